Background: an optimization exercise with open tools, aiming at small area. Do not read the settings as production practice.
Where RTL was checked, it was by simulation tests only, not by an equivalence proof against the original.
The runs stand in the order in which they began. Some may have run side by side, so a run need not build on the results above it, and the first need not be the original design.
The series may have gaps, and a smaller design here may also do less where the tests do not look.
Only the layout flow was run in runs 5 to 10, 22, 27, 29, 31 and 35; the RTL was not checked for function there.
Power is estimated from default activity; no workload was simulated.

[flow/config.mk]
export PLATFORM = sky130hd
export DESIGN_NAME = fir_q15
export DESIGN_NICKNAME = fir_q15
export VERILOG_FILES = /design/flow/design.v
export SDC_FILE = /design/flow/constraint.sdc
export NUM_CORES = 4
export LEC_CHECK = 0
export CAP_MARGIN = 20
export CORE_MARGIN = 2
export CORE_UTILIZATION = 40
export SLEW_MARGIN = 20
[flow/constraint.sdc]
create_clock -name core_clock -period 10.0 [get_ports {clk}]
set_input_delay 2.0000 -clock core_clock [delete_from_list [all_inputs] [get_ports {clk}]]
set_output_delay 2.0000 -clock core_clock [all_outputs]
set_load 0.01 [all_outputs]
[flow/design.v]
module fir_mac_serial (
  input  logic               clk,
  input  logic               reset,
  input  logic               in_valid_i,
  output logic               in_ready_o,
  input  logic signed [15:0] in_data_i,
  input  logic               coef_we_i,
  input  logic [3:0]         coef_addr_i,
  input  logic signed [15:0] coef_data_i,
  output logic               coef_err_o,
  output logic               out_valid_o,
  output logic signed [15:0] out_data_o,
  output logic               busy_o
);
  localparam logic [2:0] S_INIT = 3'd0, S_IDLE = 3'd1, S_PEND = 3'd2,
                         S_WAIT = 3'd3, S_COMP = 3'd4, S_OUTV = 3'd5;
  logic [2:0]   st;
  logic [7:0]   t;
  logic [3:0]   base, j;
  logic         cerr;
  logic [255:0] hq;
  logic [15:0]  xq [0:15];
  logic [20:0]  r;
  logic init, idle, pend, wait_s, comp, outv;
  assign init   = (st == S_INIT);
  assign idle   = (st == S_IDLE);
  assign pend   = (st == S_PEND);
  assign wait_s = (st == S_WAIT);
  assign comp   = (st == S_COMP);
  assign outv   = (st == S_OUTV);
  logic [7:0] t_n;
  assign t_n = t + 8'd1;
  logic wr_ph, wr, acc;
  assign wr_ph      = (t[7:4] == 4'hf) && (t[3:0] == coef_addr_i);
  assign in_ready_o = idle && (!coef_we_i || wr_ph);
  assign busy_o     = !in_ready_o;
  assign wr         = coef_we_i && in_ready_o;
  assign acc        = in_valid_i && in_ready_o;
  logic k15;
  assign k15 = (t_n[3:0] == base);
  logic hbit, neg, shift, cin, ins;
  logic [20:0] rm, add, sum;
  assign hbit  = hq[8'(9'd256 - {5'd0, base})];
  assign neg   = (j == 4'hf);
  assign shift = comp && k15 && !neg;
  assign cin   = comp && ((hbit && neg) || ((j == 4'he) && k15));
  assign rm    = (comp || pend) ? r : 21'd0;
  assign add   = idle ? {{5{in_data_i[15]}}, in_data_i} :
                 (comp && hbit) ? {{5{xq[0][15] ^ neg}}, xq[0] ^ {16{neg}}} : 21'd0;
  assign sum   = rm + add + {20'd0, cin};
  assign ins   = init || (pend && k15);
  always_ff @(posedge clk) begin
    for (int q = 0; q < 255; q++) hq[q] <= hq[q+1];
    for (int m = 0; m < 15; m++) if (wr) hq[16*m+15] <= coef_data_i[m];
    hq[255] <= wr ? coef_data_i[15] : init ? (t == 8'd0) : hq[0];
    for (int s = 0; s < 15; s++) xq[s] <= xq[s+1];
    xq[15] <= ins ? r[15:0] : xq[0];
    r <= shift ? {sum[20], sum[20:1]} : sum;
  end
  always_ff @(posedge clk or posedge reset) begin
    if (reset) begin
      st   <= S_INIT;
      t    <= 8'd0;
      base <= 4'd0;
      j    <= 4'd0;
      cerr <= 1'b0;
    end else begin
      t    <= t_n;
      cerr <= coef_we_i && !in_ready_o;
      if (comp && k15) j <= j + 4'd1;
      case (st)
        S_INIT: if (t == 8'hff) st <= S_IDLE;
        S_IDLE: if (acc) st <= S_PEND;
        S_PEND: if (k15) begin
          st   <= S_WAIT;
          base <= base - 4'd1;
        end
        S_WAIT: if (t_n == {4'd0, base}) st <= S_COMP;
        S_COMP: if (k15 && neg) st <= S_OUTV;
        default: st <= S_IDLE;
      endcase
    end
  end
  logic ovf;
  assign ovf         = !((&r[20:15]) || !(|r[20:15]));
  assign out_data_o  = ovf ? {r[20], {15{!r[20]}}} : r[15:0];
  assign out_valid_o = outv;
  assign coef_err_o  = cerr;
endmodule
module fir_q15 (
  input  logic               clk,
  input  logic               reset,
  input  logic               in_valid_i,
  output logic               in_ready_o,
  input  logic signed [15:0] in_data_i,
  input  logic               coef_we_i,
  input  logic [3:0]         coef_addr_i,
  input  logic signed [15:0] coef_data_i,
  output logic               coef_err_o,
  output logic               out_valid_o,
  output logic signed [15:0] out_data_o,
  output logic               busy_o
);
  fir_mac_serial u_fir (
    .clk(clk), .reset(reset),
    .in_valid_i(in_valid_i), .in_ready_o(in_ready_o), .in_data_i(in_data_i),
    .coef_we_i(coef_we_i), .coef_addr_i(coef_addr_i), .coef_data_i(coef_data_i),
    .coef_err_o(coef_err_o),
    .out_valid_o(out_valid_o), .out_data_o(out_data_o), .busy_o(busy_o)
  );
endmodule
[flow/run.sh]
#!/bin/bash
# synth_recipe.tcl (not shown) runs the flow's synth.tcl, then flattens the netlist and writes it again
# the make line also repeats each setting of config.mk as NAME=value (left out here)
make -C /OpenROAD-flow-scripts/flow DESIGN_CONFIG=/design/flow/config.mk WORK_HOME=/design/flow/orfs CLKGATE_MAP_FILE= SYNTH_SCRIPT=/design/flow/synth_recipe.tcl finish
==> results of run 1 <==
-- synth_stat cells (2+ instances only) --
| master | n | area (um^2) |
|---|---|---|
| dfrtp_1 | 20 | 500 |
| buf_6 | 3 | 33.8 |
| a22oi_1 | 2 | 15.0 |
| o21ai_1 | 23 | 115 |
| inv_1 | 16 | 60.1 |
| nand2_1 | 46 | 173 |
| and4_1 | 2 | 17.5 |
| fa_1 | 2 | 40.0 |
| xor2_1 | 28 | 245 |
| nor3_1 | 8 | 40.0 |
| clkbuf_1 | 11 | 41.3 |
| nor2_1 | 25 | 93.8 |
| nor4_1 | 3 | 18.8 |
| mux2i_1 | 10 | 100 |
| mux4_2 | 3 | 67.6 |
| buf_2 | 3 | 15.0 |
| nand3_1 | 8 | 40.0 |
| a21oi_1 | 18 | 90.1 |
| dfxtp_1 | 533 | 10700 |
| and3_1 | 3 | 18.8 |
| nand4_1 | 6 | 37.5 |
| nor2b_1 | 4 | 25.0 |
| o31a_1 | 2 | 17.5 |
| a21o_1 | 23 | 173 |
| a211o_1 | 3 | 26.3 |
| mux2_1 | 45 | 507 |
| nand2b_1 | 3 | 18.8 |
| and2_1 | 22 | 138 |
| o211ai_1 | 3 | 22.5 |
| mux2_2 | 4 | 45.0 |
| xnor2_1 | 26 | 228 |
| o21ai_0 | 9 | 45.0 |
| o21a_1 | 4 | 30.0 |
| buf_4 | 2 | 15.0 |
| a211oi_1 | 4 | 30.0 |
| ha_1 | 24 | 300 |
-- how the worst max path moves through the flow --
| stage | start | endpoint | slack [ps] | cells after the start |
|---|---|---|---|---|
| 3_3_place_gp | coef_addr_i[2] | in_ready_o | 4240 | 7 |
| 5_1_grt | u_fir.base[0] | u_fir.r[16] | 3640 | 20 |
| 4_1_cts | u_fir.base[0] | u_fir.r[14] | 4060 | 20 |
| 3_5_place_dp | u_fir.base[0] | u_fir.r[14] | 4080 | 20 |
| 6_report | u_fir.base[0] | u_fir.r[14] | 4160 | 20 |
| 2_1_floorplan | coef_addr_i[1] | in_ready_o | 5380 | 5 |
-- power groups by stage --
stage	registers, uW	clock network (uW)	logic, uW
6_report	2960	2030	969
5_1_grt	3030	2180	1070
4_1_cts	2980	2080	984
3_5_place_dp	3010	0	974
3_3_place_gp	3000	0	974
2_1_floorplan	2920	0	621
-- registers in the layout, summed over array words and instances (netlist names) --
name        cells
u_fir.xq      256
u_fir.hq      256
u_fir.base      4
u_fir.j         4
u_fir.t         8
u_fir.st        3
u_fir.r        21
u_fir.cerr      1
-- placed cells by master (no fill, tap or decap), drive strengths merged, types with 5 or more instances in the layout --
master	synthesis	routed
dfxtp	533	533
clkbuf	11	67
clkdlybuf4s50	0	59
mux2	49	49
nand2	47	47
o21ai	32	32
xor2	28	28
xnor2	26	26
nor2	26	26
ha	24	24
a21o	23	23
and2	22	22
inv	17	22
dfrtp	20	20
a21oi	18	18
clkinv	0	11
mux2i	10	10
nor3	9	9
nand3	8	8
bufinv	0	8
nand4	6	6
buf	8	5
-- final cells by class --
class	instances	area [um^2]	share of cell area, %
clock inverters	27	382	2.23
inverters	17	63.8	0.372
repair buffers	64	628	3.66
flip-flops and latches	553	11200	65.2
multi-input cells	381	2870	16.8
well taps	461	577	3.36
clock buffers	67	1450	8.44
-- cells by family (layout without fill, tap and decap cells) --
logic type / after synthesis / after routing / share of synthesized area [%]
compound gates: 103 / 103 / 4.71
simple gates: 136 / 136 / 4.73
flops: 553 / 553 / 78.6
xor+xnor: 54 / 54 / 3.33
mux: 62 / 62 / 5.06
buf+inv: 36 / 175 / 1.19
fa+ha+maj: 26 / 26 / 2.39
-- metal layers --
metal | GRT usage (%) | share of wire [%] | vias up
li1 | - | - | 3412
met5 | 0 | 0.062 | -
met3 | 3.07 | 3.6 | 56
met1 | 16.4 | 51 | 3170
met4 | 5.49 | 3.6 | 2
met2 | 17.1 | 42 | 98
-- through the flow --
stage / instances / total power, uW / util (%)
after floorplan: 970 / 3540 / -
after global placement: 1476 / 3970 / 43.4
after detailed placement: 1476 / 3990 / 43.4
after CTS: 1570 / 6040 / 48.5
after global routing: 1570 / 6270 / 48.5
final: 1570 / 5960 / 48.5
==> run notes, run 1 <==
* Switching pwr at 1480 uW
* Hold_ws at 315 ps
* Post-Syn Instances at 970
* # DRC at 0
* Fmax at 0.171 GHz
* DRT Wirelength at 20,900 um
* Avg Cell Area, Syn at 14.7 um^2
* Endpoints failing hold at 0
* Num rows at 69
* GRT Total Usage at 11.8%
* Fraction of registers with async set/reset at 3.62%
* Outcome: no timing/DRC/antenna violations
* Sum Neg Setup Slack at 0 ps
* Filler cells at 3,027
* Number of port buffers at 59
* Final Cell Area at 17,100 um^2
* Data arrival time of the worst path at 6290 ps
* 1st-iter DRT viols at 242
* Final Max Tran Viols at 0
* Worst Hold Endpoint: u_fir.hq[125]
* R2R setup slack at 4160 ps
* Initial antenna violation count at 1
* Max Cap Violations at 0
* DR WL/cell at 13.3 um
* Wire length of the first global-routing pass at 34,100 um
* Synth warnings at 2
* Setup Skew at 19.5 ps
* Clk buf depth at 3
* Hold path cells at 0
* CTS tree: done
* Post-Place Cell Area at 15,300 um^2
* Htree depth at 2
* WS Path Type: flop to flop
* Postcts setup bufs at 0
* Hold WC Path Type: flop to flop
* Clock share of power at 34.0%
* Ant. Diodes at 0
* Clock Sinks at 553
* Clock latency (worst-skew pair) at 560 ps
* Starting Density at 40.3%
* Crit-path slowest cell: ha_1
* CP Buf/Inv Count at 2
* Leak Pwr at 0.00721 uW
* Clk root buf: clkbuf_16
* Die Y at 193 um
* DR vias at 6,738
* Num CTS Buffers at 51
* Overflow after GRT at 0
* Worst r2r dst: u_fir.r[14]
* Max-slew headroom at 40.3%
* Final setup fails at 0
* Reg2reg start: u_fir.base[0]
* Sequential fraction of the synthesis area at 78.6%
* First-pass DRT Iterations at 4
* Critical Path Max Stage Delay at 640 ps
* Peak supply drop at 0.000166 V
* Routability cong. at 0.779
* Slew @ Worst Pin at 894 ps
* Net count, final at 1,134
* Resized Gates After CTS at 0
* Die X at 193 um
* Antenna-violating nets left at 0
* CP most frequent cell: o21ai_1
* Area delta synth->final at 20.6%
* Core Footprint at 35,300 um^2
* Smallest setup slack after layout at 4160 ps
* Number of synthesized flops with an enable pin at 0
* Yosys reg bits at 553
* Startpoint types: flop
* Worst setup EP type: flop
* Via density at 4.29
* Clock transition at path regs at 60 ps
* Kind of cell adding the most delay to the critical path: compound AO/OA/AOI/OAI gates
* Synthesized cell area at 14,200 um^2
* Part of the cycle the worst path needs at 58.4%
* Tmin final at 5840 ps
* Vias in the first global route at 6,542
* Total power density per cell area at 348 nW/um^2
* Hold_buf cts at 0
* Worst Reg-to-Reg Cells at 20
* CP Max Fanout at 16
* RSZ-0062 raised after global routing: no
* Hold_sp: u_fir.hq[126]
* Comb pwr share at 16.2%
* Ports at 60
* Worst Path Required at 10,450 ps
* Share of post-route cells with drive strength above 1 at 9.56%
* Sequential share of power at 49.7%
* Synth cell types at 55
* P_int at 4480 uW
* CP cell instances: inv_1 > ha_1 > mux4_2 > nand2_1 > o311a_1 > a22o_1 > o21ai_1 > nand2_1 > o21ai_1 > fa_1 > inv_1 > fa_1 > nor2b_1 > o31a_1 > o41ai_1 > o21ai_1 > a21o_1 > a21oi_1 > xnor2_1 > mux2_2
* DP HPWL at 13,100 um
* Sw Share at 24.9%
* Top_reg_cell synth: dfxtp_1
* Worst slack, placed at 4080 ps
* Largest net degree at the start of global routing at 24
* Die area at 37,100 um^2
==> inputs of run 2 (changes only) <==
--- a/flow/config.mk
+++ b/flow/config.mk
@@ -8,4 +8,5 @@
 export CAP_MARGIN = 20
 export CORE_MARGIN = 2
 export CORE_UTILIZATION = 40
+export CTS_BUF_LIST = sky130_fd_sc_hd__clkbuf_4
 export SLEW_MARGIN = 20
==> run notes, run 2 <==
* Outcome: no timing/DRC/antenna violations (unchanged)
* Sum Neg Setup Slack at 0 ps (unchanged)
* DRT Wirelength at 21,500 um (was 20,900 um)
* Hold WC Path Type: flop to flop (unchanged)
* Via density at 4.22 (was 4.29)
* RSZ-0062 raised after global routing: no (unchanged)
* Synth area leaders: dfxtp_1 (75%), mux2_1 (3.6%), dfrtp_1 (3.5%) (unchanged)
* Synth warnings at 2 (unchanged)
* Antenna-violating nets left at 0 (unchanged)
* Wire length of the first global-routing pass at 35,400 um (was 34,100 um)
* Worst Path Required at 10,660 ps (was 10,450 ps)
* Critical Path Max Stage Delay at 630 ps (was 640 ps)
* CP most frequent cell: o21ai_1 (unchanged)
* CP cell instances: inv_1 > ha_1 > mux4_2 > nand2_1 > o311a_1 > a22o_1 > o21ai_1 > nand2_1 > o21ai_1 > fa_1 > inv_1 > fa_1 > nor2b_1 > o31a_1 > o41ai_1 > o21ai_1 > a21o_1 > a21oi_1 > xnor2_1 > mux2_2 (unchanged)
* Largest registers: u_fir.hq x256, u_fir.xq x256, u_fir.r x21 (unchanged)
* Overall power at 5830 uW (was 5960 uW)
* Worst Reg-to-Reg Cells at 20 (unchanged)
* DR vias at 7,253 (was 6,738)
* Clk buf depth at 3 (unchanged)
* Reg2reg start: u_fir.base[0] (unchanged)
* Ports at 60 (unchanged)
* First-pass DRT Iterations at 4 (unchanged)
* Hold path cells at 0 (unchanged)
* Most frequent cells in the layout: dfxtp_1 (533), clkbuf_4 (196), clkdlybuf4s50_1 (59), nand2_1 (46), mux2_1 (45) (was dfxtp_1 (533), clkdlybuf4s50_1 (59), clkbuf_16 (52), nand2_1 (46), mux2_1 (45))
* Yosys reg bits at 553 (unchanged)
* Post-Syn Instances at 970 (unchanged)
* Total power density per cell area at 340 nW/um^2 (was 348 nW/um^2)
* Hold_buf cts at 0 (unchanged)
* Num rows at 69 (unchanged)
* DR WL/cell at 12.5 um (was 13.3 um)
* 1st-iter DRT viols at 188 (was 242)
* Routability cong. at 0.779 (unchanged)
* CP Buf/Inv Count at 2 (unchanged)
* Endpoints failing hold at 0 (unchanged)
* Sequential fraction of the synthesis area at 78.6% (unchanged)
* Vias in the first global route at 7,448 (was 6,542)
* Fmax at 0.171 GHz (about the same)
* Worst Hold Endpoint: u_fir.hq[179] (was u_fir.hq[125])
* Clock Sinks at 553 (unchanged)
* Number of synthesized flops with an enable pin at 0 (unchanged)
* Startpoint types: flop (unchanged)
* Postcts setup bufs at 0 (unchanged)
* Avg Cell Area, Syn at 14.7 um^2 (unchanged)
* Worst r2r dst: u_fir.r[14] (unchanged)
* Peak supply drop at 0.000157 V (was 0.000166 V)
* Share of post-route cells with drive strength above 1 at 18.6% (was 9.56%)
* Net count, final at 1,219 (was 1,134)
* GRT Total Usage at 12.4% (was 11.8%)
* DP HPWL at 13,100 um (unchanged)
* Hold_sp: u_fir.hq[180] (was u_fir.hq[126])
* Area share of the largest cell type after synthesis at 75.1% (unchanged)
* Die area at 37,100 um^2 (unchanged)
* Area delta synth->final at 20.7% (was 20.6%)
* Kind of cell adding the most delay to the critical path: compound AO/OA/AOI/OAI gates (unchanged)
* Die Y at 193 um (unchanged)
* Final Max Tran Viols at 0 (unchanged)
* Core Footprint at 35,300 um^2 (unchanged)
* Htree depth at 4 (was 2)
* Tmin final at 5840 ps (about the same)
* Setup Skew at 32.7 ps (was 19.5 ps)
* CTS tree: done (unchanged)
* Number of cells on the critical path at 20 (unchanged)
* Num CTS Buffers at 136 (was 51)
* Worst setup EP type: flop (unchanged)
* Fin cells at 1,718 (was 1,570)
* Synth top cells by count: dfxtp_1 (533), nand2_1 (46), mux2_1 (45) (unchanged)
* Initial antenna violation count at 2 (was 1)
* Number of port buffers at 59 (unchanged)
* Clock latency (worst-skew pair) at 790 ps (was 560 ps)
* CP Max Fanout at 16 (unchanged)
* Area leader, netlist: dfxtp_1 (unchanged)
* Fraction of registers with async set/reset at 3.62% (unchanged)
* Resized Gates After CTS at 0 (unchanged)
* Overflow after GRT at 0 (unchanged)
* WS Path Type: flop to flop (unchanged)
* Most frequent cell after synthesis: dfxtp_1 (unchanged)
* Part of the cycle the worst path needs at 58.4% (about the same)
* Crit-path slowest cell: ha_1 (unchanged)
* R2R setup slack at 4160 ps (about the same)
* Leak Pwr at 0.00739 uW (was 0.00721 uW)
* Data arrival time of the worst path at 6500 ps (was 6290 ps)
* Clock transition at path regs at 70 ps (was 60 ps)
* Starting Density at 40.3% (unchanged)
* Clk root buf: clkbuf_4 (was clkbuf_16)
* Synthesized cell area at 14,200 um^2 (unchanged)
* # DRC at 0 (unchanged)
* Largest net degree at the start of global routing at 24 (unchanged)
* Slew @ Worst Pin at 937 ps (was 894 ps)
* Top_reg_cell synth: dfxtp_1 (unchanged)
* Max Cap Violations at 0 (unchanged)
* Util after Layout at 48.6% (was 48.5%)
* Die X at 193 um (unchanged)
* Dpl cells at 1,476 (unchanged)
* Commonest non-fill, non-tap cell in the layout: dfxtp_1 (unchanged)
* Synth cell types at 55 (unchanged)
* Final setup fails at 0 (unchanged)
* Max-slew headroom at 37.4% (was 40.3%)
## run 2: cell types whose count changed in the layout (fill, tap and decap cells not counted), moves of 4 or more
| cell | change |
|---|---|
| clkbuf_8 | -9 |
| clkbuf_1 | -6 |
| clkbuf_16 | -52 |
| clkinv_1 | +26 |
| inv_2 | +4 |
| clkbuf_4 | +196 |
## run 2: worst max path at each step
| stage | startpoint | to |
|---|---|---|
| after floorplan | coef_addr_i[1] | in_ready_o |
| after global placement | coef_addr_i[2] | in_ready_o |
| after detailed placement | u_fir.base[0] | u_fir.r[14] |
| after CTS | u_fir.base[0] | u_fir.r[14] |
| after global routing | u_fir.base[0] | u_fir.r[14] |
| final | u_fir.base[0] | u_fir.r[14] |
## run 2: report_power, final
group | total (uW) | internal, uW | switching, uW
Sequential | 2960 | 2760 | 197
Combinational | 971 | 481 | 491
Clock | 1900 | 1090 | 814
Total | 5830 | 4330 | 1500
## run 2: area by class of cell
| cell class | count | area [um^2] |
|---|---|---|
| fillers | 3139 | 18200 |
| flip-flops and latches | 553 | 11200 |
| multi-input cells | 381 | 2870 |
| clock buffers | 196 | 1470 |
| repair buffers | 64 | 628 |
| well taps | 461 | 577 |
| clock inverters | 45 | 372 |
| inverters | 17 | 63.8 |
| diodes | 1 | 2.50 |
## run 2: routing by layer
layer,up-vias,wire (um),track usage (%),part of all wire [%]
met4,2,603,7.40,2.8
li1,3670,-,-,-
met2,125,9370,17.8,43
met1,3415,10500,15.6,49
met3,41,1020,5.22,4.7
met5,-,13,0,0.060
## run 2: cells by family (layout without fill, tap and decap cells)
group | Yosys count | in the layout | synth area share, %
and+or+nand+nor | 136 | 136 | 4.73
buffers and inverters | 36 | 322 | 1.19
muxes | 62 | 62 | 5.06
xor gates and xnor gates | 54 | 54 | 3.33
adders and majority gates | 26 | 26 | 2.39
other | 0 | 1 | 0
AOI/OAI and AO/OA | 103 | 103 | 4.71
DFF | 553 | 553 | 78.6
## run 2: stage by stage
stage | hold WS [ps] | setup slack, ps | cell area, um^2
4_1_cts | 303 | 4050 | 17200
2_1_floorplan | 310 | 5380 | 14200
3_3_place_gp | 310 | 4240 | 15300
6_report | 305 | 4160 | 17200
3_5_place_dp | 312 | 4080 | 15300
5_1_grt | 311 | 3660 | 17200
==> inputs of run 3 (changes only) <==
--- a/flow/config.mk
+++ b/flow/config.mk
@@ -7,6 +7,8 @@
 export LEC_CHECK = 0
 export CAP_MARGIN = 20
 export CORE_MARGIN = 2
-export CORE_UTILIZATION = 40
-export CTS_BUF_LIST = sky130_fd_sc_hd__clkbuf_4
+export CORE_UTILIZATION = 70
+export CTS_BUF_LIST = sky130_fd_sc_hd__clkbuf_16
+export CTS_CLUSTER_DIAMETER = 60
+export CTS_CLUSTER_SIZE = 30
 export SLEW_MARGIN = 20
==> run notes, run 3 <==
* Outcome: no timing/DRC/antenna violations (unchanged)
* DR vias at 6,656 (was 7,253)
* Num rows at 52 (was 69)
* Synthesized cell area at 14,200 um^2 (unchanged)
* GRT Total Usage at 22.0% (was 12.4%)
* R2R setup slack at 4160 ps (about the same)
* Die X at 146 um (was 193 um)
* Area leader, netlist: dfxtp_1 (unchanged)
* CP cell instances: inv_1 > ha_1 > mux4_2 > nand2_1 > o311a_1 > a22o_1 > o21ai_1 > nand2_1 > o21ai_1 > fa_1 > inv_1 > fa_1 > nor2b_1 > o31a_1 > o41ai_1 > o21ai_1 > a21o_1 > a21oi_1 > xnor2_1 > mux2_2 (unchanged)
* Util after Layout at 79.2% (was 48.6%)
* DP HPWL at 12,900 um (was 13,100 um)
* DRT Wirelength at 22,800 um (was 21,500 um)
* Synth area leaders: dfxtp_1 (75%), mux2_1 (3.6%), dfrtp_1 (3.5%) (unchanged)
* Top_reg_cell synth: dfxtp_1 (unchanged)
* Worst Path Required at 10,450 ps (was 10,660 ps)
* Final Max Tran Viols at 0 (unchanged)
* Die area at 21,500 um^2 (was 37,100 um^2)
* Die Y at 146 um (was 193 um)
* Data arrival time of the worst path at 6290 ps (was 6500 ps)
* Postcts setup bufs at 0 (unchanged)
* Clock transition at path regs at 100 ps (was 70 ps)
* Tmin final at 5840 ps (about the same)
* Clock latency (worst-skew pair) at 560 ps (was 790 ps)
* Final setup fails at 0 (unchanged)
* Net count, final at 1,107 (was 1,219)
* Sum Neg Setup Slack at 0 ps (unchanged)
* Overflow after GRT at 0 (unchanged)
* Max Cap Violations at 0 (unchanged)
* WS Path Type: flop to flop (unchanged)
* Number of synthesized flops with an enable pin at 0 (unchanged)
* Routability cong. at 0.878 (was 0.779)
* Via density at 5.03 (was 4.22)
* Clk root buf: clkbuf_16 (was clkbuf_4)
* Commonest non-fill, non-tap cell in the layout: dfxtp_1 (unchanged)
* Initial antenna violation count at 1 (was 2)
* Share of post-route cells with drive strength above 1 at 5.13% (was 18.6%)
* Reg2reg start: u_fir.base[0] (unchanged)
* Endpoints failing hold at 0 (unchanged)
* CTS tree: done (unchanged)
* Num CTS Buffers at 25 (was 136)
* Slew @ Worst Pin at 929 ps (was 937 ps)
* Worst Hold Endpoint: u_fir.xq[1][6] (was u_fir.hq[179])
* First-pass DRT Iterations at 4 (unchanged)
* Hold WC Path Type: flop to flop (unchanged)
* Wire length of the first global-routing pass at 37,100 um (was 35,400 um)
* Critical Path Max Stage Delay at 630 ps (about the same)
* Worst setup EP type: flop (unchanged)
* Leak Pwr at 0.00672 uW (was 0.00739 uW)
* RSZ-0062 raised after global routing: no (unchanged)
* Kind of cell adding the most delay to the critical path: compound AO/OA/AOI/OAI gates (unchanged)
* Most frequent cell after synthesis: dfxtp_1 (unchanged)
* Hold_sp: u_fir.xq[2][6] (was u_fir.hq[180])
* Startpoint types: flop (unchanged)
* DR WL/cell at 17.2 um (was 12.5 um)
* Worst Reg-to-Reg Cells at 20 (unchanged)
* Fraction of registers with async set/reset at 3.62% (unchanged)
* Core Footprint at 20,100 um^2 (was 35,300 um^2)
* Ports at 60 (unchanged)
* Clock Sinks at 553 (unchanged)
* # DRC at 0 (unchanged)
* Resized Gates After CTS at 0 (unchanged)
* Post-Syn Instances at 970 (unchanged)
* CP most frequent cell: o21ai_1 (unchanged)
* Largest registers: u_fir.hq x256, u_fir.xq x256, u_fir.r x21 (unchanged)
* Total power density per cell area at 327 nW/um^2 (was 340 nW/um^2)
* Worst r2r dst: u_fir.r[14] (unchanged)
* Crit-path slowest cell: ha_1 (unchanged)
* Synth top cells by count: dfxtp_1 (533), nand2_1 (46), mux2_1 (45) (unchanged)
* Most frequent cells in the layout: dfxtp_1 (533), clkdlybuf4s50_1 (59), nand2_1 (46), mux2_1 (45), xor2_1 (28) (was dfxtp_1 (533), clkbuf_4 (196), clkdlybuf4s50_1 (59), nand2_1 (46), mux2_1 (45))
* Max-slew headroom at 38.1% (was 37.4%)
* Largest net degree at the start of global routing at 32 (was 24)
* Sequential fraction of the synthesis area at 78.6% (unchanged)
* Hold path cells at 0 (unchanged)
* Starting Density at 70.7% (was 40.3%)
* Synth warnings at 2 (unchanged)
* Synth cell types at 55 (unchanged)
* CP Buf/Inv Count at 2 (unchanged)
* Part of the cycle the worst path needs at 58.4% (about the same)
* Number of port buffers at 59 (unchanged)
* Htree depth at 1 (was 4)
* Yosys reg bits at 553 (unchanged)
* Fmax at 0.171 GHz (about the same)
* 1st-iter DRT viols at 267 (was 188)
* Vias in the first global route at 7,127 (was 7,448)
* Setup Skew at 25.7 ps (was 32.7 ps)
* Peak supply drop at 0.000237 V (was 0.000157 V)
* Avg Cell Area, Syn at 14.7 um^2 (unchanged)
* Area delta synth->final at 12.1% (was 20.7%)
* Area share of the largest cell type after synthesis at 75.1% (unchanged)
* CP Max Fanout at 16 (unchanged)
* Clk buf depth at 3 (unchanged)
* Hold_buf cts at 0 (unchanged)
* Antenna-violating nets left at 0 (unchanged)
[run 3: cells by family after synthesis]
kind of cell             after synthesis  synth area share (%)
AO/OA/AOI/OAI                        103                  4.71
XOR/XNOR                              54                  3.33
adder cells (fa/ha/maj)               26                  2.39
buffers and inverters                 36                  1.19
flip-flops                           553                  78.6
multiplexers                          62                  5.06
AND/OR/NAND/NOR                      136                  4.73
[run 3: worst register-to-register path, delay by kind of cell (launching register included)]
family                   cells  cell delay, ps
AO/OA/AOI/OAI                9            1940
XOR/XNOR                     1             140
adder cells (fa/ha/maj)      3            1320
buffers and inverters        2             240
flip-flops                   1             580
multiplexers                 2             860
AND/OR/NAND/NOR              3             630
[run 3: how the worst max path moves through the flow]
stage,startpoint,endpoint,slack [ps],depth (start not counted)
2_1_floorplan,coef_addr_i[1],in_ready_o,5380,5
3_3_place_gp,u_fir.base[0],u_fir.r[14],4360,20
3_5_place_dp,u_fir.base[0],u_fir.r[14],4280,20
4_1_cts,u_fir.base[0],u_fir.r[14],4100,20
5_1_grt,u_fir.base[0],u_fir.r[14],3620,20
6_report,u_fir.base[0],u_fir.r[14],4160,20
[run 3: per-stage QoR]
stage	power, uW	instances	area [um^2]	setup WS, ps	hold slack (ps)
6_report	5210	1324	15900	4160	316
5_1_grt	5450	1323	15900	3620	318
4_1_cts	5250	1323	15900	4100	317
3_5_place_dp	3980	1284	15100	4280	312
3_3_place_gp	3950	1284	15100	4360	310
2_1_floorplan	3540	970	14200	5380	310
[run 3: routing by layer]
metal | GRT usage (%) | share of wire [%] | wire, um
met5 | 0 | 0 | 0
met4 | 5.87 | 2.2 | 507
met3 | 3.28 | 3.0 | 690
met2 | 37.5 | 48 | 11000
met1 | 29.8 | 47 | 10600
[run 3: power breakdown]
part	internal (uW)	switching, uW	leakage [uW]
logic	478	486	0.00171
registers	2760	240	0.00460
clock network	560	685	0.000415
[run 3: cell type report]
cell class                      count  area (um^2)
Timing Repair Buffer               63          621
Inverter                           17         63.8
Fill cell                        1065         4180
Antenna cell                        1         2.50
Tap cell                          270          338
Clock buffer                       25          626
Sequential cell                   553        11200
Multi-Input combinational cell    381         2880
Clock inverter                     14          228
==> inputs of run 4 (changes only) <==
==> flow/config.mk (replaced) <==
export PLATFORM = sky130hd
export DESIGN_NAME = fir_q15
export DESIGN_NICKNAME = fir_q15
export VERILOG_FILES = /design/flow/design.v
export SDC_FILE = /design/flow/constraint.sdc
export NUM_CORES = 4
export LEC_CHECK = 0
export ABC_AREA = 1
export CAP_MARGIN = 20
export CORE_MARGIN = 2
export CORE_UTILIZATION = 60
export CTS_BUF_LIST = sky130_fd_sc_hd__clkbuf_8
export CTS_CLUSTER_DIAMETER = 60
export CTS_CLUSTER_SIZE = 15
export SLEW_MARGIN = 20
==> run notes, run 4 <==
* Outcome: no timing/DRC/antenna violations (unchanged)
* Htree depth at 2 (was 1)
* First-pass DRT Iterations at 5 (was 4)
* DRT Wirelength at 22,700 um (was 22,800 um)
* Clock Sinks at 553 (unchanged)
* Fraction of registers with async set/reset at 3.62% (unchanged)
* Area share of the largest cell type after synthesis at 73.5% (was 75.1%)
* Max Cap Violations at 0 (unchanged)
* Most frequent cell after synthesis: dfxtp_1 (unchanged)
* Share of post-route cells with drive strength above 1 at 6.04% (was 5.13%)
* Data arrival time of the worst path at 3990 ps (was 6290 ps)
* Commonest non-fill, non-tap cell in the layout: dfxtp_1 (unchanged)
* Worst setup EP type: output pin (was flop)
* CP cell instances: clkdlybuf4s50_1 > xor2_1 > nor4_1 > nor2_1 > nor2_4 > clkdlybuf4s50_1 (was inv_1 > ha_1 > mux4_2 > nand2_1 > o311a_1 > a22o_1 > o21ai_1 > nand2_1 > o21ai_1 > fa_1 > inv_1 > fa_1 > nor2b_1 > o31a_1 > o41ai_1 > o21ai_1 > a21o_1 > a21oi_1 > xnor2_1 > mux2_2)
* Die Y at 160 um (was 146 um)
* Crit-path slowest cell: clkdlybuf4s50_1 (was ha_1)
* Part of the cycle the worst path needs at 59.9% (was 58.4%)
* Avg Cell Area, Syn at 12.1 um^2 (was 14.7 um^2)
* CTS tree: done (unchanged)
* Area leader, netlist: dfxtp_1 (unchanged)
* Startpoint types: input port (was flop)
* Total power density per cell area at 323 nW/um^2 (was 327 nW/um^2)
* WS Path Type: input port to output pin (was flop to flop)
* Num rows at 56 (was 52)
* Endpoints failing hold at 0 (unchanged)
* Final Max Tran Viols at 0 (unchanged)
* Synth area leaders: dfxtp_1 (74%), nand2_1 (4.2%), dfrtp_1 (3.4%) (was dfxtp_1 (75%), mux2_1 (3.6%), dfrtp_1 (3.5%))
* Fmax at 0.167 GHz (was 0.171 GHz)
* Initial antenna violation count at 0 (was 1)
* GRT Total Usage at 18.1% (was 22.0%)
* Synthesized cell area at 14,500 um^2 (was 14,200 um^2)
* Wire length of the first global-routing pass at 36,900 um (was 37,100 um)
* Core Footprint at 23,600 um^2 (was 20,100 um^2)
* Sum Neg Setup Slack at 0 ps (unchanged)
* Tmin final at 5990 ps (was 5840 ps)
* Filler cells at 1,815 (was 1,065)
* Largest registers: u_fir.hq x256, u_fir.xq x256, u_fir.r x21 (unchanged)
* RSZ-0062 raised after global routing: no (unchanged)
* Hold WC Path Type: flop to flop (unchanged)
* DP HPWL at 15,200 um (was 12,900 um)
* Setup Skew at 30.3 ps (was 25.7 ps)
* Final setup fails at 0 (unchanged)
* Largest net degree at the start of global routing at 33 (was 32)
* CP Max Fanout at 19 (was 16)
* Ports at 60 (unchanged)
* CP most frequent cell: clkdlybuf4s50_1 (was o21ai_1)
* Die X at 160 um (was 146 um)
* Max-slew headroom at 30.4% (was 38.1%)
* Clock latency (worst-skew pair) at 590 ps (was 560 ps)
* Via density at 4.72 (was 5.03)
* Routability cong. at 0.863 (was 0.878)
* Starting Density at 61.5% (was 70.7%)
* Overflow after GRT at 0 (unchanged)
* Area delta synth->final at 11.2% (was 12.1%)
* Peak supply drop at 0.000255 V (was 0.000237 V)
* Num CTS Buffers at 45 (was 25)
* Leak Pwr at 0.00691 uW (was 0.00672 uW)
* Vias in the first global route at 7,366 (was 7,127)
* Clock transition at path regs at 100 ps (about the same)
* Die area at 25,400 um^2 (was 21,500 um^2)
* Critical Path Max Stage Delay at 610 ps (was 630 ps)
* Resized Gates After CTS at 0 (unchanged)
* Top_reg_cell synth: dfxtp_1 (unchanged)
* Synth warnings at 2 (unchanged)
* DR vias at 7,598 (was 6,656)
* Postcts setup bufs at 0 (unchanged)
* Post-Syn Instances at 1,198 (was 970)
* Final Cell Area at 16,100 um^2 (was 15,900 um^2)
* Clk buf depth at 3 (unchanged)
* Hold_buf cts at 0 (unchanged)
* Clk root buf: clkbuf_8 (was clkbuf_16)
* Synth cell types at 43 (was 55)
* Sequential fraction of the synthesis area at 77.0% (was 78.6%)
* 1st-iter DRT viols at 416 (was 267)
* Slew @ Worst Pin at 1040 ps (was 929 ps)
* Ant. Diodes at 0 (was 1)
* Worst Path Required at 8000 ps (was 10,450 ps)
* DR WL/cell at 14.1 um (was 17.2 um)
* Yosys reg bits at 553 (unchanged)
* Antenna-violating nets left at 0 (unchanged)
* Net count, final at 1,346 (was 1,107)
* Most frequent cells in the layout: dfxtp_1 (533), nand2_1 (161), inv_1 (87), nor2_1 (68), nand3_1 (68) (was dfxtp_1 (533), clkdlybuf4s50_1 (59), nand2_1 (46), mux2_1 (45), xor2_1 (28))
* Number of synthesized flops with an enable pin at 0 (unchanged)
* # DRC at 0 (unchanged)
* Synth top cells by count: dfxtp_1 (533), nand2_1 (161), inv_1 (82) (was dfxtp_1 (533), nand2_1 (46), mux2_1 (45))
* Post-Place Cell Area at 15,400 um^2 (was 15,100 um^2)
* Util after Layout at 68.3% (was 79.2%)
* Number of port buffers at 59 (unchanged)
## run 4: cell types whose count changed after synthesis, sizes merged, moves of 18 or more
cell	before	now
a21o	23	5
a21oi	18	41
and2	22	1
inv	17	87
mux2	49	0
nand2	47	165
nand3	8	69
nor2	26	72
o21ai	32	68
## run 4: path summary, 6_finish.rpt
path | from | endpoint | slack [ps] | cells past startpoint
max in group asynchronous | reset | u_fir.j[1] | 7620 | 2
worst min register to register | u_fir.xq[4][15] | u_fir.xq[3][15] | 310 | 0
worst max register to register | u_fir.base[0] | u_fir.r[20] | 5070 | 19
min in group asynchronous | reset | u_fir.t[1] | 1860 | 2
worst min-delay path | u_fir.xq[4][15] | u_fir.xq[3][15] | 310 | 0
worst max-delay path | coef_addr_i[2] | in_ready_o | 4010 | 6
## run 4: layout make-up
class	instances	area, um^2	share of cell area (%)
clock buffers	46	633	3.93
clock inverters	13	109	0.675
inverters	87	327	2.02
multi-input cells	533	2890	17.9
flip-flops and latches	553	11200	69.3
well taps	319	399	2.47
repair buffers	60	598	3.71
## run 4: where the power goes
part / total [uW] / leakage, uW / internal [uW] / switching [uW]
Clock: 1090 / 0.000401 / 434 / 660
Sequential: 3270 / 0.00468 / 3040 / 233
Combinational: 851 / 0.00182 / 327 / 524
## run 4: cells by family after synthesis
kind of cell,share of synthesized area [%]
AOI/OAI and AO/OA,4.77
xor gates and xnor gates,2.54
adders and majority gates,2.35
buffers and inverters,3.11
DFF,77.0
muxes,0.276
and+or+nand+nor,9.98
## run 4: critical path, delay by kind of cell
kind          cells  cell delay, ps
simple gates      3             800
xor+xnor          1             150
buf+inv           2            1030
## run 4: metal layers
layer	part of all wire (%)	up-vias	GRT usage, %
met2	42	102	27.3
met3	3.3	49	3.49
met4	2.4	0	6.07
li1	-	3957	-
met5	0	-	0
met1	52	3490	26.6
## run 4: per-stage QoR
| stage | total power, uW | cells | setup slack, ps | hold WS, ps |
|---|---|---|---|---|
| 3_5_place_dp | 4180 | 1552 | 4020 | 312 |
| 3_3_place_gp | 4140 | 1552 | 4070 | 310 |
| 4_1_cts | 5280 | 1611 | 4010 | 320 |
| 6_report | 5220 | 1611 | 4010 | 313 |
| 5_1_grt | 5530 | 1611 | 3860 | 318 |
| 2_1_floorplan | 3800 | 1198 | 4970 | 310 |
==> inputs of run 5 (changes only) <==
--- a/flow/design.v
+++ b/flow/design.v
@@ -13,20 +13,22 @@
   output logic               busy_o
 );
   localparam logic [2:0] S_INIT = 3'd0, S_IDLE = 3'd1, S_PEND = 3'd2,
-                         S_WAIT = 3'd3, S_COMP = 3'd4, S_OUTV = 3'd5;
+                         S_WAIT = 3'd3, S_COMP = 3'd4, S_NEG = 3'd5,
+                         S_OUTV = 3'd6;
   logic [2:0]   st;
   logic [7:0]   t;
-  logic [3:0]   base, j;
+  logic [3:0]   base;
   logic         cerr;
   logic [255:0] hq;
   logic [15:0]  xq [0:15];
   logic [20:0]  r;
-  logic init, idle, pend, wait_s, comp, outv;
+  logic init, idle, pend, wait_s, comp, neg, outv;
   assign init   = (st == S_INIT);
   assign idle   = (st == S_IDLE);
   assign pend   = (st == S_PEND);
   assign wait_s = (st == S_WAIT);
   assign comp   = (st == S_COMP);
+  assign neg    = (st == S_NEG);
   assign outv   = (st == S_OUTV);
   logic [7:0] t_n;
   assign t_n = t + 8'd1;
@@ -36,17 +38,18 @@
   assign busy_o     = !in_ready_o;
   assign wr         = coef_we_i && in_ready_o;
   assign acc        = in_valid_i && in_ready_o;
-  logic k15;
+  logic k15, hi0, hif;
   assign k15 = (t_n[3:0] == base);
-  logic hbit, neg, shift, cin, ins;
+  assign hi0 = (t_n[7:4] == 4'h0);
+  assign hif = (t_n[7:4] == 4'hf);
+  logic hbit, shift, cin, ins;
   logic [20:0] rm, add, sum;
   assign hbit  = hq[8'(9'd256 - {5'd0, base})];
-  assign neg   = (j == 4'hf);
-  assign shift = comp && k15 && !neg;
-  assign cin   = comp && ((hbit && neg) || ((j == 4'he) && k15));
-  assign rm    = (comp || pend) ? r : 21'd0;
+  assign shift = comp && k15;
+  assign cin   = (neg && hbit) || (comp && k15 && hif);
+  assign rm    = (comp || neg || pend) ? r : 21'd0;
   assign add   = idle ? {{5{in_data_i[15]}}, in_data_i} :
-                 (comp && hbit) ? {{5{xq[0][15] ^ neg}}, xq[0] ^ {16{neg}}} : 21'd0;
+                 ((comp || neg) && hbit) ? {{5{xq[0][15] ^ neg}}, xq[0] ^ {16{neg}}} : 21'd0;
   assign sum   = rm + add + {20'd0, cin};
   assign ins   = init || (pend && k15);
   always_ff @(posedge clk) begin
@@ -62,12 +65,10 @@
       st   <= S_INIT;
       t    <= 8'd0;
       base <= 4'd0;
-      j    <= 4'd0;
       cerr <= 1'b0;
     end else begin
       t    <= t_n;
       cerr <= coef_we_i && !in_ready_o;
-      if (comp && k15) j <= j + 4'd1;
       case (st)
         S_INIT: if (t == 8'hff) st <= S_IDLE;
         S_IDLE: if (acc) st <= S_PEND;
@@ -75,8 +76,9 @@
           st   <= S_WAIT;
           base <= base - 4'd1;
         end
-        S_WAIT: if (t_n == {4'd0, base}) st <= S_COMP;
-        S_COMP: if (k15 && neg) st <= S_OUTV;
+        S_WAIT: if (k15 && hi0) st <= S_COMP;
+        S_COMP: if (k15 && hif) st <= S_NEG;
+        S_NEG:  if (k15) st <= S_OUTV;
         default: st <= S_IDLE;
       endcase
     end
==> flow/config.mk (replaced) <==
export PLATFORM = sky130hd
export DESIGN_NAME = fir_q15
export DESIGN_NICKNAME = fir_q15
export VERILOG_FILES = /design/flow/design.v
export SDC_FILE = /design/flow/constraint.sdc
export NUM_CORES = 4
export LEC_CHECK = 0
export CAP_MARGIN = 20
export CORE_MARGIN = 2
export CORE_UTILIZATION = 60
export CTS_BUF_LIST = sky130_fd_sc_hd__clkbuf_8
export CTS_CLUSTER_DIAMETER = 100
export CTS_CLUSTER_SIZE = 16
export SLEW_MARGIN = 20
==> run notes, run 5 <==
* Startpoint types: flop (was input port)
* Setup Skew at 26.8 ps (was 30.3 ps)
* Commonest non-fill, non-tap cell in the layout: dfxtp_1 (unchanged)
* Via density at 4.72 (about the same)
* CTS tree: done (unchanged)
* Sequential fraction of the synthesis area at 78.5% (was 77.0%)
* Fmax at 0.167 GHz (about the same)
* Synth warnings at 2 (unchanged)
* Starting Density at 60.7% (was 61.5%)
* Overflow after GRT at 0 (unchanged)
* Die X at 157 um (was 160 um)
* Max Cap Violations at 0 (unchanged)
* Hold_buf cts at 0 (unchanged)
* Antenna-violating nets left at 0 (unchanged)
* Final Max Tran Viols at 0 (unchanged)
* Worst setup EP type: flop (was output pin)
* Data arrival time of the worst path at 6440 ps (was 3990 ps)
* WS Path Type: flop to flop (was input port to output pin)
* Die area at 24,800 um^2 (was 25,400 um^2)
* CP Max Fanout at 17 (was 19)
* Clock Sinks at 549 (was 553)
* DP HPWL at 11,900 um (was 15,200 um)
* 1st-iter DRT viols at 335 (was 416)
* Largest registers: u_fir.hq x256, u_fir.xq x256, u_fir.r x21 (unchanged)
* Num CTS Buffers at 40 (was 45)
* Met2 wire len at 8050 um (was 9620 um)
* Avg Cell Area, Syn at 14.6 um^2 (was 12.1 um^2)
* Routability cong. at 0.841 (was 0.863)
* Vias in the first global route at 6,273 (was 7,366)
* Largest net degree at the start of global routing at 22 (was 33)
* Reg2reg start: u_fir.base[0] (unchanged)
* Most frequent cell after synthesis: dfxtp_1 (unchanged)
* Ports at 60 (unchanged)
* Number of port buffers at 59 (unchanged)
* Area share of the largest cell type after synthesis at 75.6% (was 73.5%)
* Crit. Startpoint: u_fir.base[0] (was coef_addr_i[2])
* Final setup fails at 0 (unchanged)
* Initial antenna violation count at 0 (unchanged)
* Clk root buf: clkbuf_8 (unchanged)
* Top_reg_cell synth: dfxtp_1 (unchanged)
* DR vias at 6,465 (was 7,598)
* Hold WC Path Type: flop to flop (unchanged)
* Endpoints failing hold at 0 (unchanged)
* Area leader, netlist: dfxtp_1 (unchanged)
* Sum Neg Setup Slack at 0 ps (unchanged)
* Postcts setup bufs at 0 (unchanged)
* First-pass DRT Iterations at 4 (was 5)
* RSZ-0062 raised after global routing: no (unchanged)
* Area delta synth->final at 10.5% (was 11.2%)
* Yosys reg bits at 549 (was 553)
* DRT Wirelength at 19,100 um (was 22,700 um)
* Resized Gates After CTS at 0 (unchanged)
* Clock transition at path regs at 110 ps (was 100 ps)
* Synth area leaders: dfxtp_1 (76%), mux2_2 (3.9%), dfrtp_1 (2.8%) (was dfxtp_1 (74%), nand2_1 (4.2%), dfrtp_1 (3.4%))
* Htree depth at 2 (unchanged)
* Synth top cells by count: dfxtp_1 (533), mux2_2 (49), nand2_1 (42) (was dfxtp_1 (533), nand2_1 (161), inv_1 (82))
* Synthesized cell area at 14,100 um^2 (was 14,500 um^2)
* Outcome: no timing/DRC/antenna violations (unchanged)
* # DRC at 0 (unchanged)
* Synth cell types at 55 (was 43)
* Top Layer Used: met4 (unchanged)
* Fraction of registers with async set/reset at 2.91% (was 3.62%)
* Part of the cycle the worst path needs at 59.8% (was 59.9%)
* Core Footprint at 23,300 um^2 (was 23,600 um^2)
* Number of synthesized flops with an enable pin at 0 (unchanged)
* Clk buf depth at 3 (unchanged)
* Detail Route met3 WL at 924 um (was 759 um)
* Slew @ Worst Pin at 885 ps (was 1040 ps)
* Share of post-route cells with drive strength above 1 at 10.4% (was 6.04%)
* Wl on met1 at 9770 um (was 11,800 um)
* Ant. Diodes at 0 (unchanged)
* DR WL/cell at 14.0 um (was 14.1 um)
* Max-slew headroom at 40.9% (was 30.4%)
* Clock latency (worst-skew pair) at 560 ps (was 590 ps)
* Die Y at 157 um (was 160 um)
* R2R setup slack at 4020 ps (was 5070 ps)
* Tmin final at 5980 ps (was 5990 ps)
* Net count, final at 1,110 (was 1,346)
* Most frequent cells in the layout: dfxtp_1 (533), clkdlybuf4s50_1 (59), mux2_2 (49), nand2_1 (42), clkbuf_8 (40) (was dfxtp_1 (533), nand2_1 (161), inv_1 (87), nor2_1 (68), nand3_1 (68))
* Worst Path Required at 10,450 ps (was 8000 ps)
* Hold_sp: u_fir.hq[1] (was u_fir.xq[4][15])
* Post-Syn Instances at 964 (was 1,198)
* GRT Total Usage at 15.8% (was 18.1%)
* Num rows at 56 (unchanged)
* Wire length of the first global-routing pass at 31,100 um (was 36,900 um)
## run 5: cell types whose count changed after synthesis, moves of 8 or more
| cell | before | now |
|---|---|---|
| and2_1 | 1 | 20 |
| xnor2_1 | 9 | 39 |
| nand3_1 | 69 | 8 |
| o21ai_1 | 9 | 1 |
| a21oi_1 | 40 | 21 |
| xor2_1 | 33 | 13 |
| nand2_1 | 161 | 42 |
| o21ai_0 | 57 | 36 |
| nor2_1 | 68 | 26 |
| inv_1 | 82 | 10 |
| mux2_2 | 0 | 49 |
| a21o_1 | 5 | 19 |
## run 5: layout make-up
cell class | instances | area [um^2]
clock buffer | 40 | 551
clock inverter | 6 | 43.8
fill | 1739 | 7670
inverter | 10 | 37.5
multi-input combinational | 381 | 2860
sequential | 549 | 11100
tap | 319 | 399
timing repair buffer | 64 | 628
## run 5: cells by family (layout without fill, tap and decap cells)
logic type	after synthesis	count (layout)	share of synthesized area [%]
compound gates	103	103	4.50
buf+inv	34	120	1.31
mux	61	61	5.22
simple gates	141	141	5.04
flops	549	549	78.5
xor+xnor	52	52	3.23
fa+ha+maj	24	24	2.23
## run 5: through the flow
stage | worst slack [ps] | cell area [um^2] | util, % | instances | hold slack (ps)
floorplan | 5110 | 14100 | - | 964 | 310
global placement | 4090 | 15000 | 64.5 | 1323 | 310
detailed placement | 4070 | 15000 | 64.5 | 1323 | 312
CTS | 4010 | 15600 | 67.0 | 1369 | 321
global route | 3660 | 15600 | 67.0 | 1369 | 321
finish | 4020 | 15600 | 67.0 | 1369 | 318
## run 5: worst paths after layout
check,end,depth (start not counted)
min in group asynchronous,u_fir.cerr,2
worst min register to register,u_fir.hq[0],0
worst max register to register,u_fir.r[19],19
worst max-delay path,u_fir.r[19],19
max in group asynchronous,u_fir.base[2],2
worst min-delay path,u_fir.hq[0],0
## run 5: worst max-delay path: stages, from the launching register on
cell       delay [ps]
dfrtp_1           510
inv_1             210
ha_1              600
mux2_1            210
o22ai_1            80
a2111oi_0         400
or3_1             210
nand3_1           500
nor2_1            260
a21oi_1            80
fa_1              470
fa_1              430
nor2b_1           150
o31a_1            180
o31a_1            170
o21ai_0           220
or3_2             540
a41o_1            230
xor2_1            150
mux2_4            250
## run 5: metal layers
| layer | vias up | GRT usage, % |
|---|---|---|
| met5 | - | 0 |
| met4 | 0 | 4.89 |
| met3 | 31 | 3.94 |
| met2 | 108 | 23.7 |
| met1 | 3012 | 22.9 |
| li1 | 3314 | - |
Power of run 5 is not shown: the default activity estimate is doubtful for this run.
==> inputs of run 6 (changes only) <==
--- a/flow/config.mk
+++ b/flow/config.mk
@@ -8,7 +8,7 @@
 export CAP_MARGIN = 20
 export CORE_MARGIN = 2
 export CORE_UTILIZATION = 60
-export CTS_BUF_LIST = sky130_fd_sc_hd__clkbuf_8
-export CTS_CLUSTER_DIAMETER = 100
-export CTS_CLUSTER_SIZE = 16
+export CTS_BUF_LIST = sky130_fd_sc_hd__clkbuf_8 sky130_fd_sc_hd__clkbuf_16
+export CTS_CLUSTER_DIAMETER = 80
+export CTS_CLUSTER_SIZE = 18
 export SLEW_MARGIN = 20
==> run notes, run 6 <==
* Outcome: no timing/DRC/antenna violations (unchanged)
* First-pass DRT Iterations at 4 (unchanged)
* Synth top cells by count: dfxtp_1 (533), mux2_2 (49), nand2_1 (42) (unchanged)
* Via density at 4.74 (was 4.72)
* DRT Wirelength at 19,400 um (was 19,100 um)
* Routability cong. at 0.841 (unchanged)
* Core Footprint at 23,300 um^2 (unchanged)
* Num CTS Buffers at 36 (was 40)
* Fraction of registers with async set/reset at 2.91% (unchanged)
* 1st-iter DRT viols at 317 (was 335)
* Initial antenna violation count at 0 (unchanged)
* Max-slew headroom at 39.7% (was 40.9%)
* Final Max Tran Viols at 0 (unchanged)
* R2R setup slack at 4020 ps (about the same)
* Net count, final at 1,106 (was 1,110)
* Worst setup EP type: flop (unchanged)
* Die area at 24,800 um^2 (unchanged)
* Ant. Diodes at 0 (unchanged)
* Max Cap Violations at 0 (unchanged)
* Worst Path Required at 10,420 ps (was 10,450 ps)
* Antenna-violating nets left at 0 (unchanged)
* Hold path cells at 0 (unchanged)
* Data arrival time of the worst path at 6390 ps (was 6440 ps)
* Post-Place Cell Area at 15,000 um^2 (unchanged)
* Setup Skew at 21.4 ps (was 26.8 ps)
* Clk root buf: clkbuf_16 (was clkbuf_8)
* CP Max Fanout at 17 (unchanged)
* Number of synthesized flops with an enable pin at 0 (unchanged)
* Hold_buf cts at 0 (unchanged)
* Starting Density at 60.7% (unchanged)
* Final setup fails at 0 (unchanged)
* Share of post-route cells with drive strength above 1 at 10.1% (was 10.4%)
* Htree depth at 2 (unchanged)
* Commonest non-fill, non-tap cell in the layout: dfxtp_1 (unchanged)
* Area share of the largest cell type after synthesis at 75.6% (unchanged)
* Reg2reg start: u_fir.base[0] (unchanged)
* Largest net degree at the start of global routing at 22 (unchanged)
* Sequential fraction of the synthesis area at 78.5% (unchanged)
* Final Cell Area at 16,000 um^2 (was 15,600 um^2)
* Clock latency (worst-skew pair) at 530 ps (was 560 ps)
* Worst r2r dst: u_fir.r[19] (unchanged)
* Overflow after GRT at 0 (unchanged)
* DR WL/cell at 14.2 um (was 14.0 um)
* Postcts setup bufs at 0 (unchanged)
* Hold WC Path Type: flop to flop (unchanged)
* Num rows at 56 (unchanged)
* Startpoint types: flop (unchanged)
* Number of port buffers at 59 (unchanged)
* Resized Gates After CTS at 0 (unchanged)
* Vias in the first global route at 6,320 (was 6,273)
* CTS tree: done (unchanged)
* Die X at 157 um (unchanged)
* GRT Total Usage at 16.1% (was 15.8%)
* Largest registers: u_fir.hq x256, u_fir.xq x256, u_fir.r x21 (unchanged)
* Area delta synth->final at 13.2% (was 10.5%)
* # DRC at 0 (unchanged)
* Worst Reg-to-Reg Cells at 19 (unchanged)
* Most frequent cell after synthesis: dfxtp_1 (unchanged)
* Ports at 60 (unchanged)
* Hold_sp: u_fir.hq[1] (unchanged)
* DR vias at 6,478 (was 6,465)
* WS Path Type: flop to flop (unchanged)
* Most frequent cells in the layout: dfxtp_1 (533), clkdlybuf4s50_1 (59), mux2_2 (49), nand2_1 (42), xnor2_1 (39) (was dfxtp_1 (533), clkdlybuf4s50_1 (59), mux2_2 (49), nand2_1 (42), clkbuf_8 (40))
* DP HPWL at 11,900 um (unchanged)
* Filler cells at 1,696 (was 1,739)
* Top_reg_cell synth: dfxtp_1 (unchanged)
* Area leader, netlist: dfxtp_1 (unchanged)
* Synth cell types at 55 (unchanged)
* Post-Syn Instances at 964 (unchanged)
* Part of the cycle the worst path needs at 59.8% (about the same)
* Clock Sinks at 549 (unchanged)
* Yosys reg bits at 549 (unchanged)
* Wire length of the first global-routing pass at 31,400 um (was 31,100 um)
* Fmax at 0.167 GHz (about the same)
* Tmin final at 5980 ps (about the same)
* RSZ-0062 raised after global routing: no (unchanged)
* Worst Hold Endpoint: u_fir.hq[0] (unchanged)
* Sum Neg Setup Slack at 0 ps (unchanged)
* Avg Cell Area, Syn at 14.6 um^2 (unchanged)
* Die Y at 157 um (unchanged)
* Synth warnings at 2 (unchanged)
* Synthesized cell area at 14,100 um^2 (unchanged)
* Endpoints failing hold at 0 (unchanged)
* Synth area leaders: dfxtp_1 (76%), mux2_2 (3.9%), dfrtp_1 (2.8%) (unchanged)
* Clock transition at path regs at 80 ps (was 110 ps)
* Clk buf depth at 3 (unchanged)
* Slew @ Worst Pin at 902 ps (was 885 ps)
-- run 6: cell counts after synthesis --
Identical to the previous run, type by type.
-- run 6: final cells by class --
cell class,instances,area [um^2],area share (%)
Inverter,10,37.5,0.235
Clock inverter,7,67.6,0.423
Sequential cell,549,11100,69.3
Multi-Input combinational cell,381,2860,17.9
Clock buffer,36,901,5.64
Timing Repair Buffer,64,628,3.93
Tap cell,319,399,2.50
-- run 6: how the worst max path moves through the flow --
stage | depth (start not counted) | slack [ps] | start | endpoint
floorplan | 21 | 5110 | u_fir.base[0] | u_fir.r[19]
global placement | 19 | 4090 | u_fir.base[0] | u_fir.r[19]
detailed placement | 19 | 4070 | u_fir.base[0] | u_fir.r[19]
CTS | 19 | 4020 | u_fir.base[0] | u_fir.r[19]
global route | 19 | 3650 | u_fir.base[0] | u_fir.r[19]
finish | 19 | 4020 | u_fir.base[0] | u_fir.r[19]
-- run 6: kinds of logic after synthesis --
family / count (synthesis) / synth area share [%]
flops: 549 / 78.5
simple gates: 141 / 5.04
compound gates: 103 / 4.50
mux: 61 / 5.22
xor+xnor: 52 / 3.23
buf+inv: 34 / 1.31
fa+ha+maj: 24 / 2.23
-- run 6: stage by stage --
stage / hold WS, ps / setup WS, ps / std cells / util (%)
2_1_floorplan: 310 / 5110 / 964 / -
3_3_place_gp: 310 / 4090 / 1323 / 64.5
3_5_place_dp: 312 / 4070 / 1323 / 64.5
4_1_cts: 312 / 4020 / 1366 / 68.6
5_1_grt: 317 / 3650 / 1366 / 68.6
6_report: 307 / 4020 / 1366 / 68.6
-- run 6: metal layers --
metal / GRT usage [%] / vias to the layer above / wire length (um)
met5: 0 / - / 0
met4: 4.68 / 0 / 271
met3: 3.85 / 25 / 898
met2: 24.3 / 91 / 8290
met1: 23.2 / 3041 / 9930
li1: - / 3321 / -
-- run 6: critical path, cell delays in order (launching register included) --
cell and delay (ps):
dfrtp_1 500, inv_1 200, ha_1 590, mux2_1 220, o22ai_1 90, a2111oi_0 410, or3_1 210, nand3_1 500
nor2_1 260, a21oi_1 80, fa_1 470, fa_1 430, nor2b_1 150, o31a_1 180, o31a_1 170, o21ai_0 220
or3_2 540, a41o_1 230, xor2_1 150, mux2_4 250
Power of run 6 is not shown: the default activity estimate is doubtful for this run.
==> inputs of run 7 (changes only) <==
--- a/flow/design.v
+++ b/flow/design.v
@@ -50,7 +50,12 @@
   assign rm    = (comp || neg || pend) ? r : 21'd0;
   assign add   = idle ? {{5{in_data_i[15]}}, in_data_i} :
                  ((comp || neg) && hbit) ? {{5{xq[0][15] ^ neg}}, xq[0] ^ {16{neg}}} : 21'd0;
-  assign sum   = rm + add + {20'd0, cin};
+  logic [21:0] cy;
+  assign cy[0] = cin;
+  for (genvar b = 0; b < 21; b++) begin : g_add
+    assign sum[b]  = rm[b] ^ add[b] ^ cy[b];
+    assign cy[b+1] = (rm[b] & add[b]) | (rm[b] & cy[b]) | (add[b] & cy[b]);
+  end
   assign ins   = init || (pend && k15);
   always_ff @(posedge clk) begin
     for (int q = 0; q < 255; q++) hq[q] <= hq[q+1];
--- a/flow/config.mk
+++ b/flow/config.mk
@@ -8,7 +8,7 @@
 export CAP_MARGIN = 20
 export CORE_MARGIN = 2
 export CORE_UTILIZATION = 60
-export CTS_BUF_LIST = sky130_fd_sc_hd__clkbuf_8 sky130_fd_sc_hd__clkbuf_16
-export CTS_CLUSTER_DIAMETER = 80
-export CTS_CLUSTER_SIZE = 18
+export CTS_BUF_LIST = sky130_fd_sc_hd__clkbuf_8
+export CTS_CLUSTER_DIAMETER = 100
+export CTS_CLUSTER_SIZE = 16
 export SLEW_MARGIN = 20
==> run notes, run 7 <==
* Outcome: finished with violations (was no timing/DRC/antenna violations)
* SO Faults: negative setup slack
* Synth area leaders: dfxtp_1 (78%), dfrtp_1 (2.9%), fa_1 (2.9%) (was dfxtp_1 (76%), mux2_2 (3.9%), dfrtp_1 (2.8%))
* Simple-gate portion of the synthesized area at 4.17% (was 5.04%)
* RSZ-0062 raised after global routing: yes (was no)
* Synthesized cell area at 13,700 um^2 (was 14,100 um^2)
* Synth top cells by count: dfxtp_1 (533), nand2_1 (40), xnor2_1 (34) (was dfxtp_1 (533), mux2_2 (49), nand2_1 (42))
* Critical Path Max Stage Delay at 410 ps (was 590 ps)
* Post-Place Cell Area at 14,800 um^2 (was 15,000 um^2)
* Mux cell area share after synthesis at 4.37% (was 5.22%)
* Synth cell types at 55 (unchanged)
* Routability cong. at 0.824 (was 0.841)
* Number of synthesized flops with an enable pin at 0 (unchanged)
* Number of port buffers at 59 (unchanged)
* Vias in the first global route at 6,453 (was 6,320)
* Worst setup EP type: flop (unchanged)
* Clock transition at path regs at 110 ps (was 80 ps)
* Tmin final at 10,050 ps (was 5980 ps)
* Clk root buf: clkbuf_8 (was clkbuf_16)
* Fmax at 0.0995 GHz (was 0.167 GHz)
* Initial antenna violation count at 0 (unchanged)
* CTS tree: done (unchanged)
* Clock latency (worst-skew pair) at 570 ps (was 530 ps)
* Hold_buf cts at 0 (unchanged)
* Yosys reg bits at 549 (unchanged)
* DR vias at 6,238 (was 6,478)
* DR WL/cell at 15.0 um (was 14.2 um)
* Wire length of the first global-routing pass at 32,100 um (was 31,400 um)
* Share of post-route cells with drive strength above 1 at 14.7% (was 10.1%)
* Ports at 60 (unchanged)
* Synth warnings at 2 (unchanged)
* FF+latch area at 11,100 um^2 (unchanged)
* Ant. Diodes at 0 (unchanged)
* Post-Syn Instances at 907 (was 964)
* Data arrival time of the worst path at 10,520 ps (was 6390 ps)
* Starting Density at 60.9% (was 60.7%)
* Worst Path Required at 10,470 ps (was 10,420 ps)
* Crit-path slowest cell: fa_2 (was ha_1)
* Num rows at 55 (was 56)
* Area delta synth->final at 12.6% (was 13.2%)
* Sequential fraction of the synthesis area at 80.5% (was 78.5%)
* Die Y at 155 um (was 157 um)
* Die X at 155 um (was 157 um)
* DP HPWL at 11,800 um (was 11,900 um)
* Largest registers: u_fir.hq x256, u_fir.xq x256, u_fir.r x21 (unchanged)
* Max-slew headroom at 48.0% (was 39.7%)
* Via density at 4.83 (was 4.74)
* Part of the cycle the worst path needs at 101% (was 59.8%)
* Largest family of logic cells by synthesized area: multiplexers (unchanged)
* Complex-gate fraction of the synthesized area at 3.30% (was 4.50%)
* Clock Sinks at 549 (unchanged)
* Hold WC Path Type: flop to flop (unchanged)
* Top_reg_cell synth: dfxtp_1 (unchanged)
* Most frequent cell after synthesis: dfxtp_1 (unchanged)
* Kind of cell adding the most delay to the critical path: adder cells (was simple AND/OR/NAND/NOR gates)
* # DRC at 0 (unchanged)
* Setup Skew at 28.9 ps (was 21.4 ps)
* Num CTS Buffers at 40 (was 36)
* Net count, final at 1,064 (was 1,106)
* Sum Neg Setup Slack at -50.0 ps (was 0 ps)
* Commonest non-fill, non-tap cell in the layout: dfxtp_1 (unchanged)
* First-pass DRT Iterations at 4 (unchanged)
* Clk buf depth at 3 (unchanged)
* Startpoint types: flop (unchanged)
* Avg Cell Area, Syn at 15.2 um^2 (was 14.6 um^2)
* Most frequent cells in the layout: dfxtp_1 (533), clkdlybuf4s50_1 (59), nand2_1 (40), clkbuf_8 (40) (was dfxtp_1 (533), clkdlybuf4s50_1 (59), mux2_2 (49), nand2_1 (42), xnor2_1 (39))
* Overflow after GRT at 0 (unchanged)
* Fraction of registers with async set/reset at 2.91% (unchanged)
* Die area at 24,100 um^2 (was 24,800 um^2)
* Final Cell Area at 15,500 um^2 (was 16,000 um^2)
* 1st-iter DRT viols at 303 (was 317)
* Multi-input gate area at 2580 um^2 (was 2860 um^2)
* CP most frequent cell: fa_2
* Endpoints failing hold at 0 (unchanged)
* Filler cells at 1,578 (was 1,696)
* Antenna-violating nets left at 0 (unchanged)
* Slew @ Worst Pin at 779 ps (was 902 ps)
* Adder-Cell Fraction of Synth Area at 3.19% (was 2.23%)
* Core Footprint at 22,600 um^2 (was 23,300 um^2)
* Largest net degree at the start of global routing at 32 (was 22)
* Max Cap Violations at 0 (unchanged)
* Htree depth at 2 (unchanged)
* GRT Total Usage at 16.5% (was 16.1%)
* CP Buf/Inv Count at 3 (was 1)
* Final setup fails at 1 (was 0)
* WS Path Type: flop to flop (unchanged)
* Smallest setup slack after layout at -50.0 ps (was 4020 ps)
* CP Max Fanout at 6 (was 17)
* Final Max Tran Viols at 0 (unchanged)
* Xor/xnor share of the synthesized area at 2.67% (was 3.23%)
* Area leader, netlist: dfxtp_1 (unchanged)
* DRT Wirelength at 19,400 um (about the same)
* Area share of the largest cell type after synthesis at 77.6% (was 75.6%)
## run 7: cell count changes after synthesis, moves of 7 or more
cell    change
mux2_2     -30
a21o_1     -19
and2_1     -19
ha_1       -19
fa_1       +18
inv_1      +17
mux2_4     +17
xor2_1      -7
## run 7: cells by family after synthesis
family / Yosys count
simple gates: 116
mux: 46
buf+inv: 55
compound gates: 77
fa+ha+maj: 23
xor+xnor: 41
flops: 549
## run 7: stage by stage
| step | worst slack [ps] | cells | util, % | hold WS [ps] |
|---|---|---|---|---|
| 6_report | -50.0 | 1291 | 68.6 | 322 |
| 5_1_grt | -406 | 1291 | 68.6 | 325 |
| 4_1_cts | -37.4 | 1287 | 68.2 | 315 |
| 3_5_place_dp | -685 | 1238 | 65.4 | 312 |
| 3_3_place_gp | -536 | 1238 | 65.4 | 310 |
| 2_1_floorplan | 5.61 | 907 | - | 310 |
## run 7: layout make-up
cell class | instances | share of cell area, %
tap | 285 | 2.30
clock inverter | 7 | 0.436
sequential | 549 | 71.5
clock buffer | 40 | 3.56
timing repair buffer | 80 | 4.88
inverter | 27 | 0.655
multi-input combinational | 303 | 16.7
## run 7: layer usage
metal / track usage (%) / up-vias / part of all wire, %
met5: 0 / - / 0
met4: 6.47 / 0 / 3.0
met3: 3.48 / 57 / 4.4
met2: 25.3 / 119 / 44
met1: 23.4 / 2979 / 48
li1: - / 3083 / -
## run 7: worst paths after layout
check,from,to,slack (ps),cells after the start
max,u_fir.base[0],u_fir.r[19],-50,33
max reg2reg,u_fir.base[0],u_fir.r[19],-50,33
min,u_fir.hq[205],u_fir.hq[204],320,0
max in group asynchronous,reset,u_fir.t[7],7790,2
min in group asynchronous,reset,u_fir.base[3],1790,2
min reg2reg,u_fir.hq[205],u_fir.hq[204],320,0
## run 7: timing repair
action	CTS	global route
pin swaps	5	3
gates cloned	0	0
gates resized for setup	8	10
setup buffers	2	4
endpoints found under the setup margin	1	3
Power of run 7 is not shown: the default activity estimate is doubtful for this run.
==> inputs of run 8 (changes only) <==
==> flow/flow/run.sh (new file) <==
#!/bin/bash
# The standard layout, with the port buffers made from the smallest buffer cell.
set -euo pipefail
export BUFFER_PORTS_ARGS="-buffer_cell sky130_fd_sc_hd__buf_1"
bash standard.sh > standard.log 2>&1
==> flow/standard.sh (new file) <==
#!/bin/bash
# synth_recipe.tcl (not shown) runs the flow's synth.tcl, then flattens the netlist and writes it again
# the make line also repeats each setting of config.mk as NAME=value (left out here)
make -C /OpenROAD-flow-scripts/flow DESIGN_CONFIG=/design/flow/config.mk WORK_HOME=/design/flow/orfs CLKGATE_MAP_FILE= SYNTH_SCRIPT=/design/flow/synth_recipe.tcl "${@:-finish}"
removed: flow/run.sh
==> run notes, run 8 <==
* Avg Cell Area, Syn at 15.2 um^2 (unchanged)
* Synth top cells by count: dfxtp_1 (533), nand2_1 (40), xnor2_1 (34) (unchanged)
* First-pass DRT Iterations at 5 (was 4)
* GRT Total Usage at 16.3% (was 16.5%)
* Htree depth at 2 (unchanged)
* Endpoints failing hold at 0 (unchanged)
* Max-slew headroom at 50.3% (was 48.0%)
* Clk buf depth at 3 (unchanged)
* Die Y at 155 um (unchanged)
* Final setup fails at 1 (unchanged)
* Top_reg_cell synth: dfxtp_1 (unchanged)
* DR WL/cell at 14.7 um (was 15.0 um)
* Outcome: finished with violations (unchanged)
* Most frequent cells in the layout: dfxtp_1 (533), buf_1 (59), nand2_1 (40), clkbuf_8 (40) (was dfxtp_1 (533), clkdlybuf4s50_1 (59), nand2_1 (40), clkbuf_8 (40))
* Ant. Diodes at 0 (unchanged)
* Number of synthesized flops with an enable pin at 0 (unchanged)
* Post-Syn Instances at 907 (unchanged)
* Reg2reg start: u_fir.base[0] (unchanged)
* Num CTS Buffers at 40 (unchanged)
* Clock latency (worst-skew pair) at 570 ps (about the same)
* Worst setup EP type: flop (unchanged)
* Max Cap Violations at 0 (unchanged)
* Startpoint types: flop (unchanged)
* Routability cong. at 0.816 (was 0.824)
* Fin cells at 1,290 (was 1,291)
* Synth warnings at 2 (unchanged)
* Area leader, netlist: dfxtp_1 (unchanged)
* Die area at 24,100 um^2 (unchanged)
* Clock transition at path regs at 100 ps (was 110 ps)
* Commonest non-fill, non-tap cell in the layout: dfxtp_1 (unchanged)
* Die X at 155 um (unchanged)
* Final Cell Area at 15,100 um^2 (was 15,500 um^2)
* DP HPWL at 11,600 um (was 11,800 um)
* Fraction of registers with async set/reset at 2.91% (unchanged)
* Starting Density at 60.9% (unchanged)
* Num rows at 55 (unchanged)
* CP most frequent cell: fa_2 (unchanged)
* Initial antenna violation count at 0 (unchanged)
* Fmax at 0.0999 GHz (was 0.0995 GHz)
* Part of the cycle the worst path needs at 100% (was 101%)
* Share of post-route cells with drive strength above 1 at 14.4% (was 14.7%)
* Yosys reg bits at 549 (unchanged)
* # DRC at 0 (unchanged)
* Clock Sinks at 549 (unchanged)
* Area share of the largest cell type after synthesis at 77.6% (unchanged)
* Antenna-violating nets left at 0 (unchanged)
* Util after Layout at 66.8% (was 68.6%)
* 1st-iter DRT viols at 401 (was 303)
* RSZ-0062 raised after global routing: yes (unchanged)
* Area delta synth->final at 9.69% (was 12.6%)
* Vias in the first global route at 6,347 (was 6,453)
* CTS tree: done (unchanged)
* Post-Place Cell Area at 14,400 um^2 (was 14,800 um^2)
* Critical Path Max Stage Delay at 410 ps (about the same)
* CP Max Fanout at 8 (was 6)
* Worst Path Required at 10,460 ps (was 10,470 ps)
* Largest net degree at the start of global routing at 32 (unchanged)
* Synth cell types at 55 (unchanged)
* Sequential fraction of the synthesis area at 80.5% (unchanged)
* Tmin final at 10,010 ps (was 10,050 ps)
* WS Path Type: flop to flop (unchanged)
* Synthesized cell area at 13,700 um^2 (unchanged)
* Most frequent cell after synthesis: dfxtp_1 (unchanged)
* Synth area leaders: dfxtp_1 (78%), dfrtp_1 (2.9%), fa_1 (2.9%) (unchanged)
* DR vias at 6,176 (was 6,238)
* Smallest setup slack after layout at -5.76 ps (was -50.0 ps)
* SO Faults: negative setup slack (unchanged)
* Dpl cells at 1,237 (was 1,238)
* Slew @ Worst Pin at 745 ps (was 779 ps)
* Via density at 4.79 (was 4.83)
* Worst slack, placed at -292 ps (was -685 ps)
* Wire length of the first global-routing pass at 31,600 um (was 32,100 um)
* Hold WC Path Type: flop to flop (unchanged)
* DRT Wirelength at 19,000 um (was 19,400 um)
* Setup Skew at 27.0 ps (was 28.9 ps)
* Largest registers: u_fir.hq x256, u_fir.xq x256, u_fir.r x21 (unchanged)
* Filler cells at 1,647 (was 1,578)
* Ports at 60 (unchanged)
* Crit. Startpoint: u_fir.base[0] (unchanged)
* Core Footprint at 22,600 um^2 (unchanged)
* Hold_sp: u_fir.xq[3][4] (was u_fir.hq[205])
* Number of port buffers at 59 (unchanged)
* Data arrival time of the worst path at 10,460 ps (was 10,520 ps)
* Crit-path slowest cell: fa_2 (unchanged)
* Final Max Tran Viols at 0 (unchanged)
* Net count, final at 1,063 (was 1,064)
* Clk root buf: clkbuf_8 (unchanged)
* Overflow after GRT at 0 (unchanged)
==> run 8: cell counts after synthesis <==
Identical to the previous run, type by type.
==> run 8: cells by family (layout without fill, tap and decap cells) <==
group | count (synthesis) | count (layout) | synth area share (%)
XOR/XNOR | 41 | 41 | 2.67
AO/OA/AOI/OAI | 77 | 77 | 3.30
adder cells (fa/ha/maj) | 23 | 23 | 3.19
flip-flops | 549 | 549 | 80.5
multiplexers | 46 | 46 | 4.37
AND/OR/NAND/NOR | 116 | 116 | 4.17
buffers and inverters | 55 | 153 | 1.77
==> run 8: repair_timing <==
item | CTS | global route
hold buffers | 0 | 0
endpoints found under the setup margin | 1 | 3
pin swaps | 0 | 3
gates cloned | 0 | 0
resized for setup | 3 | 9
setup buffers | 0 | 6
==> run 8: through the flow <==
stage          hold WS (ps)  setup TNS (ps)
2_1_floorplan           310               0
3_5_place_dp            312            -483
6_report                317           -5.76
3_3_place_gp            310            -301
5_1_grt                 321            -626
4_1_cts                 323           -57.0
==> run 8: worst max-delay path, delay by kind of cell, from the launching register on <==
family                     cells  cell delay (ps)
muxes                          2              540
buffers and inverters          2              100
DFF                            1              370
AOI/OAI and AO/OA              4              940
and+or+nand+nor                1              100
xor gates and xnor gates       2              300
adders and majority gates     21             7560
==> run 8: final cells by class <==
cell class / instances / area [um^2] / area share, %
Tap cell: 285 / 357 / 2.36
Inverter: 27 / 101 / 0.672
Clock inverter: 7 / 67.6 / 0.448
Clock buffer: 40 / 551 / 3.65
Multi-Input combinational cell: 303 / 2560 / 17.0
Sequential cell: 549 / 11100 / 73.4
Timing Repair Buffer: 79 / 375 / 2.49
==> run 8: final timing paths <==
kind / to / slack, ps / cells after the start
max: u_fir.r[19] / -6 / 32
min: u_fir.xq[2][4] / 320 / 0
max reg2reg: u_fir.r[19] / -6 / 32
min reg2reg: u_fir.xq[2][4] / 320 / 0
max in group asynchronous: u_fir.st[1] / 8100 / 2
min in group asynchronous: u_fir.cerr / 1480 / 2
==> run 8: per-layer routing <==
layer / routed length (um) / track usage (%)
met1: 9410 / 23.2
met2: 8240 / 24.6
met3: 856 / 3.82
met4: 512 / 6.25
met5: 0 / 0
Power of run 8 is not shown: the default activity estimate is doubtful for this run.
==> inputs of run 9 (changes only) <==
--- a/flow/design.v
+++ b/flow/design.v
@@ -17,11 +17,12 @@
                          S_OUTV = 3'd6;
   logic [2:0]   st;
   logic [7:0]   t;
-  logic [3:0]   base;
+  logic [3:0]   bm;
   logic         cerr;
   logic [255:0] hq;
   logic [15:0]  xq [0:15];
   logic [20:0]  r;
+  logic         hb;
   logic init, idle, pend, wait_s, comp, neg, outv;
   assign init   = (st == S_INIT);
   assign idle   = (st == S_IDLE);
@@ -39,28 +40,30 @@
   assign wr         = coef_we_i && in_ready_o;
   assign acc        = in_valid_i && in_ready_o;
   logic k15, hi0, hif;
-  assign k15 = (t_n[3:0] == base);
+  assign k15 = (t[3:0] == bm);
   assign hi0 = (t_n[7:4] == 4'h0);
   assign hif = (t_n[7:4] == 4'hf);
-  logic hbit, shift, cin, ins;
+  logic mac, shift, ins;
   logic [20:0] rm, add, sum;
-  assign hbit  = hq[8'(9'd256 - {5'd0, base})];
+  assign mac   = comp || neg;
   assign shift = comp && k15;
-  assign cin   = (neg && hbit) || (comp && k15 && hif);
-  assign rm    = (comp || neg || pend) ? r : 21'd0;
+  assign rm    = (mac || pend) ? r : 21'd0;
   assign add   = idle ? {{5{in_data_i[15]}}, in_data_i} :
-                 ((comp || neg) && hbit) ? {{5{xq[0][15] ^ neg}}, xq[0] ^ {16{neg}}} : 21'd0;
-  logic [21:0] cy;
-  assign cy[0] = cin;
-  for (genvar b = 0; b < 21; b++) begin : g_add
+                 (mac && hb) ? {{5{xq[0][15] ^ neg}}, xq[0] ^ {16{neg}}} :
+                 {6'd0, wait_s, 14'd0};
+  assign ins   = init || (pend && k15);
+  logic [16:0] cy;
+  assign cy[0] = neg && hb;
+  for (genvar b = 0; b < 16; b++) begin : g_add
     assign sum[b]  = rm[b] ^ add[b] ^ cy[b];
     assign cy[b+1] = (rm[b] & add[b]) | (rm[b] & cy[b]) | (add[b] & cy[b]);
   end
-  assign ins   = init || (pend && k15);
+  assign sum[20:16] = rm[20:16] + add[20:16] + {4'd0, cy[16]};
   always_ff @(posedge clk) begin
     for (int q = 0; q < 255; q++) hq[q] <= hq[q+1];
     for (int m = 0; m < 15; m++) if (wr) hq[16*m+15] <= coef_data_i[m];
     hq[255] <= wr ? coef_data_i[15] : init ? (t == 8'd0) : hq[0];
+    hb <= (bm == 4'hf) ? hq[1] : hq[8'(9'd256 - {5'd0, bm})];
     for (int s = 0; s < 15; s++) xq[s] <= xq[s+1];
     xq[15] <= ins ? r[15:0] : xq[0];
     r <= shift ? {sum[20], sum[20:1]} : sum;
@@ -69,7 +72,7 @@
     if (reset) begin
       st   <= S_INIT;
       t    <= 8'd0;
-      base <= 4'd0;
+      bm   <= 4'hf;
       cerr <= 1'b0;
     end else begin
       t    <= t_n;
@@ -78,8 +81,8 @@
         S_INIT: if (t == 8'hff) st <= S_IDLE;
         S_IDLE: if (acc) st <= S_PEND;
         S_PEND: if (k15) begin
-          st   <= S_WAIT;
-          base <= base - 4'd1;
+          st <= S_WAIT;
+          bm <= bm - 4'd1;
         end
         S_WAIT: if (k15 && hi0) st <= S_COMP;
         S_COMP: if (k15 && hif) st <= S_NEG;
==> run notes, run 9 <==
* Num rows at 55 (unchanged)
* Comb pwr share at 13.6%
* Net count, final at 1,032 (was 1,063)
* Via density at 4.89 (was 4.79)
* Synth warnings at 2 (unchanged)
* Hold_buf cts at 0 (unchanged)
* Fraction of registers with async set/reset at 2.91% (about the same)
* Xor/xnor share of the synthesized area at 1.51% (was 2.67%)
* Total power density per cell area at 324 nW/um^2
* Mux cell area share after synthesis at 5.44% (was 4.37%)
* Complex-gate fraction of the synthesized area at 4.15% (was 3.30%)
* Hold path cells at 0 (unchanged)
* Htree depth at 2 (unchanged)
* Hold WC Path Type: flop to flop (unchanged)
* Share of post-route cells with drive strength above 1 at 12.9% (was 14.4%)
* Die area at 24,400 um^2 (was 24,100 um^2)
* Commonest non-fill, non-tap cell in the layout: dfxtp_1 (unchanged)
* Worst r2r dst: u_fir.r[19] (unchanged)
* Part of the cycle the worst path needs at 97.0% (was 100%)
* Leak Pwr at 0.00616 uW
* Worst Hold Endpoint: u_fir.xq[4][15] (was u_fir.xq[2][4])
* Slew @ Worst Pin at 1040 ps (was 745 ps)
* Worst Reg-to-Reg Cells at 30 (was 32)
* Met3 Use GR at 3.78% (was 3.82%)
* Antenna-violating nets left at 0 (unchanged)
* DR WL/cell at 14.9 um (was 14.7 um)
* Adder-Cell Fraction of Synth Area at 3.32% (was 3.19%)
* Crit-path slowest cell: fa_2 (unchanged)
* Switching pwr at 1200 uW
* Hold_ws at 315 ps (was 317 ps)
* Area delta synth->final at 7.82% (was 9.69%)
* Overflow after GRT at 0 (unchanged)
* CP most frequent cell: fa_2 (unchanged)
* Largest family of logic cells by synthesized area: multiplexers (unchanged)
* Resized Gates After CTS at 0 (was 3)
* Synth top cells by count: dfxtp_1 (534), mux2_2 (34), inv_1 (29) (was dfxtp_1 (533), nand2_1 (40), xnor2_1 (34))
* Critical Path Max Stage Delay at 410 ps (about the same)
* Number of port buffers at 59 (unchanged)
* Max-slew headroom at 30.2% (was 50.3%)
* Data arrival time of the worst path at 10,160 ps (was 10,460 ps)
* Fmax at 0.103 GHz (was 0.0999 GHz)
* Top_reg_cell synth: dfxtp_1 (unchanged)
* Reg2reg start: u_fir.st[1] (was u_fir.base[0])
* Area share of the largest cell type after synthesis at 77.0% (was 77.6%)
* P_int at 3650 uW
* Overall power at 4850 uW
* Clk buf depth at 3 (unchanged)
* Clock share of power at 20.3%
* First-pass DRT Iterations at 4 (was 5)
* Startpoint types: input port (was flop)
* Clock latency (worst-skew pair) at 560 ps (was 570 ps)
* Postcts setup bufs at 0 (unchanged)
* Setup Skew at 24.3 ps (was 27.0 ps)
* Routability cong. at 0.826 (was 0.816)
* Synth area leaders: dfxtp_1 (77%), mux2_2 (2.8%), fa_1 (2.6%) (was dfxtp_1 (78%), dfrtp_1 (2.9%), fa_1 (2.9%))
* Fin cells at 1,257 (was 1,290)
* Max Cap Violations at 0 (unchanged)
* WS Path Type: input port to flop (was flop to flop)
* Endpoints failing hold at 0 (unchanged)
* Hold_sp: u_fir.xq[5][15] (was u_fir.xq[3][4])
* DR vias at 6,141 (was 6,176)
* RSZ-0062 raised after global routing: no (was yes)
* Largest registers: u_fir.hq x256, u_fir.xq x256, u_fir.r x21 (unchanged)
* Util after Layout at 65.9% (was 66.8%)
* Clock Sinks at 550 (was 549)
* CP Max Fanout at 2 (was 8)
* Largest net degree at the start of global routing at 33 (was 32)
* DRT Wirelength at 18,800 um (was 19,000 um)
* Synthesized cell area at 13,900 um^2 (was 13,700 um^2)
* Yosys reg bits at 550 (was 549)
* R2R setup slack at 450 ps (was -6 ps)
* GRT Total Usage at 16.2% (was 16.3%)
* Sw Share at 24.7%
* Clock transition at path regs at 90 ps (was 100 ps)
* Tmin final at 9700 ps (was 10,010 ps)
* Smallest setup slack after layout at 301 ps (was -5.76 ps)
* Ports at 60 (unchanged)
* Die Y at 156 um (was 155 um)
* Num CTS Buffers at 40 (unchanged)
* Number of synthesized flops with an enable pin at 0 (unchanged)
* Most frequent cell after synthesis: dfxtp_1 (unchanged)
* DP HPWL at 11,700 um (was 11,600 um)
* Avg Cell Area, Syn at 15.6 um^2 (was 15.2 um^2)
* Worst setup EP type: flop (unchanged)
* Dpl cells at 1,209 (was 1,237)
* Sequential fraction of the synthesis area at 79.9% (was 80.5%)
* Post-Syn Instances at 889 (was 907)
* Clk root buf: clkbuf_8 (unchanged)
* Core Footprint at 22,700 um^2 (was 22,600 um^2)
* Synth cell types at 55 (unchanged)
* M1 GR Usage at 23.1% (was 23.2%)
* Wire length of the first global-routing pass at 31,200 um (was 31,600 um)
* Vias in the first global route at 6,329 (was 6,347)
* Busiest grt layer: met2 (unchanged)
* Sequential share of power at 66.1%
* Most frequent cells in the layout: dfxtp_1 (534), buf_1 (59), clkbuf_8 (40), mux2_2 (34), inv_1 (32) (was dfxtp_1 (533), buf_1 (59), nand2_1 (40), clkbuf_8 (40))
* CTS tree: done (unchanged)
* Peak supply drop at 0.000185 V
* Worst slack, placed at -321 ps (was -292 ps)
* Worst Path Required at 10,460 ps (about the same)
* M2 GR Usage at 24.7% (was 24.6%)
* Area leader, netlist: dfxtp_1 (unchanged)
* 1st-iter DRT viols at 398 (was 401)
* Initial antenna violation count at 1 (was 0)
* Final Max Tran Viols at 0 (unchanged)
* Outcome: no timing/DRC/antenna violations (was finished with violations)
* Simple-gate portion of the synthesized area at 3.58% (was 4.17%)
* Starting Density at 61.2% (was 60.9%)
* # DRC at 0 (unchanged)
* Final setup fails at 0 (was 1)
* Die X at 156 um (was 155 um)
run 9: changes by cell type in the layout (fill, tap and decap cells not counted), sizes merged, moves of 5 or more:
cell   previous run  this run
o22ai             1        16
xnor2            34        19
a22o              1        16
nor2             30        14
buf              79        65
ha                3         8
nand2            40        22
o21a              1        14
mux2             38        46
a21oi            22         9
nor2b             7        20
o21ai            36         8
run 9: per-stage QoR:
stage / TNS (ps) / instance area [um^2]
after floorplan: 0 / 13900
after global placement: -196 / 14400
after detailed placement: -393 / 14400
after CTS: 0 / 15000
after global routing: 0 / 15000
final: 0 / 15000
run 9: how the worst max path moves through the flow:
stage                             from     endpoint  slack [ps]
after global placement    in_data_i[0]  u_fir.r[19]        -200
after global routing       u_fir.st[1]  u_fir.r[19]          40
final                     in_data_i[0]  u_fir.r[19]         300
after floorplan           in_data_i[0]  u_fir.r[19]           4
after CTS                 in_data_i[0]  u_fir.r[19]         290
after detailed placement  in_data_i[0]  u_fir.r[19]        -320
run 9: metal layers:
metal,vias to the layer above,routed length [um]
li1,3038,-
met5,-,13
met1,2951,9210
met3,24,1110
met2,126,8140
met4,2,278
run 9: worst max-delay path, delay by kind of cell:
kind / cells / cell delay [ps]
adders and majority gates: 18 / 6740
buffers and inverters: 4 / 270
xor gates and xnor gates: 2 / 260
muxes: 1 / 280
AOI/OAI and AO/OA: 4 / 600
run 9: power by group through the flow:
stage / clock (uW) / sequential, uW / combinational [uW]
after floorplan: 0 / 3130 / 527
after global placement: 0 / 3240 / 642
after detailed placement: 0 / 3260 / 663
after CTS: 1030 / 3220 / 668
after global routing: 1110 / 3290 / 734
final: 983 / 3210 / 659
run 9: layout make-up:
cell class | instances | area, um^2
Sequential cell | 550 | 11100
Timing Repair Buffer | 65 | 267
Multi-Input combinational cell | 280 | 2540
Clock inverter | 7 | 50.0
Tap cell | 285 | 357
Clock buffer | 40 | 551
Fill cell | 1672 | 7730
Inverter | 29 | 109
Antenna cell | 1 | 2.50
run 9: logic make-up (layout without fill, tap and decap cells):
family,Yosys count,after routing
compound gates,81,81
fa+ha+maj,26,26
other cells,0,1
mux,57,57
xor+xnor,24,24
buf+inv,59,141
simple gates,92,92
flops,550,550
==> inputs of run 10 (changes only) <==
==> flow/run.sh (new file) <==
#!/bin/bash
# synth_recipe.tcl (not shown) runs the flow's synth.tcl, then flattens the netlist and writes it again
# the make line also repeats each setting of config.mk as NAME=value (left out here)
make -C /OpenROAD-flow-scripts/flow DESIGN_CONFIG=/design/flow/config.mk WORK_HOME=/design/flow/orfs CLKGATE_MAP_FILE= SYNTH_SCRIPT=/design/flow/synth_recipe.tcl finish
removed: flow/flow/run.sh
removed: flow/standard.sh
==> run notes, run 10 <==
* Die X at 156 um (unchanged)
* Num CTS Buffers at 40 (unchanged)
* Outcome: no timing/DRC/antenna violations (unchanged)
* R2R setup slack at 410 ps (was 450 ps)
* Area delta synth->final at 10.9% (was 7.82%)
* DP HPWL at 11,800 um (was 11,700 um)
* Net count, final at 1,035 (was 1,032)
* Filler cells at 1,646 (was 1,672)
* WS Path Type: input port to flop (unchanged)
* Kind of cell adding the most delay to the critical path: adder cells (unchanged)
* Synth cell types at 55 (unchanged)
* Clock latency (worst-skew pair) at 570 ps (was 560 ps)
* Area share of the largest cell type after synthesis at 77.0% (unchanged)
* Sw Share at 24.5% (was 24.7%)
* Setup Skew at 25.9 ps (was 24.3 ps)
* DR vias at 6,217 (was 6,141)
* Startpoint types: input port (unchanged)
* Starting Density at 61.2% (unchanged)
* Total power density per cell area at 321 nW/um^2 (was 324 nW/um^2)
* Crit. Startpoint: in_data_i[0] (unchanged)
* Final Max Tran Viols at 0 (unchanged)
* Hold WC Path Type: flop to flop (unchanged)
* Setup crit end: u_fir.r[19] (unchanged)
* Worst r2r dst: u_fir.r[19] (unchanged)
* Clock share of power at 20.1% (was 20.3%)
* Hold_buf cts at 0 (unchanged)
* Antenna-violating nets left at 0 (unchanged)
* Data arrival time of the worst path at 10,240 ps (was 10,160 ps)
* Sequential share of power at 64.8% (was 66.1%)
* Worst setup EP type: flop (unchanged)
* Leak Pwr at 0.00635 uW (was 0.00616 uW)
* Number of synthesized flops with an enable pin at 0 (unchanged)
* Switching pwr at 1210 uW (was 1200 uW)
* Number of port buffers at 59 (unchanged)
* Core Footprint at 22,700 um^2 (unchanged)
* CP Max Fanout at 2 (unchanged)
* Part of the cycle the worst path needs at 98.0% (was 97.0%)
* Htree depth at 2 (unchanged)
* Tmin final at 9800 ps (was 9700 ps)
* Clock Sinks at 550 (unchanged)
* Sequential fraction of the synthesis area at 79.9% (unchanged)
* CP Buf/Inv Count at 4 (unchanged)
* Hold_ws at 318 ps (was 315 ps)
* Clock transition at path regs at 100 ps (was 90 ps)
* Fraction of registers with async set/reset at 2.91% (unchanged)
* Peak supply drop at 0.000177 V (was 0.000185 V)
* P_int at 3740 uW (was 3650 uW)
* Yosys reg bits at 550 (unchanged)
* Ant. Diodes at 0 (was 1)
* Worst Reg-to-Reg Cells at 30 (unchanged)
* Most frequent cell after synthesis: dfxtp_1 (unchanged)
* Avg Cell Area, Syn at 15.6 um^2 (unchanged)
* DRT Wirelength at 19,300 um (was 18,800 um)
* Max-slew headroom at 32.5% (was 30.2%)
* Die area at 24,400 um^2 (unchanged)
* Wire length of the first global-routing pass at 31,800 um (was 31,200 um)
* Ports at 60 (unchanged)
* Num rows at 55 (unchanged)
* Max Cap Violations at 0 (unchanged)
* Clk buf depth at 3 (unchanged)
* Largest net degree at the start of global routing at 33 (unchanged)
* 1st-iter DRT viols at 309 (was 398)
* Post-Syn Instances at 889 (unchanged)
* Commonest non-fill, non-tap cell in the layout: dfxtp_1 (unchanged)
* Comb pwr share at 15.1% (was 13.6%)
* Reg2reg start: u_fir.st[1] (unchanged)
* Top_reg_cell synth: dfxtp_1 (unchanged)
* Die Y at 156 um (unchanged)
* GRT Total Usage at 16.3% (was 16.2%)
* Clk root buf: clkbuf_8 (unchanged)
* CTS tree: done (unchanged)
* Synth warnings at 2 (unchanged)
* Util after Layout at 67.8% (was 65.9%)
* Vias in the first global route at 6,380 (was 6,329)
* DR WL/cell at 15.3 um (was 14.9 um)
* Synth area leaders: dfxtp_1 (77%), mux2_2 (2.8%), fa_1 (2.6%) (unchanged)
* RSZ-0062 raised after global routing: yes (was no)
* Share of post-route cells with drive strength above 1 at 13.9% (was 12.9%)
* # DRC at 0 (unchanged)
* CP most frequent cell: fa_2 (unchanged)
* Initial antenna violation count at 1 (unchanged)
* Crit-path slowest cell: fa_2 (unchanged)
* Overflow after GRT at 0 (unchanged)
* Via density at 4.93 (was 4.89)
* Synthesized cell area at 13,900 um^2 (unchanged)
* Most frequent cells in the layout: dfxtp_1 (534), clkdlybuf4s50_1 (58), clkbuf_8 (40), mux2_2 (33), inv_1 (30) (was dfxtp_1 (534), buf_1 (59), clkbuf_8 (40), mux2_2 (34), inv_1 (32))
* Critical Path Max Stage Delay at 420 ps (was 410 ps)
* Fmax at 0.102 GHz (was 0.103 GHz)
* Area leader, netlist: dfxtp_1 (unchanged)
* Synth top cells by count: dfxtp_1 (534), mux2_2 (34), inv_1 (29) (unchanged)
* Slew @ Worst Pin at 1000 ps (was 1040 ps)
* Number of cells on the critical path at 29 (unchanged)
* Largest registers: u_fir.hq x256, u_fir.xq x256, u_fir.r x21 (unchanged)
* Hold path cells at 0 (unchanged)
* Final setup fails at 0 (unchanged)
* First-pass DRT Iterations at 4 (unchanged)
* Worst Path Required at 10,440 ps (was 10,460 ps)
* Endpoints failing hold at 0 (unchanged)
* Routability cong. at 0.802 (was 0.826)
## run 10: cell types whose count changed in the layout (fill, tap and decap cells not counted), moves of 3 or more
cell / delta
buf_1: -59
inv_2: +3
buf_4: +3
clkdlybuf4s50_1: +58
## run 10: cells by family (layout without fill, tap and decap cells)
kind of cell	after synthesis	in the layout	synth area share, %
DFF	550	550	79.9
adders and majority gates	26	26	3.32
and+or+nand+nor	92	92	3.58
AOI/OAI and AO/OA	81	81	4.15
buffers and inverters	59	145	2.12
muxes	57	57	5.44
xor gates and xnor gates	24	24	1.51
## run 10: through the flow
step           instance area, um^2  total power, uW  worst slack, ps  instances  TNS (ps)
4_1_cts                      15400             5010              157       1260         0
2_1_floorplan                13900             3660             3.83        889         0
3_3_place_gp                 14700             3960             -552       1208     -1120
5_1_grt                      15400             5220            -71.4       1260     -71.4
6_report                     15400             4950              198       1260         0
3_5_place_dp                 14700             4000             -683       1208     -1720
## run 10: final cells by class
cell class / instances / area [um^2] / area share, %
Sequential cell: 550 / 11100 / 72.0
Tap cell: 285 / 357 / 2.32
Clock buffer: 40 / 551 / 3.57
Inverter: 29 / 109 / 0.707
Clock inverter: 8 / 67.6 / 0.439
Timing Repair Buffer: 68 / 659 / 4.28
Multi-Input combinational cell: 280 / 2560 / 16.6
## run 10: power groups by stage
stage,clock network [uW],registers (uW),logic (uW)
after global routing,1120,3290,815
after floorplan,0,3130,527
final,996,3210,745
after detailed placement,0,3260,739
after global placement,0,3240,719
after CTS,1030,3220,754
## run 10: per-layer routing
layer | GRT usage (%) | share of wire [%] | routed length, um
met1 | 22.8 | 49 | 9360
met2 | 25.7 | 44 | 8540
met3 | 3.58 | 5.0 | 959
met4 | 5.42 | 2.0 | 385
met5 | 0 | 0.067 | 13
## run 10: worst min-delay path by stage
stage	from	endpoint	slack, ps
after CTS	u_fir.xq[9][13]	u_fir.xq[8][13]	310
after floorplan	u_fir.hq[101]	u_fir.hq[100]	310
after detailed placement	u_fir.hq[110]	u_fir.hq[109]	310
after global routing	u_fir.xq[9][8]	u_fir.xq[8][8]	320
after global placement	u_fir.xq[2][15]	u_fir.xq[1][15]	310
final	u_fir.hq[163]	u_fir.hq[162]	320
## run 10: timing repair
action | in CTS | in global routing
setup endpoints to repair | 1 | 2
pin swaps | 23 | 24
setup buffers | 4 | 1
resized for setup | 6 | 5
## run 10: worst register-to-register path, delay by kind of cell, from the launching register on
family                   cells  cell delay (ps)
adder cells (fa/ha/maj)     19             7130
AO/OA/AOI/OAI                3              610
flip-flops                   1              590
multiplexers                 1              300
buffers and inverters        3              290
AND/OR/NAND/NOR              2              280
XOR/XNOR                     2              270
==> inputs of run 11 (changes only) <==
--- a/flow/design.v
+++ b/flow/design.v
@@ -31,18 +31,16 @@
   assign comp   = (st == S_COMP);
   assign neg    = (st == S_NEG);
   assign outv   = (st == S_OUTV);
-  logic [7:0] t_n;
-  assign t_n = t + 8'd1;
   logic wr_ph, wr, acc;
-  assign wr_ph      = (t[7:4] == 4'hf) && (t[3:0] == coef_addr_i);
+  assign wr_ph      = thf && (t[3:0] == coef_addr_i);
   assign in_ready_o = idle && (!coef_we_i || wr_ph);
   assign busy_o     = !in_ready_o;
   assign wr         = coef_we_i && in_ready_o;
   assign acc        = in_valid_i && in_ready_o;
-  logic k15, hi0, hif;
+  logic k15, th0, thf;
   assign k15 = (t[3:0] == bm);
-  assign hi0 = (t_n[7:4] == 4'h0);
-  assign hif = (t_n[7:4] == 4'hf);
+  assign th0 = (t[7:4] == 4'h0);
+  assign thf = (t[7:4] == 4'hf);
   logic mac, shift, ins;
   logic [20:0] rm, add, sum;
   assign mac   = comp || neg;
@@ -59,11 +57,15 @@
     assign cy[b+1] = (rm[b] & add[b]) | (rm[b] & cy[b]) | (add[b] & cy[b]);
   end
   assign sum[20:16] = rm[20:16] + add[20:16] + {4'd0, cy[16]};
+  logic [15:0] taps;
+  for (genvar i = 0; i < 16; i++) begin : g_tap
+    assign taps[i] = hq[(256 - i) % 256];
+  end
   always_ff @(posedge clk) begin
     for (int q = 0; q < 255; q++) hq[q] <= hq[q+1];
     for (int m = 0; m < 15; m++) if (wr) hq[16*m+15] <= coef_data_i[m];
     hq[255] <= wr ? coef_data_i[15] : init ? (t == 8'd0) : hq[0];
-    hb <= (bm == 4'hf) ? hq[1] : hq[8'(9'd256 - {5'd0, bm})];
+    hb <= taps[bm];
     for (int s = 0; s < 15; s++) xq[s] <= xq[s+1];
     xq[15] <= ins ? r[15:0] : xq[0];
     r <= shift ? {sum[20], sum[20:1]} : sum;
@@ -75,7 +77,7 @@
       bm   <= 4'hf;
       cerr <= 1'b0;
     end else begin
-      t    <= t_n;
+      t    <= t + 8'd1;
       cerr <= coef_we_i && !in_ready_o;
       case (st)
         S_INIT: if (t == 8'hff) st <= S_IDLE;
@@ -84,8 +86,8 @@
           st <= S_WAIT;
           bm <= bm - 4'd1;
         end
-        S_WAIT: if (k15 && hi0) st <= S_COMP;
-        S_COMP: if (k15 && hif) st <= S_NEG;
+        S_WAIT: if (k15 && th0) st <= S_COMP;
+        S_COMP: if (k15 && thf) st <= S_NEG;
         S_NEG:  if (k15) st <= S_OUTV;
         default: st <= S_IDLE;
       endcase
==> run notes, run 11 <==
* Outcome: no timing/DRC/antenna violations (unchanged)
* Top_reg_cell synth: dfxtp_1 (unchanged)
* DR vias at 6,033 (was 6,217)
* Ports at 60 (unchanged)
* Crit-path slowest cell: fa_1 (was fa_2)
* Core Footprint at 22,000 um^2 (was 22,700 um^2)
* Fraction of registers with async set/reset at 2.91% (unchanged)
* Worst Path Required at 10,460 ps (was 10,440 ps)
* Die X at 154 um (was 156 um)
* Kind of cell adding the most delay to the critical path: adder cells (unchanged)
* Data arrival time of the worst path at 10,220 ps (was 10,240 ps)
* DRT Wirelength at 18,700 um (was 19,300 um)
* Initial antenna violation count at 0 (was 1)
* Fmax at 0.102 GHz (about the same)
* 1st-iter DRT viols at 178 (was 309)
* Vias in the first global route at 6,264 (was 6,380)
* Die Y at 154 um (was 156 um)
* Filler cells at 1,548 (was 1,646)
* Number of synthesized flops with an enable pin at 0 (unchanged)
* DP HPWL at 11,700 um (was 11,800 um)
* Sequential fraction of the synthesis area at 82.1% (was 79.9%)
* Area share of the largest cell type after synthesis at 79.1% (was 77.0%)
* Wl on met1 at 9060 um (was 9360 um)
* CTS tree: done (unchanged)
* Worst setup EP type: flop (unchanged)
* Max Cap Violations at 0 (unchanged)
* Final Max Tran Viols at 0 (unchanged)
* Post-Syn Instances at 891 (was 889)
* Detail Route met3 WL at 938 um (was 959 um)
* CP Buf/Inv Count at 6 (was 4)
* Htree depth at 2 (unchanged)
* Number of port buffers at 59 (unchanged)
* Net count, final at 1,041 (was 1,035)
* Synth top cells by count: dfxtp_1 (534), inv_1 (48), nand2_1 (34) (was dfxtp_1 (534), mux2_2 (34), inv_1 (29))
* DR WL/cell at 14.8 um (was 15.3 um)
* Antenna-violating nets left at 0 (unchanged)
* GRT Total Usage at 16.6% (was 16.3%)
* Num rows at 54 (was 55)
* First-pass DRT Iterations at 5 (was 4)
* Sum Neg Setup Slack at 0 ps (unchanged)
* Synthesized cell area at 13,500 um^2 (was 13,900 um^2)
* Worst slack, placed at -650 ps (was -683 ps)
* Clock transition at path regs at 110 ps (was 100 ps)
* Routability cong. at 0.806 (was 0.802)
* Share of post-route cells with drive strength above 1 at 10.8% (was 13.9%)
* WS Path Type: input port to flop (unchanged)
* Avg Cell Area, Syn at 15.2 um^2 (was 15.6 um^2)
* Via density at 4.78 (was 4.93)
* Synth area leaders: dfxtp_1 (79%), fa_1 (2.7%), mux2_2 (2.6%) (was dfxtp_1 (77%), mux2_2 (2.8%), fa_1 (2.6%))
* Met2 wire len at 8260 um (was 8540 um)
* Commonest non-fill, non-tap cell in the layout: dfxtp_1 (unchanged)
* Slew @ Worst Pin at 1090 ps (was 1000 ps)
* Area leader, netlist: dfxtp_1 (unchanged)
* Postcts setup bufs at 0 (was 4)
* Overflow after GRT at 0 (unchanged)
* Synth cell types at 41 (was 55)
* Most frequent cell after synthesis: dfxtp_1 (unchanged)
* Smallest setup slack after layout at 237 ps (was 198 ps)
* Hold_ws at 318 ps (about the same)
* Hold path cells at 0 (unchanged)
* Clock latency (worst-skew pair) at 580 ps (was 570 ps)
* Final setup fails at 0 (unchanged)
* Fin cells at 1,263 (was 1,260)
* Most frequent cells in the layout: dfxtp_1 (534), clkdlybuf4s50_1 (59), inv_1 (53), clkbuf_8 (40), nand2_1 (34) (was dfxtp_1 (534), clkdlybuf4s50_1 (58), clkbuf_8 (40), mux2_2 (33), inv_1 (30))
* Part of the cycle the worst path needs at 97.6% (was 98.0%)
* Setup Skew at 28.1 ps (was 25.9 ps)
* Die area at 23,700 um^2 (was 24,400 um^2)
* Ant. Diodes at 0 (unchanged)
* # DRC at 0 (unchanged)
* Top Layer Used: met4 (was met5)
* Worst Reg-to-Reg Cells at 32 (was 30)
* Max-slew headroom at 27.3% (was 32.5%)
* Clock Sinks at 550 (unchanged)
* Hold WC Path Type: flop to flop (unchanged)
* Area delta synth->final at 11.5% (was 10.9%)
* Largest net degree at the start of global routing at 32 (was 33)
* CP most frequent cell: fa_1 (was fa_2)
* Clk buf depth at 3 (unchanged)
* Tmin final at 9760 ps (was 9800 ps)
* Critical Path Max Stage Delay at 430 ps (was 420 ps)
* Dpl cells at 1,214 (was 1,208)
* Startpoint types: input port (unchanged)
* Num CTS Buffers at 40 (unchanged)
* CP Max Fanout at 2 (unchanged)
* Number of cells on the critical path at 31 (was 29)
* Wire length of the first global-routing pass at 31,400 um (was 31,800 um)
* Clk root buf: clkbuf_8 (unchanged)
* Yosys reg bits at 550 (unchanged)
* Largest registers: u_fir.hq x256, u_fir.xq x256, u_fir.r x21 (unchanged)
* Starting Density at 61.5% (was 61.2%)
* Endpoints failing hold at 0 (unchanged)
* Synth warnings at 2 (unchanged)
## run 11: per-stage QoR
step	util (%)	instance area, um^2
after floorplan	-	13500
after global placement	65.6	14400
after detailed placement	65.7	14400
after CTS	68.5	15000
after global routing	68.6	15100
final	68.6	15100
## run 11: layout make-up
class / instances / area (um^2) / area share [%]
multi-input combinational: 269 / 2170 / 14.4
tap: 280 / 350 / 2.33
clock buffer: 40 / 551 / 3.65
inverter: 48 / 180 / 1.20
timing repair buffer: 67 / 654 / 4.34
sequential: 550 / 11100 / 73.7
clock inverter: 9 / 57.6 / 0.382
## run 11: layer usage
| metal | global-route usage (%) | vias up |
|---|---|---|
| met5 | 0 | - |
| li1 | - | 3005 |
| met4 | 6.23 | 0 |
| met1 | 23.2 | 2872 |
| met3 | 3.89 | 38 |
| met2 | 25.4 | 118 |
## run 11: final timing paths
kind / start / end / slack (ps)
worst max-delay path: in_data_i[0] / u_fir.r[19] / 240
min in group asynchronous: reset / u_fir.st[2] / 1800
worst min-delay path: u_fir.xq[1][13] / u_fir.xq[0][13] / 320
max in group asynchronous: reset / u_fir.t[1] / 7790
worst min register to register: u_fir.xq[1][13] / u_fir.xq[0][13] / 320
worst max register to register: u_fir.st[1] / u_fir.r[19] / 760
## run 11: worst reg2reg max path: cells and delay by family, from the launching register on
family / cells / cell delay, ps
AOI/OAI and AO/OA: 3 / 550
xor gates and xnor gates: 2 / 250
adders and majority gates: 19 / 6680
buffers and inverters: 5 / 480
DFF: 1 / 540
muxes: 1 / 280
and+or+nand+nor: 2 / 350
## run 11: cells by family (layout without fill, tap and decap cells)
kind of cell	count (synthesis)	in the layout	share of synthesized area, %
and+or+nand+nor	97	97	3.37
AOI/OAI and AO/OA	85	85	3.91
muxes	41	41	3.86
adders and majority gates	25	25	3.31
buffers and inverters	72	164	2.07
DFF	550	550	82.1
xor gates and xnor gates	21	21	1.36
## run 11: repair_timing
item                       4_1_cts  5_1_grt
resized for setup                2        6
hold buffers                     0        0
setup endpoints to repair        1        2
Power of run 11 is not shown: the default activity estimate is doubtful for this run.
==> inputs of run 12 (changes only) <==
==> flow/flow/run.sh (new file) <==
#!/bin/bash
# The standard layout, with the port buffers made from the smallest buffer cell.
set -euo pipefail
export BUFFER_PORTS_ARGS="-buffer_cell sky130_fd_sc_hd__buf_1"
bash standard.sh > standard.log 2>&1
==> flow/standard.sh (new file) <==
#!/bin/bash
# synth_recipe.tcl (not shown) runs the flow's synth.tcl, then flattens the netlist and writes it again
# the make line also repeats each setting of config.mk as NAME=value (left out here)
make -C /OpenROAD-flow-scripts/flow DESIGN_CONFIG=/design/flow/config.mk WORK_HOME=/design/flow/orfs CLKGATE_MAP_FILE= SYNTH_SCRIPT=/design/flow/synth_recipe.tcl "${@:-finish}"
removed: flow/run.sh
==> run notes, run 12 <==
* Die Y at 154 um (unchanged)
* Area leader, netlist: dfxtp_1 (unchanged)
* Synth cell types at 41 (unchanged)
* Final setup fails at 0 (unchanged)
* Hold_buf cts at 0 (unchanged)
* Most frequent cells in the layout: dfxtp_1 (534), buf_1 (59), inv_1 (54), clkbuf_8 (42), nand2_1 (34) (was dfxtp_1 (534), clkdlybuf4s50_1 (59), inv_1 (53), clkbuf_8 (40), nand2_1 (34))
* Clk buf depth at 3 (unchanged)
* Busiest grt layer: met2 (unchanged)
* Clock transition at path regs at 100 ps (was 110 ps)
* Clock Sinks at 550 (unchanged)
* Worst Path Required at 10,470 ps (was 10,460 ps)
* Avg Cell Area, Syn at 15.2 um^2 (unchanged)
* Max-slew headroom at 51.5% (was 27.3%)
* Sequential fraction of the synthesis area at 82.1% (unchanged)
* RSZ-0062 raised after global routing: no
* Synth warnings at 2 (unchanged)
* Met3 Use GR at 3.92% (was 3.89%)
* Startpoint types: input port (unchanged)
* Number of port buffers at 59 (unchanged)
* Endpoints failing hold at 0 (unchanged)
* Num rows at 54 (unchanged)
* Tmin final at 9670 ps (was 9760 ps)
* R2R setup slack at 520 ps (was 760 ps)
* GRT Total Usage at 16.5% (was 16.6%)
* Final Max Tran Viols at 0 (unchanged)
* Core Footprint at 22,000 um^2 (unchanged)
* First-pass DRT Iterations at 4 (was 5)
* M1 GR Usage at 23.2% (about the same)
* Net count, final at 1,039 (was 1,041)
* Via density at 4.80 (was 4.78)
* Post-Syn Instances at 891 (unchanged)
* Hold WC Path Type: flop to flop (unchanged)
* CTS tree: done (unchanged)
* Initial antenna violation count at 0 (unchanged)
* Synth area leaders: dfxtp_1 (79%), fa_1 (2.7%), mux2_2 (2.6%) (unchanged)
* Complex-gate fraction of the synthesized area at 3.91% (unchanged)
* Max Cap Violations at 0 (unchanged)
* Outcome: no timing/DRC/antenna violations (unchanged)
* Largest net degree at the start of global routing at 32 (unchanged)
* Htree depth at 2 (unchanged)
* Worst setup EP type: flop (unchanged)
* DRT Wirelength at 18,900 um (was 18,700 um)
* Critical Path Max Stage Delay at 430 ps (about the same)
* Clk root buf: clkbuf_8 (unchanged)
* Most frequent cell after synthesis: dfxtp_1 (unchanged)
* DP HPWL at 11,500 um (was 11,700 um)
* Starting Density at 61.5% (unchanged)
* # DRC at 0 (unchanged)
* DR WL/cell at 15.0 um (was 14.8 um)
* Crit-path slowest cell: fa_1 (unchanged)
* Num CTS Buffers at 40 (unchanged)
* Fraction of registers with async set/reset at 2.91% (unchanged)
* CP most frequent cell: fa_1 (unchanged)
* Top_reg_cell synth: dfxtp_1 (unchanged)
* Clock latency (worst-skew pair) at 570 ps (was 580 ps)
* Overflow after GRT at 0 (unchanged)
* Slew @ Worst Pin at 725 ps (was 1090 ps)
* Part of the cycle the worst path needs at 96.7% (was 97.6%)
* Number of synthesized flops with an enable pin at 0 (unchanged)
* Area delta synth->final at 8.64% (was 11.5%)
* Setup Skew at 26.2 ps (was 28.1 ps)
* Vias in the first global route at 6,350 (was 6,264)
* Simple-gate portion of the synthesized area at 3.37% (unchanged)
* Largest family of logic cells by synthesized area: compound AO/OA/AOI/OAI gates (unchanged)
* Share of post-route cells with drive strength above 1 at 10.3% (was 10.8%)
* Ports at 60 (unchanged)
* Synthesized cell area at 13,500 um^2 (unchanged)
* Data arrival time of the worst path at 10,140 ps (was 10,220 ps)
* Mux cell area share after synthesis at 3.86% (unchanged)
* Xor/xnor share of the synthesized area at 1.36% (unchanged)
* Synth top cells by count: dfxtp_1 (534), inv_1 (48), nand2_1 (34) (unchanged)
* WS Path Type: input port to flop (unchanged)
* Commonest non-fill, non-tap cell in the layout: dfxtp_1 (unchanged)
* Die X at 154 um (unchanged)
* Ant. Diodes at 0 (unchanged)
* M2 GR Usage at 24.7% (was 25.4%)
* Area share of the largest cell type after synthesis at 79.1% (unchanged)
* Util after Layout at 66.9% (was 68.6%)
* 1st-iter DRT viols at 301 (was 178)
* Wire length of the first global-routing pass at 31,400 um (about the same)
* Adder-Cell Fraction of Synth Area at 3.31% (unchanged)
* Fmax at 0.103 GHz (was 0.102 GHz)
* Routability cong. at 0.801 (was 0.806)
* Yosys reg bits at 550 (unchanged)
* Largest registers: u_fir.hq x256, u_fir.xq x256, u_fir.r x21 (unchanged)
* Filler cells at 1,577 (was 1,548)
* Antenna-violating nets left at 0 (unchanged)
* CP Max Fanout at 2 (unchanged)
* DR vias at 6,055 (was 6,033)
* Die area at 23,700 um^2 (unchanged)
## run 12: repair_timing
item,4_1_cts,5_1_grt
endpoints found under the setup margin,0,1
gates resized for setup,0,3
setup buffers,0,0
## run 12: final cells by class
type,count,area [um^2],area share [%]
clock buffer,42,578,3.94
clock inverter,8,42.5,0.290
inverter,48,180,1.23
multi-input combinational,269,2170,14.8
sequential,550,11100,75.6
tap,280,350,2.39
timing repair buffer,65,267,1.82
## run 12: kinds of logic (layout without fill, tap and decap cells)
logic type | after synthesis | count (layout)
adder cells (fa/ha/maj) | 25 | 25
XOR/XNOR | 21 | 21
multiplexers | 41 | 41
AND/OR/NAND/NOR | 97 | 97
AO/OA/AOI/OAI | 85 | 85
buffers and inverters | 72 | 163
flip-flops | 550 | 550
## run 12: worst max-delay path: cells and delay by family
kind | cells | cell delay (ps)
buffers and inverters | 6 | 420
xor gates and xnor gates | 2 | 260
muxes | 1 | 280
AOI/OAI and AO/OA | 4 | 610
adders and majority gates | 18 | 6570
## run 12: stage by stage
stage                     setup WS (ps)  instance area [um^2]  hold slack [ps]  setup TNS (ps)  instances
after CTS                           293                 14700              313               0       1262
after floorplan                     185                 13500              310               0        891
after global routing               7.09                 14700              318               0       1262
final                               335                 14700              308               0       1262
after detailed placement           -253                 14000              312            -253       1212
after global placement             -133                 14000              310            -133       1212
## run 12: path summary, 6_finish.rpt
path,from,to,cells after the start
min reg2reg,u_fir.xq[7][15],u_fir.xq[6][15],0
min,u_fir.xq[7][15],u_fir.xq[6][15],0
max,in_data_i[0],u_fir.r[19],31
max in group asynchronous,reset,u_fir.st[1],2
max reg2reg,u_fir.st[1],u_fir.r[19],32
min in group asynchronous,reset,u_fir.t[4],2
## run 12: routing by layer
metal / vias up / routed length (um)
li1: 3002 / -
met3: 48 / 1050
met2: 131 / 8130
met5: - / 0
met1: 2874 / 9150
met4: 0 / 542
Power of run 12 is not shown: the default activity estimate is doubtful for this run.
==> inputs of run 13 (changes only) <==
--- a/flow/config.mk
+++ b/flow/config.mk
@@ -7,8 +7,9 @@
 export LEC_CHECK = 0
 export CAP_MARGIN = 20
 export CORE_MARGIN = 2
-export CORE_UTILIZATION = 60
+export CORE_UTILIZATION = 70
 export CTS_BUF_LIST = sky130_fd_sc_hd__clkbuf_8
-export CTS_CLUSTER_DIAMETER = 100
+export CTS_CLUSTER_DIAMETER = 60
 export CTS_CLUSTER_SIZE = 16
+export PLACE_DENSITY = 0.85
 export SLEW_MARGIN = 20
==> run notes, run 13 <==
* Avg Cell Area, Syn at 15.2 um^2 (unchanged)
* Outcome: no timing/DRC/antenna violations (unchanged)
* DR vias at 6,122 (was 6,055)
* Clock latency (worst-skew pair) at 570 ps (about the same)
* Most frequent cell after synthesis: dfxtp_1 (unchanged)
* Vias in the first global route at 6,341 (was 6,350)
* Largest registers: u_fir.hq x256, u_fir.xq x256, u_fir.r x21 (unchanged)
* Dpl cells at 1,193 (was 1,212)
* DRT Wirelength at 20,500 um (was 18,900 um)
* Htree depth at 2 (unchanged)
* Synth warnings at 2 (unchanged)
* First-pass DRT Iterations at 4 (unchanged)
* Clock Sinks at 550 (unchanged)
* Worst Reg-to-Reg Cells at 32 (unchanged)
* Synthesized cell area at 13,500 um^2 (unchanged)
* R2R setup slack at 490 ps (was 520 ps)
* Worst Path Required at 10,470 ps (about the same)
* Routability cong. at 0.793 (was 0.801)
* Endpoints failing hold at 0 (unchanged)
* Final setup fails at 0 (unchanged)
* Worst setup EP type: flop (unchanged)
* CTS tree: done (unchanged)
* Largest net degree at the start of global routing at 32 (unchanged)
* Post-Syn Instances at 891 (unchanged)
* DR WL/cell at 16.5 um (was 15.0 um)
* Number of port buffers at 59 (unchanged)
* Die X at 143 um (was 154 um)
* Critical Path Max Stage Delay at 420 ps (was 430 ps)
* Hold WC Path Type: flop to flop (unchanged)
* Synth area leaders: dfxtp_1 (79%), fa_1 (2.7%), mux2_2 (2.6%) (unchanged)
* Die Y at 143 um (was 154 um)
* Net count, final at 1,040 (was 1,039)
* Sequential fraction of the synthesis area at 82.1% (unchanged)
* Clk root buf: clkbuf_8 (unchanged)
* Tmin final at 9680 ps (was 9670 ps)
* Synth cell types at 41 (unchanged)
* Max Cap Violations at 0 (unchanged)
* Yosys reg bits at 550 (unchanged)
* Wire length of the first global-routing pass at 32,400 um (was 31,400 um)
* Worst r2r dst: u_fir.r[19] (unchanged)
* Area share of the largest cell type after synthesis at 79.1% (unchanged)
* Starting Density at 71.8% (was 61.5%)
* Max-slew headroom at 26.7% (was 51.5%)
* Part of the cycle the worst path needs at 96.8% (was 96.7%)
* CP most frequent cell: fa_1 (unchanged)
* Hold_ws at 320 ps (was 308 ps)
* Slew @ Worst Pin at 1090 ps (was 725 ps)
* Antenna-violating nets left at 0 (unchanged)
* Hold_buf cts at 0 (unchanged)
* Area delta synth->final at 8.60% (was 8.64%)
* Data arrival time of the worst path at 10,150 ps (was 10,140 ps)
* WS Path Type: input port to flop (unchanged)
* Postcts setup bufs at 0 (unchanged)
* Via density at 4.92 (was 4.80)
* Overflow after GRT at 0 (unchanged)
* Hold path cells at 0 (unchanged)
* Clock transition at path regs at 100 ps (about the same)
* Area leader, netlist: dfxtp_1 (unchanged)
* GRT Total Usage at 21.0% (was 16.5%)
* Num rows at 50 (was 54)
* Most frequent cells in the layout: dfxtp_1 (534), buf_1 (59), inv_1 (53), clkbuf_8 (40), nand2_1 (34) (was dfxtp_1 (534), buf_1 (59), inv_1 (54), clkbuf_8 (42), nand2_1 (34))
* Sum Neg Setup Slack at 0 ps (unchanged)
* Num CTS Buffers at 40 (unchanged)
* Setup Skew at 30.4 ps (was 26.2 ps)
* Final Max Tran Viols at 0 (unchanged)
* Initial antenna violation count at 1 (was 0)
* Synth top cells by count: dfxtp_1 (534), inv_1 (48), nand2_1 (34) (unchanged)
* Die area at 20,400 um^2 (was 23,700 um^2)
* Ports at 60 (unchanged)
* DP HPWL at 12,800 um (was 11,500 um)
* Fraction of registers with async set/reset at 2.91% (unchanged)
* Worst Hold Endpoint: u_fir.hq[18] (was u_fir.xq[6][15])
* Core Footprint at 18,800 um^2 (was 22,000 um^2)
* Commonest non-fill, non-tap cell in the layout: dfxtp_1 (unchanged)
* 1st-iter DRT viols at 238 (was 301)
* RSZ-0062 raised after global routing: no (unchanged)
* Fin cells at 1,244 (was 1,262)
* Fmax at 0.103 GHz (about the same)
* Clk buf depth at 3 (unchanged)
* Hold_sp: u_fir.hq[19] (was u_fir.xq[7][15])
* Share of post-route cells with drive strength above 1 at 10.3% (about the same)
* # DRC at 0 (unchanged)
* Top_reg_cell synth: dfxtp_1 (unchanged)
* Reg2reg start: u_fir.st[1] (unchanged)
* Startpoint types: input port (unchanged)
* CP Max Fanout at 2 (unchanged)
* Filler cells at 1,051 (was 1,577)
* Number of synthesized flops with an enable pin at 0 (unchanged)
* Crit-path slowest cell: fa_1 (unchanged)
-- run 13: layout make-up --
class / count / area, um^2 / area share [%]
well taps: 260 / 325 / 2.22
diodes: 1 / 2.50 / 0.0171
flip-flops and latches: 550 / 11100 / 75.6
clock inverters: 10 / 85.1 / 0.580
repair buffers: 66 / 274 / 1.87
clock buffers: 40 / 551 / 3.75
multi-input cells: 269 / 2160 / 14.7
inverters: 48 / 180 / 1.23
-- run 13: what timing repair did --
item / CTS / global route
endpoints found under the setup margin: 0 / 1
endpoints found under the hold margin: 0 / 0
resized for setup: 0 / 3
-- run 13: worst max path at each step --
stage / start / endpoint / cells after the start
final: in_data_i[0] / u_fir.r[19] / 31
after detailed placement: in_data_i[0] / u_fir.r[19] / 31
after global placement: in_data_i[0] / u_fir.r[19] / 31
after CTS: in_data_i[0] / u_fir.r[19] / 31
after floorplan: in_data_i[0] / u_fir.r[19] / 30
after global routing: in_data_i[0] / u_fir.r[19] / 31
-- run 13: cells by family (layout without fill, tap and decap cells) --
logic type      Yosys count  in the layout  synth area share [%]
other cells               0              1                     0
xor+xnor                 21             21                  1.36
mux                      41             41                  3.86
compound gates           85             85                  3.91
simple gates             97             97                  3.37
flops                   550            550                  82.1
fa+ha+maj                25             25                  3.31
buf+inv                  72            164                  2.07
-- run 13: worst max-delay path: cells and delay by family --
family	cells	cell delay, ps
AO/OA/AOI/OAI	4	600
adder cells (fa/ha/maj)	18	6530
buffers and inverters	6	370
XOR/XNOR	2	330
multiplexers	1	300
-- run 13: per-stage QoR --
| step | util [%] | worst slack [ps] | area, um^2 |
|---|---|---|---|
| 3_5_place_dp | 74.4 | -269 | 14000 |
| 2_1_floorplan | - | 185 | 13500 |
| 4_1_cts | 77.8 | 240 | 14700 |
| 5_1_grt | 77.9 | 52.8 | 14700 |
| 6_report | 77.9 | 316 | 14700 |
| 3_3_place_gp | 74.4 | -79.3 | 14000 |
-- run 13: routing by layer --
metal	track usage (%)	vias to the layer above	share of wire (%)
li1	-	3015	-
met2	33.8	132	47
met1	28.0	2935	45
met5	0	-	0
met4	7.92	0	2.7
met3	4.93	40	5.3
Power of run 13 is not shown: the default activity estimate is doubtful for this run.
==> inputs of run 14 (changes only) <==
==> flow/config.mk (replaced) <==
export PLATFORM = sky130hd
export DESIGN_NAME = fir_q15
export DESIGN_NICKNAME = fir_q15
export VERILOG_FILES = /design/flow/design.v
export SDC_FILE = /design/flow/constraint.sdc
export NUM_CORES = 4
export LEC_CHECK = 0
export CAP_MARGIN = 20
export CORE_MARGIN = 2
export CORE_UTILIZATION = 60
export CTS_BUF_LIST = sky130_fd_sc_hd__clkbuf_4
export CTS_CLUSTER_DIAMETER = 40
export CTS_CLUSTER_SIZE = 8
export SLEW_MARGIN = 20
==> run notes, run 14 <==
* Outcome: no timing/DRC/antenna violations (unchanged)
* Final Max Tran Viols at 0 (unchanged)
* Slew @ Worst Pin at 712 ps (was 1090 ps)
* Clk buf depth at 3 (unchanged)
* Avg Cell Area, Syn at 15.2 um^2 (unchanged)
* Worst Reg-to-Reg Cells at 32 (unchanged)
* Fmax at 0.104 GHz (was 0.103 GHz)
* Worst Path Required at 10,570 ps (was 10,470 ps)
* Endpoints failing hold at 0 (unchanged)
* Filler cells at 1,578 (was 1,051)
* Smallest setup slack after layout at 386 ps (was 316 ps)
* Detail Route met3 WL at 938 um (was 1090 um)
* Hold_buf cts at 0 (unchanged)
* Resized Gates After CTS at 0 (unchanged)
* DR vias at 6,273 (was 6,122)
* Yosys reg bits at 550 (unchanged)
* Number of synthesized flops with an enable pin at 0 (unchanged)
* Synthesized cell area at 13,500 um^2 (unchanged)
* Synth warnings at 2 (unchanged)
* GRT Total Usage at 17.1% (was 21.0%)
* Via density at 4.79 (was 4.92)
* Wire length of the first global-routing pass at 32,400 um (about the same)
* RSZ-0062 raised after global routing: no (unchanged)
* CP most frequent cell: fa_1 (unchanged)
* Max-slew headroom at 52.4% (was 26.7%)
* Clock latency (worst-skew pair) at 690 ps (was 570 ps)
* R2R setup slack at 500 ps (was 490 ps)
* Crit-path slowest cell: fa_1 (unchanged)
* Sequential fraction of the synthesis area at 82.1% (unchanged)
* Final setup fails at 0 (unchanged)
* Most frequent cell after synthesis: dfxtp_1 (unchanged)
* Top_reg_cell synth: dfxtp_1 (unchanged)
* Net count, final at 1,079 (was 1,040)
* DRT Wirelength at 19,300 um (was 20,500 um)
* Hold WC Path Type: flop to flop (unchanged)
* CP Max Fanout at 2 (unchanged)
* Worst setup EP type: flop (unchanged)
* Overflow after GRT at 0 (unchanged)
* Commonest non-fill, non-tap cell in the layout: dfxtp_1 (unchanged)
* Most frequent cells in the layout: dfxtp_1 (534), clkbuf_4 (86), buf_1 (59), inv_1 (48), nand2_1 (34) (was dfxtp_1 (534), buf_1 (59), inv_1 (53), clkbuf_8 (40), nand2_1 (34))
* Largest registers: u_fir.hq x256, u_fir.xq x256, u_fir.r x21 (unchanged)
* Htree depth at 3 (was 2)
* Synth top cells by count: dfxtp_1 (534), inv_1 (48), nand2_1 (34) (unchanged)
* Num CTS Buffers at 80 (was 40)
* Initial antenna violation count at 1 (unchanged)
* Core Footprint at 22,000 um^2 (was 18,800 um^2)
* Postcts setup bufs at 0 (unchanged)
* Share of post-route cells with drive strength above 1 at 14.8% (was 10.3%)
* Util after Layout at 67.6% (was 77.9%)
* DR WL/cell at 14.7 um (was 16.5 um)
* Setup Skew at 37.0 ps (was 30.4 ps)
* Tmin final at 9610 ps (was 9680 ps)
* Hold_sp: u_fir.xq[15][3] (was u_fir.hq[19])
* 1st-iter DRT viols at 369 (was 238)
* Die Y at 154 um (was 143 um)
* Synth area leaders: dfxtp_1 (79%), fa_1 (2.7%), mux2_2 (2.6%) (unchanged)
* Top Layer Used: met4 (unchanged)
* Die X at 154 um (was 143 um)
* DP HPWL at 11,500 um (was 12,800 um)
* Reg2reg start: u_fir.st[1] (unchanged)
* Area delta synth->final at 9.80% (was 8.60%)
* First-pass DRT Iterations at 4 (unchanged)
* Number of port buffers at 59 (unchanged)
* Hold path cells at 0 (unchanged)
* Max Cap Violations at 0 (unchanged)
* Num rows at 54 (was 50)
* Clock transition at path regs at 80 ps (was 100 ps)
* CTS tree: done (unchanged)
* Fraction of registers with async set/reset at 2.91% (unchanged)
* Routability cong. at 0.801 (was 0.793)
* Vias in the first global route at 6,773 (was 6,341)
* Critical Path Max Stage Delay at 420 ps (about the same)
* Met2 wire len at 8510 um (was 9680 um)
* # DRC at 0 (unchanged)
* Ports at 60 (unchanged)
* Die area at 23,700 um^2 (was 20,400 um^2)
* Area leader, netlist: dfxtp_1 (unchanged)
* Area share of the largest cell type after synthesis at 79.1% (unchanged)
* Post-Syn Instances at 891 (unchanged)
* Worst r2r dst: u_fir.r[19] (unchanged)
* Startpoint types: input port (unchanged)
* Clk root buf: clkbuf_4 (was clkbuf_8)
* Wl on met1 at 9410 um (was 9170 um)
* Worst Hold Endpoint: u_fir.xq[14][3] (was u_fir.hq[18])
* Clock Sinks at 550 (unchanged)
* Antenna-violating nets left at 0 (unchanged)
* Synth cell types at 41 (unchanged)
* WS Path Type: input port to flop (unchanged)
* Part of the cycle the worst path needs at 96.1% (was 96.8%)
* Worst slack, placed at -253 ps (was -269 ps)
* Largest net degree at the start of global routing at 32 (unchanged)
* Data arrival time of the worst path at 10,180 ps (was 10,150 ps)
* Starting Density at 61.5% (was 71.8%)
==> run 14: changes by cell type in the layout (fill, tap and decap cells not counted), moves of 2 or more <==
cell       before  now
inv_2           0    3
clkinv_2        0    2
fa_1           16   18
inv_1          53   48
clkbuf_4        0   86
bufinv_16       1    3
fa_2            2    0
clkbuf_8       40    0
==> run 14: how the worst max path moves through the flow <==
stage / from / to / slack [ps] / depth (start not counted)
floorplan: in_data_i[0] / u_fir.r[19] / 190 / 30
global placement: in_data_i[0] / u_fir.r[19] / -130 / 31
detailed placement: in_data_i[0] / u_fir.r[19] / -250 / 31
CTS: u_fir.st[1] / u_fir.r[19] / 340 / 32
global route: u_fir.st[1] / u_fir.r[19] / 40 / 32
finish: in_data_i[0] / u_fir.r[19] / 390 / 31
==> run 14: metrics by stage <==
stage / hold slack (ps) / instances / setup TNS, ps / instance area [um^2]
4_1_cts: 299 / 1309 / 0 / 14800
3_3_place_gp: 310 / 1212 / -133 / 14000
3_5_place_dp: 312 / 1212 / -253 / 14000
6_report: 309 / 1310 / 0 / 14800
5_1_grt: 298 / 1310 / 0 / 14800
2_1_floorplan: 310 / 891 / 0 / 13500
==> run 14: cell families (layout without fill, tap and decap cells) <==
| family | Yosys count | after routing | synth area share, % |
|---|---|---|---|
| DFF | 550 | 550 | 82.1 |
| other | 0 | 1 | 0 |
| xor gates and xnor gates | 21 | 21 | 1.36 |
| adders and majority gates | 25 | 25 | 3.31 |
| muxes | 41 | 41 | 3.86 |
| buffers and inverters | 72 | 210 | 2.07 |
| and+or+nand+nor | 97 | 97 | 3.37 |
| AOI/OAI and AO/OA | 85 | 85 | 3.91 |
==> run 14: cell type report <==
cell class	count	area [um^2]	share of cell area, %
clock inverters	11	131	0.885
multi-input cells	269	2160	14.6
repair buffers	65	267	1.80
well taps	280	350	2.36
inverters	48	180	1.21
clock buffers	86	646	4.35
diodes	1	2.50	0.0169
flip-flops and latches	550	11100	74.8
==> run 14: routing by layer <==
metal	vias up	track usage, %
met5	-	0
met2	164	25.3
li1	3112	-
met4	0	8.86
met3	49	4.65
met1	2948	23.4
==> run 14: critical path, delay by kind of cell <==
kind,cells,cell delay [ps]
mux,1,280
compound gates,4,610
fa+ha+maj,18,6630
xor+xnor,2,260
buf+inv,6,390
Power of run 14 is not shown: the default activity estimate is doubtful for this run.
==> inputs of run 15 (changes only) <==
==> flow/config.mk (replaced) <==
export PLATFORM = sky130hd
export DESIGN_NAME = fir_q15
export DESIGN_NICKNAME = fir_q15
export VERILOG_FILES = /design/flow/design.v
export SDC_FILE = /design/flow/constraint.sdc
export NUM_CORES = 4
export LEC_CHECK = 0
export CAP_MARGIN = 20
export CORE_MARGIN = 2
export CORE_UTILIZATION = 70
export CTS_BUF_LIST = sky130_fd_sc_hd__clkbuf_16
export CTS_CLUSTER_DIAMETER = 50
export CTS_CLUSTER_SIZE = 30
export SLEW_MARGIN = 20
==> run notes, run 15 <==
* Reg2reg start: u_fir.st[1] (unchanged)
* Die Y at 143 um (was 154 um)
* Top Layer Used: met4 (unchanged)
* Num CTS Buffers at 36 (was 80)
* Share of post-route cells with drive strength above 1 at 12.0% (was 14.8%)
* Kind of cell adding the most delay to the critical path: adder cells (unchanged)
* Detail Route met3 WL at 961 um (was 938 um)
* Critical Path Max Stage Delay at 430 ps (was 420 ps)
* Htree depth at 2 (was 3)
* Ant. Diodes at 0 (was 1)
* Via density at 5.03 (was 4.79)
* GRT Total Usage at 21.5% (was 17.1%)
* Synth cell types at 41 (unchanged)
* DRT Wirelength at 21,300 um (was 19,300 um)
* Max-slew headroom at 50.5% (was 52.4%)
* Crit. Startpoint: in_data_i[0] (unchanged)
* Clk root buf: clkbuf_16 (was clkbuf_4)
* Sum Neg Setup Slack at 0 ps (unchanged)
* Clk buf depth at 3 (unchanged)
* Die X at 143 um (was 154 um)
* 1st-iter DRT viols at 362 (was 369)
* RSZ-0062 raised after global routing: no (unchanged)
* CP Max Fanout at 2 (unchanged)
* Post-Syn Instances at 891 (unchanged)
* Data arrival time of the worst path at 10,170 ps (was 10,180 ps)
* Endpoints failing hold at 0 (unchanged)
* CP Buf/Inv Count at 6 (unchanged)
* Synthesized cell area at 13,500 um^2 (unchanged)
* Number of port buffers at 59 (unchanged)
* Routability cong. at 0.835 (was 0.801)
* Largest net degree at the start of global routing at 32 (unchanged)
* Util after Layout at 81.3% (was 67.6%)
* Final Max Tran Viols at 0 (unchanged)
* # DRC at 0 (unchanged)
* Worst setup EP type: flop (unchanged)
* Die area at 20,400 um^2 (was 23,700 um^2)
* Filler cells at 985 (was 1,578)
* Max Cap Violations at 0 (unchanged)
* Number of synthesized flops with an enable pin at 0 (unchanged)
* Setup Skew at 26.8 ps (was 37.0 ps)
* Synth area leaders: dfxtp_1 (79%), fa_1 (2.7%), mux2_2 (2.6%) (unchanged)
* Net count, final at 1,036 (was 1,079)
* Clock latency (worst-skew pair) at 520 ps (was 690 ps)
* Yosys reg bits at 550 (unchanged)
* Final setup fails at 0 (unchanged)
* DR vias at 6,319 (was 6,273)
* Top_reg_cell synth: dfxtp_1 (unchanged)
* Most frequent cells in the layout: dfxtp_1 (534), buf_1 (59), inv_1 (49), clkbuf_16 (37), nand2_1 (34) (was dfxtp_1 (534), clkbuf_4 (86), buf_1 (59), inv_1 (48), nand2_1 (34))
* Ports at 60 (unchanged)
* Largest registers: u_fir.hq x256, u_fir.xq x256, u_fir.r x21 (unchanged)
* Fraction of registers with async set/reset at 2.91% (unchanged)
* First-pass DRT Iterations at 5 (was 4)
* Antenna-violating nets left at 0 (unchanged)
* Clock Sinks at 550 (unchanged)
* CTS tree: done (unchanged)
* Outcome: no timing/DRC/antenna violations (unchanged)
* Sequential fraction of the synthesis area at 82.1% (unchanged)
* Fmax at 0.103 GHz (was 0.104 GHz)
* Postcts setup bufs at 0 (unchanged)
* Commonest non-fill, non-tap cell in the layout: dfxtp_1 (unchanged)
* Startpoint types: input port (unchanged)
* Worst Path Required at 10,420 ps (was 10,570 ps)
* Tmin final at 9750 ps (was 9610 ps)
* Area delta synth->final at 13.3% (was 9.80%)
* Num rows at 50 (was 54)
* Starting Density at 71.8% (was 61.5%)
* Synth warnings at 2 (unchanged)
* Part of the cycle the worst path needs at 97.5% (was 96.1%)
* Vias in the first global route at 6,704 (was 6,773)
* Clock transition at path regs at 90 ps (was 80 ps)
* Area share of the largest cell type after synthesis at 79.1% (unchanged)
* DP HPWL at 12,200 um (was 11,500 um)
* Wire length of the first global-routing pass at 34,200 um (was 32,400 um)
* Fin cells at 1,257 (was 1,310)
* Avg Cell Area, Syn at 15.2 um^2 (unchanged)
* Hold_sp: u_fir.hq[234] (was u_fir.xq[15][3])
* WS Path Type: input port to flop (unchanged)
* Slew @ Worst Pin at 740 ps (was 712 ps)
* Initial antenna violation count at 0 (was 1)
* Core Footprint at 18,800 um^2 (was 22,000 um^2)
* Hold WC Path Type: flop to flop (unchanged)
* Overflow after GRT at 0 (unchanged)
* Dpl cells at 1,193 (was 1,212)
* Synth top cells by count: dfxtp_1 (534), inv_1 (48), nand2_1 (34) (unchanged)
* Most frequent cell after synthesis: dfxtp_1 (unchanged)
* Hold_ws at 317 ps (was 309 ps)
* DR WL/cell at 16.9 um (was 14.7 um)
* CP most frequent cell: fa_1 (unchanged)
* Crit-path slowest cell: fa_1 (unchanged)
* Met2 wire len at 10,300 um (was 8510 um)
* Wl on met1 at 9420 um (was 9410 um)
* Area leader, netlist: dfxtp_1 (unchanged)
-- run 15: cell counts after synthesis --
No cell type changed its count.
-- run 15: cells by family after synthesis --
logic type	Yosys count	share of synthesized area, %
DFF	550	82.1
and+or+nand+nor	97	3.37
AOI/OAI and AO/OA	85	3.91
buffers and inverters	72	2.07
muxes	41	3.86
adders and majority gates	25	3.31
xor gates and xnor gates	21	1.36
-- run 15: per-layer routing --
metal,track usage (%),up-vias
met1,28.6,3058
met3,3.69,52
met2,36.1,184
li1,-,3025
met4,7.30,0
met5,0,-
-- run 15: repair_timing --
action                     CTS  global route
hold buffers                 0             0
gates resized for setup      0             4
setup endpoints to repair    0             1
-- run 15: worst paths after layout --
check | to | slack, ps | cells after the start
max | u_fir.r[19] | 250 | 31
min | u_fir.hq[233] | 320 | 0
max reg2reg | u_fir.r[19] | 370 | 32
min reg2reg | u_fir.hq[233] | 320 | 0
max in group asynchronous | u_fir.t[3] | 8080 | 2
min in group asynchronous | u_fir.st[2] | 1510 | 2
-- run 15: area by class of cell --
cell class / instances / area [um^2] / area share (%)
multi-input cells: 269 / 2170 / 14.2
clock inverters: 27 / 337 / 2.20
flip-flops and latches: 550 / 11100 / 72.5
well taps: 260 / 325 / 2.13
repair buffers: 66 / 274 / 1.79
inverters: 48 / 180 / 1.18
clock buffers: 37 / 926 / 6.05
-- run 15: per-stage QoR --
step           worst slack (ps)  cell area, um^2
2_1_floorplan               185            13500
3_3_place_gp               -107            14000
3_5_place_dp               -462            14000
4_1_cts                     123            15300
5_1_grt                    45.4            15300
6_report                    252            15300
Power of run 15 is not shown: the default activity estimate is doubtful for this run.
==> inputs of run 16 (changes only) <==
==> flow/flow/run.sh (replaced) <==
#!/bin/bash
# The standard layout, with the port buffers made from the smallest buffer cell
# and the clock tree built from fewer, larger sink clusters.
set -euo pipefail
export BUFFER_PORTS_ARGS="-buffer_cell sky130_fd_sc_hd__buf_1"
export CTS_ARGS="-sink_clustering_enable -repair_clock_nets -sink_clustering_size 20 -sink_clustering_max_diameter 50 -buf_list sky130_fd_sc_hd__clkbuf_8 -dont_use_dummy_load"
bash standard.sh > standard.log 2>&1
==> flow/config.mk (replaced) <==
export PLATFORM = sky130hd
export DESIGN_NAME = fir_q15
export DESIGN_NICKNAME = fir_q15
export VERILOG_FILES = /design/flow/design.v
export SDC_FILE = /design/flow/constraint.sdc
export NUM_CORES = 4
export LEC_CHECK = 0
export CAP_MARGIN = 20
export CORE_MARGIN = 2
export CORE_UTILIZATION = 60
export SLEW_MARGIN = 20
==> run notes, run 16 <==
* Reg2reg start: u_fir.st[1] (unchanged)
* Final Cell Area at 14,600 um^2 (was 15,300 um^2)
* Clock Sinks at 550 (unchanged)
* Clock transition at path regs at 110 ps (was 90 ps)
* Num rows at 54 (was 50)
* Core Footprint at 22,000 um^2 (was 18,800 um^2)
* Most frequent cells in the layout: dfxtp_1 (534), buf_1 (59), inv_1 (48), clkbuf_8 (37), nand2_1 (34) (was dfxtp_1 (534), buf_1 (59), inv_1 (49), clkbuf_16 (37), nand2_1 (34))
* Slew @ Worst Pin at 1090 ps (was 740 ps)
* Hold_sp: u_fir.hq[149] (was u_fir.hq[234])
* Sum Neg Setup Slack at 0 ps (unchanged)
* Post-Place Cell Area at 14,000 um^2 (about the same)
* Clock latency (worst-skew pair) at 560 ps (was 520 ps)
* Endpoints failing hold at 0 (unchanged)
* Avg Cell Area, Syn at 15.2 um^2 (unchanged)
* Worst r2r dst: u_fir.r[19] (unchanged)
* Hold_ws at 302 ps (was 317 ps)
* Synth top cells by count: dfxtp_1 (534), inv_1 (48), nand2_1 (34) (unchanged)
* Clk buf depth at 3 (unchanged)
* Setup Skew at 67.2 ps (was 26.8 ps)
* Synth cell types at 41 (unchanged)
* Area leader, netlist: dfxtp_1 (unchanged)
* WS Path Type: input port to flop (unchanged)
* Crit-path slowest cell: fa_1 (unchanged)
* Part of the cycle the worst path needs at 96.6% (was 97.5%)
* DR vias at 5,993 (was 6,319)
* Fraction of registers with async set/reset at 2.91% (unchanged)
* R2R setup slack at 490 ps (was 370 ps)
* Busiest grt layer: met2 (unchanged)
* Vias in the first global route at 6,242 (was 6,704)
* Hold WC Path Type: flop to flop (unchanged)
* Util after Layout at 66.3% (was 81.3%)
* M2 GR Usage at 24.2% (was 36.1%)
* Synth area leaders: dfxtp_1 (79%), fa_1 (2.7%), mux2_2 (2.6%) (unchanged)
* Initial antenna violation count at 0 (unchanged)
* Share of post-route cells with drive strength above 1 at 9.70% (was 12.0%)
* Wire length of the first global-routing pass at 30,700 um (was 34,200 um)
* Number of synthesized flops with an enable pin at 0 (unchanged)
* Net count, final at 1,036 (unchanged)
* Overflow after GRT at 0 (unchanged)
* Via density at 4.80 (was 5.03)
* Max-slew headroom at 26.9% (was 50.5%)
* Ports at 60 (unchanged)
* Startpoint types: input port (unchanged)
* Tmin final at 9660 ps (was 9750 ps)
* RSZ-0062 raised after global routing: no (unchanged)
* Htree depth at 2 (unchanged)
* Sequential fraction of the synthesis area at 82.1% (unchanged)
* Outcome: no timing/DRC/antenna violations (unchanged)
* Worst Path Required at 10,450 ps (was 10,420 ps)
* Num CTS Buffers at 37 (was 36)
* Worst Hold Endpoint: u_fir.hq[148] (was u_fir.hq[233])
* Starting Density at 61.5% (was 71.8%)
* Largest net degree at the start of global routing at 32 (unchanged)
* Commonest non-fill, non-tap cell in the layout: dfxtp_1 (unchanged)
* CP most frequent cell: fa_1 (unchanged)
* M1 GR Usage at 23.2% (was 28.6%)
* Area delta synth->final at 7.82% (was 13.3%)
* Max Cap Violations at 0 (unchanged)
* Area share of the largest cell type after synthesis at 79.1% (unchanged)
* Met3 Use GR at 3.33% (was 3.69%)
* Post-Syn Instances at 891 (unchanged)
* GRT Total Usage at 16.2% (was 21.5%)
* # DRC at 0 (unchanged)
* 1st-iter DRT viols at 265 (was 362)
* DRT Wirelength at 18,600 um (was 21,300 um)
* Synth warnings at 2 (unchanged)
* Number of port buffers at 59 (unchanged)
* CP Max Fanout at 2 (unchanged)
* Antenna-violating nets left at 0 (unchanged)
* Routability cong. at 0.801 (was 0.835)
* Die Y at 154 um (was 143 um)
* CTS tree: done (unchanged)
* Data arrival time of the worst path at 10,110 ps (was 10,170 ps)
* DR WL/cell at 14.9 um (was 16.9 um)
* Final Max Tran Viols at 0 (unchanged)
* Critical Path Max Stage Delay at 420 ps (was 430 ps)
* Clk root buf: clkbuf_8 (was clkbuf_16)
* Top_reg_cell synth: dfxtp_1 (unchanged)
* Final setup fails at 0 (unchanged)
* Worst setup EP type: flop (unchanged)
* DP HPWL at 11,500 um (was 12,200 um)
* Largest registers: u_fir.hq x256, u_fir.xq x256, u_fir.r x21 (unchanged)
* Fmax at 0.103 GHz (about the same)
* Ant. Diodes at 0 (unchanged)
* Most frequent cell after synthesis: dfxtp_1 (unchanged)
* Die X at 154 um (was 143 um)
* Die area at 23,700 um^2 (was 20,400 um^2)
* First-pass DRT Iterations at 4 (was 5)
* Synthesized cell area at 13,500 um^2 (unchanged)
* Hold path cells at 0 (unchanged)
* Yosys reg bits at 550 (unchanged)
* Worst Reg-to-Reg Cells at 32 (unchanged)
==> run 16: cell counts after synthesis <==
Identical to the previous run, type by type.
==> run 16: logic make-up (layout without fill, tap and decap cells) <==
logic type      after synthesis  after routing  synth area share (%)
mux                          41             41                  3.86
xor+xnor                     21             21                  1.36
buf+inv                      72            150                  2.07
flops                       550            550                  82.1
simple gates                 97             97                  3.37
compound gates               85             85                  3.91
fa+ha+maj                    25             25                  3.31
==> run 16: metrics by stage <==
| stage | worst slack, ps | cells |
|---|---|---|
| 2_1_floorplan | 185 | 891 |
| 3_3_place_gp | -133 | 1212 |
| 3_5_place_dp | -253 | 1212 |
| 4_1_cts | 312 | 1249 |
| 5_1_grt | 45.6 | 1249 |
| 6_report | 336 | 1249 |
==> run 16: worst max-delay path by stage <==
stage	start	endpoint	cells past startpoint
6_report	in_data_i[0]	u_fir.r[19]	31
5_1_grt	in_data_i[0]	u_fir.r[19]	31
4_1_cts	in_data_i[0]	u_fir.r[19]	31
3_5_place_dp	in_data_i[0]	u_fir.r[19]	31
3_3_place_gp	in_data_i[0]	u_fir.r[19]	31
2_1_floorplan	in_data_i[0]	u_fir.r[19]	30
==> run 16: cell type report <==
| type | count | area [um^2] |
|---|---|---|
| flip-flops and latches | 550 | 11100 |
| fillers | 1587 | 7390 |
| multi-input cells | 269 | 2170 |
| clock buffers | 37 | 509 |
| well taps | 280 | 350 |
| repair buffers | 65 | 267 |
| inverters | 48 | 180 |
==> run 16: critical path, delay by kind of cell <==
family	cells	cell delay (ps)
muxes	1	280
xor gates and xnor gates	2	260
AOI/OAI and AO/OA	4	610
buffers and inverters	6	400
adders and majority gates	18	6530
==> run 16: timing repair <==
action,4_1_cts,5_1_grt
hold buffers,0,0
setup buffers,0,0
gates resized for setup,0,3
endpoints found under the setup margin,0,1
==> run 16: per-layer routing <==
metal,wire [um],vias to the layer above
met5,0,-
met3,1020,56
met2,7810,141
li1,-,2983
met1,9170,2813
met4,575,0
Power of run 16 is not shown: the default activity estimate is doubtful for this run.
==> inputs of run 17 (changes only) <==
==> flow/flow/run.sh (replaced) <==
#!/bin/bash
# The standard layout, with the port buffers made from the smallest buffer cell
# and the clock tree built from fewer, larger sink clusters.
set -euo pipefail
export BUFFER_PORTS_ARGS="-buffer_cell sky130_fd_sc_hd__buf_1"
export CTS_ARGS="-sink_clustering_enable -repair_clock_nets -sink_clustering_size 32 -sink_clustering_max_diameter 45 -buf_list sky130_fd_sc_hd__clkbuf_16 -dont_use_dummy_load"
bash standard.sh > standard.log 2>&1
==> run notes, run 17 <==
* Number of cells on the critical path at 31 (unchanged)
* Critical Path Max Stage Delay at 430 ps (was 420 ps)
* Fmax at 0.103 GHz (about the same)
* Die Y at 154 um (unchanged)
* Fraction of registers with async set/reset at 2.91% (unchanged)
* Routability cong. at 0.801 (unchanged)
* Final Max Tran Viols at 0 (unchanged)
* Ant. Diodes at 0 (unchanged)
* Area delta synth->final at 10.9% (was 7.82%)
* Vias in the first global route at 6,278 (was 6,242)
* Area share of the largest cell type after synthesis at 79.1% (unchanged)
* Startpoint types: input port (unchanged)
* Most frequent cell after synthesis: dfxtp_1 (unchanged)
* Crit. Startpoint: in_data_i[0] (unchanged)
* Worst Reg-to-Reg Cells at 32 (unchanged)
* Number of synthesized flops with an enable pin at 0 (unchanged)
* Largest registers: u_fir.hq x256, u_fir.xq x256, u_fir.r x21 (unchanged)
* Initial antenna violation count at 0 (unchanged)
* Number of port buffers at 59 (unchanged)
* DR WL/cell at 15.0 um (was 14.9 um)
* Most frequent cells in the layout: dfxtp_1 (534), buf_1 (59), inv_1 (48), clkbuf_16 (37), nand2_1 (34) (was dfxtp_1 (534), buf_1 (59), inv_1 (48), clkbuf_8 (37), nand2_1 (34))
* GRT Total Usage at 16.3% (was 16.2%)
* Max Cap Violations at 0 (unchanged)
* Synth warnings at 2 (unchanged)
* Slew @ Worst Pin at 1090 ps (about the same)
* Synth cell types at 41 (unchanged)
* Data arrival time of the worst path at 10,060 ps (was 10,110 ps)
* Filler cells at 1,520 (was 1,587)
* Multi-input gate area at 2170 um^2 (about the same)
* CP Buf/Inv Count at 6 (unchanged)
* Overflow after GRT at 0 (unchanged)
* Starting Density at 61.5% (unchanged)
* Endpoints failing hold at 0 (unchanged)
* Reg2reg start: u_fir.st[1] (unchanged)
* Final setup fails at 0 (unchanged)
* WS Path Type: input port to flop (unchanged)
* Tmin final at 9680 ps (was 9660 ps)
* Synth area leaders: dfxtp_1 (79%), fa_1 (2.7%), mux2_2 (2.6%) (unchanged)
* DRT Wirelength at 18,700 um (was 18,600 um)
* Core Footprint at 22,000 um^2 (unchanged)
* Setup crit end: u_fir.r[19] (unchanged)
* Yosys reg bits at 550 (unchanged)
* CTS tree: done (unchanged)
* Synth top cells by count: dfxtp_1 (534), inv_1 (48), nand2_1 (34) (unchanged)
* Clock Sinks at 550 (unchanged)
* FF+latch area at 11,100 um^2 (unchanged)
* Util after Layout at 68.3% (was 66.3%)
* DR vias at 6,019 (was 5,993)
* Num CTS Buffers at 37 (unchanged)
* DP HPWL at 11,500 um (unchanged)
* Max-slew headroom at 27.3% (was 26.9%)
* Num rows at 54 (unchanged)
* Die X at 154 um (unchanged)
* Largest net degree at the start of global routing at 32 (unchanged)
* Ports at 60 (unchanged)
* Synthesized cell area at 13,500 um^2 (unchanged)
* Kind of cell adding the most delay to the critical path: adder cells (unchanged)
* Sequential fraction of the synthesis area at 82.1% (unchanged)
* Hold WC Path Type: flop to flop (unchanged)
* CP most frequent cell: fa_1 (unchanged)
* Die area at 23,700 um^2 (unchanged)
* Antenna-violating nets left at 0 (unchanged)
* Outcome: no timing/DRC/antenna violations (unchanged)
* Wire length of the first global-routing pass at 30,800 um (was 30,700 um)
* Htree depth at 2 (unchanged)
* Commonest non-fill, non-tap cell in the layout: dfxtp_1 (unchanged)
* Crit-path slowest cell: fa_1 (unchanged)
* Clock latency (worst-skew pair) at 530 ps (was 560 ps)
* Worst Path Required at 10,380 ps (was 10,450 ps)
* Worst r2r dst: u_fir.r[19] (unchanged)
* Top_reg_cell synth: dfxtp_1 (unchanged)
* Worst setup EP type: flop (unchanged)
* Share of post-route cells with drive strength above 1 at 9.80% (was 9.70%)
* Postcts setup bufs at 0 (unchanged)
* Via density at 4.82 (was 4.80)
* First-pass DRT Iterations at 4 (unchanged)
* # DRC at 0 (unchanged)
* Post-Syn Instances at 891 (unchanged)
* Area leader, netlist: dfxtp_1 (unchanged)
* Part of the cycle the worst path needs at 96.8% (was 96.6%)
* RSZ-0062 raised after global routing: no (unchanged)
* Net count, final at 1,036 (unchanged)
* Clk buf depth at 3 (unchanged)
* Clk root buf: clkbuf_16 (was clkbuf_8)
* CP Max Fanout at 2 (unchanged)
* Clock transition at path regs at 80 ps (was 110 ps)
* Setup Skew at 57.2 ps (was 67.2 ps)
* 1st-iter DRT viols at 297 (was 265)
* R2R setup slack at 530 ps (was 490 ps)
* Avg Cell Area, Syn at 15.2 um^2 (unchanged)
## run 17: cell counts after synthesis
No cell type changed its count.
## run 17: worst min path at each step
stage	startpoint	to	slack [ps]	cells past startpoint
global route	u_fir.xq[9][15]	u_fir.xq[8][15]	290	0
detailed placement	u_fir.hq[148]	u_fir.hq[147]	310	0
CTS	u_fir.xq[6][15]	u_fir.xq[5][15]	290	0
global placement	u_fir.xq[3][15]	u_fir.xq[2][15]	310	0
floorplan	u_fir.hq[1]	u_fir.hq[0]	310	0
finish	u_fir.xq[6][15]	u_fir.xq[5][15]	290	0
## run 17: routing by layer
metal  vias up  GRT usage, %  part of all wire (%)
met2       146          24.6                    43
met3        35          3.78                   5.9
li1       2984             -                     -
met5         -             0                     0
met1      2854          23.2                    49
met4         0          6.01                   2.4
## run 17: cell type report
cell class                      count  area share [%]
Multi-Input combinational cell    269            14.5
Inverter                           48            1.20
Timing Repair Buffer               65            1.78
Sequential cell                   550            74.0
Tap cell                          280            2.34
Clock buffer                       37            6.18
## run 17: stage by stage
stage               hold WS, ps  setup slack, ps  setup TNS [ps]  cells  instance area (um^2)
finish                      288              320               0   1249                 15000
global route                293             6.53               0   1249                 15000
CTS                         292              219               0   1249                 15000
detailed placement          312             -253            -253   1212                 14000
global placement            310             -133            -133   1212                 14000
floorplan                   310              185               0    891                 13500
## run 17: timing repair
item / CTS / global route
hold buffers: 0 / 0
endpoints found under the setup margin: 0 / 1
resized for setup: 0 / 4
## run 17: worst reg2reg max path, delay by kind of cell, from the launching register on
kind                     cells  cell delay [ps]
adder cells (fa/ha/maj)     19             6810
AND/OR/NAND/NOR              2              520
buffers and inverters        5              430
AO/OA/AOI/OAI                3              640
flip-flops                   1              450
multiplexers                 1              280
XOR/XNOR                     2              260
## run 17: cells by family (layout without fill, tap and decap cells)
logic type / after synthesis / after routing / synth area share [%]
buffers and inverters: 72 / 150 / 2.07
xor gates and xnor gates: 21 / 21 / 1.36
muxes: 41 / 41 / 3.86
AOI/OAI and AO/OA: 85 / 85 / 3.91
DFF: 550 / 550 / 82.1
and+or+nand+nor: 97 / 97 / 3.37
adders and majority gates: 25 / 25 / 3.31
Power of run 17 is not shown: the default activity estimate is doubtful for this run.
==> inputs of run 18 (changes only) <==
==> flow/flow/run.sh (replaced) <==
#!/bin/bash
# The standard layout, with the port buffers made from the smallest buffer cell
# and the clock tree built from fewer, larger sink clusters.
set -euo pipefail
export BUFFER_PORTS_ARGS="-buffer_cell sky130_fd_sc_hd__buf_1"
export CTS_ARGS="-sink_clustering_enable -repair_clock_nets -sink_clustering_size 24 -sink_clustering_max_diameter 45 -buf_list sky130_fd_sc_hd__clkbuf_8 -dont_use_dummy_load"
bash standard.sh > standard.log 2>&1
==> run notes, run 18 <==
* Synth area leaders: dfxtp_1 (79%), fa_1 (2.7%), mux2_2 (2.6%) (unchanged)
* Ant. Diodes at 0 (unchanged)
* Data arrival time of the worst path at 10,100 ps (was 10,060 ps)
* Die Y at 154 um (unchanged)
* Area delta synth->final at 7.92% (was 10.9%)
* Clock Sinks at 550 (unchanged)
* Num CTS Buffers at 38 (was 37)
* DP HPWL at 11,500 um (unchanged)
* Wire length of the first global-routing pass at 30,700 um (was 30,800 um)
* Startpoint types: input port (unchanged)
* Fraction of registers with async set/reset at 2.91% (unchanged)
* GRT Total Usage at 16.2% (was 16.3%)
* Max Cap Violations at 0 (unchanged)
* Clock latency (worst-skew pair) at 570 ps (was 530 ps)
* Hold_buf cts at 0 (unchanged)
* Die X at 154 um (unchanged)
* Sum Neg Setup Slack at 0 ps (unchanged)
* Antenna-violating nets left at 0 (unchanged)
* Area leader, netlist: dfxtp_1 (unchanged)
* Part of the cycle the worst path needs at 96.9% (was 96.8%)
* CP Max Fanout at 2 (unchanged)
* Xor/xnor share of the synthesized area at 1.36% (unchanged)
* Synth top cells by count: dfxtp_1 (534), inv_1 (48), nand2_1 (34) (unchanged)
* Worst Reg-to-Reg Cells at 32 (unchanged)
* Num rows at 54 (unchanged)
* Yosys reg bits at 550 (unchanged)
* Starting Density at 61.5% (unchanged)
* Largest net degree at the start of global routing at 32 (unchanged)
* Worst setup EP type: flop (unchanged)
* Synthesized cell area at 13,500 um^2 (unchanged)
* Net count, final at 1,037 (was 1,036)
* Hold_sp: u_fir.xq[6][15] (unchanged)
* Core Footprint at 22,000 um^2 (unchanged)
* Worst Path Required at 10,410 ps (was 10,380 ps)
* Share of post-route cells with drive strength above 1 at 9.79% (was 9.80%)
* First-pass DRT Iterations at 4 (unchanged)
* Crit. Startpoint: in_data_i[0] (unchanged)
* Avg Cell Area, Syn at 15.2 um^2 (unchanged)
* Largest family of logic cells by synthesized area: compound AO/OA/AOI/OAI gates (unchanged)
* Most frequent cells in the layout: dfxtp_1 (534), buf_1 (59), inv_1 (48), clkbuf_8 (38), nand2_1 (34) (was dfxtp_1 (534), buf_1 (59), inv_1 (48), clkbuf_16 (37), nand2_1 (34))
* Synth warnings at 2 (unchanged)
* Reg2reg start: u_fir.st[1] (unchanged)
* Htree depth at 2 (unchanged)
* Slew @ Worst Pin at 1080 ps (was 1090 ps)
* Ports at 60 (unchanged)
* Die area at 23,700 um^2 (unchanged)
* Tmin final at 9690 ps (was 9680 ps)
* Sequential fraction of the synthesis area at 82.1% (unchanged)
* Number of port buffers at 59 (unchanged)
* Clk root buf: clkbuf_8 (was clkbuf_16)
* CP most frequent cell: fa_1 (unchanged)
* Endpoints failing hold at 0 (unchanged)
* Initial antenna violation count at 0 (unchanged)
* R2R setup slack at 480 ps (was 530 ps)
* Area share of the largest cell type after synthesis at 79.1% (unchanged)
* Complex-gate fraction of the synthesized area at 3.91% (unchanged)
* Crit-path slowest cell: fa_1 (unchanged)
* Most frequent cell after synthesis: dfxtp_1 (unchanged)
* # DRC at 0 (unchanged)
* Final setup fails at 0 (unchanged)
* Number of synthesized flops with an enable pin at 0 (unchanged)
* Worst r2r dst: u_fir.r[19] (unchanged)
* Critical Path Max Stage Delay at 430 ps (about the same)
* Vias in the first global route at 6,252 (was 6,278)
* Synth cell types at 41 (unchanged)
* Top_reg_cell synth: dfxtp_1 (unchanged)
* Worst slack, placed at -253 ps (unchanged)
* Worst Hold Endpoint: u_fir.xq[5][15] (unchanged)
* DRT Wirelength at 18,500 um (was 18,700 um)
* Hold path cells at 0 (unchanged)
* Setup Skew at 72.0 ps (was 57.2 ps)
* Util after Layout at 66.4% (was 68.3%)
* WS Path Type: input port to flop (unchanged)
* DR vias at 5,994 (was 6,019)
* Fmax at 0.103 GHz (about the same)
* Mux cell area share after synthesis at 3.86% (unchanged)
* Routability cong. at 0.801 (unchanged)
* CTS tree: done (unchanged)
* Largest registers: u_fir.hq x256, u_fir.xq x256, u_fir.r x21 (unchanged)
* Adder-Cell Fraction of Synth Area at 3.31% (unchanged)
* Resized Gates After CTS at 0 (unchanged)
* 1st-iter DRT viols at 258 (was 297)
* Simple-gate portion of the synthesized area at 3.37% (unchanged)
* Post-Syn Instances at 891 (unchanged)
* Overflow after GRT at 0 (unchanged)
* Max-slew headroom at 27.6% (was 27.3%)
* Outcome: no timing/DRC/antenna violations (unchanged)
* Via density at 4.80 (was 4.82)
* Commonest non-fill, non-tap cell in the layout: dfxtp_1 (unchanged)
* DR WL/cell at 14.8 um (was 15.0 um)
* Clock transition at path regs at 110 ps (was 80 ps)
* Clk buf depth at 3 (unchanged)
* Smallest setup slack after layout at 308 ps (was 320 ps)
* Postcts setup bufs at 0 (unchanged)
* RSZ-0062 raised after global routing: no (unchanged)
* Hold WC Path Type: flop to flop (unchanged)
* Final Max Tran Viols at 0 (unchanged)
run 18: changes by cell type in the layout (fill, tap and decap cells not counted):
cell,before,now
fa_2,3,2
fa_1,15,16
clkbuf_16,37,0
clkbuf_8,0,38
run 18: per-layer routing:
layer	global-route usage, %	vias to the layer above	part of all wire, %
met4	6.63	0	2.9
met1	23.1	2839	50
met3	3.69	41	4.9
li1	-	2985	-
met5	0	-	0
met2	24.1	129	42
run 18: area by class of cell:
cell class | instances | area, um^2
Fill cell | 1572 | 7380
Inverter | 48 | 180
Timing Repair Buffer | 65 | 267
Clock buffer | 38 | 523
Tap cell | 280 | 350
Multi-Input combinational cell | 269 | 2170
Sequential cell | 550 | 11100
run 18: worst max path at each step:
stage | to | slack, ps | cells after the start
3_5_place_dp | u_fir.r[19] | -250 | 31
6_report | u_fir.r[19] | 310 | 31
4_1_cts | u_fir.r[19] | 280 | 31
2_1_floorplan | u_fir.r[19] | 190 | 30
5_1_grt | u_fir.r[19] | 10 | 31
3_3_place_gp | u_fir.r[19] | -130 | 31
run 18: cell families after synthesis:
| kind of cell | after synthesis |
|---|---|
| xor+xnor | 21 |
| compound gates | 85 |
| mux | 41 |
| flops | 550 |
| fa+ha+maj | 25 |
| buf+inv | 72 |
| simple gates | 97 |
run 18: per-stage QoR:
step | std cells | cell area, um^2 | hold slack [ps]
after floorplan | 891 | 13500 | 310
after global placement | 1212 | 14000 | 310
after detailed placement | 1212 | 14000 | 312
after CTS | 1250 | 14600 | 286
after global routing | 1250 | 14600 | 293
final | 1250 | 14600 | 285
run 18: critical path, delay by kind of cell:
| kind | cells | cell delay, ps |
|---|---|---|
| XOR/XNOR | 2 | 260 |
| buffers and inverters | 6 | 390 |
| AO/OA/AOI/OAI | 4 | 610 |
| multiplexers | 1 | 280 |
| adder cells (fa/ha/maj) | 18 | 6530 |
Power of run 18 is not shown: the default activity estimate is doubtful for this run.
==> inputs of run 19 (changes only) <==
==> flow/flow/run.sh (replaced) <==
#!/bin/bash
# The standard layout, with the port buffers made from the smallest buffer cell
# and the clock tree built from fewer, larger sink clusters.
set -euo pipefail
export BUFFER_PORTS_ARGS="-buffer_cell sky130_fd_sc_hd__buf_1"
export CTS_ARGS="-sink_clustering_enable -repair_clock_nets -sink_clustering_size 30 -sink_clustering_max_diameter 80 -buf_list sky130_fd_sc_hd__clkbuf_16 -dont_use_dummy_load"
bash standard.sh > standard.log 2>&1
==> run notes, run 19 <==
* Crit-path slowest cell: fa_1 (unchanged)
* Hold_buf cts at 0 (unchanged)
* Post-Place Cell Area at 14,000 um^2 (unchanged)
* CTS tree: done (unchanged)
* Tmin final at 9650 ps (was 9690 ps)
* Commonest non-fill, non-tap cell in the layout: dfxtp_1 (unchanged)
* # DRC at 0 (unchanged)
* Via density at 4.79 (was 4.80)
* Fmax at 0.104 GHz (was 0.103 GHz)
* Most frequent cell after synthesis: dfxtp_1 (unchanged)
* Net count, final at 1,021 (was 1,037)
* Antenna-violating nets left at 0 (unchanged)
* Clock transition at path regs at 100 ps (was 110 ps)
* Sequential fraction of the synthesis area at 82.1% (unchanged)
* Initial antenna violation count at 0 (unchanged)
* 1st-iter DRT viols at 331 (was 258)
* Reg2reg start: u_fir.st[1] (unchanged)
* Starting Density at 61.5% (unchanged)
* DR WL/cell at 15.0 um (was 14.8 um)
* Util after Layout at 66.5% (was 66.4%)
* Overflow after GRT at 0 (unchanged)
* Startpoint types: input port (unchanged)
* DRT Wirelength at 18,500 um (about the same)
* Outcome: no timing/DRC/antenna violations (unchanged)
* Setup Skew at 45.5 ps (was 72.0 ps)
* Wire length of the first global-routing pass at 30,600 um (was 30,700 um)
* Final setup fails at 0 (unchanged)
* Max-slew headroom at 52.2% (was 27.6%)
* Num rows at 54 (unchanged)
* Die X at 154 um (unchanged)
* Hold_sp: u_fir.hq[165] (was u_fir.xq[6][15])
* Area delta synth->final at 8.14% (was 7.92%)
* R2R setup slack at 560 ps (was 480 ps)
* Worst Hold Endpoint: u_fir.hq[164] (was u_fir.xq[5][15])
* Clk root buf: clkbuf_16 (was clkbuf_8)
* Die Y at 154 um (unchanged)
* Synth area leaders: dfxtp_1 (79%), fa_1 (2.7%), mux2_2 (2.6%) (unchanged)
* Largest net degree at the start of global routing at 32 (unchanged)
* Htree depth at 1 (was 2)
* Synth warnings at 2 (unchanged)
* M1 GR Usage at 23.6% (was 23.1%)
* Clk buf depth at 3 (unchanged)
* Core Footprint at 22,000 um^2 (unchanged)
* Data arrival time of the worst path at 10,090 ps (was 10,100 ps)
* Num CTS Buffers at 22 (was 38)
* Endpoints failing hold at 0 (unchanged)
* RSZ-0062 raised after global routing: no (unchanged)
* Clock Sinks at 550 (unchanged)
* Fraction of registers with async set/reset at 2.91% (unchanged)
* Max Cap Violations at 0 (unchanged)
* Met3 Use GR at 2.93% (was 3.69%)
* DR vias at 5,906 (was 5,994)
* Critical Path Max Stage Delay at 430 ps (about the same)
* Dpl cells at 1,212 (unchanged)
* Hold WC Path Type: flop to flop (unchanged)
* CP Max Fanout at 2 (unchanged)
* Synth cell types at 41 (unchanged)
* Number of port buffers at 59 (unchanged)
* Worst setup EP type: flop (unchanged)
* Ant. Diodes at 0 (unchanged)
* Worst Path Required at 10,440 ps (was 10,410 ps)
* Vias in the first global route at 6,111 (was 6,252)
* Largest registers: u_fir.hq x256, u_fir.xq x256, u_fir.r x21 (unchanged)
* Die area at 23,700 um^2 (unchanged)
* Synthesized cell area at 13,500 um^2 (unchanged)
* Most frequent cells in the layout: dfxtp_1 (534), buf_1 (59), inv_1 (48), nand2_1 (34), mux2_2 (31) (was dfxtp_1 (534), buf_1 (59), inv_1 (48), clkbuf_8 (38), nand2_1 (34))
* Final Max Tran Viols at 0 (unchanged)
* Avg Cell Area, Syn at 15.2 um^2 (unchanged)
* Sum Neg Setup Slack at 0 ps (unchanged)
* Yosys reg bits at 550 (unchanged)
* Slew @ Worst Pin at 714 ps (was 1080 ps)
* Top_reg_cell synth: dfxtp_1 (unchanged)
* Clock latency (worst-skew pair) at 540 ps (was 570 ps)
* Part of the cycle the worst path needs at 96.5% (was 96.9%)
* Final Cell Area at 14,600 um^2 (about the same)
* M2 GR Usage at 24.2% (was 24.1%)
* Area share of the largest cell type after synthesis at 79.1% (unchanged)
* Worst r2r dst: u_fir.r[19] (unchanged)
* Synth top cells by count: dfxtp_1 (534), inv_1 (48), nand2_1 (34) (unchanged)
* Ports at 60 (unchanged)
* Busiest grt layer: met2 (unchanged)
* Fin cells at 1,234 (was 1,250)
* WS Path Type: input port to flop (unchanged)
* Share of post-route cells with drive strength above 1 at 8.39% (was 9.79%)
* Routability cong. at 0.801 (unchanged)
* CP most frequent cell: fa_1 (unchanged)
* Number of synthesized flops with an enable pin at 0 (unchanged)
* DP HPWL at 11,500 um (unchanged)
* GRT Total Usage at 16.0% (was 16.2%)
* Hold path cells at 0 (unchanged)
* Worst Reg-to-Reg Cells at 32 (unchanged)
* Area leader, netlist: dfxtp_1 (unchanged)
* Post-Syn Instances at 891 (unchanged)
* First-pass DRT Iterations at 5 (was 4)
==> run 19: cell counts after synthesis <==
Identical to the previous run, type by type.
==> run 19: routing by layer <==
layer  share of wire [%]  vias up
met5                   0        -
met4                 2.6        0
met3                 4.8       43
met2                  42      132
met1                  50     2776
li1                    -     2955
==> run 19: layout make-up <==
class,count,area [um^2]
inverter,48,180
timing repair buffer,65,267
fill,1577,7350
sequential,550,11100
tap,280,350
clock buffer,22,551
multi-input combinational,269,2170
==> run 19: cell families (layout without fill, tap and decap cells) <==
logic type | after synthesis | count (layout) | share of synthesized area, %
compound gates | 85 | 85 | 3.91
xor+xnor | 21 | 21 | 1.36
fa+ha+maj | 25 | 25 | 3.31
buf+inv | 72 | 135 | 2.07
flops | 550 | 550 | 82.1
mux | 41 | 41 | 3.86
simple gates | 97 | 97 | 3.37
==> run 19: timing repair <==
action                                 CTS  global route
gates resized for setup                  0             4
setup endpoints to repair                0             1
setup buffers                            0             0
endpoints found under the hold margin    0             0
==> run 19: critical path: cells and delay by family <==
family                     cells  cell delay [ps]
adders and majority gates     18             6520
buffers and inverters          6              380
AOI/OAI and AO/OA              4              630
xor gates and xnor gates       2              250
muxes                          1              280
==> run 19: worst max-delay path by stage <==
stage            startpoint           to  slack [ps]  depth (start not counted)
2_1_floorplan  in_data_i[0]  u_fir.r[19]         190                         30
3_3_place_gp   in_data_i[0]  u_fir.r[19]        -130                         31
3_5_place_dp   in_data_i[0]  u_fir.r[19]        -250                         31
4_1_cts        in_data_i[0]  u_fir.r[19]         280                         31
5_1_grt        in_data_i[0]  u_fir.r[19]          30                         31
6_report       in_data_i[0]  u_fir.r[19]         350                         31
==> run 19: through the flow <==
stage / hold slack [ps] / worst slack [ps]
finish: 276 / 345
floorplan: 310 / 185
global route: 277 / 34.2
CTS: 281 / 284
detailed placement: 312 / -253
global placement: 310 / -133
Power of run 19 is not shown: the default activity estimate is doubtful for this run.
==> inputs of run 20 (changes only) <==
==> flow/flow/run.sh (replaced) <==
#!/bin/bash
# The standard layout, with the port buffers made from the smallest buffer cell
# and the clock tree built from fewer, larger sink clusters.
set -euo pipefail
export BUFFER_PORTS_ARGS="-buffer_cell sky130_fd_sc_hd__buf_1"
export CTS_ARGS="-sink_clustering_enable -repair_clock_nets -sink_clustering_size 22 -sink_clustering_max_diameter 60 -buf_list sky130_fd_sc_hd__clkbuf_8 -dont_use_dummy_load"
bash standard.sh > standard.log 2>&1
==> run notes, run 20 <==
* DP HPWL at 11,500 um (unchanged)
* Crit-path slowest cell: fa_1 (unchanged)
* Post-Syn Instances at 891 (unchanged)
* Dpl cells at 1,212 (unchanged)
* Avg Cell Area, Syn at 15.2 um^2 (unchanged)
* Synthesized cell area at 13,500 um^2 (unchanged)
* Met2 wire len at 7890 um (was 7870 um)
* Worst setup EP type: flop (unchanged)
* Die Y at 154 um (unchanged)
* Synth top cells by count: dfxtp_1 (534), inv_1 (48), nand2_1 (34) (unchanged)
* Part of the cycle the worst path needs at 96.7% (was 96.5%)
* Outcome: no timing/DRC/antenna violations (unchanged)
* Hold_ws at 292 ps (was 276 ps)
* Wire length of the first global-routing pass at 30,500 um (was 30,600 um)
* Sum Neg Setup Slack at 0 ps (unchanged)
* Num CTS Buffers at 31 (was 22)
* Worst Path Required at 10,520 ps (was 10,440 ps)
* Clk buf depth at 3 (unchanged)
* Ports at 60 (unchanged)
* Final Max Tran Viols at 0 (unchanged)
* GRT Total Usage at 15.9% (was 16.0%)
* Via density at 4.81 (was 4.79)
* Synth cell types at 41 (unchanged)
* Data arrival time of the worst path at 10,190 ps (was 10,090 ps)
* Final setup fails at 0 (unchanged)
* Top Layer Used: met4 (unchanged)
* Max Cap Violations at 0 (unchanged)
* Num rows at 54 (unchanged)
* Synth warnings at 2 (unchanged)
* Clock latency (worst-skew pair) at 620 ps (was 540 ps)
* Max-slew headroom at 52.4% (was 52.2%)
* CP Max Fanout at 2 (unchanged)
* Starting Density at 61.5% (unchanged)
* Initial antenna violation count at 0 (unchanged)
* Endpoints failing hold at 0 (unchanged)
* RSZ-0062 raised after global routing: no (unchanged)
* Most frequent cell after synthesis: dfxtp_1 (unchanged)
* Fin cells at 1,243 (was 1,234)
* Net count, final at 1,030 (was 1,021)
* DR WL/cell at 14.8 um (was 15.0 um)
* Overflow after GRT at 0 (unchanged)
* DRT Wirelength at 18,400 um (was 18,500 um)
* Antenna-violating nets left at 0 (unchanged)
* Vias in the first global route at 6,179 (was 6,111)
* Hold path cells at 0 (unchanged)
* Clk root buf: clkbuf_8 (was clkbuf_16)
* Area share of the largest cell type after synthesis at 79.1% (unchanged)
* First-pass DRT Iterations at 4 (was 5)
* Most frequent cells in the layout: dfxtp_1 (534), buf_1 (59), inv_1 (48), nand2_1 (34) (was dfxtp_1 (534), buf_1 (59), inv_1 (48), nand2_1 (34), mux2_2 (31))
* Post-Place Cell Area at 14,000 um^2 (unchanged)
* Filler cells at 1,581 (was 1,577)
* Area delta synth->final at 7.19% (was 8.14%)
* Number of synthesized flops with an enable pin at 0 (unchanged)
* Tmin final at 9670 ps (was 9650 ps)
* Detail Route met3 WL at 926 um (was 892 um)
* Commonest non-fill, non-tap cell in the layout: dfxtp_1 (unchanged)
* Core Footprint at 22,000 um^2 (unchanged)
* Area leader, netlist: dfxtp_1 (unchanged)
* # DRC at 0 (unchanged)
* Largest registers: u_fir.hq x256, u_fir.xq x256, u_fir.r x21 (unchanged)
* Fmax at 0.103 GHz (was 0.104 GHz)
* WS Path Type: input port to flop (unchanged)
* CTS tree: done (unchanged)
* Worst Reg-to-Reg Cells at 32 (unchanged)
* Htree depth at 1 (unchanged)
* Die area at 23,700 um^2 (unchanged)
* CP most frequent cell: fa_1 (unchanged)
* Startpoint types: input port (unchanged)
* Ant. Diodes at 0 (unchanged)
* Clock transition at path regs at 130 ps (was 100 ps)
* Synth area leaders: dfxtp_1 (79%), fa_1 (2.7%), mux2_2 (2.6%) (unchanged)
* 1st-iter DRT viols at 313 (was 331)
* Number of port buffers at 59 (unchanged)
* Share of post-route cells with drive strength above 1 at 9.03% (was 8.39%)
* Wl on met1 at 9050 um (was 9310 um)
* Die X at 154 um (unchanged)
* Clock Sinks at 550 (unchanged)
* Slew @ Worst Pin at 711 ps (was 714 ps)
* Yosys reg bits at 550 (unchanged)
* Critical Path Max Stage Delay at 420 ps (was 430 ps)
* Hold WC Path Type: flop to flop (unchanged)
* Setup Skew at 83.7 ps (was 45.5 ps)
* Routability cong. at 0.801 (unchanged)
* Largest net degree at the start of global routing at 32 (unchanged)
* Top_reg_cell synth: dfxtp_1 (unchanged)
* Sequential fraction of the synthesis area at 82.1% (unchanged)
* DR vias at 5,975 (was 5,906)
* Final Cell Area at 14,500 um^2 (was 14,600 um^2)
* Fraction of registers with async set/reset at 2.91% (unchanged)
run 20: cell counts after synthesis:
Identical to the previous run, type by type.
run 20: area by class of cell:
cell class,count,area [um^2],share of cell area [%]
sequential,550,11100,76.6
multi-input combinational,269,2160,14.9
clock buffer,31,427,2.95
tap,280,350,2.42
timing repair buffer,65,267,1.84
inverter,48,180,1.24
run 20: cell families (layout without fill, tap and decap cells):
group           count (synthesis)  after routing  synth area share [%]
buf+inv                        72            144                  2.07
mux                            41             41                  3.86
xor+xnor                       21             21                  1.36
flops                         550            550                  82.1
simple gates                   97             97                  3.37
compound gates                 85             85                  3.91
fa+ha+maj                      25             25                  3.31
run 20: routing by layer:
| layer | up-vias | GRT usage, % |
|---|---|---|
| met3 | 38 | 3.04 |
| li1 | 2972 | - |
| met5 | - | 0 |
| met2 | 144 | 24.0 |
| met4 | 0 | 5.70 |
| met1 | 2821 | 23.1 |
run 20: critical path: cells and delay by family:
family | cells | cell delay (ps)
fa+ha+maj | 18 | 6630
xor+xnor | 2 | 260
compound gates | 4 | 610
mux | 1 | 280
buf+inv | 6 | 400
run 20: per-stage QoR:
step                utilization, %  worst slack [ps]
finish                        66.0               331
detailed placement            63.9              -253
global route                  66.0              6.15
global placement              63.9              -133
floorplan                        -               185
CTS                           65.9               324
run 20: worst paths after layout:
check,from,to,slack (ps)
worst min-delay path,u_fir.hq[164],u_fir.hq[163],290
worst min register to register,u_fir.hq[164],u_fir.hq[163],290
worst max-delay path,in_data_i[0],u_fir.r[19],330
worst max register to register,u_fir.st[1],u_fir.r[19],490
max in group asynchronous,reset,u_fir.st[0],8130
min in group asynchronous,reset,u_fir.t[5],1400
run 20: timing repair:
action,4_1_cts,5_1_grt
endpoints found under the setup margin,0,1
gates resized for setup,0,2
setup buffers,0,0
hold buffers,0,0
Power of run 20 is not shown: the default activity estimate is doubtful for this run.
==> inputs of run 21 (changes only) <==
==> flow/flow/run.sh (replaced) <==
#!/bin/bash
# The standard layout, with the port buffers made from the smallest buffer cell
# and the clock tree built from fewer, larger sink clusters.
set -euo pipefail
export BUFFER_PORTS_ARGS="-buffer_cell sky130_fd_sc_hd__buf_1"
export CTS_ARGS="-sink_clustering_enable -repair_clock_nets -sink_clustering_size 20 -sink_clustering_max_diameter 60 -buf_list sky130_fd_sc_hd__clkbuf_8 -dont_use_dummy_load"
bash standard.sh > standard.log 2>&1
==> run notes, run 21 <==
* Outcome: no timing/DRC/antenna violations (unchanged)
* Num CTS Buffers at 34 (was 31)
* Yosys reg bits at 550 (unchanged)
* Initial antenna violation count at 0 (unchanged)
* Clock Sinks at 550 (unchanged)
* Antenna-violating nets left at 0 (unchanged)
* Tmin final at 9670 ps (about the same)
* Final Cell Area at 14,500 um^2 (about the same)
* Starting Density at 61.5% (unchanged)
* Largest net degree at the start of global routing at 32 (unchanged)
* Number of port buffers at 59 (unchanged)
* Post-Syn Instances at 891 (unchanged)
* Top_reg_cell synth: dfxtp_1 (unchanged)
* Data arrival time of the worst path at 10,110 ps (was 10,190 ps)
* Die X at 154 um (unchanged)
* Number of synthesized flops with an enable pin at 0 (unchanged)
* Num rows at 54 (unchanged)
* Ant. Diodes at 0 (unchanged)
* Vias in the first global route at 6,253 (was 6,179)
* CTS tree: done (unchanged)
* Smallest setup slack after layout at 332 ps (was 331 ps)
* CP Max Fanout at 2 (unchanged)
* Clock transition at path regs at 120 ps (was 130 ps)
* Worst Path Required at 10,440 ps (was 10,520 ps)
* Wire length of the first global-routing pass at 31,000 um (was 30,500 um)
* CP most frequent cell: fa_1 (unchanged)
* # DRC at 0 (unchanged)
* Final Max Tran Viols at 0 (unchanged)
* DR WL/cell at 14.8 um (about the same)
* Most frequent cell after synthesis: dfxtp_1 (unchanged)
* RSZ-0062 raised after global routing: no (unchanged)
* Fraction of registers with async set/reset at 2.91% (unchanged)
* Synth cell types at 41 (unchanged)
* Fmax at 0.103 GHz (about the same)
* Area leader, netlist: dfxtp_1 (unchanged)
* Sequential fraction of the synthesis area at 82.1% (unchanged)
* Area share of the largest cell type after synthesis at 79.1% (unchanged)
* Htree depth at 2 (was 1)
* Clk buf depth at 3 (unchanged)
* First-pass DRT Iterations at 4 (unchanged)
* Final setup fails at 0 (unchanged)
* Max Cap Violations at 0 (unchanged)
* Largest registers: u_fir.hq x256, u_fir.xq x256, u_fir.r x21 (unchanged)
* WS Path Type: input port to flop (unchanged)
* Part of the cycle the worst path needs at 96.7% (about the same)
* DRT Wirelength at 18,500 um (was 18,400 um)
* Ports at 60 (unchanged)
* Clock latency (worst-skew pair) at 560 ps (was 620 ps)
* Post-Place Cell Area at 14,000 um^2 (unchanged)
* Die Y at 154 um (unchanged)
* Synth warnings at 2 (unchanged)
* Net count, final at 1,033 (was 1,030)
* Slew @ Worst Pin at 1080 ps (was 711 ps)
* Setup Skew at 70.0 ps (was 83.7 ps)
* Most frequent cells in the layout: dfxtp_1 (534), buf_1 (59), inv_1 (48), nand2_1 (34), clkbuf_8 (34) (was dfxtp_1 (534), buf_1 (59), inv_1 (48), nand2_1 (34))
* Share of post-route cells with drive strength above 1 at 9.42% (was 9.03%)
* Avg Cell Area, Syn at 15.2 um^2 (unchanged)
* Max-slew headroom at 28.0% (was 52.4%)
* Synthesized cell area at 13,500 um^2 (unchanged)
* Area delta synth->final at 7.51% (was 7.19%)
* Critical Path Max Stage Delay at 430 ps (was 420 ps)
* Endpoints failing hold at 0 (unchanged)
* Kind of cell adding the most delay to the critical path: adder cells (unchanged)
* Worst setup EP type: flop (unchanged)
* Routability cong. at 0.801 (unchanged)
* Clk root buf: clkbuf_8 (unchanged)
* Worst slack, placed at -253 ps (unchanged)
* 1st-iter DRT viols at 296 (was 313)
* Synth top cells by count: dfxtp_1 (534), inv_1 (48), nand2_1 (34) (unchanged)
* Synth area leaders: dfxtp_1 (79%), fa_1 (2.7%), mux2_2 (2.6%) (unchanged)
* Overflow after GRT at 0 (unchanged)
* Via density at 4.78 (was 4.81)
* Commonest non-fill, non-tap cell in the layout: dfxtp_1 (unchanged)
* Crit-path slowest cell: fa_1 (unchanged)
* Hold WC Path Type: flop to flop (unchanged)
* Die area at 23,700 um^2 (unchanged)
* GRT Total Usage at 16.3% (was 15.9%)
* Core Footprint at 22,000 um^2 (unchanged)
* DP HPWL at 11,500 um (unchanged)
* DR vias at 5,958 (was 5,975)
* CP Buf/Inv Count at 6 (unchanged)
* Startpoint types: input port (unchanged)
[run 21: cell families (layout without fill, tap and decap cells)]
logic type / Yosys count / in the layout / synth area share [%]
DFF: 550 / 550 / 82.1
xor gates and xnor gates: 21 / 21 / 1.36
AOI/OAI and AO/OA: 85 / 85 / 3.91
adders and majority gates: 25 / 25 / 3.31
muxes: 41 / 41 / 3.86
and+or+nand+nor: 97 / 97 / 3.37
buffers and inverters: 72 / 147 / 2.07
[run 21: what timing repair did]
item | 4_1_cts | 5_1_grt
setup endpoints to repair | 0 | 1
hold endpoints to repair | 0 | 0
setup buffers | 0 | 0
gates resized for setup | 0 | 3
hold buffers | 0 | 0
[run 21: area by class of cell]
class / count / area [um^2]
tap: 280 / 350
clock buffer: 34 / 468
sequential: 550 / 11100
timing repair buffer: 65 / 267
fill: 1582 / 7430
inverter: 48 / 180
multi-input combinational: 269 / 2170
[run 21: path summary, 6_finish.rpt]
path                                       from              end  slack, ps  cells past startpoint
min in group asynchronous                 reset       u_fir.t[4]       1490                      2
worst max register to register      u_fir.st[1]      u_fir.r[19]        530                     32
worst max-delay path               in_data_i[0]      u_fir.r[19]        330                     31
worst min register to register  u_fir.xq[15][1]  u_fir.xq[14][1]        300                      0
max in group asynchronous                 reset      u_fir.st[1]       8010                      2
worst min-delay path            u_fir.xq[15][1]  u_fir.xq[14][1]        300                      0
[run 21: through the flow]
stage               utilization [%]  setup TNS, ps  hold WS (ps)  instances
floorplan                         -              0           310        891
global placement               63.9           -133           310       1212
detailed placement             63.9           -253           312       1212
CTS                            66.0              0           300       1246
global route                   66.2              0           296       1246
finish                         66.2              0           296       1246
[run 21: routing by layer]
| layer | routed length (um) | global-route usage (%) |
|---|---|---|
| met1 | 9220 | 23.3 |
| met2 | 7800 | 24.3 |
| met3 | 905 | 3.35 |
| met4 | 574 | 6.76 |
| met5 | 0 | 0 |
Power of run 21 is not shown: the default activity estimate is doubtful for this run.
==> inputs of run 22 (changes only) <==
--- a/flow/design.v
+++ b/flow/design.v
@@ -17,7 +17,8 @@
                          S_OUTV = 3'd6;
   logic [2:0]   st;
   logic [7:0]   t;
-  logic [3:0]   bm;
+  logic [3:0]   nb, bm;
+  assign bm = ~nb;
   logic         cerr;
   logic [255:0] hq;
   logic [15:0]  xq [0:15];
@@ -46,9 +47,10 @@
   assign mac   = comp || neg;
   assign shift = comp && k15;
   assign rm    = (mac || pend) ? r : 21'd0;
-  assign add   = idle ? {{5{in_data_i[15]}}, in_data_i} :
-                 (mac && hb) ? {{5{xq[0][15] ^ neg}}, xq[0] ^ {16{neg}}} :
-                 {6'd0, wait_s, 14'd0};
+  logic [15:0] xo;
+  assign xo    = ({16{idle}} & in_data_i) | ({16{mac && hb}} & (xq[0] ^ {16{neg}})) |
+                 {1'b0, wait_s, 14'd0};
+  assign add   = {{5{xo[15]}}, xo};
   assign ins   = init || (pend && k15);
   logic [16:0] cy;
   assign cy[0] = neg && hb;
@@ -74,7 +76,7 @@
     if (reset) begin
       st   <= S_INIT;
       t    <= 8'd0;
-      bm   <= 4'hf;
+      nb   <= 4'h0;
       cerr <= 1'b0;
     end else begin
       t    <= t + 8'd1;
@@ -84,7 +86,7 @@
         S_IDLE: if (acc) st <= S_PEND;
         S_PEND: if (k15) begin
           st <= S_WAIT;
-          bm <= bm - 4'd1;
+          nb <= nb + 4'd1;
         end
         S_WAIT: if (k15 && th0) st <= S_COMP;
         S_COMP: if (k15 && thf) st <= S_NEG;
==> run notes, run 22 <==
* Most frequent cell after synthesis: dfxtp_1 (unchanged)
* Area leader, netlist: dfxtp_1 (unchanged)
* Top_reg_cell synth: dfxtp_1 (unchanged)
* Setup Skew at 77.6 ps (was 70.0 ps)
* CP most frequent cell: fa_1 (unchanged)
* Area share of the largest cell type after synthesis at 78.9% (was 79.1%)
* # DRC at 0 (unchanged)
* Overflow after GRT at 0 (unchanged)
* Synth cell types at 52 (was 41)
* Num CTS Buffers at 34 (unchanged)
* Sequential fraction of the synthesis area at 81.9% (was 82.1%)
* Data arrival time of the worst path at 9890 ps (was 10,110 ps)
* Fmax at 0.105 GHz (was 0.103 GHz)
* Wire length of the first global-routing pass at 30,800 um (was 31,000 um)
* Clk buf depth at 3 (unchanged)
* Fraction of registers with async set/reset at 2.91% (unchanged)
* Number of port buffers at 59 (unchanged)
* Critical Path Max Stage Delay at 440 ps (was 430 ps)
* Complex-gate fraction of the synthesized area at 3.95% (was 3.91%)
* Sum Neg Setup Slack at 0 ps (unchanged)
* DR vias at 5,915 (was 5,958)
* WS Path Type: input port to flop (unchanged)
* Max Cap Violations at 0 (unchanged)
* Xor/xnor share of the synthesized area at 1.42% (was 1.36%)
* CTS tree: done (unchanged)
* Tmin final at 9550 ps (was 9670 ps)
* Hold WC Path Type: flop to flop (unchanged)
* Largest registers: u_fir.hq x256, u_fir.xq x256, u_fir.r x21 (unchanged)
* Clock Sinks at 550 (unchanged)
* CP Max Fanout at 2 (unchanged)
* Final setup fails at 0 (unchanged)
* Commonest non-fill, non-tap cell in the layout: dfxtp_1 (unchanged)
* Avg Cell Area, Syn at 15.2 um^2 (about the same)
* Vias in the first global route at 6,266 (was 6,253)
* M1 GR Usage at 23.2% (was 23.3%)
* GRT Total Usage at 16.2% (was 16.3%)
* Ports at 60 (unchanged)
* Yosys reg bits at 550 (unchanged)
* Worst Path Required at 10,340 ps (was 10,440 ps)
* Postcts setup bufs at 0 (unchanged)
* Number of synthesized flops with an enable pin at 0 (unchanged)
* Largest net degree at the start of global routing at 32 (unchanged)
* Num rows at 54 (unchanged)
* RSZ-0062 raised after global routing: no (unchanged)
* Adder-Cell Fraction of Synth Area at 3.21% (was 3.31%)
* Slew @ Worst Pin at 976 ps (was 1080 ps)
* Ant. Diodes at 0 (unchanged)
* Die Y at 154 um (about the same)
* Outcome: no timing/DRC/antenna violations (unchanged)
* Synth top cells by count: dfxtp_1 (534), nand2_1 (54), inv_1 (42) (was dfxtp_1 (534), inv_1 (48), nand2_1 (34))
* Most frequent cells in the layout: dfxtp_1 (534), buf_1 (59), nand2_1 (54), inv_1 (42), clkbuf_8 (34) (was dfxtp_1 (534), buf_1 (59), inv_1 (48), nand2_1 (34), clkbuf_8 (34))
* Util after Layout at 65.8% (was 66.2%)
* Share of post-route cells with drive strength above 1 at 7.28% (was 9.42%)
* Mux cell area share after synthesis at 3.87% (was 3.86%)
* Synthesized cell area at 13,500 um^2 (about the same)
* Antenna-violating nets left at 0 (unchanged)
* Crit-path slowest cell: fa_1 (unchanged)
* Die X at 154 um (about the same)
* Resized Gates After CTS at 0 (unchanged)
* Worst setup EP type: flop (unchanged)
* Busiest grt layer: met2 (unchanged)
* Synth area leaders: dfxtp_1 (79%), dfrtp_1 (3.0%), fa_1 (2.7%) (was dfxtp_1 (79%), fa_1 (2.7%), mux2_2 (2.6%))
* DRT Wirelength at 18,800 um (was 18,500 um)
* Endpoints failing hold at 0 (unchanged)
* Starting Density at 61.5% (about the same)
* Net count, final at 1,028 (was 1,033)
* 1st-iter DRT viols at 259 (was 296)
* Via density at 4.76 (was 4.78)
* DP HPWL at 11,900 um (was 11,500 um)
* Simple-gate portion of the synthesized area at 3.51% (was 3.37%)
* Final Max Tran Viols at 0 (unchanged)
* Max-slew headroom at 34.7% (was 28.0%)
* Synth warnings at 2 (unchanged)
* M2 GR Usage at 25.0% (was 24.3%)
* CP Buf/Inv Count at 4 (was 6)
* R2R setup slack at 680 ps (was 530 ps)
* Hold_buf cts at 0 (unchanged)
* Initial antenna violation count at 0 (unchanged)
* Met3 Use GR at 3.36% (was 3.35%)
* Startpoint types: input port (unchanged)
* Filler cells at 1,627 (was 1,582)
* DR WL/cell at 15.1 um (was 14.8 um)
* Clock transition at path regs at 110 ps (was 120 ps)
* Htree depth at 2 (unchanged)
* Post-Syn Instances at 890 (was 891)
* Clock latency (worst-skew pair) at 550 ps (was 560 ps)
* Kind of cell adding the most delay to the critical path: adder cells (unchanged)
* Largest family of logic cells by synthesized area: compound AO/OA/AOI/OAI gates (unchanged)
* Part of the cycle the worst path needs at 95.5% (was 96.7%)
* Die area at 23,800 um^2 (was 23,700 um^2)
* Routability cong. at 0.875 (was 0.801)
* Core Footprint at 22,000 um^2 (about the same)
* Area delta synth->final at 7.05% (was 7.51%)
* Clk root buf: clkbuf_8 (unchanged)
* First-pass DRT Iterations at 4 (unchanged)
[run 22: cell count changes in the layout (fill, tap and decap cells not counted), sizes merged, moves of 4 or more]
cell	before	now
inv	48	42
mux2i	3	16
nand2	34	54
dfstp	4	0
mux2	33	19
nor2	30	16
dfrtp	12	16
[run 22: cells by family after synthesis]
logic type / Yosys count
AO/OA/AOI/OAI: 86
XOR/XNOR: 22
buffers and inverters: 68
multiplexers: 40
adder cells (fa/ha/maj): 24
AND/OR/NAND/NOR: 100
flip-flops: 550
[run 22: area by class of cell]
cell class	count	area, um^2	share of cell area [%]
flip-flops and latches	550	11100	76.5
clock buffers	34	468	3.23
well taps	280	350	2.42
multi-input cells	272	2180	15.0
repair buffers	64	259	1.79
inverters	42	158	1.09
[run 22: stage by stage]
step / worst slack, ps / hold WS (ps) / std cells / instance area [um^2]
floorplan: 582 / 310 / 890 / 13500
global placement: 250 / 310 / 1208 / 14000
detailed placement: 30.2 / 312 / 1208 / 14000
CTS: 522 / 265 / 1242 / 14500
global route: 223 / 262 / 1242 / 14500
finish: 452 / 264 / 1242 / 14500
[run 22: final timing paths]
kind,to,cells past startpoint,start
hold reg to reg,u_fir.hq[40],0,u_fir.hq[41]
setup / recovery,u_fir.r[19],30,in_data_i[0]
setup reg to reg,u_fir.r[19],28,u_fir.st[1]
hold / removal,u_fir.hq[40],0,u_fir.hq[41]
max in group asynchronous,u_fir.t[4],2,reset
min in group asynchronous,u_fir.cerr,2,reset
[run 22: layer usage]
layer	up-vias	share of wire [%]
met1	2813	50
li1	2969	-
met4	0	2.2
met2	94	44
met5	-	0
met3	39	4.5
Power of run 22 is not shown: the default activity estimate is doubtful for this run.
==> inputs of run 23 (changes only) <==
--- a/flow/design.v
+++ b/flow/design.v
@@ -17,8 +17,7 @@
                          S_OUTV = 3'd6;
   logic [2:0]   st;
   logic [7:0]   t;
-  logic [3:0]   nb, bm;
-  assign bm = ~nb;
+  logic [3:0]   bm;
   logic         cerr;
   logic [255:0] hq;
   logic [15:0]  xq [0:15];
@@ -76,7 +75,7 @@
     if (reset) begin
       st   <= S_INIT;
       t    <= 8'd0;
-      nb   <= 4'h0;
+      bm   <= 4'hf;
       cerr <= 1'b0;
     end else begin
       t    <= t + 8'd1;
@@ -86,7 +85,7 @@
         S_IDLE: if (acc) st <= S_PEND;
         S_PEND: if (k15) begin
           st <= S_WAIT;
-          nb <= nb + 4'd1;
+          bm <= bm - 4'd1;
         end
         S_WAIT: if (k15 && th0) st <= S_COMP;
         S_COMP: if (k15 && thf) st <= S_NEG;
==> run notes, run 23 <==
* Overflow after GRT at 0 (unchanged)
* Synth top cells by count: dfxtp_1 (534), nand2_1 (52), inv_1 (28) (was dfxtp_1 (534), nand2_1 (54), inv_1 (42))
* R2R setup slack at 660 ps (was 680 ps)
* Fraction of registers with async set/reset at 2.91% (unchanged)
* Core Footprint at 21,900 um^2 (was 22,000 um^2)
* Clk buf depth at 3 (unchanged)
* First-pass DRT Iterations at 4 (unchanged)
* Commonest non-fill, non-tap cell in the layout: dfxtp_1 (unchanged)
* Data arrival time of the worst path at 9740 ps (was 9890 ps)
* Antenna-violating nets left at 0 (unchanged)
* Net count, final at 1,008 (was 1,028)
* Number of synthesized flops with an enable pin at 0 (unchanged)
* Most frequent cells in the layout: dfxtp_1 (534), buf_1 (59), nand2_1 (52), clkbuf_8 (34), inv_1 (28) (was dfxtp_1 (534), buf_1 (59), nand2_1 (54), inv_1 (42), clkbuf_8 (34))
* DR vias at 5,782 (was 5,915)
* Die area at 23,600 um^2 (was 23,800 um^2)
* Max Cap Violations at 0 (unchanged)
* Hold WC Path Type: flop to flop (unchanged)
* Ports at 60 (unchanged)
* Synth area leaders: dfxtp_1 (80%), fa_1 (2.7%), dfrtp_1 (2.2%) (was dfxtp_1 (79%), dfrtp_1 (3.0%), fa_1 (2.7%))
* 1st-iter DRT viols at 239 (was 259)
* Setup Skew at 51.5 ps (was 77.6 ps)
* # DRC at 0 (unchanged)
* Worst Hold Endpoint: u_fir.xq[9][14] (was u_fir.hq[40])
* CTS tree: done (unchanged)
* Util after Layout at 65.8% (about the same)
* Final setup fails at 0 (unchanged)
* Area delta synth->final at 7.41% (was 7.05%)
* Critical Path Max Stage Delay at 590 ps (was 440 ps)
* Sequential fraction of the synthesis area at 82.7% (was 81.9%)
* Avg Cell Area, Syn at 15.5 um^2 (was 15.2 um^2)
* Synthesized cell area at 13,400 um^2 (was 13,500 um^2)
* Worst r2r dst: u_fir.r[19] (unchanged)
* Synth warnings at 2 (unchanged)
* Tmin final at 9340 ps (was 9550 ps)
* DP HPWL at 11,300 um (was 11,900 um)
* DRT Wirelength at 18,000 um (was 18,800 um)
* Resized Gates After CTS at 0 (unchanged)
* Post-Syn Instances at 866 (was 890)
* Largest registers: u_fir.hq x256, u_fir.xq x256, u_fir.r x21 (unchanged)
* Startpoint types: flop (was input port)
* Outcome: no timing/DRC/antenna violations (unchanged)
* RSZ-0062 raised after global routing: no (unchanged)
* Die Y at 154 um (about the same)
* WS Path Type: flop to flop (was input port to flop)
* Slew @ Worst Pin at 1070 ps (was 976 ps)
* Num rows at 54 (unchanged)
* DR WL/cell at 14.7 um (was 15.1 um)
* Area share of the largest cell type after synthesis at 79.7% (was 78.9%)
* Final Max Tran Viols at 0 (unchanged)
* Routability cong. at 0.773 (was 0.875)
* Htree depth at 2 (unchanged)
* Max-slew headroom at 27.8% (was 34.7%)
* Initial antenna violation count at 2 (was 0)
* Clk root buf: clkbuf_8 (unchanged)
* Num CTS Buffers at 34 (unchanged)
* Most frequent cell after synthesis: dfxtp_1 (unchanged)
* Hold_buf cts at 0 (unchanged)
* Share of post-route cells with drive strength above 1 at 7.33% (was 7.28%)
* Yosys reg bits at 550 (unchanged)
* Die X at 154 um (about the same)
* Hold_sp: u_fir.xq[10][14] (was u_fir.hq[41])
* Clock Sinks at 550 (unchanged)
* Worst Path Required at 10,410 ps (was 10,340 ps)
* Postcts setup bufs at 0 (unchanged)
* Sum Neg Setup Slack at 0 ps (unchanged)
* Worst setup EP type: flop (unchanged)
* Fmax at 0.107 GHz (was 0.105 GHz)
* Area leader, netlist: dfxtp_1 (unchanged)
* Number of port buffers at 59 (unchanged)
* Kind of cell adding the most delay to the critical path: adder cells (unchanged)
* GRT Total Usage at 15.7% (was 16.2%)
* Starting Density at 61.3% (was 61.5%)
* CP Buf/Inv Count at 2 (was 4)
* Crit-path slowest cell: a21o_1 (was fa_1)
* Hold path cells at 0 (unchanged)
* Endpoints failing hold at 0 (unchanged)
* Reg2reg start: u_fir.st[2] (was u_fir.st[1])
* Synth cell types at 42 (was 52)
* Largest net degree at the start of global routing at 32 (unchanged)
* Clock transition at path regs at 110 ps (about the same)
* Vias in the first global route at 5,955 (was 6,266)
* Clock latency (worst-skew pair) at 540 ps (was 550 ps)
* CP most frequent cell: fa_1 (unchanged)
* Worst Reg-to-Reg Cells at 28 (unchanged)
* Top_reg_cell synth: dfxtp_1 (unchanged)
* Via density at 4.73 (was 4.76)
* CP Max Fanout at 21 (was 2)
* Part of the cycle the worst path needs at 93.4% (was 95.5%)
* Wire length of the first global-routing pass at 29,800 um (was 30,800 um)
## run 23: per-stage QoR
step / instance area [um^2] / instances / hold WS [ps] / setup slack (ps)
6_report: 14400 / 1222 / 307 / 663
5_1_grt: 14400 / 1221 / 323 / 189
4_1_cts: 14400 / 1221 / 302 / 677
3_5_place_dp: 13900 / 1187 / 312 / 180
3_3_place_gp: 13900 / 1187 / 309 / 433
2_1_floorplan: 13400 / 866 / 310 / 685
## run 23: area by class of cell
cell class | instances | area (um^2)
tap | 280 | 350
multi-input combinational | 266 | 2140
antenna | 1 | 2.50
inverter | 29 | 109
clock buffer | 34 | 468
sequential | 550 | 11100
timing repair buffer | 62 | 244
fill | 1587 | 7480
## run 23: cell families after synthesis
family | after synthesis | share of synthesized area, %
xor gates and xnor gates | 36 | 2.35
buffers and inverters | 50 | 1.48
and+or+nand+nor | 93 | 3.23
DFF | 550 | 82.7
AOI/OAI and AO/OA | 70 | 3.10
adders and majority gates | 25 | 3.34
muxes | 42 | 3.80
## run 23: worst max path at each step
stage / startpoint / endpoint / slack, ps / depth (start not counted)
6_report: u_fir.st[2] / u_fir.r[19] / 660 / 28
5_1_grt: u_fir.st[2] / u_fir.r[19] / 190 / 28
3_5_place_dp: in_data_i[0] / u_fir.r[19] / 180 / 28
4_1_cts: u_fir.st[1] / u_fir.r[19] / 680 / 29
2_1_floorplan: in_data_i[0] / u_fir.r[19] / 690 / 27
3_3_place_gp: in_data_i[0] / u_fir.r[19] / 430 / 28
## run 23: routing by layer
metal  part of all wire, %  GRT usage [%]  vias to the layer above
met2                    43           23.0                      118
li1                      -              -                     2890
met4                   2.0           5.07                        2
met5                 0.072              0                        -
met3                   5.3           4.26                       29
met1                    50           22.9                     2743
Power of run 23 is not shown: the default activity estimate is doubtful for this run.
==> inputs of run 24 (changes only) <==
--- a/flow/design.v
+++ b/flow/design.v
@@ -13,84 +13,76 @@
   output logic               busy_o
 );
   localparam logic [2:0] S_INIT = 3'd0, S_IDLE = 3'd1, S_PEND = 3'd2,
-                         S_WAIT = 3'd3, S_COMP = 3'd4, S_NEG = 3'd5,
-                         S_OUTV = 3'd6;
+                         S_SPLICE = 3'd3, S_WAIT = 3'd4, S_COMP = 3'd5,
+                         S_NEG = 3'd6, S_OUTV = 3'd7;
   logic [2:0]   st;
   logic [7:0]   t;
-  logic [3:0]   bm;
   logic         cerr;
   logic [255:0] hq;
   logic [15:0]  xq [0:15];
   logic [20:0]  r;
-  logic         hb;
-  logic init, idle, pend, wait_s, comp, neg, outv;
+  logic init, idle, pend, splice, wait_s, comp, neg, outv;
   assign init   = (st == S_INIT);
   assign idle   = (st == S_IDLE);
   assign pend   = (st == S_PEND);
+  assign splice = (st == S_SPLICE);
   assign wait_s = (st == S_WAIT);
   assign comp   = (st == S_COMP);
   assign neg    = (st == S_NEG);
   assign outv   = (st == S_OUTV);
+  logic k15, thd, the, thf;
+  assign k15 = (t[3:0] == 4'hf);
+  assign thd = (t[7:4] == 4'hd);
+  assign the = (t[7:4] == 4'he);
+  assign thf = (t[7:4] == 4'hf);
   logic wr_ph, wr, acc;
   assign wr_ph      = thf && (t[3:0] == coef_addr_i);
   assign in_ready_o = idle && (!coef_we_i || wr_ph);
   assign busy_o     = !in_ready_o;
   assign wr         = coef_we_i && in_ready_o;
   assign acc        = in_valid_i && in_ready_o;
-  logic k15, th0, thf;
-  assign k15 = (t[3:0] == bm);
-  assign th0 = (t[7:4] == 4'h0);
-  assign thf = (t[7:4] == 4'hf);
-  logic mac, shift, ins;
+  logic mac, shift;
+  logic [15:0] xo;
   logic [20:0] rm, add, sum;
   assign mac   = comp || neg;
   assign shift = comp && k15;
   assign rm    = (mac || pend) ? r : 21'd0;
-  logic [15:0] xo;
-  assign xo    = ({16{idle}} & in_data_i) | ({16{mac && hb}} & (xq[0] ^ {16{neg}})) |
+  assign xo    = idle ? in_data_i :
+                 ((mac && hq[0]) || splice) ? (xq[0] ^ {16{neg}}) :
                  {1'b0, wait_s, 14'd0};
   assign add   = {{5{xo[15]}}, xo};
-  assign ins   = init || (pend && k15);
   logic [16:0] cy;
-  assign cy[0] = neg && hb;
+  assign cy[0] = neg && hq[0];
   for (genvar b = 0; b < 16; b++) begin : g_add
     assign sum[b]  = rm[b] ^ add[b] ^ cy[b];
     assign cy[b+1] = (rm[b] & add[b]) | (rm[b] & cy[b]) | (add[b] & cy[b]);
   end
   assign sum[20:16] = rm[20:16] + add[20:16] + {4'd0, cy[16]};
-  logic [15:0] taps;
-  for (genvar i = 0; i < 16; i++) begin : g_tap
-    assign taps[i] = hq[(256 - i) % 256];
-  end
   always_ff @(posedge clk) begin
     for (int q = 0; q < 255; q++) hq[q] <= hq[q+1];
     for (int m = 0; m < 15; m++) if (wr) hq[16*m+15] <= coef_data_i[m];
     hq[255] <= wr ? coef_data_i[15] : init ? (t == 8'd0) : hq[0];
-    hb <= taps[bm];
     for (int s = 0; s < 15; s++) xq[s] <= xq[s+1];
-    xq[15] <= ins ? r[15:0] : xq[0];
+    xq[15] <= (init || splice) ? r[15:0] : xq[0];
     r <= shift ? {sum[20], sum[20:1]} : sum;
   end
   always_ff @(posedge clk or posedge reset) begin
     if (reset) begin
       st   <= S_INIT;
       t    <= 8'd0;
-      bm   <= 4'hf;
       cerr <= 1'b0;
     end else begin
       t    <= t + 8'd1;
       cerr <= coef_we_i && !in_ready_o;
       case (st)
-        S_INIT: if (t == 8'hff) st <= S_IDLE;
-        S_IDLE: if (acc) st <= S_PEND;
-        S_PEND: if (k15) begin
-          st <= S_WAIT;
-          bm <= bm - 4'd1;
-        end
-        S_WAIT: if (k15 && th0) st <= S_COMP;
-        S_COMP: if (k15 && thf) st <= S_NEG;
-        S_NEG:  if (k15) st <= S_OUTV;
-        default: st <= S_IDLE;
+        S_INIT:   if (k15 && thf) st <= S_IDLE;
+        S_IDLE:   if (acc) st <= S_PEND;
+        S_PEND:   if (k15 && thd) st <= S_SPLICE;
+        S_SPLICE: if (k15) st <= S_WAIT;
+        S_WAIT:   if (k15) st <= S_COMP;
+        S_COMP:   if (k15 && the) st <= S_NEG;
+        S_NEG:    if (k15) st <= S_OUTV;
+        default:  st <= S_IDLE;
       endcase
     end
   end
==> run notes, run 24 <==
* Outcome: no timing/DRC/antenna violations (unchanged)
* Reg2reg start: u_fir.st[1] (was u_fir.st[2])
* Slew @ Worst Pin at 834 ps (was 1070 ps)
* Multi-input gate area at 1970 um^2 (was 2140 um^2)
* Clock transition at path regs at 110 ps (about the same)
* Via density at 4.64 (was 4.73)
* Adder-Cell Fraction of Synth Area at 3.59% (was 3.34%)
* R2R setup slack at 750 ps (was 660 ps)
* CTS tree: done (unchanged)
* Yosys reg bits at 545 (was 550)
* Synth area leaders: dfxtp_1 (81%), fa_1 (2.7%), nand2_1 (2.5%) (was dfxtp_1 (80%), fa_1 (2.7%), dfrtp_1 (2.2%))
* CP most frequent cell: fa_1 (unchanged)
* Num rows at 54 (unchanged)
* Largest family of logic cells by synthesized area: simple AND/OR/NAND/NOR gates (was multiplexers)
* Data arrival time of the worst path at 10,020 ps (was 9740 ps)
* Crit-path slowest cell: fa_1 (was a21o_1)
* Worst setup EP type: flop (unchanged)
* Number of port buffers at 59 (unchanged)
* Die Y at 152 um (was 154 um)
* Overflow after GRT at 0 (unchanged)
* Core Footprint at 21,700 um^2 (was 21,900 um^2)
* Sequential fraction of the synthesis area at 83.4% (was 82.7%)
* CP Max Fanout at 2 (was 21)
* 1st-iter DRT viols at 256 (was 239)
* Area delta synth->final at 7.13% (was 7.41%)
* Post-Place Cell Area at 13,700 um^2 (was 13,900 um^2)
* Tmin final at 9530 ps (was 9340 ps)
* Max-slew headroom at 44.4% (was 27.8%)
* RSZ-0062 raised after global routing: no (unchanged)
* Final setup fails at 0 (unchanged)
* Synth top cells by count: dfxtp_1 (533), nand2_1 (88), o21ai_0 (33) (was dfxtp_1 (534), nand2_1 (52), inv_1 (28))
* Critical Path Max Stage Delay at 450 ps (was 590 ps)
* Commonest non-fill, non-tap cell in the layout: dfxtp_1 (unchanged)
* Hold WC Path Type: flop to flop (unchanged)
* Worst Path Required at 10,500 ps (was 10,410 ps)
* Die area at 23,100 um^2 (was 23,600 um^2)
* Fraction of registers with async set/reset at 2.20% (was 2.91%)
* Final Max Tran Viols at 0 (unchanged)
* Hold path cells at 0 (unchanged)
* Synth warnings at 2 (unchanged)
* Complex-gate fraction of the synthesized area at 2.90% (was 3.10%)
* Part of the cycle the worst path needs at 95.3% (was 93.4%)
* Wire length of the first global-routing pass at 29,500 um (was 29,800 um)
* GRT Total Usage at 15.5% (was 15.7%)
* Fmax at 0.105 GHz (was 0.107 GHz)
* Worst Hold Endpoint: u_fir.hq[232] (was u_fir.xq[9][14])
* First-pass DRT Iterations at 4 (unchanged)
* Hold_buf cts at 0 (unchanged)
* Ports at 60 (unchanged)
* Startpoint types: input port (was flop)
* Postcts setup bufs at 0 (unchanged)
* Most frequent cells in the layout: dfxtp_1 (533), nand2_1 (88), buf_1 (59), o21ai_0 (33), clkbuf_8 (31) (was dfxtp_1 (534), buf_1 (59), nand2_1 (52), clkbuf_8 (34), inv_1 (28))
* WS Path Type: input port to flop (was flop to flop)
* Synth cell types at 44 (was 42)
* Largest registers: u_fir.hq x256, u_fir.xq x256, u_fir.r x21 (unchanged)
* Clk root buf: clkbuf_8 (unchanged)
* Resized Gates After CTS at 0 (unchanged)
* Largest net degree at the start of global routing at 32 (unchanged)
* Initial antenna violation count at 0 (was 2)
* Share of post-route cells with drive strength above 1 at 6.37% (was 7.33%)
* Most frequent cell after synthesis: dfxtp_1 (unchanged)
* Xor/xnor share of the synthesized area at 1.93% (was 2.35%)
* Area leader, netlist: dfxtp_1 (unchanged)
* Ant. Diodes at 0 (was 1)
* Top_reg_cell synth: dfxtp_1 (unchanged)
* Area share of the largest cell type after synthesis at 81.1% (was 79.7%)
* Net count, final at 1,027 (was 1,008)
* Simple-gate portion of the synthesized area at 4.69% (was 3.23%)
* Worst Reg-to-Reg Cells at 31 (was 28)
* Starting Density at 60.7% (was 61.3%)
* DR WL/cell at 14.2 um (was 14.7 um)
* # DRC at 0 (unchanged)
* Filler cells at 1,629 (was 1,587)
* DR vias at 5,748 (was 5,782)
* Final Cell Area at 14,100 um^2 (was 14,400 um^2)
* Max Cap Violations at 0 (unchanged)
* Number of synthesized flops with an enable pin at 0 (unchanged)
* Routability cong. at 0.813 (was 0.773)
* FF+latch area at 11,000 um^2 (was 11,100 um^2)
* Die X at 152 um (was 154 um)
* DP HPWL at 11,000 um (was 11,300 um)
* Worst r2r dst: u_fir.r[19] (unchanged)
* Post-Syn Instances at 884 (was 866)
* DRT Wirelength at 17,600 um (was 18,000 um)
* Vias in the first global route at 5,922 (was 5,955)
* Antenna-violating nets left at 0 (unchanged)
* Avg Cell Area, Syn at 14.9 um^2 (was 15.5 um^2)
* Clock latency (worst-skew pair) at 600 ps (was 540 ps)
* Synthesized cell area at 13,200 um^2 (was 13,400 um^2)
* Setup Skew at 31.3 ps (was 51.5 ps)
* Hold_sp: u_fir.hq[233] (was u_fir.xq[10][14])
* Htree depth at 1 (was 2)
* Endpoints failing hold at 0 (unchanged)
* Clk buf depth at 3 (unchanged)
* Clock Sinks at 545 (was 550)
* Num CTS Buffers at 31 (was 34)
* Mux cell area share after synthesis at 1.79% (was 3.80%)
[run 24: changes by cell type in the layout (fill, tap and decap cells not counted), sizes merged, moves of 5 or more]
cell / delta
nor2: +12
o21ai: +10
a22oi: -11
nand2: +36
xnor2: -16
mux2i: -15
and2: -6
nor2b: +7
xor2: +9
mux4: -5
[run 24: worst max-delay path, delay by kind of cell]
kind	cells	cell delay, ps
xor gates and xnor gates	2	310
AOI/OAI and AO/OA	2	190
muxes	1	290
adders and majority gates	18	6760
buffers and inverters	4	290
and+or+nand+nor	2	160
[run 24: cells by family after synthesis]
kind of cell    Yosys count
compound gates           68
xor+xnor                 29
fa+ha+maj                27
flops                   545
buf+inv                  51
simple gates            143
mux                      21
[run 24: stage by stage]
step	hold slack [ps]	utilization (%)	std cells	setup TNS, ps	worst slack, ps
floorplan	310	-	884	0	474
detailed placement	312	63.0	1206	-149	-149
global placement	310	63.0	1206	0	65.9
finish	316	65.0	1238	0	473
global route	330	65.0	1238	0	221
CTS	318	64.9	1237	0	484
[run 24: how the worst max path moves through the flow]
stage / end / depth (start not counted) / from
global placement: u_fir.r[19] / 29 / in_data_i[0]
detailed placement: u_fir.r[19] / 29 / in_data_i[0]
finish: u_fir.r[19] / 29 / in_data_i[0]
floorplan: u_fir.r[19] / 28 / in_data_i[0]
global route: u_fir.r[19] / 29 / in_data_i[0]
CTS: u_fir.r[19] / 29 / in_data_i[0]
[run 24: layer usage]
| layer | wire, um | GRT usage, % | vias up |
|---|---|---|---|
| li1 | - | - | 2894 |
| met1 | 8690 | 22.3 | 2727 |
| met2 | 7880 | 24.4 | 92 |
| met3 | 639 | 2.71 | 35 |
| met4 | 367 | 4.54 | 0 |
| met5 | 0 | 0 | - |
[run 24: layout make-up]
cell class	count	area share, %
repair buffers	65	1.89
clock buffers	31	3.03
flip-flops and latches	545	77.8
well taps	280	2.49
inverters	29	0.772
multi-input cells	288	14.0
Power of run 24 is not shown: the default activity estimate is doubtful for this run.
==> inputs of run 25 (changes only) <==
==> flow/flow/run.sh (replaced) <==
#!/bin/bash
# The standard layout, with the port buffers made from the smallest buffer cell
# and the clock tree built from fewer, larger sink clusters.
set -euo pipefail
export BUFFER_PORTS_ARGS="-buffer_cell sky130_fd_sc_hd__buf_1"
export CTS_ARGS="-sink_clustering_enable -repair_clock_nets -sink_clustering_size 22 -sink_clustering_max_diameter 55 -buf_list sky130_fd_sc_hd__clkbuf_8 -dont_use_dummy_load"
bash standard.sh > standard.log 2>&1
==> run notes, run 25 <==
* Number of port buffers at 59 (unchanged)
* Worst setup EP type: flop (unchanged)
* Data arrival time of the worst path at 10,010 ps (was 10,020 ps)
* Most frequent cells in the layout: dfxtp_1 (533), nand2_1 (88), buf_1 (59), o21ai_0 (33), clkbuf_8 (31) (unchanged)
* Part of the cycle the worst path needs at 95.4% (was 95.3%)
* Largest net degree at the start of global routing at 32 (unchanged)
* Hold_buf cts at 0 (unchanged)
* Antenna-violating nets left at 0 (unchanged)
* Share of post-route cells with drive strength above 1 at 6.37% (unchanged)
* Synth cell types at 44 (unchanged)
* Clock Sinks at 545 (unchanged)
* Avg Cell Area, Syn at 14.9 um^2 (unchanged)
* Area share of the largest cell type after synthesis at 81.1% (unchanged)
* CP Buf/Inv Count at 4 (unchanged)
* Yosys reg bits at 545 (unchanged)
* # DRC at 0 (unchanged)
* CP most frequent cell: fa_1 (unchanged)
* Routability cong. at 0.813 (unchanged)
* Sum Neg Setup Slack at 0 ps (unchanged)
* Htree depth at 1 (unchanged)
* Max Cap Violations at 0 (unchanged)
* Detail Route met3 WL at 706 um (was 639 um)
* Outcome: no timing/DRC/antenna violations (unchanged)
* Wire length of the first global-routing pass at 29,400 um (was 29,500 um)
* Vias in the first global route at 5,919 (was 5,922)
* Fmax at 0.105 GHz (about the same)
* DRT Wirelength at 17,500 um (was 17,600 um)
* Critical Path Max Stage Delay at 450 ps (about the same)
* Ant. Diodes at 0 (unchanged)
* Die area at 23,100 um^2 (unchanged)
* Postcts setup bufs at 0 (unchanged)
* Via density at 4.63 (was 4.64)
* Hold WC Path Type: flop to flop (unchanged)
* Final Max Tran Viols at 0 (unchanged)
* Clock transition at path regs at 110 ps (about the same)
* Synth top cells by count: dfxtp_1 (533), nand2_1 (88), o21ai_0 (33) (unchanged)
* Resized Gates After CTS at 0 (unchanged)
* CP Max Fanout at 2 (unchanged)
* Starting Density at 60.7% (unchanged)
* Met2 wire len at 7750 um (was 7880 um)
* Fraction of registers with async set/reset at 2.20% (unchanged)
* Final Cell Area at 14,100 um^2 (unchanged)
* Clk root buf: clkbuf_8 (unchanged)
* Wl on met1 at 8510 um (was 8690 um)
* Synth area leaders: dfxtp_1 (81%), fa_1 (2.7%), nand2_1 (2.5%) (unchanged)
* Area leader, netlist: dfxtp_1 (unchanged)
* Crit-path slowest cell: fa_1 (unchanged)
* Most frequent cell after synthesis: dfxtp_1 (unchanged)
* Top_reg_cell synth: dfxtp_1 (unchanged)
* First-pass DRT Iterations at 6 (was 4)
* Synth warnings at 2 (unchanged)
* Initial antenna violation count at 0 (unchanged)
* Post-Syn Instances at 884 (unchanged)
* GRT Total Usage at 15.4% (was 15.5%)
* CTS tree: done (unchanged)
* Top Layer Used: met4 (unchanged)
* Largest registers: u_fir.hq x256, u_fir.xq x256, u_fir.r x21 (unchanged)
* Setup Skew at 76.1 ps (was 31.3 ps)
* Die Y at 152 um (unchanged)
* Sequential fraction of the synthesis area at 83.4% (unchanged)
* Clk buf depth at 3 (unchanged)
* Core Footprint at 21,700 um^2 (unchanged)
* Max-slew headroom at 45.2% (was 44.4%)
* Area delta synth->final at 7.13% (unchanged)
* Util after Layout at 65.0% (unchanged)
* Number of synthesized flops with an enable pin at 0 (unchanged)
* 1st-iter DRT viols at 237 (was 256)
* Overflow after GRT at 0 (unchanged)
* Endpoints failing hold at 0 (unchanged)
* Kind of cell adding the most delay to the critical path: adder cells (unchanged)
* DR WL/cell at 14.1 um (was 14.2 um)
* DR vias at 5,732 (was 5,748)
* WS Path Type: input port to flop (unchanged)
* Num CTS Buffers at 31 (unchanged)
* Net count, final at 1,027 (unchanged)
* Ports at 60 (unchanged)
* Worst Path Required at 10,470 ps (was 10,500 ps)
* Tmin final at 9540 ps (was 9530 ps)
* Die X at 152 um (unchanged)
* Slew @ Worst Pin at 822 ps (was 834 ps)
* RSZ-0062 raised after global routing: no (unchanged)
* Startpoint types: input port (unchanged)
* Final setup fails at 0 (unchanged)
* Commonest non-fill, non-tap cell in the layout: dfxtp_1 (unchanged)
* Post-Place Cell Area at 13,700 um^2 (unchanged)
* DP HPWL at 11,000 um (unchanged)
* Clock latency (worst-skew pair) at 620 ps (was 600 ps)
* Synthesized cell area at 13,200 um^2 (unchanged)
* Num rows at 54 (unchanged)
## run 25: cell counts after synthesis
Identical to the previous run, type by type.
## run 25: per-layer routing
metal	GRT usage (%)	vias to the layer above
met3	2.97	34
li1	-	2897
met5	0	-
met1	22.2	2708
met4	4.90	0
met2	24.1	93
## run 25: final timing paths
path / start / to / slack [ps] / depth (start not counted)
worst max-delay path: in_data_i[0] / u_fir.r[19] / 460 / 29
worst min-delay path: u_fir.hq[68] / u_fir.hq[67] / 260 / 0
worst max register to register: u_fir.st[1] / u_fir.r[19] / 760 / 31
worst min register to register: u_fir.hq[68] / u_fir.hq[67] / 260 / 0
max in group asynchronous: reset / u_fir.t[6] / 8230 / 2
min in group asynchronous: reset / u_fir.t[2] / 1360 / 2
## run 25: layout make-up
type / instances / area (um^2)
multi-input combinational: 288 / 1970
inverter: 29 / 109
clock buffer: 31 / 427
tap: 280 / 350
fill: 1612 / 7590
sequential: 545 / 11000
timing repair buffer: 65 / 267
## run 25: worst register-to-register path: cells and delay by family (launching register included)
kind	cells	cell delay [ps]
buffers and inverters	4	280
DFF	1	410
adders and majority gates	19	7070
xor gates and xnor gates	2	300
and+or+nand+nor	1	110
AOI/OAI and AO/OA	4	690
muxes	1	290
## run 25: cells by family (layout without fill, tap and decap cells)
logic type	Yosys count	count (layout)	share of synthesized area, %
mux	21	21	1.79
fa+ha+maj	27	27	3.59
xor+xnor	29	29	1.93
compound gates	68	68	2.90
buf+inv	51	125	1.73
flops	545	545	83.4
simple gates	143	143	4.69
## run 25: through the flow
stage | std cells | hold slack (ps) | setup slack [ps]
floorplan | 884 | 310 | 474
global placement | 1206 | 310 | 65.9
detailed placement | 1206 | 312 | -149
CTS | 1237 | 265 | 450
global route | 1238 | 267 | 211
finish | 1238 | 263 | 463
Power of run 25 is not shown: the default activity estimate is doubtful for this run.
==> inputs of run 26 (changes only) <==
==> flow/flow/run.sh (replaced) <==
#!/bin/bash
# The standard layout, with the port buffers made from the smallest buffer cell
# and the clock tree built from fewer, larger sink clusters.
set -euo pipefail
export BUFFER_PORTS_ARGS="-buffer_cell sky130_fd_sc_hd__buf_1"
export CTS_ARGS="-sink_clustering_enable -repair_clock_nets -sink_clustering_size 20 -sink_clustering_max_diameter 60 -buf_list sky130_fd_sc_hd__clkbuf_8 -dont_use_dummy_load"
bash standard.sh > standard.log 2>&1
--- a/flow/config.mk
+++ b/flow/config.mk
@@ -8,4 +8,5 @@
 export CAP_MARGIN = 20
 export CORE_MARGIN = 2
 export CORE_UTILIZATION = 60
+export PLACE_DENSITY = 0.75
 export SLEW_MARGIN = 20
==> run notes, run 26 <==
* CTS tree: done (unchanged)
* Starting Density at 60.7% (unchanged)
* Critical Path Max Stage Delay at 470 ps (was 450 ps)
* Crit-path slowest cell: fa_1 (unchanged)
* Synthesized cell area at 13,200 um^2 (unchanged)
* Synth top cells by count: dfxtp_1 (533), nand2_1 (88), o21ai_0 (33) (unchanged)
* Htree depth at 1 (unchanged)
* Largest registers: u_fir.hq x256, u_fir.xq x256, u_fir.r x21 (unchanged)
* GRT Total Usage at 15.0% (was 15.4%)
* Fraction of registers with async set/reset at 2.20% (unchanged)
* First-pass DRT Iterations at 4 (was 6)
* Area delta synth->final at 7.15% (was 7.13%)
* CP most frequent cell: fa_1 (unchanged)
* Die Y at 152 um (unchanged)
* Ports at 60 (unchanged)
* Clock transition at path regs at 110 ps (about the same)
* Endpoints failing hold at 0 (unchanged)
* # DRC at 0 (unchanged)
* Largest net degree at the start of global routing at 32 (unchanged)
* Top Layer Used: met4 (unchanged)
* Num rows at 54 (unchanged)
* Detail Route met3 WL at 608 um (was 706 um)
* Clock latency (worst-skew pair) at 600 ps (was 620 ps)
* Post-Place Cell Area at 13,700 um^2 (about the same)
* Worst setup EP type: flop (unchanged)
* Share of post-route cells with drive strength above 1 at 6.47% (was 6.37%)
* Setup Skew at 61.4 ps (was 76.1 ps)
* DRT Wirelength at 17,200 um (was 17,500 um)
* Area leader, netlist: dfxtp_1 (unchanged)
* Die area at 23,100 um^2 (unchanged)
* Wire length of the first global-routing pass at 28,000 um (was 29,400 um)
* Fin cells at 1,238 (unchanged)
* Max Cap Violations at 0 (unchanged)
* Resized Gates After CTS at 0 (unchanged)
* Outcome: no timing/DRC/antenna violations (unchanged)
* Yosys reg bits at 545 (unchanged)
* Worst Path Required at 10,500 ps (was 10,470 ps)
* Number of port buffers at 59 (unchanged)
* Slew @ Worst Pin at 888 ps (was 822 ps)
* Synth warnings at 2 (unchanged)
* Net count, final at 1,027 (unchanged)
* Synth cell types at 44 (unchanged)
* DR vias at 5,672 (was 5,732)
* Core Footprint at 21,700 um^2 (unchanged)
* Sequential fraction of the synthesis area at 83.4% (unchanged)
* DR WL/cell at 13.9 um (was 14.1 um)
* Synth area leaders: dfxtp_1 (81%), fa_1 (2.7%), nand2_1 (2.5%) (unchanged)
* RSZ-0062 raised after global routing: no (unchanged)
* Initial antenna violation count at 0 (unchanged)
* Final Cell Area at 14,100 um^2 (about the same)
* Antenna-violating nets left at 0 (unchanged)
* Dpl cells at 1,207 (was 1,206)
* Clk root buf: clkbuf_8 (unchanged)
* Ant. Diodes at 0 (unchanged)
* 1st-iter DRT viols at 261 (was 237)
* CP Max Fanout at 2 (unchanged)
* WS Path Type: input port to flop (unchanged)
* Data arrival time of the worst path at 9980 ps (was 10,010 ps)
* Final Max Tran Viols at 0 (unchanged)
* Fmax at 0.105 GHz (about the same)
* Overflow after GRT at 0 (unchanged)
* Part of the cycle the worst path needs at 94.8% (was 95.4%)
* Clock Sinks at 545 (unchanged)
* Die X at 152 um (unchanged)
* Hold_buf cts at 0 (unchanged)
* Filler cells at 1,551 (was 1,612)
* Final setup fails at 0 (unchanged)
* Max-slew headroom at 40.8% (was 45.2%)
* Top_reg_cell synth: dfxtp_1 (unchanged)
* Area share of the largest cell type after synthesis at 81.1% (unchanged)
* Wl on met1 at 8910 um (was 8510 um)
* Via density at 4.58 (was 4.63)
* DP HPWL at 11,000 um (about the same)
* Util after Layout at 65.0% (about the same)
* Clk buf depth at 3 (unchanged)
* Most frequent cells in the layout: dfxtp_1 (533), nand2_1 (88), buf_1 (59), o21ai_0 (33), clkbuf_8 (31) (unchanged)
* Postcts setup bufs at 0 (unchanged)
* Vias in the first global route at 5,615 (was 5,919)
* Hold WC Path Type: flop to flop (unchanged)
* Post-Syn Instances at 884 (unchanged)
* Met2 wire len at 7320 um (was 7750 um)
* Avg Cell Area, Syn at 14.9 um^2 (unchanged)
* Startpoint types: input port (unchanged)
* Number of synthesized flops with an enable pin at 0 (unchanged)
* Commonest non-fill, non-tap cell in the layout: dfxtp_1 (unchanged)
* Tmin final at 9480 ps (was 9540 ps)
* Most frequent cell after synthesis: dfxtp_1 (unchanged)
* Num CTS Buffers at 31 (unchanged)
* Routability cong. at 0.794 (was 0.813)
## run 26: kinds of logic (layout without fill, tap and decap cells)
family          after synthesis  in the layout  share of synthesized area (%)
compound gates               68             68                           2.90
xor+xnor                     29             29                           1.93
fa+ha+maj                    27             27                           3.59
buf+inv                      51            125                           1.73
flops                       545            545                           83.4
mux                          21             21                           1.79
simple gates                143            143                           4.69
## run 26: stage by stage
step                worst slack, ps  hold slack (ps)  setup TNS [ps]
floorplan                       474              310               0
global placement               60.9              311               0
detailed placement            -57.7              312           -57.7
CTS                             579              295               0
global route                    272              279               0
finish                          519              288               0
## run 26: area by class of cell
| type | count | area, um^2 | share of cell area [%] |
|---|---|---|---|
| clock buffers | 31 | 427 | 3.03 |
| well taps | 280 | 350 | 2.48 |
| multi-input cells | 288 | 1980 | 14.0 |
| flip-flops and latches | 545 | 11000 | 77.8 |
| inverters | 29 | 109 | 0.772 |
| repair buffers | 65 | 267 | 1.89 |
## run 26: metal layers
| metal | vias up | global-route usage [%] |
|---|---|---|
| li1 | 2899 | - |
| met1 | 2667 | 22.5 |
| met2 | 75 | 22.7 |
| met3 | 31 | 3.11 |
| met4 | 0 | 3.83 |
| met5 | - | 0 |
## run 26: worst max-delay path: cells and delay by family
| family | cells | cell delay (ps) |
|---|---|---|
| compound gates | 2 | 180 |
| xor+xnor | 2 | 290 |
| fa+ha+maj | 18 | 6760 |
| buf+inv | 4 | 300 |
| mux | 1 | 280 |
| simple gates | 2 | 180 |
## run 26: path summary, 6_finish.rpt
| path | startpoint | endpoint | slack (ps) | cells past startpoint |
|---|---|---|---|---|
| setup / recovery | in_data_i[0] | u_fir.r[19] | 520 | 29 |
| hold / removal | u_fir.hq[66] | u_fir.hq[65] | 290 | 0 |
| setup reg to reg | u_fir.st[0] | u_fir.r[19] | 800 | 31 |
| hold reg to reg | u_fir.hq[66] | u_fir.hq[65] | 290 | 0 |
| max in group asynchronous | reset | u_fir.st[2] | 8260 | 2 |
| min in group asynchronous | reset | u_fir.t[1] | 1360 | 2 |
Power of run 26 is not shown: the default activity estimate is doubtful for this run.
==> inputs of run 27 (changes only) <==
--- a/flow/design.v
+++ b/flow/design.v
@@ -13,40 +13,41 @@
   output logic               busy_o
 );
   localparam logic [2:0] S_INIT = 3'd0, S_IDLE = 3'd1, S_PEND = 3'd2,
-                         S_SPLICE = 3'd3, S_WAIT = 3'd4, S_COMP = 3'd5,
-                         S_NEG = 3'd6, S_OUTV = 3'd7;
+                         S_COMP = 3'd3, S_OUTV = 3'd4;
   logic [2:0]   st;
   logic [7:0]   t;
   logic         cerr;
   logic [255:0] hq;
   logic [15:0]  xq [0:15];
   logic [20:0]  r;
-  logic init, idle, pend, splice, wait_s, comp, neg, outv;
+  logic k15, thd, the, thf, t255;
+  assign k15  = (t[3:0] == 4'hf);
+  assign thd  = (t[7:4] == 4'hd);
+  assign the  = (t[7:4] == 4'he);
+  assign thf  = (t[7:4] == 4'hf);
+  assign t255 = k15 && thf;
+  logic init, idle, pend, hold, splice, wait_s, mac, comp, neg, outv;
   assign init   = (st == S_INIT);
   assign idle   = (st == S_IDLE);
   assign pend   = (st == S_PEND);
-  assign splice = (st == S_SPLICE);
-  assign wait_s = (st == S_WAIT);
-  assign comp   = (st == S_COMP);
-  assign neg    = (st == S_NEG);
+  assign hold   = pend && !the && !thf;
+  assign splice = pend && the;
+  assign wait_s = pend && thf;
+  assign mac    = (st == S_COMP);
+  assign comp   = mac && !thf;
+  assign neg    = mac && thf;
   assign outv   = (st == S_OUTV);
-  logic k15, thd, the, thf;
-  assign k15 = (t[3:0] == 4'hf);
-  assign thd = (t[7:4] == 4'hd);
-  assign the = (t[7:4] == 4'he);
-  assign thf = (t[7:4] == 4'hf);
   logic wr_ph, wr, acc;
-  assign wr_ph      = thf && (t[3:0] == coef_addr_i);
-  assign in_ready_o = idle && (!coef_we_i || wr_ph);
+  assign wr_ph      = thd && (t[3:0] == coef_addr_i);
+  assign in_ready_o = idle && !the && !thf && (!coef_we_i || wr_ph);
   assign busy_o     = !in_ready_o;
   assign wr         = coef_we_i && in_ready_o;
   assign acc        = in_valid_i && in_ready_o;
-  logic mac, shift;
+  logic shift;
   logic [15:0] xo;
   logic [20:0] rm, add, sum;
-  assign mac   = comp || neg;
   assign shift = comp && k15;
-  assign rm    = (mac || pend) ? r : 21'd0;
+  assign rm    = (mac || hold) ? r : 21'd0;
   assign xo    = idle ? in_data_i :
                  ((mac && hq[0]) || splice) ? (xq[0] ^ {16{neg}}) :
                  {1'b0, wait_s, 14'd0};
@@ -60,8 +61,8 @@
   assign sum[20:16] = rm[20:16] + add[20:16] + {4'd0, cy[16]};
   always_ff @(posedge clk) begin
     for (int q = 0; q < 255; q++) hq[q] <= hq[q+1];
-    for (int m = 0; m < 15; m++) if (wr) hq[16*m+15] <= coef_data_i[m];
-    hq[255] <= wr ? coef_data_i[15] : init ? (t == 8'd0) : hq[0];
+    for (int m = 0; m < 15; m++) if (wr) hq[16*m+15] <= coef_data_i[(m+14)%16];
+    hq[255] <= wr ? coef_data_i[13] : init ? (t == 8'd0) : hq[0];
     for (int s = 0; s < 15; s++) xq[s] <= xq[s+1];
     xq[15] <= (init || splice) ? r[15:0] : xq[0];
     r <= shift ? {sum[20], sum[20:1]} : sum;
@@ -75,14 +76,11 @@
       t    <= t + 8'd1;
       cerr <= coef_we_i && !in_ready_o;
       case (st)
-        S_INIT:   if (k15 && thf) st <= S_IDLE;
-        S_IDLE:   if (acc) st <= S_PEND;
-        S_PEND:   if (k15 && thd) st <= S_SPLICE;
-        S_SPLICE: if (k15) st <= S_WAIT;
-        S_WAIT:   if (k15) st <= S_COMP;
-        S_COMP:   if (k15 && the) st <= S_NEG;
-        S_NEG:    if (k15) st <= S_OUTV;
-        default:  st <= S_IDLE;
+        S_INIT: if (t255) st <= S_IDLE;
+        S_IDLE: if (acc) st <= S_PEND;
+        S_PEND: if (t255) st <= S_COMP;
+        S_COMP: if (t255) st <= S_OUTV;
+        default: st <= S_IDLE;
       endcase
     end
   end
--- a/flow/config.mk
+++ b/flow/config.mk
@@ -8,5 +8,4 @@
 export CAP_MARGIN = 20
 export CORE_MARGIN = 2
 export CORE_UTILIZATION = 60
-export PLACE_DENSITY = 0.75
 export SLEW_MARGIN = 20
==> run notes, run 27 <==
* Clk buf depth at 3 (unchanged)
* Setup Skew at 86.4 ps (was 61.4 ps)
* First-pass DRT Iterations at 5 (was 4)
* Ports at 60 (unchanged)
* Final setup fails at 0 (unchanged)
* Overall power at 4000 uW
* Total power density per cell area at 283 nW/um^2
* P_int at 3030 uW
* GRT Total Usage at 15.8% (was 15.0%)
* DRT Wirelength at 17,900 um (was 17,200 um)
* Comb pwr share at 11.4%
* Initial antenna violation count at 0 (unchanged)
* R2R setup slack at 810 ps (was 800 ps)
* DP HPWL at 11,000 um (about the same)
* Part of the cycle the worst path needs at 95.8% (was 94.8%)
* Clock share of power at 22.3%
* WS Path Type: input port to flop (unchanged)
* 1st-iter DRT viols at 242 (was 261)
* Hold_sp: u_fir.xq[3][14] (was u_fir.hq[66])
* Die Y at 152 um (about the same)
* Via density at 4.71 (was 4.58)
* Critical Path Max Stage Delay at 440 ps (was 470 ps)
* Sw Share at 24.3%
* DR WL/cell at 14.7 um (was 13.9 um)
* DR vias at 5,739 (was 5,672)
* Routability cong. at 0.831 (was 0.794)
* Starting Density at 60.8% (was 60.7%)
* Max Cap Violations at 0 (unchanged)
* Worst r2r dst: u_fir.r[19] (unchanged)
* Slew @ Worst Pin at 985 ps (was 888 ps)
* Num rows at 54 (unchanged)
* Switching pwr at 974 uW
* Synth warnings at 2 (unchanged)
* RSZ-0062 raised after global routing: no (unchanged)
* Most frequent cell after synthesis: dfxtp_1 (unchanged)
* Synthesized cell area at 13,200 um^2 (about the same)
* Final Max Tran Viols at 0 (unchanged)
* Synth cell types at 48 (was 44)
* Core Footprint at 21,700 um^2 (unchanged)
* Ant. Diodes at 0 (unchanged)
* CTS tree: done (unchanged)
* Yosys reg bits at 545 (unchanged)
* Hold_ws at 238 ps (was 288 ps)
* Filler cells at 1,604 (was 1,551)
* Top_reg_cell synth: dfxtp_1 (unchanged)
* Sequential share of power at 66.3%
* Clock transition at path regs at 100 ps (was 110 ps)
* Htree depth at 2 (was 1)
* Worst setup EP type: flop (unchanged)
* Number of port buffers at 59 (unchanged)
* CP Max Fanout at 2 (unchanged)
* Synth top cells by count: dfxtp_1 (533), nand2_1 (73), mux2_2 (31) (was dfxtp_1 (533), nand2_1 (88), o21ai_0 (33))
* Worst Hold Endpoint: u_fir.xq[2][14] (was u_fir.hq[65])
* Tmin final at 9580 ps (was 9480 ps)
* Commonest non-fill, non-tap cell in the layout: dfxtp_1 (unchanged)
* Fraction of registers with async set/reset at 2.20% (unchanged)
* Sequential fraction of the synthesis area at 83.2% (was 83.4%)
* Peak supply drop at 0.000180 V
* Area leader, netlist: dfxtp_1 (unchanged)
* Largest registers: u_fir.hq x256, u_fir.xq x256, u_fir.r x21 (unchanged)
* Worst Reg-to-Reg Cells at 30 (was 31)
* Antenna-violating nets left at 0 (unchanged)
* Max-slew headroom at 34.3% (was 40.8%)
* Largest net degree at the start of global routing at 21 (was 32)
* Most frequent cells in the layout: dfxtp_1 (533), nand2_1 (73), buf_1 (59), clkbuf_8 (35), mux2_2 (31) (was dfxtp_1 (533), nand2_1 (88), buf_1 (59), o21ai_0 (33), clkbuf_8 (31))
* Outcome: no timing/DRC/antenna violations (unchanged)
* Crit-path slowest cell: fa_1 (unchanged)
* Fmax at 0.104 GHz (was 0.105 GHz)
* Hold_buf cts at 0 (unchanged)
* Endpoints failing hold at 0 (unchanged)
* FF+latch area at 11,000 um^2 (unchanged)
* Hold path cells at 0 (unchanged)
* Hold WC Path Type: flop to flop (unchanged)
* Net count, final at 1,004 (was 1,027)
* Num CTS Buffers at 35 (was 31)
* Data arrival time of the worst path at 9930 ps (was 9980 ps)
* Area share of the largest cell type after synthesis at 80.9% (was 81.1%)
* Share of post-route cells with drive strength above 1 at 8.41% (was 6.47%)
* Wire length of the first global-routing pass at 29,700 um (was 28,000 um)
* Leak Pwr at 0.00570 uW
* Resized Gates After CTS at 0 (unchanged)
* Reg2reg start: u_fir.t[4] (was u_fir.st[0])
* Number of synthesized flops with an enable pin at 0 (unchanged)
* Startpoint types: input port (unchanged)
* CP most frequent cell: fa_1 (unchanged)
* Die X at 152 um (about the same)
* Clock latency (worst-skew pair) at 550 ps (was 600 ps)
* Area delta synth->final at 7.32% (was 7.15%)
* Overflow after GRT at 0 (unchanged)
* # DRC at 0 (unchanged)
* Clk root buf: clkbuf_8 (unchanged)
* Avg Cell Area, Syn at 15.3 um^2 (was 14.9 um^2)
* Clock Sinks at 545 (unchanged)
* Synth area leaders: dfxtp_1 (81%), fa_1 (2.7%), mux2_2 (2.6%) (was dfxtp_1 (81%), fa_1 (2.7%), nand2_1 (2.5%))
* Multi-input gate area at 2000 um^2 (was 1980 um^2)
* Die area at 23,200 um^2 (was 23,100 um^2)
* Postcts setup bufs at 0 (unchanged)
* Worst Path Required at 10,360 ps (was 10,500 ps)
* Post-Syn Instances at 864 (was 884)
* Vias in the first global route at 5,881 (was 5,615)
==> run 27: changes by cell type after synthesis, sizes merged, moves of 4 or more <==
cell	change
o21ai	-15
nor3	+17
ha	-4
buf	+4
mux2	+12
xnor2	+12
nor2	-13
and2	+4
nor2b	-5
nand2	-15
xor2	-12
==> run 27: metrics by stage <==
| step | utilization (%) | area (um^2) | worst slack [ps] | cells | setup TNS, ps |
|---|---|---|---|---|---|
| 2_1_floorplan | - | 13200 | 500 | 864 | 0 |
| 3_3_place_gp | 63.0 | 13700 | 164 | 1184 | 0 |
| 3_5_place_dp | 63.0 | 13700 | -20.9 | 1184 | -20.9 |
| 4_1_cts | 65.2 | 14100 | 487 | 1219 | 0 |
| 5_1_grt | 65.2 | 14100 | 102 | 1219 | 0 |
| 6_report | 65.2 | 14100 | 425 | 1219 | 0 |
==> run 27: cell families (layout without fill, tap and decap cells) <==
family / Yosys count / after routing / share of synthesized area (%)
AOI/OAI and AO/OA: 49 / 49 / 2.12
buffers and inverters: 49 / 124 / 1.69
muxes: 34 / 34 / 2.89
and+or+nand+nor: 135 / 135 / 4.96
adders and majority gates: 23 / 23 / 3.21
DFF: 545 / 545 / 83.2
xor gates and xnor gates: 29 / 29 / 1.93
==> run 27: per-layer routing <==
metal / global-route usage, % / up-vias / wire, um
li1: - / 2854 / -
met1: 23.1 / 2728 / 9030
met2: 23.1 / 116 / 7500
met3: 3.90 / 41 / 824
met4: 6.14 / 0 / 512
met5: 0 / - / 0
==> run 27: layout make-up <==
| type | count | area share (%) |
|---|---|---|
| inverters | 26 | 0.690 |
| flip-flops and latches | 545 | 77.5 |
| well taps | 280 | 2.48 |
| repair buffers | 63 | 1.78 |
| clock buffers | 35 | 3.40 |
| multi-input cells | 270 | 14.1 |
==> run 27: how the worst max path moves through the flow <==
stage,startpoint,to,slack [ps],cells past startpoint
final,in_data_i[0],u_fir.r[19],420,29
after global routing,in_data_i[0],u_fir.r[19],100,29
after CTS,in_data_i[0],u_fir.r[19],490,29
after detailed placement,in_data_i[0],u_fir.r[19],-20,29
after global placement,in_data_i[0],u_fir.r[19],160,29
after floorplan,in_data_i[0],u_fir.r[19],500,28
==> run 27: critical path: cells and delay by family <==
family	cells	cell delay, ps
AOI/OAI and AO/OA	2	190
xor gates and xnor gates	2	280
adders and majority gates	18	6720
buffers and inverters	4	290
muxes	1	270
and+or+nand+nor	2	170
==> run 27: power groups by stage <==
stage	sequential [uW]	clock, uW	combinational (uW)
after floorplan	2650	0	317
after global placement	2700	0	451
after detailed placement	2710	0	459
after CTS	2660	928	462
after global routing	2690	1000	511
final	2650	894	455
==> inputs of run 28 (changes only) <==
--- a/flow/design.v
+++ b/flow/design.v
@@ -47,9 +47,8 @@
   logic [15:0] xo;
   logic [20:0] rm, add, sum;
   assign shift = comp && k15;
-  assign rm    = (mac || hold) ? r : 21'd0;
-  assign xo    = idle ? in_data_i :
-                 ((mac && hq[0]) || splice) ? (xq[0] ^ {16{neg}}) :
+  assign rm    = (mac || hold) ? r : idle ? {{5{in_data_i[15]}}, in_data_i} : 21'd0;
+  assign xo    = ((mac && hq[0]) || splice) ? (xq[0] ^ {16{neg}}) :
                  {1'b0, wait_s, 14'd0};
   assign add   = {{5{xo[15]}}, xo};
   logic [16:0] cy;
==> run notes, run 28 <==
* Hold WC Path Type: flop to flop (unchanged)
* Worst Path Required at 10,470 ps (was 10,360 ps)
* Peak supply drop at 0.000168 V (was 0.000180 V)
* Fraction of registers with async set/reset at 2.20% (unchanged)
* Area share of the largest cell type after synthesis at 81.7% (was 80.9%)
* Overflow after GRT at 0 (unchanged)
* Core Footprint at 21,200 um^2 (was 21,700 um^2)
* Commonest non-fill, non-tap cell in the layout: dfxtp_1 (unchanged)
* Number of port buffers at 59 (unchanged)
* Most frequent cell after synthesis: dfxtp_1 (unchanged)
* Number of synthesized flops with an enable pin at 0 (unchanged)
* Routability cong. at 0.803 (was 0.831)
* Antenna-violating nets left at 0 (unchanged)
* Clk root buf: clkbuf_8 (unchanged)
* Reg2reg start: u_fir.st[0] (was u_fir.t[4])
* Via density at 4.62 (was 4.71)
* Clk buf depth at 3 (unchanged)
* Share of post-route cells with drive strength above 1 at 8.73% (was 8.41%)
* Hold path cells at 0 (unchanged)
* Top_reg_cell synth: dfxtp_1 (unchanged)
* Net count, final at 970 (was 1,004)
* CP most frequent cell: fa_1 (unchanged)
* Sequential fraction of the synthesis area at 84.0% (was 83.2%)
* Dpl cells at 1,149 (was 1,184)
* Vias in the first global route at 5,457 (was 5,881)
* Sum Neg Setup Slack at 0 ps (unchanged)
* Num rows at 53 (was 54)
* Clock latency (worst-skew pair) at 600 ps (was 550 ps)
* Fmax at 0.106 GHz (was 0.104 GHz)
* Fin cells at 1,180 (was 1,219)
* Tmin final at 9430 ps (was 9580 ps)
* Final Max Tran Viols at 0 (unchanged)
* Area leader, netlist: dfxtp_1 (unchanged)
* CP Buf/Inv Count at 6 (was 4)
* Clock transition at path regs at 120 ps (was 100 ps)
* Worst r2r dst: u_fir.r[19] (unchanged)
* Synthesized cell area at 13,100 um^2 (was 13,200 um^2)
* Yosys reg bits at 545 (unchanged)
* Synth cell types at 45 (was 48)
* DR vias at 5,454 (was 5,739)
* Num CTS Buffers at 31 (was 35)
* Avg Cell Area, Syn at 15.8 um^2 (was 15.3 um^2)
* First-pass DRT Iterations at 4 (was 5)
* Area delta synth->final at 7.28% (was 7.32%)
* Ant. Diodes at 0 (unchanged)
* Slew @ Worst Pin at 712 ps (was 985 ps)
* Resized Gates After CTS at 0 (unchanged)
* GRT Total Usage at 15.2% (was 15.8%)
* Critical Path Max Stage Delay at 430 ps (was 440 ps)
* R2R setup slack at 1020 ps (was 810 ps)
* Htree depth at 1 (was 2)
* Kind of cell adding the most delay to the critical path: adder cells (unchanged)
* Ports at 60 (unchanged)
* CTS tree: done (unchanged)
* Worst Hold Endpoint: u_fir.hq[83] (was u_fir.xq[2][14])
* RSZ-0062 raised after global routing: no (unchanged)
* Hold_ws at 311 ps (was 238 ps)
* 1st-iter DRT viols at 186 (was 242)
* Hold_sp: u_fir.hq[84] (was u_fir.xq[3][14])
* Crit-path slowest cell: fa_1 (unchanged)
* Clock Sinks at 545 (unchanged)
* Starting Density at 61.6% (was 60.8%)
* # DRC at 0 (unchanged)
* CP Max Fanout at 2 (unchanged)
* Outcome: no timing/DRC/antenna violations (unchanged)
* Hold_buf cts at 0 (unchanged)
* Synth area leaders: dfxtp_1 (82%), fa_1 (2.8%), mux2_2 (2.5%) (was dfxtp_1 (81%), fa_1 (2.7%), mux2_2 (2.6%))
* WS Path Type: input port to flop (unchanged)
* Most frequent cells in the layout: dfxtp_1 (533), buf_1 (59), clkbuf_8 (31), mux2_2 (29), inv_1 (28) (was dfxtp_1 (533), nand2_1 (73), buf_1 (59), clkbuf_8 (35), mux2_2 (31))
* Overall power at 3840 uW (was 4000 uW)
* DRT Wirelength at 16,800 um (was 17,900 um)
* Postcts setup bufs at 0 (unchanged)
* Max Cap Violations at 0 (unchanged)
* Worst setup EP type: flop (unchanged)
* Wire length of the first global-routing pass at 27,400 um (was 29,700 um)
* Worst Reg-to-Reg Cells at 30 (unchanged)
* Synth warnings at 2 (unchanged)
* Largest net degree at the start of global routing at 32 (was 21)
* Setup Skew at 37.4 ps (was 86.4 ps)
* Synth top cells by count: dfxtp_1 (533), mux2_2 (29), inv_1 (28) (was dfxtp_1 (533), nand2_1 (73), mux2_2 (31))
* Max-slew headroom at 52.5% (was 34.3%)
* DP HPWL at 10,600 um (was 11,000 um)
* Final setup fails at 0 (unchanged)
* Die Y at 152 um (about the same)
* Data arrival time of the worst path at 9910 ps (was 9930 ps)
* Endpoints failing hold at 0 (unchanged)
* Total power density per cell area at 274 nW/um^2 (was 283 nW/um^2)
* Initial antenna violation count at 0 (unchanged)
* Leak Pwr at 0.00570 uW (about the same)
* Post-Syn Instances at 828 (was 864)
* Die area at 23,000 um^2 (was 23,200 um^2)
* Part of the cycle the worst path needs at 94.3% (was 95.8%)
* Largest registers: u_fir.hq x256, u_fir.xq x256, u_fir.r x21 (unchanged)
* Startpoint types: input port (unchanged)
* Die X at 152 um (about the same)
* DR WL/cell at 14.3 um (was 14.7 um)
run 28: changes by cell type after synthesis, moves of 3 or more:
cell,change
and3_1,-3
a21o_1,+5
nand2_1,-48
nor2_1,+10
nand2b_1,-3
a21oi_1,+5
nor3_1,-12
a22o_1,+13
buf_4,-3
run 28: worst max path at each step:
stage                       startpoint  slack, ps          end  cells after the start
after floorplan           in_data_i[0]        580  u_fir.r[19]                     29
after CTS                 in_data_i[0]        600  u_fir.r[19]                     30
after global routing      in_data_i[0]        280  u_fir.r[19]                     30
final                     in_data_i[0]        570  u_fir.r[19]                     30
after global placement    in_data_i[0]        220  u_fir.r[19]                     30
after detailed placement  in_data_i[0]         -2  u_fir.r[19]                     30
run 28: cell type report:
type	instances	area, um^2
Sequential cell	545	11000
Fill cell	1526	7200
Multi-Input combinational cell	236	1910
Clock buffer	31	427
Tap cell	275	344
Timing Repair Buffer	65	267
Inverter	28	105
run 28: cell families after synthesis:
group                      Yosys count  synth area share [%]
AOI/OAI and AO/OA                   72                  3.40
xor gates and xnor gates            29                  1.94
adders and majority gates           23                  3.24
buffers and inverters               47                  1.51
DFF                                545                  84.0
muxes                               31                  2.65
and+or+nand+nor                     81                  3.30
run 28: stage by stage:
stage / cell area, um^2 / utilization [%] / worst slack (ps)
3_5_place_dp: 13600 / 64.0 / -2.06
5_1_grt: 14000 / 66.1 / 277
6_report: 14000 / 66.1 / 568
3_3_place_gp: 13600 / 64.0 / 220
2_1_floorplan: 13100 / - / 583
4_1_cts: 14000 / 66.0 / 603
run 28: metal layers:
| layer | share of wire [%] | global-route usage [%] | vias to the layer above |
|---|---|---|---|
| met5 | 0 | 0 | - |
| met3 | 3.8 | 3.11 | 35 |
| li1 | - | - | 2763 |
| met1 | 51 | 22.3 | 2576 |
| met2 | 42 | 22.8 | 80 |
| met4 | 3.0 | 5.19 | 0 |
run 28: where the power goes:
group	switching (uW)	total [uW]	internal [uW]
Clock	560	839	278
Combinational	238	386	148
Sequential	99.5	2610	2510
Total	898	3840	2940
==> inputs of run 29 (changes only) <==
--- a/flow/design.v
+++ b/flow/design.v
@@ -48,7 +48,9 @@
   logic [20:0] rm, add, sum;
   assign shift = comp && k15;
   assign rm    = (mac || hold) ? r : idle ? {{5{in_data_i[15]}}, in_data_i} : 21'd0;
-  assign xo    = ((mac && hq[0]) || splice) ? (xq[0] ^ {16{neg}}) :
+  logic pol;
+  assign pol   = mac && (thf ^ t[4]);
+  assign xo    = ((mac && hq[0]) || splice) ? (xq[0] ^ {16{pol}}) :
                  {1'b0, wait_s, 14'd0};
   assign add   = {{5{xo[15]}}, xo};
   logic [16:0] cy;
@@ -63,19 +65,19 @@
     for (int m = 0; m < 15; m++) if (wr) hq[16*m+15] <= coef_data_i[(m+14)%16];
     hq[255] <= wr ? coef_data_i[13] : init ? (t == 8'd0) : hq[0];
     for (int s = 0; s < 15; s++) xq[s] <= xq[s+1];
-    xq[15] <= (init || splice) ? r[15:0] : xq[0];
+    xq[15] <= ~((init || splice) ? r[15:0] : xq[0]);
     r <= shift ? {sum[20], sum[20:1]} : sum;
   end
   always_ff @(posedge clk or posedge reset) begin
     if (reset) begin
       st   <= S_INIT;
-      t    <= 8'd0;
+      t    <= 8'd16;
       cerr <= 1'b0;
     end else begin
       t    <= t + 8'd1;
       cerr <= coef_we_i && !in_ready_o;
       case (st)
-        S_INIT: if (t255) st <= S_IDLE;
+        S_INIT: if (k15 && (t[7:4] == 4'h0)) st <= S_IDLE;
         S_IDLE: if (acc) st <= S_PEND;
         S_PEND: if (t255) st <= S_COMP;
         S_COMP: if (t255) st <= S_OUTV;
@@ -85,7 +87,7 @@
   end
   logic ovf;
   assign ovf         = !((&r[20:15]) || !(|r[20:15]));
-  assign out_data_o  = ovf ? {r[20], {15{!r[20]}}} : r[15:0];
+  assign out_data_o  = {r[20], ovf ? {15{!r[20]}} : r[14:0]};
   assign out_valid_o = outv;
   assign coef_err_o  = cerr;
 endmodule
==> run notes, run 29 <==
* Number of synthesized flops with an enable pin at 0 (unchanged)
* Area leader, netlist: dfxtp_1 (unchanged)
* Fmax at 0.113 GHz (was 0.106 GHz)
* # DRC at 0 (unchanged)
* Largest net degree at the start of global routing at 24 (was 32)
* GRT Total Usage at 15.3% (was 15.2%)
* DRT Wirelength at 17,100 um (was 16,800 um)
* Num CTS Buffers at 34 (was 31)
* Worst Path Required at 10,420 ps (was 10,470 ps)
* Synthesized cell area at 13,200 um^2 (was 13,100 um^2)
* Post-Syn Instances at 819 (was 828)
* Max Cap Violations at 0 (unchanged)
* Initial antenna violation count at 0 (unchanged)
* Filler cells at 1,498 (was 1,526)
* Setup crit end: u_fir.r[19] (unchanged)
* Avg Cell Area, Syn at 16.1 um^2 (was 15.8 um^2)
* Reg2reg start: u_fir.st[0] (unchanged)
* Die X at 152 um (about the same)
* Wire length of the first global-routing pass at 28,400 um (was 27,400 um)
* DR vias at 5,469 (was 5,454)
* First-pass DRT Iterations at 4 (unchanged)
* Synth cell types at 46 (was 45)
* Ports at 60 (unchanged)
* Yosys reg bits at 545 (unchanged)
* Area share of the largest cell type after synthesis at 80.9% (was 81.7%)
* Endpoints failing hold at 0 (unchanged)
* Clk root buf: clkbuf_8 (unchanged)
* DP HPWL at 10,700 um (was 10,600 um)
* Startpoint types: input port (unchanged)
* Number of port buffers at 59 (unchanged)
* Slew @ Worst Pin at 1070 ps (was 712 ps)
* Synth top cells by count: dfxtp_1 (533), inv_1 (26), a21oi_1 (24) (was dfxtp_1 (533), mux2_2 (29), inv_1 (28))
* Resized Gates After CTS at 0 (unchanged)
* Final setup fails at 0 (unchanged)
* Clk buf depth at 3 (unchanged)
* R2R setup slack at 1380 ps (was 1020 ps)
* Routability cong. at 0.797 (was 0.803)
* Postcts setup bufs at 0 (unchanged)
* Fraction of registers with async set/reset at 2.20% (unchanged)
* 1st-iter DRT viols at 186 (unchanged)
* CP Max Fanout at 2 (unchanged)
* Share of post-route cells with drive strength above 1 at 8.46% (was 8.73%)
* Data arrival time of the worst path at 9290 ps (was 9910 ps)
* Overflow after GRT at 0 (unchanged)
* Worst setup EP type: flop (unchanged)
* Most frequent cell after synthesis: dfxtp_1 (unchanged)
* Synth area leaders: dfxtp_1 (81%), fa_1 (2.7%), dfrtp_1 (2.1%) (was dfxtp_1 (82%), fa_1 (2.8%), mux2_2 (2.5%))
* Antenna-violating nets left at 0 (unchanged)
* Crit. Startpoint: in_data_i[0] (unchanged)
* Htree depth at 2 (was 1)
* Hold_buf cts at 0 (unchanged)
* Worst r2r dst: u_fir.r[19] (unchanged)
* CTS tree: done (unchanged)
* WS Path Type: input port to flop (unchanged)
* Clock transition at path regs at 110 ps (was 120 ps)
* RSZ-0062 raised after global routing: no (unchanged)
* Max-slew headroom at 28.1% (was 52.5%)
* Largest registers: u_fir.hq x256, u_fir.xq x256, u_fir.r x21 (unchanged)
* Smallest setup slack after layout at 1140 ps (was 568 ps)
* Hold WC Path Type: flop to flop (unchanged)
* Core Footprint at 21,700 um^2 (was 21,200 um^2)
* Clock latency (worst-skew pair) at 550 ps (was 600 ps)
* Clock Sinks at 545 (unchanged)
* Setup Skew at 53.2 ps (was 37.4 ps)
* Sum Neg Setup Slack at 0 ps (unchanged)
* Die Y at 152 um (about the same)
* Die area at 23,200 um^2 (was 23,000 um^2)
* Vias in the first global route at 5,632 (was 5,457)
* DR WL/cell at 14.5 um (was 14.3 um)
* Num rows at 54 (was 53)
* Top_reg_cell synth: dfxtp_1 (unchanged)
* Worst slack, placed at 563 ps (was -2.06 ps)
* Part of the cycle the worst path needs at 88.6% (was 94.3%)
* Ant. Diodes at 0 (unchanged)
* Starting Density at 60.8% (was 61.6%)
* Outcome: no timing/DRC/antenna violations (unchanged)
* Most frequent cells in the layout: dfxtp_1 (533), buf_1 (59), clkbuf_8 (34), inv_1 (26), a21oi_1 (24) (was dfxtp_1 (533), buf_1 (59), clkbuf_8 (31), mux2_2 (29), inv_1 (28))
* Worst Reg-to-Reg Cells at 31 (was 30)
* Synth warnings at 2 (unchanged)
* Commonest non-fill, non-tap cell in the layout: dfxtp_1 (unchanged)
* Area delta synth->final at 7.36% (was 7.28%)
* Tmin final at 8860 ps (was 9430 ps)
* Sequential fraction of the synthesis area at 83.2% (was 84.0%)
* Via density at 4.64 (was 4.62)
* Final Max Tran Viols at 0 (unchanged)
* Net count, final at 963 (was 970)
[run 29: cell count changes in the layout (fill, tap and decap cells not counted), sizes merged, moves of 4 or more]
cell and delta:
mux2i +19, nand2 -10, nand2b +5, nor2 -5
o21ai -13, a21o -4
[run 29: critical path, cell delays in order]
cell	delay (ps)
buf_1	70
a22oi_1	230
fa_1	240
fa_1	160
inv_1	50
fa_1	390
fa_1	390
fa_1	390
fa_1	390
fa_1	380
fa_1	390
fa_1	400
fa_1	400
fa_1	390
fa_1	400
fa_1	390
fa_1	370
inv_1	80
fa_1	180
fa_1	180
fa_1	160
inv_1	60
fa_1	400
a21o_1	170
a21oi_1	170
xnor2_1	190
xor2_1	160
mux2i_1	80
[run 29: per-layer routing]
layer  up-vias  part of all wire, %  GRT usage, %
met5         -                    0             0
met3        39                  3.8          3.36
met1      2610                   49          21.5
met4         0                  2.5          5.61
met2        65                   44          23.5
li1       2755                    -             -
[run 29: stage by stage]
| step | hold slack (ps) | cells | cell area, um^2 | util, % |
|---|---|---|---|---|
| after global placement | 310 | 1144 | 13700 | 63.1 |
| after CTS | 266 | 1178 | 14200 | 65.3 |
| after global routing | 257 | 1178 | 14200 | 65.3 |
| final | 264 | 1178 | 14200 | 65.3 |
| after floorplan | 310 | 819 | 13200 | - |
| after detailed placement | 312 | 1144 | 13700 | 63.1 |
[run 29: how the worst min path moves through the flow]
stage | from | end | depth (start not counted)
after detailed placement | u_fir.xq[6][10] | u_fir.xq[5][10] | 0
final | u_fir.xq[7][10] | u_fir.xq[6][10] | 0
after CTS | u_fir.xq[7][10] | u_fir.xq[6][10] | 0
after global placement | u_fir.hq[15] | u_fir.hq[14] | 0
after global routing | u_fir.xq[7][10] | u_fir.xq[6][10] | 0
after floorplan | u_fir.hq[1] | u_fir.hq[0] | 0
[run 29: logic make-up (layout without fill, tap and decap cells)]
family | count (synthesis) | in the layout | synth area share [%]
buffers and inverters | 45 | 124 | 1.57
flip-flops | 545 | 545 | 83.1
XOR/XNOR | 29 | 29 | 1.92
AND/OR/NAND/NOR | 70 | 70 | 3.04
adder cells (fa/ha/maj) | 23 | 23 | 3.21
AO/OA/AOI/OAI | 58 | 58 | 2.84
multiplexers | 49 | 49 | 4.27
[run 29: layout make-up]
class | count | area [um^2] | share of cell area (%)
multi-input combinational | 229 | 2020 | 14.3
tap | 280 | 350 | 2.47
timing repair buffer | 64 | 259 | 1.83
clock buffer | 34 | 468 | 3.30
sequential | 545 | 11000 | 77.5
inverter | 26 | 97.6 | 0.689
Power of run 29 is not shown: the default activity estimate is doubtful for this run.
==> inputs of run 30 (changes only) <==
--- a/flow/design.v
+++ b/flow/design.v
@@ -48,9 +48,7 @@
   logic [20:0] rm, add, sum;
   assign shift = comp && k15;
   assign rm    = (mac || hold) ? r : idle ? {{5{in_data_i[15]}}, in_data_i} : 21'd0;
-  logic pol;
-  assign pol   = mac && (thf ^ t[4]);
-  assign xo    = ((mac && hq[0]) || splice) ? (xq[0] ^ {16{pol}}) :
+  assign xo    = ((mac && hq[0]) || splice) ? (xq[0] ^ {16{neg}}) :
                  {1'b0, wait_s, 14'd0};
   assign add   = {{5{xo[15]}}, xo};
   logic [16:0] cy;
@@ -65,19 +63,19 @@
     for (int m = 0; m < 15; m++) if (wr) hq[16*m+15] <= coef_data_i[(m+14)%16];
     hq[255] <= wr ? coef_data_i[13] : init ? (t == 8'd0) : hq[0];
     for (int s = 0; s < 15; s++) xq[s] <= xq[s+1];
-    xq[15] <= ~((init || splice) ? r[15:0] : xq[0]);
+    xq[15] <= (init || splice) ? r[15:0] : xq[0];
     r <= shift ? {sum[20], sum[20:1]} : sum;
   end
   always_ff @(posedge clk or posedge reset) begin
     if (reset) begin
       st   <= S_INIT;
-      t    <= 8'd16;
+      t    <= 8'd0;
       cerr <= 1'b0;
     end else begin
       t    <= t + 8'd1;
       cerr <= coef_we_i && !in_ready_o;
       case (st)
-        S_INIT: if (k15 && (t[7:4] == 4'h0)) st <= S_IDLE;
+        S_INIT: if (t255) st <= S_IDLE;
         S_IDLE: if (acc) st <= S_PEND;
         S_PEND: if (t255) st <= S_COMP;
         S_COMP: if (t255) st <= S_OUTV;
@@ -87,7 +85,7 @@
   end
   logic ovf;
   assign ovf         = !((&r[20:15]) || !(|r[20:15]));
-  assign out_data_o  = {r[20], ovf ? {15{!r[20]}} : r[14:0]};
+  assign out_data_o  = ovf ? {r[20], {15{!r[20]}}} : r[15:0];
   assign out_valid_o = outv;
   assign coef_err_o  = cerr;
 endmodule
--- a/flow/config.mk
+++ b/flow/config.mk
@@ -7,5 +7,5 @@
 export LEC_CHECK = 0
 export CAP_MARGIN = 20
 export CORE_MARGIN = 2
-export CORE_UTILIZATION = 60
+export CORE_UTILIZATION = 75
 export SLEW_MARGIN = 20
==> run notes, run 30 <==
* Outcome: no timing/DRC/antenna violations (unchanged)
* Critical Path Max Stage Delay at 410 ps (was 400 ps)
* DRT Wirelength at 18,900 um (was 17,100 um)
* Area leader, netlist: dfxtp_1 (unchanged)
* 1st-iter DRT viols at 260 (was 186)
* Most frequent cells in the layout: dfxtp_1 (533), buf_1 (59), clkbuf_8 (31), mux2_2 (29), inv_1 (28) (was dfxtp_1 (533), buf_1 (59), clkbuf_8 (34), inv_1 (26), a21oi_1 (24))
* Setup Skew at 42.7 ps (was 53.2 ps)
* Max Cap Violations at 0 (unchanged)
* Wire length of the first global-routing pass at 30,000 um (was 28,400 um)
* Fmax at 0.106 GHz (was 0.113 GHz)
* Filler cells at 858 (was 1,498)
* Clk root buf: clkbuf_8 (unchanged)
* Share of post-route cells with drive strength above 1 at 8.63% (was 8.46%)
* Dpl cells at 1,098 (was 1,144)
* Final setup fails at 0 (unchanged)
* # DRC at 0 (unchanged)
* Vias in the first global route at 5,728 (was 5,632)
* Startpoint types: input port (unchanged)
* Peak supply drop at 0.000184 V
* Fraction of registers with async set/reset at 2.20% (unchanged)
* Resized Gates After CTS at 0 (unchanged)
* Comb pwr share at 10.2%
* Die Y at 136 um (was 152 um)
* Die area at 18,500 um^2 (was 23,200 um^2)
* CP Max Fanout at 2 (unchanged)
* Final Max Tran Viols at 0 (unchanged)
* Sequential share of power at 67.9%
* Sw Share at 24.0%
* Antenna-violating nets left at 0 (unchanged)
* Sequential fraction of the synthesis area at 84.0% (was 83.2%)
* CP most frequent cell: fa_1 (unchanged)
* Worst Path Required at 10,470 ps (was 10,420 ps)
* Synth warnings at 2 (unchanged)
* Starting Density at 76.1% (was 60.8%)
* Initial antenna violation count at 0 (unchanged)
* Overall power at 3870 uW
* Synth top cells by count: dfxtp_1 (533), mux2_2 (29), inv_1 (28) (was dfxtp_1 (533), inv_1 (26), a21oi_1 (24))
* Hold WC Path Type: flop to flop (unchanged)
* Core Footprint at 17,200 um^2 (was 21,700 um^2)
* Util after Layout at 81.3% (was 65.3%)
* Synth area leaders: dfxtp_1 (82%), fa_1 (2.8%), mux2_2 (2.5%) (was dfxtp_1 (81%), fa_1 (2.7%), dfrtp_1 (2.1%))
* Clock Sinks at 545 (unchanged)
* Top_reg_cell synth: dfxtp_1 (unchanged)
* Routability cong. at 0.829 (was 0.797)
* GRT Total Usage at 21.2% (was 15.3%)
* Worst setup EP type: flop (unchanged)
* CTS tree: done (unchanged)
* Most frequent cell after synthesis: dfxtp_1 (unchanged)
* Num rows at 48 (was 54)
* Commonest non-fill, non-tap cell in the layout: dfxtp_1 (unchanged)
* First-pass DRT Iterations at 4 (unchanged)
* Data arrival time of the worst path at 9870 ps (was 9290 ps)
* Area delta synth->final at 6.82% (was 7.36%)
* Number of synthesized flops with an enable pin at 0 (unchanged)
* Crit-path slowest cell: fa_1 (unchanged)
* Endpoints failing hold at 0 (unchanged)
* P_int at 2940 uW
* Total power density per cell area at 277 nW/um^2
* Die X at 136 um (was 152 um)
* Yosys reg bits at 545 (unchanged)
* Part of the cycle the worst path needs at 94.0% (was 88.6%)
* DR vias at 5,580 (was 5,469)
* Fin cells at 1,130 (was 1,178)
* Htree depth at 1 (was 2)
* Net count, final at 969 (was 963)
* Sum Neg Setup Slack at 0 ps (unchanged)
* Clock transition at path regs at 110 ps (about the same)
* Post-Syn Instances at 828 (was 819)
* Switching pwr at 929 uW
* Leak Pwr at 0.00569 uW
* Tmin final at 9400 ps (was 8860 ps)
* DP HPWL at 12,400 um (was 10,700 um)
* Hold_buf cts at 0 (unchanged)
* Max-slew headroom at 50.5% (was 28.1%)
* Number of port buffers at 59 (unchanged)
* Largest registers: u_fir.hq x256, u_fir.xq x256, u_fir.r x21 (unchanged)
* Num CTS Buffers at 31 (was 34)
* Clock latency (worst-skew pair) at 600 ps (was 550 ps)
* Hold_ws at 302 ps (was 264 ps)
* Largest net degree at the start of global routing at 32 (was 24)
* Synth cell types at 45 (was 46)
* Synthesized cell area at 13,100 um^2 (was 13,200 um^2)
* WS Path Type: input port to flop (unchanged)
* Clk buf depth at 3 (unchanged)
* Overflow after GRT at 0 (unchanged)
* Slew @ Worst Pin at 741 ps (was 1070 ps)
* Via density at 4.94 (was 4.64)
* Avg Cell Area, Syn at 15.8 um^2 (was 16.1 um^2)
* Postcts setup bufs at 0 (unchanged)
* DR WL/cell at 16.7 um (was 14.5 um)
* Ports at 60 (unchanged)
* RSZ-0062 raised after global routing: no (unchanged)
* Area share of the largest cell type after synthesis at 81.7% (was 80.9%)
* Clock share of power at 21.8%
-- run 30: changes by cell type after synthesis, moves of 4 or more --
cell      before  now
mux2i_1       21    2
o21ai_0        8   20
mux2_2        18   29
mux2_4        10    0
nand2_1       15   25
clkbuf_1       6   12
nand2b_1       5    0
a21o_1         2    6
buf_2          9    5
nor2_1        17   21
-- run 30: path summary, 6_finish.rpt --
check,from,slack (ps),end,cells after the start
max,in_data_i[0],600,u_fir.r[19],30
max in group asynchronous,reset,8310,u_fir.t[7],2
max reg2reg,u_fir.st[0],1040,u_fir.r[19],30
min in group asynchronous,reset,1380,u_fir.t[0],2
min,u_fir.hq[69],300,u_fir.hq[68],0
min reg2reg,u_fir.hq[69],300,u_fir.hq[68],0
-- run 30: cell type report --
type	count	area [um^2]	share of cell area, %
Antenna cell	1	2.50	0.0179
Multi-Input combinational cell	236	1910	13.7
Sequential cell	545	11000	78.6
Clock buffer	31	427	3.06
Tap cell	225	282	2.02
Inverter	28	105	0.753
Timing Repair Buffer	64	259	1.86
-- run 30: kinds of logic after synthesis --
kind of cell	count (synthesis)	share of synthesized area, %
xor+xnor	29	1.94
compound gates	72	3.40
fa+ha+maj	23	3.24
flops	545	84.0
buf+inv	47	1.51
simple gates	81	3.30
mux	31	2.65
-- run 30: power by group through the flow --
stage	logic, uW	clock network (uW)	registers (uW)
floorplan	257	0	2620
CTS	395	864	2630
finish	396	845	2630
global placement	374	0	2650
global route	435	929	2660
detailed placement	391	0	2680
-- run 30: layer usage --
layer	global-route usage (%)	share of wire [%]
met3	3.80	4.1
met4	6.42	2.1
met2	33.7	47
met1	30.2	47
met5	0	0
-- run 30: stage by stage --
step	instance area, um^2	worst slack, ps
2_1_floorplan	13100	583
3_3_place_gp	13500	260
3_5_place_dp	13500	70.4
4_1_cts	14000	678
5_1_grt	14000	309
6_report	14000	603
-- run 30: critical path: cells and delay by family --
| kind | cells | cell delay (ps) |
|---|---|---|
| adder cells (fa/ha/maj) | 18 | 6440 |
| AO/OA/AOI/OAI | 3 | 620 |
| buffers and inverters | 6 | 380 |
| XOR/XNOR | 2 | 340 |
| multiplexers | 1 | 100 |
==> inputs of run 31 (changes only) <==
--- a/flow/design.v
+++ b/flow/design.v
@@ -48,7 +48,9 @@
   logic [20:0] rm, add, sum;
   assign shift = comp && k15;
   assign rm    = (mac || hold) ? r : idle ? {{5{in_data_i[15]}}, in_data_i} : 21'd0;
-  assign xo    = ((mac && hq[0]) || splice) ? (xq[0] ^ {16{neg}}) :
+  logic pol;
+  assign pol   = mac && (thf ^ t[4]);
+  assign xo    = ((mac && hq[0]) || splice) ? (xq[0] ^ {16{pol}}) :
                  {1'b0, wait_s, 14'd0};
   assign add   = {{5{xo[15]}}, xo};
   logic [16:0] cy;
@@ -63,19 +65,19 @@
     for (int m = 0; m < 15; m++) if (wr) hq[16*m+15] <= coef_data_i[(m+14)%16];
     hq[255] <= wr ? coef_data_i[13] : init ? (t == 8'd0) : hq[0];
     for (int s = 0; s < 15; s++) xq[s] <= xq[s+1];
-    xq[15] <= (init || splice) ? r[15:0] : xq[0];
+    xq[15] <= ~((init || splice) ? r[15:0] : xq[0]);
     r <= shift ? {sum[20], sum[20:1]} : sum;
   end
   always_ff @(posedge clk or posedge reset) begin
     if (reset) begin
       st   <= S_INIT;
-      t    <= 8'd0;
+      t    <= 8'd16;
       cerr <= 1'b0;
     end else begin
       t    <= t + 8'd1;
       cerr <= coef_we_i && !in_ready_o;
       case (st)
-        S_INIT: if (t255) st <= S_IDLE;
+        S_INIT: if (k15 && (t[7:4] == 4'h0)) st <= S_IDLE;
         S_IDLE: if (acc) st <= S_PEND;
         S_PEND: if (t255) st <= S_COMP;
         S_COMP: if (t255) st <= S_OUTV;
@@ -85,7 +87,7 @@
   end
   logic ovf;
   assign ovf         = !((&r[20:15]) || !(|r[20:15]));
-  assign out_data_o  = ovf ? {r[20], {15{!r[20]}}} : r[15:0];
+  assign out_data_o  = {r[20], ovf ? {15{!r[20]}} : r[14:0]};
   assign out_valid_o = outv;
   assign coef_err_o  = cerr;
 endmodule
--- a/flow/flow/run.sh
+++ b/flow/flow/run.sh
@@ -3,5 +3,6 @@
 # and the clock tree built from fewer, larger sink clusters.
 set -euo pipefail
 export BUFFER_PORTS_ARGS="-buffer_cell sky130_fd_sc_hd__buf_1"
+export RECOVER_POWER=100
 export CTS_ARGS="-sink_clustering_enable -repair_clock_nets -sink_clustering_size 20 -sink_clustering_max_diameter 60 -buf_list sky130_fd_sc_hd__clkbuf_8 -dont_use_dummy_load"
 bash standard.sh > standard.log 2>&1
--- a/flow/config.mk
+++ b/flow/config.mk
@@ -7,5 +7,5 @@
 export LEC_CHECK = 0
 export CAP_MARGIN = 20
 export CORE_MARGIN = 2
-export CORE_UTILIZATION = 75
+export CORE_UTILIZATION = 60
 export SLEW_MARGIN = 20
==> run notes, run 31 <==
* Resized Gates After CTS at 0 (unchanged)
* Area leader, netlist: dfxtp_1 (unchanged)
* Sum Neg Setup Slack at 0 ps (unchanged)
* Hold_buf cts at 0 (unchanged)
* Final setup fails at 0 (unchanged)
* Wire length of the first global-routing pass at 28,400 um (was 30,000 um)
* Multi-input gate area at 1930 um^2 (was 1910 um^2)
* Core Footprint at 21,700 um^2 (was 17,200 um^2)
* Avg Cell Area, Syn at 16.1 um^2 (was 15.8 um^2)
* Antenna-violating nets left at 0 (unchanged)
* Via density at 4.63 (was 4.94)
* Hold_sp: u_fir.xq[7][10] (was u_fir.hq[69])
* Sequential fraction of the synthesis area at 83.2% (was 84.0%)
* Slew @ Worst Pin at 3010 ps (was 741 ps)
* Num rows at 54 (was 48)
* 1st-iter DRT viols at 184 (was 260)
* Part of the cycle the worst path needs at 88.6% (was 94.0%)
* Crit. Startpoint: in_data_i[0] (unchanged)
* Startpoint types: input port (unchanged)
* Initial antenna violation count at 0 (unchanged)
* Ant. Diodes at 0 (was 1)
* Most frequent cell after synthesis: dfxtp_1 (unchanged)
* Htree depth at 2 (was 1)
* Commonest non-fill, non-tap cell in the layout: dfxtp_1 (unchanged)
* Data arrival time of the worst path at 9280 ps (was 9870 ps)
* Synth top cells by count: dfxtp_1 (533), inv_1 (26), a21oi_1 (24) (was dfxtp_1 (533), mux2_2 (29), inv_1 (28))
* Post-Syn Instances at 819 (was 828)
* WS Path Type: input port to flop (unchanged)
* Hold WC Path Type: flop to flop (unchanged)
* Net count, final at 963 (was 969)
* First-pass DRT Iterations at 4 (unchanged)
* Final Max Tran Viols at 51 (was 0)
* Share of post-route cells with drive strength above 1 at 7.13% (was 8.63%)
* Largest net degree at the start of global routing at 24 (was 32)
* Starting Density at 60.8% (was 76.1%)
* Number of port buffers at 59 (unchanged)
* Worst Path Required at 10,420 ps (was 10,470 ps)
* DR WL/cell at 14.4 um (was 16.7 um)
* CP Max Fanout at 2 (unchanged)
* Top_reg_cell synth: dfxtp_1 (unchanged)
* GRT Total Usage at 15.3% (was 21.2%)
* Outcome: finished with violations (was no timing/DRC/antenna violations)
* Routability cong. at 0.797 (was 0.829)
* Number of synthesized flops with an enable pin at 0 (unchanged)
* CTS tree: done (unchanged)
* DP HPWL at 10,700 um (was 12,400 um)
* Fmax at 0.113 GHz (was 0.106 GHz)
* Worst Reg-to-Reg Cells at 31 (was 30)
* Vias in the first global route at 5,632 (was 5,728)
* Max-slew headroom at -102% (was 50.5%)
* SO Faults: max-capacitance violations, max-slew violations
* DRT Wirelength at 17,000 um (was 18,900 um)
* Die X at 152 um (was 136 um)
* Overflow after GRT at 0 (unchanged)
* Worst setup EP type: flop (unchanged)
* RSZ-0062 raised after global routing: no (unchanged)
* Area share of the largest cell type after synthesis at 80.9% (was 81.7%)
* Postcts setup bufs at 0 (unchanged)
* Endpoints failing hold at 0 (unchanged)
* Clock transition at path regs at 110 ps (about the same)
* Area delta synth->final at 6.71% (was 6.82%)
* Synth cell types at 46 (was 45)
* FF+latch area at 11,000 um^2 (about the same)
* # DRC at 0 (unchanged)
* Die area at 23,200 um^2 (was 18,500 um^2)
* Ports at 60 (unchanged)
* Most frequent cells in the layout: dfxtp_1 (533), buf_1 (59), clkbuf_8 (34), inv_1 (26), a21oi_1 (24) (was dfxtp_1 (533), buf_1 (59), clkbuf_8 (31), mux2_2 (29), inv_1 (28))
* Synthesized cell area at 13,200 um^2 (was 13,100 um^2)
* Filler cells at 1,516 (was 858)
* Die Y at 152 um (was 136 um)
* Clock latency (worst-skew pair) at 550 ps (was 600 ps)
* DR vias at 5,455 (was 5,580)
* Synth warnings at 2 (unchanged)
* Largest registers: u_fir.hq x256, u_fir.xq x256, u_fir.r x21 (unchanged)
* Tmin final at 8860 ps (was 9400 ps)
* Clk buf depth at 3 (unchanged)
* Yosys reg bits at 545 (unchanged)
* Setup Skew at 53.4 ps (was 42.7 ps)
* Reg2reg start: u_fir.t[4] (was u_fir.st[0])
* Max Cap Violations at 3 (was 0)
* Fraction of registers with async set/reset at 2.20% (unchanged)
* Clock Sinks at 545 (unchanged)
* Hold path cells at 0 (unchanged)
* Num CTS Buffers at 34 (was 31)
* Clk root buf: clkbuf_8 (unchanged)
* Synth area leaders: dfxtp_1 (81%), fa_1 (2.7%), dfrtp_1 (2.1%) (was dfxtp_1 (82%), fa_1 (2.8%), mux2_2 (2.5%))
[run 31: cell type report]
cell class,count,share of cell area (%)
inverter,26,0.693
clock buffer,34,3.32
multi-input combinational,229,13.7
timing repair buffer,64,1.84
tap,280,2.49
sequential,545,77.9
[run 31: through the flow]
step	hold slack [ps]	util (%)	instance area [um^2]	cells	setup slack, ps
floorplan	310	-	13200	819	1010
CTS	266	65.3	14200	1178	1150
global route	257	64.9	14100	1178	721
detailed placement	312	63.1	13700	1144	563
global placement	310	63.1	13700	1144	732
finish	264	64.9	14100	1178	1140
[run 31: final timing paths]
| check | end | slack, ps |
|---|---|---|
| max | u_fir.r[19] | 1140 |
| min | u_fir.xq[6][10] | 260 |
| min reg2reg | u_fir.xq[6][10] | 260 |
| max in group asynchronous | u_fir.t[4] | 8220 |
| min in group asynchronous | u_fir.st[2] | 1420 |
| max reg2reg | u_fir.r[19] | 1220 |
[run 31: cells by family after synthesis]
family / after synthesis / synth area share (%)
muxes: 49 / 4.27
adders and majority gates: 23 / 3.21
buffers and inverters: 45 / 1.57
AOI/OAI and AO/OA: 58 / 2.84
xor gates and xnor gates: 29 / 1.92
and+or+nand+nor: 70 / 3.04
DFF: 545 / 83.1
[run 31: routing by layer]
| metal | GRT usage (%) | part of all wire, % | up-vias |
|---|---|---|---|
| met1 | 21.5 | 49 | 2600 |
| met5 | 0 | 0 | - |
| met2 | 23.5 | 45 | 64 |
| met4 | 5.61 | 2.6 | 0 |
| li1 | - | - | 2752 |
| met3 | 3.36 | 3.7 | 39 |
[run 31: critical path, cell delays in order]
cell and delay, ps:
buf_1 70, a22oi_1 230, fa_1 240, fa_1 160, inv_1 50, fa_1 390, fa_1 390, fa_1 390
fa_1 390, fa_1 380, fa_1 390, fa_1 400, fa_1 400, fa_1 390, fa_1 400, fa_1 390
fa_1 370, inv_1 80, fa_1 180, fa_1 180, fa_1 160, inv_1 60, fa_1 400, a21o_1 170
a21oi_1 170, xnor2_1 190, xor2_1 160, mux2i_1 80
Power of run 31 is not shown: the default activity estimate is doubtful for this run.
==> inputs of run 32 (changes only) <==
--- a/flow/design.v
+++ b/flow/design.v
@@ -48,9 +48,7 @@
   logic [20:0] rm, add, sum;
   assign shift = comp && k15;
   assign rm    = (mac || hold) ? r : idle ? {{5{in_data_i[15]}}, in_data_i} : 21'd0;
-  logic pol;
-  assign pol   = mac && (thf ^ t[4]);
-  assign xo    = ((mac && hq[0]) || splice) ? (xq[0] ^ {16{pol}}) :
+  assign xo    = ((mac && hq[0]) || splice) ? (xq[0] ^ {16{neg}}) :
                  {1'b0, wait_s, 14'd0};
   assign add   = {{5{xo[15]}}, xo};
   logic [16:0] cy;
@@ -65,19 +63,19 @@
     for (int m = 0; m < 15; m++) if (wr) hq[16*m+15] <= coef_data_i[(m+14)%16];
     hq[255] <= wr ? coef_data_i[13] : init ? (t == 8'd0) : hq[0];
     for (int s = 0; s < 15; s++) xq[s] <= xq[s+1];
-    xq[15] <= ~((init || splice) ? r[15:0] : xq[0]);
+    xq[15] <= (init || splice) ? r[15:0] : xq[0];
     r <= shift ? {sum[20], sum[20:1]} : sum;
   end
   always_ff @(posedge clk or posedge reset) begin
     if (reset) begin
       st   <= S_INIT;
-      t    <= 8'd16;
+      t    <= 8'd0;
       cerr <= 1'b0;
     end else begin
       t    <= t + 8'd1;
       cerr <= coef_we_i && !in_ready_o;
       case (st)
-        S_INIT: if (k15 && (t[7:4] == 4'h0)) st <= S_IDLE;
+        S_INIT: if (t255) st <= S_IDLE;
         S_IDLE: if (acc) st <= S_PEND;
         S_PEND: if (t255) st <= S_COMP;
         S_COMP: if (t255) st <= S_OUTV;
@@ -87,7 +85,7 @@
   end
   logic ovf;
   assign ovf         = !((&r[20:15]) || !(|r[20:15]));
-  assign out_data_o  = {r[20], ovf ? {15{!r[20]}} : r[14:0]};
+  assign out_data_o  = ovf ? {r[20], {15{!r[20]}}} : r[15:0];
   assign out_valid_o = outv;
   assign coef_err_o  = cerr;
 endmodule
==> run notes, run 32 <==
* Clk root buf: clkbuf_8 (unchanged)
* Top Layer Used: met4 (unchanged)
* Commonest non-fill, non-tap cell in the layout: dfxtp_1 (unchanged)
* Dpl cells at 1,149 (was 1,144)
* CP most frequent cell: fa_1 (unchanged)
* Antenna-violating nets left at 0 (unchanged)
* Wire length of the first global-routing pass at 27,400 um (was 28,400 um)
* Initial antenna violation count at 0 (unchanged)
* DR WL/cell at 14.3 um (was 14.4 um)
* Final setup fails at 0 (unchanged)
* Fraction of registers with async set/reset at 2.20% (unchanged)
* Peak supply drop at 0.000168 V
* FF+latch area at 11,000 um^2 (about the same)
* Largest registers: u_fir.hq x256, u_fir.xq x256, u_fir.r x21 (unchanged)
* 1st-iter DRT viols at 173 (was 184)
* Clock Sinks at 545 (unchanged)
* Num rows at 53 (was 54)
* Starting Density at 61.6% (was 60.8%)
* Sum Neg Setup Slack at 0 ps (unchanged)
* Max Cap Violations at 1 (was 3)
* Die area at 23,000 um^2 (was 23,200 um^2)
* Post-Place Cell Area at 13,600 um^2 (was 13,700 um^2)
* Sequential share of power at 68.1%
* P_int at 2940 uW
* WS Path Type: input port to flop (unchanged)
* Clk buf depth at 3 (unchanged)
* Startpoint types: input port (unchanged)
* Synth cell types at 45 (was 46)
* Comb pwr share at 10.0%
* Die X at 152 um (about the same)
* Part of the cycle the worst path needs at 94.4% (was 88.6%)
* CP Max Fanout at 2 (unchanged)
* Met2 wire len at 7080 um (was 7580 um)
* Avg Cell Area, Syn at 15.8 um^2 (was 16.1 um^2)
* Outcome: finished with violations (unchanged)
* RSZ-0062 raised after global routing: no (unchanged)
* Final Cell Area at 14,000 um^2 (was 14,100 um^2)
* Sw Share at 23.4%
* Clock share of power at 21.9%
* Multi-input gate area at 1890 um^2 (was 1930 um^2)
* Ant. Diodes at 0 (unchanged)
* Via density at 4.63 (about the same)
* Yosys reg bits at 545 (unchanged)
* Net count, final at 970 (was 963)
* Setup Skew at 38.2 ps (was 53.4 ps)
* Die Y at 152 um (about the same)
* Postcts setup bufs at 0 (unchanged)
* DR vias at 5,460 (was 5,455)
* SO Faults: max-capacitance violations, max-slew violations (unchanged)
* First-pass DRT Iterations at 4 (unchanged)
* Leak Pwr at 0.00569 uW
* Area delta synth->final at 7.13% (was 6.71%)
* Synth area leaders: dfxtp_1 (82%), fa_1 (2.8%), mux2_2 (2.5%) (was dfxtp_1 (81%), fa_1 (2.7%), dfrtp_1 (2.1%))
* Switching pwr at 896 uW
* Routability cong. at 0.803 (was 0.797)
* Critical Path Max Stage Delay at 430 ps (was 400 ps)
* GRT Total Usage at 15.2% (was 15.3%)
* Slew @ Worst Pin at 1670 ps (was 3010 ps)
* Total power density per cell area at 274 nW/um^2
* Fmax at 0.106 GHz (was 0.113 GHz)
* Hold_buf cts at 0 (unchanged)
* DRT Wirelength at 16,800 um (was 17,000 um)
* Final Max Tran Viols at 17 (was 51)
* Core Footprint at 21,200 um^2 (was 21,700 um^2)
* Number of port buffers at 59 (unchanged)
* Detail Route met3 WL at 692 um (was 636 um)
* Hold WC Path Type: flop to flop (unchanged)
* Synth top cells by count: dfxtp_1 (533), mux2_2 (29), inv_1 (28) (was dfxtp_1 (533), inv_1 (26), a21oi_1 (24))
* Filler cells at 1,529 (was 1,516)
* Tmin final at 9440 ps (was 8860 ps)
* Crit-path slowest cell: fa_1 (unchanged)
* Kind of cell adding the most delay to the critical path: adder cells (unchanged)
* Top_reg_cell synth: dfxtp_1 (unchanged)
* Clock latency (worst-skew pair) at 600 ps (was 550 ps)
* Sequential fraction of the synthesis area at 84.0% (was 83.2%)
* Area share of the largest cell type after synthesis at 81.7% (was 80.9%)
* Synth warnings at 2 (unchanged)
* Worst Path Required at 10,470 ps (was 10,420 ps)
* Area leader, netlist: dfxtp_1 (unchanged)
* Wl on met1 at 8560 um (was 8360 um)
* Max-slew headroom at -11.7% (was -102%)
* Resized Gates After CTS at 0 (unchanged)
* Ports at 60 (unchanged)
* Overflow after GRT at 0 (unchanged)
* Clock transition at path regs at 120 ps (was 110 ps)
* DP HPWL at 10,600 um (was 10,700 um)
* Largest net degree at the start of global routing at 32 (was 24)
* Data arrival time of the worst path at 9910 ps (was 9280 ps)
* Overall power at 3830 uW
* # DRC at 0 (unchanged)
* Fin cells at 1,180 (was 1,178)
* Vias in the first global route at 5,457 (was 5,632)
* Share of post-route cells with drive strength above 1 at 8.07% (was 7.13%)
* Endpoints failing hold at 0 (unchanged)
* Htree depth at 1 (was 2)
* Num CTS Buffers at 31 (was 34)
* Synthesized cell area at 13,100 um^2 (was 13,200 um^2)
* Most frequent cells in the layout: dfxtp_1 (533), buf_1 (59), clkbuf_8 (31), inv_1 (28), mux2_2 (28) (was dfxtp_1 (533), buf_1 (59), clkbuf_8 (34), inv_1 (26), a21oi_1 (24))
* CP Buf/Inv Count at 6 (was 4)
* Post-Syn Instances at 828 (was 819)
* Most frequent cell after synthesis: dfxtp_1 (unchanged)
* Worst setup EP type: flop (unchanged)
* CTS tree: done (unchanged)
* Number of synthesized flops with an enable pin at 0 (unchanged)
-- run 32: changes by cell type after synthesis, sizes merged, moves of 5 or more --
| cell | before | now |
|---|---|---|
| nand2b | 5 | 0 |
| buf | 13 | 7 |
| o21ai | 9 | 22 |
| mux2i | 21 | 2 |
| clkbuf | 6 | 12 |
| nand2 | 15 | 25 |
| nor2 | 18 | 23 |
-- run 32: worst paths after layout --
path                         startpoint      endpoint  slack, ps  depth (start not counted)
max                        in_data_i[0]   u_fir.r[19]        560                         30
min                        u_fir.hq[84]  u_fir.hq[83]        310                          0
max reg2reg                 u_fir.st[0]   u_fir.r[19]       1020                         30
min reg2reg                u_fir.hq[84]  u_fir.hq[83]        310                          0
max in group asynchronous         reset   u_fir.st[0]       8290                          2
min in group asynchronous         reset    u_fir.t[6]       1380                          2
-- run 32: power groups by stage --
stage / Sequential, uW / Clock, uW / Combinational (uW)
finish: 2610 / 838 / 383
CTS: 2620 / 875 / 392
global placement: 2650 / 0 / 385
global route: 2650 / 953 / 432
floorplan: 2620 / 0 / 257
detailed placement: 2660 / 0 / 389
-- run 32: cell type report --
class	instances	area share, %
Clock buffer	31	3.05
Inverter	28	0.751
Multi-Input combinational cell	236	13.5
Sequential cell	545	78.4
Tap cell	275	2.46
Timing Repair Buffer	65	1.88
-- run 32: layer usage --
| layer | up-vias | global-route usage, % |
|---|---|---|
| met5 | - | 0 |
| met3 | 35 | 3.11 |
| met2 | 84 | 22.8 |
| met1 | 2578 | 22.3 |
| met4 | 0 | 5.19 |
| li1 | 2763 | - |
-- run 32: kinds of logic after synthesis --
kind of cell             share of synthesized area (%)
adder cells (fa/ha/maj)                           3.24
XOR/XNOR                                          1.94
multiplexers                                      2.65
AND/OR/NAND/NOR                                   3.30
flip-flops                                        84.0
AO/OA/AOI/OAI                                     3.40
buffers and inverters                             1.51
-- run 32: per-stage QoR --
| stage | util (%) | setup WS (ps) | hold WS [ps] |
|---|---|---|---|
| floorplan | - | 583 | 310 |
| global placement | 64.0 | 220 | 310 |
| detailed placement | 64.0 | -2.06 | 312 |
| CTS | 66.0 | 603 | 307 |
| global route | 66.0 | 277 | 310 |
| finish | 66.0 | 562 | 311 |
==> inputs of run 33 (changes only) <==
==> flow/flow/run.sh (replaced) <==
#!/bin/bash
# The standard layout, with the port buffers made from the smallest buffer cell
# and the clock tree built from fewer, larger sink clusters.
set -euo pipefail
export BUFFER_PORTS_ARGS="-buffer_cell sky130_fd_sc_hd__buf_1"
export REMOVE_ABC_BUFFERS=1
export CTS_ARGS="-sink_clustering_enable -repair_clock_nets -sink_clustering_size 20 -sink_clustering_max_diameter 60 -buf_list sky130_fd_sc_hd__clkbuf_8 -dont_use_dummy_load"
bash standard.sh > standard.log 2>&1
==> run notes, run 33 <==
* Outcome: no timing/DRC/antenna violations (was finished with violations)
* Part of the cycle the worst path needs at 93.6% (was 94.4%)
* Final setup fails at 0 (unchanged)
* Clock latency (worst-skew pair) at 540 ps (was 600 ps)
* Startpoint types: input port (unchanged)
* Net count, final at 974 (was 970)
* Critical Path Max Stage Delay at 410 ps (was 430 ps)
* DP HPWL at 10,600 um (about the same)
* Total power density per cell area at 276 nW/um^2 (was 274 nW/um^2)
* R2R setup slack at 1010 ps (was 1020 ps)
* Util after Layout at 66.3% (was 66.0%)
* Largest registers: u_fir.hq x256, u_fir.xq x256, u_fir.r x21 (unchanged)
* Overflow after GRT at 0 (unchanged)
* Clk root buf: clkbuf_8 (unchanged)
* Area share of the largest cell type after synthesis at 81.7% (unchanged)
* Sequential fraction of the synthesis area at 84.0% (unchanged)
* 1st-iter DRT viols at 186 (was 173)
* Crit. Startpoint: in_data_i[0] (unchanged)
* DR WL/cell at 14.5 um (was 14.3 um)
* Most frequent cells in the layout: dfxtp_1 (533), buf_1 (59), clkbuf_8 (34), mux2_2 (29), inv_1 (28) (was dfxtp_1 (533), buf_1 (59), clkbuf_8 (31), inv_1 (28), mux2_2 (28))
* Synth top cells by count: dfxtp_1 (533), mux2_2 (29), inv_1 (28) (unchanged)
* Worst setup EP type: flop (unchanged)
* Avg Cell Area, Syn at 15.8 um^2 (unchanged)
* Wire length of the first global-routing pass at 28,000 um (was 27,400 um)
* First-pass DRT Iterations at 4 (unchanged)
* Number of synthesized flops with an enable pin at 0 (unchanged)
* Reg2reg start: u_fir.t[4] (was u_fir.st[0])
* Resized Gates After CTS at 0 (unchanged)
* DRT Wirelength at 17,200 um (was 16,800 um)
* Number of port buffers at 59 (unchanged)
* Peak supply drop at 0.000167 V (was 0.000168 V)
* DR vias at 5,544 (was 5,460)
* Hold WC Path Type: flop to flop (unchanged)
* Vias in the first global route at 5,742 (was 5,457)
* Synth cell types at 45 (unchanged)
* CP Max Fanout at 2 (unchanged)
* Antenna-violating nets left at 0 (unchanged)
* Final Cell Area at 14,100 um^2 (was 14,000 um^2)
* Die X at 152 um (unchanged)
* Worst Path Required at 10,410 ps (was 10,470 ps)
* Dpl cells at 1,150 (was 1,149)
* Die Y at 152 um (unchanged)
* Yosys reg bits at 545 (unchanged)
* Num rows at 53 (unchanged)
* Fraction of registers with async set/reset at 2.20% (unchanged)
* Busiest grt layer: met2 (unchanged)
* GRT Total Usage at 15.6% (was 15.2%)
* Initial antenna violation count at 0 (unchanged)
* Clock Sinks at 545 (unchanged)
* Synth area leaders: dfxtp_1 (82%), fa_1 (2.8%), mux2_2 (2.5%) (unchanged)
* Via density at 4.68 (was 4.63)
* CTS tree: done (unchanged)
* Ant. Diodes at 0 (unchanged)
* Most frequent cell after synthesis: dfxtp_1 (unchanged)
* Die area at 23,000 um^2 (unchanged)
* Ports at 60 (unchanged)
* Hold_buf cts at 0 (unchanged)
* WS Path Type: input port to flop (unchanged)
* Commonest non-fill, non-tap cell in the layout: dfxtp_1 (unchanged)
* Area leader, netlist: dfxtp_1 (unchanged)
* Area delta synth->final at 7.63% (was 7.13%)
* Top_reg_cell synth: dfxtp_1 (unchanged)
* Slew @ Worst Pin at 604 ps (was 1670 ps)
* Post-Place Cell Area at 13,600 um^2 (about the same)
* Setup crit end: u_fir.r[19] (unchanged)
* M2 GR Usage at 24.4% (was 22.8%)
* Final Max Tran Viols at 0 (was 17)
* Data arrival time of the worst path at 9760 ps (was 9910 ps)
* Postcts setup bufs at 0 (unchanged)
* Core Footprint at 21,200 um^2 (unchanged)
* # DRC at 0 (unchanged)
* Clock transition at path regs at 110 ps (was 120 ps)
* Post-Syn Instances at 828 (unchanged)
* Max Cap Violations at 0 (was 1)
* Sum Neg Setup Slack at 0 ps (unchanged)
* Starting Density at 61.6% (unchanged)
* Setup Skew at 58.6 ps (was 38.2 ps)
* Share of post-route cells with drive strength above 1 at 9.02% (was 8.07%)
* Fin cells at 1,184 (was 1,180)
* Max-slew headroom at 59.6% (was -11.7%)
* Tmin final at 9360 ps (was 9440 ps)
* Met3 Use GR at 3.20% (was 3.11%)
* Largest net degree at the start of global routing at 32 (unchanged)
* Synthesized cell area at 13,100 um^2 (unchanged)
* RSZ-0062 raised after global routing: no (unchanged)
* CP most frequent cell: fa_1 (unchanged)
* Endpoints failing hold at 0 (unchanged)
* Worst Reg-to-Reg Cells at 32 (was 30)
* Worst r2r dst: u_fir.r[19] (unchanged)
* Routability cong. at 0.820 (was 0.803)
* Leak Pwr at 0.00572 uW (was 0.00569 uW)
* Htree depth at 2 (was 1)
* Clk buf depth at 3 (unchanged)
* M1 GR Usage at 21.8% (was 22.3%)
* Synth warnings at 2 (unchanged)
* Crit-path slowest cell: fa_1 (unchanged)
* Fmax at 0.107 GHz (was 0.106 GHz)
* Num CTS Buffers at 34 (was 31)
## run 33: cell families (layout without fill, tap and decap cells)
family | count (synthesis) | in the layout | synth area share (%)
mux | 31 | 31 | 2.65
xor+xnor | 29 | 29 | 1.94
flops | 545 | 545 | 84.0
compound gates | 72 | 72 | 3.40
buf+inv | 47 | 128 | 1.51
fa+ha+maj | 23 | 23 | 3.24
simple gates | 81 | 81 | 3.30
## run 33: final cells by class
class | count | area (um^2)
clock buffers | 34 | 468
fillers | 1557 | 7160
inverters | 28 | 105
multi-input cells | 236 | 1900
flip-flops and latches | 545 | 11000
well taps | 275 | 344
repair buffers | 66 | 274
## run 33: metrics by stage
stage	power (uW)	hold WS, ps	worst slack [ps]
finish	3880	316	641
global route	4090	323	350
CTS	3940	317	676
detailed placement	3050	312	86.7
global placement	3040	310	261
floorplan	2870	310	579
## run 33: critical path, delay by kind of cell
family | cells | cell delay (ps)
buffers and inverters | 6 | 410
AOI/OAI and AO/OA | 3 | 590
muxes | 1 | 90
adders and majority gates | 18 | 6350
xor gates and xnor gates | 2 | 310
## run 33: how the worst min path moves through the flow
stage	to	from	slack (ps)	cells past startpoint
2_1_floorplan	u_fir.hq[0]	u_fir.hq[1]	310	0
3_3_place_gp	u_fir.xq[4][3]	u_fir.xq[5][3]	310	0
3_5_place_dp	u_fir.xq[13][10]	u_fir.xq[14][10]	310	0
4_1_cts	u_fir.xq[8][5]	u_fir.xq[9][5]	320	0
5_1_grt	u_fir.xq[8][5]	u_fir.xq[9][5]	320	0
6_report	u_fir.xq[8][5]	u_fir.xq[9][5]	320	0
## run 33: report_power, final
part / total, uW / internal (uW) / switching, uW
Combinational: 383 / 149 / 235
Clock: 881 / 309 / 572
Sequential: 2620 / 2510 / 104
## run 33: metal layers
layer,routed length (um),vias to the layer above
met5,0,-
met4,497,0
met3,791,37
met2,7520,107
met1,8380,2626
li1,-,2774
==> inputs of run 34 (changes only) <==
==> flow/run.sh (new file) <==
#!/bin/bash
# synth_recipe.tcl (not shown) runs the flow's synth.tcl, then flattens the netlist and writes it again
# the make line also repeats each setting of config.mk as NAME=value (left out here)
make -C /OpenROAD-flow-scripts/flow DESIGN_CONFIG=/design/flow/config.mk WORK_HOME=/design/flow/orfs CLKGATE_MAP_FILE= SYNTH_SCRIPT=/design/flow/synth_recipe.tcl finish
--- a/flow/config.mk
+++ b/flow/config.mk
@@ -8,4 +8,7 @@
 export CAP_MARGIN = 20
 export CORE_MARGIN = 2
 export CORE_UTILIZATION = 60
+export CTS_BUF_LIST = sky130_fd_sc_hd__clkbuf_8
+export CTS_CLUSTER_DIAMETER = 60
+export CTS_CLUSTER_SIZE = 20
 export SLEW_MARGIN = 20
removed: flow/flow/run.sh
removed: flow/standard.sh
==> run notes, run 34 <==
* Outcome: no timing/DRC/antenna violations (unchanged)
* Number of synthesized flops with an enable pin at 0 (unchanged)
* Filler cells at 1,490 (was 1,557)
* Clock Sinks at 545 (unchanged)
* Smallest setup slack after layout at 361 ps (was 641 ps)
* Largest family of logic cells by synthesized area: compound AO/OA/AOI/OAI gates (unchanged)
* Via density at 4.61 (was 4.68)
* Data arrival time of the worst path at 10,140 ps (was 9760 ps)
* Clock transition at path regs at 120 ps (was 110 ps)
* Wire length of the first global-routing pass at 28,100 um (was 28,000 um)
* Hold WC Path Type: flop to flop (unchanged)
* Fraction of registers with async set/reset at 2.20% (unchanged)
* WS Path Type: input port to flop (unchanged)
* Yosys reg bits at 545 (unchanged)
* Routability cong. at 0.840 (was 0.820)
* Worst slack, placed at -255 ps (was 86.7 ps)
* Most frequent cells in the layout: dfxtp_1 (533), clkdlybuf4s50_1 (59), clkbuf_8 (32), inv_1 (30), mux2_2 (29) (was dfxtp_1 (533), buf_1 (59), clkbuf_8 (34), mux2_2 (29), inv_1 (28))
* Total power density per cell area at 277 nW/um^2 (was 276 nW/um^2)
* M2 GR Usage at 23.4% (was 24.4%)
* Synth top cells by count: dfxtp_1 (533), mux2_2 (29), inv_1 (28) (unchanged)
* Max-slew headroom at 51.1% (was 59.6%)
* Core Footprint at 21,200 um^2 (unchanged)
* Area share of the largest cell type after synthesis at 81.7% (unchanged)
* Vias in the first global route at 5,719 (was 5,742)
* Slew @ Worst Pin at 732 ps (was 604 ps)
* Critical Path Max Stage Delay at 410 ps (about the same)
* Synth area leaders: dfxtp_1 (82%), fa_1 (2.8%), mux2_2 (2.5%) (unchanged)
* RSZ-0062 raised after global routing: no (unchanged)
* Clock latency (worst-skew pair) at 610 ps (was 540 ps)
* Part of the cycle the worst path needs at 96.4% (was 93.6%)
* Die area at 23,000 um^2 (unchanged)
* Worst setup EP type: flop (unchanged)
* Starting Density at 61.6% (unchanged)
* GRT Total Usage at 15.4% (was 15.6%)
* Final Max Tran Viols at 0 (unchanged)
* FF+latch area at 11,000 um^2 (unchanged)
* CTS tree: done (unchanged)
* Final setup fails at 0 (unchanged)
* Xor/xnor share of the synthesized area at 1.94% (unchanged)
* Largest net degree at the start of global routing at 32 (unchanged)
* Avg Cell Area, Syn at 15.8 um^2 (unchanged)
* Multi-input gate area at 1910 um^2 (was 1900 um^2)
* Hold_ws at 318 ps (was 316 ps)
* Met3 Use GR at 2.87% (was 3.20%)
* Worst Path Required at 10,500 ps (was 10,410 ps)
* Sequential fraction of the synthesis area at 84.0% (unchanged)
* Crit-path slowest cell: clkdlybuf4s50_1 (was fa_1)
* Complex-gate fraction of the synthesized area at 3.40% (unchanged)
* Synth cell types at 45 (unchanged)
* Largest registers: u_fir.hq x256, u_fir.xq x256, u_fir.r x21 (unchanged)
* Simple-gate portion of the synthesized area at 3.30% (unchanged)
* Area delta synth->final at 10.7% (was 7.63%)
* Ports at 60 (unchanged)
* # DRC at 0 (unchanged)
* Num rows at 53 (unchanged)
* CP most frequent cell: fa_1 (unchanged)
* Ant. Diodes at 0 (unchanged)
* Clk buf depth at 3 (unchanged)
* Fmax at 0.104 GHz (was 0.107 GHz)
* Endpoints failing hold at 0 (unchanged)
* DR WL/cell at 14.5 um (about the same)
* Fin cells at 1,187 (was 1,184)
* Htree depth at 1 (was 2)
* Startpoint types: input port (unchanged)
* Net count, final at 970 (was 974)
* First-pass DRT Iterations at 4 (unchanged)
* Overall power at 4010 uW (was 3880 uW)
* Setup Skew at 25.0 ps (was 58.6 ps)
* Num CTS Buffers at 31 (was 34)
* Adder-Cell Fraction of Synth Area at 3.24% (unchanged)
* Number of port buffers at 59 (unchanged)
* Antenna-violating nets left at 0 (unchanged)
* Synth warnings at 2 (unchanged)
* DR vias at 5,477 (was 5,544)
* CP Buf/Inv Count at 6 (unchanged)
* Postcts setup bufs at 0 (unchanged)
* Share of post-route cells with drive strength above 1 at 9.21% (was 9.02%)
* M1 GR Usage at 22.9% (was 21.8%)
* Hold_buf cts at 0 (unchanged)
* Overflow after GRT at 0 (unchanged)
* Top_reg_cell synth: dfxtp_1 (unchanged)
* Mux cell area share after synthesis at 2.65% (unchanged)
* Clk root buf: clkbuf_8 (unchanged)
* DRT Wirelength at 17,200 um (about the same)
* Most frequent cell after synthesis: dfxtp_1 (unchanged)
* Synthesized cell area at 13,100 um^2 (unchanged)
* 1st-iter DRT viols at 147 (was 186)
* Area leader, netlist: dfxtp_1 (unchanged)
* Busiest grt layer: met2 (unchanged)
* Kind of cell adding the most delay to the critical path: adder cells (unchanged)
* Leak Pwr at 0.00590 uW (was 0.00572 uW)
* Dpl cells at 1,149 (was 1,150)
* Die Y at 152 um (unchanged)
* Resized Gates After CTS at 0 (unchanged)
* Max Cap Violations at 0 (unchanged)
* Util after Layout at 68.2% (was 66.3%)
* DP HPWL at 10,700 um (was 10,600 um)
* Initial antenna violation count at 0 (unchanged)
* Tmin final at 9640 ps (was 9360 ps)
* Post-Syn Instances at 828 (unchanged)
* Peak supply drop at 0.000166 V (was 0.000167 V)
* Die X at 152 um (unchanged)
* CP Max Fanout at 2 (unchanged)
* Commonest non-fill, non-tap cell in the layout: dfxtp_1 (unchanged)
[run 34: power breakdown]
group | leakage [uW] | switching [uW] | internal [uW]
Combinational | 0.00116 | 242 | 249
Clock | 0.000269 | 588 | 320
Sequential | 0.00447 | 102 | 2510
Total | 0.00590 | 931 | 3080
[run 34: kinds of logic after synthesis]
logic type / Yosys count
DFF: 545
AOI/OAI and AO/OA: 72
and+or+nand+nor: 81
adders and majority gates: 23
buffers and inverters: 47
xor gates and xnor gates: 29
muxes: 31
[run 34: worst paths after layout]
kind | start | to | slack (ps) | depth (start not counted)
worst max register to register | u_fir.st[0] | u_fir.r[19] | 1130 | 30
min in group asynchronous | reset | u_fir.cerr | 1680 | 2
max in group asynchronous | reset | u_fir.t[6] | 8000 | 2
worst min register to register | u_fir.hq[11] | u_fir.hq[10] | 320 | 0
worst max-delay path | in_data_i[0] | u_fir.r[19] | 360 | 30
worst min-delay path | u_fir.hq[11] | u_fir.hq[10] | 320 | 0
[run 34: metrics by stage]
| step | cell area, um^2 | TNS [ps] |
|---|---|---|
| floorplan | 13100 | 0 |
| global placement | 14000 | -159 |
| detailed placement | 14000 | -460 |
| CTS | 14500 | 0 |
| global route | 14500 | 0 |
| finish | 14500 | 0 |
[run 34: cell type report]
cell class | count | area share (%)
Timing Repair Buffer | 65 | 4.39
Multi-Input combinational cell | 236 | 13.2
Clock inverter | 6 | 0.433
Tap cell | 275 | 2.38
Sequential cell | 545 | 75.8
Clock buffer | 32 | 3.04
Inverter | 28 | 0.727
[run 34: worst reg2reg max path: cells and delay by family, from the launching register on]
family | cells | cell delay, ps
buffers and inverters | 5 | 470
muxes | 1 | 90
xor gates and xnor gates | 2 | 330
and+or+nand+nor | 2 | 580
DFF | 1 | 500
AOI/OAI and AO/OA | 3 | 570
adders and majority gates | 17 | 6240
[run 34: per-layer routing]
layer / part of all wire, % / routed length, um
met5: 0 / 0
met4: 2.5 / 435
met3: 3.9 / 672
met2: 41 / 7120
met1: 52 / 8930
==> inputs of run 35 (changes only) <==
==> flow/design.v (replaced) <==
module fir_mac_serial (
  input  logic               clk,
  input  logic               reset,
  input  logic               in_valid_i,
  output logic               in_ready_o,
  input  logic signed [15:0] in_data_i,
  input  logic               coef_we_i,
  input  logic [3:0]         coef_addr_i,
  input  logic signed [15:0] coef_data_i,
  output logic               coef_err_o,
  output logic               out_valid_o,
  output logic signed [15:0] out_data_o,
  output logic               busy_o
);
  localparam logic [2:0] S_INIT = 3'd0, S_IDLE = 3'd1, S_PEND = 3'd2,
                         S_COMP0 = 3'd3, S_COMP1 = 3'd4, S_OUTV = 3'd5;
  logic [2:0]   st;
  logic [7:0]   t;
  logic         cerr;
  logic [255:0] hq;
  logic [7:0]   xb [0:31];
  logic [4:0]   rh;
  logic [7:0]   rb, ra;
  logic         c;
  logic t255, hi6, hi7;
  assign t255 = (t == 8'hff);
  assign hi6  = (t[7:5] == 3'd6);
  assign hi7  = (t[7:5] == 3'd7);
  logic init, idle, pend, hold, splice, pre, c0, c1, mac, neg, outv;
  assign init   = (st == S_INIT);
  assign idle   = (st == S_IDLE);
  assign pend   = (st == S_PEND);
  assign hold   = pend && !(t[7] && t[6]);
  assign splice = pend && hi6;
  assign pre    = pend && hi7;
  assign c0     = (st == S_COMP0);
  assign c1     = (st == S_COMP1);
  assign mac    = c0 || c1;
  assign neg    = c1 && hi7;
  assign outv   = (st == S_OUTV);
  logic wr_ph, wr, acc;
  assign wr_ph      = (t[7:5] == 3'd0) && (t[4:1] == coef_addr_i);
  assign in_ready_o = idle && t[0] && !(t[7] && t[6]) && (!coef_we_i || wr_ph);
  assign busy_o     = !in_ready_o;
  assign wr         = coef_we_i && in_ready_o;
  assign acc        = in_valid_i && in_ready_o;
  logic hb;
  assign hb = c1 ? (t[0] ? hq[0] : hq[1]) : (t[0] ? hq[255] : hq[0]);
  logic       shift, cin, g;
  logic [7:0] rm, xo, sum;
  logic       co;
  assign shift = mac && (t[4:0] == 5'h1f) && !neg;
  assign g     = (mac && hb) || splice;
  assign rm    = (mac || hold) ? ra : 8'd0;
  assign xo    = idle ? in_data_i[15:8] :
                 g ? (xb[0] ^ {8{neg}}) :
                 {1'b0, pre && t[0], 6'd0};
  assign cin   = mac && (t[0] ? c : (neg && hb));
  assign {co, sum} = {1'b0, rm} + {1'b0, xo} + {8'd0, cin};
  logic [4:0] rhm, rhs;
  assign rhm = mac ? rh : 5'd0;
  assign rhs = rhm + {5{t[0] && xo[7]}} + {4'd0, t[0] && co};
  always_ff @(posedge clk) begin
    for (int q = 0; q < 255; q++) hq[q] <= hq[q+1];
    for (int m = 0; m < 8; m++) if (wr) hq[32*m+30] <= coef_data_i[(m+1)%8];
    for (int m = 0; m < 7; m++) if (wr) hq[32*m+31] <= coef_data_i[8+(m+1)%8];
    hq[255] <= wr ? coef_data_i[8] : init ? (t == 8'd0) : hq[0];
    for (int s = 0; s < 31; s++) xb[s] <= xb[s+1];
    xb[31] <= (init || splice) ? ra : xb[0];
    c  <= co;
    if (shift) begin
      rh <= {rhs[4], rhs[4:1]};
      rb <= {rhs[0], sum[7:1]};
      ra <= {sum[0], rb[7:1]};
    end else begin
      rh <= rhs;
      rb <= sum;
      ra <= idle ? in_data_i[7:0] : rb;
    end
  end
  always_ff @(posedge clk or posedge reset) begin
    if (reset) begin
      st   <= S_INIT;
      t    <= 8'd0;
      cerr <= 1'b0;
    end else begin
      t    <= t + 8'd1;
      cerr <= coef_we_i && !in_ready_o;
      case (st)
        S_INIT:  if (t255) st <= S_IDLE;
        S_IDLE:  if (acc) st <= S_PEND;
        S_PEND:  if (t255) st <= S_COMP0;
        S_COMP0: if (t255) st <= S_COMP1;
        S_COMP1: if (t255) st <= S_OUTV;
        default: st <= S_IDLE;
      endcase
    end
  end
  logic [20:0] r;
  logic        ovf;
  assign r           = {rh, rb, ra};
  assign ovf         = !((&r[20:15]) || !(|r[20:15]));
  assign out_data_o  = ovf ? {r[20], {15{!r[20]}}} : r[15:0];
  assign out_valid_o = outv;
  assign coef_err_o  = cerr;
endmodule
module fir_q15 (
  input  logic               clk,
  input  logic               reset,
  input  logic               in_valid_i,
  output logic               in_ready_o,
  input  logic signed [15:0] in_data_i,
  input  logic               coef_we_i,
  input  logic [3:0]         coef_addr_i,
  input  logic signed [15:0] coef_data_i,
  output logic               coef_err_o,
  output logic               out_valid_o,
  output logic signed [15:0] out_data_o,
  output logic               busy_o
);
  fir_mac_serial u_fir (
    .clk(clk), .reset(reset),
    .in_valid_i(in_valid_i), .in_ready_o(in_ready_o), .in_data_i(in_data_i),
    .coef_we_i(coef_we_i), .coef_addr_i(coef_addr_i), .coef_data_i(coef_data_i),
    .coef_err_o(coef_err_o),
    .out_valid_o(out_valid_o), .out_data_o(out_data_o), .busy_o(busy_o)
  );
endmodule
==> flow/flow/run.sh (new file) <==
#!/bin/bash
# The standard layout, with the port buffers made from the smallest buffer cell
# and the clock tree built from fewer, larger sink clusters.
set -euo pipefail
export BUFFER_PORTS_ARGS="-buffer_cell sky130_fd_sc_hd__buf_1"
export CTS_ARGS="-sink_clustering_enable -repair_clock_nets -sink_clustering_size 20 -sink_clustering_max_diameter 60 -buf_list sky130_fd_sc_hd__clkbuf_8 -dont_use_dummy_load"
bash standard.sh > standard.log 2>&1
==> flow/standard.sh (new file) <==
#!/bin/bash
# synth_recipe.tcl (not shown) runs the flow's synth.tcl, then flattens the netlist and writes it again
# the make line also repeats each setting of config.mk as NAME=value (left out here)
make -C /OpenROAD-flow-scripts/flow DESIGN_CONFIG=/design/flow/config.mk WORK_HOME=/design/flow/orfs CLKGATE_MAP_FILE= SYNTH_SCRIPT=/design/flow/synth_recipe.tcl "${@:-finish}"
--- a/flow/config.mk
+++ b/flow/config.mk
@@ -8,7 +8,4 @@
 export CAP_MARGIN = 20
 export CORE_MARGIN = 2
 export CORE_UTILIZATION = 60
-export CTS_BUF_LIST = sky130_fd_sc_hd__clkbuf_8
-export CTS_CLUSTER_DIAMETER = 60
-export CTS_CLUSTER_SIZE = 20
 export SLEW_MARGIN = 20
removed: flow/run.sh
==> run notes, run 35 <==
* Leak Pwr at 0.00579 uW (was 0.00590 uW)
* Critical Path Max Stage Delay at 690 ps (was 410 ps)
* Synth warnings at 2 (unchanged)
* Worst setup EP type: flop (unchanged)
* Avg Cell Area, Syn at 16.0 um^2 (was 15.8 um^2)
* Num rows at 53 (unchanged)
* Clk root buf: clkbuf_8 (unchanged)
* Data arrival time of the worst path at 5910 ps (was 10,140 ps)
* Largest net degree at the start of global routing at 36 (was 32)
* Setup Skew at 43.3 ps (was 25.0 ps)
* Largest family of logic cells by synthesized area: compound AO/OA/AOI/OAI gates (unchanged)
* Largest registers: u_fir.hq x256, u_fir.xb x256 (was u_fir.hq x256, u_fir.xq x256, u_fir.r x21)
* DP HPWL at 10,600 um (was 10,700 um)
* # DRC at 0 (unchanged)
* Resized Gates After CTS at 0 (unchanged)
* Endpoints failing hold at 0 (unchanged)
* Clock latency (worst-skew pair) at 540 ps (was 610 ps)
* DR vias at 5,485 (was 5,477)
* Number of synthesized flops with an enable pin at 0 (unchanged)
* Starting Density at 61.4% (was 61.6%)
* Synth area leaders: dfxtp_1 (82%), mux2_2 (2.3%), dfrtp_1 (2.3%) (was dfxtp_1 (82%), fa_1 (2.8%), mux2_2 (2.5%))
* Fmax at 0.182 GHz (was 0.104 GHz)
* Clk buf depth at 3 (unchanged)
* Die X at 151 um (was 152 um)
* Ports at 60 (unchanged)
* Hold WC Path Type: flop to flop (unchanged)
* Hold_buf cts at 0 (unchanged)
* DRT Wirelength at 16,800 um (was 17,200 um)
* Yosys reg bits at 546 (was 545)
* Simple-gate portion of the synthesized area at 3.67% (was 3.30%)
* Part of the cycle the worst path needs at 55.0% (was 96.4%)
* 1st-iter DRT viols at 191 (was 147)
* RSZ-0062 raised after global routing: no (unchanged)
* Synth cell types at 52 (was 45)
* Adder-Cell Fraction of Synth Area at 1.87% (was 3.24%)
* CTS tree: done (unchanged)
* First-pass DRT Iterations at 4 (unchanged)
* Overall power at 3750 uW (was 4010 uW)
* Xor/xnor share of the synthesized area at 1.62% (was 1.94%)
* Slew @ Worst Pin at 1060 ps (was 732 ps)
* Via density at 4.70 (was 4.61)
* Clock Sinks at 546 (was 545)
* Post-Syn Instances at 810 (was 828)
* Share of post-route cells with drive strength above 1 at 8.42% (was 9.21%)
* Initial antenna violation count at 1 (was 0)
* Sequential fraction of the synthesis area at 84.7% (was 84.0%)
* Startpoint types: flop (was input port)
* Most frequent cells in the layout: dfxtp_1 (534), buf_1 (59), clkbuf_8 (34), mux2_2 (27) (was dfxtp_1 (533), clkdlybuf4s50_1 (59), clkbuf_8 (32), inv_1 (30), mux2_2 (29))
* DR WL/cell at 14.4 um (was 14.5 um)
* Clock transition at path regs at 110 ps (was 120 ps)
* Die area at 22,800 um^2 (was 23,000 um^2)
* Commonest non-fill, non-tap cell in the layout: dfxtp_1 (unchanged)
* Final setup fails at 0 (unchanged)
* GRT Total Usage at 15.5% (was 15.4%)
* CP Max Fanout at 15 (was 2)
* Synth top cells by count: dfxtp_1 (534), mux2_2 (27), a21o_1 (22), nor2_1 (22), xnor2_1 (18) (was dfxtp_1 (533), mux2_2 (29), inv_1 (28))
* Worst Path Required at 10,410 ps (was 10,500 ps)
* Net count, final at 950 (was 970)
* Synthesized cell area at 13,000 um^2 (was 13,100 um^2)
* CP cell instances: mux2i_1 > o22ai_1 > nor2_1 > o21ai_0 > fa_1 > fa_1 > a211oi_1 > o21ai_0 > a21o_1 > a21o_1 > and2_1 > fa_1 > fa_1 > a21o_1 > a21oi_1 > xnor2_1 > a31oi_1 > o31ai_2
* Routability cong. at 0.877 (was 0.840)
* Crit-path slowest cell: dfrtp_1 (was clkdlybuf4s50_1)
* Complex-gate fraction of the synthesized area at 3.81% (was 3.40%)
* Antenna-violating nets left at 0 (unchanged)
* Vias in the first global route at 5,532 (was 5,719)
* Mux cell area share after synthesis at 3.34% (was 2.65%)
* Max Cap Violations at 0 (unchanged)
* Peak supply drop at 0.000177 V (was 0.000166 V)
* Wire length of the first global-routing pass at 27,600 um (was 28,100 um)
* Outcome: no timing/DRC/antenna violations (unchanged)
* Htree depth at 2 (was 1)
* Top_reg_cell synth: dfxtp_1 (unchanged)
* Core Footprint at 21,200 um^2 (about the same)
* Area delta synth->final at 7.34% (was 10.7%)
* Area leader, netlist: dfxtp_1 (unchanged)
* Postcts setup bufs at 0 (unchanged)
* Sum Neg Setup Slack at 0 ps (unchanged)
* Die Y at 151 um (was 152 um)
* Number of port buffers at 59 (unchanged)
* Most frequent cell after synthesis: dfxtp_1 (unchanged)
* Fraction of registers with async set/reset at 2.20% (about the same)
* Area share of the largest cell type after synthesis at 82.4% (was 81.7%)
* WS Path Type: flop to flop (was input port to flop)
* Total power density per cell area at 269 nW/um^2 (was 277 nW/um^2)
* Filler cells at 1,521 (was 1,490)
* Num CTS Buffers at 34 (was 31)
* CP most frequent cell: fa_1 (unchanged)
* Max-slew headroom at 29.1% (was 51.1%)
* Overflow after GRT at 0 (unchanged)
* Tmin final at 5500 ps (was 9640 ps)
* Final Max Tran Viols at 0 (unchanged)
run 35: changes by cell type in the layout (fill, tap and decap cells not counted), moves of 8 or more:
cell / before / now
buf_1: 0 / 59
clkdlybuf4s50_1: 59 / 0
inv_1: 30 / 7
a21o_1: 6 / 22
ha_1: 5 / 13
mux2i_1: 2 / 13
fa_1: 18 / 4
a22o_1: 14 / 1
nand2_1: 25 / 15
run 35: final timing paths:
kind                         startpoint            to  slack (ps)  cells after the start
hold reg to reg            u_fir.hq[71]  u_fir.hq[70]         300                      0
min in group asynchronous         reset    u_fir.t[2]        1440                      2
setup reg to reg             u_fir.t[0]   u_fir.rh[3]        4500                     18
hold / removal             u_fir.hq[71]  u_fir.hq[70]         300                      0
setup / recovery             u_fir.t[0]   u_fir.rh[3]        4500                     18
max in group asynchronous         reset    u_fir.t[3]        8200                      2
run 35: kinds of logic after synthesis:
group,after synthesis
adders and majority gates,17
DFF,546
and+or+nand+nor,86
buffers and inverters,21
AOI/OAI and AO/OA,76
xor gates and xnor gates,24
muxes,40
run 35: final cells by class:
type	count	area, um^2	area share, %
clock buffers	34	468	3.36
well taps	275	344	2.47
repair buffers	61	236	1.70
multi-input cells	243	1870	13.4
flip-flops and latches	546	11000	78.9
diodes	1	2.50	0.0180
inverters	7	26.3	0.189
run 35: routing by layer:
layer | wire length, um | vias to the layer above | part of all wire, % | global-route usage, %
met5 | 0 | - | 0 | 0
met4 | 377 | 0 | 2.2 | 5.37
met3 | 845 | 31 | 5.0 | 4.01
met2 | 7110 | 103 | 42 | 23.0
met1 | 8450 | 2582 | 50 | 22.3
li1 | - | 2769 | - | -
run 35: stage by stage:
step	area, um^2	setup slack [ps]	hold slack (ps)	std cells	utilization, %
floorplan	13000	4390	310	810	-
global placement	13500	4150	312	1132	63.6
detailed placement	13500	4040	312	1132	63.6
CTS	13900	4510	305	1166	65.8
global route	13900	4160	302	1166	65.9
finish	13900	4500	302	1167	65.9
run 35: worst max-delay path: cells and delay by family, from the launching register on:
family / cells / cell delay [ps]
AO/OA/AOI/OAI: 10 / 1910
XOR/XNOR: 1 / 160
adder cells (fa/ha/maj): 4 / 1770
flip-flops: 1 / 690
multiplexers: 1 / 250
AND/OR/NAND/NOR: 2 / 600
run 35: power breakdown:
part	switching (uW)	total, uW	internal [uW]
combinational	170	304	134
clock	565	874	309
sequential	99.3	2570	2480
total	834	3750	2920
==> inputs of run 36 (changes only) <==
--- a/flow/design.v
+++ b/flow/design.v
@@ -56,7 +56,13 @@
                  g ? (xb[0] ^ {8{neg}}) :
                  {1'b0, pre && t[0], 6'd0};
   assign cin   = mac && (t[0] ? c : (neg && hb));
-  assign {co, sum} = {1'b0, rm} + {1'b0, xo} + {8'd0, cin};
+  logic [8:0] cy;
+  assign cy[0] = cin;
+  for (genvar b = 0; b < 8; b++) begin : g_add
+    assign sum[b]  = rm[b] ^ xo[b] ^ cy[b];
+    assign cy[b+1] = (rm[b] & xo[b]) | (rm[b] & cy[b]) | (xo[b] & cy[b]);
+  end
+  assign co = cy[8];
   logic [4:0] rhm, rhs;
   assign rhm = mac ? rh : 5'd0;
   assign rhs = rhm + {5{t[0] && xo[7]}} + {4'd0, t[0] && co};
==> run notes, run 36 <==
* Outcome: no timing/DRC/antenna violations (unchanged)
* Htree depth at 2 (unchanged)
* Ports at 60 (unchanged)
* CTS tree: done (unchanged)
* Die Y at 150 um (was 151 um)
* DR vias at 5,515 (was 5,485)
* # DRC at 0 (unchanged)
* Final Max Tran Viols at 0 (unchanged)
* Synth cell types at 44 (was 52)
* Synth top cells by count: dfxtp_1 (534), nand2_1 (56), a21oi_1 (29), o21ai_0 (29) (was dfxtp_1 (534), mux2_2 (27), a21o_1 (22), nor2_1 (22), xnor2_1 (18))
* 1st-iter DRT viols at 219 (was 191)
* Core Footprint at 21,000 um^2 (was 21,200 um^2)
* Clk buf depth at 3 (unchanged)
* Comb pwr share at 6.6% (was 8.1%)
* Ant. Diodes at 0 (was 1)
* Most frequent cells in the layout: dfxtp_1 (534), buf_1 (59), nand2_1 (56), clkbuf_8 (34) (was dfxtp_1 (534), buf_1 (59), clkbuf_8 (34), mux2_2 (27))
* Post-Syn Instances at 846 (was 810)
* Resized Gates After CTS at 0 (unchanged)
* Yosys reg bits at 546 (unchanged)
* Share of post-route cells with drive strength above 1 at 6.29% (was 8.42%)
* Num CTS Buffers at 34 (unchanged)
* Sw Share at 22.1% (was 22.2%)
* DR WL/cell at 14.4 um (about the same)
* Endpoints failing hold at 0 (unchanged)
* Dpl cells at 1,163 (was 1,132)
* Antenna-violating nets left at 0 (unchanged)
* Peak supply drop at 0.000166 V (was 0.000177 V)
* Largest registers: u_fir.hq x256, u_fir.xb x256 (unchanged)
* Synthesized cell area at 12,900 um^2 (was 13,000 um^2)
* Commonest non-fill, non-tap cell in the layout: dfxtp_1 (unchanged)
* Max-slew headroom at 29.6% (was 29.1%)
* Fraction of registers with async set/reset at 2.20% (unchanged)
* Number of synthesized flops with an enable pin at 0 (unchanged)
* GRT Total Usage at 15.8% (was 15.5%)
* Area delta synth->final at 7.42% (was 7.34%)
* P_int at 2850 uW (was 2920 uW)
* Area share of the largest cell type after synthesis at 83.1% (was 82.4%)
* Total power density per cell area at 265 nW/um^2 (was 269 nW/um^2)
* Avg Cell Area, Syn at 15.2 um^2 (was 16.0 um^2)
* Via density at 4.61 (was 4.70)
* Clock share of power at 24.0% (was 23.3%)
* Setup Skew at 51.0 ps (was 43.3 ps)
* Vias in the first global route at 5,649 (was 5,532)
* Sum Neg Setup Slack at 0 ps (unchanged)
* Sequential fraction of the synthesis area at 85.5% (was 84.7%)
* Largest net degree at the start of global routing at 27 (was 36)
* Clock transition at path regs at 110 ps (about the same)
* Die X at 150 um (was 151 um)
* Area leader, netlist: dfxtp_1 (unchanged)
* Worst r2r dst: u_fir.rh[3] (unchanged)
* Synth warnings at 2 (unchanged)
* Number of port buffers at 59 (unchanged)
* Overall power at 3660 uW (was 3750 uW)
* Util after Layout at 65.7% (was 65.9%)
* Clock Sinks at 546 (unchanged)
* Slew @ Worst Pin at 1050 ps (was 1060 ps)
* First-pass DRT Iterations at 5 (was 4)
* Hold_buf cts at 0 (unchanged)
* Startpoint types: input port (was flop)
* Routability cong. at 0.831 (was 0.877)
* Final setup fails at 0 (unchanged)
* Tmin final at 6510 ps (was 5500 ps)
* Sequential share of power at 69.4% (was 68.6%)
* Reg2reg start: u_fir.t[0] (unchanged)
* Switching pwr at 808 uW (was 834 uW)
* Synth area leaders: dfxtp_1 (83%), dfrtp_1 (2.3%), nand2_1 (1.6%) (was dfxtp_1 (82%), mux2_2 (2.3%), dfrtp_1 (2.3%))
* Worst Hold Endpoint: u_fir.xb[9][0] (was u_fir.hq[70])
* Fin cells at 1,197 (was 1,167)
* Hold path cells at 0 (unchanged)
* Most frequent cell after synthesis: dfxtp_1 (unchanged)
* DRT Wirelength at 17,200 um (was 16,800 um)
* Top_reg_cell synth: dfxtp_1 (unchanged)
* Leak Pwr at 0.00559 uW (was 0.00579 uW)
* Worst setup EP type: flop (unchanged)
* R2R setup slack at 3510 ps (was 4500 ps)
* Initial antenna violation count at 0 (was 1)
* Worst Path Required at 10,380 ps (was 10,410 ps)
* Wire length of the first global-routing pass at 28,100 um (was 27,600 um)
* Clock latency (worst-skew pair) at 540 ps (about the same)
* Die area at 22,600 um^2 (was 22,800 um^2)
* Data arrival time of the worst path at 6890 ps (was 5910 ps)
* Hold_ws at 291 ps (was 302 ps)
* Starting Density at 61.2% (was 61.4%)
* WS Path Type: input port to flop (was flop to flop)
* Postcts setup bufs at 0 (unchanged)
* Hold WC Path Type: flop to flop (unchanged)
* CP Max Fanout at 3 (was 15)
* Num rows at 53 (unchanged)
* Part of the cycle the worst path needs at 65.1% (was 55.0%)
* Hold_sp: u_fir.xb[10][0] (was u_fir.hq[71])
* Overflow after GRT at 0 (unchanged)
* Max Cap Violations at 0 (unchanged)
* DP HPWL at 10,800 um (was 10,600 um)
* Fmax at 0.154 GHz (was 0.182 GHz)
* Net count, final at 980 (was 950)
* RSZ-0062 raised after global routing: no (unchanged)
* Worst Reg-to-Reg Cells at 23 (was 18)
* Clk root buf: clkbuf_8 (unchanged)
==> run 36: critical path, cell delays in order <==
cell and delay (ps):
buf_1 70, nand2_1 50, o21ai_0 130, fa_1 450, fa_1 410, fa_1 400, fa_1 410, fa_1 390
fa_1 360, inv_1 70, fa_1 150, inv_1 50, fa_1 360, and2_1 180, fa_1 390, inv_1 80
fa_1 200, nand2b_1 130, a21oi_1 80, xnor2_1 260, nor4_1 80, nand3b_1 190
==> run 36: cells by family (layout without fill, tap and decap cells) <==
family | Yosys count | count (layout) | share of synthesized area [%]
XOR/XNOR | 20 | 20 | 1.36
AND/OR/NAND/NOR | 130 | 130 | 4.83
multiplexers | 20 | 20 | 1.71
AO/OA/AOI/OAI | 70 | 70 | 3.07
flip-flops | 546 | 546 | 85.5
buffers and inverters | 44 | 120 | 1.43
adder cells (fa/ha/maj) | 16 | 16 | 2.14
==> run 36: through the flow <==
step	setup WS [ps]	area (um^2)
after floorplan	3450	12900
after global placement	3120	13300
after detailed placement	3000	13300
after CTS	3480	13800
after global routing	3100	13800
final	3490	13800
==> run 36: worst max path at each step <==
stage               slack, ps           to  cells after the start          from
detailed placement       3000  u_fir.rh[3]                     22  in_data_i[8]
global placement         3120  u_fir.rh[3]                     22  in_data_i[8]
floorplan                3450  u_fir.rh[3]                     21  in_data_i[8]
CTS                      3480  u_fir.rh[3]                     23    u_fir.t[0]
global route             3100  u_fir.rh[3]                     23    u_fir.t[0]
finish                   3490  u_fir.rh[3]                     22  in_data_i[8]
==> run 36: power by group through the flow <==
stage | logic, uW | registers (uW) | clock network, uW
final | 243 | 2540 | 877
after global routing | 278 | 2570 | 993
after CTS | 243 | 2540 | 913
after detailed placement | 241 | 2590 | 0
after global placement | 238 | 2590 | 0
after floorplan | 172 | 2550 | 0
==> run 36: final cells by class <==
| cell class | instances | area [um^2] |
|---|---|---|
| Clock buffer | 34 | 468 |
| Fill cell | 1501 | 7210 |
| Inverter | 27 | 101 |
| Multi-Input combinational cell | 256 | 1690 |
| Sequential cell | 546 | 11000 |
| Tap cell | 275 | 344 |
| Timing Repair Buffer | 59 | 221 |
==> run 36: per-layer routing <==
layer | global-route usage (%) | share of wire, % | vias to the layer above
li1 | - | - | 2806
met1 | 22.2 | 50 | 2590
met2 | 24.0 | 43 | 90
met3 | 4.03 | 4.9 | 29
met4 | 5.33 | 2.0 | 0
met5 | 0 | 0 | -
==> inputs of run 37 (changes only) <==
--- a/flow/design.v
+++ b/flow/design.v
@@ -51,10 +51,8 @@
   logic       co;
   assign shift = mac && (t[4:0] == 5'h1f) && !neg;
   assign g     = (mac && hb) || splice;
-  assign rm    = (mac || hold) ? ra : 8'd0;
-  assign xo    = idle ? in_data_i[15:8] :
-                 g ? (xb[0] ^ {8{neg}}) :
-                 {1'b0, pre && t[0], 6'd0};
+  assign rm    = (mac || hold) ? ra : idle ? in_data_i[15:8] : 8'd0;
+  assign xo    = g ? (xb[0] ^ {8{neg}}) : {1'b0, pre && t[0], 6'd0};
   assign cin   = mac && (t[0] ? c : (neg && hb));
   logic [8:0] cy;
   assign cy[0] = cin;
==> run notes, run 37 <==
* Setup Skew at 56.7 ps (was 51.0 ps)
* DR vias at 5,301 (was 5,515)
* Number of synthesized flops with an enable pin at 0 (unchanged)
* Yosys reg bits at 546 (unchanged)
* Worst Hold Endpoint: u_fir.xb[8][6] (was u_fir.xb[9][0])
* Tmin final at 6160 ps (was 6510 ps)
* Via density at 4.60 (was 4.61)
* Synth top cells by count: dfxtp_1 (534), a21oi_1 (36), nor2_1 (34) (was dfxtp_1 (534), nand2_1 (56), a21oi_1 (29), o21ai_0 (29))
* Vias in the first global route at 5,516 (was 5,649)
* Num rows at 53 (unchanged)
* Initial antenna violation count at 2 (was 0)
* Starting Density at 61.1% (was 61.2%)
* Num CTS Buffers at 31 (was 34)
* Largest net degree at the start of global routing at 34 (was 27)
* Met3 Use GR at 3.72% (was 4.03%)
* Net count, final at 934 (was 980)
* Clk buf depth at 3 (unchanged)
* Busiest grt layer: met2 (unchanged)
* Filler cells at 1,542 (was 1,501)
* Commonest non-fill, non-tap cell in the layout: dfxtp_1 (unchanged)
* Max Cap Violations at 0 (unchanged)
* Synth cell types at 44 (unchanged)
* Clk root buf: clkbuf_8 (unchanged)
* GRT Total Usage at 15.3% (was 15.8%)
* Postcts setup bufs at 0 (unchanged)
* Hold path cells at 0 (unchanged)
* Sum Neg Setup Slack at 0 ps (unchanged)
* Synthesized cell area at 12,800 um^2 (was 12,900 um^2)
* Multi-input gate area at 1610 um^2 (was 1690 um^2)
* Fmax at 0.162 GHz (was 0.154 GHz)
* Avg Cell Area, Syn at 16.0 um^2 (was 15.2 um^2)
* Die Y at 150 um (about the same)
* Largest registers: u_fir.hq x256, u_fir.xb x256 (unchanged)
* Hold WC Path Type: flop to flop (unchanged)
* Area leader, netlist: dfxtp_1 (unchanged)
* CTS tree: done (unchanged)
* M1 GR Usage at 22.0% (was 22.2%)
* Worst Reg-to-Reg Cells at 24 (was 23)
* RSZ-0062 raised after global routing: no (unchanged)
* Critical Path Max Stage Delay at 390 ps (was 450 ps)
* Clock latency (worst-skew pair) at 600 ps (was 540 ps)
* Ports at 60 (unchanged)
* Post-Place Cell Area at 13,300 um^2 (about the same)
* Worst Path Required at 10,460 ps (was 10,380 ps)
* Clock Sinks at 546 (unchanged)
* Leak Pwr at 0.00558 uW (was 0.00559 uW)
* Outcome: no timing/DRC/antenna violations (unchanged)
* Die X at 150 um (about the same)
* Part of the cycle the worst path needs at 61.6% (was 65.1%)
* Share of post-route cells with drive strength above 1 at 7.19% (was 6.29%)
* R2R setup slack at 4060 ps (was 3510 ps)
* Number of port buffers at 59 (unchanged)
* CP cell instances: buf_1 > a22oi_1 > fa_1 > fa_1 > inv_1 > fa_1 > fa_1 > fa_1 > fa_1 > inv_1 > fa_1 > inv_1 > fa_1 > and2_1 > fa_1 > inv_1 > fa_1 > nand2b_1 > a21oi_1 > xor2_1 > xnor2_1 > mux2_1 (was buf_1 > nand2_1 > o21ai_0 > fa_1 > fa_1 > fa_1 > fa_1 > fa_1 > fa_1 > inv_1 > fa_1 > inv_1 > fa_1 > and2_1 > fa_1 > inv_1 > fa_1 > nand2b_1 > a21oi_1 > xnor2_1 > nor4_1 > nand3b_1)
* First-pass DRT Iterations at 4 (was 5)
* Most frequent cell after synthesis: dfxtp_1 (unchanged)
* CP most frequent cell: fa_1 (unchanged)
* DRT Wirelength at 16,700 um (was 17,200 um)
* Htree depth at 1 (was 2)
* Total power density per cell area at 263 nW/um^2 (was 265 nW/um^2)
* Hold_sp: u_fir.xb[9][6] (was u_fir.xb[10][0])
* Area share of the largest cell type after synthesis at 83.5% (was 83.1%)
* Area delta synth->final at 7.15% (was 7.42%)
* Max-slew headroom at 39.6% (was 29.6%)
* Synth area leaders: dfxtp_1 (84%), dfrtp_1 (2.3%), mux2_2 (1.8%) (was dfxtp_1 (83%), dfrtp_1 (2.3%), nand2_1 (1.6%))
* M2 GR Usage at 22.7% (was 24.0%)
* Fraction of registers with async set/reset at 2.20% (unchanged)
* DP HPWL at 10,300 um (was 10,800 um)
* Final setup fails at 0 (unchanged)
* FF+latch area at 11,000 um^2 (unchanged)
* # DRC at 0 (unchanged)
* Data arrival time of the worst path at 6620 ps (was 6890 ps)
* Die area at 22,500 um^2 (was 22,600 um^2)
* 1st-iter DRT viols at 244 (was 219)
* Final Max Tran Viols at 0 (unchanged)
* Wire length of the first global-routing pass at 27,200 um (was 28,100 um)
* CP Max Fanout at 2 (was 3)
* Routability cong. at 0.811 (was 0.831)
* Antenna-violating nets left at 0 (unchanged)
* CP Buf/Inv Count at 5 (was 4)
* Synth warnings at 2 (unchanged)
* Endpoints failing hold at 0 (unchanged)
* Reg2reg start: u_fir.st[0] (was u_fir.t[0])
* WS Path Type: input port to flop (unchanged)
* Core Footprint at 21,000 um^2 (about the same)
* Crit-path slowest cell: fa_1 (unchanged)
* Worst r2r dst: u_fir.rh[3] (unchanged)
* Most frequent cells in the layout: dfxtp_1 (534), buf_1 (59), a21oi_1 (36), nor2_1 (33), clkbuf_8 (31) (was dfxtp_1 (534), buf_1 (59), nand2_1 (56), clkbuf_8 (34))
* Sequential fraction of the synthesis area at 85.9% (was 85.5%)
* Post-Syn Instances at 800 (was 846)
* Overflow after GRT at 0 (unchanged)
* Worst setup EP type: flop (unchanged)
* Top_reg_cell synth: dfxtp_1 (unchanged)
* Resized Gates After CTS at 0 (unchanged)
* Kind of cell adding the most delay to the critical path: adder cells (unchanged)
* Peak supply drop at 0.000180 V (was 0.000166 V)
* DR WL/cell at 14.5 um (was 14.4 um)
* Slew @ Worst Pin at 898 ps (was 1050 ps)
* Startpoint types: input port (unchanged)
* Hold_buf cts at 0 (unchanged)
* Clock transition at path regs at 110 ps (about the same)
* Final Cell Area at 13,700 um^2 (was 13,800 um^2)
## run 37: cell count changes after synthesis, moves of 6 or more
cell / delta
nand2_1: -46
nor2_1: +7
a22o_1: +6
o21ai_0: -21
mux2_1: +11
buf_2: -7
a21oi_1: +7
## run 37: cell type report
class / count / area share (%)
inverter: 29 / 0.794
tap: 275 / 2.51
antenna: 1 / 0.0182
multi-input combinational: 210 / 11.8
sequential: 546 / 80.1
timing repair buffer: 60 / 1.67
clock buffer: 31 / 3.11
## run 37: how the worst max path moves through the flow
stage | from | to | slack, ps | cells past startpoint
5_1_grt | in_data_i[8] | u_fir.rh[3] | 3580 | 22
6_report | in_data_i[8] | u_fir.rh[3] | 3840 | 22
2_1_floorplan | in_data_i[8] | u_fir.rh[3] | 3660 | 21
4_1_cts | in_data_i[8] | u_fir.rh[3] | 3810 | 22
3_5_place_dp | in_data_i[8] | u_fir.rh[3] | 3180 | 22
3_3_place_gp | in_data_i[8] | u_fir.rh[3] | 3390 | 22
## run 37: routing by layer
| layer | up-vias | routed length [um] | share of wire (%) |
|---|---|---|---|
| li1 | 2668 | - | - |
| met1 | 2478 | 8390 | 50 |
| met2 | 110 | 6830 | 41 |
| met3 | 43 | 890 | 5.3 |
| met4 | 2 | 535 | 3.2 |
| met5 | - | 13 | 0.078 |
## run 37: logic make-up after synthesis
kind of cell | synth area share, %
AND/OR/NAND/NOR | 3.07
flip-flops | 85.9
multiplexers | 2.96
adder cells (fa/ha/maj) | 2.15
XOR/XNOR | 1.37
AO/OA/AOI/OAI | 2.97
buffers and inverters | 1.60
## run 37: worst reg2reg max path, cell delays in order, from the launching register on
cell and delay, ps:
dfrtp_1 490, nor3b_1 300, nand2_1 350, xnor2_1 220, o21ai_0 140, fa_1 260, fa_1 190, inv_1 50
fa_1 370, fa_1 390, fa_1 390, fa_1 370, inv_1 80, fa_1 170, inv_1 50, fa_1 380
and2_1 190, fa_1 390, inv_1 90, fa_1 200, nand2b_1 110, a21oi_1 70, xor2_1 150, xnor2_1 150
mux2_1 300
## run 37: metrics by stage
| stage | instances | utilization, % | worst slack, ps | hold WS (ps) | power (uW) |
|---|---|---|---|---|---|
| 5_1_grt | 1151 | 65.4 | 3580 | 256 | 3770 |
| 3_5_place_dp | 1120 | 63.4 | 3180 | 312 | 2810 |
| 6_report | 1152 | 65.4 | 3840 | 276 | 3610 |
| 2_1_floorplan | 800 | - | 3660 | 310 | 2700 |
| 3_3_place_gp | 1120 | 63.4 | 3390 | 310 | 2800 |
| 4_1_cts | 1151 | 65.4 | 3810 | 270 | 3650 |
## run 37: where the power goes
part | internal, uW | switching (uW)
Clock | 279 | 563
Combinational | 97.0 | 142
Sequential | 2440 | 87.7
Total | 2810 | 792
==> inputs of run 38 (changes only) <==
==> flow/run.sh (new file) <==
#!/bin/bash
# synth_recipe.tcl (not shown) runs the flow's synth.tcl, then flattens the netlist and writes it again
# the make line also repeats each setting of config.mk as NAME=value (left out here)
make -C /OpenROAD-flow-scripts/flow DESIGN_CONFIG=/design/flow/config.mk WORK_HOME=/design/flow/orfs CLKGATE_MAP_FILE= SYNTH_SCRIPT=/design/flow/synth_recipe.tcl finish
--- a/flow/config.mk
+++ b/flow/config.mk
@@ -8,4 +8,7 @@
 export CAP_MARGIN = 20
 export CORE_MARGIN = 2
 export CORE_UTILIZATION = 60
+export CTS_BUF_LIST = sky130_fd_sc_hd__clkbuf_8
+export CTS_CLUSTER_DIAMETER = 60
+export CTS_CLUSTER_SIZE = 20
 export SLEW_MARGIN = 20
removed: flow/flow/run.sh
removed: flow/standard.sh
==> run notes, run 38 <==
* Outcome: no timing/DRC/antenna violations (unchanged)
* Met3 Use GR at 3.87% (was 3.72%)
* M1 GR Usage at 23.4% (was 22.0%)
* Max-slew headroom at 35.9% (was 39.6%)
* Clock Sinks at 546 (unchanged)
* Number of synthesized flops with an enable pin at 0 (unchanged)
* Initial antenna violation count at 1 (was 2)
* Clock latency (worst-skew pair) at 560 ps (was 600 ps)
* Slew @ Worst Pin at 953 ps (was 898 ps)
* Number of port buffers at 59 (unchanged)
* Ant. Diodes at 0 (was 1)
* Commonest non-fill, non-tap cell in the layout: dfxtp_1 (unchanged)
* Area leader, netlist: dfxtp_1 (unchanged)
* Final setup fails at 0 (unchanged)
* Yosys reg bits at 546 (unchanged)
* First-pass DRT Iterations at 5 (was 4)
* Avg Cell Area, Syn at 16.0 um^2 (unchanged)
* M2 GR Usage at 22.5% (was 22.7%)
* Core Footprint at 21,000 um^2 (unchanged)
* Startpoint types: input port (unchanged)
* Synth area leaders: dfxtp_1 (84%), dfrtp_1 (2.3%), mux2_2 (1.8%) (unchanged)
* Starting Density at 61.1% (unchanged)
* Tmin final at 6550 ps (was 6160 ps)
* Part of the cycle the worst path needs at 65.5% (was 61.6%)
* Num rows at 53 (unchanged)
* Die area at 22,500 um^2 (unchanged)
* Largest registers: u_fir.hq x256, u_fir.xb x256 (unchanged)
* 1st-iter DRT viols at 208 (was 244)
* Hold WC Path Type: flop to flop (unchanged)
* Htree depth at 2 (was 1)
* Clk root buf: clkbuf_8 (unchanged)
* Routability cong. at 0.763 (was 0.811)
* WS Path Type: input port to flop (unchanged)
* Die X at 150 um (unchanged)
* DP HPWL at 10,200 um (was 10,300 um)
* Leak Pwr at 0.00582 uW (was 0.00558 uW)
* DR vias at 5,385 (was 5,301)
* Net count, final at 937 (was 934)
* GRT Total Usage at 15.8% (was 15.3%)
* Via density at 4.62 (was 4.60)
* Largest net degree at the start of global routing at 34 (unchanged)
* Die Y at 150 um (unchanged)
* Clk buf depth at 3 (unchanged)
* Num CTS Buffers at 34 (was 31)
* Clock transition at path regs at 110 ps (about the same)
* Most frequent cell after synthesis: dfxtp_1 (unchanged)
* CP most frequent cell: fa_1 (unchanged)
* CP cell instances: clkdlybuf4s50_1 > a22oi_1 > fa_1 > fa_1 > inv_1 > fa_1 > fa_1 > fa_1 > fa_1 > inv_1 > fa_1 > inv_1 > fa_1 > and2_1 > fa_1 > inv_1 > fa_1 > nand2b_1 > a21oi_1 > xor2_1 > xnor2_1 > mux2_1 (was buf_1 > a22oi_1 > fa_1 > fa_1 > inv_1 > fa_1 > fa_1 > fa_1 > fa_1 > inv_1 > fa_1 > inv_1 > fa_1 > and2_1 > fa_1 > inv_1 > fa_1 > nand2b_1 > a21oi_1 > xor2_1 > xnor2_1 > mux2_1)
* Top_reg_cell synth: dfxtp_1 (unchanged)
* # DRC at 0 (unchanged)
* Worst setup EP type: flop (unchanged)
* Synth warnings at 2 (unchanged)
* Postcts setup bufs at 0 (unchanged)
* Synthesized cell area at 12,800 um^2 (unchanged)
* Wire length of the first global-routing pass at 27,800 um (was 27,200 um)
* Share of post-route cells with drive strength above 1 at 8.31% (was 7.19%)
* Overflow after GRT at 0 (unchanged)
* Area share of the largest cell type after synthesis at 83.5% (unchanged)
* Peak supply drop at 0.000198 V (was 0.000180 V)
* Busiest grt layer: met1 (was met2)
* Ports at 60 (unchanged)
* Final Max Tran Viols at 0 (unchanged)
* Antenna-violating nets left at 0 (unchanged)
* Setup Skew at 20.4 ps (was 56.7 ps)
* Sum Neg Setup Slack at 0 ps (unchanged)
* Post-Syn Instances at 800 (unchanged)
* Resized Gates After CTS at 0 (unchanged)
* Most frequent cells in the layout: dfxtp_1 (534), clkdlybuf4s50_1 (59), clkbuf_8 (37), a21oi_1 (36) (was dfxtp_1 (534), buf_1 (59), a21oi_1 (36), nor2_1 (33), clkbuf_8 (31))
* Synth top cells by count: dfxtp_1 (534), a21oi_1 (36), nor2_1 (34) (unchanged)
* Max Cap Violations at 0 (unchanged)
* Total power density per cell area at 266 nW/um^2 (was 263 nW/um^2)
* DR WL/cell at 14.4 um (was 14.5 um)
* Fmax at 0.153 GHz (was 0.162 GHz)
* DRT Wirelength at 16,800 um (was 16,700 um)
* Crit-path slowest cell: clkdlybuf4s50_1 (was fa_1)
* Critical Path Max Stage Delay at 410 ps (was 390 ps)
* Area delta synth->final at 11.2% (was 7.15%)
* RSZ-0062 raised after global routing: no (unchanged)
* Vias in the first global route at 5,421 (was 5,516)
* Worst Path Required at 10,430 ps (was 10,460 ps)
* Util after Layout at 67.9% (was 65.4%)
* Endpoints failing hold at 0 (unchanged)
* Fraction of registers with async set/reset at 2.20% (unchanged)
* Hold_buf cts at 0 (unchanged)
* Synth cell types at 44 (unchanged)
* Hold_ws at 311 ps (was 276 ps)
* Sequential fraction of the synthesis area at 85.9% (unchanged)
* CTS tree: done (unchanged)
* Data arrival time of the worst path at 6980 ps (was 6620 ps)
* CP Max Fanout at 2 (unchanged)
run 38: cell counts after synthesis:
No cell type changed its count.
run 38: report_power, final:
| part | switching, uW | internal, uW |
|---|---|---|
| logic | 143 | 161 |
| registers | 87.0 | 2440 |
| clock network | 609 | 349 |
run 38: routing by layer:
layer  wire length, um  up-vias
li1                  -     2692
met1              8570     2549
met2              6970      105
met3               900       37
met4               393        2
met5                16        -
run 38: through the flow:
stage                     setup slack (ps)  cells  total power [uW]  cell area (um^2)
after global routing                  3240   1166              3970             14200
final                                 3450   1166              3790             14200
after global placement                3050   1120              2870             13600
after CTS                             3480   1166              3830             14200
after floorplan                       3660    800              2700             12800
after detailed placement              2900   1120              2870             13600
run 38: cells by family after synthesis:
kind of cell	share of synthesized area [%]
buffers and inverters	1.60
AND/OR/NAND/NOR	3.07
adder cells (fa/ha/maj)	2.15
flip-flops	85.9
XOR/XNOR	1.37
multiplexers	2.96
AO/OA/AOI/OAI	2.97
run 38: cell type report:
| class | instances | area, um^2 |
|---|---|---|
| clock inverter | 9 | 71.3 |
| inverter | 29 | 109 |
| multi-input combinational | 210 | 1610 |
| tap | 275 | 344 |
| timing repair buffer | 60 | 598 |
| fill | 1532 | 6720 |
| sequential | 546 | 11000 |
| clock buffer | 37 | 509 |
run 38: critical path: cells and delay by family:
kind                       cells  cell delay, ps
AOI/OAI and AO/OA              2             320
xor gates and xnor gates       2             330
adders and majority gates     10            3050
buffers and inverters          5             670
muxes                          1             320
and+or+nand+nor                2             300
run 38: final timing paths:
path / from / end / slack (ps) / depth (start not counted)
max: in_data_i[8] / u_fir.rh[3] / 3450 / 22
min: u_fir.hq[110] / u_fir.hq[109] / 310 / 0
max reg2reg: u_fir.st[0] / u_fir.rh[3] / 3980 / 23
min reg2reg: u_fir.hq[110] / u_fir.hq[109] / 310 / 0
max in group asynchronous: reset / u_fir.st[2] / 7950 / 2
min in group asynchronous: reset / u_fir.t[1] / 1730 / 2

## separate check: timing with driven ports
No port has a modelled driver above. Below, the same layouts with a new extraction and two added sets of constraints. Step 1, drivers: a clkbuf_16 drives clk and a buf_2 each remaining input, both assumed. Step 2 times the ports against the registers' clock, not the clock port: input delays grow and output delays shrink by t, the midpoint of the rising clock arrivals with the driver on. Three values: ideal, step 1, step 2; two values: the first two.
run	t, ns	setup WS [ns]	worst setup path after step 2
run 1	0.601	4.161 / 4.161 / 4.161	register to register
run 2	0.812	4.162 / 4.162 / 4.162	register to register
run 3	0.593	4.158 / 4.158 / 4.158	register to register
run 4	0.620	4.015 / 3.994 / 3.994	input to output
run 5	0.585	4.017 / 4.017 / 4.017	register to register
run 6	0.570	4.025 / 4.025 / 4.025	register to register
run 7	0.593	-0.050 / -0.050 / -0.610	input to register
run 8	0.595	-0.006 / -0.006 / -0.200	input to register
run 9	0.591	0.301 / 0.321 / -0.270	input to register
run 10	0.593	0.198 / 0.203 / -0.390	input to register
run 11	0.607	0.237 / 0.258 / -0.349	input to register
run 12	0.601	0.335 / 0.352 / -0.250	input to register
run 13	0.597	0.316 / 0.311 / -0.286	input to register
run 14	0.707	0.386 / 0.401 / -0.306	input to register
run 15	0.557	0.252 / 0.277 / -0.280	input to register
run 16	0.565	0.336 / 0.352 / -0.213	input to register
run 17	0.544	0.320 / 0.340 / -0.205	input to register
run 18	0.572	0.308 / 0.324 / -0.248	input to register
run 19	0.565	0.345 / 0.365 / -0.200	input to register
run 20	0.619	0.331 / 0.348 / -0.271	input to register
run 21	0.562	0.332 / 0.348 / -0.214	input to register
run 22	0.557	0.452 / 0.465 / -0.092	input to register
run 23	0.563	0.663 / 0.663 / 0.173	input to register
run 24	0.614	0.473 / 0.481 / -0.133	input to register
run 25	0.623	0.463 / 0.471 / -0.152	input to register
run 26	0.611	0.519 / 0.536 / -0.075	input to register
run 27	0.546	0.425 / 0.445 / -0.101	input to register
run 28	0.625	0.568 / 0.582 / -0.042	input to register
run 29	0.558	1.136 / 1.155 / 0.596	input to register
run 30	0.619	0.603 / 0.610 / -0.009	input to register
run 31	0.557	1.141 / 1.158 / 0.601	input to register
run 32	0.624	0.562 / 0.577 / -0.047	input to register
run 33	0.547	0.641 / 0.657 / 0.110	input to register
run 34	0.638	0.361 / 0.374 / -0.264	input to register
run 35	0.551	4.503 / 4.503 / 3.986	input to register
run 36	0.557	3.494 / 3.506 / 2.950	input to register
run 37	0.613	3.844 / 3.855 / 3.241	input to register
run 38	0.583	3.453 / 3.468 / 2.886	input to register
The setup slack of run 14, which loses most, moves by +0.015 ns with the drivers and by -0.692 ns with both steps.
